This is an optimization exercise on Yosys and OpenROAD, whose aim is small area and a short achievable clock period, not a production implementation.
Where RTL was checked, it was by simulation tests only, not by an equivalence proof against the original.
Order is by start time. A run may have started before the one above it ended, and the first run may already hold edits.
The series may have gaps, and a smaller design here may also do less where the tests do not look.
Only the layout flow was run in runs 2 to 4, 6, 9, 11, 12, 18, 20, 22, 27, 28, 35 and 36; the RTL was not checked for function there.
No activity file was given, so power comes from the tool's default toggle rates.

==> flow/config.mk <==
export PLATFORM = sky130hd
export DESIGN_NAME = compressor_unit
export DESIGN_NICKNAME = compressor_unit
export VERILOG_FILES = /design/flow/design.v
export SDC_FILE = /design/flow/constraint.sdc
export NUM_CORES = 8
export LEC_CHECK = 0
export CAP_MARGIN = 20
export CORE_MARGIN = 2
export CORE_UTILIZATION = 40
export SLEW_MARGIN = 20
==> flow/constraint.sdc <==
create_clock -name core_clock -period 12.0 [get_ports {clock}]
set_input_delay 2.4000 -clock core_clock [delete_from_list [all_inputs] [get_ports {clock}]]
set_output_delay 2.4000 -clock core_clock [all_outputs]
set_load 0.01 [all_outputs]
==> flow/design.v <==
package cc_pkg;
    localparam int LINE_W     = 256;
    localparam int LINE_BYTES = LINE_W / 8;
    typedef logic [LINE_W-1:0] line_t;
    typedef enum logic [3:0] {
        ENC_ZEROS  = 4'd0,
        ENC_REP8   = 4'd1,
        ENC_B8D1   = 4'd2,
        ENC_B4D1   = 4'd3,
        ENC_B8D2   = 4'd4,
        ENC_B2D1   = 4'd5,
        ENC_B4D2   = 4'd6,
        ENC_B8D4   = 4'd7,
        ENC_UNCOMP = 4'd15
    } enc_e;
    localparam int B8D1_X = 8, B8D1_K = 1;
    localparam int B4D1_X = 4, B4D1_K = 1;
    localparam int B8D2_X = 8, B8D2_K = 2;
    localparam int B2D1_X = 2, B2D1_K = 1;
    localparam int B4D2_X = 4, B4D2_K = 2;
    localparam int B8D4_X = 8, B8D4_K = 4;
    localparam int B8D1_BITS = 96;
    localparam int B4D1_BITS = 96;
    localparam int B8D2_BITS = 128;
    localparam int B2D1_BITS = 144;
    localparam int B4D2_BITS = 160;
    localparam int B8D4_BITS = 192;
endpackage
module bdi_pack #(
    parameter int X = 8,
    parameter int K = 1
) (
    input  logic [255:0] line,
    output logic         fit,
    output logic [255:0] payload
);
    localparam int N  = 32 / X;
    localparam int W  = 8 * X;
    localparam int KW = 8 * K;
    logic [W-1:0] base;
    logic [N-1:0] ok;
    assign base = line[W-1:0];
    assign payload[W-1:0] = base;
    assign payload[255:W+KW*N] = '0;
    for (genvar i = 0; i < N; i++) begin : g_elem
        logic [W-1:0] d;
        assign d = line[W*i +: W] - base;
        assign ok[i] = (&d[W-1:KW-1]) | ~(|d[W-1:KW-1]);
        assign payload[W+KW*i +: KW] = d[KW-1:0];
    end
    assign fit = &ok;
endmodule
module bdi_unpack #(
    parameter int X = 8,
    parameter int K = 1
) (
    input  logic [255:0] comp,
    output logic [255:0] line
);
    localparam int N  = 32 / X;
    localparam int W  = 8 * X;
    localparam int KW = 8 * K;
    logic [W-1:0] base;
    assign base = comp[W-1:0];
    for (genvar i = 0; i < N; i++) begin : g_elem
        logic [KW-1:0] d;
        assign d = comp[W+KW*i +: KW];
        assign line[W*i +: W] = base + {{(W-KW){d[KW-1]}}, d};
    end
endmodule
import cc_pkg::*;
module bdi_decompress
(
    input  logic [LINE_W-1:0] CompressedCache,
    input  logic [3:0]        Encoding,
    output logic [LINE_W-1:0] DeCompressedCache
);
    cc_pkg::line_t w_b8d1;
    cc_pkg::line_t w_b4d1;
    cc_pkg::line_t w_b8d2;
    cc_pkg::line_t w_b2d1;
    cc_pkg::line_t w_b4d2;
    cc_pkg::line_t w_b8d4;
    bdi_unpack #(.X(B8D1_X), .K(B8D1_K)) u_b8d1 (.comp(CompressedCache), .line(w_b8d1));
    bdi_unpack #(.X(B4D1_X), .K(B4D1_K)) u_b4d1 (.comp(CompressedCache), .line(w_b4d1));
    bdi_unpack #(.X(B8D2_X), .K(B8D2_K)) u_b8d2 (.comp(CompressedCache), .line(w_b8d2));
    bdi_unpack #(.X(B2D1_X), .K(B2D1_K)) u_b2d1 (.comp(CompressedCache), .line(w_b2d1));
    bdi_unpack #(.X(B4D2_X), .K(B4D2_K)) u_b4d2 (.comp(CompressedCache), .line(w_b4d2));
    bdi_unpack #(.X(B8D4_X), .K(B8D4_K)) u_b8d4 (.comp(CompressedCache), .line(w_b8d4));
    always_comb begin
        DeCompressedCache = CompressedCache;
        case (Encoding)
            ENC_ZEROS: DeCompressedCache = '0;
            ENC_REP8:  DeCompressedCache = {4{CompressedCache[63:0]}};
            ENC_B8D1:  DeCompressedCache = w_b8d1;
            ENC_B4D1:  DeCompressedCache = w_b4d1;
            ENC_B8D2:  DeCompressedCache = w_b8d2;
            ENC_B2D1:  DeCompressedCache = w_b2d1;
            ENC_B4D2:  DeCompressedCache = w_b4d2;
            ENC_B8D4:  DeCompressedCache = w_b8d4;
            default:   DeCompressedCache = CompressedCache;
        endcase
    end
endmodule
import cc_pkg::*;
module compressor_unit
(
    input  logic              clock,
    input  logic              reset_n,
    input  logic [LINE_W-1:0] UnCompressedCache,
    output logic [LINE_W-1:0] CompressedCache,
    output logic [3:0]        Encoding,
    output logic [LINE_W-1:0] DeCompressedCache
);
    logic          w_b8d1_fit;
    cc_pkg::line_t w_b8d1_payload;
    logic          w_b4d1_fit;
    cc_pkg::line_t w_b4d1_payload;
    logic          w_b8d2_fit;
    cc_pkg::line_t w_b8d2_payload;
    logic          w_b2d1_fit;
    cc_pkg::line_t w_b2d1_payload;
    logic          w_b4d2_fit;
    cc_pkg::line_t w_b4d2_payload;
    logic          w_b8d4_fit;
    cc_pkg::line_t w_b8d4_payload;
    cc_pkg::enc_e w_enc;
    cc_pkg::line_t w_comp;
    cc_pkg::line_t w_decomp;
    cc_pkg::line_t r_comp;
    cc_pkg::enc_e r_enc;
    cc_pkg::line_t r_decomp;
    logic w_is_zero;
    logic w_is_rep8;
    assign w_is_zero = (UnCompressedCache == '0);
    assign w_is_rep8 = (UnCompressedCache[255:192] == UnCompressedCache[63:0]) &&
                       (UnCompressedCache[191:128] == UnCompressedCache[63:0]) &&
                       (UnCompressedCache[127:64]  == UnCompressedCache[63:0]);
    bdi_pack #(.X(B8D1_X), .K(B8D1_K)) u_b8d1 (.line(UnCompressedCache), .fit(w_b8d1_fit), .payload(w_b8d1_payload));
    bdi_pack #(.X(B4D1_X), .K(B4D1_K)) u_b4d1 (.line(UnCompressedCache), .fit(w_b4d1_fit), .payload(w_b4d1_payload));
    bdi_pack #(.X(B8D2_X), .K(B8D2_K)) u_b8d2 (.line(UnCompressedCache), .fit(w_b8d2_fit), .payload(w_b8d2_payload));
    bdi_pack #(.X(B2D1_X), .K(B2D1_K)) u_b2d1 (.line(UnCompressedCache), .fit(w_b2d1_fit), .payload(w_b2d1_payload));
    bdi_pack #(.X(B4D2_X), .K(B4D2_K)) u_b4d2 (.line(UnCompressedCache), .fit(w_b4d2_fit), .payload(w_b4d2_payload));
    bdi_pack #(.X(B8D4_X), .K(B8D4_K)) u_b8d4 (.line(UnCompressedCache), .fit(w_b8d4_fit), .payload(w_b8d4_payload));
    always_comb begin
        w_enc  = ENC_UNCOMP;
        w_comp = UnCompressedCache;
        if (w_b8d1_fit) begin
            w_enc  = ENC_B8D1;
            w_comp = w_b8d1_payload;
        end else if (w_b4d1_fit) begin
            w_enc  = ENC_B4D1;
            w_comp = w_b4d1_payload;
        end else if (w_b8d2_fit) begin
            w_enc  = ENC_B8D2;
            w_comp = w_b8d2_payload;
        end else if (w_b2d1_fit) begin
            w_enc  = ENC_B2D1;
            w_comp = w_b2d1_payload;
        end else if (w_b4d2_fit) begin
            w_enc  = ENC_B4D2;
            w_comp = w_b4d2_payload;
        end else if (w_b8d4_fit) begin
            w_enc  = ENC_B8D4;
            w_comp = w_b8d4_payload;
        end
        if (w_is_rep8) begin
            w_enc  = ENC_REP8;
            w_comp = {192'b0, UnCompressedCache[63:0]};
        end
        if (w_is_zero) begin
            w_enc  = ENC_ZEROS;
            w_comp = '0;
        end
    end
    bdi_decompress u_decompress (
        .CompressedCache   (r_comp),
        .Encoding          (r_enc),
        .DeCompressedCache (w_decomp)
    );
    always_ff @(posedge clock or negedge reset_n) begin
        if (!reset_n) begin
            r_comp   <= '0;
            r_enc    <= ENC_ZEROS;
            r_decomp <= '0;
        end else begin
            r_comp   <= w_comp;
            r_enc    <= w_enc;
            r_decomp <= w_decomp;
        end
    end
    assign CompressedCache   = r_comp;
    assign Encoding          = r_enc;
    assign DeCompressedCache = r_decomp;
endmodule
==> flow/run.sh <==
#!/bin/bash
# synth_recipe.tcl (not shown) runs the flow's synth.tcl, then flattens the netlist and writes it again
# the make line also repeats each setting of config.mk as NAME=value (left out here)
make -C /OpenROAD-flow-scripts/flow DESIGN_CONFIG=/design/flow/config.mk WORK_HOME=/design/flow/orfs CLKGATE_MAP_FILE= SYNTH_SCRIPT=/design/flow/synth_recipe.tcl finish
==> results of run 1 <==
flip-flops by register name (all words and copies together), names as in the netlist:
signal	flops
r_decomp	256
r_enc	4
r_comp	256
layout make-up:
cell class / instances / area, um^2
Clock buffer: 76 / 1630
Clock inverter: 32 / 455.4
Tap cell: 2975 / 3722
Sequential cell: 516 / 12950
Fill cell: 22100 / 117400
Inverter: 578 / 2175
Multi-Input combinational cell: 10290 / 72220
Timing Repair Buffer: 1166 / 10820
Antenna cell: 115 / 287.8
layout by cell type, fill, tap and decap left out, drive strengths merged, types with 362 or more instances in the layout:
| master | netlist | final |
|---|---|---|
| xnor2 | 616 | 616 |
| o21ai | 714 | 714 |
| nor2 | 778 | 778 |
| inv | 578 | 582 |
| buf | 96 | 394 |
| clkdlybuf4s50 | 0 | 772 |
| ha | 1157 | 1157 |
| dfrtp | 516 | 516 |
| xor2 | 362 | 362 |
| a21oi | 1323 | 1323 |
| nand2 | 1031 | 1031 |
| a21o | 442 | 442 |
power by group:
group / internal, W / switching (W) / leakage (nW)
Clock: 0.00112 / 0.000942 / 1.01
Sequential: 0.00182 / 0.000191 / 5.98
Combinational: 0.00186 / 0.00357 / 37.7
Total: 0.00480 / 0.00471 / 44.7
layer usage:
metal | up-vias | part of all wire | global-route usage
li1 | 46270 | - | -
met1 | 54420 | 0.34 | 0.6221
met2 | 10260 | 0.39 | 0.7546
met3 | 3364 | 0.14 | 0.2269
met4 | 44 | 0.13 | 0.5538
met5 | - | 0.00060 | 0.001493
logic make-up after synthesis:
kind of cell    Yosys count  synth area share
compound gates         4284            0.3198
xor+xnor                978           0.09638
fa+ha+maj              1198            0.1721
buf+inv                1030           0.04539
flops                   516            0.1453
mux                      99           0.01138
simple gates           3729            0.2096
path summary, 6_finish.rpt:
kind                                       start       endpoint  slack, ps  cells after the start
max                        UnCompressedCache[32]    r_comp[123]        420                     22
min                                  r_comp[208]  r_decomp[208]        530                      1
max reg2reg                             r_enc[3]  r_decomp[252]       2480                     25
min reg2reg                          r_comp[208]  r_decomp[208]        530                      1
max in group asynchronous                reset_n  r_decomp[185]       8150                      3
min in group asynchronous                reset_n  r_decomp[137]       1650                      1
stage by stage:
step	total power, W	utilization	hold slack, ps	instances
floorplan	0.004991	-	530.8	11830
global placement	0.007045	0.4588	504.6	15510
detailed placement	0.007097	0.4592	500.5	15520
CTS	0.009149	0.4686	520.1	15630
global route	0.009715	0.4692	551.9	15640
finish	0.009508	0.4704	528.8	15750
==> summary.txt, run 1 <==
Power
  • Maximum vdd drop: 0.0001324 V
  • PwrDens: around 91 mW/mm^2
  • Lkg Pwr: 44.68 nW

Timing
  • TNS Setup: 0 ps
  • Slew @ Worst Pin: ~1400 ps
  • FMAX: between 0.08 and 0.09 GHz
  • Max-Slew Margin vs Limit: 0.03889
  • Tmin final: roughly 12,000 ps
  • Unrepaired setup endpoints after global routing: false
  • Pins Over Slew Limit: 0
  • Hold Vio Cnt, Final: 0
  • Final period util: 0.9649
  • Post-route setup slack: 421.8 ps
  • Setup violations, final: 0
  • Max Clock Skew: slightly below 50 ps

Global route
  • Vias in the first global route: 103.7k
  • Initial antenna violation count: roughly 140
  • Largest net degree at the start of global routing: 143
  • First-pass GRT wire length: approximately 860,000 um
  • GR Overflow Total: 0
  • Gr usage total: 0.5482

Setup path
  • Max incr delay on CP: 970 ps
  • CP Buf/Inv Count: 4
  • Required time worst endpoint: 12,660 ps
  • Worst-path fanout max: 17
  • Setup crit start kind: input pin
  • Top Family by Delay on Critical Path: simple AND/OR/NAND/NOR gates
  • Setup crit end kind: flip-flop
  • Critical-path top delay cell: nor4_1
  • Ordered list of cells on the worst path: clkdlybuf4s50_1, inv_1, ha_1, nand4_1, nor4_1, nand4_1, a21oi_1, nor4_1, a311oi_1, nand2_1, or3_1, nor4_1, and4_1, nand4_1, or4_1, a22oi_1, buf_4, nand2_1, o21ai_0, buf_4, o211ai_1, a311oi_1
  • Critical path class: in -> reg
  • Worst path arrival time: between 10,000 and 15,000 ps

Placement
  • Pre-CTS WS: ~520 ps
  • Gpl congestion: between 1 and 1.5
  • DP Area: approximately 0.10 mm^2
  • Port Buffer Count: about 770
  • DP Wirelength: ~510,000 um

Drt
  • Routed vias: about 110k
  • DRC: 0
  • Antenna Nets Post-Route: 0
  • TritonRoute pass-1 iters: 9
  • Vias per inst: between 7 and 8
  • Final wirelength: between 600,000 and 700,000 um
  • Drt wl/cell: 41.09 um
  • 1st-iter DRT viols: between 15k and 20k

Synth
  • Post-synth top area cell: ha_1
  • Synth async-reset ratio: 1.000
  • Sequential cell area fraction in the yosys report: 0.1453
  • Syn Inst Count: ~12k
  • EDFF count, synth: 0
  • Avg Cell Area, Syn: about 7.5 um^2
  • Most common cell in the netlist: a21oi_1
  • Ranking of synthesized cells by area: ha_1 16%, dfrtp_1 15%, a21oi_1 7.4%
  • Yosys cell types: 120
  • Mapped cell area: approximately 0.09 mm^2
  • Primary FF master, synth: dfrtp_1
  • Area share of the largest cell type after synthesis: 0.1629
  • Post-synth net total: between 10k and 15k
  • Synth warn: 2
  • Synth top cells by count: 1,319 x a21oi_1, 1,157 x ha_1, 1,031 x nand2_1, 776 x nor2_1, 668 x o21ai_0
  • Yosys reg bits: 516

Clocking
  • Cts hold-fix bufs: 0
  • Sink Count: about 520
  • CTS Buffer Depth: 3
  • Gates resized, CTS repair: 0
  • TritonCTS Buffers: 59
  • # H-tree levels: 2
  • Post-CTS Setup Repair Bufs: 0
  • Clk Latency, worst-skew pair: 770 ps
  • CTS tree: done
  • Worst-path clk slew: around 70 ps
  • Clock root buffer: clkbuf_16

Floorplan
  • Die width: around 480 um
  • Core ar.: ~0.22 mm^2
  • Full die area: 0.2260 mm^2
  • IO Pins: 774
  • FP Rows: around 170
  • Chip height: 475.4 um
  • Initial core utilization: 0.4009

Finish
  • Fin area: about 0.10 mm^2
  • Layout area overhead: 17.32%
  • Layout cell share with drive strength beyond 1: 0.05815
  • Nets@finish: ~14k

Worst hold path
  • Hold Path Class: reg -> reg

Run
  • Maxcap violations: 0

Status
  • Status: no timing/DRC/antenna violations
==> run 2: changes to the inputs <==
==> flow/design.v (replaced) <==
package cc_pkg;
    localparam int LINE_W     = 256;
    localparam int LINE_BYTES = LINE_W / 8;
    typedef logic [LINE_W-1:0] line_t;
    typedef enum logic [3:0] {
        ENC_ZEROS  = 4'd0,
        ENC_REP8   = 4'd1,
        ENC_B8D1   = 4'd2,
        ENC_B4D1   = 4'd3,
        ENC_B8D2   = 4'd4,
        ENC_B2D1   = 4'd5,
        ENC_B4D2   = 4'd6,
        ENC_B8D4   = 4'd7,
        ENC_UNCOMP = 4'd15
    } enc_e;
    localparam int B8D1_X = 8, B8D1_K = 1;
    localparam int B4D1_X = 4, B4D1_K = 1;
    localparam int B8D2_X = 8, B8D2_K = 2;
    localparam int B2D1_X = 2, B2D1_K = 1;
    localparam int B4D2_X = 4, B4D2_K = 2;
    localparam int B8D4_X = 8, B8D4_K = 4;
    localparam int B8D1_BITS = 96;
    localparam int B4D1_BITS = 96;
    localparam int B8D2_BITS = 128;
    localparam int B2D1_BITS = 144;
    localparam int B4D2_BITS = 160;
    localparam int B8D4_BITS = 192;
endpackage
import cc_pkg::*;
module bdi_sub #(
    parameter int N = 32
) (
    input  logic [N-1:0] a,
    input  logic [N-1:0] b,
    output logic [N-1:0] s,
    output logic [N:0]   c,
    output logic [N-1:0] p,
    output logic [N-1:0] g
);
    localparam int LV = $clog2(N);
    logic [LV:0][N-1:0] gg, pp;
    assign p = ~(a ^ b);
    assign g = a & ~b;
    assign gg[0][0] = a[0] | ~b[0];
    assign pp[0][0] = 1'b0;
    for (genvar j = 1; j < N; j++) begin : g_init
        assign gg[0][j] = g[j];
        assign pp[0][j] = p[j];
    end
    for (genvar l = 0; l < LV; l++) begin : g_lvl
        for (genvar j = 0; j < N; j++) begin : g_bit
            if (((j >> l) & 1) == 1) begin : g_cmb
                localparam int K = ((j >> l) << l) - 1;
                assign gg[l+1][j] = gg[l][j] | (pp[l][j] & gg[l][K]);
                assign pp[l+1][j] = pp[l][j] & pp[l][K];
            end else begin : g_pass
                assign gg[l+1][j] = gg[l][j];
                assign pp[l+1][j] = pp[l][j];
            end
        end
    end
    assign c[0] = 1'b1;
    for (genvar j = 0; j < N; j++) begin : g_out
        assign c[j+1] = gg[LV][j];
        assign s[j]   = p[j] ^ c[j];
    end
endmodule
module bdi_same #(
    parameter int L = 7,
    parameter int H = 15
) (
    input  logic [H:L] p,
    input  logic [H:L] g,
    output logic       zall,
    output logic       oall
);
    logic [H-1:L] zt, ot;
    for (genvar j = L; j < H; j++) begin : g_t
        assign zt[j] = ~(p[j+1] ^ (g[j] | p[j]));
        assign ot[j] = p[j+1] ^ g[j];
    end
    assign zall = &zt;
    assign oall = &ot;
endmodule
module bdi_step #(
    parameter int N   = 32,
    parameter bit INC = 1
) (
    input  logic [N-1:0] x,
    input  logic         en,
    output logic [N-1:0] y
);
    localparam int LV = $clog2(N);
    logic [N-1:0] t;
    logic [LV:0][N-1:0] pa;
    assign t = INC ? x : ~x;
    assign pa[0] = t;
    for (genvar l = 0; l < LV; l++) begin : g_lvl
        for (genvar j = 0; j < N; j++) begin : g_bit
            if (((j >> l) & 1) == 1) begin : g_cmb
                assign pa[l+1][j] = pa[l][j] & pa[l][((j >> l) << l) - 1];
            end else begin : g_pass
                assign pa[l+1][j] = pa[l][j];
            end
        end
    end
    assign y[0] = x[0] ^ en;
    for (genvar j = 1; j < N; j++) begin : g_b
        assign y[j] = x[j] ^ (en & pa[LV][j-1]);
    end
endmodule
module bdi_hi_eq #(
    parameter int N = 32
) (
    input  logic [N-1:0] e_hi,
    input  logic [N-1:0] c0,
    input  logic [N-1:0] c1,
    output logic         eq0,
    output logic         eq1
);
    assign eq0 = (e_hi == c0);
    assign eq1 = (e_hi == c1);
endmodule
module bdi_front (
    input  logic [255:0] line,
    output logic [3:0]   enc,
    output logic [8:0]   sel,       
    output logic [95:0]  d8,        
    output logic [63:0]  d4,        
    output logic [63:0]  d2         
);
    logic [63:0] b8;
    logic [31:0] b4;
    logic [15:0] b2;
    assign b8 = line[63:0];
    assign b4 = line[31:0];
    assign b2 = line[15:0];
    logic [31:0] k8_0, k8_1;
    logic [15:0] k4_0, k4_1;
    logic [7:0]  k2_0, k2_1;
    bdi_step #(.N(32), .INC(0)) u_k80 (.x(b8[63:32]), .en(~b8[31]), .y(k8_0));
    bdi_step #(.N(32), .INC(1)) u_k81 (.x(b8[63:32]), .en(b8[31]),  .y(k8_1));
    bdi_step #(.N(16), .INC(0)) u_k40 (.x(b4[31:16]), .en(~b4[15]), .y(k4_0));
    bdi_step #(.N(16), .INC(1)) u_k41 (.x(b4[31:16]), .en(b4[15]),  .y(k4_1));
    bdi_step #(.N(8),  .INC(0)) u_k20 (.x(b2[15:8]),  .en(~b2[7]),  .y(k2_0));
    bdi_step #(.N(8),  .INC(1)) u_k21 (.x(b2[15:8]),  .en(b2[7]),   .y(k2_1));
    logic [3:0]  f8d1, f8d2, f8d4;
    logic [7:0]  f4d1, f4d2;
    logic [15:0] f2d1;
    logic [3:1]  z8;       
    assign f8d1[0] = 1'b1; assign f8d2[0] = 1'b1; assign f8d4[0] = 1'b1;
    assign f4d1[0] = 1'b1; assign f4d2[0] = 1'b1; assign f2d1[0] = 1'b1;
    for (genvar i = 1; i < 4; i++) begin : g8
        logic [63:0] e;
        logic [31:0] s, p, g;
        logic [32:0] c;
        logic        brw, hi, s7, s15, eq0, eq1, z7, o7, z15, o15;
        assign e = line[64*i +: 64];
        bdi_sub #(.N(32)) u_sub (.a(e[31:0]), .b(b8[31:0]), .s(s), .c(c), .p(p), .g(g));
        assign brw = ~((e[31] & b8[31]) | ((e[31] ^ b8[31]) & c[31]));
        bdi_hi_eq #(.N(32)) u_hi (.e_hi(e[63:32]), .c0(k8_0), .c1(k8_1), .eq0(eq0), .eq1(eq1));
        assign hi = brw ? eq1 : eq0;
        bdi_same #(.L(15), .H(31)) u_s15 (.p(p[31:15]), .g(g[31:15]), .zall(z15), .oall(o15));
        bdi_same #(.L(7),  .H(15)) u_s7  (.p(p[15:7]),  .g(g[15:7]),  .zall(z7),  .oall(o7));
        assign s15 = (c[15] ~^ p[15]) ? z15 : o15;
        assign s7  = (c[7] ~^ p[7]) ? z7 : o7;
        assign f8d4[i] = hi;
        assign f8d2[i] = hi & s15;
        assign f8d1[i] = hi & s15 & s7;
        assign f4d2[2*i] = s15;
        assign f4d1[2*i] = s15 & s7;
        assign f2d1[4*i] = s7;
        assign z8[i] = hi & (&p);
        assign d8[32*(i-1) +: 32] = s;
    end
    for (genvar i = 1; i < 8; i += 2) begin : g4
        logic [31:0] e;
        logic [15:0] s, p, g;
        logic [16:0] c;
        logic        brw, hi, s7, eq0, eq1, z7, o7;
        assign e = line[32*i +: 32];
        bdi_sub #(.N(16)) u_sub (.a(e[15:0]), .b(b4[15:0]), .s(s), .c(c), .p(p), .g(g));
        assign brw = ~((e[15] & b4[15]) | ((e[15] ^ b4[15]) & c[15]));
        bdi_hi_eq #(.N(16)) u_hi (.e_hi(e[31:16]), .c0(k4_0), .c1(k4_1), .eq0(eq0), .eq1(eq1));
        assign hi = brw ? eq1 : eq0;
        bdi_same #(.L(7), .H(15)) u_s7 (.p(p[15:7]), .g(g[15:7]), .zall(z7), .oall(o7));
        assign s7 = (c[7] ~^ p[7]) ? z7 : o7;
        assign f4d2[i] = hi;
        assign f4d1[i] = hi & s7;
        assign f2d1[2*i] = s7;
        assign d4[16*(i-1)/2 +: 16] = s;
    end
    for (genvar i = 1; i < 16; i += 2) begin : g2
        logic [15:0] e;
        logic [7:0]  s, p, g;
        logic [8:0]  c;
        logic        brw, eq0, eq1;
        assign e = line[16*i +: 16];
        bdi_sub #(.N(8)) u_sub (.a(e[7:0]), .b(b2[7:0]), .s(s), .c(c), .p(p), .g(g));
        assign brw = ~((e[7] & b2[7]) | ((e[7] ^ b2[7]) & c[7]));
        bdi_hi_eq #(.N(8)) u_hi (.e_hi(e[15:8]), .c0(k2_0), .c1(k2_1), .eq0(eq0), .eq1(eq1));
        assign f2d1[i] = brw ? eq1 : eq0;
        assign d2[8*(i-1)/2 +: 8] = s;
    end
    logic fit8d1, fit8d2, fit8d4, fit4d1, fit4d2, fit2d1, is_rep8, is_zero;
    assign fit8d1  = &f8d1;
    assign fit8d2  = &f8d2;
    assign fit8d4  = &f8d4;
    assign fit4d1  = &f4d1;
    assign fit4d2  = &f4d2;
    assign fit2d1  = &f2d1;
    assign is_rep8 = &z8;
    assign is_zero = is_rep8 & ~(|b8);
    logic s_rep8, s_8d1, s_4d1, s_8d2, s_2d1, s_4d2, s_8d4, s_unc;
    assign s_rep8 = is_rep8 & ~is_zero;
    assign s_8d1  = fit8d1 & ~is_rep8;
    assign s_4d1  = fit4d1 & ~fit8d1;
    assign s_8d2  = fit8d2 & ~fit8d1 & ~fit4d1;
    assign s_2d1  = fit2d1 & ~fit8d2 & ~fit4d1;
    assign s_4d2  = fit4d2 & ~fit4d1 & ~fit8d2 & ~fit2d1;
    assign s_8d4  = fit8d4 & ~fit4d2 & ~fit8d2 & ~fit2d1;
    assign s_unc  = ~fit8d4 & ~fit4d2 & ~fit2d1;
    assign enc[0] = s_rep8 | s_4d1 | s_2d1 | s_8d4 | s_unc;
    assign enc[1] = s_8d1 | s_4d1 | s_4d2 | s_8d4 | s_unc;
    assign enc[2] = s_8d2 | s_2d1 | s_4d2 | s_8d4 | s_unc;
    assign enc[3] = s_unc;
    assign sel = {s_2d1, s_4d1, s_4d2, s_8d1, s_8d2, s_8d4,
                  s_unc,
                  ~(s_4d1 | s_4d2 | s_2d1),
                  ~s_2d1};
endmodule
module bdi_payload (
    input  logic [255:0] line,
    input  logic [8:0]   sel,
    input  logic [95:0]  d8,
    input  logic [63:0]  d4,
    input  logic [63:0]  d2,
    output logic [255:0] payload
);
    logic s_8d4, s_8d2, s_8d1, s_4d2, s_4d1, s_2d1, k_hi, k_mid, k_lo;
    assign {s_2d1, s_4d1, s_4d2, s_8d1, s_8d2, s_8d4, k_hi, k_mid, k_lo} = sel;
    logic [3:0][31:0]  e8;
    logic [7:0][15:0]  e4;
    logic [15:0][7:0]  e2;
    assign e8[0] = '0;
    for (genvar i = 1; i < 4; i++) begin : g8
        assign e8[i] = d8[32*(i-1) +: 32];
    end
    assign e4[0] = '0;
    for (genvar i = 1; i < 8; i++) begin : g4
        if (i % 2 == 1) begin : g_odd
            assign e4[i] = d4[16*(i-1)/2 +: 16];
        end else begin : g_even
            assign e4[i] = e8[i/2][15:0];
        end
    end
    assign e2[0] = '0;
    for (genvar i = 1; i < 16; i++) begin : g2
        if (i % 2 == 1) begin : g_odd
            assign e2[i] = d2[8*(i-1)/2 +: 8];
        end else begin : g_even
            assign e2[i] = e4[i/2][7:0];
        end
    end
    logic [255:0] p8d1, p8d2, p8d4, p4d1, p4d2, p2d1;
    always_comb begin
        p8d1 = '0; p8d2 = '0; p8d4 = '0; p4d1 = '0; p4d2 = '0; p2d1 = '0;
        for (int i = 0; i < 4; i++) begin
            p8d1[64 + 8*i  +: 8]  = e8[i][7:0];
            p8d2[64 + 16*i +: 16] = e8[i][15:0];
            p8d4[64 + 32*i +: 32] = e8[i];
        end
        for (int i = 0; i < 8; i++) begin
            p4d1[32 + 8*i  +: 8]  = e4[i][7:0];
            p4d2[32 + 16*i +: 16] = e4[i];
        end
        for (int i = 0; i < 16; i++) begin
            p2d1[16 + 8*i +: 8] = e2[i];
        end
    end
    for (genvar j = 0; j < 256; j++) begin : g_bit
        logic keep;
        if (j < 16) begin : g_a
            assign keep = 1'b1;
        end else if (j < 32) begin : g_b
            assign keep = k_lo;
        end else if (j < 64) begin : g_c
            assign keep = k_mid;
        end else begin : g_d
            assign keep = k_hi;
        end
        assign payload[j] = (keep & line[j])
                          | (s_8d1 & p8d1[j]) | (s_8d2 & p8d2[j]) | (s_8d4 & p8d4[j])
                          | (s_4d1 & p4d1[j]) | (s_4d2 & p4d2[j]) | (s_2d1 & p2d1[j]);
    end
endmodule
import cc_pkg::*;
module compressor_unit
(
    input  logic              clock,
    input  logic              reset_n,
    input  logic [LINE_W-1:0] UnCompressedCache,
    output logic [LINE_W-1:0] CompressedCache,
    output logic [3:0]        Encoding,
    output logic [LINE_W-1:0] DeCompressedCache
);
    logic [3:0]    w_enc;
    logic [8:0]    w_sel;
    logic [95:0]   w_d8;
    logic [63:0]   w_d4;
    logic [63:0]   w_d2;
    cc_pkg::line_t r_line;
    logic [3:0]    r_enc;
    logic [8:0]    r_sel;
    logic [95:0]   r_d8;
    logic [63:0]   r_d4;
    logic [63:0]   r_d2;
    cc_pkg::line_t r_decomp;
    bdi_front u_front (
        .line (UnCompressedCache),
        .enc  (w_enc),
        .sel  (w_sel),
        .d8   (w_d8),
        .d4   (w_d4),
        .d2   (w_d2)
    );
    always_ff @(posedge clock or negedge reset_n) begin
        if (!reset_n) begin
            r_line   <= '0;
            r_enc    <= 4'd0;
            r_sel    <= '0;
            r_decomp <= '0;
        end else begin
            r_line   <= UnCompressedCache;
            r_enc    <= w_enc;
            r_sel    <= w_sel;
            r_decomp <= r_line;
        end
    end
    always_ff @(posedge clock) begin
        r_d8 <= w_d8;
        r_d4 <= w_d4;
        r_d2 <= w_d2;
    end
    bdi_payload u_payload (
        .line    (r_line),
        .sel     (r_sel),
        .d8      (r_d8),
        .d4      (r_d4),
        .d2      (r_d2),
        .payload (CompressedCache)
    );
    assign Encoding          = r_enc;
    assign DeCompressedCache = r_decomp;
endmodule
==> flow/flow/run.sh (new file) <==
#!/bin/bash
# Layout flow: the standard synthesis and ORFS layout, with two changes to
# how the layout is made:
#  - ports are buffered with buf_2 instead of the delay cell buffer_ports picks;
#  - timing repair may change a cell's footprint and aims for a setup margin,
#    so the design is pushed below the clock period it must meet.
# Each step's full output goes to its own log in this folder (and ORFS keeps
# its per-stage logs under orfs/logs).
set -euo pipefail
MARGIN=${MARGIN:-7.5}
bash standard.sh synth > log_synth.txt 2>&1
export BUFFER_PORTS_ARGS="-buffer_cell sky130_fd_sc_hd__buf_2"
for step in floorplan place cts route finish; do
  bash standard.sh MATCH_CELL_FOOTPRINT=0 SETUP_SLACK_MARGIN=$MARGIN $step > log_$step.txt 2>&1
done
test -s out/final.def
==> flow/standard.sh (new file) <==
#!/bin/bash
# synth_recipe.tcl (not shown) runs the flow's synth.tcl, then flattens the netlist and writes it again
# the make line also repeats each setting of config.mk as NAME=value (left out here)
make -C /OpenROAD-flow-scripts/flow DESIGN_CONFIG=/design/flow/config.mk WORK_HOME=/design/flow/orfs CLKGATE_MAP_FILE= SYNTH_SCRIPT=/design/flow/synth_recipe.tcl "${@:-finish}"
--- a/flow/config.mk
+++ b/flow/config.mk
@@ -9,3 +9,4 @@
 export CORE_MARGIN = 2
 export CORE_UTILIZATION = 40
 export SLEW_MARGIN = 20
+export SYNTH_HIERARCHICAL = 1
removed: flow/run.sh
==> run 2 against run 1 <==
Die area shrank 52%; via count shrank 66%; clock-buffer cell count grew 32; routed wire length shrank 66%; area after synthesis shrank 53%; critical endpoint is now r_enc[0]; largest power group is now sequential cells.
==> summary.txt, run 2 <==
Status
  • Status: no timing/DRC/antenna violations

Setup path
  • Worst-path fanout max: 4 (-13)
  • Worst path arrival time: 6000 ps (-6240 ps)
  • Required time worst endpoint: 12,600 ps (-60 ps)
  • Setup crit start kind: input pin
  • Setup crit end kind: flip-flop
  • Critical path class: in -> reg

Floorplan
  • Initial core utilization: 0.4043 (+0.003399)
  • IO Pins: 774 (unchanged)
  • Full die area: 0.1077 mm^2 (-52%)
  • Die width: 328.1 um (-31%)
  • Chip height: 328.1 um (-31%)
  • Core ar.: 0.1039 mm^2 (-53%)
  • FP Rows: 118 (-32%)

Clocking
  • CTS Buffer Depth: 3 (unchanged)
  • Clk Latency, worst-skew pair: 690 ps (-80 ps)
  • Worst-path clk slew: 60 ps (about the same)
  • CTS tree: done
  • Sink Count: 749 (+45%)
  • # H-tree levels: 3 (+1)
  • Cts hold-fix bufs: 0 (unchanged)
  • Clock root buffer: clkbuf_16
  • TritonCTS Buffers: 83 (+41%)

Power
  • Maximum vdd drop: 0.0001167 V (-12%)
  • Lkg Pwr: 26.19 nW (-41%)
  • Total power: 0.007419 W (-22%)
  • PwrDens: 130.5 mW/mm^2 (+43%)

Synth
  • Synth warn: 8 (+6)
  • Avg Cell Area, Syn: 10.55 um^2 (+40%)
  • Mapped cell area: 0.04203 mm^2 (-53%)
  • Syn Inst Count: 3,984 (-66%)
  • Post-synth net total: 4,530 (-66%)

Finish
  • Final core occ: 0.5471 (+0.07671)
  • Layout cell share with drive strength beyond 1: 0.3351 (+0.2769)
  • Largest regs: r_decomp x256, r_line x256, r_d8 x96
  • Most frequent cells in the layout: 633 x buf_2, 518 x dfrtp_1, 436 x xor2_1, 392 x inv_1, 338 x xnor2_1
  • Nets@finish: 5,573 (-60%)
  • FF/Latch Area: 0.01764 mm^2 (+36%)
  • Area of the multi-input gates: 0.02403 mm^2 (-67%)
  • Most common cell after layout, fill and taps aside: buf_2
  • Layout area overhead: 35.31%
  • Fill cells: 9,077 (-59%)

Placement
  • Gpl congestion: 1.021 (-11%)
  • DP Wirelength: 149,700 um (-70%)
  • Port Buffer Count: 773 (unchanged)

Global route
  • Initial antenna violation count: 26 (-81%)
  • Met1 GRT Util: 0.5088 (-0.1133)
  • GR Overflow Total: 0 (unchanged)
  • M2 GR Usage: 0.5945 (-0.1601)
  • Gr usage total: 0.3942 (-0.1540)
  • Layer with the highest usage: met2
  • Vias in the first global route: 37.27k (-64%)
  • Largest net degree at the start of global routing: 154 (+7.7%)
  • First-pass GRT wire length: 295,400 um (-66%)
  • Met3 usage: 0.1072 (-0.1197)

Timing
  • Pins Over Slew Limit: 0 (unchanged)
  • Unrepaired setup endpoints after global routing: true
  • Hold Vio Cnt, Final: 0 (unchanged)
  • Max Clock Skew: 16.00 ps (-33.08 ps)
  • Slew @ Worst Pin: 997.7 ps (-444.0 ps)
  • Final period util: 0.4500 (-0.5148)
  • TNS Setup: 0 ps (unchanged)
  • Tmin final: 5400 ps (-6178 ps)
  • Setup violations, final: 0 (unchanged)
  • Max-Slew Margin vs Limit: 0.3349 (+0.2960)
  • FMAX: 0.1852 GHz (+110%)

Drt
  • TritonRoute pass-1 iters: 7 (-2)
  • Antenna Nets Post-Route: 0 (unchanged)
  • 1st-iter DRT viols: 6,167 (-68%)
  • Vias per inst: 6.044 (-17%)
  • DRC: 0 (unchanged)
  • Routed vias: 39.20k (-66%)
  • Drt wl/cell: 33.91 um (-17%)
  • Final wirelength: 219,900 um (-66%)

Worst hold path
  • Hold Path Class: reg -> reg

Run
  • Maxcap violations: 0 (unchanged)
[run 2: timing repair]
item,in CTS,in global routing
gates resized for setup,697,161
hold endpoints to repair,0,0
cloned,54,6
endpoints found under the setup margin,287,228
pin swaps,207,108
setup buffers,141,54
[run 2: area by class of cell]
| class | count | area share |
|---|---|---|
| flip-flops and latches | 749 | 0.3103 |
| well taps | 1380 | 0.03036 |
| clock inverters | 47 | 0.009989 |
| multi-input cells | 2724 | 0.4226 |
| diodes | 8 | 0.0003520 |
| clock buffers | 108 | 0.04139 |
| repair buffers | 1065 | 0.1578 |
| inverters | 404 | 0.02720 |
[run 2: where the power goes]
part	total, W	internal, W	switching, W	leakage [nW]
registers	0.00302	0.00276	0.000253	7.99
logic	0.00169	0.000647	0.00104	16.8
clock network	0.00271	0.00156	0.00115	1.44
total	0.00742	0.00497	0.00245	26.2
[run 2: through the flow]
step                setup slack (ps)  hold WS (ps)  instances  area, um^2
global route                    6624         373.7       6478       56850
finish                          6600         360.7       6485       56870
floorplan                       6437         346.1       3984       42150
global placement                4925         347.9       6065       47410
detailed placement              4788         352.9       6066       47450
CTS                             6776         364.1       6416       55510
[run 2: worst max-delay path, cell delays in order]
cell and delay [ps]:
buf_12 110, nor4b_4 360, buf_4 200, nand3b_1 180, nor3_1 310, xor2_2 390, xor2_1 120, nor4_1 430
nand4_1 330, nor2_4 260, mux2i_4 100, nor3_4 240, or4b_1 470, o211ai_1 110
[run 2: routing by layer]
metal  wire length (um)  vias to the layer above  part of all wire
met5                168                        -           0.00076
met4              15410                       24             0.070
met3              26050                      733              0.12
met2              95460                     2883              0.43
met1              82790                    19370              0.38
li1                   -                    16190                 -
[run 2: path summary, 6_finish.rpt]
kind                                        from            end  slack (ps)  depth (start not counted)
max                        UnCompressedCache[33]       r_enc[0]        6600                         14
min                                   r_line[23]   r_decomp[23]         360                          0
max reg2reg                          r_line[120]  r_decomp[120]       11290                          0
min reg2reg                           r_line[23]   r_decomp[23]         360                          0
max in group asynchronous                reset_n   r_decomp[73]        8250                          3
min in group asynchronous                reset_n     r_line[18]        1720                          1
==> run 3: changes to the inputs <==
--- a/flow/design.v
+++ b/flow/design.v
@@ -109,6 +109,28 @@
         assign y[j] = x[j] ^ (en & pa[LV][j-1]);
     end
 endmodule
+module bdi_hi_near #(
+    parameter int N = 32
+) (
+    input  logic [N-1:0] e_hi,
+    input  logic [N-1:0] b_hi,
+    output logic         x0,
+    output logic         zt,
+    output logic         ztp
+);
+    logic [N-1:0] x, y, yp;
+    logic [N-1:1] t, tp;
+    assign x  = ~(e_hi ^ b_hi);
+    assign y  = e_hi | ~b_hi;
+    assign yp = b_hi | ~e_hi;
+    for (genvar j = 1; j < N; j++) begin : g_t
+        assign t[j]  = ~(x[j] ^ y[j-1]);
+        assign tp[j] = ~(x[j] ^ yp[j-1]);
+    end
+    assign x0  = x[0];
+    assign zt  = &t;
+    assign ztp = &tp;
+endmodule
 module bdi_hi_eq #(
     parameter int N = 32
 ) (
@@ -135,13 +157,7 @@
     assign b8 = line[63:0];
     assign b4 = line[31:0];
     assign b2 = line[15:0];
-    logic [31:0] k8_0, k8_1;
-    logic [15:0] k4_0, k4_1;
     logic [7:0]  k2_0, k2_1;
-    bdi_step #(.N(32), .INC(0)) u_k80 (.x(b8[63:32]), .en(~b8[31]), .y(k8_0));
-    bdi_step #(.N(32), .INC(1)) u_k81 (.x(b8[63:32]), .en(b8[31]),  .y(k8_1));
-    bdi_step #(.N(16), .INC(0)) u_k40 (.x(b4[31:16]), .en(~b4[15]), .y(k4_0));
-    bdi_step #(.N(16), .INC(1)) u_k41 (.x(b4[31:16]), .en(b4[15]),  .y(k4_1));
     bdi_step #(.N(8),  .INC(0)) u_k20 (.x(b2[15:8]),  .en(~b2[7]),  .y(k2_0));
     bdi_step #(.N(8),  .INC(1)) u_k21 (.x(b2[15:8]),  .en(b2[7]),   .y(k2_1));
     logic [3:0]  f8d1, f8d2, f8d4;
@@ -154,12 +170,12 @@
         logic [63:0] e;
         logic [31:0] s, p, g;
         logic [32:0] c;
-        logic        brw, hi, s7, s15, eq0, eq1, z7, o7, z15, o15;
+        logic        brw, hi, s7, s15, x0, zt, ztp, z7, o7, z15, o15;
         assign e = line[64*i +: 64];
         bdi_sub #(.N(32)) u_sub (.a(e[31:0]), .b(b8[31:0]), .s(s), .c(c), .p(p), .g(g));
         assign brw = ~((e[31] & b8[31]) | ((e[31] ^ b8[31]) & c[31]));
-        bdi_hi_eq #(.N(32)) u_hi (.e_hi(e[63:32]), .c0(k8_0), .c1(k8_1), .eq0(eq0), .eq1(eq1));
-        assign hi = brw ? eq1 : eq0;
+        bdi_hi_near #(.N(32)) u_hi (.e_hi(e[63:32]), .b_hi(b8[63:32]), .x0(x0), .zt(zt), .ztp(ztp));
+        assign hi = (brw ^ b8[31]) ? (x0 & zt) : (b8[31] ? (~x0 & zt) : (~x0 & ztp));
         bdi_same #(.L(15), .H(31)) u_s15 (.p(p[31:15]), .g(g[31:15]), .zall(z15), .oall(o15));
         bdi_same #(.L(7),  .H(15)) u_s7  (.p(p[15:7]),  .g(g[15:7]),  .zall(z7),  .oall(o7));
         assign s15 = (c[15] ~^ p[15]) ? z15 : o15;
@@ -177,12 +193,12 @@
         logic [31:0] e;
         logic [15:0] s, p, g;
         logic [16:0] c;
-        logic        brw, hi, s7, eq0, eq1, z7, o7;
+        logic        brw, hi, s7, x0, zt, ztp, z7, o7;
         assign e = line[32*i +: 32];
         bdi_sub #(.N(16)) u_sub (.a(e[15:0]), .b(b4[15:0]), .s(s), .c(c), .p(p), .g(g));
         assign brw = ~((e[15] & b4[15]) | ((e[15] ^ b4[15]) & c[15]));
-        bdi_hi_eq #(.N(16)) u_hi (.e_hi(e[31:16]), .c0(k4_0), .c1(k4_1), .eq0(eq0), .eq1(eq1));
-        assign hi = brw ? eq1 : eq0;
+        bdi_hi_near #(.N(16)) u_hi (.e_hi(e[31:16]), .b_hi(b4[31:16]), .x0(x0), .zt(zt), .ztp(ztp));
+        assign hi = (brw ^ b4[15]) ? (x0 & zt) : (b4[15] ? (~x0 & zt) : (~x0 & ztp));
         bdi_same #(.L(7), .H(15)) u_s7 (.p(p[15:7]), .g(g[15:7]), .zall(z7), .oall(o7));
         assign s7 = (c[7] ~^ p[7]) ? z7 : o7;
         assign f4d2[i] = hi;
==> run 3 against run 2 <==
Still clean; core utilization down 3.3 points; critical path depth up 2; design area up 2.1%; final cell count up 6.6%; sequential power about the same; sequential share of layout area down 0.63 points; clock power down 2%; die area up 8.5%; area after synthesis up 8.6%; first-iteration DRC count down 18%; critical endpoint unchanged; largest power group unchanged.
==> summary.txt, run 3 <==
Status
  • Status: no timing/DRC/antenna violations

Timing
  • Tmin final: 5468 ps (+67.77 ps)
  • Post-route setup slack: 6532 ps (-67.77 ps)
  • FMAX: 0.1829 GHz (-1.2%)
  • Pins Over Slew Limit: 0 (unchanged)
  • Hold Vio Cnt, Final: 0 (unchanged)
  • TNS Setup: 0 ps (unchanged)
  • Unrepaired setup endpoints after global routing: true
  • Max-Slew Margin vs Limit: 0.1961 (-0.1388)
  • Final period util: 0.4557 (+0.005647)
  • Max Clock Skew: 28.57 ps (+12.57 ps)
  • Setup violations, final: 0 (unchanged)
  • Slew @ Worst Pin: 1202 ps (+204.1 ps)

Drt
  • 1st-iter DRT viols: 5,073 (-18%)
  • TritonRoute pass-1 iters: 8 (+1)
  • Vias per inst: 5.782 (-4.3%)
  • Drt wl/cell: 31.99 um (-5.7%)
  • Antenna Nets Post-Route: 0 (unchanged)
  • Routed vias: 39.98k (+2.0%)
  • Final wirelength: 221,200 um (+0.59%)
  • DRC: 0 (unchanged)

Placement
  • Gpl congestion: 0.9643 (-5.6%)
  • Pre-CTS WS: 5193 ps (+404.2 ps)
  • Port Buffer Count: 773 (unchanged)
  • DP Area: 0.05119 mm^2 (+7.9%)
  • DP Wirelength: 156,300 um (+4.4%)

Clocking
  • # H-tree levels: 3 (unchanged)
  • CTS tree: done
  • Clock root buffer: clkbuf_16
  • CTS Buffer Depth: 3 (unchanged)
  • Sink Count: 749 (unchanged)
  • Cts hold-fix bufs: 0 (unchanged)
  • TritonCTS Buffers: 83 (unchanged)
  • Worst-path clk slew: 60 ps (about the same)
  • Clk Latency, worst-skew pair: 680 ps (about the same)

Run
  • Maxcap violations: 0 (unchanged)

Finish
  • FF/Latch Area: 0.01764 mm^2 (about the same)
  • Fin area: 0.05804 mm^2 (+2.1%)
  • Layout area overhead: 27.18%
  • Area of the multi-input gates: 0.02573 mm^2 (+7.1%)
  • Layout cell share with drive strength beyond 1: 0.2717 (-0.06345)
  • Largest regs: r_decomp x256, r_line x256, r_d8 x96
  • Most common cell after layout, fill and taps aside: inv_1
  • Nets@finish: 6,181 (+11%)
  • Fill cells: 10.33k (+14%)
  • Most frequent cells in the layout: 694 x inv_1, 657 x buf_2, 519 x dfrtp_1, 499 x ha_1, 395 x xor2_1

Power
  • PwrDens: 128.9 mW/mm^2 (-1.2%)
  • Lkg Pwr: 28.75 nW (+9.8%)
  • Maximum vdd drop: 0.0001135 V (-2.7%)

Global route
  • Initial antenna violation count: 35 (+35%)
  • First-pass GRT wire length: 298,400 um (+0.99%)
  • GR Overflow Total: 0 (unchanged)
  • Layer with the highest usage: met2
  • M2 GR Usage: 0.5639 (-0.03063)
  • Vias in the first global route: 38.17k (+2.4%)
  • Met3 usage: 0.09161 (-0.01557)
  • Met1 GRT Util: 0.4721 (-0.03668)
  • Gr usage total: 0.3662 (-0.02799)
  • Largest net degree at the start of global routing: 152 (-1.3%)

Setup path
  • Critical-path top delay cell: ha_1
  • CP Launch Point: UnCompressedCache[15]
  • R2r worst-path depth: 0 (unchanged)
  • Critical path class: in -> reg
  • CP Buf/Inv Count: 3 (+1)
  • Worst path arrival time: 6080 ps (+80 ps)
  • Reg-to-reg slack, setup: 11,230 ps (-60 ps)
  • Required time worst endpoint: 12,610 ps (about the same)
  • Ordered list of cells on the worst path: buf_2, buf_12, inv_1, ha_1, nand3_1, a2bb2oi_4, a31oi_4, o211a_1, o41a_1, or2_1, a21oi_2, a311oi_1, a2111o_1, nor2_4, and3b_1, a31oi_1
  • Top Family by Delay on Critical Path: compound AO/OA/AOI/OAI gates
  • Setup crit start kind: input pin
  • Setup crit end kind: flip-flop
  • Endpoint of the most critical register-to-register path: r_decomp[122]
  • Max incr delay on CP: 470 ps (about the same)
  • Worst-path fanout max: 27 (+23)
  • Worst r2r src: r_line[122]

Worst hold path
  • Min-Delay Startpoint: r_line[33]
  • Hold path cells: 0 (unchanged)
  • Hold Path End: r_decomp[33]
  • Hold Path Class: reg -> reg

Floorplan
  • Die width: 341.8 um (+4.2%)
  • FP Rows: 123 (+4.2%)
  • Initial core utilization: 0.4046 (about the same)
  • Core ar.: 0.1128 mm^2 (+8.5%)
  • IO Pins: 774 (unchanged)
  • Chip height: 341.8 um (+4.2%)
  • Full die area: 0.1168 mm^2 (+8.5%)

Synth
  • Syn Inst Count: 4,403 (+11%)
  • Mapped cell area: 0.04564 mm^2 (+8.6%)
  • Synth warn: 8 (unchanged)
  • Post-synth net total: 5,251 (+16%)
  • Avg Cell Area, Syn: 10.36 um^2 (-1.7%)
[run 3: cell type report]
cell class                 count  area share
antenna                       10   0.0004312
clock inverter                40    0.008365
clock buffer                 116     0.04036
inverter                     707     0.04616
tap                         1500     0.03234
timing repair buffer         946      0.1251
sequential                   749      0.3039
multi-input combinational   2846      0.4433
[run 3: routing by layer]
layer  up-vias  part of all wire
met1     19810              0.39
met4        20             0.065
met5         -           0.00060
met3       664              0.10
li1      17000                 -
met2      2493              0.44
[run 3: stage by stage]
stage	hold slack [ps]	cells	util	total power, W
finish	356.9	6914	0.5145	0.007479
global placement	349.7	6611	0.4538	0.004706
global route	363.8	6905	0.5143	0.007706
CTS	347.8	6876	0.5050	0.007423
floorplan	346.1	4403	-	0.003888
detailed placement	352.3	6611	0.4538	0.004711
[run 3: how the worst max path moves through the flow]
stage	slack [ps]	endpoint	cells after the start
finish	6530	r_enc[0]	16
global route	6470	r_enc[0]	18
CTS	6630	r_enc[0]	18
detailed placement	5190	r_enc[0]	16
global placement	5250	r_enc[0]	16
floorplan	6460	r_sel[6]	17
[run 3: what timing repair did]
action	CTS	global route
setup buffers	73	20
gates cloned	36	8
pin swaps	165	64
gates resized for setup	408	159
setup endpoints to repair	251	242
[run 3: report_power, final]
group,switching (W),internal [W]
Combinational,0.00112,0.000694
Sequential,0.000249,0.00276
Clock,0.00115,0.00150
Total,0.00252,0.00496
==> run 4: changes to the inputs <==
--- a/flow/flow/run.sh
+++ b/flow/flow/run.sh
@@ -7,7 +7,7 @@
 # Each step's full output goes to its own log in this folder (and ORFS keeps
 # its per-stage logs under orfs/logs).
 set -euo pipefail
-MARGIN=${MARGIN:-7.5}
+MARGIN=${MARGIN:-8.5}
 bash standard.sh synth > log_synth.txt 2>&1
 export BUFFER_PORTS_ARGS="-buffer_cell sky130_fd_sc_hd__buf_2"
 for step in floorplan place cts route finish; do
==> run 4 against run 3 <==
Still clean on timing, DRC and antenna; clock power rose by 5%; final cell count is 3.2% higher; area after synthesis did not move; fmax decreased by 1.6%; combinational power rose by 17%; core utilization is 5.0 points higher; critical endpoint is now r_d4[6]; largest cell class unchanged; largest power group unchanged.
==> summary.txt, run 4 <==
Status
  • Status: no timing/DRC/antenna violations

Clocking
  • Clk Latency, worst-skew pair: 710 ps (+30 ps)
  • Worst-path clk slew: 60 ps (about the same)
  • # H-tree levels: 3 (unchanged)
  • Sink Count: 749 (unchanged)
  • CTS tree: done
  • CTS Buffer Depth: 3 (unchanged)
  • Cts hold-fix bufs: 0 (unchanged)
  • Clock root buffer: clkbuf_16
  • TritonCTS Buffers: 85 (+2.4%)

Drt
  • Antenna Nets Post-Route: 0 (unchanged)
  • Vias per inst: 5.805 (+0.38%)
  • Final wirelength: 230,000 um (+4.0%)
  • 1st-iter DRT viols: 5,104 (+0.61%)
  • DRC: 0 (unchanged)
  • Routed vias: 41.41k (+3.6%)
  • Drt wl/cell: 32.25 um (+0.80%)
  • TritonRoute pass-1 iters: 10 (+2)

Finish
  • Final core occ: 0.5648 (+0.05030)
  • Most frequent cells in the layout: 639 x inv_1, 579 x buf_2, 515 x dfrtp_1, 435 x ha_1, 370 x xor2_1
  • Largest regs: r_decomp x256, r_line x256, r_d8 x96
  • Nets@finish: 6,395 (+3.5%)
  • Finished Layout Cells: 7,134 (+3.2%)
  • Most common cell after layout, fill and taps aside: inv_1
  • Layout area overhead: 39.61%
  • Layout cell share with drive strength beyond 1: 0.3553 (+0.08369)

Power
  • Lkg Pwr: 30.63 nW (+6.5%)
  • Maximum vdd drop: 0.0001177 V (+3.7%)
  • PwrDens: 124.2 mW/mm^2 (-3.6%)

Timing
  • FMAX: 0.1799 GHz (-1.6%)
  • Unrepaired setup endpoints after global routing: true
  • Tmin final: 5559 ps (+90.43 ps)
  • Post-route setup slack: 6441 ps (-90.43 ps)
  • Max-Slew Margin vs Limit: 0.3338 (+0.1377)
  • TNS Setup: 0 ps (unchanged)
  • Max Clock Skew: 36.96 ps (+8.389 ps)
  • Final period util: 0.4632 (+0.007536)
  • Setup violations, final: 0 (unchanged)
  • Pins Over Slew Limit: 0 (unchanged)
  • Hold Vio Cnt, Final: 0 (unchanged)
  • Slew @ Worst Pin: 999.3 ps (-202.5 ps)

Setup path
  • Top Family by Delay on Critical Path: buffers and inverters
  • Critical-path top delay cell: fa_2
  • Crit-path most repeated cell: buf_4
  • Setup crit end kind: flip-flop
  • CP Launch Point: UnCompressedCache[0]
  • Reg-to-reg slack, setup: 11,260 ps (+30 ps)
  • CP Buf/Inv Count: 23 (+20)
  • Required time worst endpoint: 12,570 ps (-40 ps)
  • Worst-path fanout max: 9 (-67%)
  • Endpoint of the most critical register-to-register path: r_decomp[172]
  • Levels on crit path: 29 (+13)
  • Worst r2r src: r_line[172]
  • Critical path class: in -> reg
  • Setup crit start kind: input pin
  • Max incr delay on CP: 370 ps (-100 ps)
  • Worst path arrival time: 6130 ps (+50 ps)
  • Crit path to: r_d4[6]
  • R2r worst-path depth: 0 (unchanged)

Floorplan
  • Full die area: 0.1168 mm^2 (unchanged)
  • FP Rows: 123 (unchanged)
  • Initial core utilization: 0.4046 (unchanged)
  • Core ar.: 0.1128 mm^2 (unchanged)
  • Die width: 341.8 um (unchanged)
  • Chip height: 341.8 um (unchanged)
  • IO Pins: 774 (unchanged)

Worst hold path
  • Hold Path Class: reg -> reg
  • Hold path cells: 0 (unchanged)

Synth
  • Avg Cell Area, Syn: 10.36 um^2 (unchanged)
  • Mapped cell area: 0.04564 mm^2 (unchanged)
  • Syn Inst Count: 4,403 (unchanged)
  • Post-synth net total: 5,251 (unchanged)
  • Synth warn: 8 (unchanged)

Placement
  • Gpl congestion: 0.9896 (+2.6%)
  • DP Wirelength: 157,400 um (+0.72%)
  • Pre-CTS WS: 4921 ps (-271.3 ps)
  • # placed instances: 6,615 (+0.061%)
  • Port Buffer Count: 773 (unchanged)

Global route
  • GR Overflow Total: 0 (unchanged)
  • Largest net degree at the start of global routing: 136 (-11%)
  • Vias in the first global route: 39.81k (+4.3%)
  • Gr usage total: 0.3790 (+0.01272)
  • Initial antenna violation count: 45 (+29%)
  • First-pass GRT wire length: 308,900 um (+3.5%)

Run
  • Maxcap violations: 0 (unchanged)
[run 4: stage by stage]
| step | power, W | instance area (um^2) | hold WS (ps) |
|---|---|---|---|
| floorplan | 0.003930 | 46790 | 346.1 |
| global placement | 0.004762 | 52280 | 348.6 |
| global route | 0.008143 | 63680 | 373.8 |
| detailed placement | 0.004772 | 52280 | 351.2 |
| CTS | 0.007762 | 61310 | 360.1 |
| finish | 0.007911 | 63710 | 361.4 |
[run 4: how the worst min path moves through the flow]
stage | startpoint | slack, ps | end
floorplan | r_line[16] | 350 | r_decomp[16]
global placement | r_line[208] | 350 | r_decomp[208]
detailed placement | r_line[192] | 350 | r_decomp[192]
CTS | r_line[248] | 360 | r_decomp[248]
global route | r_line[200] | 370 | r_decomp[200]
finish | r_line[200] | 360 | r_decomp[200]
[run 4: area by class of cell]
cell class	instances	area [um^2]
multi-input cells	2846	28070
repair buffers	1158	10230
inverters	707	2914
diodes	14	35.03
fillers	9719	49090
clock buffers	116	2405
flip-flops and latches	749	17650
well taps	1500	1877
clock inverters	44	538.0
[run 4: what timing repair did]
item / 4_1_cts / 5_1_grt
endpoints found under the hold margin: 0 / 0
pin swaps: 221 / 197
endpoints found under the setup margin: 938 / 753
cloned: 45 / 8
resized for setup: 720 / 345
setup buffers: 210 / 82
[run 4: power breakdown]
part	total [W]	internal [W]	switching (W)	leakage [nW]
clock network	0.00277	0.00160	0.00117	1.43
logic	0.00212	0.000893	0.00123	21.2
registers	0.00302	0.00276	0.000256	7.99
[run 4: routing by layer]
layer / global-route usage / vias up / part of all wire
met3: 0.09394 / 670 / 0.11
li1: - / 17360 / -
met2: 0.5837 / 2625 / 0.44
met4: 0.1978 / 44 / 0.064
met5: 0 / - / 0.0012
met1: 0.4917 / 20710 / 0.38
==> run 5: changes to the inputs <==
--- a/flow/design.v
+++ b/flow/design.v
@@ -37,7 +37,7 @@
     output logic [N-1:0] p,
     output logic [N-1:0] g
 );
-    localparam int LV = $clog2(N);
+    localparam int LV = (N <= 2) ? 1 : (N <= 4) ? 2 : (N <= 8) ? 3 : (N <= 16) ? 4 : (N <= 32) ? 5 : 6;
     logic [LV:0][N-1:0] gg, pp;
     assign p = ~(a ^ b);
     assign g = a & ~b;
@@ -90,7 +90,7 @@
     input  logic         en,
     output logic [N-1:0] y
 );
-    localparam int LV = $clog2(N);
+    localparam int LV = (N <= 2) ? 1 : (N <= 4) ? 2 : (N <= 8) ? 3 : (N <= 16) ? 4 : (N <= 32) ? 5 : 6;
     logic [N-1:0] t;
     logic [LV:0][N-1:0] pa;
     assign t = INC ? x : ~x;
@@ -109,28 +109,6 @@
         assign y[j] = x[j] ^ (en & pa[LV][j-1]);
     end
 endmodule
-module bdi_hi_near #(
-    parameter int N = 32
-) (
-    input  logic [N-1:0] e_hi,
-    input  logic [N-1:0] b_hi,
-    output logic         x0,
-    output logic         zt,
-    output logic         ztp
-);
-    logic [N-1:0] x, y, yp;
-    logic [N-1:1] t, tp;
-    assign x  = ~(e_hi ^ b_hi);
-    assign y  = e_hi | ~b_hi;
-    assign yp = b_hi | ~e_hi;
-    for (genvar j = 1; j < N; j++) begin : g_t
-        assign t[j]  = ~(x[j] ^ y[j-1]);
-        assign tp[j] = ~(x[j] ^ yp[j-1]);
-    end
-    assign x0  = x[0];
-    assign zt  = &t;
-    assign ztp = &tp;
-endmodule
 module bdi_hi_eq #(
     parameter int N = 32
 ) (
@@ -157,7 +135,13 @@
     assign b8 = line[63:0];
     assign b4 = line[31:0];
     assign b2 = line[15:0];
+    logic [31:0] k8_0, k8_1;
+    logic [15:0] k4_0, k4_1;
     logic [7:0]  k2_0, k2_1;
+    bdi_step #(.N(32), .INC(0)) u_k80 (.x(b8[63:32]), .en(~b8[31]), .y(k8_0));
+    bdi_step #(.N(32), .INC(1)) u_k81 (.x(b8[63:32]), .en(b8[31]),  .y(k8_1));
+    bdi_step #(.N(16), .INC(0)) u_k40 (.x(b4[31:16]), .en(~b4[15]), .y(k4_0));
+    bdi_step #(.N(16), .INC(1)) u_k41 (.x(b4[31:16]), .en(b4[15]),  .y(k4_1));
     bdi_step #(.N(8),  .INC(0)) u_k20 (.x(b2[15:8]),  .en(~b2[7]),  .y(k2_0));
     bdi_step #(.N(8),  .INC(1)) u_k21 (.x(b2[15:8]),  .en(b2[7]),   .y(k2_1));
     logic [3:0]  f8d1, f8d2, f8d4;
@@ -170,12 +154,12 @@
         logic [63:0] e;
         logic [31:0] s, p, g;
         logic [32:0] c;
-        logic        brw, hi, s7, s15, x0, zt, ztp, z7, o7, z15, o15;
+        logic        brw, hi, s7, s15, eq0, eq1, z7, o7, z15, o15;
         assign e = line[64*i +: 64];
         bdi_sub #(.N(32)) u_sub (.a(e[31:0]), .b(b8[31:0]), .s(s), .c(c), .p(p), .g(g));
         assign brw = ~((e[31] & b8[31]) | ((e[31] ^ b8[31]) & c[31]));
-        bdi_hi_near #(.N(32)) u_hi (.e_hi(e[63:32]), .b_hi(b8[63:32]), .x0(x0), .zt(zt), .ztp(ztp));
-        assign hi = (brw ^ b8[31]) ? (x0 & zt) : (b8[31] ? (~x0 & zt) : (~x0 & ztp));
+        bdi_hi_eq #(.N(32)) u_hi (.e_hi(e[63:32]), .c0(k8_0), .c1(k8_1), .eq0(eq0), .eq1(eq1));
+        assign hi = brw ? eq1 : eq0;
         bdi_same #(.L(15), .H(31)) u_s15 (.p(p[31:15]), .g(g[31:15]), .zall(z15), .oall(o15));
         bdi_same #(.L(7),  .H(15)) u_s7  (.p(p[15:7]),  .g(g[15:7]),  .zall(z7),  .oall(o7));
         assign s15 = (c[15] ~^ p[15]) ? z15 : o15;
@@ -193,12 +177,12 @@
         logic [31:0] e;
         logic [15:0] s, p, g;
         logic [16:0] c;
-        logic        brw, hi, s7, x0, zt, ztp, z7, o7;
+        logic        brw, hi, s7, eq0, eq1, z7, o7;
         assign e = line[32*i +: 32];
         bdi_sub #(.N(16)) u_sub (.a(e[15:0]), .b(b4[15:0]), .s(s), .c(c), .p(p), .g(g));
         assign brw = ~((e[15] & b4[15]) | ((e[15] ^ b4[15]) & c[15]));
-        bdi_hi_near #(.N(16)) u_hi (.e_hi(e[31:16]), .b_hi(b4[31:16]), .x0(x0), .zt(zt), .ztp(ztp));
-        assign hi = (brw ^ b4[15]) ? (x0 & zt) : (b4[15] ? (~x0 & zt) : (~x0 & ztp));
+        bdi_hi_eq #(.N(16)) u_hi (.e_hi(e[31:16]), .c0(k4_0), .c1(k4_1), .eq0(eq0), .eq1(eq1));
+        assign hi = brw ? eq1 : eq0;
         bdi_same #(.L(7), .H(15)) u_s7 (.p(p[15:7]), .g(g[15:7]), .zall(z7), .oall(o7));
         assign s7 = (c[7] ~^ p[7]) ? z7 : o7;
         assign f4d2[i] = hi;
--- a/flow/flow/run.sh
+++ b/flow/flow/run.sh
@@ -7,7 +7,7 @@
 # Each step's full output goes to its own log in this folder (and ORFS keeps
 # its per-stage logs under orfs/logs).
 set -euo pipefail
-MARGIN=${MARGIN:-8.5}
+MARGIN=${MARGIN:-7.5}
 bash standard.sh synth > log_synth.txt 2>&1
 export BUFFER_PORTS_ARGS="-buffer_cell sky130_fd_sc_hd__buf_2"
 for step in floorplan place cts route finish; do
==> run 5 against run 4 <==
Fmax grew 2.9%; total power shrank 6.2%; via count is 5.3% lower; clock power shrank 2%; area after synthesis fell by 7.9%; worst hold slack got worse by 0.65 ps; synthesized cell count down 9.5%; sequential share of layout area grew 3.3 points; routed wire length shrank 4.4%; critical path depth shrank 15; combinational power shrank about 20%; critical endpoint is now r_enc[0]; largest power group unchanged; highest routed layer unchanged.
==> summary.txt, run 5 <==
Global route
  • GR Overflow Total: 0 (unchanged)
  • First-pass GRT wire length: 295,400 um (-4.4%)
  • Gr usage total: 0.3942 (+0.01527)
  • Initial antenna violation count: 26 (-42%)
  • Vias in the first global route: 37.27k (-6.4%)
  • Largest net degree at the start of global routing: 154 (+13%)

Finish
  • Largest regs: r_decomp x256, r_line x256, r_d8 x96
  • Layout cell share with drive strength beyond 1: 0.3351 (-0.02024)
  • Final core occ: 0.5471 (-0.01769)
  • Most common cell after layout, fill and taps aside: buf_2
  • Area of the multi-input gates: 0.02403 mm^2 (-14%)
  • Nets@finish: 5,573 (-13%)
  • Layout area overhead: 35.31%
  • Most frequent cells in the layout: 633 x buf_2, 518 x dfrtp_1, 436 x xor2_1, 392 x inv_1, 338 x xnor2_1
  • FF/Latch Area: 0.01764 mm^2 (about the same)
  • Fill cells: 9,077 (-6.6%)

Drt
  • Antenna Nets Post-Route: 0 (unchanged)
  • TritonRoute pass-1 iters: 7 (-3)
  • Routed vias: 39.20k (-5.3%)
  • DRC: 0 (unchanged)
  • Drt wl/cell: 33.91 um (+5.1%)
  • Vias per inst: 6.044 (+4.1%)
  • 1st-iter DRT viols: 6,167 (+21%)
  • Final wirelength: 219,900 um (-4.4%)

Clocking
  • CTS Buffer Depth: 3 (unchanged)
  • CTS tree: done
  • Cts hold-fix bufs: 0 (unchanged)
  • Clock root buffer: clkbuf_16
  • TritonCTS Buffers: 83 (-2.4%)
  • Clk Latency, worst-skew pair: 690 ps (-20 ps)
  • Sink Count: 749 (unchanged)
  • # H-tree levels: 3 (unchanged)
  • Worst-path clk slew: 60 ps (about the same)

Timing
  • Hold Vio Cnt, Final: 0 (unchanged)
  • Pins Over Slew Limit: 0 (unchanged)
  • Slew @ Worst Pin: 997.7 ps (-1.593 ps)
  • Tmin final: 5400 ps (-158.2 ps)
  • Setup violations, final: 0 (unchanged)
  • Post-route setup slack: 6600 ps (+158.2 ps)
  • FMAX: 0.1852 GHz (+2.9%)
  • Unrepaired setup endpoints after global routing: true
  • Max Clock Skew: 16.00 ps (-20.96 ps)
  • Final period util: 0.4500 (-0.01318)
  • TNS Setup: 0 ps (unchanged)
  • Max-Slew Margin vs Limit: 0.3349 (+0.001063)

Power
  • Switching power: 0.002446 W (-8.0%)
  • Lkg Pwr: 26.19 nW (-15%)
  • Switch share: 0.3296 (-0.006264)
  • Total power: 0.007419 W (-6.2%)
  • PwrDens: 130.5 mW/mm^2 (+5.1%)
  • Clock power frac: 0.366 (+0.015)
  • Sequential share of power: 0.406 (+0.025)
  • Pint: 0.004973 W (-5.3%)
  • Comb pwr share: 0.228 (-0.040)
  • Maximum vdd drop: 0.0001167 V (-0.91%)

Floorplan
  • Initial core utilization: 0.4043 (about the same)
  • IO Pins: 774 (unchanged)
  • Core ar.: 0.1039 mm^2 (-7.9%)
  • Chip height: 328.1 um (-4.0%)
  • Die width: 328.1 um (-4.0%)
  • Full die area: 0.1077 mm^2 (-7.8%)
  • FP Rows: 118 (-4.1%)

Synth
  • Mapped cell area: 0.04203 mm^2 (-7.9%)
  • Post-synth net total: 4,530 (-14%)
  • Syn Inst Count: 3,984 (-9.5%)
  • Synth warn: 8 (unchanged)
  • Avg Cell Area, Syn: 10.55 um^2 (+1.8%)

Setup path
  • Critical path class: in -> reg
  • Endpoint of the most critical register-to-register path: r_decomp[120]
  • CP Buf/Inv Count: 2 (-91%)
  • Top Family by Delay on Critical Path: simple AND/OR/NAND/NOR gates
  • Reg-to-reg slack, setup: 11,290 ps (+30 ps)
  • R2r worst-path depth: 0 (unchanged)
  • Levels on crit path: 14 (-52%)
  • Worst path arrival time: 6000 ps (-130 ps)
  • Worst-path fanout max: 4 (-5)
  • Setup crit start kind: input pin
  • Setup crit end kind: flip-flop
  • Required time worst endpoint: 12,600 ps (+30 ps)
  • Critical-path top delay cell: or4b_1
  • Ordered list of cells on the worst path: buf_12, nor4b_4, buf_4, nand3b_1, nor3_1, xor2_2, xor2_1, nor4_1, nand4_1, nor2_4, mux2i_4, nor3_4, or4b_1, o211ai_1
  • Worst r2r src: r_line[120]
  • Max incr delay on CP: 470 ps (+100 ps)

Placement
  • Pre-CTS WS: 4788 ps (-132.9 ps)
  • DP Wirelength: 149,700 um (-4.9%)
  • Port Buffer Count: 773 (unchanged)
  • Gpl congestion: 1.021 (+3.2%)

Worst hold path
  • Hold Path Class: reg -> reg
  • Hold path cells: 0 (unchanged)
  • Hold Path End: r_decomp[23]
  • Min-Delay Startpoint: r_line[23]

Run
  • Maxcap violations: 0 (unchanged)

Status
  • Status: no timing/DRC/antenna violations
-- run 5: per-layer routing --
layer | vias up | GRT usage | part of all wire
li1 | 16190 | - | -
met1 | 19370 | 0.5088 | 0.38
met2 | 2883 | 0.5945 | 0.43
met3 | 733 | 0.1072 | 0.12
met4 | 24 | 0.2268 | 0.070
met5 | - | 0 | 0.00076
-- run 5: final cells by class --
| class | count | area share |
|---|---|---|
| Clock buffer | 108 | 0.04139 |
| Inverter | 404 | 0.02720 |
| Multi-Input combinational cell | 2724 | 0.4226 |
| Timing Repair Buffer | 1065 | 0.1578 |
| Clock inverter | 47 | 0.009989 |
| Tap cell | 1380 | 0.03036 |
| Sequential cell | 749 | 0.3103 |
| Antenna cell | 8 | 0.0003520 |
-- run 5: metrics by stage --
stage               hold WS [ps]  cells  instance area [um^2]
global route               373.7   6478                 56850
finish                     360.7   6485                 56870
global placement           347.9   6065                 47410
floorplan                  346.1   3984                 42150
CTS                        364.1   6416                 55510
detailed placement         352.9   6066                 47450
-- run 5: timing repair --
item                                    in CTS  in global routing
setup buffers                              141                 54
endpoints found under the setup margin     287                228
pin swaps                                  207                108
endpoints found under the hold margin        0                  0
gates cloned                                54                  6
gates resized for setup                    697                161
-- run 5: worst max-delay path by stage --
stage                      startpoint        to  slack (ps)
2_1_floorplan  UnCompressedCache[128]  r_enc[0]        6440
3_3_place_gp    UnCompressedCache[31]  r_enc[0]        4920
3_5_place_dp    UnCompressedCache[31]  r_enc[0]        4790
4_1_cts         UnCompressedCache[33]  r_enc[0]        6780
5_1_grt         UnCompressedCache[40]  r_enc[0]        6620
6_report        UnCompressedCache[33]  r_enc[0]        6600
-- run 5: power groups by stage --
stage               Clock (W)  Combinational [W]  Sequential, W
global placement            0            0.00150        0.00302
CTS                   0.00274            0.00162        0.00299
finish                0.00271            0.00169        0.00302
detailed placement          0            0.00151        0.00302
floorplan                   0           0.000845        0.00291
global route          0.00285            0.00177        0.00302
==> run 6: changes to the inputs <==
--- a/flow/design.v
+++ b/flow/design.v
@@ -65,6 +65,36 @@
         assign s[j]   = p[j] ^ c[j];
     end
 endmodule
+module bdi_carry31 (
+    input  logic [30:0] a,
+    input  logic [30:0] b,
+    output logic        c7,
+    output logic        c15,
+    output logic        c31
+);
+    logic [30:0] g, t;
+    assign g = a & ~b;
+    assign t = a | ~b;
+    function automatic logic [1:0] grp(input logic [30:0] gv, input logic [30:0] tv,
+                                       input int lo, input int hi);
+        logic [1:0] r;
+        r = 2'b01;
+        for (int j = lo; j <= hi; j++) r = {gv[j] | (tv[j] & r[1]), tv[j] & r[0]};
+        grp = r;
+    endfunction
+    logic [1:0] g0, g1, g2, g3, g4, g5;
+    assign g0 = grp(g, t, 0, 6);      
+    assign g1 = grp(g, t, 7, 10);
+    assign g2 = grp(g, t, 11, 14);
+    assign g3 = grp(g, t, 15, 22);
+    assign g4 = grp(g, t, 23, 30);
+    assign c7  = g0[1] | g0[0];
+    logic [1:0] g12, g34;
+    assign g12 = {g2[1] | (g2[0] & g1[1]), g2[0] & g1[0]};
+    assign g34 = {g4[1] | (g4[0] & g3[1]), g4[0] & g3[0]};
+    assign c15 = g12[1] | (g12[0] & c7);
+    assign c31 = g34[1] | (g34[0] & g12[1]) | (g34[0] & g12[0] & c7);
+endmodule
 module bdi_same #(
     parameter int L = 7,
     parameter int H = 15
@@ -156,14 +186,16 @@
         logic [32:0] c;
         logic        brw, hi, s7, s15, eq0, eq1, z7, o7, z15, o15;
         assign e = line[64*i +: 64];
+        logic        c7, c15, c31;
         bdi_sub #(.N(32)) u_sub (.a(e[31:0]), .b(b8[31:0]), .s(s), .c(c), .p(p), .g(g));
-        assign brw = ~((e[31] & b8[31]) | ((e[31] ^ b8[31]) & c[31]));
+        bdi_carry31 u_cry (.a(e[30:0]), .b(b8[30:0]), .c7(c7), .c15(c15), .c31(c31));
+        assign brw = ~((e[31] & b8[31]) | ((e[31] ^ b8[31]) & c31));
         bdi_hi_eq #(.N(32)) u_hi (.e_hi(e[63:32]), .c0(k8_0), .c1(k8_1), .eq0(eq0), .eq1(eq1));
         assign hi = brw ? eq1 : eq0;
         bdi_same #(.L(15), .H(31)) u_s15 (.p(p[31:15]), .g(g[31:15]), .zall(z15), .oall(o15));
         bdi_same #(.L(7),  .H(15)) u_s7  (.p(p[15:7]),  .g(g[15:7]),  .zall(z7),  .oall(o7));
-        assign s15 = (c[15] ~^ p[15]) ? z15 : o15;
-        assign s7  = (c[7] ~^ p[7]) ? z7 : o7;
+        assign s15 = (c15 ~^ p[15]) ? z15 : o15;
+        assign s7  = (c7 ~^ p[7]) ? z7 : o7;
         assign f8d4[i] = hi;
         assign f8d2[i] = hi & s15;
         assign f8d1[i] = hi & s15 & s7;
==> run 6 against run 5 <==
First-iteration DRC count is 2.9% lower; highest routed layer unchanged; fmax is 0.86% lower; routed wire length is 7.1% higher; combinational power is 5% higher; still clean; clock power is 2% higher; critical endpoint is now r_enc[1]; design area is 3.6% higher; largest cell class unchanged; core utilization is 0.58 points lower; die area is 4.3% higher; via count is 6.9% higher; area after synthesis is 4.3% higher; sequential power hardly changed.
==> summary.txt, run 6 <==
Run
  • Maxcap violations: 0 (unchanged)

Timing
  • FMAX: 0.1836 GHz (-0.86%)
  • Max Clock Skew: 36.50 ps (+20.50 ps)
  • TNS Setup: 0 ps (unchanged)
  • Tmin final: 5447 ps (+46.87 ps)
  • Hold slack: 372.7 ps (+11.97 ps)
  • Setup violations, final: 0 (unchanged)
  • Pins Over Slew Limit: 0 (unchanged)
  • Final period util: 0.4539 (+0.003906)
  • Max-Slew Margin vs Limit: 0.1746 (-0.1602)
  • Slew @ Worst Pin: 1236 ps (+238.6 ps)
  • Unrepaired setup endpoints after global routing: true
  • Hold Vio Cnt, Final: 0 (unchanged)
  • Post-route setup slack: 6553 ps (-46.87 ps)

Drt
  • Drt wl/cell: 34.48 um (+1.7%)
  • Final wirelength: 235,500 um (+7.1%)
  • 1st-iter DRT viols: 5,991 (-2.9%)
  • Routed vias: 41.91k (+6.9%)
  • Vias per inst: 6.136 (+1.5%)
  • DRC: 0 (unchanged)
  • Antenna Nets Post-Route: 0 (unchanged)
  • TritonRoute pass-1 iters: 9 (+2)

Setup path
  • Setup crit end kind: flip-flop
  • Worst r2r src: r_line[110]
  • Required time worst endpoint: 12,580 ps (-20 ps)
  • CP Buf/Inv Count: 3 (+1)
  • Critical-path top delay cell: nor4_1
  • Top Family by Delay on Critical Path: simple AND/OR/NAND/NOR gates
  • Crit-path most repeated cell: nand4_1
  • CP Launch Point: UnCompressedCache[25]
  • Setup crit start kind: input pin
  • Max incr delay on CP: 1080 ps (+610 ps)
  • Ordered list of cells on the worst path: buf_2, buf_6, inv_1, ha_1, nand4_1, nor4_1, nand4_1, o21ai_0, a32oi_1
  • Critical path class: in -> reg
  • Worst-path fanout max: 20 (+16)
  • Worst path arrival time: 6020 ps (+20 ps)

Synth
  • Synth warn: 9 (+1)
  • Syn Inst Count: 4,274 (+7.3%)
  • Avg Cell Area, Syn: 10.26 um^2 (-2.8%)
  • Mapped cell area: 0.04384 mm^2 (+4.3%)
  • Post-synth net total: 4,820 (+6.4%)

Floorplan
  • FP Rows: 121 (+2.5%)
  • Core ar.: 0.1089 mm^2 (+4.7%)
  • Die width: 335.1 um (+2.1%)
  • Chip height: 335.1 um (+2.1%)
  • IO Pins: 774 (unchanged)
  • Initial core utilization: 0.4027 (-0.001619)
  • Full die area: 0.1123 mm^2 (+4.3%)

Placement
  • Pre-CTS WS: 5149 ps (+361.2 ps)
  • # placed instances: 6,404 (+5.6%)
  • Port Buffer Count: 773 (unchanged)
  • Gpl congestion: 0.9659 (-5.4%)
  • DP Wirelength: 155,700 um (+4.0%)

Finish
  • Fill cells: 9,589 (+5.6%)
  • Most frequent cells in the layout: 634 x buf_2, 518 x dfrtp_1, 484 x inv_1, 437 x xor2_1, 328 x xnor2_1
  • Finished Layout Cells: 6,830 (+5.3%)
  • Most common cell after layout, fill and taps aside: buf_2
  • Layout area overhead: 34.42%
  • Nets@finish: 5,874 (+5.4%)
  • Largest regs: r_decomp x256, r_line x256, r_d8 x96
  • Layout cell share with drive strength beyond 1: 0.3249 (-0.01022)

Power
  • Total power: 0.007577 W (+2.1%)
  • Lkg Pwr: 27.24 nW (+4.0%)
  • PwrDens: 128.6 mW/mm^2 (-1.4%)
  • Maximum vdd drop: 0.0001200 V (+2.8%)

Clocking
  • # H-tree levels: 3 (unchanged)
  • Sink Count: 749 (unchanged)
  • Clk Latency, worst-skew pair: 710 ps (+20 ps)
  • TritonCTS Buffers: 84 (+1.2%)
  • Clock root buffer: clkbuf_16
  • CTS tree: done
  • CTS Buffer Depth: 3 (unchanged)
  • Worst-path clk slew: 60 ps (about the same)

Global route
  • GR Overflow Total: 0 (unchanged)
  • Vias in the first global route: 39.55k (+6.1%)
  • First-pass GRT wire length: 313,600 um (+6.1%)
  • Largest net degree at the start of global routing: 153 (-0.65%)
  • Gr usage total: 0.4038 (+0.009580)
  • Initial antenna violation count: 43 (+65%)

Status
  • Status: no timing/DRC/antenna violations

Worst hold path
  • Min-Delay Startpoint: r_line[20]
  • Hold Path Class: reg -> reg
-- run 6: final cells by class --
cell class              count  area (um^2)  share of cell area
multi-input cells        2928        25620              0.4348
flip-flops and latches    749        17640              0.2994
repair buffers           1073         9035              0.1533
clock buffers             115         2380             0.04039
inverters                 492         1864             0.03164
well taps                1414         1769             0.03002
clock inverters            42        569.3            0.009661
diodes                     17        42.54           0.0007219
-- run 6: power breakdown --
group | switching (W) | internal (W)
combinational | 0.00110 | 0.000676
clock | 0.00114 | 0.00162
sequential | 0.000280 | 0.00276
total | 0.00252 | 0.00506
-- run 6: final timing paths --
kind | endpoint | slack (ps) | depth (start not counted)
worst max-delay path | r_enc[1] | 6550 | 9
worst min-delay path | r_decomp[20] | 370 | 0
worst max register to register | r_decomp[110] | 11160 | 0
worst min register to register | r_decomp[20] | 370 | 0
max in group asynchronous | r_decomp[208] | 8080 | 3
min in group asynchronous | r_decomp[9] | 1710 | 1
-- run 6: stage by stage --
step / area (um^2) / util
after floorplan: 43990 / -
after global placement: 49400 / 0.4538
after detailed placement: 49400 / 0.4539
after CTS: 56910 / 0.5228
after global routing: 58880 / 0.5409
final: 58930 / 0.5413
-- run 6: what timing repair did --
item	in CTS	in global routing
pin swaps	200	133
cloned	61	9
hold endpoints to repair	0	0
setup buffers	133	49
setup endpoints to repair	282	258
hold buffers	0	0
gates resized for setup	528	316
-- run 6: routing by layer --
| layer | GRT usage | share of wire | wire (um) |
|---|---|---|---|
| met3 | 0.1320 | 0.12 | 29170 |
| met4 | 0.2738 | 0.081 | 19040 |
| met5 | 0 | 0.00052 | 123 |
| met2 | 0.5922 | 0.42 | 99350 |
| met1 | 0.5044 | 0.37 | 87810 |
==> run 7: changes to the inputs <==
--- a/flow/design.v
+++ b/flow/design.v
@@ -65,36 +65,6 @@
         assign s[j]   = p[j] ^ c[j];
     end
 endmodule
-module bdi_carry31 (
-    input  logic [30:0] a,
-    input  logic [30:0] b,
-    output logic        c7,
-    output logic        c15,
-    output logic        c31
-);
-    logic [30:0] g, t;
-    assign g = a & ~b;
-    assign t = a | ~b;
-    function automatic logic [1:0] grp(input logic [30:0] gv, input logic [30:0] tv,
-                                       input int lo, input int hi);
-        logic [1:0] r;
-        r = 2'b01;
-        for (int j = lo; j <= hi; j++) r = {gv[j] | (tv[j] & r[1]), tv[j] & r[0]};
-        grp = r;
-    endfunction
-    logic [1:0] g0, g1, g2, g3, g4, g5;
-    assign g0 = grp(g, t, 0, 6);      
-    assign g1 = grp(g, t, 7, 10);
-    assign g2 = grp(g, t, 11, 14);
-    assign g3 = grp(g, t, 15, 22);
-    assign g4 = grp(g, t, 23, 30);
-    assign c7  = g0[1] | g0[0];
-    logic [1:0] g12, g34;
-    assign g12 = {g2[1] | (g2[0] & g1[1]), g2[0] & g1[0]};
-    assign g34 = {g4[1] | (g4[0] & g3[1]), g4[0] & g3[0]};
-    assign c15 = g12[1] | (g12[0] & c7);
-    assign c31 = g34[1] | (g34[0] & g12[1]) | (g34[0] & g12[0] & c7);
-endmodule
 module bdi_same #(
     parameter int L = 7,
     parameter int H = 15
@@ -186,16 +156,14 @@
         logic [32:0] c;
         logic        brw, hi, s7, s15, eq0, eq1, z7, o7, z15, o15;
         assign e = line[64*i +: 64];
-        logic        c7, c15, c31;
         bdi_sub #(.N(32)) u_sub (.a(e[31:0]), .b(b8[31:0]), .s(s), .c(c), .p(p), .g(g));
-        bdi_carry31 u_cry (.a(e[30:0]), .b(b8[30:0]), .c7(c7), .c15(c15), .c31(c31));
-        assign brw = ~((e[31] & b8[31]) | ((e[31] ^ b8[31]) & c31));
+        assign brw = ~((e[31] & b8[31]) | ((e[31] ^ b8[31]) & c[31]));
         bdi_hi_eq #(.N(32)) u_hi (.e_hi(e[63:32]), .c0(k8_0), .c1(k8_1), .eq0(eq0), .eq1(eq1));
         assign hi = brw ? eq1 : eq0;
         bdi_same #(.L(15), .H(31)) u_s15 (.p(p[31:15]), .g(g[31:15]), .zall(z15), .oall(o15));
         bdi_same #(.L(7),  .H(15)) u_s7  (.p(p[15:7]),  .g(g[15:7]),  .zall(z7),  .oall(o7));
-        assign s15 = (c15 ~^ p[15]) ? z15 : o15;
-        assign s7  = (c7 ~^ p[7]) ? z7 : o7;
+        assign s15 = (c[15] ~^ p[15]) ? z15 : o15;
+        assign s7  = (c[7] ~^ p[7]) ? z7 : o7;
         assign f8d4[i] = hi;
         assign f8d2[i] = hi & s15;
         assign f8d1[i] = hi & s15 & s7;
--- a/flow/config.mk
+++ b/flow/config.mk
@@ -8,5 +8,8 @@
 export CAP_MARGIN = 20
 export CORE_MARGIN = 2
 export CORE_UTILIZATION = 40
+export CTS_BUF_LIST = sky130_fd_sc_hd__clkbuf_8 sky130_fd_sc_hd__clkbuf_16
+export CTS_CLUSTER_DIAMETER = 60
+export CTS_CLUSTER_SIZE = 20
 export SLEW_MARGIN = 20
 export SYNTH_HIERARCHICAL = 1
==> run 7 against run 6 <==
Still clean on timing, DRC and antenna; total power decreased by 5.7%; core utilization increased by 0.15 points; clock power decreased by 12%; sequential share of layout area increased by 1.3 points; combinational power decreased by 5%; final cell count decreased by 5.5%; sequential power about the same; critical path type unchanged; largest power group unchanged.
==> summary.txt, run 7 <==
Status
  • Status: no timing/DRC/antenna violations

Timing
  • Unrepaired setup endpoints after global routing: true
  • Hold Vio Cnt, Final: 0 (unchanged)
  • Setup violations, final: 0 (unchanged)
  • TNS Setup: 0 ps (unchanged)
  • Max Clock Skew: 32.35 ps (-4.148 ps)
  • Max-Slew Margin vs Limit: 0.2948 (+0.1202)
  • Tmin final: 5426 ps (-21.17 ps)
  • Slew @ Worst Pin: 1048 ps (-188.3 ps)
  • Final period util: 0.4522 (-0.001764)
  • Pins Over Slew Limit: 0 (unchanged)
  • FMAX: 0.1843 GHz (+0.39%)

Drt
  • 1st-iter DRT viols: 6,133 (+2.4%)
  • DRC: 0 (unchanged)
  • TritonRoute pass-1 iters: 8 (-1)
  • Antenna Nets Post-Route: 0 (unchanged)
  • Drt wl/cell: 33.82 um (-1.9%)
  • Routed vias: 38.95k (-7.1%)
  • Final wirelength: 218,300 um (-7.3%)
  • Vias per inst: 6.033 (-1.7%)

Worst hold path
  • Min-Delay Startpoint: r_line[165]
  • Hold Path End: r_decomp[165]
  • Hold Path Class: reg -> reg
  • Hold path cells: 0 (unchanged)

Clocking
  • TritonCTS Buffers: 70 (-17%)
  • Worst-path clk slew: 80 ps (+20 ps)
  • Clock root buffer: clkbuf_16
  • Sink Count: 749 (unchanged)
  • CTS tree: done
  • Cts hold-fix bufs: 0 (unchanged)
  • # H-tree levels: 3 (unchanged)
  • Clk Latency, worst-skew pair: 680 ps (-30 ps)
  • CTS Buffer Depth: 3 (unchanged)

Finish
  • Layout area overhead: 34.25%
  • Finished Layout Cells: 6,456 (-5.5%)
  • Layout cell share with drive strength beyond 1: 0.3336 (+0.008721)
  • Nets@finish: 5,558 (-5.4%)
  • Largest regs: r_decomp x256, r_line x256, r_d8 x96
  • Fill cells: 9,144 (-4.6%)
  • Most common cell after layout, fill and taps aside: buf_2
  • Most frequent cells in the layout: 632 x buf_2, 518 x dfrtp_1, 436 x xor2_1, 398 x inv_1, 337 x xnor2_1

Placement
  • DP Wirelength: 149,700 um (-3.9%)
  • # placed instances: 6,066 (-5.3%)
  • Port Buffer Count: 773 (unchanged)
  • Gpl congestion: 1.021 (+5.7%)

Floorplan
  • Core ar.: 0.1039 mm^2 (-4.5%)
  • FP Rows: 118 (-2.5%)
  • Chip height: 328.1 um (-2.1%)
  • Full die area: 0.1077 mm^2 (-4.1%)
  • IO Pins: 774 (unchanged)
  • Die width: 328.1 um (-2.1%)
  • Initial core utilization: 0.4043 (+0.001619)

Setup path
  • Worst path arrival time: 6010 ps (about the same)
  • Worst r2r src: r_line[174]
  • Worst-path fanout max: 13 (-35%)
  • Endpoint of the most critical register-to-register path: r_decomp[174]
  • R2r worst-path depth: 0 (unchanged)
  • Reg-to-reg slack, setup: 11,260 ps (+100 ps)
  • Setup crit start kind: input pin
  • Critical path class: in -> reg
  • Setup crit end kind: flip-flop
  • Required time worst endpoint: 12,580 ps (about the same)

Global route
  • GR Overflow Total: 0 (unchanged)
  • Gr usage total: 0.3912 (-0.01262)
  • Largest net degree at the start of global routing: 154 (+0.65%)
  • Initial antenna violation count: 26 (-40%)
  • Vias in the first global route: 37.08k (-6.2%)
  • First-pass GRT wire length: 293,000 um (-6.6%)

Synth
  • Avg Cell Area, Syn: 10.55 um^2 (+2.8%)
  • Mapped cell area: 0.04203 mm^2 (-4.1%)
  • Post-synth net total: 4,530 (-6.0%)
  • Synth warn: 8 (-1)
  • Syn Inst Count: 3,984 (-6.8%)

Power
  • Total power: 0.007145 W (-5.7%)
  • PwrDens: 126.6 mW/mm^2 (-1.5%)
  • Maximum vdd drop: 0.0001127 V (-6.0%)
  • Lkg Pwr: 25.95 nW (-4.7%)

Run
  • Maxcap violations: 0 (unchanged)
run 7: metrics by stage:
stage,setup WS (ps),hold WS [ps],area (um^2),utilization
global route,6572,368.1,56410,0.5427
detailed placement,4788,352.9,47450,0.4565
finish,6574,365.5,56420,0.5429
CTS,6757,361.1,55010,0.5292
global placement,4925,347.9,47410,0.4562
floorplan,6437,346.1,42150,-
run 7: worst max-delay path by stage:
| stage | slack (ps) | start | end | cells after the start |
|---|---|---|---|---|
| after floorplan | 6440 | UnCompressedCache[128] | r_enc[0] | 16 |
| after global placement | 4920 | UnCompressedCache[31] | r_enc[0] | 14 |
| after detailed placement | 4790 | UnCompressedCache[31] | r_enc[0] | 14 |
| after CTS | 6760 | UnCompressedCache[33] | r_enc[0] | 14 |
| after global routing | 6570 | UnCompressedCache[192] | r_sel[8] | 19 |
| final | 6570 | UnCompressedCache[29] | r_enc[0] | 8 |
run 7: cell type report:
cell class | count | area [um^2] | share of cell area
Multi-Input combinational cell | 2724 | 24090 | 0.4269
Sequential cell | 749 | 17640 | 0.3127
Timing Repair Buffer | 1063 | 8872 | 0.1572
Clock buffer | 75 | 1843 | 0.03266
Tap cell | 1380 | 1727 | 0.03060
Inverter | 404 | 1551 | 0.02750
Clock inverter | 54 | 681.9 | 0.01209
Antenna cell | 7 | 17.52 | 0.0003104
run 7: per-layer routing:
layer | up-vias | GRT usage | part of all wire
li1 | 16150 | - | -
met1 | 19250 | 0.5047 | 0.38
met2 | 2831 | 0.5899 | 0.43
met3 | 706 | 0.1048 | 0.11
met4 | 18 | 0.2282 | 0.071
met5 | - | 0 | 0.00056
run 7: power by group:
group	total [W]	internal (W)	switching (W)
Clock	0.00244	0.00123	0.00121
Combinational	0.00169	0.000650	0.00104
Sequential	0.00301	0.00276	0.000251
run 7: repair_timing:
item	4_1_cts	5_1_grt
setup endpoints to repair	289	223
pin swaps	206	111
gates resized for setup	692	183
cloned	54	3
setup buffers	139	57
run 7: critical path, stage by stage:
cell and delay, ps:
buf_2 480, inv_1 100, ha_1 690, nand4_1 250, nor4_1 940, nand4_1 380
or4b_4 630, o211ai_1 100
==> run 8: changes to the inputs <==
--- a/flow/design.v
+++ b/flow/design.v
@@ -123,8 +123,7 @@
 endmodule
 module bdi_front (
     input  logic [255:0] line,
-    output logic [3:0]   enc,
-    output logic [8:0]   sel,       
+    output logic [7:0]   fit,       
     output logic [95:0]  d8,        
     output logic [63:0]  d4,        
     output logic [63:0]  d2         
@@ -211,6 +210,15 @@
     assign fit2d1  = &f2d1;
     assign is_rep8 = &z8;
     assign is_zero = is_rep8 & ~(|b8);
+    assign fit = {is_zero, is_rep8, fit8d1, fit4d1, fit8d2, fit2d1, fit4d2, fit8d4};
+endmodule
+module bdi_decide (
+    input  logic [7:0] fit,
+    output logic [3:0] enc,
+    output logic [8:0] sel        
+);
+    logic is_zero, is_rep8, fit8d1, fit4d1, fit8d2, fit2d1, fit4d2, fit8d4;
+    assign {is_zero, is_rep8, fit8d1, fit4d1, fit8d2, fit2d1, fit4d2, fit8d4} = fit;
     logic s_rep8, s_8d1, s_4d1, s_8d2, s_2d1, s_4d2, s_8d4, s_unc;
     assign s_rep8 = is_rep8 & ~is_zero;
     assign s_8d1  = fit8d1 & ~is_rep8;
@@ -304,22 +312,21 @@
     output logic [3:0]        Encoding,
     output logic [LINE_W-1:0] DeCompressedCache
 );
+    logic [7:0]    w_fit;
     logic [3:0]    w_enc;
     logic [8:0]    w_sel;
     logic [95:0]   w_d8;
     logic [63:0]   w_d4;
     logic [63:0]   w_d2;
     cc_pkg::line_t r_line;
-    logic [3:0]    r_enc;
-    logic [8:0]    r_sel;
+    logic [7:0]    r_fit;
     logic [95:0]   r_d8;
     logic [63:0]   r_d4;
     logic [63:0]   r_d2;
     cc_pkg::line_t r_decomp;
     bdi_front u_front (
         .line (UnCompressedCache),
-        .enc  (w_enc),
-        .sel  (w_sel),
+        .fit  (w_fit),
         .d8   (w_d8),
         .d4   (w_d4),
         .d2   (w_d2)
@@ -327,13 +334,11 @@
     always_ff @(posedge clock or negedge reset_n) begin
         if (!reset_n) begin
             r_line   <= '0;
-            r_enc    <= 4'd0;
-            r_sel    <= '0;
+            r_fit    <= '1;      
             r_decomp <= '0;
         end else begin
             r_line   <= UnCompressedCache;
-            r_enc    <= w_enc;
-            r_sel    <= w_sel;
+            r_fit    <= w_fit;
             r_decomp <= r_line;
         end
     end
@@ -342,14 +347,19 @@
         r_d4 <= w_d4;
         r_d2 <= w_d2;
     end
+    bdi_decide u_decide (
+        .fit (r_fit),
+        .enc (w_enc),
+        .sel (w_sel)
+    );
     bdi_payload u_payload (
         .line    (r_line),
-        .sel     (r_sel),
+        .sel     (w_sel),
         .d8      (r_d8),
         .d4      (r_d4),
         .d2      (r_d2),
         .payload (CompressedCache)
     );
-    assign Encoding          = r_enc;
+    assign Encoding          = w_enc;
     assign DeCompressedCache = r_decomp;
 endmodule
--- a/flow/config.mk
+++ b/flow/config.mk
@@ -8,8 +8,5 @@
 export CAP_MARGIN = 20
 export CORE_MARGIN = 2
 export CORE_UTILIZATION = 40
-export CTS_BUF_LIST = sky130_fd_sc_hd__clkbuf_8 sky130_fd_sc_hd__clkbuf_16
-export CTS_CLUSTER_DIAMETER = 60
-export CTS_CLUSTER_SIZE = 20
 export SLEW_MARGIN = 20
 export SYNTH_HIERARCHICAL = 1
==> run 8 against run 7 <==
Non-clock buffer count grew 18; critical path depth grew 2; register-to-register slack lost 110 ps; critical endpoint is now r_fit[4].
==> summary.txt, run 8 <==
Status
  • Status: no timing/DRC/antenna violations

Placement
  • Pre-CTS WS: 5283 ps (+494.3 ps)
  • Port Buffer Count: 773 (unchanged)
  • DP Area: 0.04751 mm^2 (+0.11%)
  • DP Wirelength: 157,100 um (+4.9%)
  • Gpl congestion: 1.020 (-0.11%)

Setup path
  • Crit-path most repeated cell: nor4_2
  • Setup crit start kind: input pin
  • Worst-path fanout max: 12 (-1)
  • Worst r2r src: r_line[32]
  • Setup crit end kind: flip-flop
  • Required time worst endpoint: 12,600 ps (+20 ps)
  • Endpoint of the most critical register-to-register path: r_decomp[32]
  • Critical-path top delay cell: nor4_2
  • Critical path class: in -> reg
  • CP Buf/Inv Count: 2 (unchanged)
  • Levels on crit path: 10 (+2)
  • Ordered list of cells on the worst path: buf_6, inv_1, ha_1, xor2_1, o41ai_1, nand3_1, nor4_2, mux2i_1, or3_1, nor4_2
  • Top Family by Delay on Critical Path: simple AND/OR/NAND/NOR gates
  • Reg-to-reg slack, setup: 11,150 ps (-110 ps)
  • Max incr delay on CP: 670 ps (-270 ps)
  • Worst path arrival time: 5900 ps (-110 ps)
  • R2r worst-path depth: 0 (unchanged)

Drt
  • Drt wl/cell: 35.32 um (+4.4%)
  • TritonRoute pass-1 iters: 10 (+2)
  • Antenna Nets Post-Route: 0 (unchanged)
  • DRC: 0 (unchanged)
  • Routed vias: 39.68k (+1.9%)
  • Vias per inst: 6.091 (+0.95%)
  • Final wirelength: 230,100 um (+5.4%)
  • 1st-iter DRT viols: 5,750 (-6.2%)

Floorplan
  • Core ar.: 0.1038 mm^2 (-0.14%)
  • FP Rows: 118 (unchanged)
  • Die width: 327.8 um (-0.11%)
  • Full die area: 0.1074 mm^2 (-0.23%)
  • Initial core utilization: 0.4040 (about the same)
  • Chip height: 327.8 um (-0.11%)
  • IO Pins: 774 (unchanged)

Synth
  • Synth warn: 8 (unchanged)
  • Post-synth net total: 4,533 (+0.066%)
  • Avg Cell Area, Syn: 10.52 um^2 (-0.30%)
  • Syn Inst Count: 3,987 (+0.075%)
  • Mapped cell area: 0.04193 mm^2 (-0.23%)

Global route
  • Gr usage total: 0.4100 (+0.01877)
  • Largest net degree at the start of global routing: 146 (-5.2%)
  • Vias in the first global route: 37.19k (+0.28%)
  • First-pass GRT wire length: 304,000 um (+3.8%)
  • Initial antenna violation count: 47 (+81%)
  • GR Overflow Total: 0 (unchanged)

Clocking
  • Clk Latency, worst-skew pair: 710 ps (+30 ps)
  • Clock root buffer: clkbuf_16
  • Cts hold-fix bufs: 0 (unchanged)
  • Worst-path clk slew: 70 ps (about the same)
  • CTS Buffer Depth: 3 (unchanged)
  • # H-tree levels: 3 (unchanged)
  • Sink Count: 744 (-0.67%)
  • TritonCTS Buffers: 84 (+20%)
  • CTS tree: done

Finish
  • Fill cells: 8,966 (-1.9%)
  • Most common cell after layout, fill and taps aside: buf_2
  • Layout cell share with drive strength beyond 1: 0.3422 (+0.008591)
  • Most frequent cells in the layout: 600 x buf_2, 512 x dfrtp_1, 434 x xor2_1, 393 x inv_1, 330 x xnor2_1
  • Largest regs: r_decomp x256, r_line x256, r_d8 x96
  • Fin area: 0.05738 mm^2 (+1.7%)
  • Nets@finish: 5,594 (+0.65%)
  • Layout area overhead: 36.83%
  • Area of the multi-input gates: 0.02421 mm^2 (+0.49%)
  • FF/Latch Area: 0.01751 mm^2 (-0.77%)

Worst hold path
  • Hold Path Class: reg -> reg
  • Hold path cells: 0 (unchanged)
  • Min-Delay Startpoint: r_line[173]
  • Hold Path End: r_decomp[173]

Power
  • Lkg Pwr: 26.37 nW (+1.6%)
  • Maximum vdd drop: 0.0001265 V (+12%)
  • PwrDens: 130.9 mW/mm^2 (+3.4%)

Timing
  • Tmin final: 5302 ps (-123.9 ps)
  • Hold Vio Cnt, Final: 0 (unchanged)
  • Unrepaired setup endpoints after global routing: true
  • FMAX: 0.1886 GHz (+2.3%)
  • Slew @ Worst Pin: 951.0 ps (-97.06 ps)
  • Post-route setup slack: 6698 ps (+123.9 ps)
  • Max Clock Skew: 57.18 ps (+24.83 ps)
  • Max-Slew Margin vs Limit: 0.3614 (+0.06659)
  • Final period util: 0.4418 (-0.01033)
  • Pins Over Slew Limit: 0 (unchanged)
  • TNS Setup: 0 ps (unchanged)
  • Setup violations, final: 0 (unchanged)

Run
  • Maxcap violations: 0 (unchanged)
run 8: repair_timing:
action	4_1_cts	5_1_grt
setup buffers	126	62
resized for setup	583	323
cloned	64	16
endpoints found under the setup margin	283	257
pin swaps	215	135
run 8: layout make-up:
| cell class | instances | area share |
|---|---|---|
| Multi-Input combinational cell | 2724 | 0.4219 |
| Sequential cell | 744 | 0.3051 |
| Timing Repair Buffer | 1081 | 0.1616 |
| Clock buffer | 119 | 0.04213 |
| Tap cell | 1380 | 0.03009 |
| Inverter | 408 | 0.02770 |
| Clock inverter | 39 | 0.009137 |
| Timing Repair inverter | 5 | 0.001657 |
| Antenna cell | 14 | 0.0006106 |
run 8: report_power, final:
group / internal [W] / total, W / leakage, nW / switching [W]
clock network: 0.00160 / 0.00276 / 1.42 / 0.00116
logic: 0.000665 / 0.00173 / 17.0 / 0.00107
registers: 0.00275 / 0.00302 / 7.94 / 0.000275
total: 0.00501 / 0.00751 / 26.4 / 0.00250
run 8: worst max-delay path by stage:
stage                     startpoint                    to
2_1_floorplan  UnCompressedCache[16]              r_fit[4]
5_1_grt        UnCompressedCache[15]              r_fit[4]
4_1_cts                     r_fit[4]  CompressedCache[107]
3_5_place_dp   UnCompressedCache[31]              r_fit[7]
6_report       UnCompressedCache[18]              r_fit[4]
3_3_place_gp   UnCompressedCache[31]              r_fit[7]
run 8: metrics by stage:
| stage | cells | power [W] | hold WS [ps] | util |
|---|---|---|---|---|
| after floorplan | 3987 | 0.003742 | 346.1 | - |
| after global placement | 6073 | 0.004542 | 348.6 | 0.4574 |
| after detailed placement | 6074 | 0.004545 | 354.0 | 0.4577 |
| after CTS | 6422 | 0.007383 | 338.7 | 0.5306 |
| after global routing | 6503 | 0.007700 | 351.0 | 0.5525 |
| final | 6514 | 0.007510 | 340.0 | 0.5528 |
run 8: routing by layer:
layer / vias up / GRT usage / part of all wire
met4: 36 / 0.2455 / 0.077
met3: 795 / 0.1214 / 0.12
met1: 19590 / 0.5279 / 0.38
met2: 3043 / 0.6077 / 0.42
li1: 16210 / - / -
met5: - / 0 / 0.0010
==> run 9: changes to the inputs <==
--- a/flow/design.v
+++ b/flow/design.v
@@ -65,6 +65,82 @@
         assign s[j]   = p[j] ^ c[j];
     end
 endmodule
+module bdi_carry31 (
+    input  logic [30:0] a,
+    input  logic [30:0] b,
+    output logic        c7,
+    output logic        c15,
+    output logic        c31
+);
+    logic [30:0] g, t;
+    assign g = a & ~b;
+    assign t = a | ~b;
+    function automatic logic [1:0] grp(input logic [30:0] gv, input logic [30:0] tv,
+                                       input int lo, input int hi);
+        logic [1:0] r;
+        r = 2'b01;
+        for (int j = lo; j <= hi; j++) r = {gv[j] | (tv[j] & r[1]), tv[j] & r[0]};
+        grp = r;
+    endfunction
+    logic [1:0] g0, g1, g2, g3, g4;
+    assign g0 = grp(g, t, 0, 6);      
+    assign g1 = grp(g, t, 7, 10);
+    assign g2 = grp(g, t, 11, 14);
+    assign g3 = grp(g, t, 15, 22);
+    assign g4 = grp(g, t, 23, 30);
+    assign c7  = g0[1] | g0[0];
+    logic [1:0] g12, g34;
+    assign g12 = {g2[1] | (g2[0] & g1[1]), g2[0] & g1[0]};
+    assign g34 = {g4[1] | (g4[0] & g3[1]), g4[0] & g3[0]};
+    assign c15 = g12[1] | (g12[0] & c7);
+    assign c31 = g34[1] | (g34[0] & g12[1]) | (g34[0] & g12[0] & c7);
+endmodule
+module bdi_carry15 (
+    input  logic [14:0] a,
+    input  logic [14:0] b,
+    output logic        c7,
+    output logic        c15
+);
+    logic [14:0] g, t;
+    assign g = a & ~b;
+    assign t = a | ~b;
+    function automatic logic [1:0] grp(input logic [14:0] gv, input logic [14:0] tv,
+                                       input int lo, input int hi);
+        logic [1:0] r;
+        r = 2'b01;
+        for (int j = lo; j <= hi; j++) r = {gv[j] | (tv[j] & r[1]), tv[j] & r[0]};
+        grp = r;
+    endfunction
+    logic [1:0] g0, g1, g2, g12;
+    assign g0  = grp(g, t, 0, 6);
+    assign g1  = grp(g, t, 7, 10);
+    assign g2  = grp(g, t, 11, 14);
+    assign c7  = g0[1] | g0[0];
+    assign g12 = {g2[1] | (g2[0] & g1[1]), g2[0] & g1[0]};
+    assign c15 = g12[1] | (g12[0] & c7);
+endmodule
+module bdi_hi_near #(
+    parameter int N = 32
+) (
+    input  logic [N-1:0] e_hi,
+    input  logic [N-1:0] b_hi,
+    output logic         x0,
+    output logic         zt,
+    output logic         ztp
+);
+    logic [N-1:0] x, y, yp;
+    logic [N-1:1] t, tp;
+    assign x  = ~(e_hi ^ b_hi);
+    assign y  = e_hi | ~b_hi;
+    assign yp = b_hi | ~e_hi;
+    for (genvar j = 1; j < N; j++) begin : g_t
+        assign t[j]  = ~(x[j] ^ y[j-1]);
+        assign tp[j] = ~(x[j] ^ yp[j-1]);
+    end
+    assign x0  = x[0];
+    assign zt  = &t;
+    assign ztp = &tp;
+endmodule
 module bdi_same #(
     parameter int L = 7,
     parameter int H = 15
@@ -134,11 +210,8 @@
     assign b8 = line[63:0];
     assign b4 = line[31:0];
     assign b2 = line[15:0];
-    logic [31:0] k8_0, k8_1;
     logic [15:0] k4_0, k4_1;
     logic [7:0]  k2_0, k2_1;
-    bdi_step #(.N(32), .INC(0)) u_k80 (.x(b8[63:32]), .en(~b8[31]), .y(k8_0));
-    bdi_step #(.N(32), .INC(1)) u_k81 (.x(b8[63:32]), .en(b8[31]),  .y(k8_1));
     bdi_step #(.N(16), .INC(0)) u_k40 (.x(b4[31:16]), .en(~b4[15]), .y(k4_0));
     bdi_step #(.N(16), .INC(1)) u_k41 (.x(b4[31:16]), .en(b4[15]),  .y(k4_1));
     bdi_step #(.N(8),  .INC(0)) u_k20 (.x(b2[15:8]),  .en(~b2[7]),  .y(k2_0));
@@ -153,16 +226,18 @@
         logic [63:0] e;
         logic [31:0] s, p, g;
         logic [32:0] c;
-        logic        brw, hi, s7, s15, eq0, eq1, z7, o7, z15, o15;
+        logic        brw, hi, s7, s15, x0, zt, ztp, z7, o7, z15, o15;
         assign e = line[64*i +: 64];
+        logic        c7, c15, c31;
         bdi_sub #(.N(32)) u_sub (.a(e[31:0]), .b(b8[31:0]), .s(s), .c(c), .p(p), .g(g));
-        assign brw = ~((e[31] & b8[31]) | ((e[31] ^ b8[31]) & c[31]));
-        bdi_hi_eq #(.N(32)) u_hi (.e_hi(e[63:32]), .c0(k8_0), .c1(k8_1), .eq0(eq0), .eq1(eq1));
-        assign hi = brw ? eq1 : eq0;
+        bdi_carry31 u_cry (.a(e[30:0]), .b(b8[30:0]), .c7(c7), .c15(c15), .c31(c31));
+        assign brw = ~((e[31] & b8[31]) | ((e[31] ^ b8[31]) & c31));
+        bdi_hi_near #(.N(32)) u_hi (.e_hi(e[63:32]), .b_hi(b8[63:32]), .x0(x0), .zt(zt), .ztp(ztp));
+        assign hi = (brw ^ b8[31]) ? (x0 & zt) : (b8[31] ? (~x0 & zt) : (~x0 & ztp));
         bdi_same #(.L(15), .H(31)) u_s15 (.p(p[31:15]), .g(g[31:15]), .zall(z15), .oall(o15));
         bdi_same #(.L(7),  .H(15)) u_s7  (.p(p[15:7]),  .g(g[15:7]),  .zall(z7),  .oall(o7));
-        assign s15 = (c[15] ~^ p[15]) ? z15 : o15;
-        assign s7  = (c[7] ~^ p[7]) ? z7 : o7;
+        assign s15 = (c15 ~^ p[15]) ? z15 : o15;
+        assign s7  = (c7 ~^ p[7]) ? z7 : o7;
         assign f8d4[i] = hi;
         assign f8d2[i] = hi & s15;
         assign f8d1[i] = hi & s15 & s7;
@@ -178,12 +253,14 @@
         logic [16:0] c;
         logic        brw, hi, s7, eq0, eq1, z7, o7;
         assign e = line[32*i +: 32];
+        logic        c7, c15;
         bdi_sub #(.N(16)) u_sub (.a(e[15:0]), .b(b4[15:0]), .s(s), .c(c), .p(p), .g(g));
-        assign brw = ~((e[15] & b4[15]) | ((e[15] ^ b4[15]) & c[15]));
+        bdi_carry15 u_cry (.a(e[14:0]), .b(b4[14:0]), .c7(c7), .c15(c15));
+        assign brw = ~((e[15] & b4[15]) | ((e[15] ^ b4[15]) & c15));
         bdi_hi_eq #(.N(16)) u_hi (.e_hi(e[31:16]), .c0(k4_0), .c1(k4_1), .eq0(eq0), .eq1(eq1));
         assign hi = brw ? eq1 : eq0;
         bdi_same #(.L(7), .H(15)) u_s7 (.p(p[15:7]), .g(g[15:7]), .zall(z7), .oall(o7));
-        assign s7 = (c[7] ~^ p[7]) ? z7 : o7;
+        assign s7 = (c7 ~^ p[7]) ? z7 : o7;
         assign f4d2[i] = hi;
         assign f4d1[i] = hi & s7;
         assign f2d1[2*i] = s7;
@@ -213,12 +290,12 @@
     assign fit = {is_zero, is_rep8, fit8d1, fit4d1, fit8d2, fit2d1, fit4d2, fit8d4};
 endmodule
 module bdi_decide (
-    input  logic [7:0] fit,
+    input  logic [7:0] nfit,      
     output logic [3:0] enc,
     output logic [8:0] sel        
 );
     logic is_zero, is_rep8, fit8d1, fit4d1, fit8d2, fit2d1, fit4d2, fit8d4;
-    assign {is_zero, is_rep8, fit8d1, fit4d1, fit8d2, fit2d1, fit4d2, fit8d4} = fit;
+    assign {is_zero, is_rep8, fit8d1, fit4d1, fit8d2, fit2d1, fit4d2, fit8d4} = ~nfit;
     logic s_rep8, s_8d1, s_4d1, s_8d2, s_2d1, s_4d2, s_8d4, s_unc;
     assign s_rep8 = is_rep8 & ~is_zero;
     assign s_8d1  = fit8d1 & ~is_rep8;
@@ -319,7 +396,7 @@
     logic [63:0]   w_d4;
     logic [63:0]   w_d2;
     cc_pkg::line_t r_line;
-    logic [7:0]    r_fit;
+    logic [7:0]    r_nfit;    
     logic [95:0]   r_d8;
     logic [63:0]   r_d4;
     logic [63:0]   r_d2;
@@ -334,11 +411,11 @@
     always_ff @(posedge clock or negedge reset_n) begin
         if (!reset_n) begin
             r_line   <= '0;
-            r_fit    <= '1;      
+            r_nfit   <= '0;      
             r_decomp <= '0;
         end else begin
             r_line   <= UnCompressedCache;
-            r_fit    <= w_fit;
+            r_nfit   <= ~w_fit;
             r_decomp <= r_line;
         end
     end
@@ -348,9 +425,9 @@
         r_d2 <= w_d2;
     end
     bdi_decide u_decide (
-        .fit (r_fit),
-        .enc (w_enc),
-        .sel (w_sel)
+        .nfit (r_nfit),
+        .enc  (w_enc),
+        .sel  (w_sel)
     );
     bdi_payload u_payload (
         .line    (r_line),
--- a/flow/config.mk
+++ b/flow/config.mk
@@ -8,5 +8,8 @@
 export CAP_MARGIN = 20
 export CORE_MARGIN = 2
 export CORE_UTILIZATION = 40
+export CTS_BUF_LIST = sky130_fd_sc_hd__clkbuf_8 sky130_fd_sc_hd__clkbuf_16
+export CTS_CLUSTER_DIAMETER = 60
+export CTS_CLUSTER_SIZE = 20
 export SLEW_MARGIN = 20
 export SYNTH_HIERARCHICAL = 1
==> run 9 against run 8 <==
Highest routed layer unchanged; die area grew 12%; critical endpoint is now CompressedCache[126]; sequential share of layout area shrank 2.9 points; final cell count grew 14%; core utilization shrank 1.4 points; first-iteration DRC count grew 7.7%; sequential power is essentially flat; combinational power grew 17%; non-clock buffer count grew 25; flip-flop and latch count is the same; clock power shrank 5%; global-route usage shrank 2.2 points.
==> summary.txt, run 9 <==
Placement
  • Pre-CTS WS: 5420 ps (+137.7 ps)
  • DP Area: 0.05308 mm^2 (+12%)
  • Port Buffer Count: 773 (unchanged)
  • Gpl congestion: 0.9753 (-4.4%)
  • DP Wirelength: 160,200 um (+2.0%)

Floorplan
  • FP Rows: 126 (+6.8%)
  • Core ar.: 0.1176 mm^2 (+13%)
  • Chip height: 347.5 um (+6.0%)
  • Die width: 347.5 um (+6.0%)
  • Full die area: 0.1207 mm^2 (+12%)
  • IO Pins: 774 (unchanged)
  • Initial core utilization: 0.4013 (-0.002744)

Synth
  • Avg Cell Area, Syn: 10.00 um^2 (-4.9%)
  • Post-synth net total: 5,448 (+20%)
  • Mapped cell area: 0.04719 mm^2 (+13%)
  • Synth warn: 10 (+2)
  • Syn Inst Count: 4,718 (+18%)

Timing
  • Slew @ Worst Pin: 938.1 ps (-12.91 ps)
  • Hold Vio Cnt, Final: 0 (unchanged)
  • Post-route setup slack: 6704 ps (+6.320 ps)
  • Unrepaired setup endpoints after global routing: true
  • Tmin final: 5296 ps (-6.320 ps)
  • Setup violations, final: 0 (unchanged)
  • Max-Slew Margin vs Limit: 0.3746 (+0.01316)
  • Max Clock Skew: 27.89 ps (-29.29 ps)
  • Final period util: 0.4413 (-0.0005267)
  • Pins Over Slew Limit: 0 (unchanged)
  • Hold slack: 362.1 ps (+22.08 ps)
  • FMAX: 0.1888 GHz (+0.12%)
  • TNS Setup: 0 ps (unchanged)

Clocking
  • CTS Buffer Depth: 3 (unchanged)
  • Clk Latency, worst-skew pair: 700 ps (about the same)
  • Worst-path clk slew: 80 ps (about the same)
  • TritonCTS Buffers: 74 (-12%)
  • CTS tree: done
  • Clock root buffer: clkbuf_16
  • Sink Count: 744 (unchanged)
  • # H-tree levels: 3 (unchanged)
  • Cts hold-fix bufs: 0 (unchanged)

Global route
  • Gr usage total: 0.3881 (-0.02185)
  • First-pass GRT wire length: 328,600 um (+8.1%)
  • GR Overflow Total: 0 (unchanged)
  • Largest net degree at the start of global routing: 148 (+1.4%)
  • Initial antenna violation count: 42 (-11%)
  • Vias in the first global route: 41.54k (+12%)

Finish
  • Most frequent cells in the layout: 725 x inv_1, 566 x buf_2, 515 x dfrtp_1, 431 x xnor2_1, 362 x ha_1
  • Layout cell share with drive strength beyond 1: 0.3082 (-0.03400)
  • Nets@finish: 6,541 (+17%)
  • Fin area: 0.06336 mm^2 (+10%)
  • Largest regs: r_decomp x256, r_line x256, r_d8 x96
  • Layout area overhead: 34.27%
  • Most common cell after layout, fill and taps aside: inv_1

Power
  • Lkg Pwr: 29.91 nW (+13%)
  • PwrDens: 121.1 mW/mm^2 (-7.5%)
  • Maximum vdd drop: 0.0001164 V (-7.9%)

Setup path
  • Critical path class: reg -> out
  • Setup crit end kind: primary output
  • Required time worst endpoint: 9600 ps (-3000 ps)
  • Setup crit start kind: flip-flop
  • Worst path arrival time: 2900 ps (-3000 ps)
  • Worst-path fanout max: 6 (-6)

Drt
  • Antenna Nets Post-Route: 0 (unchanged)
  • Drt wl/cell: 33.32 um (-5.7%)
  • TritonRoute pass-1 iters: 8 (-2)
  • Routed vias: 44.51k (+12%)
  • Final wirelength: 247,200 um (+7.5%)
  • Vias per inst: 5.999 (-1.5%)
  • DRC: 0 (unchanged)
  • 1st-iter DRT viols: 6,194 (+7.7%)

Status
  • Status: no timing/DRC/antenna violations

Worst hold path
  • Hold Path Class: reg -> reg

Run
  • Maxcap violations: 0 (unchanged)
run 9: changes by cell type in the layout (fill, tap and decap cells not counted), moves of 37 or more:
cell | previous run | this run
xor2_1 | 434 | 283
inv_1 | 393 | 725
ha_1 | 197 | 362
nand2b_1 | 14 | 63
nor4_1 | 74 | 37
clkbuf_4 | 9 | 53
xnor2_1 | 330 | 431
run 9: per-stage QoR:
step	cells	total power, W	util
final	7420	0.007676	0.5388
after global routing	7410	0.007886	0.5386
after CTS	7312	0.007496	0.5116
after detailed placement	6961	0.004783	0.4514
after global placement	6961	0.004769	0.4514
after floorplan	4718	0.003924	-
run 9: routing by layer:
layer / vias up / part of all wire / GRT usage
li1: 18560 / - / -
met1: 21950 / 0.38 / 0.5031
met2: 3115 / 0.43 / 0.5797
met3: 854 / 0.12 / 0.1010
met4: 30 / 0.075 / 0.2356
met5: - / 0.00075 / 0
run 9: path summary, 6_finish.rpt:
kind                             start                    to  slack, ps  cells past startpoint
setup / recovery             r_nfit[2]  CompressedCache[126]       6700                      6
hold / removal             r_line[220]         r_decomp[220]        360                      0
setup reg to reg           r_line[176]         r_decomp[176]      11250                      0
hold reg to reg            r_line[220]         r_decomp[220]        360                      0
max in group asynchronous      reset_n         r_decomp[129]       8170                      3
min in group asynchronous      reset_n         r_decomp[249]       1650                      1
run 9: critical path, cell delays in order (launching register included):
cell,delay [ps]
dfrtp_2,440
buf_6,130
and4b_4,250
buf_8,150
a222oi_1,730
nand2_2,290
buf_6,220
run 9: layout make-up:
| cell class | count | area, um^2 |
|---|---|---|
| clock buffer | 76 | 1902 |
| inverter | 745 | 2874 |
| tap | 1536 | 1922 |
| clock inverter | 62 | 814.5 |
| timing repair buffer | 1106 | 9674 |
| antenna | 11 | 27.53 |
| timing repair inverter | 16 | 332.8 |
| sequential | 744 | 17500 |
| multi-input combinational | 3124 | 28310 |
| fill | 10440 | 54240 |
run 9: power breakdown:
part | switching, W | leakage [nW] | internal (W) | total [W]
Sequential | 0.000294 | 7.92 | 0.00274 | 0.00303
Clock | 0.00130 | 1.33 | 0.00131 | 0.00262
Combinational | 0.00121 | 20.7 | 0.000812 | 0.00202
run 9: what timing repair did:
item                       4_1_cts  5_1_grt
pin swaps                      105      205
gates resized for setup        472      523
setup buffers                  157       80
setup endpoints to repair      317      267
gates cloned                    56       17
==> run 10: changes to the inputs <==
==> flow/design.v: back to that of run 8 <==
==> run 10 against run 9 <==
Worst hold slack gained 1.9 ps; sequential share of layout area grew 3.3 points; design area shrank 11%; flip-flop and latch count is the same; area after synthesis shrank 11%; non-clock buffer count shrank 17; total power shrank 4.8%; combinational power shrank 16%; critical path type unchanged; critical endpoint is now CompressedCache[103]; largest power group unchanged; highest routed layer unchanged.
==> summary.txt, run 10 <==
Status
  • Status: no timing/DRC/antenna violations

Setup path
  • Critical-path top delay cell: dfstp_2
  • R2r worst-path depth: 0 (unchanged)
  • Required time worst endpoint: 9600 ps (about the same)
  • Worst path arrival time: 2940 ps (+40 ps)
  • Ordered list of cells on the worst path: or3b_4, clkinv_16, buf_16, buf_4, a222oi_1, nand2_1, buf_2
  • Critical path class: reg -> out
  • Worst-path fanout max: 5 (-1)
  • Max incr delay on CP: 610 ps (-120 ps)
  • Setup crit end kind: primary output
  • Setup crit start kind: flip-flop

Floorplan
  • FP Rows: 118 (-6.3%)
  • Full die area: 0.1074 mm^2 (-11%)
  • IO Pins: 774 (unchanged)
  • Core ar.: 0.1038 mm^2 (-12%)
  • Chip height: 327.8 um (-5.7%)
  • Die width: 327.8 um (-5.7%)
  • Initial core utilization: 0.4040 (+0.002744)

Finish
  • Fill cells: 9,052 (-13%)
  • Most common cell after layout, fill and taps aside: buf_2
  • Layout area overhead: 35.15%
  • Final core occ: 0.5460 (+0.007223)
  • Most frequent cells in the layout: 656 x buf_2, 512 x dfrtp_1, 435 x xor2_1, 396 x inv_1, 332 x xnor2_1
  • Largest regs: r_decomp x256, r_line x256, r_d8 x96
  • Layout cell share with drive strength beyond 1: 0.3371 (+0.02893)
  • Nets@finish: 5,591 (-15%)

Timing
  • Unrepaired setup endpoints after global routing: true
  • TNS Setup: 0 ps (unchanged)
  • Max-Slew Margin vs Limit: 0.3648 (-0.009828)
  • FMAX: 0.1874 GHz (-0.75%)
  • Max Clock Skew: 29.19 ps (+1.304 ps)
  • Setup violations, final: 0 (unchanged)
  • Hold Vio Cnt, Final: 0 (unchanged)
  • Tmin final: 5336 ps (+40.02 ps)
  • Final period util: 0.4447 (+0.003335)
  • Slew @ Worst Pin: 946.0 ps (+7.944 ps)
  • Pins Over Slew Limit: 0 (unchanged)

Synth
  • Syn Inst Count: 3,987 (-15%)
  • Post-synth net total: 4,533 (-17%)
  • Synth warn: 8 (-2)
  • Mapped cell area: 0.04193 mm^2 (-11%)
  • Avg Cell Area, Syn: 10.52 um^2 (+5.1%)

Drt
  • TritonRoute pass-1 iters: 9 (+1)
  • Routed vias: 39.68k (-11%)
  • Final wirelength: 229,500 um (-7.2%)
  • Vias per inst: 6.098 (+1.7%)
  • DRC: 0 (unchanged)
  • Antenna Nets Post-Route: 0 (unchanged)
  • 1st-iter DRT viols: 5,773 (-6.8%)
  • Drt wl/cell: 35.27 um (+5.8%)

Clocking
  • CTS tree: done
  • TritonCTS Buffers: 75 (+1.4%)
  • Worst-path clk slew: 80 ps (about the same)
  • CTS Buffer Depth: 3 (unchanged)
  • Clock root buffer: clkbuf_16
  • Clk Latency, worst-skew pair: 700 ps (about the same)
  • Sink Count: 744 (unchanged)
  • # H-tree levels: 3 (unchanged)

Global route
  • M2 GR Usage: 0.6010 (+0.02130)
  • Met3 usage: 0.1155 (+0.01447)
  • First-pass GRT wire length: 304,000 um (-7.5%)
  • Initial antenna violation count: 50 (+19%)
  • Layer with the highest usage: met2
  • Largest net degree at the start of global routing: 146 (-1.4%)
  • Gr usage total: 0.4111 (+0.02300)
  • GR Overflow Total: 0 (unchanged)
  • Vias in the first global route: 36.88k (-11%)
  • Met1 GRT Util: 0.5346 (+0.03148)

Placement
  • Port Buffer Count: 773 (unchanged)
  • Gpl congestion: 1.020 (+4.6%)
  • DP Wirelength: 157,100 um (-1.9%)

Worst hold path
  • Hold path cells: 0 (unchanged)
  • Hold Path Class: reg -> reg

Run
  • Maxcap violations: 0 (unchanged)

Power
  • Clock power frac: 0.354 (+0.013)
  • Maximum vdd drop: 0.0001340 V (+15%)
  • Switching power: 0.002607 W (-7.2%)
  • Sequential share of power: 0.412 (+0.017)
  • Lkg Pwr: 26.10 nW (-13%)
  • Comb pwr share: 0.233 (-0.031)
  • Pint: 0.004703 W (-3.4%)
  • PwrDens: 129.0 mW/mm^2 (+6.5%)
  • Switch share: 0.3566 (-0.009318)
-- run 10: power groups by stage --
stage / Combinational, W / Sequential (W) / Clock [W]
floorplan: 0.000847 / 0.00290 / 0
global placement: 0.00152 / 0.00302 / 0
detailed placement: 0.00152 / 0.00302 / 0
CTS: 0.00162 / 0.00298 / 0.00260
global route: 0.00178 / 0.00301 / 0.00271
finish: 0.00170 / 0.00302 / 0.00259
-- run 10: worst max-delay path, delay by kind of cell, from the launching register on --
| family | cells | cell delay, ps |
|---|---|---|
| flip-flops | 1 | 610 |
| AO/OA/AOI/OAI | 1 | 590 |
| buffers and inverters | 4 | 580 |
| AND/OR/NAND/NOR | 2 | 440 |
-- run 10: worst paths after layout --
kind	from	slack (ps)	endpoint
setup reg to reg	r_line[32]	11170	r_decomp[32]
hold reg to reg	r_line[195]	360	r_decomp[195]
max in group asynchronous	reset_n	8120	r_decomp[229]
hold / removal	r_line[195]	360	r_decomp[195]
min in group asynchronous	reset_n	1710	r_decomp[6]
setup / recovery	r_fit[3]	6660	CompressedCache[103]
-- run 10: area by class of cell --
| cell class | count | area, um^2 | area share |
|---|---|---|---|
| diodes | 18 | 45.04 | 0.0007948 |
| clock buffers | 79 | 1966 | 0.03469 |
| clock inverters | 61 | 779.5 | 0.01375 |
| inverters | 408 | 1594 | 0.02813 |
| multi-input cells | 2723 | 24020 | 0.4239 |
| flip-flops and latches | 744 | 17510 | 0.3089 |
| well taps | 1380 | 1727 | 0.03047 |
| repair buffers | 1089 | 8952 | 0.1580 |
| repair inverters | 4 | 78.83 | 0.001391 |
-- run 10: per-layer routing --
metal	vias to the layer above	share of wire
met4	28	0.077
met3	779	0.12
li1	16240	-
met5	-	0.00075
met2	3063	0.42
met1	19570	0.38
-- run 10: per-stage QoR --
stage                     cell area [um^2]  hold WS (ps)  total power, W  cells  setup slack, ps
after floorplan                      42180         346.1        0.003742   3987             6486
after global routing                 56650         372.7        0.007499   6497             6685
final                                56670         364.0        0.007310   6506             6664
after CTS                            54690         365.6        0.007200   6407             6845
after detailed placement             47510         354.0        0.004545   6074             5283
after global placement               47480         348.6        0.004542   6073             5366
-- run 10: repair_timing --
action	4_1_cts	5_1_grt
hold buffers	0	0
setup buffers	126	67
gates resized for setup	519	263
setup endpoints to repair	284	254
cloned	67	14
pin swaps	176	120
==> run 11: changes to the inputs <==
--- a/flow/design.v
+++ b/flow/design.v
@@ -213,12 +213,12 @@
     assign fit = {is_zero, is_rep8, fit8d1, fit4d1, fit8d2, fit2d1, fit4d2, fit8d4};
 endmodule
 module bdi_decide (
-    input  logic [7:0] fit,
+    input  logic [7:0] nfit,      
     output logic [3:0] enc,
     output logic [8:0] sel        
 );
     logic is_zero, is_rep8, fit8d1, fit4d1, fit8d2, fit2d1, fit4d2, fit8d4;
-    assign {is_zero, is_rep8, fit8d1, fit4d1, fit8d2, fit2d1, fit4d2, fit8d4} = fit;
+    assign {is_zero, is_rep8, fit8d1, fit4d1, fit8d2, fit2d1, fit4d2, fit8d4} = ~nfit;
     logic s_rep8, s_8d1, s_4d1, s_8d2, s_2d1, s_4d2, s_8d4, s_unc;
     assign s_rep8 = is_rep8 & ~is_zero;
     assign s_8d1  = fit8d1 & ~is_rep8;
@@ -237,71 +237,1057 @@
                   ~(s_4d1 | s_4d2 | s_2d1),
                   ~s_2d1};
 endmodule
-module bdi_payload (
-    input  logic [255:0] line,
-    input  logic [8:0]   sel,
-    input  logic [95:0]  d8,
-    input  logic [63:0]  d4,
-    input  logic [63:0]  d2,
-    output logic [255:0] payload
+module bdi_fitreg (
+    input  logic       clock,
+    input  logic       reset_n,
+    input  logic [7:0] fit,
+    output logic [7:0] nfit
 );
-    logic s_8d4, s_8d2, s_8d1, s_4d2, s_4d1, s_2d1, k_hi, k_mid, k_lo;
-    assign {s_2d1, s_4d1, s_4d2, s_8d1, s_8d2, s_8d4, k_hi, k_mid, k_lo} = sel;
-    logic [3:0][31:0]  e8;
-    logic [7:0][15:0]  e4;
-    logic [15:0][7:0]  e2;
-    assign e8[0] = '0;
-    for (genvar i = 1; i < 4; i++) begin : g8
-        assign e8[i] = d8[32*(i-1) +: 32];
-    end
-    assign e4[0] = '0;
-    for (genvar i = 1; i < 8; i++) begin : g4
-        if (i % 2 == 1) begin : g_odd
-            assign e4[i] = d4[16*(i-1)/2 +: 16];
-        end else begin : g_even
-            assign e4[i] = e8[i/2][15:0];
-        end
-    end
-    assign e2[0] = '0;
-    for (genvar i = 1; i < 16; i++) begin : g2
-        if (i % 2 == 1) begin : g_odd
-            assign e2[i] = d2[8*(i-1)/2 +: 8];
-        end else begin : g_even
-            assign e2[i] = e4[i/2][7:0];
-        end
-    end
-    logic [255:0] p8d1, p8d2, p8d4, p4d1, p4d2, p2d1;
-    always_comb begin
-        p8d1 = '0; p8d2 = '0; p8d4 = '0; p4d1 = '0; p4d2 = '0; p2d1 = '0;
-        for (int i = 0; i < 4; i++) begin
-            p8d1[64 + 8*i  +: 8]  = e8[i][7:0];
-            p8d2[64 + 16*i +: 16] = e8[i][15:0];
-            p8d4[64 + 32*i +: 32] = e8[i];
-        end
-        for (int i = 0; i < 8; i++) begin
-            p4d1[32 + 8*i  +: 8]  = e4[i][7:0];
-            p4d2[32 + 16*i +: 16] = e4[i];
-        end
-        for (int i = 0; i < 16; i++) begin
-            p2d1[16 + 8*i +: 8] = e2[i];
-        end
-    end
-    for (genvar j = 0; j < 256; j++) begin : g_bit
-        logic keep;
-        if (j < 16) begin : g_a
-            assign keep = 1'b1;
-        end else if (j < 32) begin : g_b
-            assign keep = k_lo;
-        end else if (j < 64) begin : g_c
-            assign keep = k_mid;
-        end else begin : g_d
-            assign keep = k_hi;
-        end
-        assign payload[j] = (keep & line[j])
-                          | (s_8d1 & p8d1[j]) | (s_8d2 & p8d2[j]) | (s_8d4 & p8d4[j])
-                          | (s_4d1 & p4d1[j]) | (s_4d2 & p4d2[j]) | (s_2d1 & p2d1[j]);
+    always_ff @(posedge clock or negedge reset_n) begin
+        if (!reset_n) nfit <= '0;
+        else          nfit <= ~fit;
     end
 endmodule
+module bdi_payload (
+    input  logic [255:0]    line,
+    input  logic [3:0][8:0] sel,
+    input  logic [95:0]     d8,
+    input  logic [63:0]     d4,
+    input  logic [63:0]     d2,
+    output logic [255:0]    payload
+);
+    logic k_lo_0, k_mid_0, k_hi_0, s_8d4_0, s_8d2_0, s_8d1_0, s_4d2_0, s_4d1_0, s_2d1_0;
+    assign {s_2d1_0, s_4d1_0, s_4d2_0, s_8d1_0, s_8d2_0, s_8d4_0, k_hi_0, k_mid_0, k_lo_0} = sel[0];
+    logic k_lo_1, k_mid_1, k_hi_1, s_8d4_1, s_8d2_1, s_8d1_1, s_4d2_1, s_4d1_1, s_2d1_1;
+    assign {s_2d1_1, s_4d1_1, s_4d2_1, s_8d1_1, s_8d2_1, s_8d4_1, k_hi_1, k_mid_1, k_lo_1} = sel[1];
+    logic k_lo_2, k_mid_2, k_hi_2, s_8d4_2, s_8d2_2, s_8d1_2, s_4d2_2, s_4d1_2, s_2d1_2;
+    assign {s_2d1_2, s_4d1_2, s_4d2_2, s_8d1_2, s_8d2_2, s_8d4_2, k_hi_2, k_mid_2, k_lo_2} = sel[2];
+    logic k_lo_3, k_mid_3, k_hi_3, s_8d4_3, s_8d2_3, s_8d1_3, s_4d2_3, s_4d1_3, s_2d1_3;
+    assign {s_2d1_3, s_4d1_3, s_4d2_3, s_8d1_3, s_8d2_3, s_8d4_3, k_hi_3, k_mid_3, k_lo_3} = sel[3];
+    assign payload[0] = line[0];
+    assign payload[1] = line[1];
+    assign payload[2] = line[2];
+    assign payload[3] = line[3];
+    assign payload[4] = line[4];
+    assign payload[5] = line[5];
+    assign payload[6] = line[6];
+    assign payload[7] = line[7];
+    assign payload[8] = line[8];
+    assign payload[9] = line[9];
+    assign payload[10] = line[10];
+    assign payload[11] = line[11];
+    assign payload[12] = line[12];
+    assign payload[13] = line[13];
+    assign payload[14] = line[14];
+    assign payload[15] = line[15];
+    assign payload[16] = (k_lo_0) & line[16];
+    assign payload[17] = (k_lo_0) & line[17];
+    assign payload[18] = (k_lo_0) & line[18];
+    assign payload[19] = (k_lo_0) & line[19];
+    assign payload[20] = (k_lo_0) & line[20];
+    assign payload[21] = (k_lo_0) & line[21];
+    assign payload[22] = (k_lo_0) & line[22];
+    assign payload[23] = (k_lo_0) & line[23];
+    logic [1:0] n24;
+    bdi_nand2 u24_0 (.a(k_lo_0), .b(line[24]), .y(n24[0]));
+    bdi_nand2 u24_1 (.a(s_2d1_0), .b(d2[0]), .y(n24[1]));
+    assign payload[24] = ~&n24;
+    logic [1:0] n25;
+    bdi_nand2 u25_0 (.a(k_lo_0), .b(line[25]), .y(n25[0]));
+    bdi_nand2 u25_1 (.a(s_2d1_0), .b(d2[1]), .y(n25[1]));
+    assign payload[25] = ~&n25;
+    logic [1:0] n26;
+    bdi_nand2 u26_0 (.a(k_lo_0), .b(line[26]), .y(n26[0]));
+    bdi_nand2 u26_1 (.a(s_2d1_0), .b(d2[2]), .y(n26[1]));
+    assign payload[26] = ~&n26;
+    logic [1:0] n27;
+    bdi_nand2 u27_0 (.a(k_lo_0), .b(line[27]), .y(n27[0]));
+    bdi_nand2 u27_1 (.a(s_2d1_0), .b(d2[3]), .y(n27[1]));
+    assign payload[27] = ~&n27;
+    logic [1:0] n28;
+    bdi_nand2 u28_0 (.a(k_lo_0), .b(line[28]), .y(n28[0]));
+    bdi_nand2 u28_1 (.a(s_2d1_0), .b(d2[4]), .y(n28[1]));
+    assign payload[28] = ~&n28;
+    logic [1:0] n29;
+    bdi_nand2 u29_0 (.a(k_lo_0), .b(line[29]), .y(n29[0]));
+    bdi_nand2 u29_1 (.a(s_2d1_0), .b(d2[5]), .y(n29[1]));
+    assign payload[29] = ~&n29;
+    logic [1:0] n30;
+    bdi_nand2 u30_0 (.a(k_lo_0), .b(line[30]), .y(n30[0]));
+    bdi_nand2 u30_1 (.a(s_2d1_0), .b(d2[6]), .y(n30[1]));
+    assign payload[30] = ~&n30;
+    logic [1:0] n31;
+    bdi_nand2 u31_0 (.a(k_lo_0), .b(line[31]), .y(n31[0]));
+    bdi_nand2 u31_1 (.a(s_2d1_0), .b(d2[7]), .y(n31[1]));
+    assign payload[31] = ~&n31;
+    logic [1:0] n32;
+    bdi_nand2 u32_0 (.a(k_mid_0), .b(line[32]), .y(n32[0]));
+    bdi_nand2 u32_1 (.a(s_2d1_0), .b(d4[0]), .y(n32[1]));
+    assign payload[32] = ~&n32;
+    logic [1:0] n33;
+    bdi_nand2 u33_0 (.a(k_mid_0), .b(line[33]), .y(n33[0]));
+    bdi_nand2 u33_1 (.a(s_2d1_0), .b(d4[1]), .y(n33[1]));
+    assign payload[33] = ~&n33;
+    logic [1:0] n34;
+    bdi_nand2 u34_0 (.a(k_mid_0), .b(line[34]), .y(n34[0]));
+    bdi_nand2 u34_1 (.a(s_2d1_0), .b(d4[2]), .y(n34[1]));
+    assign payload[34] = ~&n34;
+    logic [1:0] n35;
+    bdi_nand2 u35_0 (.a(k_mid_0), .b(line[35]), .y(n35[0]));
+    bdi_nand2 u35_1 (.a(s_2d1_0), .b(d4[3]), .y(n35[1]));
+    assign payload[35] = ~&n35;
+    logic [1:0] n36;
+    bdi_nand2 u36_0 (.a(k_mid_0), .b(line[36]), .y(n36[0]));
+    bdi_nand2 u36_1 (.a(s_2d1_0), .b(d4[4]), .y(n36[1]));
+    assign payload[36] = ~&n36;
+    logic [1:0] n37;
+    bdi_nand2 u37_0 (.a(k_mid_0), .b(line[37]), .y(n37[0]));
+    bdi_nand2 u37_1 (.a(s_2d1_0), .b(d4[5]), .y(n37[1]));
+    assign payload[37] = ~&n37;
+    logic [1:0] n38;
+    bdi_nand2 u38_0 (.a(k_mid_0), .b(line[38]), .y(n38[0]));
+    bdi_nand2 u38_1 (.a(s_2d1_0), .b(d4[6]), .y(n38[1]));
+    assign payload[38] = ~&n38;
+    logic [1:0] n39;
+    bdi_nand2 u39_0 (.a(k_mid_0), .b(line[39]), .y(n39[0]));
+    bdi_nand2 u39_1 (.a(s_2d1_0), .b(d4[7]), .y(n39[1]));
+    assign payload[39] = ~&n39;
+    logic [2:0] n40;
+    bdi_nand2 u40_0 (.a(k_mid_0), .b(line[40]), .y(n40[0]));
+    bdi_nand2 u40_1 (.a(s_4d1_0), .b(d4[0]), .y(n40[1]));
+    bdi_nand2 u40_2 (.a(s_2d1_0), .b(d2[8]), .y(n40[2]));
+    assign payload[40] = ~&n40;
+    logic [2:0] n41;
+    bdi_nand2 u41_0 (.a(k_mid_0), .b(line[41]), .y(n41[0]));
+    bdi_nand2 u41_1 (.a(s_4d1_0), .b(d4[1]), .y(n41[1]));
+    bdi_nand2 u41_2 (.a(s_2d1_0), .b(d2[9]), .y(n41[2]));
+    assign payload[41] = ~&n41;
+    logic [2:0] n42;
+    bdi_nand2 u42_0 (.a(k_mid_0), .b(line[42]), .y(n42[0]));
+    bdi_nand2 u42_1 (.a(s_4d1_0), .b(d4[2]), .y(n42[1]));
+    bdi_nand2 u42_2 (.a(s_2d1_0), .b(d2[10]), .y(n42[2]));
+    assign payload[42] = ~&n42;
+    logic [2:0] n43;
+    bdi_nand2 u43_0 (.a(k_mid_0), .b(line[43]), .y(n43[0]));
+    bdi_nand2 u43_1 (.a(s_4d1_0), .b(d4[3]), .y(n43[1]));
+    bdi_nand2 u43_2 (.a(s_2d1_0), .b(d2[11]), .y(n43[2]));
+    assign payload[43] = ~&n43;
+    logic [2:0] n44;
+    bdi_nand2 u44_0 (.a(k_mid_0), .b(line[44]), .y(n44[0]));
+    bdi_nand2 u44_1 (.a(s_4d1_0), .b(d4[4]), .y(n44[1]));
+    bdi_nand2 u44_2 (.a(s_2d1_0), .b(d2[12]), .y(n44[2]));
+    assign payload[44] = ~&n44;
+    logic [2:0] n45;
+    bdi_nand2 u45_0 (.a(k_mid_0), .b(line[45]), .y(n45[0]));
+    bdi_nand2 u45_1 (.a(s_4d1_0), .b(d4[5]), .y(n45[1]));
+    bdi_nand2 u45_2 (.a(s_2d1_0), .b(d2[13]), .y(n45[2]));
+    assign payload[45] = ~&n45;
+    logic [2:0] n46;
+    bdi_nand2 u46_0 (.a(k_mid_0), .b(line[46]), .y(n46[0]));
+    bdi_nand2 u46_1 (.a(s_4d1_0), .b(d4[6]), .y(n46[1]));
+    bdi_nand2 u46_2 (.a(s_2d1_0), .b(d2[14]), .y(n46[2]));
+    assign payload[46] = ~&n46;
+    logic [2:0] n47;
+    bdi_nand2 u47_0 (.a(k_mid_0), .b(line[47]), .y(n47[0]));
+    bdi_nand2 u47_1 (.a(s_4d1_0), .b(d4[7]), .y(n47[1]));
+    bdi_nand2 u47_2 (.a(s_2d1_0), .b(d2[15]), .y(n47[2]));
+    assign payload[47] = ~&n47;
+    logic [2:0] n48;
+    bdi_nand2 u48_0 (.a(k_mid_0), .b(line[48]), .y(n48[0]));
+    logic s_4d1_or_s_2d1_0;
+    assign s_4d1_or_s_2d1_0 = s_4d1_0 | s_2d1_0;
+    bdi_nand2 u48_1 (.a(s_4d1_or_s_2d1_0), .b(d8[0]), .y(n48[1]));
+    bdi_nand2 u48_2 (.a(s_4d2_0), .b(d4[0]), .y(n48[2]));
+    assign payload[48] = ~&n48;
+    logic [2:0] n49;
+    bdi_nand2 u49_0 (.a(k_mid_0), .b(line[49]), .y(n49[0]));
+    bdi_nand2 u49_1 (.a(s_4d1_or_s_2d1_0), .b(d8[1]), .y(n49[1]));
+    bdi_nand2 u49_2 (.a(s_4d2_0), .b(d4[1]), .y(n49[2]));
+    assign payload[49] = ~&n49;
+    logic [2:0] n50;
+    bdi_nand2 u50_0 (.a(k_mid_0), .b(line[50]), .y(n50[0]));
+    bdi_nand2 u50_1 (.a(s_4d1_or_s_2d1_0), .b(d8[2]), .y(n50[1]));
+    bdi_nand2 u50_2 (.a(s_4d2_0), .b(d4[2]), .y(n50[2]));
+    assign payload[50] = ~&n50;
+    logic [2:0] n51;
+    bdi_nand2 u51_0 (.a(k_mid_0), .b(line[51]), .y(n51[0]));
+    bdi_nand2 u51_1 (.a(s_4d1_or_s_2d1_0), .b(d8[3]), .y(n51[1]));
+    bdi_nand2 u51_2 (.a(s_4d2_0), .b(d4[3]), .y(n51[2]));
+    assign payload[51] = ~&n51;
+    logic [2:0] n52;
+    bdi_nand2 u52_0 (.a(k_mid_0), .b(line[52]), .y(n52[0]));
+    bdi_nand2 u52_1 (.a(s_4d1_or_s_2d1_0), .b(d8[4]), .y(n52[1]));
+    bdi_nand2 u52_2 (.a(s_4d2_0), .b(d4[4]), .y(n52[2]));
+    assign payload[52] = ~&n52;
+    logic [2:0] n53;
+    bdi_nand2 u53_0 (.a(k_mid_0), .b(line[53]), .y(n53[0]));
+    bdi_nand2 u53_1 (.a(s_4d1_or_s_2d1_0), .b(d8[5]), .y(n53[1]));
+    bdi_nand2 u53_2 (.a(s_4d2_0), .b(d4[5]), .y(n53[2]));
+    assign payload[53] = ~&n53;
+    logic [2:0] n54;
+    bdi_nand2 u54_0 (.a(k_mid_0), .b(line[54]), .y(n54[0]));
+    bdi_nand2 u54_1 (.a(s_4d1_or_s_2d1_0), .b(d8[6]), .y(n54[1]));
+    bdi_nand2 u54_2 (.a(s_4d2_0), .b(d4[6]), .y(n54[2]));
+    assign payload[54] = ~&n54;
+    logic [2:0] n55;
+    bdi_nand2 u55_0 (.a(k_mid_0), .b(line[55]), .y(n55[0]));
+    bdi_nand2 u55_1 (.a(s_4d1_or_s_2d1_0), .b(d8[7]), .y(n55[1]));
+    bdi_nand2 u55_2 (.a(s_4d2_0), .b(d4[7]), .y(n55[2]));
+    assign payload[55] = ~&n55;
+    logic [3:0] n56;
+    bdi_nand2 u56_0 (.a(k_mid_0), .b(line[56]), .y(n56[0]));
+    bdi_nand2 u56_1 (.a(s_4d1_0), .b(d4[16]), .y(n56[1]));
+    bdi_nand2 u56_2 (.a(s_4d2_0), .b(d4[8]), .y(n56[2]));
+    bdi_nand2 u56_3 (.a(s_2d1_0), .b(d2[16]), .y(n56[3]));
+    assign payload[56] = ~&n56;
+    logic [3:0] n57;
+    bdi_nand2 u57_0 (.a(k_mid_0), .b(line[57]), .y(n57[0]));
+    bdi_nand2 u57_1 (.a(s_4d1_0), .b(d4[17]), .y(n57[1]));
+    bdi_nand2 u57_2 (.a(s_4d2_0), .b(d4[9]), .y(n57[2]));
+    bdi_nand2 u57_3 (.a(s_2d1_0), .b(d2[17]), .y(n57[3]));
+    assign payload[57] = ~&n57;
+    logic [3:0] n58;
+    bdi_nand2 u58_0 (.a(k_mid_0), .b(line[58]), .y(n58[0]));
+    bdi_nand2 u58_1 (.a(s_4d1_0), .b(d4[18]), .y(n58[1]));
+    bdi_nand2 u58_2 (.a(s_4d2_0), .b(d4[10]), .y(n58[2]));
+    bdi_nand2 u58_3 (.a(s_2d1_0), .b(d2[18]), .y(n58[3]));
+    assign payload[58] = ~&n58;
+    logic [3:0] n59;
+    bdi_nand2 u59_0 (.a(k_mid_0), .b(line[59]), .y(n59[0]));
+    bdi_nand2 u59_1 (.a(s_4d1_0), .b(d4[19]), .y(n59[1]));
+    bdi_nand2 u59_2 (.a(s_4d2_0), .b(d4[11]), .y(n59[2]));
+    bdi_nand2 u59_3 (.a(s_2d1_0), .b(d2[19]), .y(n59[3]));
+    assign payload[59] = ~&n59;
+    logic [3:0] n60;
+    bdi_nand2 u60_0 (.a(k_mid_0), .b(line[60]), .y(n60[0]));
+    bdi_nand2 u60_1 (.a(s_4d1_0), .b(d4[20]), .y(n60[1]));
+    bdi_nand2 u60_2 (.a(s_4d2_0), .b(d4[12]), .y(n60[2]));
+    bdi_nand2 u60_3 (.a(s_2d1_0), .b(d2[20]), .y(n60[3]));
+    assign payload[60] = ~&n60;
+    logic [3:0] n61;
+    bdi_nand2 u61_0 (.a(k_mid_0), .b(line[61]), .y(n61[0]));
+    bdi_nand2 u61_1 (.a(s_4d1_0), .b(d4[21]), .y(n61[1]));
+    bdi_nand2 u61_2 (.a(s_4d2_0), .b(d4[13]), .y(n61[2]));
+    bdi_nand2 u61_3 (.a(s_2d1_0), .b(d2[21]), .y(n61[3]));
+    assign payload[61] = ~&n61;
+    logic [3:0] n62;
+    bdi_nand2 u62_0 (.a(k_mid_0), .b(line[62]), .y(n62[0]));
+    bdi_nand2 u62_1 (.a(s_4d1_0), .b(d4[22]), .y(n62[1]));
+    bdi_nand2 u62_2 (.a(s_4d2_0), .b(d4[14]), .y(n62[2]));
+    bdi_nand2 u62_3 (.a(s_2d1_0), .b(d2[22]), .y(n62[3]));
+    assign payload[62] = ~&n62;
+    logic [3:0] n63;
+    bdi_nand2 u63_0 (.a(k_mid_0), .b(line[63]), .y(n63[0]));
+    bdi_nand2 u63_1 (.a(s_4d1_0), .b(d4[23]), .y(n63[1]));
+    bdi_nand2 u63_2 (.a(s_4d2_0), .b(d4[15]), .y(n63[2]));
+    bdi_nand2 u63_3 (.a(s_2d1_0), .b(d2[23]), .y(n63[3]));
+    assign payload[63] = ~&n63;
+    logic [3:0] n64;
+    bdi_nand2 u64_0 (.a(k_hi_1), .b(line[64]), .y(n64[0]));
+    bdi_nand2 u64_1 (.a(s_4d1_1), .b(d8[32]), .y(n64[1]));
+    bdi_nand2 u64_2 (.a(s_4d2_1), .b(d8[0]), .y(n64[2]));
+    bdi_nand2 u64_3 (.a(s_2d1_1), .b(d4[16]), .y(n64[3]));
+    assign payload[64] = ~&n64;
+    logic [3:0] n65;
+    bdi_nand2 u65_0 (.a(k_hi_1), .b(line[65]), .y(n65[0]));
+    bdi_nand2 u65_1 (.a(s_4d1_1), .b(d8[33]), .y(n65[1]));
+    bdi_nand2 u65_2 (.a(s_4d2_1), .b(d8[1]), .y(n65[2]));
+    bdi_nand2 u65_3 (.a(s_2d1_1), .b(d4[17]), .y(n65[3]));
+    assign payload[65] = ~&n65;
+    logic [3:0] n66;
+    bdi_nand2 u66_0 (.a(k_hi_1), .b(line[66]), .y(n66[0]));
+    bdi_nand2 u66_1 (.a(s_4d1_1), .b(d8[34]), .y(n66[1]));
+    bdi_nand2 u66_2 (.a(s_4d2_1), .b(d8[2]), .y(n66[2]));
+    bdi_nand2 u66_3 (.a(s_2d1_1), .b(d4[18]), .y(n66[3]));
+    assign payload[66] = ~&n66;
+    logic [3:0] n67;
+    bdi_nand2 u67_0 (.a(k_hi_1), .b(line[67]), .y(n67[0]));
+    bdi_nand2 u67_1 (.a(s_4d1_1), .b(d8[35]), .y(n67[1]));
+    bdi_nand2 u67_2 (.a(s_4d2_1), .b(d8[3]), .y(n67[2]));
+    bdi_nand2 u67_3 (.a(s_2d1_1), .b(d4[19]), .y(n67[3]));
+    assign payload[67] = ~&n67;
+    logic [3:0] n68;
+    bdi_nand2 u68_0 (.a(k_hi_1), .b(line[68]), .y(n68[0]));
+    bdi_nand2 u68_1 (.a(s_4d1_1), .b(d8[36]), .y(n68[1]));
+    bdi_nand2 u68_2 (.a(s_4d2_1), .b(d8[4]), .y(n68[2]));
+    bdi_nand2 u68_3 (.a(s_2d1_1), .b(d4[20]), .y(n68[3]));
+    assign payload[68] = ~&n68;
+    logic [3:0] n69;
+    bdi_nand2 u69_0 (.a(k_hi_1), .b(line[69]), .y(n69[0]));
+    bdi_nand2 u69_1 (.a(s_4d1_1), .b(d8[37]), .y(n69[1]));
+    bdi_nand2 u69_2 (.a(s_4d2_1), .b(d8[5]), .y(n69[2]));
+    bdi_nand2 u69_3 (.a(s_2d1_1), .b(d4[21]), .y(n69[3]));
+    assign payload[69] = ~&n69;
+    logic [3:0] n70;
+    bdi_nand2 u70_0 (.a(k_hi_1), .b(line[70]), .y(n70[0]));
+    bdi_nand2 u70_1 (.a(s_4d1_1), .b(d8[38]), .y(n70[1]));
+    bdi_nand2 u70_2 (.a(s_4d2_1), .b(d8[6]), .y(n70[2]));
+    bdi_nand2 u70_3 (.a(s_2d1_1), .b(d4[22]), .y(n70[3]));
+    assign payload[70] = ~&n70;
+    logic [3:0] n71;
+    bdi_nand2 u71_0 (.a(k_hi_1), .b(line[71]), .y(n71[0]));
+    bdi_nand2 u71_1 (.a(s_4d1_1), .b(d8[39]), .y(n71[1]));
+    bdi_nand2 u71_2 (.a(s_4d2_1), .b(d8[7]), .y(n71[2]));
+    bdi_nand2 u71_3 (.a(s_2d1_1), .b(d4[23]), .y(n71[3]));
+    assign payload[71] = ~&n71;
+    logic [4:0] n72;
+    bdi_nand2 u72_0 (.a(k_hi_1), .b(line[72]), .y(n72[0]));
+    bdi_nand2 u72_1 (.a(s_8d1_1), .b(d8[0]), .y(n72[1]));
+    bdi_nand2 u72_2 (.a(s_4d1_1), .b(d4[32]), .y(n72[2]));
+    bdi_nand2 u72_3 (.a(s_4d2_1), .b(d8[8]), .y(n72[3]));
+    bdi_nand2 u72_4 (.a(s_2d1_1), .b(d2[24]), .y(n72[4]));
+    assign payload[72] = ~&n72;
+    logic [4:0] n73;
+    bdi_nand2 u73_0 (.a(k_hi_1), .b(line[73]), .y(n73[0]));
+    bdi_nand2 u73_1 (.a(s_8d1_1), .b(d8[1]), .y(n73[1]));
+    bdi_nand2 u73_2 (.a(s_4d1_1), .b(d4[33]), .y(n73[2]));
+    bdi_nand2 u73_3 (.a(s_4d2_1), .b(d8[9]), .y(n73[3]));
+    bdi_nand2 u73_4 (.a(s_2d1_1), .b(d2[25]), .y(n73[4]));
+    assign payload[73] = ~&n73;
+    logic [4:0] n74;
+    bdi_nand2 u74_0 (.a(k_hi_1), .b(line[74]), .y(n74[0]));
+    bdi_nand2 u74_1 (.a(s_8d1_1), .b(d8[2]), .y(n74[1]));
+    bdi_nand2 u74_2 (.a(s_4d1_1), .b(d4[34]), .y(n74[2]));
+    bdi_nand2 u74_3 (.a(s_4d2_1), .b(d8[10]), .y(n74[3]));
+    bdi_nand2 u74_4 (.a(s_2d1_1), .b(d2[26]), .y(n74[4]));
+    assign payload[74] = ~&n74;
+    logic [4:0] n75;
+    bdi_nand2 u75_0 (.a(k_hi_1), .b(line[75]), .y(n75[0]));
+    bdi_nand2 u75_1 (.a(s_8d1_1), .b(d8[3]), .y(n75[1]));
+    bdi_nand2 u75_2 (.a(s_4d1_1), .b(d4[35]), .y(n75[2]));
+    bdi_nand2 u75_3 (.a(s_4d2_1), .b(d8[11]), .y(n75[3]));
+    bdi_nand2 u75_4 (.a(s_2d1_1), .b(d2[27]), .y(n75[4]));
+    assign payload[75] = ~&n75;
+    logic [4:0] n76;
+    bdi_nand2 u76_0 (.a(k_hi_1), .b(line[76]), .y(n76[0]));
+    bdi_nand2 u76_1 (.a(s_8d1_1), .b(d8[4]), .y(n76[1]));
+    bdi_nand2 u76_2 (.a(s_4d1_1), .b(d4[36]), .y(n76[2]));
+    bdi_nand2 u76_3 (.a(s_4d2_1), .b(d8[12]), .y(n76[3]));
+    bdi_nand2 u76_4 (.a(s_2d1_1), .b(d2[28]), .y(n76[4]));
+    assign payload[76] = ~&n76;
+    logic [4:0] n77;
+    bdi_nand2 u77_0 (.a(k_hi_1), .b(line[77]), .y(n77[0]));
+    bdi_nand2 u77_1 (.a(s_8d1_1), .b(d8[5]), .y(n77[1]));
+    bdi_nand2 u77_2 (.a(s_4d1_1), .b(d4[37]), .y(n77[2]));
+    bdi_nand2 u77_3 (.a(s_4d2_1), .b(d8[13]), .y(n77[3]));
+    bdi_nand2 u77_4 (.a(s_2d1_1), .b(d2[29]), .y(n77[4]));
+    assign payload[77] = ~&n77;
+    logic [4:0] n78;
+    bdi_nand2 u78_0 (.a(k_hi_1), .b(line[78]), .y(n78[0]));
+    bdi_nand2 u78_1 (.a(s_8d1_1), .b(d8[6]), .y(n78[1]));
+    bdi_nand2 u78_2 (.a(s_4d1_1), .b(d4[38]), .y(n78[2]));
+    bdi_nand2 u78_3 (.a(s_4d2_1), .b(d8[14]), .y(n78[3]));
+    bdi_nand2 u78_4 (.a(s_2d1_1), .b(d2[30]), .y(n78[4]));
+    assign payload[78] = ~&n78;
+    logic [4:0] n79;
+    bdi_nand2 u79_0 (.a(k_hi_1), .b(line[79]), .y(n79[0]));
+    bdi_nand2 u79_1 (.a(s_8d1_1), .b(d8[7]), .y(n79[1]));
+    bdi_nand2 u79_2 (.a(s_4d1_1), .b(d4[39]), .y(n79[2]));
+    bdi_nand2 u79_3 (.a(s_4d2_1), .b(d8[15]), .y(n79[3]));
+    bdi_nand2 u79_4 (.a(s_2d1_1), .b(d2[31]), .y(n79[4]));
+    assign payload[79] = ~&n79;
+    logic [4:0] n80;
+    bdi_nand2 u80_0 (.a(k_hi_1), .b(line[80]), .y(n80[0]));
+    logic s_8d1_or_s_2d1_1;
+    assign s_8d1_or_s_2d1_1 = s_8d1_1 | s_2d1_1;
+    bdi_nand2 u80_1 (.a(s_8d1_or_s_2d1_1), .b(d8[32]), .y(n80[1]));
+    bdi_nand2 u80_2 (.a(s_8d2_1), .b(d8[0]), .y(n80[2]));
+    bdi_nand2 u80_3 (.a(s_4d1_1), .b(d8[64]), .y(n80[3]));
+    bdi_nand2 u80_4 (.a(s_4d2_1), .b(d4[16]), .y(n80[4]));
+    assign payload[80] = ~&n80;
+    logic [4:0] n81;
+    bdi_nand2 u81_0 (.a(k_hi_1), .b(line[81]), .y(n81[0]));
+    bdi_nand2 u81_1 (.a(s_8d1_or_s_2d1_1), .b(d8[33]), .y(n81[1]));
+    bdi_nand2 u81_2 (.a(s_8d2_1), .b(d8[1]), .y(n81[2]));
+    bdi_nand2 u81_3 (.a(s_4d1_1), .b(d8[65]), .y(n81[3]));
+    bdi_nand2 u81_4 (.a(s_4d2_1), .b(d4[17]), .y(n81[4]));
+    assign payload[81] = ~&n81;
+    logic [4:0] n82;
+    bdi_nand2 u82_0 (.a(k_hi_1), .b(line[82]), .y(n82[0]));
+    bdi_nand2 u82_1 (.a(s_8d1_or_s_2d1_1), .b(d8[34]), .y(n82[1]));
+    bdi_nand2 u82_2 (.a(s_8d2_1), .b(d8[2]), .y(n82[2]));
+    bdi_nand2 u82_3 (.a(s_4d1_1), .b(d8[66]), .y(n82[3]));
+    bdi_nand2 u82_4 (.a(s_4d2_1), .b(d4[18]), .y(n82[4]));
+    assign payload[82] = ~&n82;
+    logic [4:0] n83;
+    bdi_nand2 u83_0 (.a(k_hi_1), .b(line[83]), .y(n83[0]));
+    bdi_nand2 u83_1 (.a(s_8d1_or_s_2d1_1), .b(d8[35]), .y(n83[1]));
+    bdi_nand2 u83_2 (.a(s_8d2_1), .b(d8[3]), .y(n83[2]));
+    bdi_nand2 u83_3 (.a(s_4d1_1), .b(d8[67]), .y(n83[3]));
+    bdi_nand2 u83_4 (.a(s_4d2_1), .b(d4[19]), .y(n83[4]));
+    assign payload[83] = ~&n83;
+    logic [4:0] n84;
+    bdi_nand2 u84_0 (.a(k_hi_1), .b(line[84]), .y(n84[0]));
+    bdi_nand2 u84_1 (.a(s_8d1_or_s_2d1_1), .b(d8[36]), .y(n84[1]));
+    bdi_nand2 u84_2 (.a(s_8d2_1), .b(d8[4]), .y(n84[2]));
+    bdi_nand2 u84_3 (.a(s_4d1_1), .b(d8[68]), .y(n84[3]));
+    bdi_nand2 u84_4 (.a(s_4d2_1), .b(d4[20]), .y(n84[4]));
+    assign payload[84] = ~&n84;
+    logic [4:0] n85;
+    bdi_nand2 u85_0 (.a(k_hi_1), .b(line[85]), .y(n85[0]));
+    bdi_nand2 u85_1 (.a(s_8d1_or_s_2d1_1), .b(d8[37]), .y(n85[1]));
+    bdi_nand2 u85_2 (.a(s_8d2_1), .b(d8[5]), .y(n85[2]));
+    bdi_nand2 u85_3 (.a(s_4d1_1), .b(d8[69]), .y(n85[3]));
+    bdi_nand2 u85_4 (.a(s_4d2_1), .b(d4[21]), .y(n85[4]));
+    assign payload[85] = ~&n85;
+    logic [4:0] n86;
+    bdi_nand2 u86_0 (.a(k_hi_1), .b(line[86]), .y(n86[0]));
+    bdi_nand2 u86_1 (.a(s_8d1_or_s_2d1_1), .b(d8[38]), .y(n86[1]));
+    bdi_nand2 u86_2 (.a(s_8d2_1), .b(d8[6]), .y(n86[2]));
+    bdi_nand2 u86_3 (.a(s_4d1_1), .b(d8[70]), .y(n86[3]));
+    bdi_nand2 u86_4 (.a(s_4d2_1), .b(d4[22]), .y(n86[4]));
+    assign payload[86] = ~&n86;
+    logic [4:0] n87;
+    bdi_nand2 u87_0 (.a(k_hi_1), .b(line[87]), .y(n87[0]));
+    bdi_nand2 u87_1 (.a(s_8d1_or_s_2d1_1), .b(d8[39]), .y(n87[1]));
+    bdi_nand2 u87_2 (.a(s_8d2_1), .b(d8[7]), .y(n87[2]));
+    bdi_nand2 u87_3 (.a(s_4d1_1), .b(d8[71]), .y(n87[3]));
+    bdi_nand2 u87_4 (.a(s_4d2_1), .b(d4[23]), .y(n87[4]));
+    assign payload[87] = ~&n87;
+    logic [5:0] n88;
+    bdi_nand2 u88_0 (.a(k_hi_1), .b(line[88]), .y(n88[0]));
+    bdi_nand2 u88_1 (.a(s_8d1_1), .b(d8[64]), .y(n88[1]));
+    bdi_nand2 u88_2 (.a(s_8d2_1), .b(d8[8]), .y(n88[2]));
+    bdi_nand2 u88_3 (.a(s_4d1_1), .b(d4[48]), .y(n88[3]));
+    bdi_nand2 u88_4 (.a(s_4d2_1), .b(d4[24]), .y(n88[4]));
+    bdi_nand2 u88_5 (.a(s_2d1_1), .b(d2[32]), .y(n88[5]));
+    assign payload[88] = ~&n88;
+    logic [5:0] n89;
+    bdi_nand2 u89_0 (.a(k_hi_1), .b(line[89]), .y(n89[0]));
+    bdi_nand2 u89_1 (.a(s_8d1_1), .b(d8[65]), .y(n89[1]));
+    bdi_nand2 u89_2 (.a(s_8d2_1), .b(d8[9]), .y(n89[2]));
+    bdi_nand2 u89_3 (.a(s_4d1_1), .b(d4[49]), .y(n89[3]));
+    bdi_nand2 u89_4 (.a(s_4d2_1), .b(d4[25]), .y(n89[4]));
+    bdi_nand2 u89_5 (.a(s_2d1_1), .b(d2[33]), .y(n89[5]));
+    assign payload[89] = ~&n89;
+    logic [5:0] n90;
+    bdi_nand2 u90_0 (.a(k_hi_1), .b(line[90]), .y(n90[0]));
+    bdi_nand2 u90_1 (.a(s_8d1_1), .b(d8[66]), .y(n90[1]));
+    bdi_nand2 u90_2 (.a(s_8d2_1), .b(d8[10]), .y(n90[2]));
+    bdi_nand2 u90_3 (.a(s_4d1_1), .b(d4[50]), .y(n90[3]));
+    bdi_nand2 u90_4 (.a(s_4d2_1), .b(d4[26]), .y(n90[4]));
+    bdi_nand2 u90_5 (.a(s_2d1_1), .b(d2[34]), .y(n90[5]));
+    assign payload[90] = ~&n90;
+    logic [5:0] n91;
+    bdi_nand2 u91_0 (.a(k_hi_1), .b(line[91]), .y(n91[0]));
+    bdi_nand2 u91_1 (.a(s_8d1_1), .b(d8[67]), .y(n91[1]));
+    bdi_nand2 u91_2 (.a(s_8d2_1), .b(d8[11]), .y(n91[2]));
+    bdi_nand2 u91_3 (.a(s_4d1_1), .b(d4[51]), .y(n91[3]));
+    bdi_nand2 u91_4 (.a(s_4d2_1), .b(d4[27]), .y(n91[4]));
+    bdi_nand2 u91_5 (.a(s_2d1_1), .b(d2[35]), .y(n91[5]));
+    assign payload[91] = ~&n91;
+    logic [5:0] n92;
+    bdi_nand2 u92_0 (.a(k_hi_1), .b(line[92]), .y(n92[0]));
+    bdi_nand2 u92_1 (.a(s_8d1_1), .b(d8[68]), .y(n92[1]));
+    bdi_nand2 u92_2 (.a(s_8d2_1), .b(d8[12]), .y(n92[2]));
+    bdi_nand2 u92_3 (.a(s_4d1_1), .b(d4[52]), .y(n92[3]));
+    bdi_nand2 u92_4 (.a(s_4d2_1), .b(d4[28]), .y(n92[4]));
+    bdi_nand2 u92_5 (.a(s_2d1_1), .b(d2[36]), .y(n92[5]));
+    assign payload[92] = ~&n92;
+    logic [5:0] n93;
+    bdi_nand2 u93_0 (.a(k_hi_1), .b(line[93]), .y(n93[0]));
+    bdi_nand2 u93_1 (.a(s_8d1_1), .b(d8[69]), .y(n93[1]));
+    bdi_nand2 u93_2 (.a(s_8d2_1), .b(d8[13]), .y(n93[2]));
+    bdi_nand2 u93_3 (.a(s_4d1_1), .b(d4[53]), .y(n93[3]));
+    bdi_nand2 u93_4 (.a(s_4d2_1), .b(d4[29]), .y(n93[4]));
+    bdi_nand2 u93_5 (.a(s_2d1_1), .b(d2[37]), .y(n93[5]));
+    assign payload[93] = ~&n93;
+    logic [5:0] n94;
+    bdi_nand2 u94_0 (.a(k_hi_1), .b(line[94]), .y(n94[0]));
+    bdi_nand2 u94_1 (.a(s_8d1_1), .b(d8[70]), .y(n94[1]));
+    bdi_nand2 u94_2 (.a(s_8d2_1), .b(d8[14]), .y(n94[2]));
+    bdi_nand2 u94_3 (.a(s_4d1_1), .b(d4[54]), .y(n94[3]));
+    bdi_nand2 u94_4 (.a(s_4d2_1), .b(d4[30]), .y(n94[4]));
+    bdi_nand2 u94_5 (.a(s_2d1_1), .b(d2[38]), .y(n94[5]));
+    assign payload[94] = ~&n94;
+    logic [5:0] n95;
+    bdi_nand2 u95_0 (.a(k_hi_1), .b(line[95]), .y(n95[0]));
+    bdi_nand2 u95_1 (.a(s_8d1_1), .b(d8[71]), .y(n95[1]));
+    bdi_nand2 u95_2 (.a(s_8d2_1), .b(d8[15]), .y(n95[2]));
+    bdi_nand2 u95_3 (.a(s_4d1_1), .b(d4[55]), .y(n95[3]));
+    bdi_nand2 u95_4 (.a(s_4d2_1), .b(d4[31]), .y(n95[4]));
+    bdi_nand2 u95_5 (.a(s_2d1_1), .b(d2[39]), .y(n95[5]));
+    assign payload[95] = ~&n95;
+    logic [3:0] n96;
+    bdi_nand2 u96_0 (.a(k_hi_1), .b(line[96]), .y(n96[0]));
+    logic s_8d2_or_s_4d2_1;
+    assign s_8d2_or_s_4d2_1 = s_8d2_1 | s_4d2_1;
+    bdi_nand2 u96_1 (.a(s_8d2_or_s_4d2_1), .b(d8[32]), .y(n96[1]));
+    bdi_nand2 u96_2 (.a(s_8d4_1), .b(d8[0]), .y(n96[2]));
+    bdi_nand2 u96_3 (.a(s_2d1_1), .b(d4[32]), .y(n96[3]));
+    assign payload[96] = ~&n96;
+    logic [3:0] n97;
+    bdi_nand2 u97_0 (.a(k_hi_1), .b(line[97]), .y(n97[0]));
+    bdi_nand2 u97_1 (.a(s_8d2_or_s_4d2_1), .b(d8[33]), .y(n97[1]));
+    bdi_nand2 u97_2 (.a(s_8d4_1), .b(d8[1]), .y(n97[2]));
+    bdi_nand2 u97_3 (.a(s_2d1_1), .b(d4[33]), .y(n97[3]));
+    assign payload[97] = ~&n97;
+    logic [3:0] n98;
+    bdi_nand2 u98_0 (.a(k_hi_1), .b(line[98]), .y(n98[0]));
+    bdi_nand2 u98_1 (.a(s_8d2_or_s_4d2_1), .b(d8[34]), .y(n98[1]));
+    bdi_nand2 u98_2 (.a(s_8d4_1), .b(d8[2]), .y(n98[2]));
+    bdi_nand2 u98_3 (.a(s_2d1_1), .b(d4[34]), .y(n98[3]));
+    assign payload[98] = ~&n98;
+    logic [3:0] n99;
+    bdi_nand2 u99_0 (.a(k_hi_1), .b(line[99]), .y(n99[0]));
+    bdi_nand2 u99_1 (.a(s_8d2_or_s_4d2_1), .b(d8[35]), .y(n99[1]));
+    bdi_nand2 u99_2 (.a(s_8d4_1), .b(d8[3]), .y(n99[2]));
+    bdi_nand2 u99_3 (.a(s_2d1_1), .b(d4[35]), .y(n99[3]));
+    assign payload[99] = ~&n99;
+    logic [3:0] n100;
+    bdi_nand2 u100_0 (.a(k_hi_1), .b(line[100]), .y(n100[0]));
+    bdi_nand2 u100_1 (.a(s_8d2_or_s_4d2_1), .b(d8[36]), .y(n100[1]));
+    bdi_nand2 u100_2 (.a(s_8d4_1), .b(d8[4]), .y(n100[2]));
+    bdi_nand2 u100_3 (.a(s_2d1_1), .b(d4[36]), .y(n100[3]));
+    assign payload[100] = ~&n100;
+    logic [3:0] n101;
+    bdi_nand2 u101_0 (.a(k_hi_1), .b(line[101]), .y(n101[0]));
+    bdi_nand2 u101_1 (.a(s_8d2_or_s_4d2_1), .b(d8[37]), .y(n101[1]));
+    bdi_nand2 u101_2 (.a(s_8d4_1), .b(d8[5]), .y(n101[2]));
+    bdi_nand2 u101_3 (.a(s_2d1_1), .b(d4[37]), .y(n101[3]));
+    assign payload[101] = ~&n101;
+    logic [3:0] n102;
+    bdi_nand2 u102_0 (.a(k_hi_1), .b(line[102]), .y(n102[0]));
+    bdi_nand2 u102_1 (.a(s_8d2_or_s_4d2_1), .b(d8[38]), .y(n102[1]));
+    bdi_nand2 u102_2 (.a(s_8d4_1), .b(d8[6]), .y(n102[2]));
+    bdi_nand2 u102_3 (.a(s_2d1_1), .b(d4[38]), .y(n102[3]));
+    assign payload[102] = ~&n102;
+    logic [3:0] n103;
+    bdi_nand2 u103_0 (.a(k_hi_1), .b(line[103]), .y(n103[0]));
+    bdi_nand2 u103_1 (.a(s_8d2_or_s_4d2_1), .b(d8[39]), .y(n103[1]));
+    bdi_nand2 u103_2 (.a(s_8d4_1), .b(d8[7]), .y(n103[2]));
+    bdi_nand2 u103_3 (.a(s_2d1_1), .b(d4[39]), .y(n103[3]));
+    assign payload[103] = ~&n103;
+    logic [3:0] n104;
+    bdi_nand2 u104_0 (.a(k_hi_1), .b(line[104]), .y(n104[0]));
+    bdi_nand2 u104_1 (.a(s_8d2_or_s_4d2_1), .b(d8[40]), .y(n104[1]));
+    bdi_nand2 u104_2 (.a(s_8d4_1), .b(d8[8]), .y(n104[2]));
+    bdi_nand2 u104_3 (.a(s_2d1_1), .b(d2[40]), .y(n104[3]));
+    assign payload[104] = ~&n104;
+    logic [3:0] n105;
+    bdi_nand2 u105_0 (.a(k_hi_1), .b(line[105]), .y(n105[0]));
+    bdi_nand2 u105_1 (.a(s_8d2_or_s_4d2_1), .b(d8[41]), .y(n105[1]));
+    bdi_nand2 u105_2 (.a(s_8d4_1), .b(d8[9]), .y(n105[2]));
+    bdi_nand2 u105_3 (.a(s_2d1_1), .b(d2[41]), .y(n105[3]));
+    assign payload[105] = ~&n105;
+    logic [3:0] n106;
+    bdi_nand2 u106_0 (.a(k_hi_1), .b(line[106]), .y(n106[0]));
+    bdi_nand2 u106_1 (.a(s_8d2_or_s_4d2_1), .b(d8[42]), .y(n106[1]));
+    bdi_nand2 u106_2 (.a(s_8d4_1), .b(d8[10]), .y(n106[2]));
+    bdi_nand2 u106_3 (.a(s_2d1_1), .b(d2[42]), .y(n106[3]));
+    assign payload[106] = ~&n106;
+    logic [3:0] n107;
+    bdi_nand2 u107_0 (.a(k_hi_1), .b(line[107]), .y(n107[0]));
+    bdi_nand2 u107_1 (.a(s_8d2_or_s_4d2_1), .b(d8[43]), .y(n107[1]));
+    bdi_nand2 u107_2 (.a(s_8d4_1), .b(d8[11]), .y(n107[2]));
+    bdi_nand2 u107_3 (.a(s_2d1_1), .b(d2[43]), .y(n107[3]));
+    assign payload[107] = ~&n107;
+    logic [3:0] n108;
+    bdi_nand2 u108_0 (.a(k_hi_1), .b(line[108]), .y(n108[0]));
+    bdi_nand2 u108_1 (.a(s_8d2_or_s_4d2_1), .b(d8[44]), .y(n108[1]));
+    bdi_nand2 u108_2 (.a(s_8d4_1), .b(d8[12]), .y(n108[2]));
+    bdi_nand2 u108_3 (.a(s_2d1_1), .b(d2[44]), .y(n108[3]));
+    assign payload[108] = ~&n108;
+    logic [3:0] n109;
+    bdi_nand2 u109_0 (.a(k_hi_1), .b(line[109]), .y(n109[0]));
+    bdi_nand2 u109_1 (.a(s_8d2_or_s_4d2_1), .b(d8[45]), .y(n109[1]));
+    bdi_nand2 u109_2 (.a(s_8d4_1), .b(d8[13]), .y(n109[2]));
+    bdi_nand2 u109_3 (.a(s_2d1_1), .b(d2[45]), .y(n109[3]));
+    assign payload[109] = ~&n109;
+    logic [3:0] n110;
+    bdi_nand2 u110_0 (.a(k_hi_1), .b(line[110]), .y(n110[0]));
+    bdi_nand2 u110_1 (.a(s_8d2_or_s_4d2_1), .b(d8[46]), .y(n110[1]));
+    bdi_nand2 u110_2 (.a(s_8d4_1), .b(d8[14]), .y(n110[2]));
+    bdi_nand2 u110_3 (.a(s_2d1_1), .b(d2[46]), .y(n110[3]));
+    assign payload[110] = ~&n110;
+    logic [3:0] n111;
+    bdi_nand2 u111_0 (.a(k_hi_1), .b(line[111]), .y(n111[0]));
+    bdi_nand2 u111_1 (.a(s_8d2_or_s_4d2_1), .b(d8[47]), .y(n111[1]));
+    bdi_nand2 u111_2 (.a(s_8d4_1), .b(d8[15]), .y(n111[2]));
+    bdi_nand2 u111_3 (.a(s_2d1_1), .b(d2[47]), .y(n111[3]));
+    assign payload[111] = ~&n111;
+    logic [3:0] n112;
+    bdi_nand2 u112_0 (.a(k_hi_1), .b(line[112]), .y(n112[0]));
+    logic s_8d2_or_s_2d1_1;
+    assign s_8d2_or_s_2d1_1 = s_8d2_1 | s_2d1_1;
+    bdi_nand2 u112_1 (.a(s_8d2_or_s_2d1_1), .b(d8[64]), .y(n112[1]));
+    bdi_nand2 u112_2 (.a(s_8d4_1), .b(d8[16]), .y(n112[2]));
+    bdi_nand2 u112_3 (.a(s_4d2_1), .b(d4[32]), .y(n112[3]));
+    assign payload[112] = ~&n112;
+    logic [3:0] n113;
+    bdi_nand2 u113_0 (.a(k_hi_1), .b(line[113]), .y(n113[0]));
+    bdi_nand2 u113_1 (.a(s_8d2_or_s_2d1_1), .b(d8[65]), .y(n113[1]));
+    bdi_nand2 u113_2 (.a(s_8d4_1), .b(d8[17]), .y(n113[2]));
+    bdi_nand2 u113_3 (.a(s_4d2_1), .b(d4[33]), .y(n113[3]));
+    assign payload[113] = ~&n113;
+    logic [3:0] n114;
+    bdi_nand2 u114_0 (.a(k_hi_1), .b(line[114]), .y(n114[0]));
+    bdi_nand2 u114_1 (.a(s_8d2_or_s_2d1_1), .b(d8[66]), .y(n114[1]));
+    bdi_nand2 u114_2 (.a(s_8d4_1), .b(d8[18]), .y(n114[2]));
+    bdi_nand2 u114_3 (.a(s_4d2_1), .b(d4[34]), .y(n114[3]));
+    assign payload[114] = ~&n114;
+    logic [3:0] n115;
+    bdi_nand2 u115_0 (.a(k_hi_1), .b(line[115]), .y(n115[0]));
+    bdi_nand2 u115_1 (.a(s_8d2_or_s_2d1_1), .b(d8[67]), .y(n115[1]));
+    bdi_nand2 u115_2 (.a(s_8d4_1), .b(d8[19]), .y(n115[2]));
+    bdi_nand2 u115_3 (.a(s_4d2_1), .b(d4[35]), .y(n115[3]));
+    assign payload[115] = ~&n115;
+    logic [3:0] n116;
+    bdi_nand2 u116_0 (.a(k_hi_1), .b(line[116]), .y(n116[0]));
+    bdi_nand2 u116_1 (.a(s_8d2_or_s_2d1_1), .b(d8[68]), .y(n116[1]));
+    bdi_nand2 u116_2 (.a(s_8d4_1), .b(d8[20]), .y(n116[2]));
+    bdi_nand2 u116_3 (.a(s_4d2_1), .b(d4[36]), .y(n116[3]));
+    assign payload[116] = ~&n116;
+    logic [3:0] n117;
+    bdi_nand2 u117_0 (.a(k_hi_1), .b(line[117]), .y(n117[0]));
+    bdi_nand2 u117_1 (.a(s_8d2_or_s_2d1_1), .b(d8[69]), .y(n117[1]));
+    bdi_nand2 u117_2 (.a(s_8d4_1), .b(d8[21]), .y(n117[2]));
+    bdi_nand2 u117_3 (.a(s_4d2_1), .b(d4[37]), .y(n117[3]));
+    assign payload[117] = ~&n117;
+    logic [3:0] n118;
+    bdi_nand2 u118_0 (.a(k_hi_1), .b(line[118]), .y(n118[0]));
+    bdi_nand2 u118_1 (.a(s_8d2_or_s_2d1_1), .b(d8[70]), .y(n118[1]));
+    bdi_nand2 u118_2 (.a(s_8d4_1), .b(d8[22]), .y(n118[2]));
+    bdi_nand2 u118_3 (.a(s_4d2_1), .b(d4[38]), .y(n118[3]));
+    assign payload[118] = ~&n118;
+    logic [3:0] n119;
+    bdi_nand2 u119_0 (.a(k_hi_1), .b(line[119]), .y(n119[0]));
+    bdi_nand2 u119_1 (.a(s_8d2_or_s_2d1_1), .b(d8[71]), .y(n119[1]));
+    bdi_nand2 u119_2 (.a(s_8d4_1), .b(d8[23]), .y(n119[2]));
+    bdi_nand2 u119_3 (.a(s_4d2_1), .b(d4[39]), .y(n119[3]));
+    assign payload[119] = ~&n119;
+    logic [4:0] n120;
+    bdi_nand2 u120_0 (.a(k_hi_1), .b(line[120]), .y(n120[0]));
+    bdi_nand2 u120_1 (.a(s_8d2_1), .b(d8[72]), .y(n120[1]));
+    bdi_nand2 u120_2 (.a(s_8d4_1), .b(d8[24]), .y(n120[2]));
+    bdi_nand2 u120_3 (.a(s_4d2_1), .b(d4[40]), .y(n120[3]));
+    bdi_nand2 u120_4 (.a(s_2d1_1), .b(d2[48]), .y(n120[4]));
+    assign payload[120] = ~&n120;
+    logic [4:0] n121;
+    bdi_nand2 u121_0 (.a(k_hi_1), .b(line[121]), .y(n121[0]));
+    bdi_nand2 u121_1 (.a(s_8d2_1), .b(d8[73]), .y(n121[1]));
+    bdi_nand2 u121_2 (.a(s_8d4_1), .b(d8[25]), .y(n121[2]));
+    bdi_nand2 u121_3 (.a(s_4d2_1), .b(d4[41]), .y(n121[3]));
+    bdi_nand2 u121_4 (.a(s_2d1_1), .b(d2[49]), .y(n121[4]));
+    assign payload[121] = ~&n121;
+    logic [4:0] n122;
+    bdi_nand2 u122_0 (.a(k_hi_1), .b(line[122]), .y(n122[0]));
+    bdi_nand2 u122_1 (.a(s_8d2_1), .b(d8[74]), .y(n122[1]));
+    bdi_nand2 u122_2 (.a(s_8d4_1), .b(d8[26]), .y(n122[2]));
+    bdi_nand2 u122_3 (.a(s_4d2_1), .b(d4[42]), .y(n122[3]));
+    bdi_nand2 u122_4 (.a(s_2d1_1), .b(d2[50]), .y(n122[4]));
+    assign payload[122] = ~&n122;
+    logic [4:0] n123;
+    bdi_nand2 u123_0 (.a(k_hi_1), .b(line[123]), .y(n123[0]));
+    bdi_nand2 u123_1 (.a(s_8d2_1), .b(d8[75]), .y(n123[1]));
+    bdi_nand2 u123_2 (.a(s_8d4_1), .b(d8[27]), .y(n123[2]));
+    bdi_nand2 u123_3 (.a(s_4d2_1), .b(d4[43]), .y(n123[3]));
+    bdi_nand2 u123_4 (.a(s_2d1_1), .b(d2[51]), .y(n123[4]));
+    assign payload[123] = ~&n123;
+    logic [4:0] n124;
+    bdi_nand2 u124_0 (.a(k_hi_1), .b(line[124]), .y(n124[0]));
+    bdi_nand2 u124_1 (.a(s_8d2_1), .b(d8[76]), .y(n124[1]));
+    bdi_nand2 u124_2 (.a(s_8d4_1), .b(d8[28]), .y(n124[2]));
+    bdi_nand2 u124_3 (.a(s_4d2_1), .b(d4[44]), .y(n124[3]));
+    bdi_nand2 u124_4 (.a(s_2d1_1), .b(d2[52]), .y(n124[4]));
+    assign payload[124] = ~&n124;
+    logic [4:0] n125;
+    bdi_nand2 u125_0 (.a(k_hi_1), .b(line[125]), .y(n125[0]));
+    bdi_nand2 u125_1 (.a(s_8d2_1), .b(d8[77]), .y(n125[1]));
+    bdi_nand2 u125_2 (.a(s_8d4_1), .b(d8[29]), .y(n125[2]));
+    bdi_nand2 u125_3 (.a(s_4d2_1), .b(d4[45]), .y(n125[3]));
+    bdi_nand2 u125_4 (.a(s_2d1_1), .b(d2[53]), .y(n125[4]));
+    assign payload[125] = ~&n125;
+    logic [4:0] n126;
+    bdi_nand2 u126_0 (.a(k_hi_1), .b(line[126]), .y(n126[0]));
+    bdi_nand2 u126_1 (.a(s_8d2_1), .b(d8[78]), .y(n126[1]));
+    bdi_nand2 u126_2 (.a(s_8d4_1), .b(d8[30]), .y(n126[2]));
+    bdi_nand2 u126_3 (.a(s_4d2_1), .b(d4[46]), .y(n126[3]));
+    bdi_nand2 u126_4 (.a(s_2d1_1), .b(d2[54]), .y(n126[4]));
+    assign payload[126] = ~&n126;
+    logic [4:0] n127;
+    bdi_nand2 u127_0 (.a(k_hi_1), .b(line[127]), .y(n127[0]));
+    bdi_nand2 u127_1 (.a(s_8d2_1), .b(d8[79]), .y(n127[1]));
+    bdi_nand2 u127_2 (.a(s_8d4_1), .b(d8[31]), .y(n127[2]));
+    bdi_nand2 u127_3 (.a(s_4d2_1), .b(d4[47]), .y(n127[3]));
+    bdi_nand2 u127_4 (.a(s_2d1_1), .b(d2[55]), .y(n127[4]));
+    assign payload[127] = ~&n127;
+    logic [3:0] n128;
+    bdi_nand2 u128_0 (.a(k_hi_2), .b(line[128]), .y(n128[0]));
+    bdi_nand2 u128_1 (.a(s_8d4_2), .b(d8[32]), .y(n128[1]));
+    bdi_nand2 u128_2 (.a(s_4d2_2), .b(d8[64]), .y(n128[2]));
+    bdi_nand2 u128_3 (.a(s_2d1_2), .b(d4[48]), .y(n128[3]));
+    assign payload[128] = ~&n128;
+    logic [3:0] n129;
+    bdi_nand2 u129_0 (.a(k_hi_2), .b(line[129]), .y(n129[0]));
+    bdi_nand2 u129_1 (.a(s_8d4_2), .b(d8[33]), .y(n129[1]));
+    bdi_nand2 u129_2 (.a(s_4d2_2), .b(d8[65]), .y(n129[2]));
+    bdi_nand2 u129_3 (.a(s_2d1_2), .b(d4[49]), .y(n129[3]));
+    assign payload[129] = ~&n129;
+    logic [3:0] n130;
+    bdi_nand2 u130_0 (.a(k_hi_2), .b(line[130]), .y(n130[0]));
+    bdi_nand2 u130_1 (.a(s_8d4_2), .b(d8[34]), .y(n130[1]));
+    bdi_nand2 u130_2 (.a(s_4d2_2), .b(d8[66]), .y(n130[2]));
+    bdi_nand2 u130_3 (.a(s_2d1_2), .b(d4[50]), .y(n130[3]));
+    assign payload[130] = ~&n130;
+    logic [3:0] n131;
+    bdi_nand2 u131_0 (.a(k_hi_2), .b(line[131]), .y(n131[0]));
+    bdi_nand2 u131_1 (.a(s_8d4_2), .b(d8[35]), .y(n131[1]));
+    bdi_nand2 u131_2 (.a(s_4d2_2), .b(d8[67]), .y(n131[2]));
+    bdi_nand2 u131_3 (.a(s_2d1_2), .b(d4[51]), .y(n131[3]));
+    assign payload[131] = ~&n131;
+    logic [3:0] n132;
+    bdi_nand2 u132_0 (.a(k_hi_2), .b(line[132]), .y(n132[0]));
+    bdi_nand2 u132_1 (.a(s_8d4_2), .b(d8[36]), .y(n132[1]));
+    bdi_nand2 u132_2 (.a(s_4d2_2), .b(d8[68]), .y(n132[2]));
+    bdi_nand2 u132_3 (.a(s_2d1_2), .b(d4[52]), .y(n132[3]));
+    assign payload[132] = ~&n132;
+    logic [3:0] n133;
+    bdi_nand2 u133_0 (.a(k_hi_2), .b(line[133]), .y(n133[0]));
+    bdi_nand2 u133_1 (.a(s_8d4_2), .b(d8[37]), .y(n133[1]));
+    bdi_nand2 u133_2 (.a(s_4d2_2), .b(d8[69]), .y(n133[2]));
+    bdi_nand2 u133_3 (.a(s_2d1_2), .b(d4[53]), .y(n133[3]));
+    assign payload[133] = ~&n133;
+    logic [3:0] n134;
+    bdi_nand2 u134_0 (.a(k_hi_2), .b(line[134]), .y(n134[0]));
+    bdi_nand2 u134_1 (.a(s_8d4_2), .b(d8[38]), .y(n134[1]));
+    bdi_nand2 u134_2 (.a(s_4d2_2), .b(d8[70]), .y(n134[2]));
+    bdi_nand2 u134_3 (.a(s_2d1_2), .b(d4[54]), .y(n134[3]));
+    assign payload[134] = ~&n134;
+    logic [3:0] n135;
+    bdi_nand2 u135_0 (.a(k_hi_2), .b(line[135]), .y(n135[0]));
+    bdi_nand2 u135_1 (.a(s_8d4_2), .b(d8[39]), .y(n135[1]));
+    bdi_nand2 u135_2 (.a(s_4d2_2), .b(d8[71]), .y(n135[2]));
+    bdi_nand2 u135_3 (.a(s_2d1_2), .b(d4[55]), .y(n135[3]));
+    assign payload[135] = ~&n135;
+    logic [3:0] n136;
+    bdi_nand2 u136_0 (.a(k_hi_2), .b(line[136]), .y(n136[0]));
+    bdi_nand2 u136_1 (.a(s_8d4_2), .b(d8[40]), .y(n136[1]));
+    bdi_nand2 u136_2 (.a(s_4d2_2), .b(d8[72]), .y(n136[2]));
+    bdi_nand2 u136_3 (.a(s_2d1_2), .b(d2[56]), .y(n136[3]));
+    assign payload[136] = ~&n136;
+    logic [3:0] n137;
+    bdi_nand2 u137_0 (.a(k_hi_2), .b(line[137]), .y(n137[0]));
+    bdi_nand2 u137_1 (.a(s_8d4_2), .b(d8[41]), .y(n137[1]));
+    bdi_nand2 u137_2 (.a(s_4d2_2), .b(d8[73]), .y(n137[2]));
+    bdi_nand2 u137_3 (.a(s_2d1_2), .b(d2[57]), .y(n137[3]));
+    assign payload[137] = ~&n137;
+    logic [3:0] n138;
+    bdi_nand2 u138_0 (.a(k_hi_2), .b(line[138]), .y(n138[0]));
+    bdi_nand2 u138_1 (.a(s_8d4_2), .b(d8[42]), .y(n138[1]));
+    bdi_nand2 u138_2 (.a(s_4d2_2), .b(d8[74]), .y(n138[2]));
+    bdi_nand2 u138_3 (.a(s_2d1_2), .b(d2[58]), .y(n138[3]));
+    assign payload[138] = ~&n138;
+    logic [3:0] n139;
+    bdi_nand2 u139_0 (.a(k_hi_2), .b(line[139]), .y(n139[0]));
+    bdi_nand2 u139_1 (.a(s_8d4_2), .b(d8[43]), .y(n139[1]));
+    bdi_nand2 u139_2 (.a(s_4d2_2), .b(d8[75]), .y(n139[2]));
+    bdi_nand2 u139_3 (.a(s_2d1_2), .b(d2[59]), .y(n139[3]));
+    assign payload[139] = ~&n139;
+    logic [3:0] n140;
+    bdi_nand2 u140_0 (.a(k_hi_2), .b(line[140]), .y(n140[0]));
+    bdi_nand2 u140_1 (.a(s_8d4_2), .b(d8[44]), .y(n140[1]));
+    bdi_nand2 u140_2 (.a(s_4d2_2), .b(d8[76]), .y(n140[2]));
+    bdi_nand2 u140_3 (.a(s_2d1_2), .b(d2[60]), .y(n140[3]));
+    assign payload[140] = ~&n140;
+    logic [3:0] n141;
+    bdi_nand2 u141_0 (.a(k_hi_2), .b(line[141]), .y(n141[0]));
+    bdi_nand2 u141_1 (.a(s_8d4_2), .b(d8[45]), .y(n141[1]));
+    bdi_nand2 u141_2 (.a(s_4d2_2), .b(d8[77]), .y(n141[2]));
+    bdi_nand2 u141_3 (.a(s_2d1_2), .b(d2[61]), .y(n141[3]));
+    assign payload[141] = ~&n141;
+    logic [3:0] n142;
+    bdi_nand2 u142_0 (.a(k_hi_2), .b(line[142]), .y(n142[0]));
+    bdi_nand2 u142_1 (.a(s_8d4_2), .b(d8[46]), .y(n142[1]));
+    bdi_nand2 u142_2 (.a(s_4d2_2), .b(d8[78]), .y(n142[2]));
+    bdi_nand2 u142_3 (.a(s_2d1_2), .b(d2[62]), .y(n142[3]));
+    assign payload[142] = ~&n142;
+    logic [3:0] n143;
+    bdi_nand2 u143_0 (.a(k_hi_2), .b(line[143]), .y(n143[0]));
+    bdi_nand2 u143_1 (.a(s_8d4_2), .b(d8[47]), .y(n143[1]));
+    bdi_nand2 u143_2 (.a(s_4d2_2), .b(d8[79]), .y(n143[2]));
+    bdi_nand2 u143_3 (.a(s_2d1_2), .b(d2[63]), .y(n143[3]));
+    assign payload[143] = ~&n143;
+    logic [2:0] n144;
+    bdi_nand2 u144_0 (.a(k_hi_2), .b(line[144]), .y(n144[0]));
+    bdi_nand2 u144_1 (.a(s_8d4_2), .b(d8[48]), .y(n144[1]));
+    bdi_nand2 u144_2 (.a(s_4d2_2), .b(d4[48]), .y(n144[2]));
+    assign payload[144] = ~&n144;
+    logic [2:0] n145;
+    bdi_nand2 u145_0 (.a(k_hi_2), .b(line[145]), .y(n145[0]));
+    bdi_nand2 u145_1 (.a(s_8d4_2), .b(d8[49]), .y(n145[1]));
+    bdi_nand2 u145_2 (.a(s_4d2_2), .b(d4[49]), .y(n145[2]));
+    assign payload[145] = ~&n145;
+    logic [2:0] n146;
+    bdi_nand2 u146_0 (.a(k_hi_2), .b(line[146]), .y(n146[0]));
+    bdi_nand2 u146_1 (.a(s_8d4_2), .b(d8[50]), .y(n146[1]));
+    bdi_nand2 u146_2 (.a(s_4d2_2), .b(d4[50]), .y(n146[2]));
+    assign payload[146] = ~&n146;
+    logic [2:0] n147;
+    bdi_nand2 u147_0 (.a(k_hi_2), .b(line[147]), .y(n147[0]));
+    bdi_nand2 u147_1 (.a(s_8d4_2), .b(d8[51]), .y(n147[1]));
+    bdi_nand2 u147_2 (.a(s_4d2_2), .b(d4[51]), .y(n147[2]));
+    assign payload[147] = ~&n147;
+    logic [2:0] n148;
+    bdi_nand2 u148_0 (.a(k_hi_2), .b(line[148]), .y(n148[0]));
+    bdi_nand2 u148_1 (.a(s_8d4_2), .b(d8[52]), .y(n148[1]));
+    bdi_nand2 u148_2 (.a(s_4d2_2), .b(d4[52]), .y(n148[2]));
+    assign payload[148] = ~&n148;
+    logic [2:0] n149;
+    bdi_nand2 u149_0 (.a(k_hi_2), .b(line[149]), .y(n149[0]));
+    bdi_nand2 u149_1 (.a(s_8d4_2), .b(d8[53]), .y(n149[1]));
+    bdi_nand2 u149_2 (.a(s_4d2_2), .b(d4[53]), .y(n149[2]));
+    assign payload[149] = ~&n149;
+    logic [2:0] n150;
+    bdi_nand2 u150_0 (.a(k_hi_2), .b(line[150]), .y(n150[0]));
+    bdi_nand2 u150_1 (.a(s_8d4_2), .b(d8[54]), .y(n150[1]));
+    bdi_nand2 u150_2 (.a(s_4d2_2), .b(d4[54]), .y(n150[2]));
+    assign payload[150] = ~&n150;
+    logic [2:0] n151;
+    bdi_nand2 u151_0 (.a(k_hi_2), .b(line[151]), .y(n151[0]));
+    bdi_nand2 u151_1 (.a(s_8d4_2), .b(d8[55]), .y(n151[1]));
+    bdi_nand2 u151_2 (.a(s_4d2_2), .b(d4[55]), .y(n151[2]));
+    assign payload[151] = ~&n151;
+    logic [2:0] n152;
+    bdi_nand2 u152_0 (.a(k_hi_2), .b(line[152]), .y(n152[0]));
+    bdi_nand2 u152_1 (.a(s_8d4_2), .b(d8[56]), .y(n152[1]));
+    bdi_nand2 u152_2 (.a(s_4d2_2), .b(d4[56]), .y(n152[2]));
+    assign payload[152] = ~&n152;
+    logic [2:0] n153;
+    bdi_nand2 u153_0 (.a(k_hi_2), .b(line[153]), .y(n153[0]));
+    bdi_nand2 u153_1 (.a(s_8d4_2), .b(d8[57]), .y(n153[1]));
+    bdi_nand2 u153_2 (.a(s_4d2_2), .b(d4[57]), .y(n153[2]));
+    assign payload[153] = ~&n153;
+    logic [2:0] n154;
+    bdi_nand2 u154_0 (.a(k_hi_2), .b(line[154]), .y(n154[0]));
+    bdi_nand2 u154_1 (.a(s_8d4_2), .b(d8[58]), .y(n154[1]));
+    bdi_nand2 u154_2 (.a(s_4d2_2), .b(d4[58]), .y(n154[2]));
+    assign payload[154] = ~&n154;
+    logic [2:0] n155;
+    bdi_nand2 u155_0 (.a(k_hi_2), .b(line[155]), .y(n155[0]));
+    bdi_nand2 u155_1 (.a(s_8d4_2), .b(d8[59]), .y(n155[1]));
+    bdi_nand2 u155_2 (.a(s_4d2_2), .b(d4[59]), .y(n155[2]));
+    assign payload[155] = ~&n155;
+    logic [2:0] n156;
+    bdi_nand2 u156_0 (.a(k_hi_2), .b(line[156]), .y(n156[0]));
+    bdi_nand2 u156_1 (.a(s_8d4_2), .b(d8[60]), .y(n156[1]));
+    bdi_nand2 u156_2 (.a(s_4d2_2), .b(d4[60]), .y(n156[2]));
+    assign payload[156] = ~&n156;
+    logic [2:0] n157;
+    bdi_nand2 u157_0 (.a(k_hi_2), .b(line[157]), .y(n157[0]));
+    bdi_nand2 u157_1 (.a(s_8d4_2), .b(d8[61]), .y(n157[1]));
+    bdi_nand2 u157_2 (.a(s_4d2_2), .b(d4[61]), .y(n157[2]));
+    assign payload[157] = ~&n157;
+    logic [2:0] n158;
+    bdi_nand2 u158_0 (.a(k_hi_2), .b(line[158]), .y(n158[0]));
+    bdi_nand2 u158_1 (.a(s_8d4_2), .b(d8[62]), .y(n158[1]));
+    bdi_nand2 u158_2 (.a(s_4d2_2), .b(d4[62]), .y(n158[2]));
+    assign payload[158] = ~&n158;
+    logic [2:0] n159;
+    bdi_nand2 u159_0 (.a(k_hi_2), .b(line[159]), .y(n159[0]));
+    bdi_nand2 u159_1 (.a(s_8d4_2), .b(d8[63]), .y(n159[1]));
+    bdi_nand2 u159_2 (.a(s_4d2_2), .b(d4[63]), .y(n159[2]));
+    assign payload[159] = ~&n159;
+    logic [1:0] n160;
+    bdi_nand2 u160_0 (.a(k_hi_2), .b(line[160]), .y(n160[0]));
+    bdi_nand2 u160_1 (.a(s_8d4_2), .b(d8[64]), .y(n160[1]));
+    assign payload[160] = ~&n160;
+    logic [1:0] n161;
+    bdi_nand2 u161_0 (.a(k_hi_2), .b(line[161]), .y(n161[0]));
+    bdi_nand2 u161_1 (.a(s_8d4_2), .b(d8[65]), .y(n161[1]));
+    assign payload[161] = ~&n161;
+    logic [1:0] n162;
+    bdi_nand2 u162_0 (.a(k_hi_2), .b(line[162]), .y(n162[0]));
+    bdi_nand2 u162_1 (.a(s_8d4_2), .b(d8[66]), .y(n162[1]));
+    assign payload[162] = ~&n162;
+    logic [1:0] n163;
+    bdi_nand2 u163_0 (.a(k_hi_2), .b(line[163]), .y(n163[0]));
+    bdi_nand2 u163_1 (.a(s_8d4_2), .b(d8[67]), .y(n163[1]));
+    assign payload[163] = ~&n163;
+    logic [1:0] n164;
+    bdi_nand2 u164_0 (.a(k_hi_2), .b(line[164]), .y(n164[0]));
+    bdi_nand2 u164_1 (.a(s_8d4_2), .b(d8[68]), .y(n164[1]));
+    assign payload[164] = ~&n164;
+    logic [1:0] n165;
+    bdi_nand2 u165_0 (.a(k_hi_2), .b(line[165]), .y(n165[0]));
+    bdi_nand2 u165_1 (.a(s_8d4_2), .b(d8[69]), .y(n165[1]));
+    assign payload[165] = ~&n165;
+    logic [1:0] n166;
+    bdi_nand2 u166_0 (.a(k_hi_2), .b(line[166]), .y(n166[0]));
+    bdi_nand2 u166_1 (.a(s_8d4_2), .b(d8[70]), .y(n166[1]));
+    assign payload[166] = ~&n166;
+    logic [1:0] n167;
+    bdi_nand2 u167_0 (.a(k_hi_2), .b(line[167]), .y(n167[0]));
+    bdi_nand2 u167_1 (.a(s_8d4_2), .b(d8[71]), .y(n167[1]));
+    assign payload[167] = ~&n167;
+    logic [1:0] n168;
+    bdi_nand2 u168_0 (.a(k_hi_2), .b(line[168]), .y(n168[0]));
+    bdi_nand2 u168_1 (.a(s_8d4_2), .b(d8[72]), .y(n168[1]));
+    assign payload[168] = ~&n168;
+    logic [1:0] n169;
+    bdi_nand2 u169_0 (.a(k_hi_2), .b(line[169]), .y(n169[0]));
+    bdi_nand2 u169_1 (.a(s_8d4_2), .b(d8[73]), .y(n169[1]));
+    assign payload[169] = ~&n169;
+    logic [1:0] n170;
+    bdi_nand2 u170_0 (.a(k_hi_2), .b(line[170]), .y(n170[0]));
+    bdi_nand2 u170_1 (.a(s_8d4_2), .b(d8[74]), .y(n170[1]));
+    assign payload[170] = ~&n170;
+    logic [1:0] n171;
+    bdi_nand2 u171_0 (.a(k_hi_2), .b(line[171]), .y(n171[0]));
+    bdi_nand2 u171_1 (.a(s_8d4_2), .b(d8[75]), .y(n171[1]));
+    assign payload[171] = ~&n171;
+    logic [1:0] n172;
+    bdi_nand2 u172_0 (.a(k_hi_2), .b(line[172]), .y(n172[0]));
+    bdi_nand2 u172_1 (.a(s_8d4_2), .b(d8[76]), .y(n172[1]));
+    assign payload[172] = ~&n172;
+    logic [1:0] n173;
+    bdi_nand2 u173_0 (.a(k_hi_2), .b(line[173]), .y(n173[0]));
+    bdi_nand2 u173_1 (.a(s_8d4_2), .b(d8[77]), .y(n173[1]));
+    assign payload[173] = ~&n173;
+    logic [1:0] n174;
+    bdi_nand2 u174_0 (.a(k_hi_2), .b(line[174]), .y(n174[0]));
+    bdi_nand2 u174_1 (.a(s_8d4_2), .b(d8[78]), .y(n174[1]));
+    assign payload[174] = ~&n174;
+    logic [1:0] n175;
+    bdi_nand2 u175_0 (.a(k_hi_2), .b(line[175]), .y(n175[0]));
+    bdi_nand2 u175_1 (.a(s_8d4_2), .b(d8[79]), .y(n175[1]));
+    assign payload[175] = ~&n175;
+    logic [1:0] n176;
+    bdi_nand2 u176_0 (.a(k_hi_2), .b(line[176]), .y(n176[0]));
+    bdi_nand2 u176_1 (.a(s_8d4_2), .b(d8[80]), .y(n176[1]));
+    assign payload[176] = ~&n176;
+    logic [1:0] n177;
+    bdi_nand2 u177_0 (.a(k_hi_2), .b(line[177]), .y(n177[0]));
+    bdi_nand2 u177_1 (.a(s_8d4_2), .b(d8[81]), .y(n177[1]));
+    assign payload[177] = ~&n177;
+    logic [1:0] n178;
+    bdi_nand2 u178_0 (.a(k_hi_2), .b(line[178]), .y(n178[0]));
+    bdi_nand2 u178_1 (.a(s_8d4_2), .b(d8[82]), .y(n178[1]));
+    assign payload[178] = ~&n178;
+    logic [1:0] n179;
+    bdi_nand2 u179_0 (.a(k_hi_2), .b(line[179]), .y(n179[0]));
+    bdi_nand2 u179_1 (.a(s_8d4_2), .b(d8[83]), .y(n179[1]));
+    assign payload[179] = ~&n179;
+    logic [1:0] n180;
+    bdi_nand2 u180_0 (.a(k_hi_2), .b(line[180]), .y(n180[0]));
+    bdi_nand2 u180_1 (.a(s_8d4_2), .b(d8[84]), .y(n180[1]));
+    assign payload[180] = ~&n180;
+    logic [1:0] n181;
+    bdi_nand2 u181_0 (.a(k_hi_2), .b(line[181]), .y(n181[0]));
+    bdi_nand2 u181_1 (.a(s_8d4_2), .b(d8[85]), .y(n181[1]));
+    assign payload[181] = ~&n181;
+    logic [1:0] n182;
+    bdi_nand2 u182_0 (.a(k_hi_2), .b(line[182]), .y(n182[0]));
+    bdi_nand2 u182_1 (.a(s_8d4_2), .b(d8[86]), .y(n182[1]));
+    assign payload[182] = ~&n182;
+    logic [1:0] n183;
+    bdi_nand2 u183_0 (.a(k_hi_2), .b(line[183]), .y(n183[0]));
+    bdi_nand2 u183_1 (.a(s_8d4_2), .b(d8[87]), .y(n183[1]));
+    assign payload[183] = ~&n183;
+    logic [1:0] n184;
+    bdi_nand2 u184_0 (.a(k_hi_2), .b(line[184]), .y(n184[0]));
+    bdi_nand2 u184_1 (.a(s_8d4_2), .b(d8[88]), .y(n184[1]));
+    assign payload[184] = ~&n184;
+    logic [1:0] n185;
+    bdi_nand2 u185_0 (.a(k_hi_2), .b(line[185]), .y(n185[0]));
+    bdi_nand2 u185_1 (.a(s_8d4_2), .b(d8[89]), .y(n185[1]));
+    assign payload[185] = ~&n185;
+    logic [1:0] n186;
+    bdi_nand2 u186_0 (.a(k_hi_2), .b(line[186]), .y(n186[0]));
+    bdi_nand2 u186_1 (.a(s_8d4_2), .b(d8[90]), .y(n186[1]));
+    assign payload[186] = ~&n186;
+    logic [1:0] n187;
+    bdi_nand2 u187_0 (.a(k_hi_2), .b(line[187]), .y(n187[0]));
+    bdi_nand2 u187_1 (.a(s_8d4_2), .b(d8[91]), .y(n187[1]));
+    assign payload[187] = ~&n187;
+    logic [1:0] n188;
+    bdi_nand2 u188_0 (.a(k_hi_2), .b(line[188]), .y(n188[0]));
+    bdi_nand2 u188_1 (.a(s_8d4_2), .b(d8[92]), .y(n188[1]));
+    assign payload[188] = ~&n188;
+    logic [1:0] n189;
+    bdi_nand2 u189_0 (.a(k_hi_2), .b(line[189]), .y(n189[0]));
+    bdi_nand2 u189_1 (.a(s_8d4_2), .b(d8[93]), .y(n189[1]));
+    assign payload[189] = ~&n189;
+    logic [1:0] n190;
+    bdi_nand2 u190_0 (.a(k_hi_2), .b(line[190]), .y(n190[0]));
+    bdi_nand2 u190_1 (.a(s_8d4_2), .b(d8[94]), .y(n190[1]));
+    assign payload[190] = ~&n190;
+    logic [1:0] n191;
+    bdi_nand2 u191_0 (.a(k_hi_2), .b(line[191]), .y(n191[0]));
+    bdi_nand2 u191_1 (.a(s_8d4_2), .b(d8[95]), .y(n191[1]));
+    assign payload[191] = ~&n191;
+    assign payload[192] = (k_hi_3) & line[192];
+    assign payload[193] = (k_hi_3) & line[193];
+    assign payload[194] = (k_hi_3) & line[194];
+    assign payload[195] = (k_hi_3) & line[195];
+    assign payload[196] = (k_hi_3) & line[196];
+    assign payload[197] = (k_hi_3) & line[197];
+    assign payload[198] = (k_hi_3) & line[198];
+    assign payload[199] = (k_hi_3) & line[199];
+    assign payload[200] = (k_hi_3) & line[200];
+    assign payload[201] = (k_hi_3) & line[201];
+    assign payload[202] = (k_hi_3) & line[202];
+    assign payload[203] = (k_hi_3) & line[203];
+    assign payload[204] = (k_hi_3) & line[204];
+    assign payload[205] = (k_hi_3) & line[205];
+    assign payload[206] = (k_hi_3) & line[206];
+    assign payload[207] = (k_hi_3) & line[207];
+    assign payload[208] = (k_hi_3) & line[208];
+    assign payload[209] = (k_hi_3) & line[209];
+    assign payload[210] = (k_hi_3) & line[210];
+    assign payload[211] = (k_hi_3) & line[211];
+    assign payload[212] = (k_hi_3) & line[212];
+    assign payload[213] = (k_hi_3) & line[213];
+    assign payload[214] = (k_hi_3) & line[214];
+    assign payload[215] = (k_hi_3) & line[215];
+    assign payload[216] = (k_hi_3) & line[216];
+    assign payload[217] = (k_hi_3) & line[217];
+    assign payload[218] = (k_hi_3) & line[218];
+    assign payload[219] = (k_hi_3) & line[219];
+    assign payload[220] = (k_hi_3) & line[220];
+    assign payload[221] = (k_hi_3) & line[221];
+    assign payload[222] = (k_hi_3) & line[222];
+    assign payload[223] = (k_hi_3) & line[223];
+    assign payload[224] = (k_hi_3) & line[224];
+    assign payload[225] = (k_hi_3) & line[225];
+    assign payload[226] = (k_hi_3) & line[226];
+    assign payload[227] = (k_hi_3) & line[227];
+    assign payload[228] = (k_hi_3) & line[228];
+    assign payload[229] = (k_hi_3) & line[229];
+    assign payload[230] = (k_hi_3) & line[230];
+    assign payload[231] = (k_hi_3) & line[231];
+    assign payload[232] = (k_hi_3) & line[232];
+    assign payload[233] = (k_hi_3) & line[233];
+    assign payload[234] = (k_hi_3) & line[234];
+    assign payload[235] = (k_hi_3) & line[235];
+    assign payload[236] = (k_hi_3) & line[236];
+    assign payload[237] = (k_hi_3) & line[237];
+    assign payload[238] = (k_hi_3) & line[238];
+    assign payload[239] = (k_hi_3) & line[239];
+    assign payload[240] = (k_hi_3) & line[240];
+    assign payload[241] = (k_hi_3) & line[241];
+    assign payload[242] = (k_hi_3) & line[242];
+    assign payload[243] = (k_hi_3) & line[243];
+    assign payload[244] = (k_hi_3) & line[244];
+    assign payload[245] = (k_hi_3) & line[245];
+    assign payload[246] = (k_hi_3) & line[246];
+    assign payload[247] = (k_hi_3) & line[247];
+    assign payload[248] = (k_hi_3) & line[248];
+    assign payload[249] = (k_hi_3) & line[249];
+    assign payload[250] = (k_hi_3) & line[250];
+    assign payload[251] = (k_hi_3) & line[251];
+    assign payload[252] = (k_hi_3) & line[252];
+    assign payload[253] = (k_hi_3) & line[253];
+    assign payload[254] = (k_hi_3) & line[254];
+    assign payload[255] = (k_hi_3) & line[255];
+endmodule
+module bdi_nand2 (
+    input  logic a,
+    input  logic b,
+    output logic y
+);
+    assign y = ~(a & b);
+endmodule
 import cc_pkg::*;
 module compressor_unit
 (
@@ -313,13 +1299,13 @@
     output logic [LINE_W-1:0] DeCompressedCache
 );
     logic [7:0]    w_fit;
-    logic [3:0]    w_enc;
-    logic [8:0]    w_sel;
+    logic [3:0][7:0] r_nfit;    
+    logic [3:0][3:0] w_enc;
+    logic [3:0][8:0] w_sel;
     logic [95:0]   w_d8;
     logic [63:0]   w_d4;
     logic [63:0]   w_d2;
     cc_pkg::line_t r_line;
-    logic [7:0]    r_fit;
     logic [95:0]   r_d8;
     logic [63:0]   r_d4;
     logic [63:0]   r_d2;
@@ -334,11 +1320,9 @@
     always_ff @(posedge clock or negedge reset_n) begin
         if (!reset_n) begin
             r_line   <= '0;
-            r_fit    <= '1;      
             r_decomp <= '0;
         end else begin
             r_line   <= UnCompressedCache;
-            r_fit    <= w_fit;
             r_decomp <= r_line;
         end
     end
@@ -347,11 +1331,19 @@
         r_d4 <= w_d4;
         r_d2 <= w_d2;
     end
-    bdi_decide u_decide (
-        .fit (r_fit),
-        .enc (w_enc),
-        .sel (w_sel)
-    );
+    for (genvar q = 0; q < 4; q++) begin : g_q
+        bdi_fitreg u_fitreg (
+            .clock   (clock),
+            .reset_n (reset_n),
+            .fit     (w_fit),
+            .nfit    (r_nfit[q])
+        );
+        bdi_decide u_decide (
+            .nfit (r_nfit[q]),
+            .enc  (w_enc[q]),
+            .sel  (w_sel[q])
+        );
+    end
     bdi_payload u_payload (
         .line    (r_line),
         .sel     (w_sel),
@@ -360,6 +1352,6 @@
         .d2      (r_d2),
         .payload (CompressedCache)
     );
-    assign Encoding          = w_enc;
+    assign Encoding          = w_enc[0];
     assign DeCompressedCache = r_decomp;
 endmodule
==> run 11 against run 10 <==
Sequential power barely moved; largest power group unchanged; combinational power barely moved; setup slack improved by 58 ps; global-route usage fell by 3.2 points; worst hold slack improved by 1.8 ps; die area rose by 4.0%; largest cell class unchanged; clock power fell by 5%; flip-flop and latch count rose by 15; first-iteration DRC count fell by 1.2%; core utilization fell by 0.37 points; non-clock buffer count fell by 18; area after synthesis rose by 4.0%.
==> summary.txt, run 11 <==
Status
  • Status: no timing/DRC/antenna violations

Drt
  • DRC: 0 (unchanged)
  • Drt wl/cell: 31.30 um (-11%)
  • Max Used Layer: met5
  • Routed met1 length: 83,420 um (-4.5%)
  • 1st-iter DRT viols: 5,701 (-1.2%)
  • WL met3: 24,380 um (-13%)
  • Vias per inst: 5.847 (-4.1%)
  • TritonRoute pass-1 iters: 6 (-3)
  • Final wirelength: 220,600 um (-3.9%)
  • Antenna Nets Post-Route: 0 (unchanged)
  • Routed vias: 41.20k (+3.8%)
  • WL met2: 96,260 um (+0.28%)

Synth
  • Mapped cell area: 0.04362 mm^2 (+4.0%)
  • Syn Inst Count: 4,474 (+12%)
  • Post-synth net total: 5,020 (+11%)
  • Synth warn: 8 (unchanged)
  • Avg Cell Area, Syn: 9.751 um^2 (-7.3%)

Placement
  • DP Wirelength: 154,400 um (-1.7%)
  • Gpl congestion: 0.9946 (-2.5%)
  • DP Area: 0.04942 mm^2 (+4.0%)
  • # placed instances: 6,648 (+9.5%)
  • Pre-CTS WS: 5052 ps (-230.4 ps)
  • Port Buffer Count: 773 (unchanged)

Power
  • Lkg Pwr: 27.28 nW (+4.5%)
  • Total power: 0.007218 W (-1.3%)
  • Maximum vdd drop: 0.0001002 V (-25%)
  • PwrDens: 122.6 mW/mm^2 (-4.9%)

Finish
  • Layout area overhead: 34.95%
  • Largest regs: r_decomp x256, r_line x256, r_d8 x96
  • Layout cell share with drive strength beyond 1: 0.3531 (+0.01595)
  • Most frequent cells in the layout: 648 x buf_2, 526 x dfrtp_1, 500 x nand2_1, 414 x xor2_1, 386 x inv_1
  • Most common cell after layout, fill and taps aside: buf_2
  • Nets@finish: 6,113 (+9.3%)
  • Finished Layout Cells: 7,046 (+8.3%)
  • Fin area: 0.05887 mm^2 (+3.9%)

Global route
  • GR Overflow Total: 0 (unchanged)
  • Gr usage total: 0.3788 (-0.03233)
  • Vias in the first global route: 38.46k (+4.3%)
  • First-pass GRT wire length: 296,300 um (-2.5%)
  • Initial antenna violation count: 18 (-64%)
  • Largest net degree at the start of global routing: 144 (-1.4%)

Floorplan
  • Chip height: 334.2 um (+2.0%)
  • IO Pins: 774 (unchanged)
  • Initial core utilization: 0.4019 (-0.002114)
  • Core ar.: 0.1086 mm^2 (+4.6%)
  • Die width: 334.2 um (+2.0%)
  • Full die area: 0.1117 mm^2 (+4.0%)
  • FP Rows: 121 (+2.5%)

Timing
  • Setup violations, final: 0 (unchanged)
  • Tmin final: 5278 ps (-57.72 ps)
  • Post-route setup slack: 6722 ps (+57.72 ps)
  • Max-Slew Margin vs Limit: 0.3186 (-0.04620)
  • Hold Vio Cnt, Final: 0 (unchanged)
  • FMAX: 0.1895 GHz (+1.1%)
  • Pins Over Slew Limit: 0 (unchanged)
  • Final period util: 0.4398 (-0.004810)
  • Unrepaired setup endpoints after global routing: true
  • TNS Setup: 0 ps (unchanged)
  • Max Clock Skew: 43.02 ps (+13.83 ps)
  • Slew @ Worst Pin: 1021 ps (+74.70 ps)

Setup path
  • Required time worst endpoint: 12,560 ps (+2960 ps)
  • Critical path class: in -> reg
  • Worst-path fanout max: 5 (unchanged)
  • Setup crit end kind: flip-flop
  • Setup crit start kind: input pin
  • Worst path arrival time: 5840 ps (+2900 ps)

Clocking
  • TritonCTS Buffers: 72 (-4.0%)
  • Worst-path clk slew: 80 ps (about the same)
  • Sink Count: 759 (+2.0%)
  • Clk Latency, worst-skew pair: 710 ps (about the same)
  • # H-tree levels: 3 (unchanged)
  • Clock root buffer: clkbuf_16
  • CTS tree: done
  • CTS Buffer Depth: 3 (unchanged)

Worst hold path
  • Hold Path Class: reg -> reg

Run
  • Maxcap violations: 0 (unchanged)
## run 11: report_power, final
group          switching, W  internal, W
Clock               0.00121      0.00125
Sequential         0.000248      0.00279
Combinational       0.00107     0.000656
Total               0.00252      0.00470
## run 11: path summary, 6_finish.rpt
kind | slack (ps) | end | depth (start not counted) | start
min | 370 | r_decomp[210] | 0 | r_line[210]
max | 6720 | g_q[1].u_fitreg.nfit[4] | 13 | UnCompressedCache[17]
max in group asynchronous | 7970 | r_decomp[73] | 3 | reset_n
max reg2reg | 11320 | r_decomp[161] | 0 | r_line[161]
min reg2reg | 370 | r_decomp[210] | 0 | r_line[210]
min in group asynchronous | 1710 | r_decomp[12] | 1 | reset_n
## run 11: stage by stage
step | utilization | hold slack (ps)
finish | 0.5423 | 365.8
detailed placement | 0.4553 | 352.8
global placement | 0.4551 | 349.4
floorplan | - | 346.0
CTS | 0.5171 | 364.1
global route | 0.5422 | 374.3
## run 11: worst max-delay path, stage by stage
cell and delay (ps):
buf_6 100, buf_12 140, or4b_4 570, or3_2 530, o31ai_2 230, o21ai_2 160, xnor2_1 180, nand4_1 120
nor4_2 310, mux2i_1 160, or4_4 630, nor4_4 200, inv_1 80
## run 11: area by class of cell
class | count | area, um^2
fill | 9735 | 49680
multi-input combinational | 3250 | 26850
sequential | 759 | 17890
timing repair buffer | 1071 | 8217
clock buffer | 75 | 1866
tap | 1414 | 1769
inverter | 411 | 1592
clock inverter | 57 | 654.4
antenna | 7 | 17.52
timing repair inverter | 2 | 16.27
## run 11: timing repair
item                                    in CTS  in global routing
endpoints found under the setup margin     294                214
setup buffers                              151                 71
pin swaps                                  174                188
gates cloned                                27                 10
resized for setup                          589                442
hold buffers                                 0                  0
## run 11: per-layer routing
metal / GRT usage / up-vias
li1: - / 17470
met1: 0.4920 / 20280
met2: 0.5789 / 2757
met3: 0.08396 / 676
met4: 0.2238 / 14
met5: 0 / -
==> run 12: changes to the inputs <==
--- a/flow/flow/run.sh
+++ b/flow/flow/run.sh
@@ -9,7 +9,7 @@
 set -euo pipefail
 MARGIN=${MARGIN:-7.5}
 bash standard.sh synth > log_synth.txt 2>&1
-export BUFFER_PORTS_ARGS="-buffer_cell sky130_fd_sc_hd__buf_2"
+export BUFFER_PORTS_ARGS="-buffer_cell sky130_fd_sc_hd__buf_1"
 for step in floorplan place cts route finish; do
   bash standard.sh MATCH_CELL_FOOTPRINT=0 SETUP_SLACK_MARGIN=$MARGIN $step > log_$step.txt 2>&1
 done
==> run 12 against run 11 <==
Still clean; sequential power about the same; clock skew down 7.3 ps; area after synthesis unchanged; routed wire length up 3.0%; setup slack better by 7.9 ps; flip-flop and latch count unchanged; via count up 2.7%; final cell count up 2.2%; synthesized cell count unchanged; core utilization up 1.8 points; non-clock buffer count up 146; critical endpoint is now g_q[0].u_fitreg.nfit[1]; highest routed layer unchanged.
==> summary.txt, run 12 <==
Status
  • Status: no timing/DRC/antenna violations

Clocking
  • Sink Count: 759 (unchanged)
  • Clock root buffer: clkbuf_16
  • CTS Buffer Depth: 3 (unchanged)
  • TritonCTS Buffers: 77 (+6.9%)
  • Clk Latency, worst-skew pair: 690 ps (-20 ps)
  • Worst-path clk slew: 80 ps (about the same)
  • # H-tree levels: 3 (unchanged)
  • Cts hold-fix bufs: 0 (unchanged)
  • CTS tree: done

Drt
  • Antenna Nets Post-Route: 0 (unchanged)
  • DRC: 0 (unchanged)
  • 1st-iter DRT viols: 5,435 (-4.7%)
  • WL met3: 26,030 um (+6.8%)
  • Vias per inst: 5.873 (+0.43%)
  • Final wirelength: 227,300 um (+3.0%)
  • Routed met1 length: 84,870 um (+1.7%)
  • Routed vias: 42.31k (+2.7%)
  • Drt wl/cell: 31.55 um (+0.78%)
  • TritonRoute pass-1 iters: 8 (+2)
  • Max Used Layer: met5
  • WL met2: 98,580 um (+2.4%)

Setup path
  • Required time worst endpoint: 12,580 ps (+20 ps)
  • Worst path arrival time: 5850 ps (about the same)
  • Setup crit start kind: input pin
  • Worst-path fanout max: 6 (+1)
  • Setup crit end kind: flip-flop
  • Critical path class: in -> reg

Placement
  • Pre-CTS WS: 5335 ps (+282.9 ps)
  • Gpl congestion: 0.9982 (+0.36%)
  • DP Wirelength: 154,400 um (about the same)
  • Port Buffer Count: 773 (unchanged)

Finish
  • Layout area overhead: 39.48%
  • Most common cell after layout, fill and taps aside: buf_1
  • Layout cell share with drive strength beyond 1: 0.2868 (-0.06631)
  • Nets@finish: 6,265 (+2.5%)
  • Most frequent cells in the layout: 574 x buf_1, 528 x dfrtp_1, 465 x nand2_1, 416 x xor2_1, 385 x inv_1
  • Largest regs: r_decomp x256, r_line x256, r_d8 x96

Global route
  • Initial antenna violation count: 22 (+4)
  • First-pass GRT wire length: 305,400 um (+3.0%)
  • Vias in the first global route: 39.63k (+3.0%)
  • Largest net degree at the start of global routing: 151 (+4.9%)
  • GR Overflow Total: 0 (unchanged)
  • Gr usage total: 0.3894 (+0.01061)

Floorplan
  • IO Pins: 774 (unchanged)
  • FP Rows: 121 (unchanged)
  • Chip height: 334.2 um (unchanged)
  • Initial core utilization: 0.4019 (unchanged)
  • Die width: 334.2 um (unchanged)
  • Core ar.: 0.1086 mm^2 (unchanged)
  • Full die area: 0.1117 mm^2 (unchanged)

Power
  • PwrDens: 124.2 mW/mm^2 (+1.3%)
  • Lkg Pwr: 27.11 nW (-0.63%)
  • Maximum vdd drop: 0.0001240 V (+24%)

Synth
  • Synth warn: 8 (unchanged)
  • Post-synth net total: 5,020 (unchanged)
  • Syn Inst Count: 4,474 (unchanged)
  • Avg Cell Area, Syn: 9.751 um^2 (unchanged)
  • Mapped cell area: 0.04362 mm^2 (unchanged)

Timing
  • Hold Vio Cnt, Final: 0 (unchanged)
  • Max-Slew Margin vs Limit: 0.1897 (-0.1289)
  • Max Clock Skew: 35.69 ps (-7.330 ps)
  • TNS Setup: 0 ps (unchanged)
  • FMAX: 0.1897 GHz (+0.15%)
  • Final period util: 0.4392 (-0.0006575)
  • Setup violations, final: 0 (unchanged)
  • Slew @ Worst Pin: 1216 ps (+194.8 ps)
  • Post-route setup slack: 6730 ps (+7.890 ps)
  • Unrepaired setup endpoints after global routing: true
  • Pins Over Slew Limit: 0 (unchanged)
  • Tmin final: 5270 ps (-7.890 ps)

Worst hold path
  • Hold Path Class: reg -> reg

Run
  • Maxcap violations: 0 (unchanged)
==> run 12: timing repair <==
action | in CTS | in global routing
resized for setup | 1129 | 470
gates cloned | 43 | 7
pin swaps | 277 | 194
setup endpoints to repair | 279 | 201
setup buffers | 182 | 95
==> run 12: routing by layer <==
layer / vias up / track usage
li1: 17790 / -
met1: 20830 / 0.5005
met2: 2904 / 0.5938
met3: 765 / 0.09376
met4: 20 / 0.2340
met5: - / 0
==> run 12: worst paths after layout <==
kind,start,endpoint,slack [ps],depth (start not counted)
max,UnCompressedCache[17],g_q[0].u_fitreg.nfit[1],6730,15
min,r_line[248],r_decomp[248],360,0
max reg2reg,r_line[105],r_decomp[105],11200,0
min reg2reg,r_line[248],r_decomp[248],360,0
max in group asynchronous,reset_n,r_line[144],8110,3
min in group asynchronous,reset_n,r_line[244],1720,1
==> run 12: power by group <==
| group | internal (W) | switching (W) |
|---|---|---|
| registers | 0.00279 | 0.000262 |
| logic | 0.000683 | 0.00109 |
| clock network | 0.00147 | 0.00126 |
==> run 12: critical path, stage by stage <==
cell     delay (ps)
buf_6           100
buf_12          140
or4b_4          580
or3_4           420
or3_4           400
xnor2_4         220
buf_6           140
xnor2_1         100
nand4_1         140
nor4_1          200
mux2i_1         160
or4_4           500
buf_6           150
nor2_4          130
inv_1            50
==> run 12: layout make-up <==
cell class / instances / area [um^2]
Antenna cell: 8 / 20.02
Sequential cell: 759 / 17880
Clock buffer: 82 / 2041
Clock inverter: 60 / 840.8
Timing Repair Buffer: 1217 / 9178
Tap cell: 1414 / 1769
Inverter: 411 / 1604
Multi-Input combinational cell: 3251 / 27500
Fill cell: 9551 / 47700
Timing Repair inverter: 2 / 16.27
==> run 12: stage by stage <==
stage | cells | total power, W | instance area, um^2 | hold slack, ps | util
after global placement | 6727 | 0.004550 | 49050 | 348.9 | 0.4518
after CTS | 7094 | 0.007422 | 57890 | 350.1 | 0.5333
after global routing | 7197 | 0.007781 | 60830 | 356.6 | 0.5604
after floorplan | 4474 | 0.003816 | 43850 | 346.0 | -
final | 7204 | 0.007558 | 60850 | 357.4 | 0.5605
after detailed placement | 6727 | 0.004557 | 49060 | 352.0 | 0.4520
==> run 13: changes to the inputs <==
==> flow/design.v: back to that of run 8 <==
--- a/flow/flow/run.sh
+++ b/flow/flow/run.sh
@@ -7,9 +7,9 @@
 # Each step's full output goes to its own log in this folder (and ORFS keeps
 # its per-stage logs under orfs/logs).
 set -euo pipefail
-MARGIN=${MARGIN:-7.5}
+MARGIN=${MARGIN:-6.5}
 bash standard.sh synth > log_synth.txt 2>&1
-export BUFFER_PORTS_ARGS="-buffer_cell sky130_fd_sc_hd__buf_1"
+export BUFFER_PORTS_ARGS="-buffer_cell sky130_fd_sc_hd__buf_2"
 for step in floorplan place cts route finish; do
   bash standard.sh MATCH_CELL_FOOTPRINT=0 SETUP_SLACK_MARGIN=$MARGIN $step > log_$step.txt 2>&1
 done
==> run 13 against run 12 <==
Clock power is 16% lower; die area is 3.8% lower; area after synthesis is 3.9% lower; first-iteration DRC count decreased by 18%; clock-buffer cell count fell by 11; critical path depth decreased by 9; clock skew shrank 6.7 ps; design area down 17%; final cell count down 14%; total power decreased by 9.9%; fmax is 5.2% lower; critical path type is now reg -> out.
==> summary.txt, run 13 <==
Drt
  • TritonRoute pass-1 iters: 10 (+2)
  • Vias per inst: 5.855 (-0.30%)
  • 1st-iter DRT viols: 4,458 (-18%)
  • Drt wl/cell: 31.24 um (-0.97%)
  • Routed vias: 36.44k (-14%)
  • Final wirelength: 194,400 um (-14%)
  • DRC: 0 (unchanged)
  • Antenna Nets Post-Route: 0 (unchanged)

Timing
  • Setup violations, final: 0 (unchanged)
  • Slew @ Worst Pin: 1227 ps (+11.73 ps)
  • Max Clock Skew: 28.95 ps (-6.742 ps)
  • Pins Over Slew Limit: 0 (unchanged)
  • Hold Vio Cnt, Final: 0 (unchanged)
  • TNS Setup: 0 ps (unchanged)
  • Unrepaired setup endpoints after global routing: true
  • FMAX: 0.1798 GHz (-5.2%)
  • Max-Slew Margin vs Limit: 0.1818 (-0.007818)
  • Hold slack: 349.1 ps (-8.244 ps)
  • Final period util: 0.4634 (+0.02422)
  • Tmin final: 5561 ps (+290.6 ps)

Clocking
  • Sink Count: 744 (-2.0%)
  • # H-tree levels: 3 (unchanged)
  • TritonCTS Buffers: 68 (-12%)
  • Clk Latency, worst-skew pair: 680 ps (about the same)
  • Worst-path clk slew: 70 ps (about the same)
  • CTS Buffer Depth: 3 (unchanged)
  • Cts hold-fix bufs: 0 (unchanged)
  • Clock root buffer: clkbuf_16
  • CTS tree: done

Setup path
  • Setup crit start kind: flip-flop
  • Reg-to-reg slack, setup: 11,320 ps (+120 ps)
  • Crit path to: CompressedCache[110]
  • Critical path class: reg -> out
  • R2r worst-path depth: 0 (unchanged)
  • Required time worst endpoint: 9600 ps (-2980 ps)
  • Worst-path fanout max: 40 (+34)
  • CP Launch Point: r_fit[2]
  • Worst path arrival time: 3160 ps (-2690 ps)
  • Endpoint of the most critical register-to-register path: r_decomp[122]
  • Setup crit end kind: primary output
  • Worst r2r src: r_line[122]

Synth
  • Synth warn: 8 (unchanged)
  • Syn Inst Count: 3,987 (-11%)
  • Post-synth net total: 4,533 (-9.7%)
  • Mapped cell area: 0.04193 mm^2 (-3.9%)
  • Avg Cell Area, Syn: 10.52 um^2 (+7.9%)

Floorplan
  • Die width: 327.8 um (-1.9%)
  • Initial core utilization: 0.4040 (+0.002114)
  • Full die area: 0.1074 mm^2 (-3.8%)
  • IO Pins: 774 (unchanged)
  • FP Rows: 118 (-2.5%)
  • Chip height: 327.8 um (-1.9%)
  • Core ar.: 0.1038 mm^2 (-4.4%)

Finish
  • Nets@finish: 5,326 (-15%)
  • Most frequent cells in the layout: 757 x buf_2, 512 x dfrtp_1, 440 x xor2_1, 412 x inv_1, 352 x xnor2_1
  • Most common cell after layout, fill and taps aside: buf_2
  • Finished Layout Cells: 6,223 (-14%)
  • Layout cell share with drive strength beyond 1: 0.2428 (-0.04394)
  • Largest regs: r_decomp x256, r_line x256, r_d8 x96
  • Fill cells: 9,899 (+3.6%)
  • Layout area overhead: 19.89%

Worst hold path
  • Hold Path Class: reg -> reg
  • Hold path cells: 0 (unchanged)

Global route
  • Initial antenna violation count: 18 (-18%)
  • First-pass GRT wire length: 266,400 um (-13%)
  • GR Overflow Total: 0 (unchanged)
  • Gr usage total: 0.3521 (-0.03731)
  • Largest net degree at the start of global routing: 141 (-6.6%)
  • Vias in the first global route: 35.04k (-12%)

Placement
  • Gpl congestion: 1.009 (+1.1%)
  • # placed instances: 6,064 (-9.9%)
  • Port Buffer Count: 773 (unchanged)
  • DP Wirelength: 146,600 um (-5.1%)

Status
  • Status: no timing/DRC/antenna violations

Power
  • Lkg Pwr: 23.40 nW (-14%)
  • PwrDens: 135.4 mW/mm^2 (+9.0%)
  • Maximum vdd drop: 0.00009971 V (-20%)

Run
  • Maxcap violations: 0 (unchanged)
==> run 13: how the worst min path moves through the flow <==
stage          slack [ps]             to        start
5_1_grt               350  r_decomp[250]  r_line[250]
4_1_cts               350  r_decomp[250]  r_line[250]
2_1_floorplan         350   r_decomp[16]   r_line[16]
6_report              350  r_decomp[250]  r_line[250]
3_3_place_gp          350  r_decomp[234]  r_line[234]
3_5_place_dp          350  r_decomp[204]  r_line[204]
==> run 13: per-stage QoR <==
step / setup slack, ps / power [W] / util / instance area (um^2)
2_1_floorplan: 6482 / 0.003737 / - / 41980
3_3_place_gp: 5233 / 0.004490 / 0.4548 / 47200
3_5_place_dp: 5146 / 0.004499 / 0.4550 / 47230
4_1_cts: 6437 / 0.006790 / 0.4804 / 49860
5_1_grt: 6454 / 0.007038 / 0.4842 / 50260
6_report: 6439 / 0.006809 / 0.4844 / 50270
==> run 13: what timing repair did <==
item	CTS	global route
gates cloned	2	2
setup buffers	4	18
pin swaps	5	16
hold endpoints to repair	0	0
endpoints found under the setup margin	166	23
gates resized for setup	59	54
==> run 13: critical path: stages, from the launching register on <==
cell and delay (ps):
dfstp_2 630, nor4b_4 70, bufbuf_16 340, buf_8 230
o21ai_0 570, nand2_1 350, buf_2 240
==> run 13: per-layer routing <==
| metal | vias up | part of all wire | routed length [um] | track usage |
|---|---|---|---|---|
| met5 | - | 0.00010 | 20 | 0 |
| met4 | 2 | 0.055 | 10620 | 0.1714 |
| met3 | 427 | 0.099 | 19230 | 0.07319 |
| met2 | 2157 | 0.45 | 86840 | 0.5471 |
| met1 | 18210 | 0.40 | 77700 | 0.4673 |
| li1 | 15640 | - | - | - |
==> run 13: power by group <==
| part | internal [W] | total (W) | switching (W) |
|---|---|---|---|
| Combinational | 0.000560 | 0.00154 | 0.000985 |
| Sequential | 0.00274 | 0.00297 | 0.000226 |
| Clock | 0.00116 | 0.00230 | 0.00113 |
==> run 13: final cells by class <==
cell class,instances,area [um^2],area share
well taps,1380,1727,0.03435
flip-flops and latches,744,17510,0.3482
multi-input cells,2721,22530,0.4482
inverters,408,1544,0.03071
diodes,8,20.02,0.0003982
clock inverters,54,573.1,0.01140
repair buffers,837,4604,0.09159
clock buffers,71,1765,0.03512
==> run 14: changes to the inputs <==
--- a/flow/flow/run.sh
+++ b/flow/flow/run.sh
@@ -7,7 +7,7 @@
 # Each step's full output goes to its own log in this folder (and ORFS keeps
 # its per-stage logs under orfs/logs).
 set -euo pipefail
-MARGIN=${MARGIN:-6.5}
+MARGIN=${MARGIN:-7.0}
 bash standard.sh synth > log_synth.txt 2>&1
 export BUFFER_PORTS_ARGS="-buffer_cell sky130_fd_sc_hd__buf_2"
 for step in floorplan place cts route finish; do
==> run 14 against run 13 <==
Critical endpoint is now CompressedCache[99]; sequential power is essentially flat; total power increased by 2.7%; routed wire length grew 7.4%; clock-buffer cell count rose by 2.
==> summary.txt, run 14 <==
Power
  • Switch share: 0.3462 (+0.001959)
  • Maximum vdd drop: 0.0001077 V (+8.1%)
  • Pint: 0.004570 W (+2.3%)
  • Sequential share of power: 0.427 (-0.009)
  • Total power: 0.006990 W (+2.7%)
  • Clock power frac: 0.340 (+0.003)
  • Switching power: 0.002420 W (+3.2%)
  • PwrDens: 129.2 mW/mm^2 (-4.6%)
  • Lkg Pwr: 24.95 nW (+6.6%)
  • Comb pwr share: 0.233 (+0.006)

Drt
  • DRC: 0 (unchanged)
  • 1st-iter DRT viols: 5,669 (+27%)
  • Routed vias: 38.24k (+4.9%)
  • Final wirelength: 208,800 um (+7.4%)
  • Antenna Nets Post-Route: 0 (unchanged)
  • Drt wl/cell: 32.74 um (+4.8%)
  • Vias per inst: 5.995 (+2.4%)
  • TritonRoute pass-1 iters: 7 (-3)

Clocking
  • Sink Count: 744 (unchanged)
  • # H-tree levels: 3 (unchanged)
  • CTS Buffer Depth: 3 (unchanged)
  • Cts hold-fix bufs: 0 (unchanged)
  • Worst-path clk slew: 80 ps (about the same)
  • Clock root buffer: clkbuf_16
  • Clk Latency, worst-skew pair: 700 ps (+20 ps)
  • TritonCTS Buffers: 68 (unchanged)
  • CTS tree: done

Global route
  • First-pass GRT wire length: 280,200 um (+5.2%)
  • Vias in the first global route: 36.02k (+2.8%)
  • Initial antenna violation count: 27 (+9)
  • Gr usage total: 0.3728 (+0.02072)
  • Largest net degree at the start of global routing: 159 (+13%)
  • GR Overflow Total: 0 (unchanged)

Setup path
  • Setup crit start kind: flip-flop
  • CP Buf/Inv Count: 7 (+4)
  • Required time worst endpoint: 9600 ps (about the same)
  • Worst path arrival time: 2840 ps (-320 ps)
  • Setup crit end kind: primary output
  • Worst-path fanout max: 6 (-85%)
  • Critical path class: reg -> out
  • Critical-path top delay cell: dfstp_2
  • Top Family by Delay on Critical Path: buffers and inverters
  • Crit-path most repeated cell: clkbuf_16
  • Ordered list of cells on the worst path: buf_6, or3b_4, clkinv_8, buf_16, buf_12, clkbuf_16, clkbuf_16, a222oi_1, nand2_1, buf_2
  • Max incr delay on CP: 570 ps (-60 ps)

Synth
  • Post-synth net total: 4,533 (unchanged)
  • Syn Inst Count: 3,987 (unchanged)
  • Synth warn: 8 (unchanged)
  • Mapped cell area: 0.04193 mm^2 (unchanged)
  • Avg Cell Area, Syn: 10.52 um^2 (unchanged)

Placement
  • Port Buffer Count: 773 (unchanged)
  • Gpl congestion: 0.9902 (-1.9%)
  • DP Wirelength: 145,300 um (-0.89%)

Timing
  • Tmin final: 5245 ps (-316.0 ps)
  • FMAX: 0.1907 GHz (+6.0%)
  • Final period util: 0.4371 (-0.02633)
  • Max-Slew Margin vs Limit: 0.1923 (+0.01048)
  • Max Clock Skew: 28.91 ps (-0.04100 ps)
  • Pins Over Slew Limit: 0 (unchanged)
  • TNS Setup: 0 ps (unchanged)
  • Hold Vio Cnt, Final: 0 (unchanged)
  • Unrepaired setup endpoints after global routing: true
  • Setup violations, final: 0 (unchanged)
  • Slew @ Worst Pin: 1207 ps (-19.82 ps)

Floorplan
  • Full die area: 0.1074 mm^2 (unchanged)
  • IO Pins: 774 (unchanged)
  • Initial core utilization: 0.4040 (unchanged)
  • FP Rows: 118 (unchanged)
  • Core ar.: 0.1038 mm^2 (unchanged)
  • Die width: 327.8 um (unchanged)
  • Chip height: 327.8 um (unchanged)

Status
  • Status: no timing/DRC/antenna violations

Finish
  • Fill cells: 9,396 (-5.1%)
  • Final core occ: 0.5213 (+0.03690)
  • Largest regs: r_decomp x256, r_line x256, r_d8 x96
  • Most frequent cells in the layout: 682 x buf_2, 512 x dfrtp_1, 435 x xor2_1, 398 x inv_1, 328 x xnor2_1
  • Layout area overhead: 29.03%
  • Most common cell after layout, fill and taps aside: buf_2
  • Layout cell share with drive strength beyond 1: 0.3043 (+0.06146)
  • Nets@finish: 5,480 (+2.9%)

Run
  • Maxcap violations: 0 (unchanged)

Worst hold path
  • Hold Path Class: reg -> reg
run 14: what timing repair did:
| item | CTS | global route |
|---|---|---|
| setup endpoints to repair | 208 | 182 |
| cloned | 38 | 8 |
| resized for setup | 346 | 210 |
| pin swaps | 95 | 135 |
| setup buffers | 89 | 52 |
run 14: final timing paths:
kind	startpoint	end	slack (ps)	cells past startpoint
worst max-delay path	r_fit[2]	CompressedCache[99]	6760	10
worst min register to register	r_line[217]	r_decomp[217]	360	0
worst min-delay path	r_line[217]	r_decomp[217]	360	0
max in group asynchronous	reset_n	r_line[94]	8180	3
min in group asynchronous	reset_n	r_decomp[244]	1730	1
worst max register to register	r_line[108]	r_decomp[108]	11260	0
run 14: final cells by class:
cell class / instances / area, um^2 / share of cell area
diodes: 9 / 22.52 / 0.0004163
flip-flops and latches: 744 / 17510 / 0.3236
multi-input cells: 2721 / 23560 / 0.4355
clock buffers: 73 / 1804 / 0.03335
inverters: 408 / 1564 / 0.02891
well taps: 1380 / 1727 / 0.03191
repair buffers: 991 / 7259 / 0.1342
clock inverters: 52 / 656.9 / 0.01214
run 14: power by group through the flow:
stage / clock network, W / logic, W / registers [W]
3_5_place_dp: 0 / 0.00149 / 0.00300
6_report: 0.00237 / 0.00163 / 0.00299
3_3_place_gp: 0 / 0.00148 / 0.00300
5_1_grt: 0.00251 / 0.00172 / 0.00299
2_1_floorplan: 0 / 0.000845 / 0.00290
4_1_cts: 0.00241 / 0.00155 / 0.00296
run 14: stage by stage:
stage | hold slack [ps] | std cells | cell area (um^2) | setup WS [ps]
2_1_floorplan | 346.1 | 3987 | 42100 | 6486
3_3_place_gp | 349.0 | 6057 | 47280 | 5629
3_5_place_dp | 351.1 | 6057 | 47290 | 5596
4_1_cts | 357.5 | 6309 | 52520 | 6764
5_1_grt | 364.1 | 6371 | 54090 | 6689
6_report | 359.2 | 6378 | 54100 | 6755
run 14: metal layers:
| metal | part of all wire | routed length, um | global-route usage |
|---|---|---|---|
| met1 | 0.38 | 79000 | 0.4800 |
| met2 | 0.43 | 90210 | 0.5604 |
| met3 | 0.12 | 25150 | 0.1069 |
| met4 | 0.069 | 14380 | 0.2122 |
| met5 | 0.00033 | 69 | 0 |
==> run 15: changes to the inputs <==
--- a/flow/flow/run.sh
+++ b/flow/flow/run.sh
@@ -7,7 +7,7 @@
 # Each step's full output goes to its own log in this folder (and ORFS keeps
 # its per-stage logs under orfs/logs).
 set -euo pipefail
-MARGIN=${MARGIN:-7.0}
+MARGIN=${MARGIN:-5.5}
 bash standard.sh synth > log_synth.txt 2>&1
 export BUFFER_PORTS_ARGS="-buffer_cell sky130_fd_sc_hd__buf_2"
 for step in floorplan place cts route finish; do
==> run 15 against run 14 <==
Largest cell class unchanged; core utilization fell by 4.1 points; combinational power decreased by 7%; area after synthesis unchanged; clock power is 6% higher; fmax fell by 18%; routed wire length is 8.6% lower; critical path type unchanged; highest routed layer unchanged; total power is 0.14% higher; sequential share of layout area grew 2.8 points.
==> summary.txt, run 15 <==
Status
  • Status: no timing/DRC/antenna violations

Clocking
  • TritonCTS Buffers: 71 (+4.4%)
  • Clock root buffer: clkbuf_16
  • Post-CTS Setup Repair Bufs: 0 (-100%)
  • CTS tree: done
  • # H-tree levels: 3 (unchanged)
  • Worst-path clk slew: 80 ps (about the same)
  • Cts hold-fix bufs: 0 (unchanged)
  • CTS Buffer Depth: 3 (unchanged)
  • Sink Count: 744 (unchanged)
  • Clk Latency, worst-skew pair: 670 ps (-30 ps)

Drt
  • Vias per inst: 5.874 (-2.0%)
  • TritonRoute pass-1 iters: 9 (+2)
  • Antenna Nets Post-Route: 0 (unchanged)
  • Routed vias: 36.40k (-4.8%)
  • DRC: 0 (unchanged)
  • Drt wl/cell: 30.80 um (-5.9%)
  • Final wirelength: 190,800 um (-8.6%)
  • 1st-iter DRT viols: 4,932 (-13%)

Global route
  • Gr usage total: 0.3470 (-0.02577)
  • First-pass GRT wire length: 263,600 um (-5.9%)
  • Vias in the first global route: 34.62k (-3.9%)
  • Initial antenna violation count: 29 (+7.4%)
  • GR Overflow Total: 0 (unchanged)
  • Largest net degree at the start of global routing: 192 (+21%)

Setup path
  • Required time worst endpoint: 9600 ps (about the same)
  • Critical path class: reg -> out
  • Worst-path fanout max: 93 (+87)
  • Setup crit end kind: primary output
  • Worst path arrival time: 3980 ps (+1140 ps)
  • Setup crit start kind: flip-flop

Timing
  • Hold Vio Cnt, Final: 0 (unchanged)
  • Slew @ Worst Pin: 1209 ps (+2.063 ps)
  • TNS Setup: 0 ps (unchanged)
  • Max Clock Skew: 21.44 ps (-7.470 ps)
  • Pins Over Slew Limit: 0 (unchanged)
  • FMAX: 0.1567 GHz (-18%)
  • Post-route setup slack: 5620 ps (-1135 ps)
  • Max-Slew Margin vs Limit: 0.1909 (-0.001380)
  • Tmin final: 6380 ps (+1135 ps)
  • Hold slack: 345.0 ps (-14.15 ps)
  • Final period util: 0.5316 (+0.09458)
  • Setup violations, final: 0 (unchanged)
  • Unrepaired setup endpoints after global routing: false

Floorplan
  • IO Pins: 774 (unchanged)
  • Initial core utilization: 0.4040 (unchanged)
  • FP Rows: 118 (unchanged)
  • Chip height: 327.8 um (unchanged)
  • Die width: 327.8 um (unchanged)
  • Core ar.: 0.1038 mm^2 (unchanged)
  • Full die area: 0.1074 mm^2 (unchanged)

Placement
  • DP Area: 0.04717 mm^2 (-0.27%)
  • Gpl congestion: 1.008 (+1.8%)
  • Pre-CTS WS: 4875 ps (-721.8 ps)
  • Port Buffer Count: 773 (unchanged)
  • DP Wirelength: 145,600 um (+0.22%)

Finish
  • Layout cell share with drive strength beyond 1: 0.2312 (-0.07308)
  • Largest regs: r_decomp x256, r_line x256, r_d8 x96
  • Most frequent cells in the layout: 770 x buf_2, 512 x dfrtp_1, 447 x xor2_1, 408 x inv_1, 355 x xnor2_1
  • Fin area: 0.04980 mm^2 (-8.0%)
  • Most common cell after layout, fill and taps aside: buf_2
  • Nets@finish: 5,300 (-3.3%)
  • Layout area overhead: 18.77%

Synth
  • Post-synth net total: 4,533 (unchanged)
  • Synth warn: 8 (unchanged)
  • Syn Inst Count: 3,987 (unchanged)
  • Mapped cell area: 0.04193 mm^2 (unchanged)
  • Avg Cell Area, Syn: 10.52 um^2 (unchanged)

Power
  • PwrDens: 140.5 mW/mm^2 (+8.8%)
  • Lkg Pwr: 23.24 nW (-6.8%)
  • Total power: 0.006999 W (+0.14%)
  • Maximum vdd drop: 0.0001099 V (+2.0%)

Worst hold path
  • Hold Path Class: reg -> reg

Run
  • Maxcap violations: 0 (unchanged)
==> run 15: changes by cell type in the layout (fill, tap and decap cells not counted), moves of 36 or more <==
cell	delta
buf_6	-83
a22oi_1	+36
buf_12	-38
buf_2	+88
a22oi_2	-36
buf_4	-87
==> run 15: final cells by class <==
cell class	instances	area, um^2
Clock buffer	75	1854
Tap cell	1380	1727
Sequential cell	744	17510
Timing Repair Buffer	809	4183
Multi-Input combinational cell	2720	22240
Fill cell	9751	53990
Inverter	408	1534
Clock inverter	54	742.0
Antenna cell	6	15.01
==> run 15: report_power, final <==
group | switching [W] | internal (W)
Clock | 0.00117 | 0.00134
Sequential | 0.000228 | 0.00274
Combinational | 0.000970 | 0.000550
==> run 15: worst max-delay path, stage by stage (launching register included) <==
cell,delay (ps)
dfstp_2,610
or3b_2,720
inv_4,460
buf_6,650
o21ai_0,380
nand2_1,200
buf_2,160
==> run 15: final timing paths <==
| check | from | endpoint | slack [ps] | depth (start not counted) |
|---|---|---|---|---|
| worst max-delay path | r_fit[2] | CompressedCache[49] | 5620 | 6 |
| worst min register to register | r_line[222] | r_decomp[222] | 350 | 0 |
| max in group asynchronous | reset_n | r_line[201] | 8100 | 3 |
| worst max register to register | r_line[105] | r_decomp[105] | 11270 | 0 |
| worst min-delay path | r_line[222] | r_decomp[222] | 350 | 0 |
| min in group asynchronous | reset_n | r_line[47] | 1770 | 1 |
==> run 15: repair_timing <==
action | 4_1_cts | 5_1_grt
pin swaps | 2 | 0
setup endpoints to repair | 10 | 2
hold endpoints to repair | 0 | 0
cloned | 0 | 0
gates resized for setup | 2 | 2
==> run 15: through the flow <==
step / cells / util
2_1_floorplan: 3987 / -
3_3_place_gp: 6061 / 0.4543
3_5_place_dp: 6061 / 0.4544
5_1_grt: 6191 / 0.4797
4_1_cts: 6190 / 0.4795
6_report: 6196 / 0.4798
==> run 15: routing by layer <==
metal	up-vias	share of wire	global-route usage
met5	-	0.00048	0
met4	14	0.052	0.1590
met3	463	0.10	0.07452
met2	2198	0.44	0.5330
met1	18140	0.41	0.4682
li1	15590	-	-
==> run 16: changes to the inputs <==
--- a/flow/flow/run.sh
+++ b/flow/flow/run.sh
@@ -7,7 +7,7 @@
 # Each step's full output goes to its own log in this folder (and ORFS keeps
 # its per-stage logs under orfs/logs).
 set -euo pipefail
-MARGIN=${MARGIN:-5.5}
+MARGIN=${MARGIN:-6.0}
 bash standard.sh synth > log_synth.txt 2>&1
 export BUFFER_PORTS_ARGS="-buffer_cell sky130_fd_sc_hd__buf_2"
 for step in floorplan place cts route finish; do
==> run 16 against run 15 <==
Final cell count about the same; sequential share of layout area shrank 0.071 points; global-route usage did not move; still clean on timing, DRC and antenna.
==> summary.txt, run 16 <==
Timing
  • Tmin final: 5929 ps (-450.9 ps)
  • Pins Over Slew Limit: 0 (unchanged)
  • Max Clock Skew: 22.21 ps (+0.7731 ps)
  • Unrepaired setup endpoints after global routing: true
  • Max-Slew Margin vs Limit: 0.1758 (-0.01513)
  • Setup violations, final: 0 (unchanged)
  • TNS Setup: 0 ps (unchanged)
  • Hold Vio Cnt, Final: 0 (unchanged)
  • Slew @ Worst Pin: 1232 ps (+22.61 ps)
  • FMAX: 0.1687 GHz (+7.6%)
  • Final period util: 0.4941 (-0.03758)

Setup path
  • Critical-path top delay cell: or4_1
  • Worst r2r src: r_line[108]
  • Required time worst endpoint: 12,570 ps (+2970 ps)
  • CP Launch Point: UnCompressedCache[31]
  • Ordered list of cells on the worst path: buf_2, inv_1, nor4b_4, nand4_4, or4_1, xnor2_1, xor2_1, nor4_1, nand4_1, nor2_1, mux2i_1, or3_1, nor4_1
  • Critical path class: in -> reg
  • Worst path arrival time: 6500 ps (+2520 ps)
  • Setup crit end kind: flip-flop
  • Crit-path most repeated cell: nor4_1
  • Worst-path fanout max: 17 (-82%)
  • Setup crit start kind: input pin
  • Max incr delay on CP: 620 ps (-100 ps)

Power
  • Sequential share of power: 0.424 (about the same)
  • Clock power frac: 0.358 (about the same)
  • Switch share: 0.3389 (about the same)
  • Pint: 0.004628 W (about the same)
  • PwrDens: 140.3 mW/mm^2 (-0.18%)
  • Lkg Pwr: 23.28 nW (+0.16%)
  • Switching power: 0.002372 W (about the same)
  • Comb pwr share: 0.217 (about the same)
  • Maximum vdd drop: 0.0001099 V (about the same)

Clocking
  • Clk Latency, worst-skew pair: 670 ps (about the same)
  • TritonCTS Buffers: 71 (unchanged)
  • Clock root buffer: clkbuf_16
  • CTS Buffer Depth: 3 (unchanged)
  • Sink Count: 744 (unchanged)
  • # H-tree levels: 3 (unchanged)
  • Cts hold-fix bufs: 0 (unchanged)
  • CTS tree: done
  • Worst-path clk slew: 80 ps (about the same)

Drt
  • Antenna Nets Post-Route: 0 (unchanged)
  • Routed vias: 36.27k (-0.36%)
  • Final wirelength: 190,900 um (about the same)
  • TritonRoute pass-1 iters: 9 (unchanged)
  • 1st-iter DRT viols: 4,674 (-5.2%)
  • Drt wl/cell: 30.81 um (about the same)
  • DRC: 0 (unchanged)
  • Vias per inst: 5.852 (-0.37%)

Worst hold path
  • Hold Path Class: reg -> reg
  • Min-Delay Startpoint: r_line[222]

Finish
  • Largest regs: r_decomp x256, r_line x256, r_d8 x96
  • Most frequent cells in the layout: 768 x buf_2, 512 x dfrtp_1, 444 x xor2_1, 408 x inv_1, 354 x xnor2_1
  • Final core occ: 0.4808 (+0.0009770)
  • Layout cell share with drive strength beyond 1: 0.2326 (+0.001407)
  • Layout area overhead: 19.01%
  • Nets@finish: 5,301 (+0.019%)
  • Fill cells: 9,746 (-0.051%)
  • Most common cell after layout, fill and taps aside: buf_2

Floorplan
  • Core ar.: 0.1038 mm^2 (unchanged)
  • Die width: 327.8 um (unchanged)
  • Chip height: 327.8 um (unchanged)
  • FP Rows: 118 (unchanged)
  • Initial core utilization: 0.4040 (unchanged)
  • IO Pins: 774 (unchanged)
  • Full die area: 0.1074 mm^2 (unchanged)

Synth
  • Syn Inst Count: 3,987 (unchanged)
  • Synth warn: 8 (unchanged)
  • Post-synth net total: 4,533 (unchanged)
  • Avg Cell Area, Syn: 10.52 um^2 (unchanged)
  • Mapped cell area: 0.04193 mm^2 (unchanged)

Placement
  • DP Wirelength: 145,600 um (unchanged)
  • Gpl congestion: 1.008 (unchanged)
  • Port Buffer Count: 773 (unchanged)

Run
  • Maxcap violations: 0 (unchanged)

Global route
  • First-pass GRT wire length: 263,600 um (about the same)
  • Largest net degree at the start of global routing: 192 (unchanged)
  • Initial antenna violation count: 27 (-6.9%)
  • GR Overflow Total: 0 (unchanged)
  • Gr usage total: 0.3470 (unchanged)
  • Vias in the first global route: 34.68k (+0.17%)

Status
  • Status: no timing/DRC/antenna violations
## run 16: routing by layer
layer / vias to the layer above / wire length (um) / share of wire / GRT usage
met4: 14 / 10040 / 0.053 / 0.1609
met1: 18030 / 78220 / 0.41 / 0.4665
met5: - / 87 / 0.00046 / 0
met2: 2142 / 84060 / 0.44 / 0.5326
met3: 482 / 18510 / 0.097 / 0.07651
li1: 15600 / - / - / -
## run 16: final timing paths
check	endpoint	slack [ps]	cells after the start
hold reg to reg	r_decomp[222]	340	0
hold / removal	r_decomp[222]	340	0
setup reg to reg	r_decomp[108]	11270	0
min in group asynchronous	r_line[47]	1770	1
setup / recovery	r_fit[7]	6070	13
max in group asynchronous	r_line[201]	8100	3
## run 16: worst max-delay path, delay by kind of cell
family        cells  cell delay [ps]
simple gates      8             2930
mux               1               80
buf+inv           2              520
xor+xnor          2              530
## run 16: repair_timing
| item | CTS | global route |
|---|---|---|
| pin swaps | 2 | 2 |
| resized for setup | 12 | 13 |
| setup endpoints to repair | 101 | 7 |
| endpoints found under the hold margin | 0 | 0 |
| setup buffers | 0 | 1 |
## run 16: layout make-up
type / instances / area (um^2) / share of cell area
clock inverters: 54 / 742.0 / 0.01487
repair buffers: 810 / 4227 / 0.08470
inverters: 408 / 1534 / 0.03074
multi-input cells: 2720 / 22300 / 0.4468
diodes: 6 / 15.01 / 0.0003009
flip-flops and latches: 744 / 17510 / 0.3508
clock buffers: 75 / 1854 / 0.03716
well taps: 1380 / 1727 / 0.03460
## run 16: power groups by stage
stage                     clock [W]  combinational (W)  sequential [W]
after detailed placement          0            0.00149         0.00301
after CTS                   0.00254            0.00150         0.00296
after global placement            0            0.00148         0.00300
after global routing        0.00264            0.00162         0.00298
final                       0.00251            0.00152         0.00297
after floorplan                   0           0.000842         0.00290
## run 16: per-stage QoR
stage / cells / setup slack [ps] / power [W] / cell area, um^2 / hold WS [ps]
finish: 6197 / 6071 / 0.007001 / 49900 / 344.2
global route: 6192 / 5957 / 0.007236 / 49890 / 359.8
CTS: 6190 / 6006 / 0.006998 / 49800 / 350.3
detailed placement: 6061 / 4875 / 0.004492 / 47170 / 352.3
global placement: 6061 / 4924 / 0.004484 / 47150 / 348.7
floorplan: 3987 / 6317 / 0.003737 / 41930 / 346.1
==> run 17: changes to the inputs <==
==> flow/flow/run.sh (replaced) <==
#!/bin/bash
# Layout flow: the standard synthesis and ORFS layout, with these changes to
# how the layout is made:
#  - the clock tree gets no dummy balancing loads;
#  - ports are buffered with buf_2 instead of the delay cell buffer_ports picks;
#  - timing repair may change a cell's footprint and aims for a setup margin,
#    so the design is pushed below the clock period it must meet.
# Each step's full output goes to its own log in this folder (and ORFS keeps
# its per-stage logs under orfs/logs).
set -euo pipefail
MARGIN=${MARGIN:-6.5}
bash standard.sh synth > log_synth.txt 2>&1
export BUFFER_PORTS_ARGS="-buffer_cell sky130_fd_sc_hd__buf_2"
# clock tree without the dummy loads CTS adds for balancing
export CTS_ARGS="-sink_clustering_enable -repair_clock_nets -dont_use_dummy_load -sink_clustering_size 20 -sink_clustering_max_diameter 60 -buf_list {sky130_fd_sc_hd__clkbuf_8 sky130_fd_sc_hd__clkbuf_16}"
for step in floorplan place cts route finish; do
  bash standard.sh MATCH_CELL_FOOTPRINT=0 SETUP_SLACK_MARGIN=$MARGIN $step > log_$step.txt 2>&1
done
test -s out/final.def
==> run 17 against run 16 <==
Sequential share of layout area up 0.11 points; clock skew up 43 ps; final cell count down 0.53%; register-to-register slack better by 90 ps; first-iteration DRC count down 3.6%; largest cell class unchanged; highest routed layer unchanged.
==> summary.txt, run 17 <==
Clocking
  • # H-tree levels: 3 (unchanged)
  • CTS Buffer Depth: 3 (unchanged)
  • Sink Count: 744 (unchanged)
  • Clk Latency, worst-skew pair: 660 ps (about the same)
  • Worst-path clk slew: 80 ps (about the same)
  • Clock root buffer: clkbuf_16
  • TritonCTS Buffers: 68 (-4.2%)
  • CTS tree: done

Finish
  • Largest regs: r_decomp x256, r_line x256, r_d8 x96
  • Most common cell after layout, fill and taps aside: buf_2
  • Layout cell share with drive strength beyond 1: 0.2389 (+0.006311)
  • Nets@finish: 5,324 (+0.43%)
  • Most frequent cells in the layout: 757 x buf_2, 512 x dfrtp_1, 440 x xor2_1, 403 x inv_1, 351 x xnor2_1
  • Layout area overhead: 18.62%

Run
  • Maxcap violations: 0 (unchanged)

Global route
  • GR Overflow Total: 0 (unchanged)
  • First-pass GRT wire length: 264,800 um (+0.46%)
  • Largest net degree at the start of global routing: 141 (-27%)
  • Gr usage total: 0.3500 (+0.003005)
  • Initial antenna violation count: 19 (-30%)
  • Vias in the first global route: 34.96k (+0.80%)

Floorplan
  • Chip height: 327.8 um (unchanged)
  • FP Rows: 118 (unchanged)
  • Full die area: 0.1074 mm^2 (unchanged)
  • IO Pins: 774 (unchanged)
  • Initial core utilization: 0.4040 (unchanged)
  • Core ar.: 0.1038 mm^2 (unchanged)
  • Die width: 327.8 um (unchanged)

Setup path
  • Ordered list of cells on the worst path: nor4b_2, bufbuf_16, buf_8, o21ai_0, nand2_1, buf_2
  • Setup crit end kind: primary output
  • Worst path arrival time: 3250 ps (-3250 ps)
  • Critical-path top delay cell: dfstp_2
  • Setup crit start kind: flip-flop
  • Max incr delay on CP: 600 ps (-20 ps)
  • Critical path class: reg -> out
  • Top Family by Delay on Critical Path: buffers and inverters
  • CP Buf/Inv Count: 3 (+1)
  • Worst-path fanout max: 79 (+62)
  • Required time worst endpoint: 9600 ps (-2970 ps)

Synth
  • Avg Cell Area, Syn: 10.52 um^2 (unchanged)
  • Synth warn: 8 (unchanged)
  • Mapped cell area: 0.04193 mm^2 (unchanged)
  • Post-synth net total: 4,533 (unchanged)
  • Syn Inst Count: 3,987 (unchanged)

Timing
  • Pins Over Slew Limit: 0 (unchanged)
  • Max Clock Skew: 65.56 ps (+43.35 ps)
  • Setup violations, final: 0 (unchanged)
  • Tmin final: 5653 ps (-275.5 ps)
  • FMAX: 0.1769 GHz (+4.9%)
  • Max-Slew Margin vs Limit: 0.1792 (+0.003348)
  • Final period util: 0.4711 (-0.02296)
  • Unrepaired setup endpoints after global routing: true
  • Slew @ Worst Pin: 1231 ps (-0.8431 ps)
  • Hold slack: 325.8 ps (-18.42 ps)
  • Hold Vio Cnt, Final: 0 (unchanged)
  • TNS Setup: 0 ps (unchanged)

Drt
  • Routed met1 length: 77,600 um (-0.80%)
  • DRC: 0 (unchanged)
  • WL met3: 18,990 um (+2.6%)
  • Drt wl/cell: 31.44 um (+2.1%)
  • Final wirelength: 193,800 um (+1.5%)
  • Antenna Nets Post-Route: 0 (unchanged)
  • 1st-iter DRT viols: 4,505 (-3.6%)
  • Max Used Layer: met5
  • WL met2: 86,710 um (+3.2%)
  • Vias per inst: 5.895 (+0.73%)
  • TritonRoute pass-1 iters: 10 (+1)
  • Routed vias: 36.34k (+0.19%)

Placement
  • DP Wirelength: 146,600 um (+0.67%)
  • Gpl congestion: 1.009 (+0.15%)
  • Port Buffer Count: 773 (unchanged)

Power
  • Switch share: 0.3301 (-0.008759)
  • Sequential share of power: 0.462 (+0.038)
  • Comb pwr share: 0.241 (+0.024)
  • Lkg Pwr: 23.14 nW (-0.59%)
  • Switching power: 0.002120 W (-11%)
  • PwrDens: 129.1 mW/mm^2 (-8.0%)
  • Clock power frac: 0.296 (-0.062)
  • Maximum vdd drop: 0.00009676 V (-12%)
  • Pint: 0.004302 W (-7.0%)

Worst hold path
  • Hold Path Class: reg -> reg

Status
  • Status: no timing/DRC/antenna violations
==> run 17: path summary, 6_finish.rpt <==
check                      startpoint                   end  slack (ps)  cells past startpoint
min                        r_line[63]          r_decomp[63]         330                      0
min in group asynchronous     reset_n           r_line[249]        1790                      1
max in group asynchronous     reset_n            r_line[86]        8010                      3
max                          r_fit[3]  CompressedCache[110]        6350                      6
min reg2reg                r_line[63]          r_decomp[63]         330                      0
max reg2reg                r_line[76]          r_decomp[76]       11360                      0
==> run 17: through the flow <==
stage                     std cells  worst slack (ps)  instance area, um^2    util  total power (W)
after floorplan                3987              6482                41980       -         0.003737
after global placement         6063              5233                47200  0.4548         0.004490
after detailed placement       6064              5146                47230  0.4550         0.004499
after CTS                      6142              6501                49320  0.4752         0.006400
after global routing           6156              6449                49720  0.4790         0.006642
final                          6164              6347                49740  0.4792         0.006422
==> run 17: layer usage <==
layer / up-vias / global-route usage
li1: 15550 / -
met1: 18250 / 0.4663
met2: 2107 / 0.5443
met3: 430 / 0.07011
met4: 2 / 0.1696
met5: - / 0
==> run 17: final cells by class <==
class                   count  area, um^2
flip-flops and latches    744       17510
multi-input cells        2721       22630
diodes                      8       20.02
fillers                  9930       54050
inverters                 408        1544
well taps                1380        1727
repair buffers            835        4612
clock buffers              68        1702
==> run 17: repair_timing <==
action / CTS / global route
endpoints found under the setup margin: 158 / 12
hold buffers: 0 / 0
setup buffers: 10 / 11
gates cloned: 0 / 3
pin swaps: 8 / 13
resized for setup: 78 / 60
==> run 17: power groups by stage <==
stage               clock network [W]  registers, W  logic, W
CTS                           0.00193       0.00296   0.00151
global placement                    0       0.00300   0.00149
floorplan                           0       0.00290  0.000842
global route                  0.00202       0.00297   0.00165
finish                        0.00190       0.00297   0.00155
detailed placement                  0       0.00300   0.00150
==> run 18: changes to the inputs <==
==> flow/design.v: back to that of run 11 <==
--- a/flow/flow/run.sh
+++ b/flow/flow/run.sh
@@ -8,7 +8,7 @@
 # Each step's full output goes to its own log in this folder (and ORFS keeps
 # its per-stage logs under orfs/logs).
 set -euo pipefail
-MARGIN=${MARGIN:-6.5}
+MARGIN=${MARGIN:-6.8}
 bash standard.sh synth > log_synth.txt 2>&1
 export BUFFER_PORTS_ARGS="-buffer_cell sky130_fd_sc_hd__buf_2"
 # clock tree without the dummy loads CTS adds for balancing
==> run 18 against run 17 <==
Synthesized cell count rose by 12%; combinational power up 5%; global-route usage is 3.1 points higher; clock skew rose by 32 ps; sequential power is 2% higher; total power increased by 6.5%; routed wire length rose by 13%; via count rose by 9.2%; worst hold slack got worse by 40 ps.
==> summary.txt, run 18 <==
Timing
  • Max Clock Skew: 97.34 ps (+31.79 ps)
  • Pins Over Slew Limit: 0 (unchanged)
  • Tmin final: 5340 ps (-313.5 ps)
  • Slew @ Worst Pin: 1194 ps (-37.63 ps)
  • Final period util: 0.4450 (-0.02613)
  • FMAX: 0.1873 GHz (+5.9%)
  • Setup violations, final: 0 (unchanged)
  • Unrepaired setup endpoints after global routing: true
  • Hold Vio Cnt, Final: 0 (unchanged)
  • Max-Slew Margin vs Limit: 0.2006 (+0.02148)
  • TNS Setup: 0 ps (unchanged)

Clocking
  • Sink Count: 759 (+2.0%)
  • Worst-path clk slew: 80 ps (about the same)
  • Cts hold-fix bufs: 0 (unchanged)
  • CTS Buffer Depth: 3 (unchanged)
  • Clock root buffer: clkbuf_16
  • # H-tree levels: 3 (unchanged)
  • TritonCTS Buffers: 82 (+21%)
  • Clk Latency, worst-skew pair: 690 ps (+30 ps)
  • CTS tree: done

Finish
  • Most frequent cells in the layout: 742 x buf_2, 701 x nand2_1, 535 x dfrtp_1, 428 x xor2_1, 398 x inv_1
  • Layout cell share with drive strength beyond 1: 0.2479 (+0.008954)
  • Layout area overhead: 20.93%
  • Nets@finish: 5,914 (+11%)
  • Most common cell after layout, fill and taps aside: buf_2
  • Largest regs: r_decomp x256, r_line x256, r_d8 x96

Global route
  • GR Overflow Total: 0 (unchanged)
  • Initial antenna violation count: 34 (+15)
  • Gr usage total: 0.3812 (+0.03117)
  • Vias in the first global route: 38.37k (+9.8%)
  • Largest net degree at the start of global routing: 148 (+5.0%)
  • First-pass GRT wire length: 297,300 um (+12%)

Worst hold path
  • Min-Delay Startpoint: r_line[55]
  • Hold Path Class: reg -> reg

Synth
  • Avg Cell Area, Syn: 9.751 um^2 (-7.3%)
  • Syn Inst Count: 4,474 (+12%)
  • Post-synth net total: 5,020 (+11%)
  • Mapped cell area: 0.04362 mm^2 (+4.0%)
  • Synth warn: 8 (unchanged)

Setup path
  • Worst path arrival time: 5900 ps (+2650 ps)
  • CP Buf/Inv Count: 3 (unchanged)
  • CP Launch Point: UnCompressedCache[3]
  • Worst r2r src: r_line[105]
  • Ordered list of cells on the worst path: clkbuf_4, inv_1, ha_1, nand4_1, a31oi_2, o21ai_0, nand2_1, xnor2_1, mux2i_1, or3_1, nor4_4, inv_1
  • Top Family by Delay on Critical Path: simple AND/OR/NAND/NOR gates
  • Setup crit end kind: flip-flop
  • Critical-path top delay cell: clkbuf_4
  • Worst-path fanout max: 17 (-78%)
  • Crit-path most repeated cell: inv_1
  • Required time worst endpoint: 12,560 ps (+2960 ps)
  • Critical path class: in -> reg
  • Max incr delay on CP: 540 ps (-60 ps)
  • Setup crit start kind: input pin

Drt
  • Routed met1 length: 86,370 um (+11%)
  • Routed vias: 39.66k (+9.2%)
  • WL met3: 22,340 um (+18%)
  • Vias per inst: 5.844 (-0.86%)
  • WL met2: 95,030 um (+9.6%)
  • 1st-iter DRT viols: 4,706 (+4.5%)
  • Antenna Nets Post-Route: 0 (unchanged)
  • Max Used Layer: met5
  • DRC: 0 (unchanged)
  • Drt wl/cell: 32.15 um (+2.3%)
  • Final wirelength: 218,200 um (+13%)
  • TritonRoute pass-1 iters: 6 (-4)

Floorplan
  • Die width: 334.2 um (+2.0%)
  • Chip height: 334.2 um (+2.0%)
  • FP Rows: 121 (+2.5%)
  • Full die area: 0.1117 mm^2 (+4.0%)
  • Core ar.: 0.1086 mm^2 (+4.6%)
  • Initial core utilization: 0.4019 (-0.002114)
  • IO Pins: 774 (unchanged)

Power
  • Comb pwr share: 0.237 (-0.004)
  • PwrDens: 129.6 mW/mm^2 (+0.38%)
  • Clock power frac: 0.319 (+0.023)
  • Maximum vdd drop: 0.0001242 V (+28%)
  • Pint: 0.004566 W (+6.1%)
  • Switch share: 0.3322 (+0.002075)
  • Sequential share of power: 0.444 (-0.018)
  • Switching power: 0.002271 W (+7.1%)
  • Lkg Pwr: 24.33 nW (+5.1%)
  • Total power: 0.006838 W (+6.5%)

Status
  • Status: no timing/DRC/antenna violations

Placement
  • Port Buffer Count: 773 (unchanged)
  • Gpl congestion: 0.9895 (-1.9%)
  • DP Wirelength: 162,300 um (+11%)

Run
  • Maxcap violations: 0 (unchanged)
-- run 18: metal layers --
layer,GRT usage,vias up
li1,-,16990
met1,0.4904,19670
met2,0.5842,2378
met3,0.09341,600
met4,0.2191,24
met5,0,-
-- run 18: what timing repair did --
item                                    in CTS  in global routing
setup buffers                               35                 14
endpoints found under the setup margin      95                 41
pin swaps                                   18                 12
cloned                                       2                  4
resized for setup                          139                 85
-- run 18: stage by stage --
step	cell area [um^2]	setup slack, ps	utilization	instances	hold WS [ps]
floorplan	43730	6391	-	4474	346.0
global placement	49280	5229	0.4540	6643	348.6
detailed placement	49280	5172	0.4540	6643	352.6
CTS	52180	6667	0.4807	6762	287.0
global route	52740	6524	0.4859	6783	287.7
finish	52750	6660	0.4860	6787	285.7
-- run 18: path summary, 6_finish.rpt --
kind	end	slack [ps]	depth (start not counted)
worst min-delay path	r_decomp[55]	290	0
min in group asynchronous	r_decomp[231]	1740	1
max in group asynchronous	r_decomp[178]	7930	3
worst max-delay path	g_q[1].u_fitreg.nfit[4]	6660	12
worst max register to register	r_decomp[105]	11240	0
worst min register to register	r_decomp[55]	290	0
-- run 18: power by group through the flow --
stage | registers, W | logic [W] | clock network [W]
2_1_floorplan | 0.00294 | 0.000871 | 0
3_3_place_gp | 0.00307 | 0.00154 | 0
3_5_place_dp | 0.00306 | 0.00154 | 0
4_1_cts | 0.00302 | 0.00158 | 0.00221
5_1_grt | 0.00304 | 0.00172 | 0.00231
6_report | 0.00303 | 0.00162 | 0.00218
-- run 18: cell type report --
class / count / area [um^2]
Antenna cell: 7 / 17.52
Clock buffer: 82 / 2052
Fill cell: 10480 / 55800
Inverter: 411 / 1550
Multi-Input combinational cell: 3249 / 24510
Sequential cell: 759 / 17870
Tap cell: 1414 / 1769
Timing Repair Buffer: 865 / 4979
==> run 19: changes to the inputs <==
==> flow/design.v: back to that of run 8 <==
==> flow/flow/run.sh (replaced) <==
#!/bin/bash
# Layout flow: the standard synthesis and ORFS layout, with two changes to
# how the layout is made:
#  - ports are buffered with buf_2 instead of the delay cell buffer_ports picks;
#  - timing repair may change a cell's footprint and aims for a setup margin,
#    so the design is pushed below the clock period it must meet.
# Each step's full output goes to its own log in this folder (and ORFS keeps
# its per-stage logs under orfs/logs).
set -euo pipefail
MARGIN=${MARGIN:-6.8}
bash standard.sh synth > log_synth.txt 2>&1
export BUFFER_PORTS_ARGS="-buffer_cell sky130_fd_sc_hd__buf_2"
for step in floorplan place cts route finish; do
  bash standard.sh MATCH_CELL_FOOTPRINT=0 SETUP_SLACK_MARGIN=$MARGIN $step > log_$step.txt 2>&1
done
test -s out/final.def
==> run 19 against run 18 <==
Clock skew down 67 ps; sequential power down 2%; highest routed layer unchanged; register-to-register slack hardly changed; routed wire length down 9.3%; sequential share of layout area up 0.18 points; first-iteration DRC count is 2.6% lower; worst hold slack gained 81 ps; total power up 2.4%; still clean on timing, DRC and antenna.
==> summary.txt, run 19 <==
Timing
  • TNS Setup: 0 ps (unchanged)
  • FMAX: 0.1898 GHz (+1.3%)
  • Setup violations, final: 0 (unchanged)
  • Tmin final: 5269 ps (-70.43 ps)
  • Pins Over Slew Limit: 0 (unchanged)
  • Max Clock Skew: 30.17 ps (-67.17 ps)
  • Post-route setup slack: 6731 ps (+70.43 ps)
  • Final period util: 0.4391 (-0.005869)
  • Slew @ Worst Pin: 1219 ps (+24.98 ps)
  • Max-Slew Margin vs Limit: 0.1876 (-0.01305)
  • Hold Vio Cnt, Final: 0 (unchanged)
  • Unrepaired setup endpoints after global routing: true

Setup path
  • Worst-path fanout max: 45 (+28)
  • Setup crit start kind: flip-flop
  • Ordered list of cells on the worst path: or3b_4, clkinv_16, buf_16, a222oi_1, nand2_1, buf_2
  • Critical-path top delay cell: dfstp_2
  • Setup crit end kind: primary output
  • Endpoint of the most critical register-to-register path: r_decomp[106]
  • Worst r2r src: r_line[106]
  • Critical path class: reg -> out
  • Max incr delay on CP: 570 ps (+30 ps)
  • R2r worst-path depth: 0 (unchanged)
  • Reg-to-reg slack, setup: 11,250 ps (about the same)
  • Worst path arrival time: 2870 ps (-3030 ps)
  • Required time worst endpoint: 9600 ps (-2960 ps)

Global route
  • Initial antenna violation count: 19 (-44%)
  • Largest net degree at the start of global routing: 142 (-4.1%)
  • Gr usage total: 0.3542 (-0.02704)
  • First-pass GRT wire length: 267,200 um (-10%)
  • GR Overflow Total: 0 (unchanged)
  • Vias in the first global route: 34.63k (-9.8%)

Worst hold path
  • Min-Delay Startpoint: r_line[219]
  • Hold Path End: r_decomp[219]
  • Hold path cells: 0 (unchanged)
  • Hold Path Class: reg -> reg

Synth
  • Syn Inst Count: 3,987 (-11%)
  • Post-synth net total: 4,533 (-9.7%)
  • Mapped cell area: 0.04193 mm^2 (-3.9%)
  • Synth warn: 8 (unchanged)
  • Avg Cell Area, Syn: 10.52 um^2 (+7.9%)

Placement
  • DP Wirelength: 146,400 um (-9.8%)
  • Port Buffer Count: 773 (unchanged)
  • Gpl congestion: 0.9989 (+0.95%)
  • Pre-CTS WS: 5494 ps (+321.8 ps)
  • DP Area: 0.04726 mm^2 (-4.1%)
  • # placed instances: 6,060 (-8.8%)

Finish
  • Layout cell share with drive strength beyond 1: 0.2616 (+0.01374)
  • Final core occ: 0.4953 (+0.009321)
  • Nets@finish: 5,364 (-9.3%)
  • Layout area overhead: 22.60%
  • Most common cell after layout, fill and taps aside: buf_2
  • Fin area: 0.05141 mm^2 (-2.5%)
  • Most frequent cells in the layout: 748 x buf_2, 512 x dfrtp_1, 438 x xor2_1, 402 x inv_1, 338 x xnor2_1
  • Largest regs: r_decomp x256, r_line x256, r_d8 x96
  • Finished Layout Cells: 6,260 (-7.8%)

Floorplan
  • Chip height: 327.8 um (-1.9%)
  • Initial core utilization: 0.4040 (+0.002114)
  • IO Pins: 774 (unchanged)
  • FP Rows: 118 (-2.5%)
  • Core ar.: 0.1038 mm^2 (-4.4%)
  • Die width: 327.8 um (-1.9%)
  • Full die area: 0.1074 mm^2 (-3.8%)

Drt
  • DRC: 0 (unchanged)
  • 1st-iter DRT viols: 4,585 (-2.6%)
  • Antenna Nets Post-Route: 0 (unchanged)
  • Final wirelength: 198,000 um (-9.3%)
  • Drt wl/cell: 31.62 um (-1.6%)
  • TritonRoute pass-1 iters: 10 (+4)
  • Vias per inst: 5.894 (+0.86%)
  • Routed vias: 36.90k (-7.0%)

Run
  • Maxcap violations: 0 (unchanged)

Clocking
  • CTS tree: done
  • Sink Count: 744 (-2.0%)
  • CTS Buffer Depth: 3 (unchanged)
  • TritonCTS Buffers: 70 (-15%)
  • Clock root buffer: clkbuf_16
  • # H-tree levels: 3 (unchanged)
  • Worst-path clk slew: 70 ps (about the same)
  • Clk Latency, worst-skew pair: 680 ps (about the same)

Power
  • PwrDens: 136.2 mW/mm^2 (+5.1%)
  • Lkg Pwr: 23.88 nW (-1.9%)
  • Maximum vdd drop: 0.0001200 V (-3.4%)

Status
  • Status: no timing/DRC/antenna violations
run 19: changes by cell type in the layout (fill, tap and decap cells not counted), moves of 23 or more:
| cell | before | now |
|---|---|---|
| a222oi_1 | 0 | 64 |
| a22o_1 | 0 | 48 |
| a22oi_1 | 0 | 128 |
| and2_1 | 20 | 81 |
| and2_2 | 64 | 0 |
| and3_1 | 45 | 5 |
| dfrtp_1 | 535 | 512 |
| nand2_1 | 701 | 158 |
| nand3_1 | 103 | 47 |
| nand4_1 | 223 | 155 |
| o21ai_0 | 29 | 74 |
run 19: area by class of cell:
class | count | area (um^2)
fillers | 9652 | 52380
multi-input cells | 2721 | 22970
flip-flops and latches | 744 | 17510
repair buffers | 872 | 5065
clock buffers | 74 | 1829
well taps | 1380 | 1727
inverters | 408 | 1575
clock inverters | 54 | 711.9
diodes | 6 | 15.01
repair inverters | 1 | 11.26
run 19: critical path, delay by kind of cell, from the launching register on:
kind                   cells  cell delay [ps]
flip-flops                 1              570
AND/OR/NAND/NOR            2              570
AO/OA/AOI/OAI              1              480
buffers and inverters      3              550
run 19: power breakdown:
part           switching [W]  total [W]  internal (W)
registers           0.000227    0.00297       0.00274
logic               0.000996    0.00158      0.000581
clock network        0.00116    0.00246       0.00129
run 19: worst max path at each step:
stage	startpoint	endpoint	slack [ps]
floorplan	UnCompressedCache[16]	r_fit[4]	6490
global placement	UnCompressedCache[0]	r_fit[7]	5530
detailed placement	UnCompressedCache[0]	r_fit[7]	5490
CTS	r_fit[2]	CompressedCache[92]	6790
global route	UnCompressedCache[25]	r_fit[4]	6700
finish	r_fit[3]	CompressedCache[110]	6730
run 19: per-layer routing:
| metal | vias up | track usage | wire length, um |
|---|---|---|---|
| li1 | 15720 | - | - |
| met1 | 18440 | 0.4698 | 78390 |
| met2 | 2245 | 0.5389 | 87280 |
| met3 | 491 | 0.08285 | 20650 |
| met4 | 4 | 0.1830 | 11620 |
| met5 | - | 0 | 21 |
run 19: metrics by stage:
| step | total power, W | hold WS [ps] |
|---|---|---|
| final | 0.007004 | 367.1 |
| after global routing | 0.007229 | 371.3 |
| after CTS | 0.006964 | 358.0 |
| after detailed placement | 0.004494 | 354.1 |
| after global placement | 0.004490 | 349.0 |
| after floorplan | 0.003740 | 346.1 |
run 19: timing repair:
action	CTS	global route
gates cloned	2	4
hold buffers	0	0
resized for setup	130	103
pin swaps	17	38
setup endpoints to repair	170	47
setup buffers	26	34
==> run 20: changes to the inputs <==
==> flow/design.v: back to that of run 9 <==
==> flow/flow/run.sh (replaced) <==
#!/bin/bash
# Layout flow: the standard synthesis and ORFS layout, with these changes to
# how the layout is made:
#  - the clock tree gets no dummy balancing loads;
#  - ports are buffered with buf_2 instead of the delay cell buffer_ports picks;
#  - timing repair may change a cell's footprint and aims for a setup margin,
#    so the design is pushed below the clock period it must meet.
# Each step's full output goes to its own log in this folder (and ORFS keeps
# its per-stage logs under orfs/logs).
set -euo pipefail
MARGIN=${MARGIN:-6.8}
bash standard.sh synth > log_synth.txt 2>&1
export BUFFER_PORTS_ARGS="-buffer_cell sky130_fd_sc_hd__buf_2"
# clock tree without the dummy loads CTS adds for balancing
export CTS_ARGS="-sink_clustering_enable -repair_clock_nets -dont_use_dummy_load -sink_clustering_size 20 -sink_clustering_max_diameter 60 -buf_list {sky130_fd_sc_hd__clkbuf_8 sky130_fd_sc_hd__clkbuf_16}"
for step in floorplan place cts route finish; do
  bash standard.sh MATCH_CELL_FOOTPRINT=0 SETUP_SLACK_MARGIN=$MARGIN $step > log_$step.txt 2>&1
done
test -s out/final.def
==> run 20 against run 19 <==
Core utilization down 2.2 points; non-clock buffer count down 12; die area increased by 12%; combinational power is 13% higher; clock skew up 27 ps; area after synthesis is 13% higher; clock power decreased by 18%; first-iteration DRC count increased by 15%; register-to-register slack is essentially flat; global-route usage shrank 0.11 points; critical path type unchanged.
==> summary.txt, run 20 <==
Drt
  • 1st-iter DRT viols: 5,261 (+15%)
  • Drt wl/cell: 31.06 um (-1.8%)
  • Vias per inst: 5.844 (-0.86%)
  • DRC: 0 (unchanged)
  • Final wirelength: 220,100 um (+11%)
  • Routed vias: 41.41k (+12%)
  • Antenna Nets Post-Route: 0 (unchanged)
  • TritonRoute pass-1 iters: 10 (unchanged)

Placement
  • Gpl congestion: 0.9974 (-0.15%)
  • Pre-CTS WS: 5562 ps (+67.59 ps)
  • DP Wirelength: 161,400 um (+10%)
  • Port Buffer Count: 773 (unchanged)

Run
  • Maxcap violations: 0 (unchanged)

Synth
  • Synth warn: 10 (+2)
  • Post-synth net total: 5,448 (+20%)
  • Mapped cell area: 0.04719 mm^2 (+13%)
  • Avg Cell Area, Syn: 10.00 um^2 (-4.9%)
  • Syn Inst Count: 4,718 (+18%)

Clocking
  • Clk Latency, worst-skew pair: 700 ps (+20 ps)
  • # H-tree levels: 3 (unchanged)
  • Clock root buffer: clkbuf_16
  • CTS Buffer Depth: 3 (unchanged)
  • Sink Count: 744 (unchanged)
  • Worst-path clk slew: 60 ps (about the same)
  • TritonCTS Buffers: 74 (+5.7%)
  • CTS tree: done
  • Cts hold-fix bufs: 0 (unchanged)

Timing
  • Hold Vio Cnt, Final: 0 (unchanged)
  • Tmin final: 5311 ps (+42.09 ps)
  • Max-Slew Margin vs Limit: 0.2477 (+0.06011)
  • Pins Over Slew Limit: 0 (unchanged)
  • Slew @ Worst Pin: 1128 ps (-90.16 ps)
  • Unrepaired setup endpoints after global routing: true
  • Post-route setup slack: 6689 ps (-42.09 ps)
  • FMAX: 0.1883 GHz (-0.79%)
  • TNS Setup: 0 ps (unchanged)
  • Final period util: 0.4426 (+0.003507)
  • Max Clock Skew: 56.87 ps (+26.70 ps)
  • Setup violations, final: 0 (unchanged)

Floorplan
  • FP Rows: 126 (+6.8%)
  • Chip height: 347.5 um (+6.0%)
  • Core ar.: 0.1176 mm^2 (+13%)
  • IO Pins: 774 (unchanged)
  • Full die area: 0.1207 mm^2 (+12%)
  • Die width: 347.5 um (+6.0%)
  • Initial core utilization: 0.4013 (-0.002744)

Setup path
  • Ordered list of cells on the worst path: buf_4, nand3b_1, inv_1, buf_4, o21ai_0, nand2_1, buf_2
  • CP Buf/Inv Count: 4 (+1)
  • Worst-path fanout max: 48 (+6.7%)
  • Levels on crit path: 7 (+1)
  • Critical path class: reg -> out
  • Setup crit end kind: primary output
  • Worst path arrival time: 2910 ps (+40 ps)
  • Required time worst endpoint: 9600 ps (about the same)
  • R2r worst-path depth: 0 (unchanged)
  • Top Family by Delay on Critical Path: compound AO/OA/AOI/OAI gates
  • Max incr delay on CP: 830 ps (+260 ps)
  • Critical-path top delay cell: o21ai_0
  • Crit-path most repeated cell: buf_4
  • Reg-to-reg slack, setup: 11,240 ps (about the same)
  • Setup crit start kind: flip-flop

Finish
  • FF/Latch Area: 0.01750 mm^2 (about the same)
  • Largest regs: r_decomp x256, r_line x256, r_d8 x96
  • Layout cell share with drive strength beyond 1: 0.2158 (-0.04580)
  • Layout area overhead: 18.03%
  • Nets@finish: 6,279 (+17%)
  • Area of the multi-input gates: 0.02660 mm^2 (+16%)
  • Fill cells: 11.26k (+17%)
  • Most common cell after layout, fill and taps aside: buf_2
  • Most frequent cells in the layout: 758 x buf_2, 732 x inv_1, 515 x dfrtp_1, 435 x xnor2_1, 417 x ha_1

Global route
  • Gr usage total: 0.3531 (-0.001109)
  • Vias in the first global route: 39.53k (+14%)
  • First-pass GRT wire length: 301,700 um (+13%)
  • Initial antenna violation count: 38 (+19)
  • GR Overflow Total: 0 (unchanged)
  • Largest net degree at the start of global routing: 162 (+14%)

Worst hold path
  • Hold Path Class: reg -> reg
  • Hold path cells: 0 (unchanged)

Power
  • PwrDens: 122.4 mW/mm^2 (-10%)
  • Lkg Pwr: 26.86 nW (+12%)
  • Maximum vdd drop: 0.00009528 V (-21%)
  • Total power: 0.006816 W (-2.7%)

Status
  • Status: no timing/DRC/antenna violations
-- run 20: what timing repair did --
action,CTS,global route
pin swaps,21,11
endpoints found under the setup margin,203,31
setup buffers,27,14
gates cloned,11,2
resized for setup,97,35
-- run 20: routing by layer --
layer | track usage | vias up | routed length [um]
li1 | - | 17930 | -
met1 | 0.4618 | 20470 | 87340
met2 | 0.5431 | 2377 | 96570
met3 | 0.08405 | 599 | 22530
met4 | 0.1823 | 40 | 13440
met5 | 0 | - | 239
-- run 20: path summary, 6_finish.rpt --
kind                             start              endpoint
max                          r_nfit[4]  CompressedCache[104]
min                        r_line[204]         r_decomp[204]
max reg2reg                r_line[176]         r_decomp[176]
min reg2reg                r_line[204]         r_decomp[204]
max in group asynchronous      reset_n          r_decomp[73]
min in group asynchronous      reset_n           r_line[249]
-- run 20: layout make-up --
cell class                      count  share of cell area
Multi-Input combinational cell   3122              0.4775
Sequential cell                   744              0.3142
Timing Repair Buffer              860             0.08882
Inverter                          745             0.05115
Tap cell                         1536             0.03450
Clock buffer                       74             0.03325
Timing Repair inverter              2           0.0003594
Antenna cell                        4           0.0001797
-- run 20: through the flow --
stage / instances / utilization / hold slack [ps] / instance area, um^2
3_5_place_dp: 6955 / 0.4482 / 353.3 / 52710
2_1_floorplan: 4718 / - / 346.1 / 47250
3_3_place_gp: 6955 / 0.4481 / 348.9 / 52700
4_1_cts: 7067 / 0.4709 / 330.5 / 55380
6_report: 7087 / 0.4736 / 325.8 / 55700
5_1_grt: 7084 / 0.4736 / 348.0 / 55690
-- run 20: power by group --
| group | total (W) | internal [W] | leakage [nW] | switching (W) |
|---|---|---|---|---|
| logic | 0.00179 | 0.000669 | 18.0 | 0.00112 |
| registers | 0.00301 | 0.00274 | 7.92 | 0.000265 |
| clock network | 0.00202 | 0.00108 | 0.912 | 0.000940 |
==> run 21: changes to the inputs <==
==> flow/design.v: back to that of run 8 <==
==> flow/flow/run.sh (replaced) <==
#!/bin/bash
# Layout flow: the standard synthesis and ORFS layout, with two changes to
# how the layout is made:
#  - ports are buffered with buf_2 instead of the delay cell buffer_ports picks;
#  - timing repair may change a cell's footprint and aims for a setup margin,
#    so the design is pushed below the clock period it must meet.
# Each step's full output goes to its own log in this folder (and ORFS keeps
# its per-stage logs under orfs/logs).
set -euo pipefail
MARGIN=${MARGIN:-6.8}
bash standard.sh synth > log_synth.txt 2>&1
export BUFFER_PORTS_ARGS="-buffer_cell sky130_fd_sc_hd__buf_2"
for step in floorplan place cts route finish; do
  bash standard.sh MATCH_CELL_FOOTPRINT=0 SETUP_SLACK_MARGIN=$MARGIN $step > log_$step.txt 2>&1
done
test -s out/final.def
--- a/flow/config.mk
+++ b/flow/config.mk
@@ -7,9 +7,10 @@
 export LEC_CHECK = 0
 export CAP_MARGIN = 20
 export CORE_MARGIN = 2
-export CORE_UTILIZATION = 40
+export CORE_UTILIZATION = 55
 export CTS_BUF_LIST = sky130_fd_sc_hd__clkbuf_8 sky130_fd_sc_hd__clkbuf_16
 export CTS_CLUSTER_DIAMETER = 60
 export CTS_CLUSTER_SIZE = 20
+export PLACE_DENSITY = 0.7
 export SLEW_MARGIN = 20
 export SYNTH_HIERARCHICAL = 1
==> run 21 against run 20 <==
Still clean on timing, DRC and antenna; global-route usage up 12 points; setup slack worse by 50 ps; clock skew fell by 3.0 ps; flip-flop and latch count unchanged; synthesized cell count shrank 15%; clock power hardly changed; fmax shrank 0.94%; combinational power shrank 12%; worst hold slack gained 1.1 ps; critical path type unchanged.
==> summary.txt, run 21 <==
Clocking
  • CTS Buffer Depth: 3 (unchanged)
  • TritonCTS Buffers: 57 (-23%)
  • # H-tree levels: 2 (-1)
  • Clock root buffer: clkbuf_16
  • Cts hold-fix bufs: 0 (unchanged)
  • CTS tree: done
  • Clk Latency, worst-skew pair: 680 ps (-20 ps)
  • Sink Count: 744 (unchanged)
  • Worst-path clk slew: 80 ps (+20 ps)

Timing
  • Max Clock Skew: 53.83 ps (-3.036 ps)
  • Final period util: 0.4468 (+0.004200)
  • Setup violations, final: 0 (unchanged)
  • Max-Slew Margin vs Limit: 0.3043 (+0.05657)
  • Unrepaired setup endpoints after global routing: true
  • TNS Setup: 0 ps (unchanged)
  • Pins Over Slew Limit: 0 (unchanged)
  • Hold Vio Cnt, Final: 0 (unchanged)
  • Post-route setup slack: 6638 ps (-50.40 ps)
  • Tmin final: 5362 ps (+50.40 ps)
  • Slew @ Worst Pin: 1044 ps (-84.86 ps)
  • FMAX: 0.1865 GHz (-0.94%)

Power
  • Pint: 0.004276 W (-4.8%)
  • Sequential share of power: 0.455 (+0.013)
  • Lkg Pwr: 23.82 nW (-11%)
  • Clock power frac: 0.304 (+0.008)
  • Comb pwr share: 0.241 (-0.022)
  • PwrDens: 129.4 mW/mm^2 (+5.7%)
  • Switching power: 0.002286 W (-1.7%)
  • Maximum vdd drop: 0.0001445 V (+52%)
  • Switch share: 0.3484 (+0.007207)
  • Total power: 0.006563 W (-3.7%)

Drt
  • TritonRoute pass-1 iters: 12 (+2)
  • Vias per inst: 6.493 (+11%)
  • Final wirelength: 195,900 um (-11%)
  • Antenna Nets Post-Route: 0 (unchanged)
  • Routed vias: 38.07k (-8.1%)
  • DRC: 0 (unchanged)
  • Drt wl/cell: 33.42 um (+7.6%)
  • 1st-iter DRT viols: 5,770 (+9.7%)

Global route
  • Largest net degree at the start of global routing: 183 (+13%)
  • Gr usage total: 0.4766 (+0.1236)
  • Initial antenna violation count: 22 (-42%)
  • Vias in the first global route: 35.44k (-10%)
  • GR Overflow Total: 0 (unchanged)
  • First-pass GRT wire length: 262,400 um (-13%)

Setup path
  • Setup crit start kind: flip-flop
  • Required time worst endpoint: 9600 ps (about the same)
  • Endpoint of the most critical register-to-register path: r_decomp[95]
  • Worst-path fanout max: 11 (-77%)
  • CP Launch Point: r_fit[2]
  • Worst r2r src: r_line[95]
  • Reg-to-reg slack, setup: 11,200 ps (-40 ps)
  • Setup crit end kind: primary output
  • Crit path to: CompressedCache[124]
  • R2r worst-path depth: 0 (unchanged)
  • Worst path arrival time: 2960 ps (+50 ps)
  • Critical path class: reg -> out

Synth
  • Syn Inst Count: 3,987 (-15%)
  • Avg Cell Area, Syn: 10.52 um^2 (+5.1%)
  • Mapped cell area: 0.04193 mm^2 (-11%)
  • Post-synth net total: 4,533 (-17%)
  • Synth warn: 8 (-2)

Placement
  • Port Buffer Count: 773 (unchanged)
  • DP Wirelength: 141,300 um (-12%)
  • Pre-CTS WS: 5318 ps (-243.4 ps)
  • Gpl congestion: 1.040 (+4.2%)
  • # placed instances: 5,661 (-19%)

Finish
  • Nets@finish: 5,367 (-15%)
  • Most frequent cells in the layout: 741 x buf_2, 512 x dfrtp_1, 440 x xor2_1, 413 x inv_1, 336 x xnor2_1
  • Largest regs: r_decomp x256, r_line x256, r_d8 x96
  • Layout area overhead: 20.99%
  • FF/Latch Area: 0.01751 mm^2 (about the same)
  • Fill cells: 6,146 (-45%)
  • Layout cell share with drive strength beyond 1: 0.2602 (+0.04437)
  • Most common cell after layout, fill and taps aside: buf_2
  • Area of the multi-input gates: 0.02289 mm^2 (-14%)
  • Finished Layout Cells: 5,863 (-17%)

Floorplan
  • FP Rows: 101 (-20%)
  • Chip height: 280.1 um (-19%)
  • Initial core utilization: 0.5539 (+0.1527)
  • Core ar.: 0.07570 mm^2 (-36%)
  • Die width: 280.1 um (-19%)
  • IO Pins: 774 (unchanged)
  • Full die area: 0.07846 mm^2 (-35%)

Worst hold path
  • Min-Delay Startpoint: r_line[127]
  • Hold Path Class: reg -> reg

Run
  • Maxcap violations: 0 (unchanged)

Status
  • Status: no timing/DRC/antenna violations
run 21: power by group through the flow:
stage	sequential [W]	combinational, W	clock [W]
2_1_floorplan	0.00290	0.000845	0
3_3_place_gp	0.00301	0.00146	0
3_5_place_dp	0.00301	0.00147	0
4_1_cts	0.00296	0.00150	0.00200
5_1_grt	0.00298	0.00166	0.00209
6_report	0.00298	0.00158	0.00200
run 21: worst max-delay path, stage by stage (launching register included):
cell and delay (ps):
dfstp_2 640, buf_6 130, nor4b_4 40, clkbuf_16 160
buf_16 150, a222oi_1 570, nand2_1 360, buf_2 240
run 21: metal layers:
metal  track usage  up-vias  wire (um)
met5             0        -         67
met4        0.3660       10      18370
met3        0.1362      829      25590
met2        0.6950     3093      82540
met1        0.5975    18410      69350
li1              -    15730          -
run 21: worst min path at each step:
| stage | to | slack (ps) | cells past startpoint |
|---|---|---|---|
| after global placement | r_decomp[214] | 350 | 0 |
| after global routing | r_decomp[127] | 360 | 0 |
| after CTS | r_decomp[127] | 330 | 0 |
| final | r_decomp[127] | 330 | 0 |
| after floorplan | r_decomp[16] | 350 | 0 |
| after detailed placement | r_decomp[215] | 350 | 0 |
run 21: repair_timing:
action                                  in CTS  in global routing
setup buffers                               16                 44
endpoints found under the setup margin     186                 45
pin swaps                                   13                 29
gates resized for setup                    129                128
cloned                                      11                  8
run 21: layout make-up:
class                           count  area share
Antenna cell                       15   0.0007399
Clock buffer                       58     0.02839
Clock inverter                     50    0.009989
Inverter                          408     0.03113
Multi-Input combinational cell   2721      0.4513
Sequential cell                   744      0.3451
Tap cell                          978     0.02412
Timing Repair Buffer              887      0.1088
Timing Repair inverter              2   0.0004439
run 21: stage by stage:
step	util	instance area [um^2]	hold WS [ps]
2_1_floorplan	-	42070	346.1
3_3_place_gp	0.6181	46790	348.4
3_5_place_dp	0.6181	46790	352.1
4_1_cts	0.6555	49620	332.8
5_1_grt	0.6697	50700	355.8
6_report	0.6702	50730	326.9
==> run 22: too many edits to list; what changed since run 21 <==
flow/design.v: 365 -> 2834 lines; modules unchanged: 5
  bdi_front: edited, 91 -> 2518 lines, shown in part
  g_inv: new, 6 lines
  g_nand2: new, 7 lines
  g_nand3: new, 8 lines
  g_nor2: new, 7 lines
  g_nor3: new, 8 lines
  g_xor2: new, 7 lines
  g_aoi21: new, 8 lines
  g_oai21: new, 8 lines
  g_mux2: new, 8 lines
  g_nand2b: new, 7 lines
  g_nor2b: new, 7 lines
  removed: bdi_step, bdi_hi_eq
==> module bdi_front as of run 22, first 29 of 2518 lines <==
module bdi_front (
    input  logic [255:0] line,
    output logic [7:0]   fit,       
    output logic [95:0]  d8,        
    output logic [63:0]  d4,        
    output logic [63:0]  d2         
);
    logic [31:0] p8_1, g8_1;
    logic z15_1, o15_1, z7_1, o7_1;
    bdi_sub #(.N(32)) u_sub8_1 (.a(line[95:64]), .b(line[31:0]), .s(d8[31:0]), .c(), .p(p8_1), .g(g8_1));
    bdi_same #(.L(15), .H(31)) u_s15_1 (.p(p8_1[31:15]), .g(g8_1[31:15]), .zall(z15_1), .oall(o15_1));
    bdi_same #(.L(7), .H(15)) u_s7_1 (.p(p8_1[15:7]), .g(g8_1[15:7]), .zall(z7_1), .oall(o7_1));
    logic [31:0] p8_2, g8_2;
    logic z15_2, o15_2, z7_2, o7_2;
    bdi_sub #(.N(32)) u_sub8_2 (.a(line[159:128]), .b(line[31:0]), .s(d8[63:32]), .c(), .p(p8_2), .g(g8_2));
    bdi_same #(.L(15), .H(31)) u_s15_2 (.p(p8_2[31:15]), .g(g8_2[31:15]), .zall(z15_2), .oall(o15_2));
    bdi_same #(.L(7), .H(15)) u_s7_2 (.p(p8_2[15:7]), .g(g8_2[15:7]), .zall(z7_2), .oall(o7_2));
    logic [31:0] p8_3, g8_3;
    logic z15_3, o15_3, z7_3, o7_3;
    bdi_sub #(.N(32)) u_sub8_3 (.a(line[223:192]), .b(line[31:0]), .s(d8[95:64]), .c(), .p(p8_3), .g(g8_3));
    bdi_same #(.L(15), .H(31)) u_s15_3 (.p(p8_3[31:15]), .g(g8_3[31:15]), .zall(z15_3), .oall(o15_3));
    bdi_same #(.L(7), .H(15)) u_s7_3 (.p(p8_3[15:7]), .g(g8_3[15:7]), .zall(z7_3), .oall(o7_3));
    logic [15:0] p4_1, g4_1;
    logic z7_4_1, o7_4_1;
    bdi_sub #(.N(16)) u_sub4_1 (.a(line[47:32]), .b(line[15:0]), .s(d4[15:0]), .c(), .p(p4_1), .g(g4_1));
    bdi_same #(.L(7), .H(15)) u_s7_4_1 (.p(p4_1[15:7]), .g(g4_1[15:7]), .zall(z7_4_1), .oall(o7_4_1));
    logic [15:0] p4_3, g4_3;
    logic z7_4_3, o7_4_3;
    bdi_sub #(.N(16)) u_sub4_3 (.a(line[111:96]), .b(line[15:0]), .s(d4[31:16]), .c(), .p(p4_3), .g(g4_3));
==> module g_inv as of run 22 <==
module g_inv (
    input  logic a,
    output logic y
);
    assign y = ~a;
endmodule
==> module g_nand2 as of run 22 <==
module g_nand2 (
    input  logic a,
    input  logic b,
    output logic y
);
    assign y = ~(a & b);
endmodule
==> module g_nand3 as of run 22 <==
module g_nand3 (
    input  logic a,
    input  logic b,
    input  logic c,
    output logic y
);
    assign y = ~(a & b & c);
endmodule
==> module g_nor2 as of run 22 <==
module g_nor2 (
    input  logic a,
    input  logic b,
    output logic y
);
    assign y = ~(a | b);
endmodule
==> module g_nor3 as of run 22 <==
module g_nor3 (
    input  logic a,
    input  logic b,
    input  logic c,
    output logic y
);
    assign y = ~(a | b | c);
endmodule
==> module g_xor2 as of run 22 <==
module g_xor2 (
    input  logic a,
    input  logic b,
    output logic y
);
    assign y = a ^ b;
endmodule
==> module g_aoi21 as of run 22 <==
module g_aoi21 (
    input  logic a,
    input  logic b,
    input  logic c,
    output logic y
);
    assign y = ~((a & b) | c);
endmodule
==> module g_oai21 as of run 22 <==
module g_oai21 (
    input  logic a,
    input  logic b,
    input  logic c,
    output logic y
);
    assign y = ~((a | b) & c);
endmodule
==> module g_mux2 as of run 22 <==
module g_mux2 (
    input  logic s,
    input  logic a,
    input  logic b,
    output logic y
);
    assign y = s ? b : a;
endmodule
==> module g_nand2b as of run 22 <==
module g_nand2b (
    input  logic an,
    input  logic b,
    output logic y
);
    assign y = an | ~b;
endmodule
==> module g_nor2b as of run 22 <==
module g_nor2b (
    input  logic a,
    input  logic bn,
    output logic y
);
    assign y = ~a & bn;
endmodule
--- a/flow/config.mk
+++ b/flow/config.mk
@@ -7,10 +7,9 @@
 export LEC_CHECK = 0
 export CAP_MARGIN = 20
 export CORE_MARGIN = 2
-export CORE_UTILIZATION = 55
+export CORE_UTILIZATION = 40
 export CTS_BUF_LIST = sky130_fd_sc_hd__clkbuf_8 sky130_fd_sc_hd__clkbuf_16
 export CTS_CLUSTER_DIAMETER = 60
 export CTS_CLUSTER_SIZE = 20
-export PLACE_DENSITY = 0.7
 export SLEW_MARGIN = 20
 export SYNTH_HIERARCHICAL = 1
==> run 22 against run 21 <==
Still clean on timing, DRC and antenna; die area up 63%; setup slack lost 40 ps; non-clock buffer count grew 11; design area is 21% higher; routed wire length grew 20%; first-iteration DRC count increased by 1.7%; sequential share of layout area fell by 5.9 points; combinational power up 16%; area after synthesis rose by 19%; critical path depth is 22 higher; sequential power rose by 1%; critical path type is now in -> reg; critical endpoint is now r_fit[7]; largest cell class unchanged.
==> summary.txt, run 22 <==
Clocking
  • Sink Count: 744 (unchanged)
  • # H-tree levels: 3 (+1)
  • Clk Latency, worst-skew pair: 750 ps (+70 ps)
  • Worst-path clk slew: 80 ps (about the same)
  • CTS Buffer Depth: 3 (unchanged)
  • Clock root buffer: clkbuf_16
  • CTS tree: done
  • TritonCTS Buffers: 82 (+44%)

Setup path
  • Endpoint of the most critical register-to-register path: r_decomp[58]
  • Worst path arrival time: 6090 ps (+3130 ps)
  • Worst r2r src: r_line[58]
  • Critical path class: in -> reg
  • Setup crit end kind: flip-flop
  • Crit-path most repeated cell: nand3_1
  • Worst-path fanout max: 13 (+2)
  • Reg-to-reg slack, setup: 11,190 ps (about the same)
  • R2r worst-path depth: 0 (unchanged)
  • Critical-path top delay cell: mux2_4
  • Required time worst endpoint: 12,690 ps (+3090 ps)
  • Max incr delay on CP: 290 ps (-350 ps)
  • Setup crit start kind: input pin

Placement
  • Pre-CTS WS: 5441 ps (+122.8 ps)
  • Gpl congestion: 0.9974 (-4.1%)
  • Port Buffer Count: 773 (unchanged)
  • DP Wirelength: 171,300 um (+21%)

Timing
  • Max Clock Skew: 49.30 ps (-4.534 ps)
  • Unrepaired setup endpoints after global routing: true
  • Setup violations, final: 0 (unchanged)
  • Pins Over Slew Limit: 0 (unchanged)
  • Tmin final: 5402 ps (+39.95 ps)
  • Slew @ Worst Pin: 965.4 ps (-78.18 ps)
  • Final period util: 0.4501 (+0.003329)
  • Max-Slew Margin vs Limit: 0.3564 (+0.05212)
  • Post-route setup slack: 6598 ps (-39.95 ps)
  • FMAX: 0.1851 GHz (-0.74%)
  • TNS Setup: 0 ps (unchanged)
  • Hold Vio Cnt, Final: 0 (unchanged)

Drt
  • TritonRoute pass-1 iters: 9 (-3)
  • Final wirelength: 235,400 um (+20%)
  • DRC: 0 (unchanged)
  • WL met3: 24,020 um (-6.1%)
  • Drt wl/cell: 29.94 um (-10%)
  • 1st-iter DRT viols: 5,866 (+1.7%)
  • Vias per inst: 5.635 (-13%)
  • Max Used Layer: met5
  • Routed vias: 44.30k (+16%)
  • Routed met1 length: 93,400 um (+35%)
  • Antenna Nets Post-Route: 0 (unchanged)
  • WL met2: 102,400 um (+24%)

Floorplan
  • IO Pins: 774 (unchanged)
  • Chip height: 357.7 um (+28%)
  • Die width: 357.7 um (+28%)
  • FP Rows: 129 (+28%)
  • Core ar.: 0.1240 mm^2 (+64%)
  • Full die area: 0.1279 mm^2 (+63%)
  • Initial core utilization: 0.4037 (-0.1503)

Synth
  • Post-synth net total: 5,794 (+28%)
  • Avg Cell Area, Syn: 9.496 um^2 (-9.7%)
  • Syn Inst Count: 5,269 (+32%)
  • Mapped cell area: 0.05004 mm^2 (+19%)
  • Synth warn: 8 (unchanged)

Finish
  • Layout area overhead: 22.21%
  • Fill cells: 11.73k (+91%)
  • Most frequent cells in the layout: 729 x inv_1, 729 x buf_2, 728 x xor2_1, 512 x dfrtp_1, 417 x nand2_1
  • Largest regs: r_decomp x256, r_line x256, r_d8 x96
  • Layout cell share with drive strength beyond 1: 0.2864 (+0.02619)
  • Nets@finish: 6,671 (+24%)

Global route
  • Initial antenna violation count: 34 (+55%)
  • GR Overflow Total: 0 (unchanged)
  • First-pass GRT wire length: 317,600 um (+21%)
  • Gr usage total: 0.3514 (-0.1253)
  • Largest net degree at the start of global routing: 164 (-10%)
  • Vias in the first global route: 41.87k (+18%)

Worst hold path
  • Hold Path Class: reg -> reg
  • Hold Path End: r_decomp[46]
  • Min-Delay Startpoint: r_line[46]
  • Hold path cells: 0 (unchanged)

Power
  • Lkg Pwr: 30.01 nW (+26%)
  • PwrDens: 125.3 mW/mm^2 (-3.1%)
  • Maximum vdd drop: 0.0001044 V (-28%)

Run
  • Maxcap violations: 0 (unchanged)

Status
  • Status: no timing/DRC/antenna violations
==> run 22: changes by cell type in the layout (fill, tap and decap cells not counted), sizes merged, moves of 63 or more <==
cell / previous run / this run
xor2: 450 / 787
nand2: 164 / 447
xnor2: 357 / 43
a21oi: 83 / 196
nor2: 114 / 207
inv: 440 / 773
nor3: 70 / 143
nand4: 166 / 40
nor2b: 3 / 197
nand3: 53 / 235
nor4: 116 / 20
o21ai: 96 / 159
nand2b: 15 / 224
==> run 22: area by class of cell <==
cell class | count | area (um^2) | area share
timing repair buffer | 898 | 5627 | 0.09201
inverter | 735 | 2771 | 0.04532
tap | 1637 | 2048 | 0.03349
antenna | 9 | 22.52 | 0.0003683
sequential | 744 | 17510 | 0.2863
clock inverter | 71 | 983.4 | 0.01608
clock buffer | 83 | 2066 | 0.03378
multi-input combinational | 3685 | 30130 | 0.4926
==> run 22: worst max-delay path: cells and delay by family <==
family | cells | cell delay [ps]
multiplexers | 1 | 290
AND/OR/NAND/NOR | 18 | 2300
buffers and inverters | 8 | 810
XOR/XNOR | 2 | 240
==> run 22: power breakdown <==
| group | internal [W] | leakage (nW) | switching [W] | total, W |
|---|---|---|---|---|
| Combinational | 0.000668 | 20.6 | 0.00117 | 0.00184 |
| Sequential | 0.00274 | 7.94 | 0.000278 | 0.00302 |
| Clock | 0.00143 | 1.47 | 0.00137 | 0.00280 |
| Total | 0.00484 | 30.0 | 0.00282 | 0.00766 |
==> run 22: repair_timing <==
item / CTS / global route
hold buffers: 0 / 0
hold endpoints to repair: 0 / 0
setup buffers: 26 / 29
endpoints found under the setup margin: 163 / 80
resized for setup: 144 / 107
gates cloned: 11 / 14
pin swaps: 19 / 35
==> run 22: worst max-delay path by stage <==
stage                          start              endpoint  slack [ps]  depth (start not counted)
2_1_floorplan  UnCompressedCache[34]              r_fit[7]        6630                         27
3_3_place_gp   UnCompressedCache[31]              r_fit[7]        5520                         28
3_5_place_dp   UnCompressedCache[31]              r_fit[7]        5440                         28
4_1_cts                     r_fit[3]  CompressedCache[104]        6730                          7
5_1_grt        UnCompressedCache[31]              r_fit[7]        6400                         31
6_report       UnCompressedCache[49]              r_fit[7]        6600                         29
==> run 22: layer usage <==
layer,GRT usage,vias up
li1,-,19240
met1,0.4538,21730
met2,0.5385,2677
met3,0.07858,625
met4,0.2087,26
met5,0,-
==> run 22: per-stage QoR <==
stage | power (W) | utilization | hold WS, ps | cells | cell area (um^2)
6_report | 0.007664 | 0.4933 | 353.8 | 7862 | 61150
3_3_place_gp | 0.004796 | 0.4517 | 348.5 | 7618 | 56000
3_5_place_dp | 0.004813 | 0.4519 | 352.1 | 7618 | 56010
2_1_floorplan | 0.003922 | - | 346.1 | 5269 | 50290
4_1_cts | 0.007629 | 0.4850 | 358.3 | 7809 | 60120
5_1_grt | 0.007920 | 0.4932 | 367.4 | 7857 | 61140
==> run 23: changes to the inputs <==
==> flow/design.v: back to that of run 8 <==
==> flow/flow/run.sh (replaced) <==
#!/bin/bash
# Layout flow: the standard synthesis and ORFS layout, with these changes to
# how the layout is made:
#  - the clock tree gets no dummy balancing loads;
#  - ports are buffered with buf_2 instead of the delay cell buffer_ports picks;
#  - timing repair may change a cell's footprint and aims for a setup margin,
#    so the design is pushed below the clock period it must meet.
# Each step's full output goes to its own log in this folder (and ORFS keeps
# its per-stage logs under orfs/logs).
set -euo pipefail
MARGIN=${MARGIN:-6.8}
bash standard.sh synth > log_synth.txt 2>&1
export BUFFER_PORTS_ARGS="-buffer_cell sky130_fd_sc_hd__buf_2"
# clock tree without the dummy loads CTS adds for balancing
export CTS_ARGS="-sink_clustering_enable -repair_clock_nets -dont_use_dummy_load -sink_clustering_size 20 -sink_clustering_max_diameter 60 -buf_list {sky130_fd_sc_hd__clkbuf_8} -root_buf sky130_fd_sc_hd__clkbuf_16"
for step in floorplan place cts route finish; do
  bash standard.sh MATCH_CELL_FOOTPRINT=0 SETUP_SLACK_MARGIN=$MARGIN $step > log_$step.txt 2>&1
done
test -s out/final.def
--- a/flow/config.mk
+++ b/flow/config.mk
@@ -8,8 +8,5 @@
 export CAP_MARGIN = 20
 export CORE_MARGIN = 2
 export CORE_UTILIZATION = 40
-export CTS_BUF_LIST = sky130_fd_sc_hd__clkbuf_8 sky130_fd_sc_hd__clkbuf_16
-export CTS_CLUSTER_DIAMETER = 60
-export CTS_CLUSTER_SIZE = 20
 export SLEW_MARGIN = 20
 export SYNTH_HIERARCHICAL = 1
==> run 23 against run 22 <==
Flip-flop and latch count unchanged; setup slack gained 81 ps; still clean on timing, DRC and antenna; die area down 16%; largest cell class unchanged; area after synthesis down 16%; clock power is 49% lower; fmax grew 1.5%; global-route usage up 0.39 points; combinational power decreased by 14%; critical path depth is 17 lower; clock skew increased by 6.0 ps; design area fell by 18%; non-clock buffer count down 20.
==> summary.txt, run 23 <==
Status
  • Status: no timing/DRC/antenna violations

Setup path
  • Setup crit end kind: flip-flop
  • Critical-path top delay cell: buf_2
  • Worst r2r src: r_line[106]
  • Crit-path most repeated cell: nand4_1
  • Worst-path fanout max: 10 (-3)
  • Setup crit start kind: input pin
  • CP Launch Point: UnCompressedCache[58]
  • Max incr delay on CP: 490 ps (+200 ps)
  • Ordered list of cells on the worst path: buf_2, nand4_1, nor4_2, nand4_1, xnor2_2, xor2_1, nor4_1, nand4_1, nor2_1, mux2i_1, or3_4, nor3_4
  • Worst path arrival time: 5830 ps (-260 ps)
  • Required time worst endpoint: 12,510 ps (-180 ps)
  • Critical path class: in -> reg

Timing
  • Setup violations, final: 0 (unchanged)
  • Max Clock Skew: 55.26 ps (+5.963 ps)
  • Slew @ Worst Pin: 1220 ps (+254.9 ps)
  • TNS Setup: 0 ps (unchanged)
  • Post-route setup slack: 6679 ps (+80.78 ps)
  • Tmin final: 5321 ps (-80.78 ps)
  • Pins Over Slew Limit: 0 (unchanged)
  • Final period util: 0.4434 (-0.006732)
  • Unrepaired setup endpoints after global routing: true
  • FMAX: 0.1879 GHz (+1.5%)
  • Max-Slew Margin vs Limit: 0.1865 (-0.1699)
  • Hold slack: 341.3 ps (-12.56 ps)
  • Hold Vio Cnt, Final: 0 (unchanged)

Global route
  • Gr usage total: 0.3552 (+0.003861)
  • First-pass GRT wire length: 267,700 um (-16%)
  • GR Overflow Total: 0 (unchanged)
  • Largest net degree at the start of global routing: 142 (-13%)
  • Vias in the first global route: 34.63k (-17%)
  • Initial antenna violation count: 21 (-38%)

Drt
  • Antenna Nets Post-Route: 0 (unchanged)
  • Final wirelength: 197,500 um (-16%)
  • DRC: 0 (unchanged)
  • TritonRoute pass-1 iters: 10 (+1)
  • Routed vias: 36.65k (-17%)
  • Vias per inst: 5.900 (+4.7%)
  • Drt wl/cell: 31.79 um (+6.2%)
  • 1st-iter DRT viols: 4,309 (-27%)

Power
  • Sequential share of power: 0.495 (+0.101)
  • Comb pwr share: 0.265 (+0.025)
  • Switching power: 0.002072 W (-27%)
  • PwrDens: 119.5 mW/mm^2 (-4.7%)
  • Switch share: 0.3455 (-0.02266)
  • Maximum vdd drop: 0.00008502 V (-19%)
  • Lkg Pwr: 23.26 nW (-22%)
  • Pint: 0.003924 W (-19%)
  • Clock power frac: 0.240 (-0.125)

Synth
  • Syn Inst Count: 3,987 (-24%)
  • Mapped cell area: 0.04193 mm^2 (-16%)
  • Post-synth net total: 4,533 (-22%)
  • Synth warn: 8 (unchanged)
  • Avg Cell Area, Syn: 10.52 um^2 (+11%)

Floorplan
  • IO Pins: 774 (unchanged)
  • Chip height: 327.8 um (-8.4%)
  • Die width: 327.8 um (-8.4%)
  • Initial core utilization: 0.4040 (about the same)
  • Full die area: 0.1074 mm^2 (-16%)
  • Core ar.: 0.1038 mm^2 (-16%)
  • FP Rows: 118 (-8.5%)

Finish
  • Largest regs: r_decomp x256, r_line x256, r_d8 x96
  • Most common cell after layout, fill and taps aside: buf_2
  • Layout cell share with drive strength beyond 1: 0.2572 (-0.02915)
  • Layout area overhead: 19.66%
  • FF/Latch Area: 0.01751 mm^2 (unchanged)
  • Fin area: 0.05017 mm^2 (-18%)
  • Finished Layout Cells: 6,211 (-21%)
  • Area of the multi-input gates: 0.02299 mm^2 (-24%)
  • Fill cells: 9,776 (-17%)
  • Nets@finish: 5,369 (-20%)
  • Most frequent cells in the layout: 745 x buf_2, 512 x dfrtp_1, 439 x xor2_1, 395 x inv_1, 334 x xnor2_1

Clocking
  • Worst-path clk slew: 110 ps (+30 ps)
  • Clock root buffer: clkbuf_16
  • # H-tree levels: 3 (unchanged)
  • TritonCTS Buffers: 70 (-15%)
  • Clk Latency, worst-skew pair: 620 ps (-130 ps)
  • Sink Count: 744 (unchanged)
  • CTS Buffer Depth: 3 (unchanged)
  • CTS tree: done

Worst hold path
  • Min-Delay Startpoint: r_line[197]
  • Hold Path Class: reg -> reg

Placement
  • Pre-CTS WS: 5494 ps (+52.99 ps)
  • Port Buffer Count: 773 (unchanged)
  • DP Wirelength: 146,400 um (-15%)
  • # placed instances: 6,060 (-20%)
  • Gpl congestion: 0.9989 (+0.15%)
  • DP Area: 0.04726 mm^2 (-16%)

Run
  • Maxcap violations: 0 (unchanged)
run 23: per-layer routing:
metal,part of all wire,track usage,vias to the layer above
met1,0.39,0.4702,18180
li1,-,-,15630
met2,0.43,0.5379,2297
met3,0.11,0.08593,526
met4,0.063,0.1871,8
met5,0.00021,0,-
run 23: final timing paths:
| kind | to | slack, ps | depth (start not counted) |
|---|---|---|---|
| worst min-delay path | r_decomp[197] | 340 | 0 |
| max in group asynchronous | r_line[8] | 8170 | 3 |
| worst min register to register | r_decomp[197] | 340 | 0 |
| worst max register to register | r_decomp[106] | 11220 | 0 |
| min in group asynchronous | r_decomp[126] | 1700 | 1 |
| worst max-delay path | r_fit[6] | 6680 | 12 |
run 23: layout make-up:
cell class | count | area share
Tap cell | 1380 | 0.03441
Antenna cell | 10 | 0.0004987
Inverter | 408 | 0.03152
Timing Repair inverter | 1 | 0.0002244
Timing Repair Buffer | 878 | 0.1050
Multi-Input combinational cell | 2720 | 0.4582
Sequential cell | 744 | 0.3489
Clock buffer | 70 | 0.02122
run 23: power by group through the flow:
stage | Combinational, W | Sequential [W] | Clock [W]
finish | 0.00159 | 0.00297 | 0.00144
global route | 0.00168 | 0.00297 | 0.00157
CTS | 0.00152 | 0.00295 | 0.00147
detailed placement | 0.00149 | 0.00300 | 0
global placement | 0.00149 | 0.00300 | 0
floorplan | 0.000845 | 0.00290 | 0
run 23: critical path: cells and delay by family:
kind          cells  cell delay, ps
xor+xnor          2             430
buf+inv           1             490
mux               1             130
simple gates      8            2370
run 23: repair_timing:
item,in CTS,in global routing
cloned,3,2
endpoints found under the setup margin,169,42
setup buffers,34,32
pin swaps,22,44
hold buffers,0,0
resized for setup,142,126
run 23: metrics by stage:
stage / util / power (W)
finish: 0.4834 / 0.005995
detailed placement: 0.4553 / 0.004494
floorplan: - / 0.003740
global route: 0.4832 / 0.006220
CTS: 0.4740 / 0.005951
global placement: 0.4553 / 0.004490
==> run 24: changes to the inputs <==
--- a/flow/flow/run.sh
+++ b/flow/flow/run.sh
@@ -12,8 +12,10 @@
 bash standard.sh synth > log_synth.txt 2>&1
 export BUFFER_PORTS_ARGS="-buffer_cell sky130_fd_sc_hd__buf_2"
 # clock tree without the dummy loads CTS adds for balancing
-export CTS_ARGS="-sink_clustering_enable -repair_clock_nets -dont_use_dummy_load -sink_clustering_size 20 -sink_clustering_max_diameter 60 -buf_list {sky130_fd_sc_hd__clkbuf_8} -root_buf sky130_fd_sc_hd__clkbuf_16"
-for step in floorplan place cts route finish; do
+export CTS_ARGS="-sink_clustering_enable -repair_clock_nets -dont_use_dummy_load -sink_clustering_size 16 -sink_clustering_max_diameter 60 -buf_list {sky130_fd_sc_hd__clkbuf_8} -root_buf sky130_fd_sc_hd__clkbuf_16"
+# no timing repair before placement; the margin applies from placement on
+bash standard.sh MATCH_CELL_FOOTPRINT=0 floorplan > log_floorplan.txt 2>&1
+for step in place cts route finish; do
   bash standard.sh MATCH_CELL_FOOTPRINT=0 SETUP_SLACK_MARGIN=$MARGIN $step > log_$step.txt 2>&1
 done
 test -s out/final.def
==> run 24 against run 23 <==
Still clean; first-iteration DRC count rose by 19%; flip-flop and latch count unchanged; register-to-register slack improved by 50 ps; design area is 1.2% higher; critical path depth fell by 5; clock skew is 10 ps lower; global-route usage is 0.10 points higher; die area unchanged; setup slack worse by 120 ps; via count is 1.6% higher; largest power group unchanged.
==> summary.txt, run 24 <==
Status
  • Status: no timing/DRC/antenna violations

Floorplan
  • Chip height: 327.8 um (unchanged)
  • Full die area: 0.1074 mm^2 (unchanged)
  • Initial core utilization: 0.4040 (unchanged)
  • FP Rows: 118 (unchanged)
  • Die width: 327.8 um (unchanged)
  • Core ar.: 0.1038 mm^2 (unchanged)
  • IO Pins: 774 (unchanged)

Finish
  • Most frequent cells in the layout: 736 x buf_2, 512 x dfrtp_1, 438 x xor2_1, 396 x inv_1, 334 x xnor2_1
  • Fill cells: 9,753 (-0.24%)
  • Layout cell share with drive strength beyond 1: 0.2663 (+0.009115)
  • Layout area overhead: 21.12%
  • Largest regs: r_decomp x256, r_line x256, r_d8 x96
  • FF/Latch Area: 0.01751 mm^2 (unchanged)
  • Most common cell after layout, fill and taps aside: buf_2
  • Area of the multi-input gates: 0.02312 mm^2 (+0.54%)
  • Nets@finish: 5,403 (+0.63%)

Clocking
  • CTS tree: done
  • Sink Count: 744 (unchanged)
  • Clk Latency, worst-skew pair: 610 ps (about the same)
  • TritonCTS Buffers: 72 (+2.9%)
  • Worst-path clk slew: 100 ps (about the same)
  • Clock root buffer: clkbuf_16
  • # H-tree levels: 3 (unchanged)
  • CTS Buffer Depth: 3 (unchanged)

Global route
  • Vias in the first global route: 35.21k (+1.7%)
  • Gr usage total: 0.3563 (+0.001030)
  • First-pass GRT wire length: 269,700 um (+0.74%)
  • GR Overflow Total: 0 (unchanged)
  • Initial antenna violation count: 31 (+48%)
  • Largest net degree at the start of global routing: 158 (+11%)

Setup path
  • Worst-path fanout max: 7 (-3)
  • Setup crit end kind: primary output
  • Setup crit start kind: flip-flop
  • CP Buf/Inv Count: 4 (+3)
  • Top Family by Delay on Critical Path: compound AO/OA/AOI/OAI gates
  • Critical path class: reg -> out
  • Required time worst endpoint: 9600 ps (-2910 ps)
  • Ordered list of cells on the worst path: or3b_4, clkinv_8, buf_4, buf_6, a222oi_1, nand2_1, buf_2
  • Worst path arrival time: 3040 ps (-2790 ps)
  • Critical-path top delay cell: a222oi_1
  • Max incr delay on CP: 760 ps (+270 ps)

Timing
  • TNS Setup: 0 ps (unchanged)
  • Pins Over Slew Limit: 0 (unchanged)
  • Max-Slew Margin vs Limit: 0.1739 (-0.01264)
  • Setup violations, final: 0 (unchanged)
  • Hold Vio Cnt, Final: 0 (unchanged)
  • Max Clock Skew: 45.27 ps (-9.991 ps)
  • Hold slack: 324.5 ps (-16.81 ps)
  • Tmin final: 5438 ps (+117.4 ps)
  • Final period util: 0.4532 (+0.009784)
  • Slew @ Worst Pin: 1239 ps (+18.96 ps)
  • Unrepaired setup endpoints after global routing: true
  • FMAX: 0.1839 GHz (-2.2%)

Synth
  • Synth warn: 8 (unchanged)
  • Post-synth net total: 4,533 (unchanged)
  • Avg Cell Area, Syn: 10.52 um^2 (unchanged)
  • Mapped cell area: 0.04193 mm^2 (unchanged)
  • Syn Inst Count: 3,987 (unchanged)

Drt
  • TritonRoute pass-1 iters: 8 (-2)
  • Routed vias: 37.24k (+1.6%)
  • 1st-iter DRT viols: 5,111 (+19%)
  • DRC: 0 (unchanged)
  • Drt wl/cell: 31.80 um (about the same)
  • Vias per inst: 5.960 (+1.0%)
  • Final wirelength: 198,700 um (+0.60%)
  • Antenna Nets Post-Route: 0 (unchanged)

Worst hold path
  • Hold Path Class: reg -> reg

Placement
  • DP Wirelength: 145,600 um (-0.53%)
  • Port Buffer Count: 773 (unchanged)
  • Gpl congestion: 1.008 (+0.87%)

Power
  • Lkg Pwr: 23.51 nW (+1.1%)
  • Maximum vdd drop: 0.00008635 V (+1.6%)
  • PwrDens: 118.9 mW/mm^2 (-0.49%)

Run
  • Maxcap violations: 0 (unchanged)
[run 24: final timing paths]
kind	cells past startpoint	startpoint	slack, ps	to
setup / recovery	7	r_fit[3]	6560	CompressedCache[107]
hold / removal	0	r_line[19]	320	r_decomp[19]
setup reg to reg	0	r_line[107]	11270	r_decomp[107]
hold reg to reg	0	r_line[19]	320	r_decomp[19]
max in group asynchronous	3	reset_n	8040	r_line[204]
min in group asynchronous	1	reset_n	1810	r_decomp[39]
[run 24: repair_timing]
item | CTS | global route
setup endpoints to repair | 174 | 20
setup buffers | 49 | 36
endpoints found under the hold margin | 0 | 0
resized for setup | 191 | 165
hold buffers | 0 | 0
cloned | 11 | 6
pin swaps | 33 | 50
[run 24: area by class of cell]
| type | instances | area share |
|---|---|---|
| Antenna cell | 13 | 0.0006405 |
| Inverter | 408 | 0.03057 |
| Clock buffer | 72 | 0.02151 |
| Timing Repair inverter | 1 | 0.0001725 |
| Sequential cell | 744 | 0.3447 |
| Tap cell | 1380 | 0.03400 |
| Multi-Input combinational cell | 2721 | 0.4551 |
| Timing Repair Buffer | 909 | 0.1133 |
[run 24: metal layers]
layer	vias up	share of wire	GRT usage
met5	-	0.00040	0
met3	554	0.11	0.07935
li1	15720	-	-
met1	18390	0.39	0.4748
met2	2559	0.44	0.5444
met4	14	0.058	0.1798
[run 24: stage by stage]
step	power [W]	util	setup slack, ps	instances	instance area (um^2)
3_5_place_dp	0.004492	0.4544	4875	6061	47170
4_1_cts	0.005978	0.4783	6770	6193	49640
6_report	0.006039	0.4893	6562	6248	50790
2_1_floorplan	0.003737	-	6317	3987	41930
5_1_grt	0.006251	0.4891	6562	6238	50760
3_3_place_gp	0.004484	0.4543	4924	6061	47150
[run 24: power breakdown]
part	internal, W	total (W)	switching [W]
sequential	0.00274	0.00297	0.000230
combinational	0.000604	0.00160	0.00100
clock	0.000604	0.00146	0.000857
total	0.00395	0.00604	0.00209
==> run 25: changes to the inputs <==
--- a/flow/design.v
+++ b/flow/design.v
@@ -65,6 +65,45 @@
         assign s[j]   = p[j] ^ c[j];
     end
 endmodule
+module bdi_sub_s #(
+    parameter int N = 32
+) (
+    input  logic [N-1:0] a,
+    input  logic [N-1:0] b,
+    output logic [N-1:0] s,
+    output logic         ctop       
+);
+    logic [N:0]   c;
+    logic [N-1:0] p, g;
+    localparam int LV = (N <= 2) ? 1 : (N <= 4) ? 2 : (N <= 8) ? 3 : (N <= 16) ? 4 : (N <= 32) ? 5 : 6;
+    logic [LV:0][N-1:0] gg, pp;
+    assign p = ~(a ^ b);
+    assign g = a & ~b;
+    assign gg[0][0] = a[0] | ~b[0];
+    assign pp[0][0] = 1'b0;
+    for (genvar j = 1; j < N; j++) begin : g_init
+        assign gg[0][j] = g[j];
+        assign pp[0][j] = p[j];
+    end
+    for (genvar l = 0; l < LV; l++) begin : g_lvl
+        for (genvar j = 0; j < N; j++) begin : g_bit
+            if (((j >> l) & 1) == 1) begin : g_cmb
+                localparam int K = ((j >> l) << l) - 1;
+                assign gg[l+1][j] = gg[l][j] | (pp[l][j] & gg[l][K]);
+                assign pp[l+1][j] = pp[l][j] & pp[l][K];
+            end else begin : g_pass
+                assign gg[l+1][j] = gg[l][j];
+                assign pp[l+1][j] = pp[l][j];
+            end
+        end
+    end
+    assign c[0] = 1'b1;
+    for (genvar j = 0; j < N; j++) begin : g_out
+        assign c[j+1] = gg[LV][j];
+        assign s[j]   = p[j] ^ c[j];
+    end
+    assign ctop = c[N-1];
+endmodule
 module bdi_same #(
     parameter int L = 7,
     parameter int H = 15
@@ -191,12 +230,11 @@
     end
     for (genvar i = 1; i < 16; i += 2) begin : g2
         logic [15:0] e;
-        logic [7:0]  s, p, g;
-        logic [8:0]  c;
-        logic        brw, eq0, eq1;
+        logic [7:0]  s;
+        logic        c7, brw, eq0, eq1;
         assign e = line[16*i +: 16];
-        bdi_sub #(.N(8)) u_sub (.a(e[7:0]), .b(b2[7:0]), .s(s), .c(c), .p(p), .g(g));
-        assign brw = ~((e[7] & b2[7]) | ((e[7] ^ b2[7]) & c[7]));
+        bdi_sub_s #(.N(8)) u_sub (.a(e[7:0]), .b(b2[7:0]), .s(s), .ctop(c7));
+        assign brw = ~((e[7] & b2[7]) | ((e[7] ^ b2[7]) & c7));
         bdi_hi_eq #(.N(8)) u_hi (.e_hi(e[15:8]), .c0(k2_0), .c1(k2_1), .eq0(eq0), .eq1(eq1));
         assign f2d1[i] = brw ? eq1 : eq0;
         assign d2[8*(i-1)/2 +: 8] = s;
--- a/flow/flow/run.sh
+++ b/flow/flow/run.sh
@@ -8,14 +8,12 @@
 # Each step's full output goes to its own log in this folder (and ORFS keeps
 # its per-stage logs under orfs/logs).
 set -euo pipefail
-MARGIN=${MARGIN:-6.8}
+MARGIN=${MARGIN:-7.0}
 bash standard.sh synth > log_synth.txt 2>&1
 export BUFFER_PORTS_ARGS="-buffer_cell sky130_fd_sc_hd__buf_2"
 # clock tree without the dummy loads CTS adds for balancing
 export CTS_ARGS="-sink_clustering_enable -repair_clock_nets -dont_use_dummy_load -sink_clustering_size 16 -sink_clustering_max_diameter 60 -buf_list {sky130_fd_sc_hd__clkbuf_8} -root_buf sky130_fd_sc_hd__clkbuf_16"
-# no timing repair before placement; the margin applies from placement on
-bash standard.sh MATCH_CELL_FOOTPRINT=0 floorplan > log_floorplan.txt 2>&1
-for step in place cts route finish; do
+for step in floorplan place cts route finish; do
   bash standard.sh MATCH_CELL_FOOTPRINT=0 SETUP_SLACK_MARGIN=$MARGIN $step > log_$step.txt 2>&1
 done
 test -s out/final.def
==> run 25 against run 24 <==
Synthesized cell count shrank 2.3%; sequential power barely moved; global-route usage rose by 0.81 points; clock skew increased by 8.7 ps; register-to-register slack worse by 30 ps; sequential share of layout area shrank 0.067 points; critical path type unchanged.
==> summary.txt, run 25 <==
Setup path
  • Setup crit start kind: flip-flop
  • Setup crit end kind: primary output
  • Worst path arrival time: 2970 ps (-70 ps)
  • Worst-path fanout max: 7 (unchanged)
  • Critical path class: reg -> out
  • Required time worst endpoint: 9600 ps (about the same)

Clocking
  • TritonCTS Buffers: 73 (+1.4%)
  • Clock root buffer: clkbuf_16
  • Worst-path clk slew: 90 ps (about the same)
  • Clk Latency, worst-skew pair: 600 ps (about the same)
  • CTS tree: done
  • Sink Count: 744 (unchanged)
  • Cts hold-fix bufs: 0 (unchanged)
  • # H-tree levels: 3 (unchanged)
  • CTS Buffer Depth: 3 (unchanged)

Timing
  • TNS Setup: 0 ps (unchanged)
  • Hold slack: 316.9 ps (-7.579 ps)
  • Max Clock Skew: 53.95 ps (+8.675 ps)
  • Pins Over Slew Limit: 0 (unchanged)
  • Tmin final: 5370 ps (-67.95 ps)
  • Setup violations, final: 0 (unchanged)
  • Hold Vio Cnt, Final: 0 (unchanged)
  • FMAX: 0.1862 GHz (+1.3%)
  • Max-Slew Margin vs Limit: 0.2429 (+0.06909)
  • Unrepaired setup endpoints after global routing: true
  • Slew @ Worst Pin: 1132 ps (-107.5 ps)
  • Final period util: 0.4475 (-0.005663)

Floorplan
  • Core ar.: 0.1022 mm^2 (-1.6%)
  • Full die area: 0.1060 mm^2 (-1.3%)
  • Die width: 325.6 um (-0.66%)
  • FP Rows: 117 (-0.85%)
  • IO Pins: 774 (unchanged)
  • Chip height: 325.6 um (-0.66%)
  • Initial core utilization: 0.4049 (+0.0008736)

Global route
  • Initial antenna violation count: 16 (-48%)
  • Vias in the first global route: 34.89k (-0.92%)
  • First-pass GRT wire length: 272,300 um (+0.98%)
  • Largest net degree at the start of global routing: 159 (+0.63%)
  • Gr usage total: 0.3644 (+0.008119)
  • GR Overflow Total: 0 (unchanged)

Finish
  • Layout area overhead: 23.00%
  • Most common cell after layout, fill and taps aside: buf_2
  • Largest regs: r_decomp x256, r_line x256, r_d8 x96
  • Nets@finish: 5,334 (-1.3%)
  • Fin area: 0.05089 mm^2 (+0.19%)
  • Fill cells: 9,693 (-0.62%)
  • Most frequent cells in the layout: 719 x buf_2, 512 x dfrtp_1, 466 x xor2_1, 341 x inv_1, 327 x xnor2_1
  • Layout cell share with drive strength beyond 1: 0.2783 (+0.01194)

Synth
  • Syn Inst Count: 3,896 (-2.3%)
  • Synth warn: 8 (unchanged)
  • Mapped cell area: 0.04137 mm^2 (-1.3%)
  • Post-synth net total: 4,434 (-2.2%)
  • Avg Cell Area, Syn: 10.62 um^2 (+0.96%)

Worst hold path
  • Hold Path Class: reg -> reg

Placement
  • DP Area: 0.04672 mm^2 (-0.95%)
  • Gpl congestion: 0.9908 (-1.7%)
  • Port Buffer Count: 773 (unchanged)
  • DP Wirelength: 144,200 um (-0.97%)

Power
  • Lkg Pwr: 23.42 nW (-0.41%)
  • PwrDens: 118.3 mW/mm^2 (-0.53%)
  • Maximum vdd drop: 0.00009485 V (+9.8%)

Status
  • Status: no timing/DRC/antenna violations

Drt
  • DRC: 0 (unchanged)
  • Drt wl/cell: 32.59 um (+2.5%)
  • Final wirelength: 201,000 um (+1.2%)
  • Antenna Nets Post-Route: 0 (unchanged)
  • Routed vias: 36.79k (-1.2%)
  • 1st-iter DRT viols: 5,025 (-1.7%)
  • TritonRoute pass-1 iters: 9 (+1)
  • Vias per inst: 5.966 (+0.11%)

Run
  • Maxcap violations: 0 (unchanged)
[run 25: where the power goes]
| group | internal [W] | switching, W | total, W | leakage, nW |
|---|---|---|---|---|
| logic | 0.000583 | 0.000983 | 0.00157 | 14.9 |
| clock network | 0.000611 | 0.000855 | 0.00147 | 0.571 |
| registers | 0.00274 | 0.000243 | 0.00299 | 7.94 |
[run 25: through the flow]
stage	util	instances	power [W]	setup WS (ps)
2_1_floorplan	-	3896	0.003714	6486
3_3_place_gp	0.4572	5956	0.004460	5444
3_5_place_dp	0.4572	5956	0.004466	5419
4_1_cts	0.4877	6124	0.005969	6770
5_1_grt	0.4979	6162	0.006215	6629
6_report	0.4980	6167	0.006019	6630
[run 25: timing repair]
action	in CTS	in global routing
resized for setup	290	142
hold endpoints to repair	0	0
setup buffers	76	29
pin swaps	62	92
setup endpoints to repair	160	78
gates cloned	19	9
[run 25: path summary, 6_finish.rpt]
check	startpoint	endpoint	slack, ps	cells after the start
max in group asynchronous	reset_n	r_line[14]	7910	3
min in group asynchronous	reset_n	r_decomp[24]	1850	1
hold reg to reg	r_line[28]	r_decomp[28]	320	0
setup reg to reg	r_line[105]	r_decomp[105]	11240	0
hold / removal	r_line[28]	r_decomp[28]	320	0
setup / recovery	r_fit[3]	CompressedCache[110]	6630	6
[run 25: area by class of cell]
cell class                      count  area, um^2  area share
Tap cell                         1368        1712     0.03364
Antenna cell                        5       12.51   0.0002459
Inverter                          352        1349     0.02651
Timing Repair Buffer              937        6311      0.1240
Timing Repair inverter              1       8.758   0.0001721
Multi-Input combinational cell   2687       22880      0.4496
Clock buffer                       73        1106     0.02174
Sequential cell                   744       17510      0.3440
[run 25: layer usage]
layer	up-vias	GRT usage	routed length, um
met5	-	0	42
met4	8	0.1934	12890
met3	560	0.08068	21070
met2	2382	0.5551	87650
met1	18360	0.4837	79310
li1	15480	-	-
[run 25: critical path, stage by stage, from the launching register on]
cell and delay [ps]:
dfstp_2 550, or3b_4 220, clkinv_8 120, buf_16 160
a222oi_1 880, nand2_1 220, buf_2 210
==> run 26: changes to the inputs <==
--- a/flow/flow/run.sh
+++ b/flow/flow/run.sh
@@ -8,7 +8,7 @@
 # Each step's full output goes to its own log in this folder (and ORFS keeps
 # its per-stage logs under orfs/logs).
 set -euo pipefail
-MARGIN=${MARGIN:-7.0}
+MARGIN=${MARGIN:-6.8}
 bash standard.sh synth > log_synth.txt 2>&1
 export BUFFER_PORTS_ARGS="-buffer_cell sky130_fd_sc_hd__buf_2"
 # clock tree without the dummy loads CTS adds for balancing
==> run 26 against run 25 <==
Still clean; combinational power barely moved; core utilization fell by 0.80 points; critical path depth rose by 5; global-route usage fell by 0.97 points; synthesized cell count did not move; sequential power barely moved; register-to-register slack got worse by 40 ps; design area fell by 1.6%; flip-flop and latch count did not move; area after synthesis did not move; sequential share of layout area rose by 0.56 points; routed wire length fell by 2.0%; critical path type is now in -> reg.
==> summary.txt, run 26 <==
Drt
  • Routed vias: 36.34k (-1.2%)
  • DRC: 0 (unchanged)
  • WL met2: 86,370 um (-1.5%)
  • Final wirelength: 196,900 um (-2.0%)
  • 1st-iter DRT viols: 4,945 (-1.6%)
  • WL met3: 21,760 um (+3.3%)
  • Antenna Nets Post-Route: 0 (unchanged)
  • Drt wl/cell: 32.00 um (-1.8%)
  • TritonRoute pass-1 iters: 7 (-2)
  • Max Used Layer: met5
  • Vias per inst: 5.905 (-1.0%)
  • Routed met1 length: 77,320 um (-2.5%)

Timing
  • Pins Over Slew Limit: 0 (unchanged)
  • Final period util: 0.4443 (-0.003244)
  • Hold Vio Cnt, Final: 0 (unchanged)
  • Slew @ Worst Pin: 1180 ps (+48.42 ps)
  • Max-Slew Margin vs Limit: 0.2105 (-0.03239)
  • Setup violations, final: 0 (unchanged)
  • Max Clock Skew: 56.04 ps (+2.092 ps)
  • Tmin final: 5332 ps (-38.93 ps)
  • Unrepaired setup endpoints after global routing: true
  • TNS Setup: 0 ps (unchanged)
  • FMAX: 0.1876 GHz (+0.73%)

Run
  • Maxcap violations: 0 (unchanged)

Clocking
  • TritonCTS Buffers: 75 (+2.7%)
  • Sink Count: 744 (unchanged)
  • Worst-path clk slew: 90 ps (about the same)
  • Clk Latency, worst-skew pair: 610 ps (about the same)
  • Clock root buffer: clkbuf_16
  • # H-tree levels: 3 (unchanged)
  • CTS tree: done
  • CTS Buffer Depth: 3 (unchanged)
  • Cts hold-fix bufs: 0 (unchanged)

Synth
  • Avg Cell Area, Syn: 10.62 um^2 (unchanged)
  • Synth warn: 8 (unchanged)
  • Post-synth net total: 4,434 (unchanged)
  • Mapped cell area: 0.04137 mm^2 (unchanged)
  • Syn Inst Count: 3,896 (unchanged)

Floorplan
  • Full die area: 0.1060 mm^2 (unchanged)
  • FP Rows: 117 (unchanged)
  • Core ar.: 0.1022 mm^2 (unchanged)
  • IO Pins: 774 (unchanged)
  • Die width: 325.6 um (unchanged)
  • Initial core utilization: 0.4049 (unchanged)
  • Chip height: 325.6 um (unchanged)

Power
  • PwrDens: 120.2 mW/mm^2 (+1.6%)
  • Total power: 0.006018 W (about the same)
  • Maximum vdd drop: 0.00008185 V (-14%)
  • Lkg Pwr: 23.16 nW (-1.1%)

Setup path
  • Endpoint of the most critical register-to-register path: r_decomp[110]
  • Setup crit end kind: flip-flop
  • Crit-path most repeated cell: nor4_4
  • Required time worst endpoint: 12,530 ps (+2930 ps)
  • Worst path arrival time: 5860 ps (+2890 ps)
  • R2r worst-path depth: 0 (unchanged)
  • Top Family by Delay on Critical Path: simple AND/OR/NAND/NOR gates
  • CP Buf/Inv Count: 1 (-2)
  • Max incr delay on CP: 610 ps (-270 ps)
  • Worst-path fanout max: 5 (-2)
  • Critical path class: in -> reg
  • Worst r2r src: r_line[110]
  • Ordered list of cells on the worst path: buf_16, or4b_4, or3_4, nor4_4, xor2_2, xnor2_1, nand4_1, nor4_2, mux2i_1, or4_4, nor4_4
  • Reg-to-reg slack, setup: 11,200 ps (-40 ps)
  • Setup crit start kind: input pin
  • Critical-path top delay cell: or4_4

Worst hold path
  • Hold Path Class: reg -> reg
  • Min-Delay Startpoint: r_line[198]
  • Hold path cells: 0 (unchanged)
  • Hold Path End: r_decomp[198]

Finish
  • Finished Layout Cells: 6,154 (-0.21%)
  • Most common cell after layout, fill and taps aside: buf_2
  • Layout cell share with drive strength beyond 1: 0.2661 (-0.01220)
  • Final core occ: 0.4900 (-0.008020)
  • Most frequent cells in the layout: 752 x buf_2, 512 x dfrtp_1, 470 x xor2_1, 341 x inv_1, 330 x xnor2_1
  • Largest regs: r_decomp x256, r_line x256, r_d8 x96
  • Nets@finish: 5,317 (-0.32%)
  • Layout area overhead: 21.02%

Status
  • Status: no timing/DRC/antenna violations

Placement
  • DP Wirelength: 143,700 um (-0.34%)
  • Gpl congestion: 0.9933 (+0.25%)
  • # placed instances: 5,962 (+0.10%)
  • Port Buffer Count: 773 (unchanged)

Global route
  • GR Overflow Total: 0 (unchanged)
  • Gr usage total: 0.3547 (-0.009705)
  • Initial antenna violation count: 18 (+2)
  • Vias in the first global route: 34.50k (-1.1%)
  • First-pass GRT wire length: 266,500 um (-2.1%)
  • Largest net degree at the start of global routing: 167 (+5.0%)
==> run 26: repair_timing <==
action                                  CTS  global route
resized for setup                       165           100
pin swaps                                22            34
endpoints found under the setup margin  178            31
setup buffers                            29            61
cloned                                    7            11
==> run 26: worst max path at each step <==
stage | startpoint | endpoint | slack (ps) | depth (start not counted)
floorplan | UnCompressedCache[16] | r_fit[4] | 6490 | 13
global placement | UnCompressedCache[31] | r_fit[7] | 5440 | 14
detailed placement | UnCompressedCache[0] | r_fit[7] | 5400 | 15
CTS | r_fit[2] | CompressedCache[90] | 6730 | 6
global route | UnCompressedCache[17] | r_fit[4] | 6670 | 12
finish | UnCompressedCache[17] | r_fit[4] | 6670 | 11
==> run 26: metal layers <==
layer,vias to the layer above,global-route usage
li1,15420,-
met1,17970,0.4716
met2,2440,0.5355
met3,507,0.09031
met4,6,0.1778
met5,-,0
==> run 26: metrics by stage <==
stage / hold slack [ps] / cell area, um^2 / setup WS, ps
finish: 325.6 / 50070 / 6669
floorplan: 346.1 / 41520 / 6486
detailed placement: 352.1 / 46730 / 5403
global placement: 348.9 / 46720 / 5444
CTS: 323.4 / 48830 / 6726
global route: 331.4 / 50050 / 6670
==> run 26: final cells by class <==
cell class	instances	area (um^2)
inverters	352	1353
repair buffers	918	5729
fillers	9769	52110
clock buffers	75	1134
flip-flops and latches	744	17510
diodes	9	22.52
repair inverters	1	11.26
well taps	1368	1712
multi-input cells	2687	22600
==> run 26: report_power, final <==
part	switching, W	internal [W]
Sequential	0.000233	0.00274
Clock	0.000865	0.000625
Combinational	0.000975	0.000577
==> run 27: changes to the inputs <==
--- a/flow/design.v
+++ b/flow/design.v
@@ -251,12 +251,12 @@
     assign fit = {is_zero, is_rep8, fit8d1, fit4d1, fit8d2, fit2d1, fit4d2, fit8d4};
 endmodule
 module bdi_decide (
-    input  logic [7:0] fit,
+    input  logic [7:0] nfit,      
     output logic [3:0] enc,
     output logic [8:0] sel        
 );
     logic is_zero, is_rep8, fit8d1, fit4d1, fit8d2, fit2d1, fit4d2, fit8d4;
-    assign {is_zero, is_rep8, fit8d1, fit4d1, fit8d2, fit2d1, fit4d2, fit8d4} = fit;
+    assign {is_zero, is_rep8, fit8d1, fit4d1, fit8d2, fit2d1, fit4d2, fit8d4} = ~nfit;
     logic s_rep8, s_8d1, s_4d1, s_8d2, s_2d1, s_4d2, s_8d4, s_unc;
     assign s_rep8 = is_rep8 & ~is_zero;
     assign s_8d1  = fit8d1 & ~is_rep8;
@@ -357,7 +357,7 @@
     logic [63:0]   w_d4;
     logic [63:0]   w_d2;
     cc_pkg::line_t r_line;
-    logic [7:0]    r_fit;
+    logic [7:0]    r_nfit;    
     logic [95:0]   r_d8;
     logic [63:0]   r_d4;
     logic [63:0]   r_d2;
@@ -372,11 +372,11 @@
     always_ff @(posedge clock or negedge reset_n) begin
         if (!reset_n) begin
             r_line   <= '0;
-            r_fit    <= '1;      
+            r_nfit   <= '0;      
             r_decomp <= '0;
         end else begin
             r_line   <= UnCompressedCache;
-            r_fit    <= w_fit;
+            r_nfit   <= ~w_fit;
             r_decomp <= r_line;
         end
     end
@@ -386,7 +386,7 @@
         r_d2 <= w_d2;
     end
     bdi_decide u_decide (
-        .fit (r_fit),
+        .nfit (r_nfit),
         .enc (w_enc),
         .sel (w_sel)
     );
==> run 27 against run 26 <==
Die area is essentially flat; first-iteration DRC count grew 8.8%; final cell count is 0.28% higher; flip-flop and latch count unchanged; critical path depth is 6 higher; total power up 1.3%; area after synthesis about the same; via count increased by 0.80%.
==> summary.txt, run 27 <==
Floorplan
  • IO Pins: 774 (unchanged)
  • Full die area: 0.1061 mm^2 (about the same)
  • Chip height: 325.7 um (about the same)
  • Die width: 325.7 um (about the same)
  • Initial core utilization: 0.4016 (-0.003225)
  • FP Rows: 118 (+0.85%)
  • Core ar.: 0.1031 mm^2 (+0.86%)

Timing
  • Max Clock Skew: 57.89 ps (+1.852 ps)
  • FMAX: 0.1847 GHz (-1.5%)
  • Pins Over Slew Limit: 0 (unchanged)
  • Setup violations, final: 0 (unchanged)
  • Slew @ Worst Pin: 1139 ps (-40.75 ps)
  • TNS Setup: 0 ps (unchanged)
  • Max-Slew Margin vs Limit: 0.2378 (+0.02726)
  • Hold Vio Cnt, Final: 0 (unchanged)
  • Tmin final: 5414 ps (+82.05 ps)
  • Unrepaired setup endpoints after global routing: true
  • Final period util: 0.4511 (+0.006837)

Synth
  • Syn Inst Count: 3,896 (unchanged)
  • Mapped cell area: 0.04139 mm^2 (about the same)
  • Post-synth net total: 4,434 (unchanged)
  • Synth warn: 8 (unchanged)
  • Avg Cell Area, Syn: 10.62 um^2 (about the same)

Finish
  • Area of the multi-input gates: 0.02288 mm^2 (+1.2%)
  • Most common cell after layout, fill and taps aside: buf_2
  • Nets@finish: 5,326 (+0.17%)
  • Fill cells: 9,846 (+0.79%)
  • FF/Latch Area: 0.01750 mm^2 (about the same)
  • Layout cell share with drive strength beyond 1: 0.2723 (+0.006186)
  • Layout area overhead: 21.82%
  • Largest regs: r_decomp x256, r_line x256, r_d8 x96
  • Most frequent cells in the layout: 744 x buf_2, 516 x dfrtp_1, 463 x xor2_1, 347 x inv_1, 326 x xnor2_1

Setup path
  • R2r worst-path depth: 0 (unchanged)
  • Required time worst endpoint: 12,500 ps (-30 ps)
  • Worst path arrival time: 5920 ps (+60 ps)
  • Crit path to: r_nfit[7]
  • Setup crit start kind: input pin
  • Critical path class: in -> reg
  • Worst-path fanout max: 6 (+1)
  • CP Launch Point: UnCompressedCache[0]
  • Worst r2r src: r_line[11]
  • Setup crit end kind: flip-flop
  • Endpoint of the most critical register-to-register path: r_decomp[11]
  • Reg-to-reg slack, setup: 11,300 ps (+100 ps)

Global route
  • Vias in the first global route: 35.06k (+1.6%)
  • Initial antenna violation count: 29 (+11)
  • GR Overflow Total: 0 (unchanged)
  • Gr usage total: 0.3661 (+0.01140)
  • First-pass GRT wire length: 273,500 um (+2.6%)
  • Largest net degree at the start of global routing: 155 (-7.2%)

Clocking
  • Clock root buffer: clkbuf_16
  • CTS tree: done
  • Sink Count: 744 (unchanged)
  • Clk Latency, worst-skew pair: 650 ps (+40 ps)
  • CTS Buffer Depth: 3 (unchanged)
  • Worst-path clk slew: 100 ps (about the same)
  • TritonCTS Buffers: 80 (+6.7%)
  • # H-tree levels: 3 (unchanged)

Power
  • Sequential share of power: 0.488 (-0.007)
  • Lkg Pwr: 23.33 nW (+0.71%)
  • Comb pwr share: 0.256 (-0.002)
  • PwrDens: 120.8 mW/mm^2 (+0.54%)
  • Total power: 0.006093 W (+1.3%)
  • Switching power: 0.002106 W (+1.6%)
  • Maximum vdd drop: 0.0001054 V (+29%)
  • Pint: 0.003988 W (+1.1%)
  • Clock power frac: 0.256 (+0.008)
  • Switch share: 0.3456 (+0.001107)

Drt
  • Antenna Nets Post-Route: 0 (unchanged)
  • DRC: 0 (unchanged)
  • Routed vias: 36.63k (+0.80%)
  • Final wirelength: 201,800 um (+2.5%)
  • Drt wl/cell: 32.71 um (+2.2%)
  • 1st-iter DRT viols: 5,378 (+8.8%)
  • Vias per inst: 5.936 (+0.53%)
  • TritonRoute pass-1 iters: 9 (+2)

Placement
  • Gpl congestion: 1.013 (+2.0%)
  • Port Buffer Count: 773 (unchanged)
  • DP Wirelength: 146,000 um (+1.6%)

Status
  • Status: no timing/DRC/antenna violations

Run
  • Maxcap violations: 0 (unchanged)

Worst hold path
  • Hold Path Class: reg -> reg
==> run 27: changes by cell type in the layout (fill, tap and decap cells not counted), sizes merged, moves of 3 or more <==
cell and change:
nor4b -6, dfrtp +8, buf +4, nand2 -6, xor2 +3, dfstp -8
clkbuf +3, inv +8, nand4bb +3, diode -4, and4b +3, nor2 -3
==> run 27: what timing repair did <==
action	CTS	global route
setup buffers	48	42
endpoints found under the setup margin	169	22
gates cloned	14	2
resized for setup	197	124
pin swaps	40	31
hold buffers	0	0
==> run 27: final cells by class <==
class / count / area share
Clock buffer: 80 / 0.02385
Multi-Input combinational cell: 2681 / 0.4537
Timing Repair inverter: 1 / 0.0001737
Inverter: 360 / 0.02769
Timing Repair Buffer: 920 / 0.1130
Sequential cell: 744 / 0.3471
Antenna cell: 5 / 0.0002481
Tap cell: 1380 / 0.03424
==> run 27: metal layers <==
layer,share of wire,wire (um),track usage
met3,0.11,23090,0.09560
met5,0.00063,127,0
met2,0.44,88100,0.5536
met4,0.054,10950,0.1783
met1,0.39,79590,0.4866
==> run 27: power groups by stage <==
| stage | clock [W] | sequential (W) | combinational, W |
|---|---|---|---|
| global placement | 0 | 0.00301 | 0.00145 |
| floorplan | 0 | 0.00290 | 0.000816 |
| global route | 0.00168 | 0.00298 | 0.00165 |
| detailed placement | 0 | 0.00301 | 0.00145 |
| CTS | 0.00159 | 0.00296 | 0.00149 |
| finish | 0.00156 | 0.00297 | 0.00156 |
==> run 27: worst max-delay path, cell delays in order <==
cell      delay, ps
buf_6            80
buf_12          150
ha_4            140
inv_1            40
fa_2            370
a211oi_4        270
nor3_2          100
o21ai_2         290
a31oi_4         160
o211a_1         250
o41a_1          350
or2_4           260
a21oi_4         220
mux2i_1         100
or3_4           480
nor4_4          150
inv_1            60
==> run 27: per-stage QoR <==
step | setup WS [ps] | cell area, um^2 | cells | hold slack, ps | util
after global routing | 6521 | 50410 | 6168 | 299.8 | 0.4892
after floorplan | 6408 | 41570 | 3896 | 346.1 | -
after global placement | 4909 | 46840 | 5980 | 349.2 | 0.4545
final | 6586 | 50420 | 6171 | 301.4 | 0.4893
after CTS | 6684 | 49450 | 6122 | 305.0 | 0.4799
after detailed placement | 4907 | 46840 | 5980 | 352.6 | 0.4545
==> run 27: worst min path at each step <==
stage,slack [ps],startpoint,to,cells past startpoint
after global routing,300,r_line[228],r_decomp[228],0
after floorplan,350,r_line[16],r_decomp[16],0
after detailed placement,350,r_line[192],r_decomp[192],0
after CTS,300,r_line[228],r_decomp[228],0
after global placement,350,r_line[192],r_decomp[192],0
final,300,r_line[228],r_decomp[228],0
==> run 28: changes to the inputs <==
--- a/flow/design.v
+++ b/flow/design.v
@@ -160,6 +160,28 @@
     assign eq0 = (e_hi == c0);
     assign eq1 = (e_hi == c1);
 endmodule
+module bdi_hi_near #(
+    parameter int N = 32
+) (
+    input  logic [N-1:0] e_hi,
+    input  logic [N-1:0] b_hi,
+    output logic         x0,
+    output logic         zt,
+    output logic         ztp
+);
+    logic [N-1:0] x, y, yp;
+    logic [N-1:1] t, tp;
+    assign x  = ~(e_hi ^ b_hi);
+    assign y  = e_hi | ~b_hi;
+    assign yp = b_hi | ~e_hi;
+    for (genvar j = 1; j < N; j++) begin : g_t
+        assign t[j]  = ~(x[j] ^ y[j-1]);
+        assign tp[j] = ~(x[j] ^ yp[j-1]);
+    end
+    assign x0  = x[0];
+    assign zt  = &t;
+    assign ztp = &tp;
+endmodule
 module bdi_front (
     input  logic [255:0] line,
     output logic [7:0]   fit,       
@@ -174,12 +196,9 @@
     assign b4 = line[31:0];
     assign b2 = line[15:0];
     logic [31:0] k8_0, k8_1;
-    logic [15:0] k4_0, k4_1;
     logic [7:0]  k2_0, k2_1;
     bdi_step #(.N(32), .INC(0)) u_k80 (.x(b8[63:32]), .en(~b8[31]), .y(k8_0));
     bdi_step #(.N(32), .INC(1)) u_k81 (.x(b8[63:32]), .en(b8[31]),  .y(k8_1));
-    bdi_step #(.N(16), .INC(0)) u_k40 (.x(b4[31:16]), .en(~b4[15]), .y(k4_0));
-    bdi_step #(.N(16), .INC(1)) u_k41 (.x(b4[31:16]), .en(b4[15]),  .y(k4_1));
     bdi_step #(.N(8),  .INC(0)) u_k20 (.x(b2[15:8]),  .en(~b2[7]),  .y(k2_0));
     bdi_step #(.N(8),  .INC(1)) u_k21 (.x(b2[15:8]),  .en(b2[7]),   .y(k2_1));
     logic [3:0]  f8d1, f8d2, f8d4;
@@ -215,12 +234,12 @@
         logic [31:0] e;
         logic [15:0] s, p, g;
         logic [16:0] c;
-        logic        brw, hi, s7, eq0, eq1, z7, o7;
+        logic        brw, hi, s7, x0, zt, ztp, z7, o7;
         assign e = line[32*i +: 32];
         bdi_sub #(.N(16)) u_sub (.a(e[15:0]), .b(b4[15:0]), .s(s), .c(c), .p(p), .g(g));
         assign brw = ~((e[15] & b4[15]) | ((e[15] ^ b4[15]) & c[15]));
-        bdi_hi_eq #(.N(16)) u_hi (.e_hi(e[31:16]), .c0(k4_0), .c1(k4_1), .eq0(eq0), .eq1(eq1));
-        assign hi = brw ? eq1 : eq0;
+        bdi_hi_near #(.N(16)) u_hi (.e_hi(e[31:16]), .b_hi(b4[31:16]), .x0(x0), .zt(zt), .ztp(ztp));
+        assign hi = (brw ^ b4[15]) ? (x0 & zt) : (b4[15] ? (~x0 & zt) : (~x0 & ztp));
         bdi_same #(.L(7), .H(15)) u_s7 (.p(p[15:7]), .g(g[15:7]), .zall(z7), .oall(o7));
         assign s7 = (c[7] ~^ p[7]) ? z7 : o7;
         assign f4d2[i] = hi;
==> run 28 against run 27 <==
Sequential power is essentially flat; design area grew 3.4%; routed wire length grew 4.9%; clock skew grew 3.2 ps; final cell count grew 3.9%; setup slack gained 140 ps; critical path type is now reg -> out; critical endpoint is now CompressedCache[96].
==> summary.txt, run 28 <==
Status
  • Status: no timing/DRC/antenna violations

Drt
  • Antenna Nets Post-Route: 0 (unchanged)
  • TritonRoute pass-1 iters: 10 (+1)
  • Routed vias: 37.56k (+2.5%)
  • 1st-iter DRT viols: 4,477 (-17%)
  • Drt wl/cell: 33.02 um (+0.95%)
  • Final wirelength: 211,800 um (+4.9%)
  • Vias per inst: 5.856 (-1.3%)
  • DRC: 0 (unchanged)

Floorplan
  • Chip height: 332.8 um (+2.2%)
  • Core ar.: 0.1072 mm^2 (+4.0%)
  • Die width: 332.8 um (+2.2%)
  • Full die area: 0.1107 mm^2 (+4.4%)
  • Initial core utilization: 0.4033 (+0.001612)
  • IO Pins: 774 (unchanged)
  • FP Rows: 120 (+1.7%)

Placement
  • DP Wirelength: 155,200 um (+6.3%)
  • Pre-CTS WS: 5353 ps (+446.1 ps)
  • Port Buffer Count: 773 (unchanged)
  • Gpl congestion: 0.9968 (-1.6%)

Timing
  • Pins Over Slew Limit: 0 (unchanged)
  • Final period util: 0.4392 (-0.01197)
  • Hold Vio Cnt, Final: 0 (unchanged)
  • TNS Setup: 0 ps (unchanged)
  • Tmin final: 5270 ps (-143.6 ps)
  • Max Clock Skew: 61.13 ps (+3.236 ps)
  • Setup violations, final: 0 (unchanged)
  • Unrepaired setup endpoints after global routing: true
  • Hold slack: 309.2 ps (+7.792 ps)
  • Max-Slew Margin vs Limit: 0.1778 (-0.06002)
  • Post-route setup slack: 6730 ps (+143.6 ps)
  • FMAX: 0.1898 GHz (+2.7%)
  • Slew @ Worst Pin: 1222 ps (+82.63 ps)

Clocking
  • Sink Count: 744 (unchanged)
  • Clock root buffer: clkbuf_16
  • CTS Buffer Depth: 3 (unchanged)
  • # H-tree levels: 3 (unchanged)
  • Cts hold-fix bufs: 0 (unchanged)
  • CTS tree: done
  • Clk Latency, worst-skew pair: 680 ps (+30 ps)
  • TritonCTS Buffers: 79 (-1.3%)
  • Worst-path clk slew: 80 ps (-20 ps)

Setup path
  • Critical-path top delay cell: a222oi_1
  • Worst r2r src: r_line[103]
  • CP Buf/Inv Count: 4 (unchanged)
  • Worst-path fanout max: 7 (+1)
  • Endpoint of the most critical register-to-register path: r_decomp[103]
  • R2r worst-path depth: 0 (unchanged)
  • Reg-to-reg slack, setup: 11,210 ps (-90 ps)
  • Critical path class: reg -> out
  • Ordered list of cells on the worst path: nand3b_1, buf_12, clkinv_16, buf_16, a222oi_1, nand2_1, buf_2
  • Setup crit end kind: primary output
  • Required time worst endpoint: 9600 ps (-2900 ps)
  • CP Launch Point: r_nfit[2]
  • Max incr delay on CP: 810 ps (+330 ps)
  • Top Family by Delay on Critical Path: compound AO/OA/AOI/OAI gates
  • Setup crit start kind: flip-flop
  • Worst path arrival time: 2870 ps (-3050 ps)

Finish
  • Layout area overhead: 20.65%
  • Nets@finish: 5,662 (+6.3%)
  • Most frequent cells in the layout: 741 x buf_2, 565 x xor2_1, 515 x dfrtp_1, 459 x inv_1, 316 x ha_1
  • Largest regs: r_decomp x256, r_line x256, r_d8 x96
  • Final core occ: 0.4865 (-0.002748)
  • Layout cell share with drive strength beyond 1: 0.2602 (-0.01206)
  • Most common cell after layout, fill and taps aside: buf_2

Power
  • Total power: 0.006132 W (+0.63%)
  • PwrDens: 117.6 mW/mm^2 (-2.7%)
  • Maximum vdd drop: 0.00009304 V (-12%)
  • Lkg Pwr: 25.20 nW (+8.1%)

Global route
  • First-pass GRT wire length: 287,300 um (+5.0%)
  • Largest net degree at the start of global routing: 151 (-2.6%)
  • Initial antenna violation count: 37 (+28%)
  • Gr usage total: 0.3718 (+0.005769)
  • Vias in the first global route: 35.85k (+2.3%)
  • GR Overflow Total: 0 (unchanged)

Synth
  • Post-synth net total: 4,770 (+7.6%)
  • Avg Cell Area, Syn: 10.51 um^2 (-1.1%)
  • Synth warn: 8 (unchanged)
  • Mapped cell area: 0.04323 mm^2 (+4.4%)
  • Syn Inst Count: 4,114 (+5.6%)

Worst hold path
  • Hold Path End: r_decomp[225]
  • Hold Path Class: reg -> reg
  • Min-Delay Startpoint: r_line[225]
  • Hold path cells: 0 (unchanged)

Run
  • Maxcap violations: 0 (unchanged)
-- run 28: timing repair --
action,in CTS,in global routing
gates resized for setup,174,135
setup buffers,48,48
gates cloned,11,0
endpoints found under the setup margin,236,20
pin swaps,39,54
-- run 28: report_power, final --
part / total (W) / internal [W] / switching, W
clock network: 0.00155 / 0.000654 / 0.000892
registers: 0.00295 / 0.00274 / 0.000212
logic: 0.00163 / 0.000607 / 0.00103
-- run 28: worst max path at each step --
| stage | end | slack [ps] | cells after the start |
|---|---|---|---|
| detailed placement | r_nfit[7] | 5350 | 15 |
| global placement | r_nfit[7] | 5390 | 15 |
| floorplan | r_nfit[5] | 6700 | 14 |
| CTS | CompressedCache[96] | 6790 | 7 |
| global route | r_nfit[7] | 6720 | 17 |
| finish | CompressedCache[96] | 6730 | 7 |
-- run 28: stage by stage --
stage                     instances  area, um^2
after floorplan                4114       43360
after global placement         6221       48670
after detailed placement       6221       48690
after CTS                      6359       51140
after global routing           6409       52150
final                          6413       52160
-- run 28: per-layer routing --
metal  up-vias  track usage  wire length, um
met5         -            0               79
met4        12       0.1984            12950
met3       491      0.08320            20030
met2      2317       0.5629            92000
met1     18700       0.4954            86690
li1      16040            -                -
-- run 28: final cells by class --
cell class	count	area (um^2)
antenna	6	15.01
clock buffer	79	1189
fill	10210	55050
inverter	475	1848
multi-input combinational	2787	24240
sequential	744	17510
tap	1403	1755
timing repair buffer	917	5585
timing repair inverter	2	20.02
==> run 29: changes to the inputs <==
==> flow/design.v: back to that of run 25 <==
--- a/flow/flow/run.sh
+++ b/flow/flow/run.sh
@@ -2,7 +2,8 @@
 # Layout flow: the standard synthesis and ORFS layout, with these changes to
 # how the layout is made:
 #  - the clock tree gets no dummy balancing loads;
-#  - ports are buffered with buf_2 instead of the delay cell buffer_ports picks;
+#  - ports are buffered with buf_2 instead of the delay cell buffer_ports picks,
+#    and the round-trip outputs (a full cycle of slack) with buf_1;
 #  - timing repair may change a cell's footprint and aims for a setup margin,
 #    so the design is pushed below the clock period it must meet.
 # Each step's full output goes to its own log in this folder (and ORFS keeps
@@ -11,6 +12,7 @@
 MARGIN=${MARGIN:-6.8}
 bash standard.sh synth > log_synth.txt 2>&1
 export BUFFER_PORTS_ARGS="-buffer_cell sky130_fd_sc_hd__buf_2"
+export POST_GLOBAL_PLACE_TCL="$PWD/flow/dcbuf.tcl"
 # clock tree without the dummy loads CTS adds for balancing
 export CTS_ARGS="-sink_clustering_enable -repair_clock_nets -dont_use_dummy_load -sink_clustering_size 16 -sink_clustering_max_diameter 60 -buf_list {sky130_fd_sc_hd__clkbuf_8} -root_buf sky130_fd_sc_hd__clkbuf_16"
 for step in floorplan place cts route finish; do
==> flow/flow/dcbuf.tcl (new file) <==
# The round-trip outputs have a full cycle of slack: give their port buffers
# the smallest buffer.
set n 0
foreach bterm [[ord::get_db_block] getBTerms] {
  if { ![string match "DeCompressedCache*" [$bterm getName]] } { continue }
  set net [$bterm getNet]
  foreach iterm [$net getITerms] {
    set inst [$iterm getInst]
    if { [[$inst getMaster] getName] == "sky130_fd_sc_hd__buf_2" } {
      replace_cell [$inst getName] sky130_fd_sc_hd__buf_1
      incr n
    }
  }
}
puts "round-trip port buffers downsized: $n"
==> run 29 against run 28 <==
Still clean on timing, DRC and antenna; worst hold slack gained 12 ps; clock power shrank 4%; clock skew shrank 5.2 ps; final cell count shrank 4.3%; setup slack lost 51 ps; non-clock buffer count shrank 12; critical path type unchanged; largest cell class unchanged; highest routed layer unchanged.
==> summary.txt, run 29 <==
Timing
  • Setup violations, final: 0 (unchanged)
  • Pins Over Slew Limit: 0 (unchanged)
  • Max Clock Skew: 55.95 ps (-5.174 ps)
  • Tmin final: 5321 ps (+50.77 ps)
  • Unrepaired setup endpoints after global routing: true
  • FMAX: 0.1879 GHz (-0.95%)
  • TNS Setup: 0 ps (unchanged)
  • Final period util: 0.4434 (+0.004231)
  • Hold Vio Cnt, Final: 0 (unchanged)
  • Max-Slew Margin vs Limit: 0.2123 (+0.03454)
  • Slew @ Worst Pin: 1182 ps (-40.54 ps)

Drt
  • Drt wl/cell: 31.91 um (-3.4%)
  • Final wirelength: 195,900 um (-7.5%)
  • Routed vias: 36.22k (-3.6%)
  • DRC: 0 (unchanged)
  • Antenna Nets Post-Route: 0 (unchanged)
  • Vias per inst: 5.898 (+0.72%)
  • TritonRoute pass-1 iters: 9 (-1)
  • 1st-iter DRT viols: 4,775 (+6.7%)

Global route
  • Initial antenna violation count: 20 (-46%)
  • First-pass GRT wire length: 265,700 um (-7.5%)
  • Largest net degree at the start of global routing: 167 (+11%)
  • GR Overflow Total: 0 (unchanged)
  • Vias in the first global route: 34.31k (-4.3%)
  • Gr usage total: 0.3533 (-0.01850)

Power
  • Lkg Pwr: 22.32 nW (-11%)
  • Clock power frac: 0.248 (-0.004)
  • Maximum vdd drop: 0.00009523 V (+2.4%)
  • Comb pwr share: 0.256 (-0.010)
  • PwrDens: 121.0 mW/mm^2 (+2.9%)
  • Switching power: 0.002073 W (-2.6%)
  • Pint: 0.003931 W (-1.8%)
  • Switch share: 0.3453 (-0.001830)
  • Sequential share of power: 0.496 (+0.014)

Finish
  • Final core occ: 0.4857 (-0.0008210)
  • Layout cell share with drive strength beyond 1: 0.2118 (-0.04840)
  • Fin area: 0.04963 mm^2 (-4.8%)
  • Most frequent cells in the layout: 512 x dfrtp_1, 487 x buf_2, 466 x xor2_1, 341 x inv_1, 332 x xnor2_1
  • Layout area overhead: 19.97%
  • Largest regs: r_decomp x256, r_line x256, r_d8 x96
  • Fill cells: 9,918 (-2.8%)
  • Nets@finish: 5,304 (-6.3%)
  • Most common cell after layout, fill and taps aside: dfrtp_1

Setup path
  • Setup crit end kind: primary output
  • Setup crit start kind: flip-flop
  • Worst path arrival time: 2920 ps (+50 ps)
  • Required time worst endpoint: 9600 ps (about the same)
  • Critical path class: reg -> out
  • Worst-path fanout max: 8 (+1)

Clocking
  • CTS Buffer Depth: 3 (unchanged)
  • Clock root buffer: clkbuf_16
  • TritonCTS Buffers: 75 (-5.1%)
  • Cts hold-fix bufs: 0 (unchanged)
  • CTS tree: done
  • Sink Count: 744 (unchanged)
  • Worst-path clk slew: 100 ps (+20 ps)
  • Clk Latency, worst-skew pair: 630 ps (-50 ps)
  • # H-tree levels: 3 (unchanged)

Floorplan
  • Initial core utilization: 0.4049 (+0.001612)
  • Core ar.: 0.1022 mm^2 (-4.7%)
  • FP Rows: 117 (-2.5%)
  • IO Pins: 774 (unchanged)
  • Die width: 325.6 um (-2.2%)
  • Chip height: 325.6 um (-2.2%)
  • Full die area: 0.1060 mm^2 (-4.3%)

Synth
  • Mapped cell area: 0.04137 mm^2 (-4.3%)
  • Avg Cell Area, Syn: 10.62 um^2 (+1.1%)
  • Post-synth net total: 4,434 (-7.0%)
  • Syn Inst Count: 3,896 (-5.3%)
  • Synth warn: 8 (unchanged)

Worst hold path
  • Hold Path Class: reg -> reg

Placement
  • Port Buffer Count: 773 (unchanged)
  • DP Area: 0.04641 mm^2 (-4.7%)
  • DP Wirelength: 143,700 um (-7.4%)

Status
  • Status: no timing/DRC/antenna violations

Run
  • Maxcap violations: 0 (unchanged)
[run 29: final cells by class]
cell class / instances / area (um^2) / area share
Multi-Input combinational cell: 2687 / 22640 / 0.4563
Timing Repair inverter: 1 / 8.758 / 0.0001765
Clock buffer: 75 / 1134 / 0.02284
Tap cell: 1368 / 1712 / 0.03449
Antenna cell: 8 / 20.02 / 0.0004034
Sequential cell: 744 / 17510 / 0.3527
Inverter: 352 / 1346 / 0.02713
Timing Repair Buffer: 905 / 5259 / 0.1060
[run 29: critical path, cell delays in order (launching register included)]
cell	delay (ps)
dfstp_2	580
or3b_4	250
clkinv_8	120
buf_16	150
a222oi_1	710
nand2_1	260
buf_2	220
[run 29: path summary, 6_finish.rpt]
check	slack (ps)	end	depth (start not counted)	startpoint
max in group asynchronous	7940	r_line[103]	3	reset_n
min in group asynchronous	1820	r_line[223]	1	reset_n
setup / recovery	6680	CompressedCache[108]	6	r_fit[4]
setup reg to reg	11210	r_decomp[110]	0	r_line[110]
hold / removal	320	r_decomp[199]	0	r_line[199]
hold reg to reg	320	r_decomp[199]	0	r_line[199]
[run 29: repair_timing]
item,CTS,global route
gates resized for setup,164,118
setup buffers,31,48
endpoints found under the setup margin,178,18
pin swaps,20,34
cloned,7,9
[run 29: power groups by stage]
stage / Sequential [W] / Combinational (W) / Clock, W
final: 0.00298 / 0.00154 / 0.00149
after global routing: 0.00298 / 0.00162 / 0.00161
after CTS: 0.00296 / 0.00148 / 0.00152
after detailed placement: 0.00301 / 0.00144 / 0
after global placement: 0.00301 / 0.00145 / 0
after floorplan: 0.00290 / 0.000818 / 0
[run 29: metrics by stage]
stage | setup slack (ps) | power [W] | hold slack, ps | cells
2_1_floorplan | 6486 | 0.003713 | 346.1 | 3896
3_3_place_gp | 5444 | 0.004458 | 348.9 | 5961
3_5_place_dp | 5393 | 0.004455 | 352.1 | 5962
4_1_cts | 6744 | 0.005957 | 324.5 | 6075
5_1_grt | 6663 | 0.006214 | 323.4 | 6134
6_report | 6679 | 0.006004 | 320.8 | 6140
[run 29: routing by layer]
layer,up-vias,track usage,share of wire
li1,15420,-,-
met1,18040,0.4696,0.39
met2,2270,0.5457,0.44
met3,467,0.09024,0.11
met4,16,0.1511,0.052
met5,-,0,0.00054
==> run 30: changes to the inputs <==
--- a/flow/flow/run.sh
+++ b/flow/flow/run.sh
@@ -9,7 +9,7 @@
 # Each step's full output goes to its own log in this folder (and ORFS keeps
 # its per-stage logs under orfs/logs).
 set -euo pipefail
-MARGIN=${MARGIN:-6.8}
+MARGIN=${MARGIN:-6.6}
 bash standard.sh synth > log_synth.txt 2>&1
 export BUFFER_PORTS_ARGS="-buffer_cell sky130_fd_sc_hd__buf_2"
 export POST_GLOBAL_PLACE_TCL="$PWD/flow/dcbuf.tcl"
==> run 30 against run 29 <==
Register-to-register slack better by 90 ps; non-clock buffer count shrank 63; combinational power about the same; critical path depth up 9; routed wire length is 1.0% higher; core utilization is 1.1 points lower; flip-flop and latch count unchanged; sequential share of layout area up 0.85 points; synthesized cell count is the same; design area shrank 2.4%; clock skew up 8.9 ps; via count is 0.55% lower; largest power group unchanged; highest routed layer unchanged.
==> summary.txt, run 30 <==
Synth
  • Synth warn: 8 (unchanged)
  • Syn Inst Count: 3,896 (unchanged)
  • Avg Cell Area, Syn: 10.62 um^2 (unchanged)
  • Mapped cell area: 0.04137 mm^2 (unchanged)
  • Post-synth net total: 4,434 (unchanged)

Placement
  • Port Buffer Count: 773 (unchanged)
  • DP Wirelength: 148,400 um (+3.2%)

Finish
  • Area of the multi-input gates: 0.02243 mm^2 (-0.93%)
  • Most frequent cells in the layout: 512 x dfrtp_1, 499 x buf_2, 470 x xor2_1, 346 x inv_1, 329 x xnor2_1
  • Largest regs: r_decomp x256, r_line x256, r_d8 x96
  • FF/Latch Area: 0.01751 mm^2 (unchanged)
  • Nets@finish: 5,237 (-1.3%)
  • Fill cells: 9,892 (-0.26%)
  • Most common cell after layout, fill and taps aside: dfrtp_1
  • Layout cell share with drive strength beyond 1: 0.1931 (-0.01869)
  • Layout area overhead: 17.15%

Timing
  • TNS Setup: 0 ps (unchanged)
  • Tmin final: 5510 ps (+189.5 ps)
  • Slew @ Worst Pin: 1179 ps (-2.437 ps)
  • Unrepaired setup endpoints after global routing: true
  • Pins Over Slew Limit: 0 (unchanged)
  • Hold Vio Cnt, Final: 0 (unchanged)
  • Max Clock Skew: 64.85 ps (+8.900 ps)
  • FMAX: 0.1815 GHz (-3.4%)
  • Final period util: 0.4592 (+0.01579)
  • Setup violations, final: 0 (unchanged)
  • Max-Slew Margin vs Limit: 0.2113 (-0.001041)

Drt
  • DRC: 0 (unchanged)
  • Vias per inst: 5.932 (+0.57%)
  • 1st-iter DRT viols: 5,200 (+8.9%)
  • TritonRoute pass-1 iters: 9 (unchanged)
  • Drt wl/cell: 32.59 um (+2.1%)
  • Routed vias: 36.02k (-0.55%)
  • Antenna Nets Post-Route: 0 (unchanged)
  • Final wirelength: 197,900 um (+1.0%)

Power
  • Pint: 0.003891 W (-1.0%)
  • Total power: 0.005963 W (-0.68%)
  • Sequential share of power: 0.499 (+0.003)
  • Switching power: 0.002072 W (about the same)
  • Switch share: 0.3474 (+0.002103)
  • PwrDens: 123.0 mW/mm^2 (+1.7%)
  • Lkg Pwr: 21.84 nW (-2.1%)
  • Clock power frac: 0.246 (-0.002)
  • Maximum vdd drop: 0.00009169 V (-3.7%)
  • Comb pwr share: 0.255 (about the same)

Clocking
  • CTS Buffer Depth: 3 (unchanged)
  • Clk Latency, worst-skew pair: 650 ps (+20 ps)
  • Clock root buffer: clkbuf_16
  • Sink Count: 744 (unchanged)
  • Worst-path clk slew: 90 ps (about the same)
  • CTS tree: done
  • TritonCTS Buffers: 72 (-4.0%)
  • # H-tree levels: 3 (unchanged)

Worst hold path
  • Hold path cells: 0 (unchanged)
  • Hold Path Class: reg -> reg

Global route
  • First-pass GRT wire length: 270,700 um (+1.9%)
  • Initial antenna violation count: 31 (+55%)
  • GR Overflow Total: 0 (unchanged)
  • Vias in the first global route: 34.68k (+1.1%)
  • Largest net degree at the start of global routing: 160 (-4.2%)
  • Gr usage total: 0.3620 (+0.008662)

Floorplan
  • Die width: 325.6 um (unchanged)
  • Chip height: 325.6 um (unchanged)
  • Initial core utilization: 0.4049 (unchanged)
  • FP Rows: 117 (unchanged)
  • Full die area: 0.1060 mm^2 (unchanged)
  • IO Pins: 774 (unchanged)
  • Core ar.: 0.1022 mm^2 (unchanged)

Setup path
  • Setup crit end kind: flip-flop
  • Worst-path fanout max: 21 (+13)
  • Max incr delay on CP: 460 ps (-250 ps)
  • Required time worst endpoint: 12,550 ps (+2950 ps)
  • Critical path class: in -> reg
  • Reg-to-reg slack, setup: 11,300 ps (+90 ps)
  • Worst path arrival time: 6060 ps (+3140 ps)
  • Critical-path top delay cell: or3_4
  • Ordered list of cells on the worst path: buf_2, buf_6, inv_1, ha_1, o211ai_1, nor3_2, o21ai_2, a31oi_4, o211a_1, o41a_1, or2_1, a21oi_4, mux2i_1, or3_4, nor3_1
  • R2r worst-path depth: 0 (unchanged)
  • Setup crit start kind: input pin

Run
  • Maxcap violations: 0 (unchanged)

Status
  • Status: no timing/DRC/antenna violations
## run 30: power groups by stage
stage	clock, W	sequential (W)	combinational, W
global placement	0	0.00301	0.00146
floorplan	0	0.00290	0.000816
CTS	0.00149	0.00297	0.00147
finish	0.00147	0.00298	0.00152
detailed placement	0	0.00302	0.00145
global route	0.00159	0.00298	0.00161
## run 30: metal layers
metal | routed length, um | GRT usage
met2 | 87950 | 0.5586
met4 | 9367 | 0.1547
met5 | 140 | 0
met1 | 80490 | 0.4881
met3 | 19940 | 0.08178
## run 30: stage by stage
stage / hold WS, ps / setup WS, ps / utilization / cells / instance area, um^2
after floorplan: 346.1 / 6486 / - / 3896 / 41460
after global placement: 348.5 / 5338 / 0.4570 / 5964 / 46690
after detailed placement: 354.3 / 5214 / 0.4538 / 5964 / 46370
after CTS: 360.0 / 6525 / 0.4692 / 6051 / 47950
after global routing: 359.9 / 6475 / 0.4741 / 6066 / 48450
final: 355.2 / 6490 / 0.4743 / 6072 / 48460
## run 30: area by class of cell
cell class              instances  share of cell area
repair buffers                842             0.09023
flip-flops and latches        744              0.3612
multi-input cells            2687              0.4629
diodes                          7           0.0003614
inverters                     352             0.02742
clock buffers                  72             0.02254
well taps                    1368             0.03532
## run 30: timing repair
item,CTS,global route
gates cloned,1,1
pin swaps,9,21
resized for setup,94,74
setup endpoints to repair,128,22
hold buffers,0,0
setup buffers,14,13
## run 30: final timing paths
path,start,to
min,r_line[18],r_decomp[18]
max in group asynchronous,reset_n,r_decomp[101]
min reg2reg,r_line[18],r_decomp[18]
max,UnCompressedCache[4],r_fit[5]
min in group asynchronous,reset_n,r_decomp[29]
max reg2reg,r_line[122],r_decomp[122]
## run 30: critical path, delay by kind of cell
kind / cells / cell delay [ps]
adder cells (fa/ha/maj): 1 / 320
AND/OR/NAND/NOR: 4 / 1090
multiplexers: 1 / 120
buffers and inverters: 3 / 540
AO/OA/AOI/OAI: 6 / 1520
==> run 31: changes to the inputs <==
--- a/flow/flow/run.sh
+++ b/flow/flow/run.sh
@@ -9,7 +9,7 @@
 # Each step's full output goes to its own log in this folder (and ORFS keeps
 # its per-stage logs under orfs/logs).
 set -euo pipefail
-MARGIN=${MARGIN:-6.6}
+MARGIN=${MARGIN:-6.95}
 bash standard.sh synth > log_synth.txt 2>&1
 export BUFFER_PORTS_ARGS="-buffer_cell sky130_fd_sc_hd__buf_2"
 export POST_GLOBAL_PLACE_TCL="$PWD/flow/dcbuf.tcl"
==> run 31 against run 30 <==
Still clean; register-to-register slack lost 130 ps; die area is the same; global-route usage grew 0.36 points; critical path depth shrank 9; fmax grew 2.1%; final cell count grew 1.7%; combinational power grew 3%; critical endpoint is now CompressedCache[110].
==> summary.txt, run 31 <==
Worst hold path
  • Hold Path End: r_decomp[206]
  • Hold Path Class: reg -> reg
  • Hold path cells: 0 (unchanged)
  • Min-Delay Startpoint: r_line[206]

Setup path
  • Ordered list of cells on the worst path: or3b_4, clkinv_8, buf_16, a222oi_1, nand2_1, buf_2
  • Setup crit start kind: flip-flop
  • Top Family by Delay on Critical Path: compound AO/OA/AOI/OAI gates
  • Critical-path top delay cell: a222oi_1
  • Setup crit end kind: primary output
  • Required time worst endpoint: 9600 ps (-2950 ps)
  • Max incr delay on CP: 870 ps (+410 ps)
  • Critical path class: reg -> out
  • R2r worst-path depth: 0 (unchanged)
  • Reg-to-reg slack, setup: 11,170 ps (-130 ps)
  • Worst path arrival time: 3000 ps (-3060 ps)
  • Worst-path fanout max: 4 (-81%)
  • Endpoint of the most critical register-to-register path: r_decomp[105]
  • CP Buf/Inv Count: 3 (unchanged)
  • Worst r2r src: r_line[105]

Finish
  • Largest regs: r_decomp x256, r_line x256, r_d8 x96
  • Layout cell share with drive strength beyond 1: 0.2276 (+0.03454)
  • Most frequent cells in the layout: 512 x dfrtp_1, 468 x xor2_1, 457 x buf_2, 340 x inv_1, 327 x xnor2_1
  • Most common cell after layout, fill and taps aside: dfrtp_1
  • Layout area overhead: 22.24%
  • Nets@finish: 5,337 (+1.9%)

Placement
  • Port Buffer Count: 773 (unchanged)
  • DP Wirelength: 144,000 um (-2.9%)

Status
  • Status: no timing/DRC/antenna violations

Clocking
  • Cts hold-fix bufs: 0 (unchanged)
  • # H-tree levels: 3 (unchanged)
  • Sink Count: 744 (unchanged)
  • Worst-path clk slew: 90 ps (about the same)
  • Clock root buffer: clkbuf_16
  • TritonCTS Buffers: 73 (+1.4%)
  • Clk Latency, worst-skew pair: 630 ps (-20 ps)
  • CTS tree: done
  • CTS Buffer Depth: 3 (unchanged)

Timing
  • Max-Slew Margin vs Limit: 0.2246 (+0.01332)
  • Tmin final: 5398 ps (-111.9 ps)
  • Final period util: 0.4499 (-0.009324)
  • Unrepaired setup endpoints after global routing: true
  • TNS Setup: 0 ps (unchanged)
  • FMAX: 0.1852 GHz (+2.1%)
  • Pins Over Slew Limit: 0 (unchanged)
  • Max Clock Skew: 54.03 ps (-10.82 ps)
  • Hold Vio Cnt, Final: 0 (unchanged)
  • Slew @ Worst Pin: 1159 ps (-19.92 ps)
  • Setup violations, final: 0 (unchanged)

Global route
  • GR Overflow Total: 0 (unchanged)
  • Largest net degree at the start of global routing: 159 (-0.63%)
  • First-pass GRT wire length: 273,100 um (+0.89%)
  • Gr usage total: 0.3656 (+0.003566)
  • Initial antenna violation count: 15 (-52%)
  • Vias in the first global route: 35.07k (+1.1%)

Drt
  • TritonRoute pass-1 iters: 13 (+4)
  • Antenna Nets Post-Route: 0 (unchanged)
  • Routed vias: 36.72k (+2.0%)
  • DRC: 0 (unchanged)
  • Final wirelength: 200,700 um (+1.4%)
  • 1st-iter DRT viols: 4,976 (-4.3%)
  • Vias per inst: 5.948 (+0.27%)
  • Drt wl/cell: 32.50 um (-0.27%)

Floorplan
  • Core ar.: 0.1022 mm^2 (unchanged)
  • Initial core utilization: 0.4049 (unchanged)
  • FP Rows: 117 (unchanged)
  • Full die area: 0.1060 mm^2 (unchanged)
  • Die width: 325.6 um (unchanged)
  • IO Pins: 774 (unchanged)
  • Chip height: 325.6 um (unchanged)

Power
  • PwrDens: 119.3 mW/mm^2 (-3.0%)
  • Lkg Pwr: 22.69 nW (+3.9%)
  • Total power: 0.006033 W (+1.2%)
  • Maximum vdd drop: 0.00008952 V (-2.4%)

Run
  • Maxcap violations: 0 (unchanged)

Synth
  • Post-synth net total: 4,434 (unchanged)
  • Avg Cell Area, Syn: 10.62 um^2 (unchanged)
  • Mapped cell area: 0.04137 mm^2 (unchanged)
  • Syn Inst Count: 3,896 (unchanged)
  • Synth warn: 8 (unchanged)
## run 31: cell types whose count changed in the layout (fill, tap and decap cells not counted), sizes merged
| cell | previous run | this run |
|---|---|---|
| clkinv | 0 | 3 |
| inv | 352 | 350 |
| clkbuf | 78 | 106 |
| buf | 836 | 908 |
| diode | 7 | 9 |
| or3 | 16 | 15 |
## run 31: how the worst max path moves through the flow
stage / start / end / depth (start not counted)
CTS: r_fit[3] / CompressedCache[110] / 6
detailed placement: UnCompressedCache[0] / r_fit[7] / 15
global placement: UnCompressedCache[0] / r_fit[7] / 15
global route: r_fit[3] / CompressedCache[110] / 6
finish: r_fit[3] / CompressedCache[110] / 6
floorplan: UnCompressedCache[16] / r_fit[4] / 13
## run 31: layer usage
layer  vias to the layer above  global-route usage  wire length, um
met1                     18330              0.4862            79760
met3                       544             0.07533            20430
met5                         -                   0               57
li1                      15500                   -                -
met4                         8              0.2027            12990
met2                      2340              0.5561            87420
## run 31: per-stage QoR
step	instance area, um^2	utilization	hold WS (ps)	setup WS [ps]	std cells
floorplan	41550	-	346.1	6486	3896
global placement	46720	0.4572	348.7	5444	5956
detailed placement	46400	0.4541	352.1	5419	5956
CTS	49860	0.4880	343.0	6707	6137
global route	50550	0.4947	337.6	6711	6166
finish	50570	0.4949	340.9	6602	6174
## run 31: layout make-up
cell class                      instances  area, um^2
Inverter                              352        1344
Tap cell                             1368        1712
Clock buffer                           73        1106
Fill cell                            9781       51610
Timing Repair inverter                  1       8.758
Sequential cell                       744       17510
Antenna cell                            9       22.52
Multi-Input combinational cell       2686       22920
Timing Repair Buffer                  941        5946
## run 31: report_power, final
| part | total (W) | switching, W | internal, W |
|---|---|---|---|
| registers | 0.00298 | 0.000241 | 0.00274 |
| logic | 0.00156 | 0.000985 | 0.000579 |
| clock network | 0.00148 | 0.000873 | 0.000612 |
| total | 0.00603 | 0.00210 | 0.00393 |
## run 31: repair_timing
action | CTS | global route
endpoints found under the setup margin | 152 | 88
cloned | 22 | 3
resized for setup | 328 | 83
setup buffers | 86 | 24
pin swaps | 102 | 50
==> run 32: changes to the inputs <==
==> flow/flow/run.sh (replaced) <==
#!/bin/bash
# Layout flow: the standard synthesis and ORFS layout, with these changes to
# how the layout is made:
#  - the clock tree gets no dummy balancing loads;
#  - ports are buffered with buf_2 instead of the delay cell buffer_ports picks,
#    and the round-trip outputs (a full cycle of slack) with buf_1;
#  - timing repair may change a cell's footprint and aims for a setup margin,
#    so the design is pushed below the clock period it must meet; it works
#    on the worst tenth of the failing endpoints.
# Each step's full output goes to its own log in this folder (and ORFS keeps
# its per-stage logs under orfs/logs).
set -euo pipefail
MARGIN=${MARGIN:-6.8}
bash standard.sh synth > log_synth.txt 2>&1
export BUFFER_PORTS_ARGS="-buffer_cell sky130_fd_sc_hd__buf_2"
export POST_GLOBAL_PLACE_TCL="$PWD/flow/dcbuf.tcl"
# clock tree without the dummy loads CTS adds for balancing
export CTS_ARGS="-sink_clustering_enable -repair_clock_nets -dont_use_dummy_load -sink_clustering_size 16 -sink_clustering_max_diameter 60 -buf_list {sky130_fd_sc_hd__clkbuf_8} -root_buf sky130_fd_sc_hd__clkbuf_16"
for step in floorplan place cts route finish; do
  bash standard.sh MATCH_CELL_FOOTPRINT=0 SETUP_SLACK_MARGIN=$MARGIN TNS_END_PERCENT=10 $step > log_$step.txt 2>&1
done
test -s out/final.def
==> run 32 against run 31 <==
Register-to-register slack better by 80 ps; setup slack improved by 61 ps; fmax rose by 1.1%; area after synthesis unchanged; final cell count fell by 1.0%; die area did not move; critical endpoint is now r_fit[4]; core utilization fell by 1.5 points; still clean; first-iteration DRC count is 3.7% higher; highest routed layer unchanged.
==> summary.txt, run 32 <==
Clocking
  • Sink Count: 744 (unchanged)
  • Cts hold-fix bufs: 0 (unchanged)
  • CTS tree: done
  • CTS Buffer Depth: 3 (unchanged)
  • Clk Latency, worst-skew pair: 660 ps (+30 ps)
  • Worst-path clk slew: 90 ps (about the same)
  • TritonCTS Buffers: 76 (+4.1%)
  • Clock root buffer: clkbuf_16
  • # H-tree levels: 3 (unchanged)

Setup path
  • Setup crit end kind: flip-flop
  • Ordered list of cells on the worst path: buf_2, buf_12, inv_4, or4b_4, or3_4, or3_4, xnor2_4, xnor2_1, nand4_1, nor4_2, mux2i_1, or4_4, nor4_4
  • Required time worst endpoint: 12,510 ps (+2910 ps)
  • Setup crit start kind: input pin
  • Worst-path fanout max: 19 (+15)
  • Crit-path most repeated cell: or3_4
  • Critical path class: in -> reg
  • Worst path arrival time: 5840 ps (+2840 ps)
  • Top Family by Delay on Critical Path: simple AND/OR/NAND/NOR gates
  • Max incr delay on CP: 500 ps (-370 ps)
  • CP Buf/Inv Count: 3 (unchanged)
  • Critical-path top delay cell: or4_4

Timing
  • Slew @ Worst Pin: 1001 ps (-157.7 ps)
  • Post-route setup slack: 6663 ps (+61.10 ps)
  • TNS Setup: 0 ps (unchanged)
  • Final period util: 0.4448 (-0.005092)
  • Max-Slew Margin vs Limit: 0.3324 (+0.1078)
  • Hold Vio Cnt, Final: 0 (unchanged)
  • Setup violations, final: 0 (unchanged)
  • Unrepaired setup endpoints after global routing: true
  • Max Clock Skew: 58.39 ps (+4.351 ps)
  • FMAX: 0.1874 GHz (+1.1%)
  • Tmin final: 5337 ps (-61.10 ps)
  • Pins Over Slew Limit: 0 (unchanged)

Finish
  • Fin area: 0.04902 mm^2 (-3.1%)
  • Fill cells: 9,699 (-0.84%)
  • Layout area overhead: 18.49%
  • Area of the multi-input gates: 0.02253 mm^2 (-1.7%)
  • Layout cell share with drive strength beyond 1: 0.2015 (-0.02612)
  • Most common cell after layout, fill and taps aside: dfrtp_1
  • FF/Latch Area: 0.01751 mm^2 (unchanged)
  • Most frequent cells in the layout: 512 x dfrtp_1, 497 x buf_2, 469 x xor2_1, 344 x inv_1, 333 x xnor2_1
  • Nets@finish: 5,274 (-1.2%)
  • Largest regs: r_decomp x256, r_line x256, r_d8 x96
  • Final core occ: 0.4797 (-0.01516)

Drt
  • Final wirelength: 195,000 um (-2.8%)
  • Routed vias: 36.39k (-0.91%)
  • Vias per inst: 5.954 (about the same)
  • 1st-iter DRT viols: 5,162 (+3.7%)
  • DRC: 0 (unchanged)
  • TritonRoute pass-1 iters: 10 (-3)
  • Drt wl/cell: 31.91 um (-1.8%)
  • Antenna Nets Post-Route: 0 (unchanged)

Placement
  • Pre-CTS WS: 5231 ps (-187.9 ps)
  • Port Buffer Count: 773 (unchanged)
  • DP Area: 0.04633 mm^2 (-0.14%)
  • DP Wirelength: 146,500 um (+1.7%)

Global route
  • Vias in the first global route: 34.72k (-1.0%)
  • GR Overflow Total: 0 (unchanged)
  • Initial antenna violation count: 35 (+20)
  • First-pass GRT wire length: 268,500 um (-1.7%)
  • Largest net degree at the start of global routing: 162 (+1.9%)
  • Gr usage total: 0.3571 (-0.008494)

Power
  • Maximum vdd drop: 0.00009049 V (+1.1%)
  • Switch share: 0.3459 (-0.001996)
  • Lkg Pwr: 22.10 nW (-2.6%)
  • Comb pwr share: 0.254 (-0.005)
  • Sequential share of power: 0.495 (about the same)
  • Total power: 0.006006 W (-0.44%)
  • Switching power: 0.002078 W (-1.0%)
  • PwrDens: 122.5 mW/mm^2 (+2.7%)
  • Pint: 0.003929 W (-0.13%)
  • Clock power frac: 0.251 (+0.005)

Floorplan
  • Chip height: 325.6 um (unchanged)
  • Die width: 325.6 um (unchanged)
  • Initial core utilization: 0.4049 (unchanged)
  • Core ar.: 0.1022 mm^2 (unchanged)
  • Full die area: 0.1060 mm^2 (unchanged)
  • IO Pins: 774 (unchanged)
  • FP Rows: 117 (unchanged)

Synth
  • Post-synth net total: 4,434 (unchanged)
  • Mapped cell area: 0.04137 mm^2 (unchanged)
  • Syn Inst Count: 3,896 (unchanged)
  • Avg Cell Area, Syn: 10.62 um^2 (unchanged)
  • Synth warn: 8 (unchanged)

Status
  • Status: no timing/DRC/antenna violations

Run
  • Maxcap violations: 0 (unchanged)

Worst hold path
  • Hold Path Class: reg -> reg
-- run 32: path summary, 6_finish.rpt --
check | startpoint | end | slack, ps | depth (start not counted)
max | UnCompressedCache[15] | r_fit[4] | 6660 | 13
min | r_line[239] | r_decomp[239] | 310 | 0
max reg2reg | r_line[175] | r_decomp[175] | 11250 | 0
min reg2reg | r_line[239] | r_decomp[239] | 310 | 0
max in group asynchronous | reset_n | r_line[1] | 7840 | 3
min in group asynchronous | reset_n | r_line[22] | 1760 | 1
-- run 32: area by class of cell --
cell class / count / area share
Multi-Input combinational cell: 2687 / 0.4596
Sequential cell: 744 / 0.3571
Timing Repair Buffer: 873 / 0.09643
Tap cell: 1368 / 0.03492
Inverter: 352 / 0.02754
Clock buffer: 76 / 0.02341
Antenna cell: 10 / 0.0005105
Timing Repair inverter: 2 / 0.0004594
-- run 32: repair_timing --
action	CTS	global route
setup endpoints to repair	177	32
cloned	7	0
pin swaps	39	28
setup buffers	33	21
gates resized for setup	156	78
-- run 32: power groups by stage --
stage               clock (W)  combinational, W  sequential (W)
floorplan                   0          0.000815         0.00290
CTS                   0.00153           0.00148         0.00295
detailed placement          0           0.00145         0.00300
global placement            0           0.00146         0.00300
global route          0.00162           0.00162         0.00297
finish                0.00151           0.00153         0.00297
-- run 32: through the flow --
stage	cells	hold slack, ps
6_report	6112	305.3
5_1_grt	6106	309.0
4_1_cts	6081	305.9
3_5_place_dp	5965	352.3
3_3_place_gp	5965	348.5
2_1_floorplan	3896	346.1
-- run 32: metal layers --
metal,global-route usage,up-vias,share of wire
li1,-,15340,-
met2,0.5411,2465,0.44
met1,0.4802,18040,0.40
met4,0.1733,26,0.057
met5,0,-,0.00092
met3,0.08349,519,0.11
==> run 33: changes to the inputs <==
--- a/flow/flow/run.sh
+++ b/flow/flow/run.sh
@@ -10,7 +10,7 @@
 # Each step's full output goes to its own log in this folder (and ORFS keeps
 # its per-stage logs under orfs/logs).
 set -euo pipefail
-MARGIN=${MARGIN:-6.8}
+MARGIN=${MARGIN:-7.2}
 bash standard.sh synth > log_synth.txt 2>&1
 export BUFFER_PORTS_ARGS="-buffer_cell sky130_fd_sc_hd__buf_2"
 export POST_GLOBAL_PLACE_TCL="$PWD/flow/dcbuf.tcl"
==> run 33 against run 32 <==
Via count grew 2.1%; clock power is essentially flat; global-route usage grew 0.82 points; core utilization grew 1.6 points; non-clock buffer count grew 104.
==> summary.txt, run 33 <==
Clocking
  • Clock root buffer: clkbuf_16
  • CTS Buffer Depth: 3 (unchanged)
  • Cts hold-fix bufs: 0 (unchanged)
  • Sink Count: 744 (unchanged)
  • Worst-path clk slew: 90 ps (about the same)
  • CTS tree: done
  • # H-tree levels: 3 (unchanged)
  • Clk Latency, worst-skew pair: 660 ps (about the same)
  • TritonCTS Buffers: 76 (unchanged)

Placement
  • Pre-CTS WS: 5231 ps (unchanged)
  • DP Wirelength: 146,500 um (unchanged)
  • Port Buffer Count: 773 (unchanged)

Drt
  • TritonRoute pass-1 iters: 9 (-1)
  • DRC: 0 (unchanged)
  • Vias per inst: 5.982 (+0.47%)
  • Drt wl/cell: 32.49 um (+1.8%)
  • Antenna Nets Post-Route: 0 (unchanged)
  • Routed vias: 37.16k (+2.1%)
  • Final wirelength: 201,800 um (+3.5%)
  • 1st-iter DRT viols: 5,109 (-1.0%)

Run
  • Maxcap violations: 0 (unchanged)

Synth
  • Avg Cell Area, Syn: 10.62 um^2 (unchanged)
  • Post-synth net total: 4,434 (unchanged)
  • Synth warn: 8 (unchanged)
  • Syn Inst Count: 3,896 (unchanged)
  • Mapped cell area: 0.04137 mm^2 (unchanged)

Timing
  • Hold Vio Cnt, Final: 0 (unchanged)
  • Final period util: 0.4419 (-0.002862)
  • FMAX: 0.1886 GHz (+0.65%)
  • Max Clock Skew: 56.73 ps (-1.658 ps)
  • Tmin final: 5303 ps (-34.35 ps)
  • Pins Over Slew Limit: 0 (unchanged)
  • Max-Slew Margin vs Limit: 0.3331 (+0.0007230)
  • Post-route setup slack: 6697 ps (+34.35 ps)
  • Slew @ Worst Pin: 1000 ps (-1.085 ps)
  • Setup violations, final: 0 (unchanged)
  • Unrepaired setup endpoints after global routing: true
  • TNS Setup: 0 ps (unchanged)

Setup path
  • Critical path class: in -> reg
  • Required time worst endpoint: 12,500 ps (about the same)
  • Critical-path top delay cell: or4_4
  • Setup crit start kind: input pin
  • Top Family by Delay on Critical Path: simple AND/OR/NAND/NOR gates
  • Setup crit end kind: flip-flop
  • CP Buf/Inv Count: 2 (-1)
  • Max incr delay on CP: 610 ps (+110 ps)
  • Worst-path fanout max: 6 (-13)
  • Ordered list of cells on the worst path: buf_6, buf_12, or4b_4, or3_4, or3_4, xnor2_4, xnor2_1, nand4_1, nor4_2, mux2i_1, or4_4, nor4_4
  • Worst path arrival time: 5810 ps (-30 ps)
  • Crit-path most repeated cell: or3_4

Worst hold path
  • Hold Path Class: reg -> reg

Finish
  • Layout area overhead: 22.51%
  • FF/Latch Area: 0.01751 mm^2 (unchanged)
  • Area of the multi-input gates: 0.02278 mm^2 (+1.1%)
  • Largest regs: r_decomp x256, r_line x256, r_d8 x96
  • Nets@finish: 5,378 (+2.0%)
  • Fill cells: 9,544 (-1.6%)
  • Most common cell after layout, fill and taps aside: dfrtp_1
  • Most frequent cells in the layout: 512 x dfrtp_1, 486 x buf_2, 466 x xor2_1, 344 x inv_1, 332 x xnor2_1
  • Layout cell share with drive strength beyond 1: 0.2257 (+0.02419)

Floorplan
  • Die width: 325.6 um (unchanged)
  • Chip height: 325.6 um (unchanged)
  • FP Rows: 117 (unchanged)
  • Full die area: 0.1060 mm^2 (unchanged)
  • Initial core utilization: 0.4049 (unchanged)
  • IO Pins: 774 (unchanged)
  • Core ar.: 0.1022 mm^2 (unchanged)

Global route
  • Gr usage total: 0.3653 (+0.008211)
  • First-pass GRT wire length: 273,900 um (+2.0%)
  • GR Overflow Total: 0 (unchanged)
  • Vias in the first global route: 35.28k (+1.6%)
  • Largest net degree at the start of global routing: 162 (unchanged)
  • Initial antenna violation count: 33 (-5.7%)

Power
  • PwrDens: 119.1 mW/mm^2 (-2.8%)
  • Lkg Pwr: 22.86 nW (+3.4%)
  • Maximum vdd drop: 0.00009009 V (-0.44%)

Status
  • Status: no timing/DRC/antenna violations
[run 33: through the flow]
stage	instances	power (W)	hold slack [ps]	area, um^2	utilization
finish	6213	0.006038	301.4	50680	0.4960
global route	6209	0.006235	309.0	50670	0.4959
CTS	6131	0.005974	305.9	49430	0.4837
detailed placement	5965	0.004453	352.3	46330	0.4535
global placement	5965	0.004459	348.5	46650	0.4566
floorplan	3896	0.003711	346.1	41410	-
[run 33: worst paths after layout]
kind,startpoint,end,slack (ps),depth (start not counted)
max,UnCompressedCache[16],r_fit[4],6700,12
min,r_line[239],r_decomp[239],300,0
max reg2reg,r_line[175],r_decomp[175],11250,0
min reg2reg,r_line[239],r_decomp[239],300,0
max in group asynchronous,reset_n,r_line[1],7830,3
min in group asynchronous,reset_n,r_line[22],1750,1
[run 33: metal layers]
metal / up-vias / wire, um / global-route usage
met2: 2584 / 88250 / 0.5513
li1: 15540 / - / -
met3: 570 / 22280 / 0.09146
met4: 24 / 12110 / 0.1881
met5: - / 206 / 0
met1: 18450 / 78990 / 0.4851
[run 33: power breakdown]
part,leakage [nW],total (W),switching (W),internal [W]
registers,7.94,0.00298,0.000236,0.00274
clock network,0.593,0.00151,0.000878,0.000633
logic,14.3,0.00155,0.000982,0.000566
total,22.9,0.00604,0.00210,0.00394
[run 33: what timing repair did]
action                     CTS  global route
setup endpoints to repair  219           184
setup buffers               66            71
gates resized for setup    236           127
cloned                      24             4
pin swaps                   65            57
[run 33: cell type report]
| class | instances | area share |
|---|---|---|
| timing repair inverter | 2 | 0.0005431 |
| antenna | 7 | 0.0003456 |
| tap | 1368 | 0.03377 |
| clock buffer | 76 | 0.02264 |
| timing repair buffer | 977 | 0.1210 |
| multi-input combinational | 2687 | 0.4494 |
| sequential | 744 | 0.3454 |
| inverter | 352 | 0.02683 |
==> run 34: changes to the inputs <==
--- a/flow/flow/run.sh
+++ b/flow/flow/run.sh
@@ -10,13 +10,13 @@
 # Each step's full output goes to its own log in this folder (and ORFS keeps
 # its per-stage logs under orfs/logs).
 set -euo pipefail
-MARGIN=${MARGIN:-7.2}
+MARGIN=${MARGIN:-7.0}
 bash standard.sh synth > log_synth.txt 2>&1
 export BUFFER_PORTS_ARGS="-buffer_cell sky130_fd_sc_hd__buf_2"
 export POST_GLOBAL_PLACE_TCL="$PWD/flow/dcbuf.tcl"
 # clock tree without the dummy loads CTS adds for balancing
 export CTS_ARGS="-sink_clustering_enable -repair_clock_nets -dont_use_dummy_load -sink_clustering_size 16 -sink_clustering_max_diameter 60 -buf_list {sky130_fd_sc_hd__clkbuf_8} -root_buf sky130_fd_sc_hd__clkbuf_16"
 for step in floorplan place cts route finish; do
-  bash standard.sh MATCH_CELL_FOOTPRINT=0 SETUP_SLACK_MARGIN=$MARGIN TNS_END_PERCENT=10 $step > log_$step.txt 2>&1
+  bash standard.sh MATCH_CELL_FOOTPRINT=0 SETUP_SLACK_MARGIN=$MARGIN TNS_END_PERCENT=30 $step > log_$step.txt 2>&1
 done
 test -s out/final.def
==> run 34 against run 33 <==
Final cell count hardly changed; total power hardly changed; synthesized cell count stayed put; sequential power hardly changed; sequential share of layout area hardly changed; combinational power hardly changed; clock skew is 9.5 ps lower; register-to-register slack worse by 50 ps; clock-buffer cell count is 2 lower; clock power hardly changed; critical path type unchanged; critical endpoint is now r_fit[7]; largest power group unchanged.
==> summary.txt, run 34 <==
Status
  • Status: no timing/DRC/antenna violations

Floorplan
  • Full die area: 0.1060 mm^2 (unchanged)
  • Chip height: 325.6 um (unchanged)
  • FP Rows: 117 (unchanged)
  • Initial core utilization: 0.4049 (unchanged)
  • Core ar.: 0.1022 mm^2 (unchanged)
  • IO Pins: 774 (unchanged)
  • Die width: 325.6 um (unchanged)

Global route
  • Vias in the first global route: 35.23k (-0.15%)
  • First-pass GRT wire length: 270,900 um (-1.1%)
  • GR Overflow Total: 0 (unchanged)
  • Gr usage total: 0.3608 (-0.004448)
  • Largest net degree at the start of global routing: 159 (-1.9%)
  • Initial antenna violation count: 18 (-45%)

Finish
  • Layout area overhead: 22.46% (about the same)
  • Most common cell after layout, fill and taps aside: dfrtp_1
  • Layout cell share with drive strength beyond 1: 0.2256 (about the same)
  • Nets@finish: 5,375 (-0.056%)
  • Fin area: 0.05066 mm^2 (about the same)
  • Most frequent cells in the layout: 512 x dfrtp_1, 476 x buf_2, 470 x xor2_1, 341 x inv_1, 330 x xnor2_1
  • Final core occ: 0.4958 (about the same)
  • Largest regs: r_decomp x256, r_line x256, r_d8 x96
  • Fill cells: 9,700 (+1.6%)

Timing
  • Hold slack: 317.9 ps (+16.58 ps)
  • Max-Slew Margin vs Limit: 0.3396 (+0.006462)
  • Unrepaired setup endpoints after global routing: true
  • Pins Over Slew Limit: 0 (unchanged)
  • Tmin final: 5220 ps (-82.90 ps)
  • TNS Setup: 0 ps (unchanged)
  • FMAX: 0.1916 GHz (+1.6%)
  • Setup violations, final: 0 (unchanged)
  • Final period util: 0.4350 (-0.006908)
  • Hold Vio Cnt, Final: 0 (unchanged)
  • Slew @ Worst Pin: 990.7 ps (-9.693 ps)
  • Max Clock Skew: 47.20 ps (-9.525 ps)

Worst hold path
  • Hold Path Class: reg -> reg
  • Hold Path End: r_decomp[206]
  • Hold path cells: 0 (unchanged)
  • Min-Delay Startpoint: r_line[206]

Clocking
  • Sink Count: 744 (unchanged)
  • CTS tree: done
  • Cts hold-fix bufs: 0 (unchanged)
  • Clk Latency, worst-skew pair: 620 ps (-40 ps)
  • # H-tree levels: 3 (unchanged)
  • Worst-path clk slew: 90 ps (about the same)
  • Clock root buffer: clkbuf_16
  • CTS Buffer Depth: 3 (unchanged)
  • TritonCTS Buffers: 74 (-2.6%)

Drt
  • Drt wl/cell: 32.39 um (-0.31%)
  • Routed met1 length: 79,520 um (+0.67%)
  • TritonRoute pass-1 iters: 10 (+1)
  • DRC: 0 (unchanged)
  • Routed vias: 37.06k (-0.28%)
  • Max Used Layer: met5
  • Antenna Nets Post-Route: 0 (unchanged)
  • Vias per inst: 5.967 (-0.25%)
  • WL met2: 86,620 um (-1.9%)
  • WL met3: 22,400 um (+0.53%)
  • Final wirelength: 201,200 um (-0.34%)
  • 1st-iter DRT viols: 4,888 (-4.3%)

Run
  • Maxcap violations: 0 (unchanged)

Power
  • Maximum vdd drop: 0.00008488 V (-5.8%)
  • Lkg Pwr: 22.83 nW (-0.12%)
  • PwrDens: 119.1 mW/mm^2 (about the same)

Setup path
  • Reg-to-reg slack, setup: 11,200 ps (-50 ps)
  • R2r worst-path depth: 0 (unchanged)
  • Setup crit end kind: flip-flop
  • Worst path arrival time: 5720 ps (-90 ps)
  • Critical path class: in -> reg
  • Required time worst endpoint: 12,500 ps (about the same)
  • Setup crit start kind: input pin
  • Worst-path fanout max: 14 (+8)
  • Worst r2r src: r_line[108]
  • Endpoint of the most critical register-to-register path: r_decomp[108]

Synth
  • Post-synth net total: 4,434 (unchanged)
  • Avg Cell Area, Syn: 10.62 um^2 (unchanged)
  • Mapped cell area: 0.04137 mm^2 (unchanged)
  • Synth warn: 8 (unchanged)
  • Syn Inst Count: 3,896 (unchanged)

Placement
  • DP Wirelength: 142,900 um (-2.5%)
  • Port Buffer Count: 773 (unchanged)
  • DP Area: 0.04640 mm^2 (+0.13%)
==> run 34: metrics by stage <==
step | total power, W | std cells | setup slack [ps]
2_1_floorplan | 0.003713 | 3896 | 6482
3_3_place_gp | 0.004457 | 5960 | 5378
3_5_place_dp | 0.004454 | 5960 | 5336
4_1_cts | 0.005952 | 6098 | 6840
5_1_grt | 0.006233 | 6204 | 6755
6_report | 0.006033 | 6211 | 6780
==> run 34: report_power, final <==
group	total, W	switching, W	internal, W	leakage (nW)
Sequential	0.00298	0.000235	0.00274	7.94
Clock	0.00148	0.000856	0.000619	0.578
Combinational	0.00158	0.000989	0.000590	14.3
Total	0.00603	0.00208	0.00395	22.8
==> run 34: what timing repair did <==
action	4_1_cts	5_1_grt
setup buffers	49	99
hold endpoints to repair	0	0
resized for setup	211	163
pin swaps	38	73
setup endpoints to repair	177	78
cloned	15	6
==> run 34: cell type report <==
class	instances	area (um^2)	area share
clock buffers	74	1120	0.02210
well taps	1368	1712	0.03379
multi-input cells	2688	22870	0.4515
inverters	352	1361	0.02687
flip-flops and latches	744	17510	0.3456
diodes	8	20.02	0.0003951
repair inverters	1	8.758	0.0001729
repair buffers	976	6060	0.1196
==> run 34: worst max path at each step <==
stage          slack, ps        to                    from
6_report            6780  r_fit[7]   UnCompressedCache[36]
5_1_grt             6750  r_fit[7]  UnCompressedCache[128]
2_1_floorplan       6480  r_fit[4]   UnCompressedCache[16]
3_3_place_gp        5380  r_fit[6]   UnCompressedCache[31]
3_5_place_dp        5340  r_fit[5]   UnCompressedCache[31]
4_1_cts             6840  r_fit[7]   UnCompressedCache[39]
==> run 34: layer usage <==
metal  up-vias  global-route usage
met5         -                   0
li1      15560                   -
met2      2524              0.5359
met1     18430              0.4811
met4         4              0.2039
met3       545             0.08738
==> run 34: worst max-delay path, stage by stage <==
cell	delay, ps
buf_6	140
or3_4	380
or3_1	430
nor3_1	360
xor2_1	430
xor2_1	130
nor4_1	360
nand4_1	210
nor2_2	230
mux2i_1	100
or3_4	390
nor4_4	140
==> run 35: changes to the inputs <==
--- a/flow/design.v
+++ b/flow/design.v
@@ -160,6 +160,28 @@
     assign eq0 = (e_hi == c0);
     assign eq1 = (e_hi == c1);
 endmodule
+module bdi_hi_near #(
+    parameter int N = 32
+) (
+    input  logic [N-1:0] e_hi,
+    input  logic [N-1:0] b_hi,
+    output logic         x0,
+    output logic         zt,
+    output logic         ztp
+);
+    logic [N-1:0] x, y, yp;
+    logic [N-1:1] t, tp;
+    assign x  = ~(e_hi ^ b_hi);
+    assign y  = e_hi | ~b_hi;
+    assign yp = b_hi | ~e_hi;
+    for (genvar j = 1; j < N; j++) begin : g_t
+        assign t[j]  = ~(x[j] ^ y[j-1]);
+        assign tp[j] = ~(x[j] ^ yp[j-1]);
+    end
+    assign x0  = x[0];
+    assign zt  = &t;
+    assign ztp = &tp;
+endmodule
 module bdi_front (
     input  logic [255:0] line,
     output logic [7:0]   fit,       
@@ -174,12 +196,9 @@
     assign b4 = line[31:0];
     assign b2 = line[15:0];
     logic [31:0] k8_0, k8_1;
-    logic [15:0] k4_0, k4_1;
     logic [7:0]  k2_0, k2_1;
     bdi_step #(.N(32), .INC(0)) u_k80 (.x(b8[63:32]), .en(~b8[31]), .y(k8_0));
     bdi_step #(.N(32), .INC(1)) u_k81 (.x(b8[63:32]), .en(b8[31]),  .y(k8_1));
-    bdi_step #(.N(16), .INC(0)) u_k40 (.x(b4[31:16]), .en(~b4[15]), .y(k4_0));
-    bdi_step #(.N(16), .INC(1)) u_k41 (.x(b4[31:16]), .en(b4[15]),  .y(k4_1));
     bdi_step #(.N(8),  .INC(0)) u_k20 (.x(b2[15:8]),  .en(~b2[7]),  .y(k2_0));
     bdi_step #(.N(8),  .INC(1)) u_k21 (.x(b2[15:8]),  .en(b2[7]),   .y(k2_1));
     logic [3:0]  f8d1, f8d2, f8d4;
@@ -215,12 +234,12 @@
         logic [31:0] e;
         logic [15:0] s, p, g;
         logic [16:0] c;
-        logic        brw, hi, s7, eq0, eq1, z7, o7;
+        logic        brw, hi, s7, x0, zt, ztp, z7, o7;
         assign e = line[32*i +: 32];
         bdi_sub #(.N(16)) u_sub (.a(e[15:0]), .b(b4[15:0]), .s(s), .c(c), .p(p), .g(g));
         assign brw = ~((e[15] & b4[15]) | ((e[15] ^ b4[15]) & c[15]));
-        bdi_hi_eq #(.N(16)) u_hi (.e_hi(e[31:16]), .c0(k4_0), .c1(k4_1), .eq0(eq0), .eq1(eq1));
-        assign hi = brw ? eq1 : eq0;
+        bdi_hi_near #(.N(16)) u_hi (.e_hi(e[31:16]), .b_hi(b4[31:16]), .x0(x0), .zt(zt), .ztp(ztp));
+        assign hi = (brw ^ b4[15]) ? (x0 & zt) : (b4[15] ? (~x0 & zt) : (~x0 & ztp));
         bdi_same #(.L(7), .H(15)) u_s7 (.p(p[15:7]), .g(g[15:7]), .zall(z7), .oall(o7));
         assign s7 = (c[7] ~^ p[7]) ? z7 : o7;
         assign f4d2[i] = hi;
@@ -251,12 +270,12 @@
     assign fit = {is_zero, is_rep8, fit8d1, fit4d1, fit8d2, fit2d1, fit4d2, fit8d4};
 endmodule
 module bdi_decide (
-    input  logic [7:0] fit,
+    input  logic [7:0] nfit,      
     output logic [3:0] enc,
     output logic [8:0] sel        
 );
     logic is_zero, is_rep8, fit8d1, fit4d1, fit8d2, fit2d1, fit4d2, fit8d4;
-    assign {is_zero, is_rep8, fit8d1, fit4d1, fit8d2, fit2d1, fit4d2, fit8d4} = fit;
+    assign {is_zero, is_rep8, fit8d1, fit4d1, fit8d2, fit2d1, fit4d2, fit8d4} = ~nfit;
     logic s_rep8, s_8d1, s_4d1, s_8d2, s_2d1, s_4d2, s_8d4, s_unc;
     assign s_rep8 = is_rep8 & ~is_zero;
     assign s_8d1  = fit8d1 & ~is_rep8;
@@ -277,14 +296,16 @@
 endmodule
 module bdi_payload (
     input  logic [255:0] line,
-    input  logic [8:0]   sel,
+    input  logic [3:0][8:0] sel,    
     input  logic [95:0]  d8,
     input  logic [63:0]  d4,
     input  logic [63:0]  d2,
     output logic [255:0] payload
 );
-    logic s_8d4, s_8d2, s_8d1, s_4d2, s_4d1, s_2d1, k_hi, k_mid, k_lo;
-    assign {s_2d1, s_4d1, s_4d2, s_8d1, s_8d2, s_8d4, k_hi, k_mid, k_lo} = sel;
+    logic [3:0] s_8d4, s_8d2, s_8d1, s_4d2, s_4d1, s_2d1, k_hi, k_mid, k_lo;
+    for (genvar q = 0; q < 4; q++) begin : g_q
+        assign {s_2d1[q], s_4d1[q], s_4d2[q], s_8d1[q], s_8d2[q], s_8d4[q], k_hi[q], k_mid[q], k_lo[q]} = sel[q];
+    end
     logic [3:0][31:0]  e8;
     logic [7:0][15:0]  e4;
     logic [15:0][7:0]  e2;
@@ -329,15 +350,27 @@
         if (j < 16) begin : g_a
             assign keep = 1'b1;
         end else if (j < 32) begin : g_b
-            assign keep = k_lo;
+            assign keep = k_lo[j/64];
         end else if (j < 64) begin : g_c
-            assign keep = k_mid;
+            assign keep = k_mid[j/64];
         end else begin : g_d
-            assign keep = k_hi;
+            assign keep = k_hi[j/64];
         end
+        localparam int Q = j / 64;
         assign payload[j] = (keep & line[j])
-                          | (s_8d1 & p8d1[j]) | (s_8d2 & p8d2[j]) | (s_8d4 & p8d4[j])
-                          | (s_4d1 & p4d1[j]) | (s_4d2 & p4d2[j]) | (s_2d1 & p2d1[j]);
+                          | (s_8d1[Q] & p8d1[j]) | (s_8d2[Q] & p8d2[j]) | (s_8d4[Q] & p8d4[j])
+                          | (s_4d1[Q] & p4d1[j]) | (s_4d2[Q] & p4d2[j]) | (s_2d1[Q] & p2d1[j]);
+    end
+endmodule
+module bdi_fitreg (
+    input  logic       clock,
+    input  logic       reset_n,
+    input  logic [7:0] fit,
+    output logic [7:0] nfit
+);
+    always_ff @(posedge clock or negedge reset_n) begin
+        if (!reset_n) nfit <= '0;
+        else          nfit <= ~fit;
     end
 endmodule
 import cc_pkg::*;
@@ -351,13 +384,13 @@
     output logic [LINE_W-1:0] DeCompressedCache
 );
     logic [7:0]    w_fit;
-    logic [3:0]    w_enc;
-    logic [8:0]    w_sel;
+    logic [3:0][7:0] r_nfit;    
+    logic [3:0][3:0] w_enc;
+    logic [3:0][8:0] w_sel;
     logic [95:0]   w_d8;
     logic [63:0]   w_d4;
     logic [63:0]   w_d2;
     cc_pkg::line_t r_line;
-    logic [7:0]    r_fit;
     logic [95:0]   r_d8;
     logic [63:0]   r_d4;
     logic [63:0]   r_d2;
@@ -372,11 +405,9 @@
     always_ff @(posedge clock or negedge reset_n) begin
         if (!reset_n) begin
             r_line   <= '0;
-            r_fit    <= '1;      
             r_decomp <= '0;
         end else begin
             r_line   <= UnCompressedCache;
-            r_fit    <= w_fit;
             r_decomp <= r_line;
         end
     end
@@ -385,11 +416,19 @@
         r_d4 <= w_d4;
         r_d2 <= w_d2;
     end
-    bdi_decide u_decide (
-        .fit (r_fit),
-        .enc (w_enc),
-        .sel (w_sel)
-    );
+    for (genvar q = 0; q < 4; q++) begin : g_q
+        bdi_fitreg u_fitreg (
+            .clock   (clock),
+            .reset_n (reset_n),
+            .fit     (w_fit),
+            .nfit    (r_nfit[q])
+        );
+        bdi_decide u_decide (
+            .nfit (r_nfit[q]),
+            .enc  (w_enc[q]),
+            .sel  (w_sel[q])
+        );
+    end
     bdi_payload u_payload (
         .line    (r_line),
         .sel     (w_sel),
@@ -398,6 +437,6 @@
         .d2      (r_d2),
         .payload (CompressedCache)
     );
-    assign Encoding          = w_enc;
+    assign Encoding          = w_enc[0];
     assign DeCompressedCache = r_decomp;
 endmodule
==> flow/flow/run.sh (replaced) <==
#!/bin/bash
# Layout flow: the standard synthesis and ORFS layout, with these changes to
# how the layout is made:
#  - the clock tree gets no dummy balancing loads;
#  - ports are buffered with buf_2 instead of the delay cell buffer_ports picks,
#    and the round-trip outputs (a full cycle of slack) with buf_1;
#  - timing repair may change a cell's footprint and aims for a setup margin,
#    so the design is pushed below the clock period it must meet.
# Each step's full output goes to its own log in this folder (and ORFS keeps
# its per-stage logs under orfs/logs).
set -euo pipefail
MARGIN=${MARGIN:-6.8}
bash standard.sh synth > log_synth.txt 2>&1
export BUFFER_PORTS_ARGS="-buffer_cell sky130_fd_sc_hd__buf_2"
export POST_GLOBAL_PLACE_TCL="$PWD/flow/dcbuf.tcl"
# clock tree without the dummy loads CTS adds for balancing
export CTS_ARGS="-sink_clustering_enable -repair_clock_nets -dont_use_dummy_load -sink_clustering_size 16 -sink_clustering_max_diameter 60 -buf_list {sky130_fd_sc_hd__clkbuf_8} -root_buf sky130_fd_sc_hd__clkbuf_16"
for step in floorplan place cts route finish; do
  bash standard.sh MATCH_CELL_FOOTPRINT=0 SETUP_SLACK_MARGIN=$MARGIN $step > log_$step.txt 2>&1
done
test -s out/final.def
==> run 35 against run 34 <==
Final cell count rose by 3.6%; design area rose by 2.1%; fmax fell by 2.9%; combinational power barely moved; die area rose by 6.0%; setup slack got worse by 150 ps; clock skew barely moved; critical path type unchanged.
==> summary.txt, run 35 <==
Setup path
  • Worst path arrival time: 5900 ps (+180 ps)
  • Required time worst endpoint: 12,520 ps (+20 ps)
  • Setup crit start kind: input pin
  • Worst-path fanout max: 15 (+1)
  • Setup crit end kind: flip-flop
  • Critical path class: in -> reg

Clocking
  • CTS tree: done
  • Worst-path clk slew: 90 ps (about the same)
  • # H-tree levels: 3 (unchanged)
  • Clock root buffer: clkbuf_16
  • CTS Buffer Depth: 3 (unchanged)
  • Sink Count: 759 (+2.0%)
  • TritonCTS Buffers: 78 (+5.4%)
  • Clk Latency, worst-skew pair: 640 ps (+20 ps)
  • Cts hold-fix bufs: 0 (unchanged)

Worst hold path
  • Hold Path Class: reg -> reg

Floorplan
  • Die width: 335.1 um (+2.9%)
  • Full die area: 0.1123 mm^2 (+6.0%)
  • Core ar.: 0.1089 mm^2 (+6.5%)
  • IO Pins: 774 (unchanged)
  • Initial core utilization: 0.4030 (-0.001910)
  • Chip height: 335.1 um (+2.9%)
  • FP Rows: 121 (+3.4%)

Global route
  • First-pass GRT wire length: 279,800 um (+3.3%)
  • Initial antenna violation count: 51 (+33)
  • Gr usage total: 0.3578 (-0.003078)
  • GR Overflow Total: 0 (unchanged)
  • Largest net degree at the start of global routing: 148 (-6.9%)
  • Vias in the first global route: 35.90k (+1.9%)

Power
  • Comb pwr share: 0.258 (-0.004)
  • Clock power frac: 0.250 (+0.006)
  • Pint: 0.004034 W (+2.1%)
  • Maximum vdd drop: 0.00008807 V (+3.8%)
  • Lkg Pwr: 24.27 nW (+6.3%)
  • Switch share: 0.3493 (+0.004327)
  • PwrDens: 119.9 mW/mm^2 (+0.67%)
  • Sequential share of power: 0.492 (-0.002)
  • Total power: 0.006200 W (+2.8%)
  • Switching power: 0.002165 W (+4.0%)

Finish
  • Nets@finish: 5,674 (+5.6%)
  • Most frequent cells in the layout: 572 x xor2_1, 535 x dfrtp_1, 496 x buf_2, 471 x inv_1, 302 x ha_1
  • Layout cell share with drive strength beyond 1: 0.1990 (-0.02668)
  • Final core occ: 0.4751 (-0.02074)
  • Largest regs: r_decomp x256, r_line x256, r_d8 x96
  • Layout area overhead: 17.90%
  • Most common cell after layout, fill and taps aside: xor2_1

Drt
  • Antenna Nets Post-Route: 0 (unchanged)
  • DRC: 0 (unchanged)
  • Routed vias: 37.67k (+1.6%)
  • Final wirelength: 207,500 um (+3.1%)
  • Drt wl/cell: 32.25 um (-0.42%)
  • WL met2: 92,350 um (+6.6%)
  • 1st-iter DRT viols: 4,459 (-8.8%)
  • Routed met1 length: 81,070 um (+1.9%)
  • Max Used Layer: met5
  • WL met3: 21,750 um (-2.9%)
  • TritonRoute pass-1 iters: 10 (unchanged)
  • Vias per inst: 5.856 (-1.9%)

Synth
  • Synth warn: 9 (+1)
  • Mapped cell area: 0.04386 mm^2 (+6.0%)
  • Syn Inst Count: 4,169 (+7.0%)
  • Avg Cell Area, Syn: 10.52 um^2 (-0.92%)
  • Post-synth net total: 4,825 (+8.8%)

Timing
  • Max-Slew Margin vs Limit: 0.2557 (-0.08385)
  • FMAX: 0.1861 GHz (-2.9%)
  • Final period util: 0.4479 (+0.01287)
  • Max Clock Skew: 47.67 ps (+0.4643 ps)
  • TNS Setup: 0 ps (unchanged)
  • Unrepaired setup endpoints after global routing: true
  • Setup violations, final: 0 (unchanged)
  • Hold Vio Cnt, Final: 0 (unchanged)
  • Pins Over Slew Limit: 0 (unchanged)
  • Hold slack: 344.6 ps (+26.70 ps)
  • Tmin final: 5374 ps (+154.4 ps)
  • Slew @ Worst Pin: 1106 ps (+115.6 ps)

Run
  • Maxcap violations: 0 (unchanged)

Status
  • Status: no timing/DRC/antenna violations

Placement
  • DP Wirelength: 155,000 um (+8.5%)
  • Port Buffer Count: 773 (unchanged)
run 35: layout make-up:
class | instances | area (um^2)
inverters | 495 | 1893
flip-flops and latches | 759 | 17870
repair buffers | 884 | 4813
clock buffers | 78 | 1175
fillers | 10390 | 57140
diodes | 3 | 7.507
well taps | 1414 | 1769
multi-input cells | 2800 | 24180
run 35: path summary, 6_finish.rpt:
kind                                       startpoint                      end  slack (ps)  cells past startpoint
min in group asynchronous                     reset_n            r_decomp[204]        1820                      1
worst max register to register            r_line[100]            r_decomp[100]       11260                      0
worst max-delay path            UnCompressedCache[30]  g_q[0].u_fitreg.nfit[5]        6630                     12
worst min register to register            r_line[135]            r_decomp[135]         340                      0
worst min-delay path                      r_line[135]            r_decomp[135]         340                      0
max in group asynchronous                     reset_n              r_line[242]        7770                      3
run 35: power groups by stage:
stage	sequential, W	clock (W)	combinational (W)
global placement	0.00308	0	0.00151
CTS	0.00303	0.00158	0.00155
floorplan	0.00295	0	0.000867
global route	0.00305	0.00167	0.00171
detailed placement	0.00308	0	0.00151
finish	0.00305	0.00155	0.00160
run 35: metal layers:
layer | global-route usage | vias up
met4 | 0.1797 | 34
li1 | - | 16120
met5 | 0 | -
met1 | 0.4582 | 18660
met3 | 0.08824 | 542
met2 | 0.5620 | 2309
run 35: through the flow:
stage               std cells  setup slack, ps  instance area [um^2]
finish                   6433             6626                 51710
CTS                      6398             6777                 51060
global placement         6286             5102                 49240
detailed placement       6286             5016                 48920
floorplan                4169             6708                 43960
global route             6431             6655                 51710
run 35: timing repair:
item	CTS	global route
cloned	2	2
gates resized for setup	175	72
pin swaps	26	24
endpoints found under the setup margin	96	31
setup buffers	32	30
run 35: worst max-delay path, cell delays in order:
cell	delay (ps)
buf_2	70
buf_4	310
inv_1	190
ha_1	620
xor2_1	220
nand4_1	120
nor4_1	500
mux2i_1	300
or3_4	510
nor4_4	360
and2_4	220
inv_2	40
==> run 36: changes to the inputs <==
--- a/flow/design.v
+++ b/flow/design.v
@@ -160,28 +160,6 @@
     assign eq0 = (e_hi == c0);
     assign eq1 = (e_hi == c1);
 endmodule
-module bdi_hi_near #(
-    parameter int N = 32
-) (
-    input  logic [N-1:0] e_hi,
-    input  logic [N-1:0] b_hi,
-    output logic         x0,
-    output logic         zt,
-    output logic         ztp
-);
-    logic [N-1:0] x, y, yp;
-    logic [N-1:1] t, tp;
-    assign x  = ~(e_hi ^ b_hi);
-    assign y  = e_hi | ~b_hi;
-    assign yp = b_hi | ~e_hi;
-    for (genvar j = 1; j < N; j++) begin : g_t
-        assign t[j]  = ~(x[j] ^ y[j-1]);
-        assign tp[j] = ~(x[j] ^ yp[j-1]);
-    end
-    assign x0  = x[0];
-    assign zt  = &t;
-    assign ztp = &tp;
-endmodule
 module bdi_front (
     input  logic [255:0] line,
     output logic [7:0]   fit,       
@@ -196,9 +174,12 @@
     assign b4 = line[31:0];
     assign b2 = line[15:0];
     logic [31:0] k8_0, k8_1;
+    logic [15:0] k4_0, k4_1;
     logic [7:0]  k2_0, k2_1;
     bdi_step #(.N(32), .INC(0)) u_k80 (.x(b8[63:32]), .en(~b8[31]), .y(k8_0));
     bdi_step #(.N(32), .INC(1)) u_k81 (.x(b8[63:32]), .en(b8[31]),  .y(k8_1));
+    bdi_step #(.N(16), .INC(0)) u_k40 (.x(b4[31:16]), .en(~b4[15]), .y(k4_0));
+    bdi_step #(.N(16), .INC(1)) u_k41 (.x(b4[31:16]), .en(b4[15]),  .y(k4_1));
     bdi_step #(.N(8),  .INC(0)) u_k20 (.x(b2[15:8]),  .en(~b2[7]),  .y(k2_0));
     bdi_step #(.N(8),  .INC(1)) u_k21 (.x(b2[15:8]),  .en(b2[7]),   .y(k2_1));
     logic [3:0]  f8d1, f8d2, f8d4;
@@ -234,12 +215,12 @@
         logic [31:0] e;
         logic [15:0] s, p, g;
         logic [16:0] c;
-        logic        brw, hi, s7, x0, zt, ztp, z7, o7;
+        logic        brw, hi, s7, eq0, eq1, z7, o7;
         assign e = line[32*i +: 32];
         bdi_sub #(.N(16)) u_sub (.a(e[15:0]), .b(b4[15:0]), .s(s), .c(c), .p(p), .g(g));
         assign brw = ~((e[15] & b4[15]) | ((e[15] ^ b4[15]) & c[15]));
-        bdi_hi_near #(.N(16)) u_hi (.e_hi(e[31:16]), .b_hi(b4[31:16]), .x0(x0), .zt(zt), .ztp(ztp));
-        assign hi = (brw ^ b4[15]) ? (x0 & zt) : (b4[15] ? (~x0 & zt) : (~x0 & ztp));
+        bdi_hi_eq #(.N(16)) u_hi (.e_hi(e[31:16]), .c0(k4_0), .c1(k4_1), .eq0(eq0), .eq1(eq1));
+        assign hi = brw ? eq1 : eq0;
         bdi_same #(.L(7), .H(15)) u_s7 (.p(p[15:7]), .g(g[15:7]), .zall(z7), .oall(o7));
         assign s7 = (c[7] ~^ p[7]) ? z7 : o7;
         assign f4d2[i] = hi;
==> run 36 against run 35 <==
Still clean on timing, DRC and antenna; core utilization rose by 0.33 points; synthesized cell count shrank 5.2%; clock skew up 28 ps; die area fell by 4.0%; sequential share of layout area is 1.1 points higher; critical endpoint unchanged.
==> summary.txt, run 36 <==
Setup path
  • Reg-to-reg slack, setup: 11,130 ps (-130 ps)
  • Setup crit end kind: flip-flop
  • Worst path arrival time: 6130 ps (+230 ps)
  • Setup crit start kind: input pin
  • Top Family by Delay on Critical Path: simple AND/OR/NAND/NOR gates
  • R2r worst-path depth: 0 (unchanged)
  • Required time worst endpoint: 12,510 ps (about the same)
  • Endpoint of the most critical register-to-register path: r_decomp[98]
  • Worst r2r src: r_line[98]
  • CP Buf/Inv Count: 3 (-1)
  • Critical path class: in -> reg
  • Max incr delay on CP: 580 ps (-40 ps)
  • Critical-path top delay cell: or4b_4
  • Worst-path fanout max: 8 (-7)
  • Crit-path most repeated cell: buf_12
  • Ordered list of cells on the worst path: buf_12, or4_4, or4b_4, buf_12, nor4_4, xor2_2, xor2_1, nor4_2, nand4_1, nor2_2, mux2i_1, or3_4, nor3_4, inv_2

Power
  • Maximum vdd drop: 0.00008601 V (-2.3%)
  • PwrDens: 122.8 mW/mm^2 (+2.4%)
  • Clock power frac: 0.250 (about the same)
  • Sequential share of power: 0.498 (+0.006)
  • Pint: 0.004012 W (-0.56%)
  • Switching power: 0.002146 W (-0.91%)
  • Switch share: 0.3485 (-0.0007832)
  • Lkg Pwr: 22.50 nW (-7.3%)
  • Comb pwr share: 0.252 (-0.006)

Timing
  • Max-Slew Margin vs Limit: 0.3029 (+0.04724)
  • Slew @ Worst Pin: 1043 ps (-62.87 ps)
  • Tmin final: 5621 ps (+246.7 ps)
  • Pins Over Slew Limit: 0 (unchanged)
  • Unrepaired setup endpoints after global routing: true
  • Final period util: 0.4684 (+0.02056)
  • Setup violations, final: 0 (unchanged)
  • Hold Vio Cnt, Final: 0 (unchanged)
  • Hold slack: 333.1 ps (-11.56 ps)
  • TNS Setup: 0 ps (unchanged)
  • Max Clock Skew: 75.79 ps (+28.12 ps)
  • FMAX: 0.1779 GHz (-4.4%)

Finish
  • Most common cell after layout, fill and taps aside: dfrtp_1
  • Most frequent cells in the layout: 535 x dfrtp_1, 486 x buf_2, 467 x xor2_1, 356 x inv_1, 333 x xnor2_1
  • Nets@finish: 5,353 (-5.7%)
  • Layout area overhead: 19.08%
  • Layout cell share with drive strength beyond 1: 0.2128 (+0.01379)
  • Largest regs: r_decomp x256, r_line x256, r_d8 x96
  • Fill cells: 10.08k (-3.0%)

Synth
  • Post-synth net total: 4,492 (-6.9%)
  • Syn Inst Count: 3,954 (-5.2%)
  • Synth warn: 9 (unchanged)
  • Mapped cell area: 0.04211 mm^2 (-4.0%)
  • Avg Cell Area, Syn: 10.65 um^2 (+1.2%)

Global route
  • GR Overflow Total: 0 (unchanged)
  • Largest net degree at the start of global routing: 167 (+13%)
  • Vias in the first global route: 35.26k (-1.8%)
  • First-pass GRT wire length: 275,200 um (-1.6%)
  • Gr usage total: 0.3667 (+0.008978)
  • Initial antenna violation count: 39 (-24%)

Floorplan
  • Core ar.: 0.1048 mm^2 (-3.7%)
  • Full die area: 0.1079 mm^2 (-4.0%)
  • IO Pins: 774 (unchanged)
  • Initial core utilization: 0.4017 (-0.001268)
  • Die width: 328.4 um (-2.0%)
  • FP Rows: 119 (-1.7%)
  • Chip height: 328.4 um (-2.0%)

Drt
  • Routed vias: 36.50k (-3.1%)
  • Vias per inst: 5.875 (+0.32%)
  • Drt wl/cell: 32.97 um (+2.2%)
  • DRC: 0 (unchanged)
  • Antenna Nets Post-Route: 0 (unchanged)
  • Final wirelength: 204,800 um (-1.3%)
  • TritonRoute pass-1 iters: 9 (-1)
  • 1st-iter DRT viols: 4,759 (+6.7%)

Status
  • Status: no timing/DRC/antenna violations

Placement
  • DP Wirelength: 153,100 um (-1.2%)
  • Port Buffer Count: 773 (unchanged)

Clocking
  • Sink Count: 759 (unchanged)
  • CTS tree: done
  • # H-tree levels: 3 (unchanged)
  • TritonCTS Buffers: 78 (unchanged)
  • Clk Latency, worst-skew pair: 640 ps (about the same)
  • CTS Buffer Depth: 3 (unchanged)
  • Worst-path clk slew: 100 ps (about the same)
  • Clock root buffer: clkbuf_16

Worst hold path
  • Hold Path End: r_decomp[242]
  • Hold path cells: 0 (unchanged)
  • Min-Delay Startpoint: r_line[242]
  • Hold Path Class: reg -> reg

Run
  • Maxcap violations: 0 (unchanged)
run 36: timing repair:
item                                    in CTS  in global routing
endpoints found under the setup margin      63                 27
hold buffers                                 0                  0
gates resized for setup                    144                132
hold endpoints to repair                     0                  0
setup buffers                               40                 41
gates cloned                                 1                  3
pin swaps                                   26                 55
run 36: cell type report:
class                   instances  area, um^2  area share
clock buffers                  78        1175     0.02343
repair buffers                899        5005     0.09982
flip-flops and latches        759       17870      0.3564
multi-input cells            2697       22880      0.4564
well taps                    1391        1740     0.03471
diodes                          9       22.52   0.0004492
inverters                     380        1441     0.02875
run 36: how the worst max path moves through the flow:
stage / startpoint / end / slack, ps / cells after the start
6_report: UnCompressedCache[40] / g_q[0].u_fitreg.nfit[5] / 6380 / 14
5_1_grt: UnCompressedCache[37] / g_q[0].u_fitreg.nfit[5] / 6370 / 14
4_1_cts: UnCompressedCache[22] / g_q[0].u_fitreg.nfit[6] / 6500 / 15
3_5_place_dp: UnCompressedCache[31] / g_q[1].u_fitreg.nfit[3] / 5030 / 14
3_3_place_gp: UnCompressedCache[31] / g_q[1].u_fitreg.nfit[3] / 5050 / 14
2_1_floorplan: UnCompressedCache[40] / g_q[0].u_fitreg.nfit[7] / 6310 / 15
run 36: power by group through the flow:
stage | logic, W | registers [W] | clock network, W
final | 0.00155 | 0.00307 | 0.00154
after floorplan | 0.000818 | 0.00295 | 0
after global placement | 0.00145 | 0.00310 | 0
after detailed placement | 0.00145 | 0.00310 | 0
after CTS | 0.00148 | 0.00305 | 0.00156
after global routing | 0.00165 | 0.00306 | 0.00166
run 36: per-layer routing:
metal	global-route usage	vias to the layer above	wire length, um
met1	0.4603	18160	78340
met4	0.2150	20	14680
met5	0	-	176
li1	-	15530	-
met3	0.09540	603	20880
met2	0.5698	2194	90750
run 36: per-stage QoR:
stage               setup WS (ps)  cells  total power (W)  cell area [um^2]  utilization
CTS                          6497   6160         0.006099             49180       0.4692
finish                       6379   6213         0.006157             50140       0.4783
floorplan                    6314   3954         0.003765             42320            -
detailed placement           5025   6041         0.004550             47140       0.4497
global route                 6367   6205         0.006371             50120       0.4781
global placement             5055   6041         0.004553             47460       0.4528

[port drivers added, routing unchanged]
How much do the figures lean on ideal ports? The routed layouts below were timed once more, with nothing changed but the port constraints.
Step 1, drivers: a clkbuf_16 drives clock and a buf_2 each remaining input, both assumed.
Step 2, shift: input delay + t, output delay - t, t = (earliest + latest rising clock arrival at the registers) / 2. This alone moves slack from input paths to output paths.
a / b / c = ideal ports / drivers / drivers and shift; a / b = the first two.
| run | t (ns) | setup WS [ns] | worst hold slack (ns) | worst slew at a driven data input, ns |
|---|---|---|---|---|
| run 1 | 0.847 | 0.422 / 0.362 / -0.485 | 0.529 / 0.529 / 0.529 | 0.17 |
| run 2 | 0.754 | 6.600 / 6.625 / 5.871 | 0.361 / 0.361 / 0.361 | 0.14 |
| run 3 | 0.755 | 6.532 / 6.563 / 5.808 | 0.357 / 0.357 / 0.357 | 0.14 |
| run 4 | 0.770 | 6.441 / 6.455 / 5.685 | 0.361 / 0.361 / 0.361 | 0.12 |
| run 5 | 0.754 | 6.600 / 6.625 / 5.871 | 0.361 / 0.361 / 0.361 | 0.14 |
| run 6 | 0.780 | 6.553 / 6.599 / 5.819 | 0.373 / 0.373 / 0.373 | 0.13 |
| run 7 | 0.747 | 6.574 / 6.613 / 5.866 | 0.366 / 0.366 / 0.366 | 0.14 |
| run 8 | 0.760 | 6.698 / 6.687 / 5.973 | 0.340 / 0.340 / 0.340 | 0.16 |
| run 9 | 0.762 | 6.704 / 6.623 / 6.042 | 0.362 / 0.362 / 0.362 | 0.18 |
| run 10 | 0.758 | 6.664 / 6.583 / 5.923 | 0.364 / 0.364 / 0.364 | 0.17 |
| run 11 | 0.752 | 6.722 / 6.761 / 6.008 | 0.366 / 0.366 / 0.366 | 0.14 |
| run 12 | 0.754 | 6.730 / 6.767 / 6.012 | 0.357 / 0.357 / 0.357 | 0.15 |
| run 13 | 0.724 | 6.439 / 6.370 / 5.861 | 0.349 / 0.349 / 0.349 | 0.12 |
| run 14 | 0.730 | 6.755 / 6.686 / 6.149 | 0.359 / 0.359 / 0.359 | 0.16 |
| run 15 | 0.732 | 5.620 / 5.545 / 5.029 | 0.345 / 0.345 / 0.345 | 0.10 |
| run 16 | 0.732 | 6.071 / 6.086 / 5.354 | 0.344 / 0.344 / 0.344 | 0.10 |
| run 17 | 0.694 | 6.347 / 6.277 / 5.871 | 0.326 / 0.326 / 0.326 | 0.12 |
| run 18 | 0.709 | 6.660 / 6.688 / 5.979 | 0.286 / 0.286 / 0.286 | 0.15 |
| run 19 | 0.722 | 6.731 / 6.663 / 6.050 | 0.367 / 0.367 / 0.367 | 0.13 |
| run 20 | 0.719 | 6.689 / 6.609 / 6.059 | 0.326 / 0.326 / 0.326 | 0.11 |
| run 21 | 0.729 | 6.638 / 6.569 / 6.000 | 0.327 / 0.327 / 0.327 | 0.11 |
| run 22 | 0.799 | 6.598 / 6.552 / 5.815 | 0.354 / 0.354 / 0.354 | 0.16 |
| run 23 | 0.683 | 6.679 / 6.703 / 6.020 | 0.341 / 0.341 / 0.341 | 0.15 |
| run 24 | 0.683 | 6.562 / 6.487 / 6.051 | 0.324 / 0.324 / 0.324 | 0.11 |
| run 25 | 0.676 | 6.630 / 6.558 / 6.019 | 0.317 / 0.317 / 0.317 | 0.09 |
| run 26 | 0.683 | 6.668 / 6.619 / 5.936 | 0.326 / 0.326 / 0.326 | 0.19 |
| run 27 | 0.698 | 6.586 / 6.624 / 5.926 | 0.301 / 0.301 / 0.301 | 0.09 |
| run 28 | 0.701 | 6.730 / 6.657 / 6.076 | 0.309 / 0.309 / 0.309 | 0.11 |
| run 29 | 0.673 | 6.679 / 6.608 / 6.084 | 0.321 / 0.321 / 0.321 | 0.11 |
| run 30 | 0.691 | 6.490 / 6.528 / 5.838 | 0.355 / 0.355 / 0.355 | 0.13 |
| run 31 | 0.682 | 6.602 / 6.531 / 6.149 | 0.341 / 0.341 / 0.341 | 0.09 |
| run 32 | 0.688 | 6.663 / 6.607 / 6.014 | 0.305 / 0.305 / 0.305 | 0.17 |
| run 33 | 0.690 | 6.697 / 6.707 / 6.039 | 0.301 / 0.301 / 0.301 | 0.17 |
| run 34 | 0.680 | 6.780 / 6.734 / 6.054 | 0.318 / 0.318 / 0.318 | 0.30 |
| run 35 | 0.694 | 6.626 / 6.626 / 5.989 | 0.345 / 0.345 / 0.345 | 0.16 |
| run 36 | 0.685 | 6.379 / 6.398 / 5.713 | 0.333 / 0.333 / 0.333 | 0.17 |
With both steps, setup timing fails in run 1, where it was met with ideal ports. The setup slack of run 1, which loses most, moves by -0.060 ns with the drivers and by -0.907 ns with both steps.
